Context: an optimization exercise on an open-source flow, tuned for small area and a short achievable clock period. The choices shown serve that exercise and are no tape-out recipe. At most, simulation tests tie the RTL to the original design; equivalence was not proved. The runs stand in the order in which they began. Some may have run side by side, so a run need not build on the results above it, and the first need not be the original design. Not every run is shown, and edits may drop behaviour that the tests do not exercise. Function not checked in runs 2 to 14, 21 to 24, 28, 30, 32 to 36, 40 to 42, 50 and 52 to 55: the RTL went through the layout flow alone. Power is estimated from default activity; no workload was simulated.

File: flow/run.sh
#!/bin/bash
# synth_recipe.tcl (not shown) runs the flow's synth.tcl, then flattens the netlist and writes it again
# the make line also repeats each setting of config.mk as NAME=value (left out here)
make -C /OpenROAD-flow-scripts/flow DESIGN_CONFIG=/design/flow/config.mk WORK_HOME=/design/flow/orfs CLKGATE_MAP_FILE= SYNTH_SCRIPT=/design/flow/synth_recipe.tcl finish
File: flow/config.mk
export PLATFORM = sky130hd
export DESIGN_NAME = cpu_alu
export DESIGN_NICKNAME = cpu_alu
export VERILOG_FILES = /design/flow/design.v
export SDC_FILE = /design/flow/constraint.sdc
export NUM_CORES = 4
export LEC_CHECK = 0
export CAP_MARGIN = 20
export CORE_MARGIN = 2
export CORE_UTILIZATION = 40
export SLEW_MARGIN = 20
File: flow/constraint.sdc
create_clock -name core_clock -period 11.0 [get_ports {clk}]
set_input_delay 2.2000 -clock core_clock [delete_from_list [all_inputs] [get_ports {clk}]]
set_output_delay 2.2000 -clock core_clock [all_outputs]
set_load 0.01 [all_outputs]
File: flow/design.v
package pkg_cpu_alu;
    localparam int unsigned ALU_WIDTH = 32;
    localparam int unsigned FLAG_Z = 0;
    localparam int unsigned FLAG_C = 1;
    localparam int unsigned FLAG_V = 2;
    localparam int unsigned FLAG_N = 3;
    typedef enum logic [3:0] {
        OP_ADD = 4'd0,
        OP_ADC = 4'd1,
        OP_SUB = 4'd2,
        OP_SBC = 4'd3,
        OP_RSB = 4'd4,
        OP_MUL = 4'd5,
        OP_AND = 4'd6,
        OP_ORR = 4'd7,
        OP_XOR = 4'd8,
        OP_BIC = 4'd9,
        OP_LSL = 4'd10,
        OP_LSR = 4'd11,
        OP_ASR = 4'd12,
        OP_ROL = 4'd13,
        OP_ROR = 4'd14,
        OP_CPY = 4'd15
    } AluOper;
endpackage
import pkg_cpu_alu::*;
module cpu_alu_shifter (
    input  logic [pkg_cpu_alu::ALU_WIDTH-1:0] i_a,
    input  logic [pkg_cpu_alu::ALU_WIDTH-1:0] i_b,
    input  logic [3:0]                i_op,
    input  logic                 i_c,
    output logic [pkg_cpu_alu::ALU_WIDTH-1:0] o_result,
    output logic                 o_c
);
    logic                 w_big;
    logic [4:0]           w_n;
    logic [ALU_WIDTH:0]   w_lsl_ext;
    logic [ALU_WIDTH:0]   w_lsr_ext;
    logic [ALU_WIDTH:0]   w_asr_ext;
    logic [ALU_WIDTH-1:0] w_rol;
    logic [ALU_WIDTH-1:0] w_ror;
    assign w_big = |i_b[ALU_WIDTH-1:5];
    assign w_n   = i_b[4:0];
    assign w_lsl_ext = {1'b0, i_a} << w_n;
    assign w_lsr_ext = {i_a, 1'b0} >> w_n;
    assign w_asr_ext = $signed({i_a, 1'b0}) >>> w_n;
    assign w_rol     = (i_a << w_n) | (i_a >> (6'd32 - {1'b0, w_n}));
    assign w_ror     = (i_a >> w_n) | (i_a << (6'd32 - {1'b0, w_n}));
    always_comb begin
        o_result = i_a;
        o_c      = i_c;
        case (i_op)
            OP_LSL: begin
                if (w_big) begin
                    o_result = '0;
                    o_c      = 1'b0;
                end else if (w_n != 5'd0) begin
                    o_result = w_lsl_ext[ALU_WIDTH-1:0];
                    o_c      = w_lsl_ext[ALU_WIDTH];
                end
            end
            OP_LSR: begin
                if (w_big) begin
                    o_result = '0;
                    o_c      = 1'b0;
                end else if (w_n != 5'd0) begin
                    o_result = w_lsr_ext[ALU_WIDTH:1];
                    o_c      = w_lsr_ext[0];
                end
            end
            OP_ASR: begin
                if (w_big) begin
                    o_result = {ALU_WIDTH{i_a[ALU_WIDTH-1]}};
                    o_c      = i_a[ALU_WIDTH-1];
                end else if (w_n != 5'd0) begin
                    o_result = w_asr_ext[ALU_WIDTH:1];
                    o_c      = w_asr_ext[0];
                end
            end
            OP_ROL: begin
                if (w_n != 5'd0) begin
                    o_result = w_rol;
                    o_c      = w_rol[0];
                end
            end
            OP_ROR: begin
                if (w_n != 5'd0) begin
                    o_result = w_ror;
                    o_c      = w_ror[ALU_WIDTH-1];
                end
            end
            default: ;
        endcase
    end
endmodule
import pkg_cpu_alu::*;
module cpu_alu #(
    parameter int WIDTH = pkg_cpu_alu::ALU_WIDTH
) (
    input  logic             clk,
    input  logic             rst,
    input  logic             in_valid,
    input  logic [WIDTH-1:0] a,
    input  logic [WIDTH-1:0] b,
    input  logic [3:0]       oper,
    input  logic [3:0]       flags_in,
    output logic             out_valid,
    output logic [WIDTH-1:0] result,
    output logic [3:0]       flags_out
);
    logic [3:0]       w_op;
    logic [WIDTH-1:0] w_add_x;
    logic [WIDTH-1:0] w_add_y;
    logic             w_add_cin;
    logic [WIDTH:0]   w_sum;
    logic             w_add_v;
    logic [WIDTH-1:0] w_mul;
    logic [WIDTH-1:0] w_sh_result;
    logic             w_sh_c;
    logic [WIDTH-1:0] w_result;
    logic [3:0]       w_flags;
    logic             r_valid;
    logic [WIDTH-1:0] r_result;
    logic [3:0]       r_flags;
    assign w_op = oper;
    always_comb begin
        w_add_x   = a;
        w_add_y   = b;
        w_add_cin = 1'b0;
        case (w_op)
            OP_ADC: w_add_cin = flags_in[FLAG_C];
            OP_SUB: begin
                w_add_y   = ~b;
                w_add_cin = 1'b1;
            end
            OP_SBC: begin
                w_add_y   = ~b;
                w_add_cin = flags_in[FLAG_C];
            end
            OP_RSB: begin
                w_add_x   = b;
                w_add_y   = ~a;
                w_add_cin = 1'b1;
            end
            default: ;
        endcase
    end
    assign w_sum   = {1'b0, w_add_x} + {1'b0, w_add_y} + {{WIDTH{1'b0}}, w_add_cin};
    assign w_add_v = (w_add_x[WIDTH-1] == w_add_y[WIDTH-1]) &&
                     (w_sum[WIDTH-1] != w_add_x[WIDTH-1]);
    assign w_mul   = a * b;
    cpu_alu_shifter u_shifter (
        .i_a      (a),
        .i_b      (b),
        .i_op     (w_op),
        .i_c      (flags_in[FLAG_C]),
        .o_result (w_sh_result),
        .o_c      (w_sh_c)
    );
    always_comb begin
        w_result = w_sum[WIDTH-1:0];
        case (w_op)
            OP_MUL:                                w_result = w_mul;
            OP_AND:                                w_result = a & b;
            OP_ORR:                                w_result = a | b;
            OP_XOR:                                w_result = a ^ b;
            OP_BIC:                                w_result = a & ~b;
            OP_LSL, OP_LSR, OP_ASR, OP_ROL, OP_ROR: w_result = w_sh_result;
            OP_CPY:                                w_result = b;
            default: ;
        endcase
    end
    always_comb begin
        w_flags = flags_in;
        case (w_op)
            OP_ADD, OP_ADC, OP_SUB, OP_SBC, OP_RSB: begin
                w_flags[FLAG_C] = w_sum[WIDTH];
                w_flags[FLAG_V] = w_add_v;
            end
            OP_LSL, OP_LSR, OP_ASR, OP_ROL, OP_ROR: w_flags[FLAG_C] = w_sh_c;
            default: ;
        endcase
        w_flags[FLAG_Z] = (w_result == '0);
        w_flags[FLAG_N] = w_result[WIDTH-1];
    end
    always_ff @(posedge clk) begin
        if (rst) begin
            r_valid  <= 1'b0;
            r_result <= '0;
            r_flags  <= '0;
        end else begin
            r_valid <= in_valid;
            if (in_valid) begin
                r_result <= w_result;
                r_flags  <= w_flags;
            end
        end
    end
    assign out_valid = r_valid;
    assign result    = r_result;
    assign flags_out = r_flags;
endmodule
==> results.toml, run 1 <==
[status]
outcome = "complete, no violations"

[placed_design]
dpl_cell_area_um2 = 33100
io_buffers = 109
hpwlAfterDp_um = 125000
place_congestion = 1.08

[hold_path]
hp-class = "register to register"

[timing]
period_needed_ps = 10790
final_hold_viol_count = 0
finClkSkew_ps = 0
timing.hold.ws_ps = 462
fmax_mhz = 92.7
slew_violations = 0
rsz0062_at_grt = "false"
setup_tns_ps = 0
fin_crit_sh_pct = 98.1
slew_headroom_pct = 21.8
finalSetupViolCount = 0
worst_slew_pin_slew_ps = 1140

[drt]
first_iter_violations = 4630
ant_nets = 0
postRouteWirelength_um = 163000
via_per_inst = 6.61
wl_per_cell_um = 33.5
remaining_drc_errors = 0
vias = 32000
dr.pass1.iters = 7

[synthesis]
yosys.area.top_type = "fa_1"
synth-edff-count = 0
synth-seq-cells = 36
syn_area_um2 = 30100
synth_top_area_share_pct = 27.3
async_reset_ff_share_pct = 0
syn_area_per_cell_um2 = 7.88
synthCells = 3818
ys_warn_count = 2
synth_cell_type_count = 95
yosys-top-cells-area = "fa_1, ha_1, mux4_2"
yosysSeqAreaShare_pct = 2.40
synthTopCellsByCount = "nor2_1, nand2_1, inv_1"
ys.flop_type = "dfxtp_1"
yosysMostFrequentCell = "nor2_1"

[final_layout]
nets = 4557
drive_gt1_share_pct = 12.1
fin_util_pct = 44.8
fin_area_um2 = 33300
synthToLayoutAreaGrowth_pct = 10.9

[worst_setup_path]
worstPathArrival_ps = 10980
worstSetupEndpointType = "register"
cp_max_fo = 12
reg2reg_slack_ps = 10200
cp-start-kind = "primary input"
slowest_stage = "clkdlybuf4s50_1"
path_class = "primary input to register"
cp_data_required_time_ps = 11190
crit_top_cell = "fa_1"
slowest_delay_ps = 810
crit_family = "adder cells"
path_buf_inv = 8

[clock_tree]
cts_hold_buffers = 0
htree_levels = 2
clk_path_buf_depth = 2
clk_latency_ps = 280
numCtsBuffers = 5
clk_pin_slew_ps = 50
cts.sink_count = 36
cts-root-buf = "clkbuf_16"
cts_tree = "built"

[die]
core_area_um2 = 74400
fp-row-count = 100
pin_count = 112
die_y_um = 278
initial_core_util_pct = 40.4
die-width_um = 278
die_area_um2 = 77400

[global_route]
grt_pass1_wl_um = 231000
track_usage_pct = 41.5
grt_max_degree = 72
gr-total-overflow = 0
antenna_found_initial = 16
grt_pass1_vias = 31600

[run]
cap_violations = 0
repair_timing:
action | in CTS | in global routing
endpoints found under the setup margin | 0 | 1
setup buffers | 0 | 2
resized for setup | 0 | 6
metal layers:
| layer | GRT usage [%] | share of wire [%] | vias up |
|---|---|---|---|
| met1 | 53.4 | 37 | 15800 |
| li1 | - | - | 13100 |
| met2 | 59.4 | 41 | 2450 |
| met3 | 16.8 | 15 | 606 |
| met4 | 21.9 | 6.7 | 16 |
| met5 | 0.375 | 0.11 | - |
tightest hold or removal path, stage by stage, from the launching register on:
cell	delay, ps
dfxtp_1	300
nand2_1	60
a21oi_1	50
worst paths after layout:
| path | from | to | cells after the start |
|---|---|---|---|
| max | b[12] | r_flags[0] | 28 |
| min | r_result[6] | r_result[6] | 2 |
| max reg2reg | r_result[29] | r_result[29] | 2 |
| min reg2reg | r_result[6] | r_result[6] | 2 |
area by class of cell:
| cell class | count | area, um2 |
|---|---|---|
| Multi-Input combinational cell | 2991 | 26400 |
| Inverter | 464 | 1750 |
| Fill cell | 7531 | 41100 |
| Timing Repair Buffer | 369 | 3120 |
| Antenna cell | 11 | 27.5 |
| Clock buffer | 8 | 146 |
| Sequential cell | 36 | 721 |
| Tap cell | 969 | 1210 |
logic make-up (layout without fill, tap and decap cells):
group | Yosys count | after routing | synth area share (%)
flip-flops | 36 | 36 | 2.40
multiplexers | 244 | 244 | 12.7
adder cells (fa/ha/maj) | 615 | 615 | 35.8
AND/OR/NAND/NOR | 1247 | 1247 | 17.8
other | 0 | 11 | 0
buffers and inverters | 791 | 841 | 10.3
XOR/XNOR | 103 | 103 | 3.00
AO/OA/AOI/OAI | 782 | 782 | 17.9
registers in the layout (all words and copies together), names as in the netlist:
signal	count
r_result	32
r_flags	3
r_valid	1
stage by stage:
stage	instances	setup slack, ps
final	4848	211
after global routing	4841	3.27
after CTS	4835	171
after detailed placement	4827	-87.6
after global placement	4827	-62.9
after floorplan	3818	31.2
cell usage in the layout, fill, tap and decap left out, types with 22 or more instances in the layout:
cell | netlist | layout
fa_1 | 410 | 410
a21oi_1 | 150 | 149
clkdlybuf4s50_1 | 0 | 100
mux4_2 | 106 | 106
o21ai_0 | 167 | 167
nor3_1 | 43 | 42
buf_4 | 13 | 254
o211ai_1 | 35 | 35
mux2i_1 | 92 | 92
a21o_1 | 22 | 22
o221ai_1 | 46 | 46
nand2_1 | 459 | 458
nand3_1 | 44 | 44
xnor2_1 | 73 | 72
a22oi_1 | 26 | 26
dfxtp_1 | 36 | 36
nor2_1 | 515 | 514
nor4_1 | 29 | 29
a31oi_1 | 31 | 31
mux2_2 | 41 | 41
inv_1 | 436 | 435
ha_1 | 205 | 203
a211oi_1 | 55 | 54
xor2_1 | 30 | 29
Power of run 1 is not shown: the default activity estimate is doubtful for this run.
## Run 2: large edit since run 1, in outline
flow/design.v: 202 -> 990 lines; modules unchanged: 0
  cpu_alu_shifter: edited, 69 -> 41 lines, not shown
  cpu_alu: edited, 106 -> 870 lines, shown in part
  cpu_alu_benc: new, 11 lines, not shown
  cpu_alu_bpp: new, 11 lines, not shown
  cpu_alu_fa: new, 10 lines
  cpu_alu_ha: new, 9 lines
  cpu_alu_cpa: new, 11 lines, not shown
==> module cpu_alu, changes in run 2, first 22 of 910 lines <==
@@ -14,3 +14,6 @@
 );
-    logic [3:0]       w_op;
+    logic             w_mul;
+    logic             w_arith;
+    logic             w_rsb;
+    logic             w_invb;
     logic [WIDTH-1:0] w_add_x;
@@ -18,9 +21,16 @@
     logic             w_add_cin;
-    logic [WIDTH:0]   w_sum;
+    logic [WIDTH-1:0] w_row0;
+    logic [WIDTH-1:0] w_row1;
+    logic [WIDTH-1:0] w_sum;
+    logic             w_cout;
+    logic             w_sum_zero;
     logic             w_add_v;
-    logic [WIDTH-1:0] w_mul;
     logic [WIDTH-1:0] w_sh_result;
     logic             w_sh_c;
+    logic [WIDTH-1:0] w_other;
     logic [WIDTH-1:0] w_result;
==> module cpu_alu_fa as of run 2 <==
module cpu_alu_fa (
    input  logic i_a,
    input  logic i_b,
    input  logic i_c,
    output logic o_s,
    output logic o_c
);
    assign o_s = i_a ^ i_b ^ i_c;
    assign o_c = (i_a & i_b) | (i_c & (i_a | i_b));
endmodule
==> module cpu_alu_ha as of run 2 <==
module cpu_alu_ha (
    input  logic i_a,
    input  logic i_b,
    output logic o_s,
    output logic o_c
);
    assign o_s = i_a ^ i_b;
    assign o_c = i_a & i_b;
endmodule
==> run 2 against run 1 <==
Against the previous run:
- worst hold slack better by 2000 ps
- via count is 28% lower
- critical path depth is 1 lower
- maximum frequency is 5.0% higher
- still clean
- flip-flop and latch count stayed put
- design area is 28% lower
==> results.toml, run 2 <==
[placed_design]
io_buffers = 109
place_inst = 3594
place_congestion = 1.02
hpwlAfterDp_um = 79000
dpl_cell_area_um2 = 23800
dpl_worst_slack_ps = 608

[global_route]
grt_pass1_wl_um = 147000
grt_max_degree = 76
antenna_found_initial = 2
gr-total-overflow = 0
track_usage_pct = 35.0
grt_pass1_vias = 22100

[synthesis]
yosysMostFrequentCell = "inv_1"
synth-seq-cells = 36
syn_area_um2 = 21800
yosys-top-cells-area = "fa_1, xnor2_1, a22oi_1"
async_reset_ff_share_pct = 0
ys_warn_count = 3
syn_area_per_cell_um2 = 7.45
yosys.area.top_type = "fa_1"
ys.flop_type = "dfxtp_1"
yosysSeqAreaShare_pct = 3.31
synth-edff-count = 0
synth_cell_type_count = 79
synthTopCellsByCount = "inv_1, xnor2_1, nand2_1"
synth_top_area_share_pct = 18.1
synthCells = 2922

[drt]
postRouteWirelength_um = 101000
dr.pass1.iters = 8
via_per_inst = 6.38
remaining_drc_errors = 0
ant_nets = 0
wl_per_cell_um = 28.0
first_iter_violations = 3205
vias = 23000

[final_layout]
synthToLayoutAreaGrowth_pct = 10.3
fin_area_um2 = 24000
largest_reg_flops = 32
largest-register = "r_result"
largest_registers = "r_result: 32 flops, r_flags: 3 flops, r_valid: 1 flops"
mostFrequentLayoutCells = "inv_1, xnor2_1, nand2_1"
fillers = 5487
fin_util_pct = 44.6
final_cells = 3603
final_common_cell = "inv_1"
drive_gt1_share_pct = 8.53
nets = 3328

[clock_tree]
cts_setup_buffers = 0
clk_path_buf_depth = 2
clk_pin_slew_ps = 50
htree_levels = 2
cts_hold_buffers = 0
numCtsBuffers = 5
cts_tree = "built"
cts.sink_count = 36
cts_resized = 0
cts-root-buf = "clkbuf_16"

[timing]
worst_slew_pin_slew_ps = 1110
slew_violations = 0
setup_slack_ps = 729
fmax_mhz = 97.4
fin_crit_sh_pct = 93.4
final_hold_viol_count = 0
slew_headroom_pct = 26.0
setup_tns_ps = 0
finalSetupViolCount = 0
timing.hold.ws_ps = 2470
rsz0062_at_grt = "false"
period_needed_ps = 10270

[die]
core_area_um2 = 53800
fp-row-count = 85
die-width_um = 237
pin_count = 112
die_area_um2 = 56300
die_y_um = 237
initial_core_util_pct = 40.4

[pwr]
finalPower_w = 0.00204
p_leak_nw = 9.81
p_per_area_nw_per_um2 = 84.8
peakVddDrop_uv = 98.4

[run]
cap_violations = 0

[hold_path]
hp-class = "primary input to register"

[worst_setup_path]
worstPathArrival_ps = 10390
path_class = "primary input to register"
worstSetupEndpointType = "register"
cp_max_fo = 18
cp-start-kind = "primary input"
cp_data_required_time_ps = 11120

[status]
outcome = "complete, no violations"
==> run 2: power by group <==
| group | total, W | leakage (nW) | internal, W | switching (W) |
|---|---|---|---|---|
| Combinational | 0.00171 | 9.43 | 0.000648 | 0.00106 |
| Sequential | 0.000182 | 0.302 | 0.000171 | 0.0000116 |
| Clock | 0.000142 | 0.0760 | 0.0000948 | 0.0000476 |
| Total | 0.00204 | 9.81 | 0.000914 | 0.00112 |
==> run 2: critical path, stage by stage <==
cell and delay [ps]:
clkdlybuf4s50_1 610, nor2b_1 340, nand2_2 400, buf_4 360, nor2_1 120, buf_4 170
buf_4 260, a22oi_1 140, xnor2_1 190, fa_1 520, inv_1 60, fa_1 470
fa_1 450, fa_1 460, or3_1 480, ha_1 410, a21o_1 220, a21o_1 180
a21o_1 190, a21o_1 170, a21oi_1 140, o21ai_0 170, a31oi_1 380, o21ai_1 220
a221o_1 350, a221oi_1 600, a211oi_1 130
==> run 2: layer usage <==
metal,GRT usage (%),vias to the layer above,part of all wire (%)
met4,15.8,0,5.4
li1,-,9940,-
met5,0,-,0
met2,54.8,1536,44
met1,47.1,11200,40
met3,6.26,281,11
==> run 2: logic make-up after synthesis <==
logic type | Yosys count | synth area share [%]
DFF | 36 | 3.31
and+or+nand+nor | 651 | 13.2
xor gates and xnor gates | 369 | 14.9
buffers and inverters | 626 | 11.1
muxes | 76 | 5.61
AOI/OAI and AO/OA | 817 | 25.2
adders and majority gates | 347 | 26.7
==> run 2: final cells by class <==
| type | count | area [um2] | area share (%) |
|---|---|---|---|
| inverters | 340 | 1280 | 5.32 |
| repair buffers | 263 | 2270 | 9.47 |
| well taps | 696 | 871 | 3.63 |
| clock buffers | 7 | 153 | 0.636 |
| flip-flops and latches | 36 | 721 | 3.00 |
| diodes | 1 | 2.50 | 0.0104 |
| multi-input cells | 2260 | 18700 | 77.9 |
==> run 2: path summary, 6_finish.rpt <==
| path | startpoint | end | slack [ps] | cells after the start |
|---|---|---|---|---|
| max | oper[3] | r_flags[1] | 730 | 27 |
| min | rst | r_valid | 2470 | 2 |
==> run 3: changes to the inputs <==
--- a/flow/config.mk
+++ b/flow/config.mk
@@ -11 +11,2 @@
 export SLEW_MARGIN = 20
+export SYNTH_HIERARCHICAL = 1
==> run 3 against run 2 <==
Against the previous run:
- clock power fell by 4%
- sequential share of layout area increased by 0.11 points
- clock-buffer cell count down 2
- flip-flop and latch count unchanged
- first-iteration DRC count is 42% lower
- sequential power up 2%
- synthesized cell count decreased by 19%
- final cell count is 14% lower
- power up 4.1%
- synthesized area decreased by 1.4%
- global-route usage shrank 5.1 points
- die area shrank 1.3%
==> results.toml, run 3 <==
[synthesis]
ys_warn_count = 9
async_reset_ff_share_pct = 0
synthCells = 2378
synth_cell_type_count = 95
ys.flop_type = "dfxtp_1"
synth-edff-count = 0
yosysMostFrequentCell = "xnor2_1"
syn_area_um2 = 21500
yosysSeqAreaShare_pct = 3.36
yosys.area.top_type = "fa_1"
yosys-top-cells-area = "fa_1, xnor2_1, a22oi_2"
synth-seq-cells = 36
synth_top_area_share_pct = 19.8
syn_area_per_cell_um2 = 9.03
synthTopCellsByCount = "xnor2_1, fa_1, a21oi_1"

[global_route]
grt_pass1_vias = 19800
grt_max_degree = 68
track_usage_pct = 29.9
grt_pass1_wl_um = 127000
antenna_found_initial = 2
gr-total-overflow = 0

[drt]
wl_met2_um = 38500
postRouteWirelength_um = 85200
wl_met3_um = 7750
first_iter_violations = 1859
dr.pass1.iters = 6
via_per_inst = 6.41
wl_per_cell_um = 27.6
ant_nets = 0
top_layer = "met5"
wirelength_met1_um = 33500
vias = 19800
remaining_drc_errors = 0

[timing]
period_needed_ps = 10120
slew_violations = 0
worst_slew_pin_slew_ps = 1170
fin_crit_sh_pct = 92.0
final_hold_viol_count = 0
rsz0062_at_grt = "false"
setup_tns_ps = 0
timing.hold.ws_ps = 2470
setup_slack_ps = 879
finalSetupViolCount = 0
fmax_mhz = 98.8
slew_headroom_pct = 21.9

[worst_setup_path]
worstSetupEndpointType = "register"
cp_num_cells = 27
crit_top_cell = "fa_1"
crit_family = "adder cells"
slowest_delay_ps = 880
path_buf_inv = 3
slowest_stage = "o31ai_4"
cp_data_required_time_ps = 11210
cp_max_fo = 15
path_class = "primary input to register"
cp-start-kind = "primary input"
worstPathArrival_ps = 10330

[die]
die-width_um = 236
fp-row-count = 84
initial_core_util_pct = 40.7
core_area_um2 = 52800
die_area_um2 = 55500
pin_count = 112
die_y_um = 236

[clock_tree]
clk_pin_slew_ps = 60
cts.sink_count = 36
cts-root-buf = "clkbuf_16"
htree_levels = 2
cts_setup_buffers = 0
clk_path_buf_depth = 2
cts_hold_buffers = 0
cts_resized = 0
cts_tree = "built"
numCtsBuffers = 5

[final_layout]
largest_reg_flops = 32
final_common_cell = "xnor2_1"
synthToLayoutAreaGrowth_pct = 7.79
nets = 2812
largest-register = "r_result"
drive_gt1_share_pct = 14.6
largest_registers = "r_result: 32 flops, r_flags: 3 flops, r_valid: 1 flops"
mostFrequentLayoutCells = "xnor2_1, fa_1, a21oi_1"

[hold_path]
hold-path-cell-count = 2
hp-class = "primary input to register"

[pwr]
p_per_area_nw_per_um2 = 91.6
peakVddDrop_uv = 74.3
p_leak_nw = 9.43
finalPower_w = 0.00212

[placed_design]
io_buffers = 109
dpl_worst_slack_ps = 678
place_congestion = 0.957
hpwlAfterDp_um = 65800

[run]
cap_violations = 0

[status]
outcome = "complete, no violations"
run 3: cell count changes in the layout (fill, tap and decap cells not counted), moves of 24 or more:
cell and delta:
a211oi_1 -29, a221oi_1 -24, a22oi_1 -139, a22oi_2 +132
buf_4 -58, inv_1 -175, mux2i_1 +86, nand2_1 -131
nor2_1 -129
run 3: modules after synthesis, one instance, submodules excluded, excerpt:
| module | copies in the design | cell area, um2 |
|---|---|---|
| cpu_alu | 1 | 4390 |
| cpu_alu_shifter | 1 | 3230 |
| cpu_alu_fa | 210 | 20.0 |
| cpu_alu_cpa | 1 | 2840 |
| cpu_alu_ha | 30 | 12.5 |
| cpu_alu_benc | 16 | 38.8 |
run 3: metal layers:
layer,global-route usage (%),vias up
li1,-,8550
met1,38.3,9831
met2,47.8,1142
met3,5.01,255
met4,16.7,2
met5,0,-
run 3: cells by family after synthesis:
family | share of synthesized area (%)
AOI/OAI and AO/OA | 26.5
DFF | 3.36
and+or+nand+nor | 8.26
other | 0.0175
adders and majority gates | 27.2
xor gates and xnor gates | 15.7
muxes | 10.1
buffers and inverters | 8.83
run 3: per-stage QoR:
stage	instances	cell area, um2	util, %
3_5_place_dp	3077	23000	43.5
5_1_grt	3086	23100	43.9
4_1_cts	3085	23100	43.8
3_3_place_gp	3077	23000	43.5
2_1_floorplan	2380	21500	-
6_report	3087	23100	43.9
run 3: final cells by class:
cell class | count | area (um2)
Fill cell | 5212 | 29600
Multi-Input combinational cell | 1995 | 19100
Timing Repair Buffer | 203 | 1770
Tap cell | 688 | 861
Sequential cell | 36 | 721
Inverter | 156 | 586
Clock buffer | 5 | 125
Clock inverter | 3 | 18.8
Antenna cell | 1 | 2.50
run 3: power by group:
part | total [W] | switching (W) | leakage [nW] | internal [W]
Sequential | 0.000186 | 0.0000136 | 0.301 | 0.000173
Clock | 0.000137 | 0.0000532 | 0.0736 | 0.0000833
Combinational | 0.00180 | 0.00111 | 9.06 | 0.000686
run 3: final timing paths:
| kind | slack, ps | end | from |
|---|---|---|---|
| hold / removal | 2470 | r_valid | rst |
| setup / recovery | 880 | r_flags[2] | oper[3] |
==> run 4: changes to the inputs <==
--- a/flow/design.v
+++ b/flow/design.v
@@ -987,3 +987,250 @@
 );
-    assign {o_cout, o_sum} = {1'b0, i_x} + {1'b0, i_y} + {32'd0, i_cin};
+    logic [31:0] g;
+    logic [31:0] p;
+    logic [31:0] c;
+    assign g = (i_x & i_y) | {31'd0, (i_x[0] | i_y[0]) & i_cin};
+    assign p = i_x ^ i_y;
+    logic pg0, pp0;
+    assign pg0 = g[1] | (p[1] & g[0]);
+    assign pp0 = p[1] & p[0];
+    logic pg1, pp1;
+    assign pg1 = g[3] | (p[3] & g[2]);
+    assign pp1 = p[3] & p[2];
+    logic pg2, pp2;
+    assign pg2 = g[5] | (p[5] & g[4]);
+    assign pp2 = p[5] & p[4];
+    logic pg3, pp3;
+    assign pg3 = g[7] | (p[7] & g[6]);
+    assign pp3 = p[7] & p[6];
+    logic pg4, pp4;
+    assign pg4 = g[9] | (p[9] & g[8]);
+    assign pp4 = p[9] & p[8];
+    logic pg5, pp5;
+    assign pg5 = g[11] | (p[11] & g[10]);
+    assign pp5 = p[11] & p[10];
+    logic pg6, pp6;
+    assign pg6 = g[13] | (p[13] & g[12]);
+    assign pp6 = p[13] & p[12];
+    logic pg7, pp7;
+    assign pg7 = g[15] | (p[15] & g[14]);
+    assign pp7 = p[15] & p[14];
+    logic pg8, pp8;
+    assign pg8 = g[17] | (p[17] & g[16]);
+    assign pp8 = p[17] & p[16];
+    logic pg9, pp9;
+    assign pg9 = g[19] | (p[19] & g[18]);
+    assign pp9 = p[19] & p[18];
+    logic pg10, pp10;
+    assign pg10 = g[21] | (p[21] & g[20]);
+    assign pp10 = p[21] & p[20];
+    logic pg11, pp11;
+    assign pg11 = g[23] | (p[23] & g[22]);
+    assign pp11 = p[23] & p[22];
+    logic pg12, pp12;
+    assign pg12 = g[25] | (p[25] & g[24]);
+    assign pp12 = p[25] & p[24];
+    logic pg13, pp13;
+    assign pg13 = g[27] | (p[27] & g[26]);
+    assign pp13 = p[27] & p[26];
+    logic pg14, pp14;
+    assign pg14 = g[29] | (p[29] & g[28]);
+    assign pp14 = p[29] & p[28];
+    logic pg15, pp15;
+    assign pg15 = g[31] | (p[31] & g[30]);
+    assign pp15 = p[31] & p[30];
+    logic pg16, pp16;
+    assign pg16 = g[2] | (p[2] & pg0);
+    assign pp16 = p[2] & pp0;
+    logic pg17, pp17;
+    assign pg17 = pg1 | (pp1 & pg0);
+    assign pp17 = pp1 & pp0;
+    logic pg18, pp18;
+    assign pg18 = g[6] | (p[6] & pg2);
+    assign pp18 = p[6] & pp2;
+    logic pg19, pp19;
+    assign pg19 = pg3 | (pp3 & pg2);
+    assign pp19 = pp3 & pp2;
+    logic pg20, pp20;
+    assign pg20 = g[10] | (p[10] & pg4);
+    assign pp20 = p[10] & pp4;
+    logic pg21, pp21;
+    assign pg21 = pg5 | (pp5 & pg4);
+    assign pp21 = pp5 & pp4;
+    logic pg22, pp22;
+    assign pg22 = g[14] | (p[14] & pg6);
+    assign pp22 = p[14] & pp6;
+    logic pg23, pp23;
+    assign pg23 = pg7 | (pp7 & pg6);
+    assign pp23 = pp7 & pp6;
+    logic pg24, pp24;
+    assign pg24 = g[18] | (p[18] & pg8);
+    assign pp24 = p[18] & pp8;
+    logic pg25, pp25;
+    assign pg25 = pg9 | (pp9 & pg8);
+    assign pp25 = pp9 & pp8;
+    logic pg26, pp26;
+    assign pg26 = g[22] | (p[22] & pg10);
+    assign pp26 = p[22] & pp10;
+    logic pg27, pp27;
+    assign pg27 = pg11 | (pp11 & pg10);
+    assign pp27 = pp11 & pp10;
+    logic pg28, pp28;
+    assign pg28 = g[26] | (p[26] & pg12);
+    assign pp28 = p[26] & pp12;
+    logic pg29, pp29;
+    assign pg29 = pg13 | (pp13 & pg12);
+    assign pp29 = pp13 & pp12;
+    logic pg30, pp30;
+    assign pg30 = g[30] | (p[30] & pg14);
+    assign pp30 = p[30] & pp14;
+    logic pg31, pp31;
+    assign pg31 = pg15 | (pp15 & pg14);
+    assign pp31 = pp15 & pp14;
+    logic pg32, pp32;
+    assign pg32 = g[4] | (p[4] & pg17);
+    assign pp32 = p[4] & pp17;
+    logic pg33, pp33;
+    assign pg33 = pg2 | (pp2 & pg17);
+    assign pp33 = pp2 & pp17;
+    logic pg34, pp34;
+    assign pg34 = pg18 | (pp18 & pg17);
+    assign pp34 = pp18 & pp17;
+    logic pg35, pp35;
+    assign pg35 = pg19 | (pp19 & pg17);
+    assign pp35 = pp19 & pp17;
+    logic pg36, pp36;
+    assign pg36 = g[12] | (p[12] & pg21);
+    assign pp36 = p[12] & pp21;
+    logic pg37, pp37;
+    assign pg37 = pg6 | (pp6 & pg21);
+    assign pp37 = pp6 & pp21;
+    logic pg38, pp38;
+    assign pg38 = pg22 | (pp22 & pg21);
+    assign pp38 = pp22 & pp21;
+    logic pg39, pp39;
+    assign pg39 = pg23 | (pp23 & pg21);
+    assign pp39 = pp23 & pp21;
+    logic pg40, pp40;
+    assign pg40 = g[20] | (p[20] & pg25);
+    assign pp40 = p[20] & pp25;
+    logic pg41, pp41;
+    assign pg41 = pg10 | (pp10 & pg25);
+    assign pp41 = pp10 & pp25;
+    logic pg42, pp42;
+    assign pg42 = pg26 | (pp26 & pg25);
+    assign pp42 = pp26 & pp25;
+    logic pg43, pp43;
+    assign pg43 = pg27 | (pp27 & pg25);
+    assign pp43 = pp27 & pp25;
+    logic pg44, pp44;
+    assign pg44 = g[28] | (p[28] & pg29);
+    assign pp44 = p[28] & pp29;
+    logic pg45, pp45;
+    assign pg45 = pg14 | (pp14 & pg29);
+    assign pp45 = pp14 & pp29;
+    logic pg46, pp46;
+    assign pg46 = pg30 | (pp30 & pg29);
+    assign pp46 = pp30 & pp29;
+    logic pg47, pp47;
+    assign pg47 = pg31 | (pp31 & pg29);
+    assign pp47 = pp31 & pp29;
+    logic pg48, pp48;
+    assign pg48 = g[8] | (p[8] & pg35);
+    assign pp48 = p[8] & pp35;
+    logic pg49, pp49;
+    assign pg49 = pg4 | (pp4 & pg35);
+    assign pp49 = pp4 & pp35;
+    logic pg50, pp50;
+    assign pg50 = pg20 | (pp20 & pg35);
+    assign pp50 = pp20 & pp35;
+    logic pg51, pp51;
+    assign pg51 = pg21 | (pp21 & pg35);
+    assign pp51 = pp21 & pp35;
+    logic pg52, pp52;
+    assign pg52 = pg36 | (pp36 & pg35);
+    assign pp52 = pp36 & pp35;
+    logic pg53, pp53;
+    assign pg53 = pg37 | (pp37 & pg35);
+    assign pp53 = pp37 & pp35;
+    logic pg54, pp54;
+    assign pg54 = pg38 | (pp38 & pg35);
+    assign pp54 = pp38 & pp35;
+    logic pg55, pp55;
+    assign pg55 = pg39 | (pp39 & pg35);
+    assign pp55 = pp39 & pp35;
+    logic pg56, pp56;
+    assign pg56 = g[24] | (p[24] & pg43);
+    assign pp56 = p[24] & pp43;
+    logic pg57, pp57;
+    assign pg57 = pg12 | (pp12 & pg43);
+    assign pp57 = pp12 & pp43;
+    logic pg58, pp58;
+    assign pg58 = pg28 | (pp28 & pg43);
+    assign pp58 = pp28 & pp43;
+    logic pg59, pp59;
+    assign pg59 = pg29 | (pp29 & pg43);
+    assign pp59 = pp29 & pp43;
+    logic pg60, pp60;
+    assign pg60 = pg44 | (pp44 & pg43);
+    assign pp60 = pp44 & pp43;
+    logic pg61, pp61;
+    assign pg61 = pg45 | (pp45 & pg43);
+    assign pp61 = pp45 & pp43;
+    logic pg62, pp62;
+    assign pg62 = pg46 | (pp46 & pg43);
+    assign pp62 = pp46 & pp43;
+    logic pg63, pp63;
+    assign pg63 = pg47 | (pp47 & pg43);
+    assign pp63 = pp47 & pp43;
+    logic pg64, pp64;
+    assign pg64 = g[16] | (p[16] & pg55);
+    assign pp64 = p[16] & pp55;
+    logic pg65, pp65;
+    assign pg65 = pg8 | (pp8 & pg55);
+    assign pp65 = pp8 & pp55;
+    logic pg66, pp66;
+    assign pg66 = pg24 | (pp24 & pg55);
+    assign pp66 = pp24 & pp55;
+    logic pg67, pp67;
+    assign pg67 = pg25 | (pp25 & pg55);
+    assign pp67 = pp25 & pp55;
+    logic pg68, pp68;
+    assign pg68 = pg40 | (pp40 & pg55);
+    assign pp68 = pp40 & pp55;
+    logic pg69, pp69;
+    assign pg69 = pg41 | (pp41 & pg55);
+    assign pp69 = pp41 & pp55;
+    logic pg70, pp70;
+    assign pg70 = pg42 | (pp42 & pg55);
+    assign pp70 = pp42 & pp55;
+    logic pg71, pp71;
+    assign pg71 = pg43 | (pp43 & pg55);
+    assign pp71 = pp43 & pp55;
+    logic pg72, pp72;
+    assign pg72 = pg56 | (pp56 & pg55);
+    assign pp72 = pp56 & pp55;
+    logic pg73, pp73;
+    assign pg73 = pg57 | (pp57 & pg55);
+    assign pp73 = pp57 & pp55;
+    logic pg74, pp74;
+    assign pg74 = pg58 | (pp58 & pg55);
+    assign pp74 = pp58 & pp55;
+    logic pg75, pp75;
+    assign pg75 = pg59 | (pp59 & pg55);
+    assign pp75 = pp59 & pp55;
+    logic pg76, pp76;
+    assign pg76 = pg60 | (pp60 & pg55);
+    assign pp76 = pp60 & pp55;
+    logic pg77, pp77;
+    assign pg77 = pg61 | (pp61 & pg55);
+    assign pp77 = pp61 & pp55;
+    logic pg78, pp78;
+    assign pg78 = pg62 | (pp62 & pg55);
+    assign pp78 = pp62 & pp55;
+    logic pg79, pp79;
+    assign pg79 = pg63 | (pp63 & pg55);
+    assign pp79 = pp63 & pp55;
+    assign c = {pg79, pg78, pg77, pg76, pg75, pg74, pg73, pg72, pg71, pg70, pg69, pg68, pg67, pg66, pg65, pg64, pg55, pg54, pg53, pg52, pg51, pg50, pg49, pg48, pg35, pg34, pg33, pg32, pg17, pg16, pg0, g[0]};
+    assign o_sum  = p ^ {c[30:0], i_cin};
+    assign o_cout = c[31];
     assign o_zero = ~|((i_x ^ i_y) ^ {i_x[30:0] | i_y[30:0], i_cin});
--- a/flow/config.mk
+++ b/flow/config.mk
@@ -10,2 +10,3 @@
 export CORE_UTILIZATION = 40
+export SETUP_SLACK_MARGIN = 5
 export SLEW_MARGIN = 20
==> run 4 against run 3 <==
Against the previous run:
- sequential power about the same
- final cell count increased by 1.5%
- worst hold slack got worse by 7.1 ps
- maximum frequency is 16% higher
- non-clock buffer count up 144
- wire length up 1.3%
- sequential share of layout area fell by 0.27 points
- combinational power grew 6%
- clock power barely moved
- die area down 2.5%
- design area rose by 9.5%
- critical path type unchanged
- highest routed layer is now met4
==> results.toml, run 4 <==
[status]
outcome = "complete, no violations"

[timing]
fin_crit_sh_pct = 79.2
period_needed_ps = 8710
rsz0062_at_grt = "true"
timing.hold.ws_ps = 2460
slew_headroom_pct = 17.6
slew_violations = 0
worst_slew_pin_slew_ps = 1240
final_hold_viol_count = 0
setup_slack_ps = 2290
fmax_mhz = 115
finalSetupViolCount = 0
setup_tns_ps = 0

[final_layout]
fillers = 4817
fin_util_pct = 49.2
nets = 2869
mostFrequentLayoutCells = "xnor2_1, buf_4, fa_1"
largest_registers = "r_result: 32 flops, r_flags: 3 flops, r_valid: 1 flops"
largest_reg_flops = 32
final_cells = 3133
final_common_cell = "xnor2_1"
synthToLayoutAreaGrowth_pct = 21.1
largest-register = "r_result"
fin_area_um2 = 25300
drive_gt1_share_pct = 28.3

[pwr]
p_sw_share_pct = 50.7
seqPwrFrac_pct = 8.2
clkPwrFrac_pct = 6.1
finalPower_w = 0.00223
p_int_w = 0.00110
p_leak_nw = 10.3
p_per_area_nw_per_um2 = 88.0
p_sw_w = 0.00113
peakVddDrop_uv = 84.8
combPwrFrac_pct = 85.7

[die]
die_y_um = 233
die-width_um = 233
initial_core_util_pct = 40.6
die_area_um2 = 54100
core_area_um2 = 51500
fp-row-count = 83
pin_count = 112

[worst_setup_path]
crit_top_cell = "fa_2"
path_buf_inv = 2
slowest_delay_ps = 680
worstSetupEndpointType = "register"
crit_family = "adder cells"
path_class = "primary input to register"
cp-start-kind = "primary input"
endpoint = "r_flags[2]"
cp_num_cells = 23
worstPathArrival_ps = 8920
cp_max_fo = 12
cp-startpoint = "b[6]"
cp_data_required_time_ps = 11210
crit_chain = "clkdlybuf4s15_1, xor2_1, and2_2, a22oi_2, xnor2_2, fa_1, fa_2, fa_2, fa_2, fa_1, a21oi_2, o21ai_2, inv_2, ha_4, and4_4, a221oi_4, o21ai_2, o31a_2, mux2i_1, o211ai_1, nor4_1, a21oi_1, a31oi_1"
slowest_stage = "clkdlybuf4s15_1"

[hold_path]
hold_start = "rst"
hp-class = "primary input to register"
min_to = "r_valid"
hold-path-cell-count = 2

[synthesis]
syn_area_um2 = 20900
synthTopCellsByCount = "xnor2_1, fa_1, inv_1"
yosys.area_share.simple_pct = 7.46
yosys-top-cells-area = "fa_1, xnor2_1, a22oi_2"
ys.flop_type = "dfxtp_1"
synth_top_area_share_pct = 20.7
synthCells = 2268
async_reset_ff_share_pct = 0
synth_xor_area_share_pct = 15.8
yosysSeqAreaShare_pct = 3.45
syn_area_per_cell_um2 = 9.22
synth-seq-cells = 36
synth-edff-count = 0
yosysMostFrequentCell = "xnor2_1"
synth_comb_area_leader = "adder cells"
synthAdderAreaFrac_pct = 28.3
ys_warn_count = 9
yosys.area.top_type = "fa_1"
synth_cell_type_count = 93
synth-compound-area-share_pct = 26.0
synthMuxAreaShare_pct = 10.3

[clock_tree]
numCtsBuffers = 5
clk_path_buf_depth = 2
cts-root-buf = "clkbuf_16"
clk_pin_slew_ps = 60
cts_tree = "built"
cts.sink_count = 36
htree_levels = 2

[placed_design]
dpl_cell_area_um2 = 22600
io_buffers = 109
hpwlAfterDp_um = 60300
place_inst = 2966
dpl_worst_slack_ps = 838
place_congestion = 0.969

[global_route]
gr-total-overflow = 0
track_usage_pct = 31.0
antenna_found_initial = 1
grt_pass1_vias = 19600
grt_max_degree = 68
grt_pass1_wl_um = 126000

[drt]
postRouteWirelength_um = 86300
dr.pass1.iters = 6
remaining_drc_errors = 0
first_iter_violations = 2307
vias = 20000
ant_nets = 0
via_per_inst = 6.39
wl_per_cell_um = 27.6

[run]
cap_violations = 0
## run 4: cell count changes after synthesis, moves of 4 or more
cell | previous run | this run
clkbuf_1 | 60 | 47
o211ai_1 | 17 | 12
nand2_1 | 144 | 120
xor2_1 | 69 | 58
a21o_1 | 17 | 9
nor2b_1 | 10 | 6
nand4_1 | 15 | 10
o21ai_0 | 148 | 139
fa_1 | 212 | 216
a21oi_1 | 162 | 148
nand2b_1 | 8 | 3
a31oi_1 | 15 | 11
## run 4: power groups by stage
stage | Sequential [W] | Clock (W) | Combinational [W]
floorplan | 0.000208 | 0 | 0.00103
global placement | 0.000185 | 0 | 0.00158
detailed placement | 0.000188 | 0 | 0.00160
CTS | 0.000184 | 0.000139 | 0.00174
global route | 0.000187 | 0.000145 | 0.00203
finish | 0.000183 | 0.000136 | 0.00191
## run 4: per-layer routing
| layer | global-route usage, % | routed length (um) | share of wire, % |
|---|---|---|---|
| met5 | 0 | 0 | 0 |
| met1 | 41.3 | 34800 | 40 |
| met2 | 49.7 | 38900 | 45 |
| met4 | 11.9 | 4010 | 4.6 |
| met3 | 5.55 | 8610 | 10 |
## run 4: modules after synthesis (local to each module, per instance), a selection
module           times used  flip-flops and latches  area [um2]
cpu_alu                   1                      36        4390
cpu_alu_shifter           1                       0        3230
cpu_alu_cpa               1                       0        2280
cpu_alu_benc             16                       0        38.8
cpu_alu_fa              210                       0        20.0
cpu_alu_ha               30                       0        12.5
## run 4: final cells by class
| class | count | area (um2) | share of cell area [%] |
|---|---|---|---|
| multi-input cells | 1907 | 19700 | 77.7 |
| repair buffers | 347 | 3310 | 13.1 |
| well taps | 680 | 851 | 3.36 |
| flip-flops and latches | 36 | 721 | 2.85 |
| inverters | 154 | 626 | 2.47 |
| clock buffers | 5 | 125 | 0.494 |
| clock inverters | 3 | 18.8 | 0.0741 |
| diodes | 1 | 2.50 | 0.00988 |
## run 4: repair_timing
action,4_1_cts,5_1_grt
pin swaps,75,92
hold buffers,0,0
hold endpoints to repair,0,0
setup buffers,94,56
endpoints found under the setup margin,35,33
gates resized for setup,199,123
gates cloned,7,1
==> run 5: changes to the inputs <==
--- a/flow/config.mk
+++ b/flow/config.mk
@@ -10,3 +10,3 @@
 export CORE_UTILIZATION = 40
-export SETUP_SLACK_MARGIN = 5
+export SETUP_SLACK_MARGIN = 3
 export SLEW_MARGIN = 20
==> run 5 against run 4 <==
Against the previous run:
- clock-buffer cell count unchanged
- clock power about the same
- first-iteration DRC count up 7.5%
- synthesized cell count unchanged
- non-clock buffer count fell by 23
- maximum frequency about the same
- worst hold slack better by 0.78 ps
- sequential share of layout area increased by 0.061 points
- synthesized area unchanged
- die area unchanged
- combinational power decreased by 5%
- sequential power barely moved
- largest cell class unchanged
==> results.toml, run 5 <==
[status]
outcome = "complete, no violations"

[clock_tree]
clk_path_buf_depth = 2
htree_levels = 2
numCtsBuffers = 5
cts-root-buf = "clkbuf_16"
cts.sink_count = 36
clk_pin_slew_ps = 50
cts_hold_buffers = 0
cts_tree = "built"

[worst_setup_path]
worstSetupEndpointType = "register"
crit_top_cell = "buf_12"
path_buf_inv = 7
cp-start-kind = "primary input"
worstPathArrival_ps = 8910
path_class = "primary input to register"
crit_family = "adder cells"
slowest_stage = "fa_1"
slowest_delay_ps = 590
cp_max_fo = 8
cp_data_required_time_ps = 11210
cp_num_cells = 30

[pwr]
p_sw_share_pct = 51.7
clkPwrFrac_pct = 6.5
p_sw_w = 0.00110
p_per_area_nw_per_um2 = 85.8
peakVddDrop_uv = 69.2
combPwrFrac_pct = 84.9
p_leak_nw = 10.0
seqPwrFrac_pct = 8.6
p_int_w = 0.00103

[timing]
worst_slew_pin_slew_ps = 1230
finalSetupViolCount = 0
final_hold_viol_count = 0
rsz0062_at_grt = "true"
period_needed_ps = 8700
setup_slack_ps = 2300
setup_tns_ps = 0
slew_violations = 0
fmax_mhz = 115
fin_crit_sh_pct = 79.1
slew_headroom_pct = 18.3

[global_route]
grt_pass1_vias = 19400
grt_pass1_wl_um = 127000
antenna_found_initial = 0
gr-total-overflow = 0
grt_max_degree = 68
track_usage_pct = 31.2

[die]
die_area_um2 = 54100
core_area_um2 = 51500
die_y_um = 233
initial_core_util_pct = 40.6
die-width_um = 233
pin_count = 112
fp-row-count = 83

[drt]
first_iter_violations = 2479
postRouteWirelength_um = 86100
via_per_inst = 6.41
wl_per_cell_um = 27.7
remaining_drc_errors = 0
ant_nets = 0
dr.pass1.iters = 6
vias = 19900

[hold_path]
hp-class = "primary input to register"
hold-path-cell-count = 2

[synthesis]
synth-edff-count = 0
yosysSeqAreaShare_pct = 3.45
ys_warn_count = 9
synth_top_area_share_pct = 20.7
async_reset_ff_share_pct = 0
yosys-top-cells-area = "fa_1, xnor2_1, a22oi_2"
synth-seq-cells = 36
synthCells = 2268
synth_cell_type_count = 93
syn_area_um2 = 20900
synthTopCellsByCount = "xnor2_1, fa_1, inv_1"
yosys.area.top_type = "fa_1"
ys.flop_type = "dfxtp_1"
yosysMostFrequentCell = "xnor2_1"
syn_area_per_cell_um2 = 9.22

[final_layout]
fillers = 4895
fin_area_um2 = 24800
final_common_cell = "xnor2_1"
multi_input_area_um2 = 19300
final_cells = 3107
ff_latch_area_um2 = 721
largest-register = "r_result"
mostFrequentLayoutCells = "xnor2_1, fa_1, buf_4"
drive_gt1_share_pct = 25.6
largest_registers = "r_result: 32 flops, r_flags: 3 flops, r_valid: 1 flops"
fin_util_pct = 48.1
synthToLayoutAreaGrowth_pct = 18.6
antenna_cells = 0
nets = 2844
largest_reg_flops = 32

[placed_design]
place_inst = 2971
io_buffers = 109
place_congestion = 0.952
dpl_worst_slack_ps = 899
hpwlAfterDp_um = 61000
dpl_cell_area_um2 = 22700

[run]
cap_violations = 0
## run 5: cell counts after synthesis
No cell type changed its count.
## run 5: stage by stage
| step | hold slack, ps | power [W] |
|---|---|---|
| 2_1_floorplan | 2270 | 0.00124 |
| 3_3_place_gp | 2740 | 0.00177 |
| 3_5_place_dp | 2770 | 0.00179 |
| 4_1_cts | 2470 | 0.00201 |
| 5_1_grt | 2480 | 0.00225 |
| 6_report | 2460 | 0.00213 |
## run 5: routing by layer
| layer | up-vias | global-route usage, % | wire [um] |
|---|---|---|---|
| met5 | - | 0 | 0 |
| met4 | 0 | 12.5 | 3860 |
| met3 | 203 | 4.14 | 7970 |
| met2 | 1208 | 49.1 | 38500 |
| met1 | 10000 | 43.0 | 35800 |
| li1 | 8463 | - | - |
## run 5: cell families after synthesis
family,after synthesis,synth area share (%)
adders and majority gates,343,28.3
AOI/OAI and AO/OA,717,26.0
muxes,167,10.3
and+or+nand+nor,300,7.46
xor gates and xnor gates,375,15.8
buffers and inverters,329,8.67
other,1,0.0179
DFF,36,3.45
## run 5: power by group through the flow
stage | Sequential (W) | Clock [W] | Combinational, W
6_report | 0.000183 | 0.000139 | 0.00181
3_3_place_gp | 0.000185 | 0 | 0.00158
5_1_grt | 0.000186 | 0.000147 | 0.00191
2_1_floorplan | 0.000208 | 0 | 0.00103
4_1_cts | 0.000184 | 0.000140 | 0.00169
3_5_place_dp | 0.000187 | 0 | 0.00160
## run 5: final cells by class
cell class	instances	area share (%)
multi-input combinational	1905	77.8
clock buffer	5	0.505
clock inverter	3	0.0757
tap	680	3.43
timing repair buffer	324	12.8
sequential	36	2.91
inverter	154	2.49
## run 5: what timing repair did
item,in CTS,in global routing
hold endpoints to repair,0,0
setup endpoints to repair,25,16
pin swaps,61,51
cloned,8,0
setup buffers,76,44
gates resized for setup,155,67
## run 5: final timing paths
check	slack [ps]	from	end
worst max-delay path	2300	oper[3]	r_flags[2]
worst min-delay path	2460	rst	r_valid
==> run 6: changes to the inputs <==
--- a/flow/design.v
+++ b/flow/design.v
@@ -120,18 +120,18 @@
     end
-    cpu_alu_benc u_benc0 (.i_mul(w_mul), .i_b({b[1], b[0], 1'b0}), .o_one(bone[0]), .o_two(btwo[0]), .o_neg(bneg[0]));
-    cpu_alu_benc u_benc1 (.i_mul(w_mul), .i_b({b[3], b[2], b[1]}), .o_one(bone[1]), .o_two(btwo[1]), .o_neg(bneg[1]));
-    cpu_alu_benc u_benc2 (.i_mul(w_mul), .i_b({b[5], b[4], b[3]}), .o_one(bone[2]), .o_two(btwo[2]), .o_neg(bneg[2]));
-    cpu_alu_benc u_benc3 (.i_mul(w_mul), .i_b({b[7], b[6], b[5]}), .o_one(bone[3]), .o_two(btwo[3]), .o_neg(bneg[3]));
-    cpu_alu_benc u_benc4 (.i_mul(w_mul), .i_b({b[9], b[8], b[7]}), .o_one(bone[4]), .o_two(btwo[4]), .o_neg(bneg[4]));
-    cpu_alu_benc u_benc5 (.i_mul(w_mul), .i_b({b[11], b[10], b[9]}), .o_one(bone[5]), .o_two(btwo[5]), .o_neg(bneg[5]));
-    cpu_alu_benc u_benc6 (.i_mul(w_mul), .i_b({b[13], b[12], b[11]}), .o_one(bone[6]), .o_two(btwo[6]), .o_neg(bneg[6]));
-    cpu_alu_benc u_benc7 (.i_mul(w_mul), .i_b({b[15], b[14], b[13]}), .o_one(bone[7]), .o_two(btwo[7]), .o_neg(bneg[7]));
-    cpu_alu_benc u_benc8 (.i_mul(w_mul), .i_b({b[17], b[16], b[15]}), .o_one(bone[8]), .o_two(btwo[8]), .o_neg(bneg[8]));
-    cpu_alu_benc u_benc9 (.i_mul(w_mul), .i_b({b[19], b[18], b[17]}), .o_one(bone[9]), .o_two(btwo[9]), .o_neg(bneg[9]));
-    cpu_alu_benc u_benc10 (.i_mul(w_mul), .i_b({b[21], b[20], b[19]}), .o_one(bone[10]), .o_two(btwo[10]), .o_neg(bneg[10]));
-    cpu_alu_benc u_benc11 (.i_mul(w_mul), .i_b({b[23], b[22], b[21]}), .o_one(bone[11]), .o_two(btwo[11]), .o_neg(bneg[11]));
-    cpu_alu_benc u_benc12 (.i_mul(w_mul), .i_b({b[25], b[24], b[23]}), .o_one(bone[12]), .o_two(btwo[12]), .o_neg(bneg[12]));
-    cpu_alu_benc u_benc13 (.i_mul(w_mul), .i_b({b[27], b[26], b[25]}), .o_one(bone[13]), .o_two(btwo[13]), .o_neg(bneg[13]));
-    cpu_alu_benc u_benc14 (.i_mul(w_mul), .i_b({b[29], b[28], b[27]}), .o_one(bone[14]), .o_two(btwo[14]), .o_neg(bneg[14]));
-    cpu_alu_benc u_benc15 (.i_mul(w_mul), .i_b({b[31], b[30], b[29]}), .o_one(bone[15]), .o_two(btwo[15]), .o_neg(bneg[15]));
+    cpu_alu_benc u_benc0 (.i_b({b[1], b[0], 1'b0}), .o_one(bone[0]), .o_two(btwo[0]), .o_neg(bneg[0]));
+    cpu_alu_benc u_benc1 (.i_b({b[3], b[2], b[1]}), .o_one(bone[1]), .o_two(btwo[1]), .o_neg(bneg[1]));
+    cpu_alu_benc u_benc2 (.i_b({b[5], b[4], b[3]}), .o_one(bone[2]), .o_two(btwo[2]), .o_neg(bneg[2]));
+    cpu_alu_benc u_benc3 (.i_b({b[7], b[6], b[5]}), .o_one(bone[3]), .o_two(btwo[3]), .o_neg(bneg[3]));
+    cpu_alu_benc u_benc4 (.i_b({b[9], b[8], b[7]}), .o_one(bone[4]), .o_two(btwo[4]), .o_neg(bneg[4]));
+    cpu_alu_benc u_benc5 (.i_b({b[11], b[10], b[9]}), .o_one(bone[5]), .o_two(btwo[5]), .o_neg(bneg[5]));
+    cpu_alu_benc u_benc6 (.i_b({b[13], b[12], b[11]}), .o_one(bone[6]), .o_two(btwo[6]), .o_neg(bneg[6]));
+    cpu_alu_benc u_benc7 (.i_b({b[15], b[14], b[13]}), .o_one(bone[7]), .o_two(btwo[7]), .o_neg(bneg[7]));
+    cpu_alu_benc u_benc8 (.i_b({b[17], b[16], b[15]}), .o_one(bone[8]), .o_two(btwo[8]), .o_neg(bneg[8]));
+    cpu_alu_benc u_benc9 (.i_b({b[19], b[18], b[17]}), .o_one(bone[9]), .o_two(btwo[9]), .o_neg(bneg[9]));
+    cpu_alu_benc u_benc10 (.i_b({b[21], b[20], b[19]}), .o_one(bone[10]), .o_two(btwo[10]), .o_neg(bneg[10]));
+    cpu_alu_benc u_benc11 (.i_b({b[23], b[22], b[21]}), .o_one(bone[11]), .o_two(btwo[11]), .o_neg(bneg[11]));
+    cpu_alu_benc u_benc12 (.i_b({b[25], b[24], b[23]}), .o_one(bone[12]), .o_two(btwo[12]), .o_neg(bneg[12]));
+    cpu_alu_benc u_benc13 (.i_b({b[27], b[26], b[25]}), .o_one(bone[13]), .o_two(btwo[13]), .o_neg(bneg[13]));
+    cpu_alu_benc u_benc14 (.i_b({b[29], b[28], b[27]}), .o_one(bone[14]), .o_two(btwo[14]), .o_neg(bneg[14]));
+    cpu_alu_benc u_benc15 (.i_b({b[31], b[30], b[29]}), .o_one(bone[15]), .o_two(btwo[15]), .o_neg(bneg[15]));
     logic [31:0] pp0;
@@ -891,4 +891,4 @@
     cpu_alu_cpa u_cpa (
-        .i_x    (w_row0 | w_add_x),
-        .i_y    (w_row1 | w_add_y),
+        .i_x    ((w_row0 & {WIDTH{w_mul}}) | w_add_x),
+        .i_y    ((w_row1 & {WIDTH{w_mul}}) | w_add_y),
         .i_cin  (w_add_cin),
@@ -939,3 +939,2 @@
 module cpu_alu_benc (
-    input  logic       i_mul,
     input  logic [2:0] i_b,
@@ -945,5 +944,5 @@
 );
-    assign o_one = i_mul & (i_b[1] ^ i_b[0]);
-    assign o_two = i_mul & ((i_b[2] & ~i_b[1] & ~i_b[0]) | (~i_b[2] & i_b[1] & i_b[0]));
-    assign o_neg = i_mul & i_b[2];
+    assign o_one = i_b[1] ^ i_b[0];
+    assign o_two = (i_b[2] & ~i_b[1] & ~i_b[0]) | (~i_b[2] & i_b[1] & i_b[0]);
+    assign o_neg = i_b[2];
 endmodule
==> run 6 against run 5 <==
Against the previous run:
- combinational power increased by 140%
- die area increased by 1.7%
- non-clock buffer count decreased by 21
- critical path depth decreased by 2
- via count decreased by 0.89%
- wire length decreased by 4.0%
- power increased by 120%
- worst setup slack improved by 640 ps
- clock-buffer cell count increased by 2
- synthesized cell count increased by 1.2%
- first-iteration DRC count decreased by 7.2%
==> results.toml, run 6 <==
[clock_tree]
numCtsBuffers = 5
htree_levels = 2
clk_pin_slew_ps = 60
cts_tree = "built"
clk_path_buf_depth = 2
cts.sink_count = 36
cts-root-buf = "clkbuf_16"

[synthesis]
ys.flop_type = "dfxtp_1"
syn_area_per_cell_um2 = 9.26
yosysMostFrequentCell = "xnor2_1"
yosysSeqAreaShare_pct = 3.39
async_reset_ff_share_pct = 0
synth-edff-count = 0
yosys-top-cells-area = "fa_1, xnor2_1, a22oi_2"
ys_warn_count = 9
synthTopCellsByCount = "xnor2_1, fa_1, inv_1"
synth_top_area_share_pct = 20.3
synth-seq-cells = 36
yosys.area.top_type = "fa_1"
syn_area_um2 = 21300
synth_cell_type_count = 95
synthCells = 2296

[global_route]
antenna_found_initial = 1
top_usage_layer = "met2"
track_usage_pct = 29.7
met3_usage_pct = 3.77
use_met1_pct = 39.4
grt_max_degree = 65
grt_pass1_wl_um = 123000
grt_pass1_vias = 19700
gr-total-overflow = 0
grt_use_met2_pct = 47.8

[final_layout]
largest-register = "r_result"
largest_reg_flops = 32
nets = 2827
largest_registers = "r_result: 32 flops, r_flags: 3 flops, r_valid: 1 flops"
antenna_cells = 0
synthToLayoutAreaGrowth_pct = 16.8
final_common_cell = "xnor2_1"
mostFrequentLayoutCells = "xnor2_1, fa_1, inv_1"
drive_gt1_share_pct = 23.9

[pwr]
seqPwrFrac_pct = 3.9
combPwrFrac_pct = 92.8
p_int_w = 0.00221
peakVddDrop_uv = 187
comb_power_w = 0.00428
maxPowerGroup = "combinational cells"
powerSeq_w = 0.000180
p_sw_share_pct = 52.1
clkPwrFrac_pct = 3.3
p_per_area_nw_per_um2 = 186
pg_clk_w = 0.000155
p_leak_nw = 9.72
p_sw_w = 0.00240

[worst_setup_path]
cp-start-kind = "primary input"
cp_num_cells = 28
cp_data_required_time_ps = 11240
worstSetupEndpointType = "register"
cp_max_fo = 15
crit_family = "adder cells"
crit_top_cell = "fa_1"
slowest_stage = "fa_1"
path_class = "primary input to register"
path_buf_inv = 5
slowest_delay_ps = 570
worstPathArrival_ps = 8300

[hold_path]
hp-class = "primary input to register"
min_to = "r_valid"
hold-path-cell-count = 2
hold_start = "rst"

[timing]
worst_slew_pin_slew_ps = 1060
slew_headroom_pct = 29.5
period_needed_ps = 8060
fmax_mhz = 124
final_hold_viol_count = 0
setup_tns_ps = 0
setup_slack_ps = 2950
slew_violations = 0
fin_crit_sh_pct = 73.2
finalSetupViolCount = 0
timing.hold.ws_ps = 2430
rsz0062_at_grt = "true"

[placed_design]
dpl_worst_slack_ps = 1500
hpwlAfterDp_um = 58700
place_congestion = 0.981
io_buffers = 109

[drt]
wl_per_cell_um = 26.7
wirelength_met1_um = 32700
first_iter_violations = 2300
via_per_inst = 6.37
top_layer = "met4"
vias = 19700
remaining_drc_errors = 0
wl_met3_um = 7660
postRouteWirelength_um = 82700
wl_met2_um = 37900
ant_nets = 0
dr.pass1.iters = 9

[die]
die_y_um = 235
die-width_um = 235
core_area_um2 = 52600
initial_core_util_pct = 40.5
fp-row-count = 84
die_area_um2 = 55000
pin_count = 112

[status]
outcome = "complete, no violations"

[run]
cap_violations = 0
-- run 6: cell types whose count changed in the layout (fill, tap and decap cells not counted), sizes merged, moves of 30 or more --
| cell | change |
|---|---|
| a222oi | +31 |
| a21oi | -67 |
| nor2 | +30 |
| a22oi | +32 |
| inv | +36 |
-- run 6: worst max-delay path by stage --
stage               start    endpoint  slack [ps]
detailed placement  b[10]  r_flags[2]        1500
floorplan            b[0]  r_flags[2]        3280
global placement    b[16]  r_flags[2]        1590
CTS                  a[8]  r_flags[2]        3000
global route         b[1]  r_flags[2]        2620
finish               b[1]  r_flags[2]        2950
-- run 6: repair_timing --
| action | CTS | global route |
|---|---|---|
| hold buffers | 0 | 0 |
| pin swaps | 47 | 46 |
| cloned | 9 | 1 |
| gates resized for setup | 277 | 70 |
| setup buffers | 85 | 19 |
| setup endpoints to repair | 18 | 10 |
-- run 6: through the flow --
| step | cell area, um2 | power [W] | std cells | utilization (%) |
|---|---|---|---|---|
| final | 24800 | 0.00462 | 3098 | 47.3 |
| after global routing | 24800 | 0.00496 | 3098 | 47.3 |
| after CTS | 24400 | 0.00438 | 3077 | 46.4 |
| after detailed placement | 22500 | 0.00405 | 2975 | 42.9 |
| after global placement | 22500 | 0.00398 | 2973 | 42.8 |
| after floorplan | 21300 | 0.00267 | 2298 | - |
-- run 6: cell families after synthesis --
family / Yosys count / share of synthesized area [%]
buffers and inverters: 377 / 9.52
other: 1 / 0.0176
AO/OA/AOI/OAI: 672 / 25.8
multiplexers: 181 / 10.9
AND/OR/NAND/NOR: 311 / 7.06
flip-flops: 36 / 3.39
XOR/XNOR: 375 / 15.6
adder cells (fa/ha/maj): 343 / 27.8
-- run 6: layout make-up --
class	instances	area [um2]
clock inverter	1	7.51
sequential	36	721
fill	4867	27700
timing repair buffer	303	3160
multi-input combinational	1885	19300
tap	688	861
inverter	178	668
clock buffer	7	143
-- run 6: per-module statistics from Yosys (local to each module, per instance), excerpt --
module           copies in the design  flip-flops and latches  cells  cell area (um2)
cpu_alu                             1                      36    686             4740
cpu_alu_benc                       16                       0      5             38.8
cpu_alu_cpa                         1                       0    295             2280
cpu_alu_fa                        210                       0      1             20.0
cpu_alu_ha                         30                       0      1             12.5
cpu_alu_shifter                     1                       0    368             3230
--- run 7: outline of the changes from run 6 ---
flow/design.v: 1236 -> 1383 lines; modules unchanged: 6
  cpu_alu_cpa: edited, 258 -> 405 lines, shown in part
==> module cpu_alu_cpa, changes in run 7, first 39 of 546 lines <==
@@ -17,239 +17,386 @@
     logic pg1, pp1;
-    assign pg1 = g[3] | (p[3] & g[2]);
-    assign pp1 = p[3] & p[2];
+    assign pg1 = g[2] | (p[2] & g[1]);
+    assign pp1 = p[2] & p[1];
     logic pg2, pp2;
-    assign pg2 = g[5] | (p[5] & g[4]);
-    assign pp2 = p[5] & p[4];
+    assign pg2 = g[3] | (p[3] & g[2]);
+    assign pp2 = p[3] & p[2];
     logic pg3, pp3;
-    assign pg3 = g[7] | (p[7] & g[6]);
-    assign pp3 = p[7] & p[6];
+    assign pg3 = g[4] | (p[4] & g[3]);
+    assign pp3 = p[4] & p[3];
     logic pg4, pp4;
-    assign pg4 = g[9] | (p[9] & g[8]);
-    assign pp4 = p[9] & p[8];
+    assign pg4 = g[5] | (p[5] & g[4]);
+    assign pp4 = p[5] & p[4];
     logic pg5, pp5;
-    assign pg5 = g[11] | (p[11] & g[10]);
-    assign pp5 = p[11] & p[10];
+    assign pg5 = g[6] | (p[6] & g[5]);
+    assign pp5 = p[6] & p[5];
     logic pg6, pp6;
-    assign pg6 = g[13] | (p[13] & g[12]);
-    assign pp6 = p[13] & p[12];
+    assign pg6 = g[7] | (p[7] & g[6]);
+    assign pp6 = p[7] & p[6];
     logic pg7, pp7;
-    assign pg7 = g[15] | (p[15] & g[14]);
-    assign pp7 = p[15] & p[14];
+    assign pg7 = g[8] | (p[8] & g[7]);
+    assign pp7 = p[8] & p[7];
     logic pg8, pp8;
-    assign pg8 = g[17] | (p[17] & g[16]);
-    assign pp8 = p[17] & p[16];
==> run 7 against run 6 <==
Against the previous run:
- still clean
- first-iteration DRC count up 15%
- power increased by 11%
- worst hold slack better by 21 ps
- non-clock buffer count grew 46
- critical endpoint is now r_flags[0]
==> results.toml, run 7 <==
[status]
outcome = "complete, no violations"

[die]
die-width_um = 237
die_y_um = 237
die_area_um2 = 56300
fp-row-count = 85
core_area_um2 = 53800
initial_core_util_pct = 40.4
pin_count = 112

[timing]
slew_headroom_pct = 29.2
period_needed_ps = 8090
worst_slew_pin_slew_ps = 1050
slew_violations = 0
finalSetupViolCount = 0
setup_tns_ps = 0
fin_crit_sh_pct = 73.5
final_hold_viol_count = 0
fmax_mhz = 124
rsz0062_at_grt = "true"
setup_slack_ps = 2910

[drt]
wl_per_cell_um = 28.1
wl_met3_um = 9560
dr.pass1.iters = 7
via_per_inst = 6.47
wirelength_met1_um = 34400
wl_met2_um = 40300
ant_nets = 0
first_iter_violations = 2645
vias = 20900
top_layer = "met4"
remaining_drc_errors = 0
postRouteWirelength_um = 90900

[synthesis]
synthCells = 2394
synth_cell_type_count = 92
ys.flop_type = "dfxtp_1"
yosys.area.top_type = "fa_1"
synth-seq-cells = 36
synth_top_area_share_pct = 19.5
yosysSeqAreaShare_pct = 3.31
syn_area_um2 = 21800
yosys-top-cells-area = "fa_1, xnor2_1, a22oi_2"
synthAdderAreaFrac_pct = 26.9
synth-edff-count = 0
yosysMostFrequentCell = "xnor2_1"
synthTopCellsByCount = "xnor2_1, fa_1, inv_1"
ys_warn_count = 9
synth-compound-area-share_pct = 26.5
synth_comb_area_leader = "adder cells"
synth_xor_area_share_pct = 15.5
async_reset_ff_share_pct = 0
yosys.area_share.simple_pct = 7.49
synthMuxAreaShare_pct = 10.5
syn_area_per_cell_um2 = 9.09

[pwr]
peakVddDrop_uv = 319
p_leak_nw = 10.2
p_per_area_nw_per_um2 = 197

[worst_setup_path]
cp-start-kind = "primary input"
worstPathArrival_ps = 8260
worstSetupEndpointType = "register"
cp_data_required_time_ps = 11180
cp_max_fo = 7
path_class = "primary input to register"
cp-startpoint = "b[0]"

[final_layout]
ff_latch_area_um2 = 721
nets = 2949
fillers = 4987
largest_registers = "r_result: 32 flops, r_flags: 3 flops, r_valid: 1 flops"
largest_reg_flops = 32
drive_gt1_share_pct = 25.5
fin_area_um2 = 25900
synthToLayoutAreaGrowth_pct = 19.2
largest-register = "r_result"
antenna_cells = 0
final_common_cell = "xnor2_1"
mostFrequentLayoutCells = "xnor2_1, fa_1, inv_1"
multi_input_area_um2 = 19800
final_cells = 3231

[global_route]
grt_use_met2_pct = 49.0
grt_max_degree = 65
top_usage_layer = "met2"
use_met1_pct = 40.9
antenna_found_initial = 0
track_usage_pct = 31.2
grt_pass1_vias = 20700
gr-total-overflow = 0
met3_usage_pct = 4.94
grt_pass1_wl_um = 133000

[placed_design]
hpwlAfterDp_um = 65100
dpl_worst_slack_ps = 1250
place_congestion = 0.966
dpl_cell_area_um2 = 23100
io_buffers = 109
place_inst = 3084

[clock_tree]
clk_path_buf_depth = 2
cts.sink_count = 36
cts_tree = "built"
cts-root-buf = "clkbuf_16"
numCtsBuffers = 5
clk_pin_slew_ps = 50
htree_levels = 2

[hold_path]
hold_start = "rst"
hp-class = "primary input to register"

[run]
cap_violations = 0
run 7: cell types whose count changed in the layout (fill, tap and decap cells not counted), moves of 6 or more:
| cell | delta |
|---|---|
| nand2_1 | +20 |
| ha_2 | +8 |
| a21oi_1 | +8 |
| fa_1 | -9 |
| xnor2_1 | -9 |
| xor2_4 | +6 |
| xor2_1 | +7 |
| buf_12 | +10 |
| buf_4 | +28 |
| o21ai_1 | +7 |
| buf_6 | +13 |
| clkdlybuf4s50_1 | +6 |
run 7: timing repair:
action                                  4_1_cts  5_1_grt
gates cloned                                  6        3
endpoints found under the setup margin       19       14
hold buffers                                  0        0
gates resized for setup                     377       62
setup buffers                               102       26
pin swaps                                    72       49
run 7: report_power, final:
group	switching (W)	internal, W
clock network	0.0000503	0.000106
logic	0.00266	0.00211
registers	0.0000137	0.000168
total	0.00273	0.00238
run 7: path summary, 6_finish.rpt:
path | endpoint | slack [ps] | cells after the start
max | r_flags[0] | 2910 | 23
min | r_valid | 2450 | 2
run 7: kinds of logic after synthesis:
family | count (synthesis)
compound gates | 716
xor+xnor | 381
fa+ha+maj | 340
buf+inv | 401
flops | 36
mux | 179
other cells | 1
simple gates | 340
run 7: critical path, stage by stage:
cell	delay (ps)
buf_8	120
nand2b_4	140
o22ai_4	220
buf_12	190
buf_12	130
buf_4	150
a22oi_1	110
xnor2_1	200
fa_1	500
fa_1	540
fa_1	460
fa_1	410
fa_1	510
fa_2	480
a22oi_1	190
o21ai_0	120
ha_1	340
xnor2_1	170
nor4_1	310
nand2_1	140
nor4_4	410
nand2_1	110
o31ai_1	90
run 7: per-stage QoR:
step,utilization [%],hold slack (ps),power [W]
after floorplan,-,2270,0.00270
after detailed placement,42.9,2740,0.00448
after global routing,48.2,2470,0.00536
after CTS,47.1,2450,0.00489
after global placement,42.9,2730,0.00442
final,48.2,2450,0.00511
run 7: area by class of cell:
| class | instances | share of cell area, % |
|---|---|---|
| well taps | 696 | 3.36 |
| clock inverters | 2 | 0.135 |
| clock buffers | 6 | 0.497 |
| repair buffers | 349 | 14.1 |
| multi-input cells | 1959 | 76.5 |
| flip-flops and latches | 36 | 2.78 |
| inverters | 183 | 2.65 |
==> run 8: too many edits to list; what changed since run 7 <==
flow/design.v: 1383 -> 1233 lines; modules unchanged: 5
  cpu_alu: edited, 870 -> 865 lines, not shown
  cpu_alu_cpa: edited, 405 -> 260 lines, shown in part
==> module cpu_alu_cpa, changes in run 8, first 38 of 553 lines <==
@@ -6,2 +6,3 @@
     output logic        o_cout,
+    output logic        o_c31,
     output logic        o_zero
@@ -17,388 +18,242 @@
     logic pg1, pp1;
-    assign pg1 = g[2] | (p[2] & g[1]);
-    assign pp1 = p[2] & p[1];
+    assign pg1 = g[3] | (p[3] & g[2]);
+    assign pp1 = p[3] & p[2];
     logic pg2, pp2;
-    assign pg2 = g[3] | (p[3] & g[2]);
-    assign pp2 = p[3] & p[2];
+    assign pg2 = g[5] | (p[5] & g[4]);
+    assign pp2 = p[5] & p[4];
     logic pg3, pp3;
-    assign pg3 = g[4] | (p[4] & g[3]);
-    assign pp3 = p[4] & p[3];
+    assign pg3 = g[7] | (p[7] & g[6]);
+    assign pp3 = p[7] & p[6];
     logic pg4, pp4;
-    assign pg4 = g[5] | (p[5] & g[4]);
-    assign pp4 = p[5] & p[4];
+    assign pg4 = g[9] | (p[9] & g[8]);
+    assign pp4 = p[9] & p[8];
     logic pg5, pp5;
-    assign pg5 = g[6] | (p[6] & g[5]);
-    assign pp5 = p[6] & p[5];
+    assign pg5 = g[11] | (p[11] & g[10]);
+    assign pp5 = p[11] & p[10];
     logic pg6, pp6;
-    assign pg6 = g[7] | (p[7] & g[6]);
-    assign pp6 = p[7] & p[6];
+    assign pg6 = g[13] | (p[13] & g[12]);
+    assign pp6 = p[13] & p[12];
     logic pg7, pp7;
-    assign pg7 = g[8] | (p[8] & g[7]);
-    assign pp7 = p[8] & p[7];
==> run 8 against run 7 <==
Against the previous run:
- utilization fell by 0.64 points
- sequential power increased by 4%
- final cell count down 2.6%
==> results.toml, run 8 <==
[synthesis]
synth_top_area_share_pct = 20.3
async_reset_ff_share_pct = 0
ys.flop_type = "dfxtp_1"
yosys.area.top_type = "fa_1"
yosysMostFrequentCell = "xnor2_1"
synth-compound-area-share_pct = 23.8
synthMuxAreaShare_pct = 10.8
yosysSeqAreaShare_pct = 3.38
synth-seq-cells = 36
syn_area_per_cell_um2 = 9.19
synth_comb_area_leader = "adder cells"
yosys.area_share.simple_pct = 8.69
synthAdderAreaFrac_pct = 27.7
ys_warn_count = 9
synthTopCellsByCount = "xnor2_1, fa_1, nand2_1"
syn_area_um2 = 21300
synth_cell_type_count = 94
synthCells = 2323
synth-edff-count = 0
yosys-top-cells-area = "fa_1, xnor2_1, a22oi_2"
synth_xor_area_share_pct = 16.7

[global_route]
grt_pass1_vias = 20000
grt_pass1_wl_um = 128000
antenna_found_initial = 0
gr-total-overflow = 0
track_usage_pct = 30.3
grt_max_degree = 64

[drt]
wl_per_cell_um = 27.8
top_layer = "met4"
first_iter_violations = 2434
dr.pass1.iters = 9
vias = 20000
wirelength_met1_um = 34900
via_per_inst = 6.35
wl_met2_um = 40000
wl_met3_um = 7860
postRouteWirelength_um = 87500
ant_nets = 0
remaining_drc_errors = 0

[pwr]
peakVddDrop_uv = 359
clkPwrFrac_pct = 3.7
combPwrFrac_pct = 92.2
p_sw_share_pct = 52.5
p_sw_w = 0.00244
finalPower_w = 0.00464
p_int_w = 0.00220
p_per_area_nw_per_um2 = 185
seqPwrFrac_pct = 4.1
p_leak_nw = 9.67

[timing]
final_hold_viol_count = 0
finalSetupViolCount = 0
worst_slew_pin_slew_ps = 858
slew_violations = 0
fmax_mhz = 126
period_needed_ps = 7950
fin_crit_sh_pct = 72.2
rsz0062_at_grt = "false"
slew_headroom_pct = 42.3
setup_tns_ps = 0

[worst_setup_path]
worstSetupEndpointType = "register"
crit_top_cell = "fa_1"
cp_data_required_time_ps = 11230
cp-startpoint = "b[9]"
cp-start-kind = "primary input"
path_buf_inv = 4
slowest_stage = "fa_2"
path_class = "primary input to register"
worstPathArrival_ps = 8180
crit_family = "adder cells"
slowest_delay_ps = 610
crit_chain = "buf_16, buf_16, nand2b_1, o22ai_4, buf_12, a22oi_1, xnor2_1, fa_1, fa_1, fa_2, fa_1, fa_2, nand2_1, o21ai_2, inv_2, ha_4, and4_2, a221o_1, a22o_1, or2_4, a2111oi_4, a311o_1, o21a_1"
cp_max_fo = 17

[final_layout]
final_common_cell = "xnor2_1"
synthToLayoutAreaGrowth_pct = 17.4
largest_registers = "r_result: 32 flops, r_flags: 3 flops, r_valid: 1 flops"
final_cells = 3146
ff_latch_area_um2 = 721
fin_util_pct = 47.6
mostFrequentLayoutCells = "xnor2_1, fa_1, buf_4"
multi_input_area_um2 = 19500
drive_gt1_share_pct = 23.7
antenna_cells = 0
nets = 2875
largest-register = "r_result"
fillers = 4938
largest_reg_flops = 32

[die]
pin_count = 112
die_y_um = 235
fp-row-count = 84
die-width_um = 235
die_area_um2 = 55200
initial_core_util_pct = 40.5
core_area_um2 = 52700

[clock_tree]
htree_levels = 2
cts-root-buf = "clkbuf_16"
clk_pin_slew_ps = 60
clk_path_buf_depth = 2
numCtsBuffers = 5
cts.sink_count = 36
cts_tree = "built"

[hold_path]
hold_start = "rst"
hp-class = "primary input to register"

[placed_design]
io_buffers = 109
place_congestion = 1.00
place_inst = 3017
hpwlAfterDp_um = 62000

[status]
outcome = "complete, no violations"

[run]
cap_violations = 0
==> run 8: modules after synthesis (local to each module, per instance), excerpt <==
module           flops+latches  area [um2]
cpu_alu                     36        4780
cpu_alu_benc                 0        38.8
cpu_alu_cpa                  0        2340
cpu_alu_fa                   0        20.0
cpu_alu_ha                   0        12.5
cpu_alu_shifter              0        3200
==> run 8: per-stage QoR <==
stage                     hold slack [ps]  area (um2)  worst slack [ps]
final                                2440       25100              3050
after global routing                 2460       25100              2940
after CTS                            2440       24300              2970
after detailed placement             2740       22700              1590
after global placement               2730       22700              1550
after floorplan                      2270       21300              3430
==> run 8: final cells by class <==
class | instances | share of cell area [%]
clock buffer | 5 | 0.499
clock inverter | 3 | 0.185
inverter | 146 | 2.19
multi-input combinational | 1940 | 77.9
sequential | 36 | 2.88
tap | 688 | 3.44
timing repair buffer | 328 | 13.0
==> run 8: what timing repair did <==
item                                    CTS  global route
resized for setup                       168           136
setup buffers                            70            44
hold buffers                              0             0
gates cloned                              3             4
pin swaps                                29            59
endpoints found under the setup margin   20            15
==> run 8: metal layers <==
metal / track usage [%] / vias to the layer above
li1: - / 8488
met1: 40.2 / 10100
met2: 49.3 / 1197
met3: 3.41 / 225
met4: 14.0 / 0
met5: 0 / -
==> run 8: worst paths after layout <==
path / end / slack (ps) / depth (start not counted)
worst max-delay path: r_result[30] / 3050 / 23
worst min-delay path: r_valid / 2440 / 2
==> run 8: power by group through the flow <==
stage	Combinational [W]	Sequential [W]	Clock, W
6_report	0.00428	0.000189	0.000173
5_1_grt	0.00461	0.000193	0.000180
4_1_cts	0.00406	0.000190	0.000176
3_5_place_dp	0.00392	0.000193	0
3_3_place_gp	0.00387	0.000192	0
2_1_floorplan	0.00248	0.000212	0
==> run 8: cells by family (layout without fill, tap and decap cells) <==
kind of cell | count (synthesis) | after routing
XOR/XNOR | 405 | 405
AND/OR/NAND/NOR | 384 | 384
buffers and inverters | 349 | 482
multiplexers | 181 | 181
adder cells (fa/ha/maj) | 343 | 343
other | 1 | 3
flip-flops | 36 | 36
AO/OA/AOI/OAI | 624 | 624
==> run 9: changes to the inputs <==
--- a/flow/config.mk
+++ b/flow/config.mk
@@ -9,3 +9,3 @@
 export CORE_MARGIN = 2
-export CORE_UTILIZATION = 40
+export CORE_UTILIZATION = 60
 export SETUP_SLACK_MARGIN = 3
==> run 9 against run 8 <==
Against the previous run:
- via count barely moved
- worst hold slack improved by 3.1 ps
- flip-flop and latch count unchanged
- synthesized cell count is the same
- first-iteration DRC count increased by 16%
- still clean on timing, DRC and antenna
- highest routed layer unchanged
- largest power group unchanged
- critical path depth is 1 higher
- sequential power about the same
- die area decreased by 33%
- clock-buffer cell count is the same
==> results.toml, run 9 <==
[drt]
via_per_inst = 6.94
wl_per_cell_um = 28.8
ant_nets = 0
vias = 20000
remaining_drc_errors = 0
dr.pass1.iters = 12
postRouteWirelength_um = 82900
first_iter_violations = 2812

[timing]
rsz0062_at_grt = "true"
period_needed_ps = 8010
worst_slew_pin_slew_ps = 1090
fmax_mhz = 125
setup_tns_ps = 0
final_hold_viol_count = 0
finalSetupViolCount = 0
slew_violations = 0
fin_crit_sh_pct = 72.9
setup_slack_ps = 2990
slew_headroom_pct = 27.0

[worst_setup_path]
crit_chain = "buf_2, nand2b_4, o22ai_4, buf_4, buf_4, a22oi_1, xnor2_1, ha_1, fa_1, fa_1, fa_2, fa_1, nand2_1, o21ai_2, inv_1, ha_4, a21o_1, a21o_1, a221o_1, a22o_1, or2_4, buf_4, a311o_1, o21a_1"
cp_num_cells = 24
slowest_stage = "fa_2"
cp-start-kind = "primary input"
slowest_delay_ps = 550
path_buf_inv = 5
worstPathArrival_ps = 8200
cp-startpoint = "b[8]"
worstSetupEndpointType = "register"
endpoint = "r_result[30]"
cp_data_required_time_ps = 11180
cp_max_fo = 7
path_class = "primary input to register"
crit_family = "adder cells"

[clock_tree]
clk_pin_slew_ps = 60
cts_tree = "built"
cts-root-buf = "clkbuf_16"
cts_setup_buffers = 61
cts.sink_count = 36
htree_levels = 2
clk_path_buf_depth = 2
cts_hold_buffers = 0
numCtsBuffers = 5
cts_resized = 135

[die]
pin_count = 112
die-width_um = 193
initial_core_util_pct = 60.4
die_area_um2 = 37100
fp-row-count = 69
core_area_um2 = 35300
die_y_um = 193

[hold_path]
min_to = "r_valid"
hold_start = "rst"
hp-class = "primary input to register"
hold-path-cell-count = 2

[global_route]
grt_max_degree = 69
track_usage_pct = 43.9
gr-total-overflow = 0
grt_pass1_vias = 19600
antenna_found_initial = 4
grt_pass1_wl_um = 121000

[synthesis]
synthCells = 2323
yosysSeqAreaShare_pct = 3.38
ys.flop_type = "dfxtp_1"
ys_warn_count = 9
synth_top_area_share_pct = 20.3
synth-edff-count = 0
yosys.area.top_type = "fa_1"
synth-seq-cells = 36
synth_cell_type_count = 94
synthTopCellsByCount = "xnor2_1, fa_1, nand2_1"
yosys-top-cells-area = "fa_1, xnor2_1, a22oi_2"
async_reset_ff_share_pct = 0
syn_area_per_cell_um2 = 9.19
yosysMostFrequentCell = "xnor2_1"
syn_area_um2 = 21300

[placed_design]
dpl_worst_slack_ps = 1510
place_congestion = 1.03
io_buffers = 109
hpwlAfterDp_um = 59300

[final_layout]
largest_reg_flops = 32
largest-register = "r_result"
largest_registers = "r_result: 32 flops, r_flags: 3 flops, r_valid: 1 flops"
mostFrequentLayoutCells = "xnor2_1, fa_1, nand2_1"
nets = 2831
drive_gt1_share_pct = 22.1
synthToLayoutAreaGrowth_pct = 13.8
final_common_cell = "xnor2_1"

[pwr]
combPwrFrac_pct = 92.7
p_int_w = 0.00216
clkPwrFrac_pct = 3.1
p_per_area_nw_per_um2 = 189
p_sw_share_pct = 53.1
peakVddDrop_uv = 995
p_leak_nw = 9.42
p_sw_w = 0.00244
finalPower_w = 0.00460
seqPwrFrac_pct = 4.1

[status]
outcome = "complete, no violations"

[run]
cap_violations = 0
==> run 9: cell count changes in the layout (fill, tap and decap cells not counted), sizes merged, moves of 2 or more <==
cell	before	now
clkbuf	18	27
clkdlybuf4s50	58	56
clkinv	0	3
clkdlybuf4s15	5	3
diode	0	3
buf	242	193
bufbuf	3	0
==> run 9: cell type report <==
class	count	area (um2)
fill	2881	11000
inverter	146	548
tap	461	577
sequential	36	721
clock inverter	3	18.8
timing repair buffer	282	2710
multi-input combinational	1942	19600
antenna	3	7.51
clock buffer	5	125
==> run 9: logic make-up after synthesis <==
group / share of synthesized area [%]
AO/OA/AOI/OAI: 23.8
XOR/XNOR: 16.7
adder cells (fa/ha/maj): 27.7
buffers and inverters: 8.91
flip-flops: 3.38
multiplexers: 10.8
other: 0.0176
AND/OR/NAND/NOR: 8.69
==> run 9: modules after synthesis (local to each module, per instance), a selection <==
| module | cell area [um2] | flip-flops and latches |
|---|---|---|
| cpu_alu | 4780 | 36 |
| cpu_alu_shifter | 3200 | 0 |
| cpu_alu_cpa | 2340 | 0 |
| cpu_alu_benc | 38.8 | 0 |
| cpu_alu_fa | 20.0 | 0 |
| cpu_alu_ha | 12.5 | 0 |
==> run 9: stage by stage <==
| step | instances | cell area (um2) | util (%) | hold slack [ps] |
|---|---|---|---|---|
| final | 2878 | 24300 | 68.8 | 2440 |
| after global routing | 2878 | 24300 | 68.8 | 2460 |
| after CTS | 2850 | 23600 | 66.9 | 2440 |
| after detailed placement | 2781 | 22400 | 63.4 | 2740 |
| after global placement | 2780 | 22400 | 63.4 | 2730 |
| after floorplan | 2325 | 21300 | - | 2270 |
==> run 9: routing by layer <==
metal,wire (um),share of wire [%],global-route usage (%),vias to the layer above
li1,-,-,-,8427
met1,30900,37,56.1,9803
met5,0,0,0,-
met2,36400,44,67.4,1435
met4,5470,6.6,26.4,0
met3,10100,12,10.5,321
==> run 9: power groups by stage <==
stage | logic, W | registers, W | clock network, W
detailed placement | 0.00386 | 0.000193 | 0
global route | 0.00458 | 0.000192 | 0.000149
floorplan | 0.00248 | 0.000212 | 0
finish | 0.00426 | 0.000189 | 0.000145
CTS | 0.00400 | 0.000190 | 0.000146
global placement | 0.00382 | 0.000191 | 0
==> run 10: changes to the inputs <==
--- a/flow/config.mk
+++ b/flow/config.mk
@@ -7,2 +7,3 @@
 export LEC_CHECK = 0
+export ABC_AREA = 1
 export CAP_MARGIN = 20
==> run 10 against run 9 <==
Against the previous run:
- still clean on timing, DRC and antenna
- final cell count is 65% higher
- power is 17% lower
- maximum frequency is 2.0% higher
- design area is 5.6% higher
- clock power is 3% lower
- die area is 12% higher
- non-clock buffer count is 87 lower
- via count is 40% higher
- largest cell class unchanged
- highest routed layer unchanged
==> results.toml, run 10 <==
[global_route]
gr-total-overflow = 0
grt_pass1_wl_um = 140000
grt_max_degree = 92
grt_pass1_vias = 24700
track_usage_pct = 43.8
antenna_found_initial = 0

[timing]
slew_violations = 0
slew_headroom_pct = 28.0
rsz0062_at_grt = "true"
worst_slew_pin_slew_ps = 1080
final_hold_viol_count = 0
setup_tns_ps = 0
fin_crit_sh_pct = 71.4
setup_slack_ps = 3140
period_needed_ps = 7860
finalSetupViolCount = 0
fmax_mhz = 127

[hold_path]
hp-class = "primary input to register"
hold_start = "in_valid"

[worst_setup_path]
path_class = "primary input to register"
slowest_delay_ps = 520
worstSetupEndpointType = "register"
slowest_stage = "fa_1"
cp-start-kind = "primary input"
crit_top_cell = "nand2_1"
crit_family = "adder cells"
cp_max_fo = 24
worstPathArrival_ps = 8070
cp-startpoint = "a[1]"
cp_num_cells = 27
cp_data_required_time_ps = 11210
endpoint = "r_flags[2]"
path_buf_inv = 6

[synthesis]
syn_area_per_cell_um2 = 5.67
yosysMostFrequentCell = "nand2_1"
synthMuxAreaShare_pct = 0.669
syn_area_um2 = 24000
synth-seq-cells = 36
async_reset_ff_share_pct = 0
yosys-top-cells-area = "nand2_1, fa_1, nand3_1"
synthAdderAreaFrac_pct = 24.7
synth_top_area_share_pct = 31.7
synthTopCellsByCount = "nand2_1, nand3_1, inv_1"
yosysSeqAreaShare_pct = 3.01
synth_cell_type_count = 63
synth_xor_area_share_pct = 1.97
synth-edff-count = 0
ys.flop_type = "dfxtp_1"
synth-compound-area-share_pct = 8.56
synthCells = 4226
yosys.area_share.simple_pct = 48.9
synth_comb_area_leader = "simple AND/OR/NAND/NOR gates"
yosys.area.top_type = "nand2_1"
ys_warn_count = 9

[run]
cap_violations = 0

[pwr]
p_leak_nw = 14.3
peakVddDrop_uv = 269
finalPower_w = 0.00380
p_per_area_nw_per_um2 = 148

[drt]
first_iter_violations = 3064
remaining_drc_errors = 0
wl_per_cell_um = 19.6
dr.pass1.iters = 6
ant_nets = 0
via_per_inst = 5.88
vias = 27900
postRouteWirelength_um = 93000

[die]
core_area_um2 = 39500
die-width_um = 204
die_area_um2 = 41500
fp-row-count = 73
initial_core_util_pct = 60.6
die_y_um = 204
pin_count = 112

[final_layout]
antenna_cells = 0
mostFrequentLayoutCells = "nand2_1, nand3_1, inv_1"
final_common_cell = "nand2_1"
synthToLayoutAreaGrowth_pct = 7.03
largest-register = "r_result"
nets = 4640
largest_registers = "r_result: 32 flops, r_flags: 3 flops, r_valid: 1 flops"
drive_gt1_share_pct = 7.25
largest_reg_flops = 32
final_cells = 4748

[placed_design]
place_inst = 4710
dpl_worst_slack_ps = 1790
place_congestion = 0.996
io_buffers = 109
hpwlAfterDp_um = 66500

[status]
outcome = "complete, no violations"

[clock_tree]
clk_path_buf_depth = 2
numCtsBuffers = 5
cts.sink_count = 36
clk_pin_slew_ps = 60
cts-root-buf = "clkbuf_16"
cts_tree = "built"
htree_levels = 2
## run 10: repair_timing
item,4_1_cts,5_1_grt
pin swaps,2,8
gates cloned,2,6
resized for setup,104,110
endpoints found under the hold margin,0,0
setup buffers,7,15
setup endpoints to repair,19,13
hold buffers,0,0
## run 10: routing by layer
metal | GRT usage [%] | vias up | share of wire (%) | wire [um]
met1 | 58.3 | 12600 | 38 | 35400
li1 | - | 13200 | - | -
met2 | 67.7 | 1716 | 44 | 40500
met3 | 8.85 | 321 | 13 | 11700
met4 | 21.2 | 0 | 5.8 | 5380
met5 | 0 | - | 0 | 0
## run 10: worst min path at each step
stage	end	depth (start not counted)	slack, ps
5_1_grt	r_valid	3	2460
4_1_cts	r_valid	3	2440
3_5_place_dp	r_valid	3	2740
2_1_floorplan	r_valid	1	2270
6_report	r_valid	3	2430
3_3_place_gp	r_valid	3	2730
## run 10: final cells by class
class                      count  area [um2]
multi-input combinational   3620       20700
fill                        4032       13900
timing repair buffer         195        1990
inverter                     363        1380
sequential                    36         721
tap                          525         657
clock buffer                   5         125
clock inverter                 3        18.8
timing repair inverter         1        7.51
## run 10: kinds of logic after synthesis
logic type	Yosys count
DFF	36
other	1
buffers and inverters	573
and+or+nand+nor	2859
AOI/OAI and AO/OA	347
xor gates and xnor gates	51
adders and majority gates	343
muxes	16
## run 10: Yosys stat by module, one instance, submodules excluded, a selection
| module | cell area (um2) | copies in the design |
|---|---|---|
| cpu_alu_shifter | 3590 | 1 |
| cpu_alu_ha | 12.5 | 30 |
| cpu_alu_fa | 20.0 | 210 |
| cpu_alu_cpa | 2670 | 1 |
| cpu_alu | 5110 | 1 |
| cpu_alu_benc | 41.3 | 16 |
## run 10: where the power goes
group          switching (W)  total (W)  internal [W]
clock              0.0000565   0.000140     0.0000834
sequential        0.00000926   0.000176      0.000166
combinational        0.00209    0.00348       0.00139
## run 10: per-stage QoR
stage | hold slack, ps | cell area (um2) | util (%)
2_1_floorplan | 2270 | 24000 | -
3_3_place_gp | 2730 | 24600 | 62.2
3_5_place_dp | 2740 | 24600 | 62.2
4_1_cts | 2440 | 25200 | 63.7
5_1_grt | 2460 | 25600 | 64.8
6_report | 2430 | 25600 | 64.8
--- run 11: outline of the changes from run 10 ---
flow/design.v: 1233 -> 1380 lines; modules unchanged: 6
  cpu_alu_cpa: edited, 260 -> 407 lines, shown in part
==> module cpu_alu_cpa, changes in run 11, first 35 of 546 lines <==
@@ -18,239 +18,386 @@
     logic pg1, pp1;
-    assign pg1 = g[3] | (p[3] & g[2]);
-    assign pp1 = p[3] & p[2];
+    assign pg1 = g[2] | (p[2] & g[1]);
+    assign pp1 = p[2] & p[1];
     logic pg2, pp2;
-    assign pg2 = g[5] | (p[5] & g[4]);
-    assign pp2 = p[5] & p[4];
+    assign pg2 = g[3] | (p[3] & g[2]);
+    assign pp2 = p[3] & p[2];
     logic pg3, pp3;
-    assign pg3 = g[7] | (p[7] & g[6]);
-    assign pp3 = p[7] & p[6];
+    assign pg3 = g[4] | (p[4] & g[3]);
+    assign pp3 = p[4] & p[3];
     logic pg4, pp4;
-    assign pg4 = g[9] | (p[9] & g[8]);
-    assign pp4 = p[9] & p[8];
+    assign pg4 = g[5] | (p[5] & g[4]);
+    assign pp4 = p[5] & p[4];
     logic pg5, pp5;
-    assign pg5 = g[11] | (p[11] & g[10]);
-    assign pp5 = p[11] & p[10];
+    assign pg5 = g[6] | (p[6] & g[5]);
+    assign pp5 = p[6] & p[5];
     logic pg6, pp6;
-    assign pg6 = g[13] | (p[13] & g[12]);
-    assign pp6 = p[13] & p[12];
+    assign pg6 = g[7] | (p[7] & g[6]);
+    assign pp6 = p[7] & p[6];
     logic pg7, pp7;
-    assign pg7 = g[15] | (p[15] & g[14]);
-    assign pp7 = p[15] & p[14];
+    assign pg7 = g[8] | (p[8] & g[7]);
--- a/flow/config.mk
+++ b/flow/config.mk
@@ -7,3 +7,2 @@
 export LEC_CHECK = 0
-export ABC_AREA = 1
 export CAP_MARGIN = 20
==> run 11 against run 10 <==
Against the previous run:
- largest cell class unchanged
- flip-flop and latch count stayed put
- clock-buffer cell count grew 2
- critical path depth fell by 6
- sequential share of layout area increased by 0.15 points
- design area is 5.0% lower
- power rose by 25%
==> results.toml, run 11 <==
[timing]
slew_violations = 0
setup_tns_ps = 0
rsz0062_at_grt = "true"
final_hold_viol_count = 0
fmax_mhz = 127
fin_crit_sh_pct = 71.7
worst_slew_pin_slew_ps = 1180
timing.hold.ws_ps = 2460
slew_headroom_pct = 21.4
finalSetupViolCount = 0
period_needed_ps = 7890

[synthesis]
yosysMostFrequentCell = "xnor2_1"
synth-edff-count = 0
synth_cell_type_count = 97
synth-seq-cells = 36
synthTopCellsByCount = "xnor2_1, fa_1, nand2_1"
yosys.area.top_type = "fa_1"
ys_warn_count = 9
ys.flop_type = "dfxtp_1"
syn_area_per_cell_um2 = 9.00
async_reset_ff_share_pct = 0
synthCells = 2436
synth_top_area_share_pct = 19.4
yosysSeqAreaShare_pct = 3.29
yosys-top-cells-area = "fa_1, xnor2_1, a22oi_2"
syn_area_um2 = 21900

[global_route]
grt_pass1_vias = 19900
grt_max_degree = 71
use_met1_pct = 58.1
grt_pass1_wl_um = 123000
track_usage_pct = 42.2
antenna_found_initial = 0
top_usage_layer = "met2"
gr-total-overflow = 0
met3_usage_pct = 6.74
grt_use_met2_pct = 65.6

[placed_design]
dpl_cell_area_um2 = 22800
hpwlAfterDp_um = 58900
place_congestion = 0.963
io_buffers = 109

[final_layout]
fillers = 3002
fin_area_um2 = 24400
antenna_cells = 0
largest_reg_flops = 32
fin_util_pct = 67.2
largest_registers = "r_result: 32 flops, r_flags: 3 flops, r_valid: 1 flops"
nets = 2894
synthToLayoutAreaGrowth_pct = 11.1
mostFrequentLayoutCells = "xnor2_1, fa_1, nand2_1"
largest-register = "r_result"
drive_gt1_share_pct = 19.8
final_common_cell = "xnor2_1"

[pwr]
p_sw_w = 0.00254
peakVddDrop_uv = 388
maxPowerGroup = "combinational cells"
powerSeq_w = 0.000188
pg_clk_w = 0.000166
combPwrFrac_pct = 92.6
clkPwrFrac_pct = 3.5
comb_power_w = 0.00440
p_per_area_nw_per_um2 = 195
p_int_w = 0.00222
p_sw_share_pct = 53.3
seqPwrFrac_pct = 3.9
p_leak_nw = 9.36

[worst_setup_path]
worstSetupEndpointType = "register"
path_class = "primary input to register"
cp_max_fo = 7
cp-start-kind = "primary input"
worstPathArrival_ps = 8080
cp_data_required_time_ps = 11190

[die]
die_y_um = 195
fp-row-count = 70
pin_count = 112
core_area_um2 = 36300
initial_core_util_pct = 60.5
die-width_um = 195
die_area_um2 = 38100

[drt]
first_iter_violations = 2497
postRouteWirelength_um = 82100
top_layer = "met4"
vias = 20400
wl_met3_um = 8670
via_per_inst = 6.92
wl_met2_um = 36500
remaining_drc_errors = 0
wirelength_met1_um = 32900
dr.pass1.iters = 6
ant_nets = 0
wl_per_cell_um = 27.9

[clock_tree]
clk_pin_slew_ps = 50
cts.sink_count = 36
clk_path_buf_depth = 2
htree_levels = 2
cts_tree = "built"
numCtsBuffers = 5
cts-root-buf = "clkbuf_16"

[hold_path]
min_to = "r_valid"
hp-class = "primary input to register"
hold_start = "rst"
hold-path-cell-count = 2

[run]
cap_violations = 0

[status]
outcome = "complete, no violations"
run 11: worst max-delay path, stage by stage:
cell and delay (ps):
clkdlybuf4s50_1 520, buf_12 140, nand2b_1 90, o22ai_4 230, buf_4 180, a22oi_2 60
xnor2_1 180, fa_2 410, fa_1 570, fa_1 470, fa_1 410, fa_1 470
fa_2 650, nor2_1 70, a21oi_1 130, ha_2 340, xor2_2 250, nand4_1 180
nor4_2 300, nand2_1 100, o21ai_1 130
run 11: through the flow:
step	instances	power (W)	setup slack, ps
global route	2948	0.00509	2980
finish	2948	0.00476	3110
global placement	2878	0.00418	1400
CTS	2938	0.00449	3000
detailed placement	2878	0.00422	1370
floorplan	2438	0.00280	3660
run 11: logic make-up after synthesis:
family                     after synthesis  share of synthesized area [%]
adders and majority gates              340                           26.7
DFF                                     36                           3.29
xor gates and xnor gates               409                           16.4
buffers and inverters                  365                           9.05
muxes                                  183                           10.6
AOI/OAI and AO/OA                      672                           24.6
other                                    1                         0.0171
and+or+nand+nor                        430                           9.34
run 11: area by class of cell:
class	count	area, um2	area share [%]
multi-input cells	2037	19900	81.5
repair buffers	252	2460	10.1
flip-flops and latches	36	721	2.96
well taps	468	586	2.40
inverters	147	552	2.27
clock buffers	7	153	0.627
clock inverters	1	30.0	0.123
run 11: timing repair:
action | 4_1_cts | 5_1_grt
pin swaps | 20 | 22
gates resized for setup | 147 | 130
setup buffers | 51 | 8
setup endpoints to repair | 23 | 13
gates cloned | 1 | 2
hold buffers | 0 | 0
run 11: how the worst max path moves through the flow:
stage                     slack, ps  start            to
final                          3110  b[25]    r_flags[0]
after global routing           2980  b[21]    r_flags[0]
after CTS                      3000  a[22]    r_flags[2]
after detailed placement       1370   b[6]  r_result[29]
after global placement         1400   b[6]  r_result[29]
after floorplan                3660   b[0]    r_flags[2]
run 11: modules after synthesis (local to each module, per instance), a selection:
module	copies in the design	cells	flip-flops and latches
cpu_alu	1	701	36
cpu_alu_benc	16	5	0
cpu_alu_cpa	1	418	0
cpu_alu_fa	210	1	0
cpu_alu_ha	30	1	0
cpu_alu_shifter	1	370	0
==> run 12: too many edits to list; what changed since run 11 <==
flow/design.v: 1380 -> 1798 lines; modules unchanged: 5
  cpu_alu: edited, 865 -> 1121 lines, not shown
  cpu_alu_bppbit: new, 10 lines, not shown
  cpu_alu_cpa: edited, 407 -> 538 lines, not shown
  cpu_alu_nand2: new, 3 lines
  cpu_alu_nor2: new, 3 lines
  cpu_alu_xnor2: new, 3 lines, not shown
  cpu_alu_inv: new, 3 lines
  cpu_alu_aoi21: new, 3 lines, not shown
  cpu_alu_oai21: new, 3 lines, not shown
  cpu_alu_maj3n: new, 3 lines, not shown
==> module cpu_alu_nand2 as of run 12 <==
module cpu_alu_nand2 (input logic i_a, input logic i_b, output logic o_y);
    assign o_y = ~(i_a & i_b);
endmodule
==> module cpu_alu_nor2 as of run 12 <==
module cpu_alu_nor2 (input logic i_a, input logic i_b, output logic o_y);
    assign o_y = ~(i_a | i_b);
endmodule
==> module cpu_alu_inv as of run 12 <==
module cpu_alu_inv (input logic i_a, output logic o_y);
    assign o_y = ~i_a;
endmodule
==> run 12 against run 11 <==
Against the previous run:
- critical endpoint unchanged
- critical path depth decreased by 2
- sequential share of layout area decreased by 0.081 points
- design area increased by 2.8%
- highest routed layer unchanged
- largest power group unchanged
- critical path type unchanged
- via count increased by 1.0%
- die area shrank 3.6%
- flip-flop and latch count is the same
==> results.toml, run 12 <==
[timing]
slew_headroom_pct = 28.2
slew_violations = 0
fmax_mhz = 126
worst_slew_pin_slew_ps = 1080
timing.hold.ws_ps = 2460
finalSetupViolCount = 0
final_hold_viol_count = 0
rsz0062_at_grt = "true"
setup_tns_ps = 0
period_needed_ps = 7940
setup_slack_ps = 3060
fin_crit_sh_pct = 72.2

[worst_setup_path]
cp_max_fo = 12
crit_family = "adder cells"
crit_chain = "dlygate4sd2_1, a22oi_2, xnor2_1, fa_1, fa_1, fa_1, fa_1, fa_1, fa_1, nand2_1, o21ai_1, xnor2_2, nand2_2, xor2_2, nand4_1, or4_4, nor3_2, nand2_1, o31ai_2"
cp_num_cells = 19
slowest_stage = "dlygate4sd2_1"
path_buf_inv = 1
worstPathArrival_ps = 8120
slowest_delay_ps = 780
path_class = "primary input to register"
crit_top_cell = "fa_1"
cp-start-kind = "primary input"
worstSetupEndpointType = "register"
cp_data_required_time_ps = 11180

[global_route]
grt_pass1_wl_um = 119000
antenna_found_initial = 1
track_usage_pct = 42.9
gr-total-overflow = 0
grt_pass1_vias = 19600
grt_max_degree = 94

[placed_design]
place_congestion = 0.985
hpwlAfterDp_um = 57200
place_inst = 2880
dpl_cell_area_um2 = 23000
io_buffers = 109
dpl_worst_slack_ps = 1330

[pwr]
p_leak_nw = 9.29
finalPower_w = 0.00485
p_per_area_nw_per_um2 = 194
peakVddDrop_uv = 367

[die]
fp-row-count = 68
die_area_um2 = 36700
die-width_um = 192
initial_core_util_pct = 61.0
die_y_um = 192
pin_count = 112
core_area_um2 = 34600

[synthesis]
async_reset_ff_share_pct = 0
yosysMostFrequentCell = "xnor2_1"
synthTopCellsByCount = "xnor2_1, a22oi_2, nand2_1"
syn_area_um2 = 21100
synth-seq-cells = 36
synth_top_area_share_pct = 19.9
synth_cell_type_count = 86
synthCells = 2324
yosys.area.top_type = "fa_1"
syn_area_per_cell_um2 = 9.09
yosysSeqAreaShare_pct = 3.41
synth-edff-count = 0
yosys-top-cells-area = "fa_1, xnor2_1, a22oi_2"
ys.flop_type = "dfxtp_1"
ys_warn_count = 9

[drt]
first_iter_violations = 2241
via_per_inst = 6.85
remaining_drc_errors = 0
postRouteWirelength_um = 81400
dr.pass1.iters = 6
vias = 20600
wl_per_cell_um = 27.0
ant_nets = 0

[final_layout]
largest-register = "r_result"
synthToLayoutAreaGrowth_pct = 18.5
largest_registers = "r_result: 32 flops, r_flags: 3 flops, r_valid: 1 flops"
nets = 2903
largest_reg_flops = 32
final_cells = 3009
ff_latch_area_um2 = 721
mostFrequentLayoutCells = "xnor2_1, a22oi_2, nand2_1"
multi_input_area_um2 = 20100
fin_area_um2 = 25000
drive_gt1_share_pct = 28.3
fillers = 2603
final_common_cell = "xnor2_1"
fin_util_pct = 72.3

[hold_path]
hold_start = "rst"
hp-class = "primary input to register"
hold-path-cell-count = 2
min_to = "r_valid"

[run]
cap_violations = 0

[clock_tree]
clk_path_buf_depth = 2
numCtsBuffers = 5
cts-root-buf = "clkbuf_16"
cts_tree = "built"
htree_levels = 2
cts.sink_count = 36
clk_pin_slew_ps = 60

[status]
outcome = "complete, no violations"
run 12: worst max-delay path by stage:
stage / startpoint / endpoint / slack, ps
after global routing: b[9] / r_result[27] / 2940
after CTS: b[27] / r_flags[0] / 3000
final: a[26] / r_flags[0] / 3060
after detailed placement: b[23] / r_flags[0] / 1330
after global placement: b[23] / r_flags[0] / 1370
after floorplan: b[20] / r_flags[0] / 3010
run 12: layer usage:
layer / vias up / track usage (%) / part of all wire [%]
li1: 8797 / - / -
met1: 10100 / 55.3 / 37
met2: 1388 / 68.4 / 45
met3: 314 / 8.44 / 11
met4: 0 / 22.4 / 6.5
met5: - / 0 / 0
run 12: repair_timing:
action                                 CTS  global route
endpoints found under the hold margin    0             0
setup buffers                           57            57
setup endpoints to repair               19            19
pin swaps                               29            34
gates resized for setup                161           116
cloned                                   1             5
hold buffers                             0             0
run 12: kinds of logic (layout without fill, tap and decap cells):
family,Yosys count,in the layout,share of synthesized area [%]
AO/OA/AOI/OAI,719,720,29.6
AND/OR/NAND/NOR,451,451,9.61
XOR/XNOR,424,424,17.7
adder cells (fa/ha/maj),276,276,23.8
buffers and inverters,251,461,5.43
multiplexers,166,166,10.4
flip-flops,36,36,3.41
other,1,20,0.0178
run 12: layout make-up:
| type | instances | share of cell area, % |
|---|---|---|
| Multi-Input combinational cell | 2056 | 80.2 |
| Clock buffer | 5 | 0.500 |
| Antenna cell | 1 | 0.0100 |
| Timing Repair Buffer | 315 | 11.7 |
| Sequential cell | 36 | 2.88 |
| Inverter | 138 | 2.07 |
| Clock inverter | 3 | 0.360 |
| Tap cell | 455 | 2.27 |
run 12: power breakdown:
part / total (W) / switching [W] / leakage [nW] / internal, W
Combinational: 0.00445 / 0.00249 / 8.89 / 0.00196
Clock: 0.000207 / 0.0000542 / 0.104 / 0.000153
Sequential: 0.000186 / 0.0000110 / 0.302 / 0.000175
Total: 0.00485 / 0.00255 / 9.29 / 0.00229
## Run 13: large edit since run 12, in outline
flow/design.v: 1798 -> 1565 lines; modules unchanged: 14
  cpu_alu: edited, 1121 -> 865 lines, shown in part
  cpu_alu_benc2: new, 10 lines
  cpu_alu_bpp2: new, 13 lines, not shown
==> module cpu_alu as of run 13, first 28 of 865 lines <==
module cpu_alu #(
    parameter int WIDTH = pkg_cpu_alu::ALU_WIDTH
) (
    input  logic             clk,
    input  logic             rst,
    input  logic             in_valid,
    input  logic [WIDTH-1:0] a,
    input  logic [WIDTH-1:0] b,
    input  logic [3:0]       oper,
    input  logic [3:0]       flags_in,
    output logic             out_valid,
    output logic [WIDTH-1:0] result,
    output logic [3:0]       flags_out
);
    logic             w_mul;
    logic             w_arith;
    logic             w_rsb;
    logic             w_invb;
    logic [WIDTH-1:0] w_add_x;
    logic [WIDTH-1:0] w_add_y;
    logic             w_add_cin;
    logic [WIDTH-1:0] w_row0;
    logic [WIDTH-1:0] w_row1;
    logic [WIDTH-1:0] w_sum;
    logic             w_cout;
    logic             w_c31;
    logic             w_sum_zero;
    logic             w_add_v;
==> module cpu_alu_benc2 as of run 13 <==
module cpu_alu_benc2 (
    input  logic [2:0] i_b,
    output logic       o_onen,
    output logic       o_twon,
    output logic       o_neg
);
    assign o_onen = ~(i_b[1] ^ i_b[0]);
    assign o_twon = ~((i_b[2] & ~i_b[1] & ~i_b[0]) | (~i_b[2] & i_b[1] & i_b[0]));
    assign o_neg  = i_b[2] & ~(i_b[1] & i_b[0]);
endmodule
==> run 13 against run 12 <==
Against the previous run:
- still clean on timing, DRC and antenna
- sequential share of layout area rose by 0.11 points
- via count up 2.7%
- design area shrank 3.8%
- synthesized cell count is 5.3% higher
- power down 8.4%
- synthesized area shrank 2.6%
- combinational power is 8.1% lower
- critical path type unchanged
==> results.toml, run 13 <==
[final_layout]
mostFrequentLayoutCells = "xnor2_1, o22ai_1, fa_1"
largest_registers = "r_result: 32 flops, r_flags: 3 flops, r_valid: 1 flops"
largest_reg_flops = 32
final_common_cell = "xnor2_1"
synthToLayoutAreaGrowth_pct = 17.0
drive_gt1_share_pct = 19.7
nets = 2981
fin_util_pct = 71.6
largest-register = "r_result"

[clock_tree]
numCtsBuffers = 5
cts.sink_count = 36
clk_pin_slew_ps = 60
cts_hold_buffers = 0
clk_path_buf_depth = 2
htree_levels = 2
cts-root-buf = "clkbuf_16"
cts_tree = "built"

[die]
die_area_um2 = 35800
die-width_um = 189
die_y_um = 189
initial_core_util_pct = 61.2
pin_count = 112
core_area_um2 = 33600
fp-row-count = 67

[pwr]
peakVddDrop_uv = 521
p_per_area_nw_per_um2 = 184
finalPower_w = 0.00444
p_leak_nw = 9.71

[run]
cap_violations = 0

[synthesis]
yosys-top-cells-area = "fa_1, xnor2_1, o22ai_1"
syn_area_um2 = 20600
async_reset_ff_share_pct = 0
synth-seq-cells = 36
ys.flop_type = "dfxtp_1"
yosysSeqAreaShare_pct = 3.50
synth_top_area_share_pct = 20.4
yosys.area.top_type = "fa_1"
yosysMostFrequentCell = "xnor2_1"
syn_area_per_cell_um2 = 8.41
ys_warn_count = 9
synth_cell_type_count = 88
synthTopCellsByCount = "xnor2_1, o22ai_1, fa_1"
synth-edff-count = 0
synthCells = 2447

[worst_setup_path]
path_class = "primary input to register"
cp_data_required_time_ps = 11200
cp_max_fo = 22
worstPathArrival_ps = 8360
cp-start-kind = "primary input"
worstSetupEndpointType = "register"

[drt]
vias = 21200
ant_nets = 0
first_iter_violations = 2763
remaining_drc_errors = 0
wl_per_cell_um = 27.6
via_per_inst = 6.90
dr.pass1.iters = 6
postRouteWirelength_um = 84500

[global_route]
grt_pass1_vias = 20600
antenna_found_initial = 1
gr-total-overflow = 0
grt_max_degree = 69
grt_pass1_wl_um = 123000
track_usage_pct = 45.6

[timing]
rsz0062_at_grt = "true"
slew_headroom_pct = 12.8
slew_violations = 0
fmax_mhz = 123
fin_crit_sh_pct = 74.2
worst_slew_pin_slew_ps = 1310
setup_tns_ps = 0
timing.hold.ws_ps = 2470
finalSetupViolCount = 0
final_hold_viol_count = 0
setup_slack_ps = 2840
period_needed_ps = 8160

[placed_design]
io_buffers = 109
dpl_worst_slack_ps = 1400
hpwlAfterDp_um = 61800
place_congestion = 1.03

[status]
outcome = "complete, no violations"

[hold_path]
hp-class = "primary input to register"
-- run 13: per-stage QoR --
stage / cell area [um2] / cells
finish: 24100 / 3065
global route: 24100 / 3063
CTS: 23200 / 3006
detailed placement: 21800 / 2919
global placement: 21800 / 2919
floorplan: 20600 / 2449
-- run 13: kinds of logic (layout without fill, tap and decap cells) --
logic type,count (synthesis),after routing,synth area share [%]
AOI/OAI and AO/OA,696,697,21.5
and+or+nand+nor,465,467,11.2
xor gates and xnor gates,408,408,17.5
buffers and inverters,361,524,9.08
adders and majority gates,292,292,25.4
muxes,188,188,11.8
DFF,36,36,3.50
other,1,5,0.0182
-- run 13: what timing repair did --
item,4_1_cts,5_1_grt
setup buffers,76,53
endpoints found under the setup margin,23,19
cloned,3,4
pin swaps,23,51
resized for setup,130,150
-- run 13: power by group --
group,internal (W),switching [W],total [W]
Combinational,0.00179,0.00230,0.00409
Clock,0.000106,0.0000538,0.000160
Sequential,0.000175,0.0000123,0.000188
Total,0.00208,0.00236,0.00444
-- run 13: worst max-delay path, cell delays in order --
cell	delay [ps]
clkdlybuf4s50_1	460
buf_4	520
xnor2_2	210
o22ai_2	140
fa_1	620
fa_1	460
fa_1	490
fa_2	380
fa_1	470
fa_2	580
nor2_1	60
a21oi_2	140
xnor2_1	140
buf_4	180
nor2_1	50
a2111o_1	280
or4_4	530
nor3_4	210
nand2_1	100
o21ai_2	90
-- run 13: final cells by class --
type,instances,area (um2)
antenna,2,5.00
timing repair inverter,3,17.5
multi-input combinational,2055,18900
timing repair buffer,338,3000
clock inverter,3,42.5
clock buffer,5,125
inverter,175,679
fill,2646,9540
tap,448,561
sequential,36,721
-- run 13: final timing paths --
kind | start | endpoint | depth (start not counted)
worst min-delay path | rst | r_valid | 2
worst max-delay path | a[3] | r_flags[0] | 20
-- run 13: routing by layer --
| metal | vias to the layer above | track usage, % | wire (um) |
|---|---|---|---|
| met5 | - | 0 | 0 |
| met4 | 0 | 34.8 | 8080 |
| met3 | 452 | 8.34 | 9620 |
| met2 | 1574 | 71.5 | 37200 |
| met1 | 10100 | 55.8 | 29700 |
| li1 | 9025 | - | - |
==> run 14: changes to the inputs <==
--- a/flow/design.v
+++ b/flow/design.v
@@ -51,3 +51,10 @@
     for (genvar s = 0; s < 5; s++) begin : g_rot
-        assign w_r[s+1] = w_amt[s] ? {w_r[s][(1<<s)-1:0], w_r[s][ALU_WIDTH-1:(1<<s)]} : w_r[s];
+        for (genvar k = 0; k < ALU_WIDTH; k++) begin : g_bit
+            cpu_alu_mux2i u_mux (
+                .i_s (w_amt[s]),
+                .i_0 (w_r[s][k]),
+                .i_1 (w_r[s][(k + (1 << s)) % ALU_WIDTH]),
+                .o_y (w_r[s+1][k])
+            );
+        end
     end
@@ -57,3 +64,3 @@
     end
-    assign o_result = (w_r[5] & w_keep) | ({ALU_WIDTH{w_fill}} & ~w_keep);
+    assign o_result = (~w_r[5] & w_keep) | ({ALU_WIDTH{w_fill}} & ~w_keep);
     always_comb begin
@@ -64,5 +71,13 @@
         else
-            o_c = w_left ? w_r[5][0] : w_r[5][ALU_WIDTH-1];
+            o_c = w_left ? ~w_r[5][0] : ~w_r[5][ALU_WIDTH-1];
     end
 endmodule
+module cpu_alu_mux2i (
+    input  logic i_s,
+    input  logic i_0,
+    input  logic i_1,
+    output logic o_y
+);
+    assign o_y = ~(i_s ? i_1 : i_0);
+endmodule
 import pkg_cpu_alu::*;
--- a/flow/config.mk
+++ b/flow/config.mk
@@ -10,3 +10,3 @@
 export CORE_UTILIZATION = 60
-export SETUP_SLACK_MARGIN = 3
+export SETUP_SLACK_MARGIN = 5
 export SLEW_MARGIN = 20
==> run 14 against run 13 <==
Against the previous run:
- maximum frequency is 3.6% lower
- flip-flop and latch count did not move
- via count grew 9.2%
- utilization rose by 6.7 points
- clock power fell by 17%
- worst setup slack lost 300 ps
- critical path depth is 3 higher
- global-route usage rose by 3.6 points
- final cell count is 2.3% higher
- worst hold slack improved by 3.6 ps
==> results.toml, run 14 <==
[status]
outcome = "complete, no violations"

[worst_setup_path]
cp-start-kind = "primary input"
worstPathArrival_ps = 8650
cp_data_required_time_ps = 11190
worstSetupEndpointType = "register"
path_class = "primary input to register"
cp_max_fo = 7

[final_layout]
final_common_cell = "xnor2_1"
fillers = 2141
nets = 3054
largest-register = "r_result"
synthToLayoutAreaGrowth_pct = 29.0
largest_registers = "r_result: 32 flops, r_flags: 3 flops, r_valid: 1 flops"
drive_gt1_share_pct = 28.1
mostFrequentLayoutCells = "xnor2_1, o22ai_1, mux2i_1"
largest_reg_flops = 32
final_cells = 3137
fin_util_pct = 78.4

[die]
core_area_um2 = 33400
die_y_um = 188
die-width_um = 188
fp-row-count = 67
initial_core_util_pct = 60.7
pin_count = 112
die_area_um2 = 35300

[drt]
first_iter_violations = 3469
postRouteWirelength_um = 98100
wl_met2_um = 40600
via_per_inst = 7.36
wirelength_met1_um = 32000
wl_met3_um = 14000
vias = 23100
top_layer = "met5"
dr.pass1.iters = 10
ant_nets = 0
wl_per_cell_um = 31.3
remaining_drc_errors = 0

[clock_tree]
numCtsBuffers = 5
htree_levels = 2
clk_path_buf_depth = 2
cts_tree = "built"
cts-root-buf = "clkbuf_16"
clk_pin_slew_ps = 50
cts.sink_count = 36

[synthesis]
synthTopCellsByCount = "xnor2_1, o22ai_1, fa_1"
syn_area_per_cell_um2 = 8.30
yosys.area.top_type = "fa_1"
yosysMostFrequentCell = "xnor2_1"
synth_cell_type_count = 85
synth_top_area_share_pct = 20.7
async_reset_ff_share_pct = 0
yosys-top-cells-area = "fa_1, xnor2_1, mux2i_1"
synthCells = 2442
synth-seq-cells = 36
syn_area_um2 = 20300
synth-edff-count = 0
ys_warn_count = 10
ys.flop_type = "dfxtp_1"
yosysSeqAreaShare_pct = 3.56

[pwr]
peakVddDrop_uv = 257
clkPwrFrac_pct = 2.6
p_sw_share_pct = 54.2
combPwrFrac_pct = 93.7
p_int_w = 0.00231
p_sw_w = 0.00273
maxPowerGroup = "combinational cells"
powerSeq_w = 0.000186
seqPwrFrac_pct = 3.7
p_per_area_nw_per_um2 = 193
p_leak_nw = 10.7
pg_clk_w = 0.000133
comb_power_w = 0.00472

[hold_path]
hp-class = "primary input to register"
min_to = "r_valid"
hold-path-cell-count = 2
hold_start = "in_valid"

[timing]
slew_headroom_pct = 34.5
rsz0062_at_grt = "true"
final_hold_viol_count = 0
finalSetupViolCount = 0
setup_slack_ps = 2540
fmax_mhz = 118
period_needed_ps = 8460
slew_violations = 0
worst_slew_pin_slew_ps = 980
fin_crit_sh_pct = 76.9
setup_tns_ps = 0

[placed_design]
dpl_worst_slack_ps = 1670
io_buffers = 109
hpwlAfterDp_um = 61100
place_congestion = 1.03
place_inst = 2916

[global_route]
antenna_found_initial = 1
grt_pass1_vias = 22100
track_usage_pct = 49.1
grt_max_degree = 78
gr-total-overflow = 0
grt_pass1_wl_um = 132000

[run]
cap_violations = 0
-- run 14: area by class of cell --
type / instances / area [um2] / share of cell area [%]
inverter: 176 / 702 / 2.68
clock inverter: 1 / 5.00 / 0.0191
clock buffer: 6 / 129 / 0.493
timing repair inverter: 3 / 20.0 / 0.0766
sequential: 36 / 721 / 2.76
antenna: 2 / 5.00 / 0.0191
timing repair buffer: 397 / 4040 / 15.4
multi-input combinational: 2068 / 20000 / 76.4
tap: 448 / 561 / 2.14
-- run 14: per-stage QoR --
stage	hold WS [ps]	cell area, um2	power [W]
after floorplan	2270	20900	0.00256
after global placement	2740	22100	0.00378
after detailed placement	2750	22100	0.00382
after CTS	2450	25100	0.00437
after global routing	2470	26100	0.00521
final	2480	26100	0.00504
-- run 14: critical path, stage by stage --
cell      delay, ps
buf_4           180
ha_4            180
nor2b_4         140
buf_12          170
buf_4           130
xnor2_1         110
o22ai_1         780
fa_2            550
fa_1            480
fa_1            480
fa_1            420
fa_1            480
fa_1            580
nand2_1         120
o21ai_2         120
nand2_1         180
nand2b_1        200
mux2_2          270
o22ai_1         250
nand4_1         160
nor3_2          250
nand2_1         100
o21ai_2         110
-- run 14: how the worst max path moves through the flow --
stage               startpoint    endpoint  depth (start not counted)  slack, ps
floorplan                b[19]  r_flags[2]                         24       3690
global placement          b[5]  r_flags[0]                         19       1770
detailed placement        b[5]  r_flags[0]                         19       1670
CTS                      b[28]  r_flags[0]                         20       3270
global route             b[20]  r_flags[0]                         23       2600
finish                   b[20]  r_flags[0]                         23       2540
-- run 14: what timing repair did --
action / CTS / global route
hold endpoints to repair: 0 / 0
setup buffers: 157 / 45
gates resized for setup: 465 / 185
pin swaps: 99 / 43
endpoints found under the setup margin: 35 / 33
hold buffers: 0 / 0
gates cloned: 6 / 4
-- run 14: kinds of logic after synthesis --
family	count (synthesis)	share of synthesized area, %
AOI/OAI and AO/OA	672	21.5
xor gates and xnor gates	408	17.6
adders and majority gates	292	25.8
buffers and inverters	343	8.61
DFF	36	3.56
muxes	225	11.2
other	1	0.0185
and+or+nand+nor	465	11.6
-- run 14: routing by layer --
layer	GRT usage (%)	up-vias
met4	42.6	2
met2	75.8	2157
met3	12.0	890
met1	57.2	10900
met5	0	-
li1	-	9128
==> run 15: changes to the inputs <==
--- a/flow/design.v
+++ b/flow/design.v
@@ -1519,37 +1519,226 @@
     cpu_alu_oai21 u_n243 (.i_a(n219), .i_b(n195), .i_c(n218), .o_y(n243));
-    assign p = ~{n64, n63, n62, n61, n60, n59, n58, n57, n56, n55, n54, n53, n52, n51, n50, n49, n48, n47, n46, n45, n44, n43, n42, n41, n40, n39, n38, n37, n36, n35, n34, n33};
-    assign gn = {n32, n31, n30, n29, n28, n27, n26, n25, n24, n23, n22, n21, n20, n19, n18, n17, n16, n15, n14, n13, n12, n11, n10, n9, n8, n7, n6, n5, n4, n3, n2, n1};
     logic n244;
-    cpu_alu_inv u_n244 (.i_a(n242), .o_y(n244));
+    cpu_alu_nand2 u_n244 (.i_a(n33), .i_b(n1), .o_y(n244));
     logic n245;
-    cpu_alu_inv u_n245 (.i_a(n240), .o_y(n245));
+    cpu_alu_nand2 u_n245 (.i_a(n34), .i_b(n2), .o_y(n245));
     logic n246;
-    cpu_alu_inv u_n246 (.i_a(n237), .o_y(n246));
+    cpu_alu_nand2 u_n246 (.i_a(n35), .i_b(n3), .o_y(n246));
     logic n247;
-    cpu_alu_inv u_n247 (.i_a(n233), .o_y(n247));
+    cpu_alu_nand2 u_n247 (.i_a(n36), .i_b(n4), .o_y(n247));
     logic n248;
-    cpu_alu_inv u_n248 (.i_a(n231), .o_y(n248));
+    cpu_alu_nand2 u_n248 (.i_a(n37), .i_b(n5), .o_y(n248));
     logic n249;
-    cpu_alu_inv u_n249 (.i_a(n227), .o_y(n249));
+    cpu_alu_nand2 u_n249 (.i_a(n38), .i_b(n6), .o_y(n249));
     logic n250;
-    cpu_alu_inv u_n250 (.i_a(n224), .o_y(n250));
+    cpu_alu_nand2 u_n250 (.i_a(n39), .i_b(n7), .o_y(n250));
     logic n251;
-    cpu_alu_inv u_n251 (.i_a(n222), .o_y(n251));
+    cpu_alu_nand2 u_n251 (.i_a(n40), .i_b(n8), .o_y(n251));
     logic n252;
-    cpu_alu_inv u_n252 (.i_a(n195), .o_y(n252));
+    cpu_alu_nand2 u_n252 (.i_a(n41), .i_b(n9), .o_y(n252));
     logic n253;
-    cpu_alu_inv u_n253 (.i_a(n190), .o_y(n253));
+    cpu_alu_nand2 u_n253 (.i_a(n42), .i_b(n10), .o_y(n253));
     logic n254;
-    cpu_alu_inv u_n254 (.i_a(n187), .o_y(n254));
+    cpu_alu_nand2 u_n254 (.i_a(n43), .i_b(n11), .o_y(n254));
     logic n255;
-    cpu_alu_inv u_n255 (.i_a(n186), .o_y(n255));
+    cpu_alu_nand2 u_n255 (.i_a(n44), .i_b(n12), .o_y(n255));
     logic n256;
-    cpu_alu_inv u_n256 (.i_a(n146), .o_y(n256));
+    cpu_alu_nand2 u_n256 (.i_a(n45), .i_b(n13), .o_y(n256));
     logic n257;
-    cpu_alu_inv u_n257 (.i_a(n144), .o_y(n257));
+    cpu_alu_nand2 u_n257 (.i_a(n46), .i_b(n14), .o_y(n257));
     logic n258;
-    cpu_alu_inv u_n258 (.i_a(n99), .o_y(n258));
+    cpu_alu_nand2 u_n258 (.i_a(n47), .i_b(n15), .o_y(n258));
     logic n259;
-    cpu_alu_inv u_n259 (.i_a(n65), .o_y(n259));
-    assign c = {n243, n244, n245, n238, n246, n235, n234, n247, n248, n229, n228, n249, n225, n250, n251, n220, n252, n194, n192, n253, n189, n254, n255, n185, n147, n256, n257, n142, n258, n98, n66, n259};
+    cpu_alu_nand2 u_n259 (.i_a(n48), .i_b(n16), .o_y(n259));
+    logic n260;
+    cpu_alu_nand2 u_n260 (.i_a(n49), .i_b(n17), .o_y(n260));
+    logic n261;
+    cpu_alu_nand2 u_n261 (.i_a(n50), .i_b(n18), .o_y(n261));
+    logic n262;
+    cpu_alu_nand2 u_n262 (.i_a(n51), .i_b(n19), .o_y(n262));
+    logic n263;
+    cpu_alu_nand2 u_n263 (.i_a(n52), .i_b(n20), .o_y(n263));
+    logic n264;
+    cpu_alu_nand2 u_n264 (.i_a(n53), .i_b(n21), .o_y(n264));
+    logic n265;
+    cpu_alu_nand2 u_n265 (.i_a(n54), .i_b(n22), .o_y(n265));
+    logic n266;
+    cpu_alu_nand2 u_n266 (.i_a(n55), .i_b(n23), .o_y(n266));
+    logic n267;
+    cpu_alu_nand2 u_n267 (.i_a(n56), .i_b(n24), .o_y(n267));
+    logic n268;
+    cpu_alu_nand2 u_n268 (.i_a(n57), .i_b(n25), .o_y(n268));
+    logic n269;
+    cpu_alu_nand2 u_n269 (.i_a(n58), .i_b(n26), .o_y(n269));
+    logic n270;
+    cpu_alu_nand2 u_n270 (.i_a(n59), .i_b(n27), .o_y(n270));
+    logic n271;
+    cpu_alu_nand2 u_n271 (.i_a(n60), .i_b(n28), .o_y(n271));
+    logic n272;
+    cpu_alu_nand2 u_n272 (.i_a(n61), .i_b(n29), .o_y(n272));
+    logic n273;
+    cpu_alu_nand2 u_n273 (.i_a(n62), .i_b(n30), .o_y(n273));
+    logic n274;
+    cpu_alu_nand2 u_n274 (.i_a(n63), .i_b(n31), .o_y(n274));
+    logic n275;
+    cpu_alu_xnor2 u_n275 (.i_a(n33), .i_b(i_cin), .o_y(n275));
+    logic n276;
+    cpu_alu_xnor2 u_n276 (.i_a(n34), .i_b(n244), .o_y(n276));
+    logic n277;
+    cpu_alu_xnor2 u_n277 (.i_a(n35), .i_b(n245), .o_y(n277));
+    logic n278;
+    cpu_alu_xnor2 u_n278 (.i_a(n36), .i_b(n246), .o_y(n278));
+    logic n279;
+    cpu_alu_xnor2 u_n279 (.i_a(n37), .i_b(n247), .o_y(n279));
+    logic n280;
+    cpu_alu_xnor2 u_n280 (.i_a(n38), .i_b(n248), .o_y(n280));
+    logic n281;
+    cpu_alu_xnor2 u_n281 (.i_a(n39), .i_b(n249), .o_y(n281));
+    logic n282;
+    cpu_alu_xnor2 u_n282 (.i_a(n40), .i_b(n250), .o_y(n282));
+    logic n283;
+    cpu_alu_xnor2 u_n283 (.i_a(n41), .i_b(n251), .o_y(n283));
+    logic n284;
+    cpu_alu_xnor2 u_n284 (.i_a(n42), .i_b(n252), .o_y(n284));
+    logic n285;
+    cpu_alu_xnor2 u_n285 (.i_a(n43), .i_b(n253), .o_y(n285));
+    logic n286;
+    cpu_alu_xnor2 u_n286 (.i_a(n44), .i_b(n254), .o_y(n286));
+    logic n287;
+    cpu_alu_xnor2 u_n287 (.i_a(n45), .i_b(n255), .o_y(n287));
+    logic n288;
+    cpu_alu_xnor2 u_n288 (.i_a(n46), .i_b(n256), .o_y(n288));
+    logic n289;
+    cpu_alu_xnor2 u_n289 (.i_a(n47), .i_b(n257), .o_y(n289));
+    logic n290;
+    cpu_alu_xnor2 u_n290 (.i_a(n48), .i_b(n258), .o_y(n290));
+    logic n291;
+    cpu_alu_xnor2 u_n291 (.i_a(n49), .i_b(n259), .o_y(n291));
+    logic n292;
+    cpu_alu_xnor2 u_n292 (.i_a(n50), .i_b(n260), .o_y(n292));
+    logic n293;
+    cpu_alu_xnor2 u_n293 (.i_a(n51), .i_b(n261), .o_y(n293));
+    logic n294;
+    cpu_alu_xnor2 u_n294 (.i_a(n52), .i_b(n262), .o_y(n294));
+    logic n295;
+    cpu_alu_xnor2 u_n295 (.i_a(n53), .i_b(n263), .o_y(n295));
+    logic n296;
+    cpu_alu_xnor2 u_n296 (.i_a(n54), .i_b(n264), .o_y(n296));
+    logic n297;
+    cpu_alu_xnor2 u_n297 (.i_a(n55), .i_b(n265), .o_y(n297));
+    logic n298;
+    cpu_alu_xnor2 u_n298 (.i_a(n56), .i_b(n266), .o_y(n298));
+    logic n299;
+    cpu_alu_xnor2 u_n299 (.i_a(n57), .i_b(n267), .o_y(n299));
+    logic n300;
+    cpu_alu_xnor2 u_n300 (.i_a(n58), .i_b(n268), .o_y(n300));
+    logic n301;
+    cpu_alu_xnor2 u_n301 (.i_a(n59), .i_b(n269), .o_y(n301));
+    logic n302;
+    cpu_alu_xnor2 u_n302 (.i_a(n60), .i_b(n270), .o_y(n302));
+    logic n303;
+    cpu_alu_xnor2 u_n303 (.i_a(n61), .i_b(n271), .o_y(n303));
+    logic n304;
+    cpu_alu_xnor2 u_n304 (.i_a(n62), .i_b(n272), .o_y(n304));
+    logic n305;
+    cpu_alu_xnor2 u_n305 (.i_a(n63), .i_b(n273), .o_y(n305));
+    logic n306;
+    cpu_alu_xnor2 u_n306 (.i_a(n64), .i_b(n274), .o_y(n306));
+    logic n307;
+    cpu_alu_nor2 u_n307 (.i_a(n275), .i_b(n276), .o_y(n307));
+    logic n308;
+    cpu_alu_nor2 u_n308 (.i_a(n277), .i_b(n278), .o_y(n308));
+    logic n309;
+    cpu_alu_nor2 u_n309 (.i_a(n279), .i_b(n280), .o_y(n309));
+    logic n310;
+    cpu_alu_nor2 u_n310 (.i_a(n281), .i_b(n282), .o_y(n310));
+    logic n311;
+    cpu_alu_nor2 u_n311 (.i_a(n283), .i_b(n284), .o_y(n311));
+    logic n312;
+    cpu_alu_nor2 u_n312 (.i_a(n285), .i_b(n286), .o_y(n312));
+    logic n313;
+    cpu_alu_nor2 u_n313 (.i_a(n287), .i_b(n288), .o_y(n313));
+    logic n314;
+    cpu_alu_nor2 u_n314 (.i_a(n289), .i_b(n290), .o_y(n314));
+    logic n315;
+    cpu_alu_nor2 u_n315 (.i_a(n291), .i_b(n292), .o_y(n315));
+    logic n316;
+    cpu_alu_nor2 u_n316 (.i_a(n293), .i_b(n294), .o_y(n316));
+    logic n317;
+    cpu_alu_nor2 u_n317 (.i_a(n295), .i_b(n296), .o_y(n317));
+    logic n318;
+    cpu_alu_nor2 u_n318 (.i_a(n297), .i_b(n298), .o_y(n318));
+    logic n319;
+    cpu_alu_nor2 u_n319 (.i_a(n299), .i_b(n300), .o_y(n319));
+    logic n320;
+    cpu_alu_nor2 u_n320 (.i_a(n301), .i_b(n302), .o_y(n320));
+    logic n321;
+    cpu_alu_nor2 u_n321 (.i_a(n303), .i_b(n304), .o_y(n321));
+    logic n322;
+    cpu_alu_nor2 u_n322 (.i_a(n305), .i_b(n306), .o_y(n322));
+    logic n323;
+    cpu_alu_nand2 u_n323 (.i_a(n307), .i_b(n308), .o_y(n323));
+    logic n324;
+    cpu_alu_nand2 u_n324 (.i_a(n309), .i_b(n310), .o_y(n324));
+    logic n325;
+    cpu_alu_nand2 u_n325 (.i_a(n311), .i_b(n312), .o_y(n325));
+    logic n326;
+    cpu_alu_nand2 u_n326 (.i_a(n313), .i_b(n314), .o_y(n326));
+    logic n327;
+    cpu_alu_nand2 u_n327 (.i_a(n315), .i_b(n316), .o_y(n327));
+    logic n328;
+    cpu_alu_nand2 u_n328 (.i_a(n317), .i_b(n318), .o_y(n328));
+    logic n329;
+    cpu_alu_nand2 u_n329 (.i_a(n319), .i_b(n320), .o_y(n329));
+    logic n330;
+    cpu_alu_nand2 u_n330 (.i_a(n321), .i_b(n322), .o_y(n330));
+    logic n331;
+    cpu_alu_nor2 u_n331 (.i_a(n323), .i_b(n324), .o_y(n331));
+    logic n332;
+    cpu_alu_nor2 u_n332 (.i_a(n325), .i_b(n326), .o_y(n332));
+    logic n333;
+    cpu_alu_nor2 u_n333 (.i_a(n327), .i_b(n328), .o_y(n333));
+    logic n334;
+    cpu_alu_nor2 u_n334 (.i_a(n329), .i_b(n330), .o_y(n334));
+    logic n335;
+    cpu_alu_nand2 u_n335 (.i_a(n331), .i_b(n332), .o_y(n335));
+    logic n336;
+    cpu_alu_nand2 u_n336 (.i_a(n333), .i_b(n334), .o_y(n336));
+    logic n337;
+    cpu_alu_nor2 u_n337 (.i_a(n335), .i_b(n336), .o_y(n337));
+    assign o_zero = n337;
+    assign p = ~{n64, n63, n62, n61, n60, n59, n58, n57, n56, n55, n54, n53, n52, n51, n50, n49, n48, n47, n46, n45, n44, n43, n42, n41, n40, n39, n38, n37, n36, n35, n34, n33};
+    assign gn = {n32, n31, n30, n29, n28, n27, n26, n25, n24, n23, n22, n21, n20, n19, n18, n17, n16, n15, n14, n13, n12, n11, n10, n9, n8, n7, n6, n5, n4, n3, n2, n1};
+    logic n338;
+    cpu_alu_inv u_n338 (.i_a(n242), .o_y(n338));
+    logic n339;
+    cpu_alu_inv u_n339 (.i_a(n240), .o_y(n339));
+    logic n340;
+    cpu_alu_inv u_n340 (.i_a(n237), .o_y(n340));
+    logic n341;
+    cpu_alu_inv u_n341 (.i_a(n233), .o_y(n341));
+    logic n342;
+    cpu_alu_inv u_n342 (.i_a(n231), .o_y(n342));
+    logic n343;
+    cpu_alu_inv u_n343 (.i_a(n227), .o_y(n343));
+    logic n344;
+    cpu_alu_inv u_n344 (.i_a(n224), .o_y(n344));
+    logic n345;
+    cpu_alu_inv u_n345 (.i_a(n222), .o_y(n345));
+    logic n346;
+    cpu_alu_inv u_n346 (.i_a(n195), .o_y(n346));
+    logic n347;
+    cpu_alu_inv u_n347 (.i_a(n190), .o_y(n347));
+    logic n348;
+    cpu_alu_inv u_n348 (.i_a(n187), .o_y(n348));
+    logic n349;
+    cpu_alu_inv u_n349 (.i_a(n186), .o_y(n349));
+    logic n350;
+    cpu_alu_inv u_n350 (.i_a(n146), .o_y(n350));
+    logic n351;
+    cpu_alu_inv u_n351 (.i_a(n144), .o_y(n351));
+    logic n352;
+    cpu_alu_inv u_n352 (.i_a(n99), .o_y(n352));
+    logic n353;
+    cpu_alu_inv u_n353 (.i_a(n65), .o_y(n353));
+    assign c = {n243, n338, n339, n238, n340, n235, n234, n341, n342, n229, n228, n343, n225, n344, n345, n220, n346, n194, n192, n347, n189, n348, n349, n185, n147, n350, n351, n142, n352, n98, n66, n353};
     assign o_sum  = p ^ {c[30:0], i_cin};
@@ -1557,3 +1746,2 @@
     assign o_c31  = c[30];
-    assign o_zero = ~|(p ^ {p[30:0] | ~gn[30:0], i_cin});
 endmodule
==> flow/flow/run.sh (new file) <==
#!/bin/bash
# Standard layout, except that the port buffers are plain buf_2 cells instead of the
# resizer's default choice.
set -e
export BUFFER_PORTS_ARGS="-buffer_cell sky130_fd_sc_hd__buf_2"
bash standard.sh > standard.log 2>&1
==> flow/standard.sh (new file) <==
#!/bin/bash
# synth_recipe.tcl (not shown) runs the flow's synth.tcl, then flattens the netlist and writes it again
# the make line also repeats each setting of config.mk as NAME=value (left out here)
make -C /OpenROAD-flow-scripts/flow DESIGN_CONFIG=/design/flow/config.mk WORK_HOME=/design/flow/orfs CLKGATE_MAP_FILE= SYNTH_SCRIPT=/design/flow/synth_recipe.tcl "${@:-finish}"
removed: flow/run.sh
==> run 15 against run 14 <==
Against the previous run:
- synthesized cell count rose by 0.33%
- sequential power hardly changed
- worst setup slack improved by 950 ps
- sequential share of layout area about the same
- flip-flop and latch count stayed put
- wire length is 7.0% lower
- non-clock buffer count fell by 14
- synthesized area about the same
- critical endpoint is now r_result[26]
- largest power group unchanged
==> results.toml, run 15 <==
[pwr]
p_per_area_nw_per_um2 = 189
finalPower_w = 0.00492
peakVddDrop_uv = 782
combPwrFrac_pct = 93.1
p_sw_w = 0.00261
seqPwrFrac_pct = 3.8
p_sw_share_pct = 53.0
p_int_w = 0.00231
p_leak_nw = 10.7
clkPwrFrac_pct = 3.1

[drt]
ant_nets = 0
remaining_drc_errors = 0
wl_per_cell_um = 29.1
postRouteWirelength_um = 91200
dr.pass1.iters = 8
via_per_inst = 7.12
vias = 22300
first_iter_violations = 2963

[final_layout]
largest_registers = "r_result: 32 flops, r_flags: 3 flops, r_valid: 1 flops"
final_common_cell = "xnor2_1"
mostFrequentLayoutCells = "xnor2_1, o22ai_1, buf_4"
drive_gt1_share_pct = 30.9
fin_util_pct = 78.1
nets = 3053
largest-register = "r_result"
largest_reg_flops = 32
final_cells = 3135
synthToLayoutAreaGrowth_pct = 28.7

[clock_tree]
cts-root-buf = "clkbuf_16"
cts_tree = "built"
cts.sink_count = 36
cts_hold_buffers = 0
clk_path_buf_depth = 2
numCtsBuffers = 5
clk_pin_slew_ps = 50
htree_levels = 2

[worst_setup_path]
cp-start-kind = "primary input"
slowest_stage = "fa_1"
path_class = "primary input to register"
worstSetupEndpointType = "register"
crit_top_cell = "fa_1"
slowest_delay_ps = 480
path_buf_inv = 6
cp_num_cells = 26
cp_max_fo = 7
worstPathArrival_ps = 7660
crit_family = "adder cells"
cp_data_required_time_ps = 11150

[placed_design]
io_buffers = 109
dpl_worst_slack_ps = 2400
place_congestion = 0.992
hpwlAfterDp_um = 56100
place_inst = 2880

[hold_path]
hp-class = "primary input to register"
hold-path-cell-count = 2
hold_start = "rst"
min_to = "r_valid"

[synthesis]
synth_cell_type_count = 80
syn_area_um2 = 20300
synth_xor_area_share_pct = 18.9
yosys-top-cells-area = "fa_1, xnor2_1, mux2i_1"
synth-compound-area-share_pct = 20.6
async_reset_ff_share_pct = 0
syn_area_per_cell_um2 = 8.27
yosys.area_share.simple_pct = 11.6
synthAdderAreaFrac_pct = 25.8
synthCells = 2450
synth_comb_area_leader = "adder cells"
synthMuxAreaShare_pct = 11.0
yosysMostFrequentCell = "xnor2_1"
synth-seq-cells = 36
synth-edff-count = 0
synthTopCellsByCount = "xnor2_1, o22ai_1, nand2_1"
ys.flop_type = "dfxtp_1"
yosysSeqAreaShare_pct = 3.56
synth_top_area_share_pct = 20.8
yosys.area.top_type = "fa_1"
ys_warn_count = 10

[timing]
setup_tns_ps = 0
rsz0062_at_grt = "true"
fmax_mhz = 133
final_hold_viol_count = 0
slew_violations = 0
setup_slack_ps = 3490
finalSetupViolCount = 0
fin_crit_sh_pct = 68.3
worst_slew_pin_slew_ps = 1340
period_needed_ps = 7510
slew_headroom_pct = 8.42

[global_route]
grt_max_degree = 65
grt_pass1_vias = 20900
antenna_found_initial = 3
gr-total-overflow = 0
grt_pass1_wl_um = 125000
track_usage_pct = 46.5

[status]
outcome = "complete, no violations"

[die]
initial_core_util_pct = 60.7
die_area_um2 = 35200
die-width_um = 188
die_y_um = 188
core_area_um2 = 33400
pin_count = 112
fp-row-count = 67

[run]
cap_violations = 0
==> run 15: cell count changes after synthesis, sizes merged, moves of 5 or more <==
cell | before | now
inv | 176 | 171
nand2b | 6 | 1
nor2 | 89 | 109
o21ai | 170 | 164
xnor2 | 402 | 434
nand2 | 198 | 219
o22ai | 285 | 280
nand4 | 7 | 2
nor2b | 52 | 46
==> run 15: cell families (layout without fill, tap and decap cells) <==
logic type,Yosys count,after routing
xor gates and xnor gates,436,436
buffers and inverters,338,566
and+or+nand+nor,482,487
adders and majority gates,292,292
DFF,36,36
other,1,4
AOI/OAI and AO/OA,644,645
muxes,221,221
==> run 15: repair_timing <==
item | 4_1_cts | 5_1_grt
pin swaps | 107 | 85
cloned | 19 | 5
endpoints found under the setup margin | 35 | 29
resized for setup | 305 | 209
setup buffers | 153 | 70
==> run 15: per-layer routing <==
layer	up-vias	GRT usage (%)	routed length, um
li1	9092	-	-
met1	10500	56.2	30600
met2	2014	73.5	39500
met3	694	11.8	12400
met4	2	31.0	8640
met5	-	0	11
==> run 15: worst max path at each step <==
| stage | slack, ps | from | to |
|---|---|---|---|
| floorplan | 3750 | b[19] | r_flags[2] |
| global placement | 2510 | b[4] | r_flags[0] |
| detailed placement | 2400 | b[0] | r_flags[0] |
| CTS | 3770 | b[21] | r_flags[2] |
| global route | 3380 | b[8] | r_flags[2] |
| finish | 3490 | b[3] | r_result[26] |
==> run 15: stage by stage <==
step	hold WS, ps	cell area [um2]
after floorplan	2270	20900
after global placement	2360	21200
after detailed placement	2370	21200
after CTS	2060	24500
after global routing	2080	26100
final	2070	26100
==> run 15: final cells by class <==
| class | count | area, um2 |
|---|---|---|
| antenna | 1 | 2.50 |
| clock buffer | 7 | 153 |
| fill | 2178 | 7290 |
| inverter | 171 | 687 |
| multi-input combinational | 2084 | 20200 |
| sequential | 36 | 721 |
| tap | 448 | 561 |
| timing repair buffer | 383 | 3700 |
| timing repair inverter | 5 | 35.0 |
==> run 15: power by group through the flow <==
stage	registers, W	logic (W)	clock network [W]
floorplan	0.000212	0.00239	0
global placement	0.000187	0.00342	0
detailed placement	0.000189	0.00348	0
CTS	0.000186	0.00394	0.000155
global route	0.000189	0.00479	0.000161
finish	0.000186	0.00458	0.000154
==> run 16: changes to the inputs <==
--- a/flow/config.mk
+++ b/flow/config.mk
@@ -10,3 +10,3 @@
 export CORE_UTILIZATION = 60
-export SETUP_SLACK_MARGIN = 5
+export SETUP_SLACK_MARGIN = 4
 export SLEW_MARGIN = 20
==> run 16 against run 15 <==
Against the previous run:
- still clean on timing, DRC and antenna
- worst hold slack lost 3.8 ps
- synthesized area unchanged
- maximum frequency rose by 0.83%
- sequential share of layout area increased by 0.097 points
- critical path depth unchanged
- non-clock buffer count fell by 37
- utilization shrank 2.7 points
- worst setup slack better by 62 ps
- largest power group unchanged
==> results.toml, run 16 <==
[status]
outcome = "complete, no violations"

[final_layout]
fillers = 2404
final-nonclk-buf-share_pct = 13.4
fin_area_um2 = 25200
largest_reg_flops = 32
largest-register = "r_result"
multi_input_area_um2 = 19600
n_all_buffers = 346
ff_latch_area_um2 = 721
nClkBuffers = 7
nets = 3015
synthToLayoutAreaGrowth_pct = 24.3
largest_registers = "r_result: 32 flops, r_flags: 3 flops, r_valid: 1 flops"
clk_share_pct = 0.606
largest_class = "multi-input gates"
drive_gt1_share_pct = 27.2
multi_input_area_share_pct = 77.9
antenna_cells = 0
final_cells = 3096
num-nonclk-inverters = 178
final_common_cell = "xnor2_1"
mostFrequentLayoutCells = "xnor2_1, o22ai_1, nand2_1"
seq_area_share_pct = 2.86
seq_cell_count = 36
multi_input_gates = 2081

[die]
pin_count = 112
fp-row-count = 67
die_area_um2 = 35200
core_area_um2 = 33400
die-width_um = 188
initial_core_util_pct = 60.7
die_y_um = 188
num_tap_cells = 448

[drt]
ant_nets = 0
remaining_drc_errors = 0
vias = 21500
first_iter_violations = 2844
via_per_inst = 6.93
postRouteWirelength_um = 86400
dr.pass1.iters = 8
wl_per_cell_um = 27.9

[hold_path]
hold-path-cell-count = 2
hold_start = "rst"
hp-class = "primary input to register"
min_to = "r_valid"

[pwr]
seqPwrFrac_pct = 4.1
p_int_w = 0.00216
peakVddDrop_uv = 449
combPwrFrac_pct = 92.5
p_sw_w = 0.00237
p_leak_nw = 10.4
finalPower_w = 0.00453
p_sw_share_pct = 52.4
clkPwrFrac_pct = 3.4
p_per_area_nw_per_um2 = 180

[timing]
setup_slack_ps = 3550
final_hold_viol_count = 0
slew_headroom_pct = 17.1
fin_crit_sh_pct = 67.7
period_needed_ps = 7450
rsz0062_at_grt = "true"
worst_slew_pin_slew_ps = 1210
fmax_mhz = 134
slew_violations = 0
finalSetupViolCount = 0
setup_tns_ps = 0

[synthesis]
yosys-top-cells-area = "fa_1, xnor2_1, mux2i_1"
synth_cell_type_count = 80
yosysSeqAreaShare_pct = 3.56
yosysMostFrequentCell = "xnor2_1"
synth-edff-count = 0
yosys.area.top_type = "fa_1"
syn_area_um2 = 20300
synth_top_area_share_pct = 20.8
ys_warn_count = 10
synth-seq-cells = 36
ys.flop_type = "dfxtp_1"
async_reset_ff_share_pct = 0
synthCells = 2450
syn_area_per_cell_um2 = 8.27
synthTopCellsByCount = "xnor2_1, o22ai_1, nand2_1"

[global_route]
grt_pass1_wl_um = 124000
gr-total-overflow = 0
antenna_found_initial = 0
grt_max_degree = 69
track_usage_pct = 46.0
grt_pass1_vias = 20500

[worst_setup_path]
cp-start-kind = "primary input"
crit_top_cell = "fa_1"
cp_data_required_time_ps = 11200
path_class = "primary input to register"
slowest_stage = "fa_1"
worstSetupEndpointType = "register"
cp_max_fo = 6
slowest_delay_ps = 540
worstPathArrival_ps = 7650

[placed_design]
dpl_worst_slack_ps = 2180
hpwlAfterDp_um = 55100
place_inst = 2881
place_congestion = 1.00
io_buffers = 109
dpl_cell_area_um2 = 20900

[clock_tree]
numCtsBuffers = 5
cts_hold_buffers = 0
htree_levels = 2
clk_path_buf_depth = 2
cts_tree = "built"
clk_pin_slew_ps = 60
cts-root-buf = "clkbuf_16"
cts.sink_count = 36

[run]
cap_violations = 0
-- run 16: worst max-delay path by stage --
stage | start | end | slack (ps) | cells past startpoint
floorplan | b[19] | r_flags[2] | 3750 | 24
global placement | b[2] | r_result[19] | 2240 | 21
detailed placement | b[2] | r_result[19] | 2180 | 21
CTS | b[19] | r_flags[2] | 3840 | 23
global route | b[21] | r_flags[2] | 3400 | 25
finish | b[21] | r_flags[0] | 3550 | 26
-- run 16: critical path: cells and delay by family --
family / cells / cell delay, ps
adders and majority gates: 6 / 2620
buffers and inverters: 6 / 830
and+or+nand+nor: 8 / 820
AOI/OAI and AO/OA: 3 / 750
xor gates and xnor gates: 3 / 420
-- run 16: cells by family after synthesis --
kind of cell,Yosys count,share of synthesized area [%]
buffers and inverters,338,8.52
adder cells (fa/ha/maj),292,25.8
AND/OR/NAND/NOR,482,11.6
XOR/XNOR,436,18.9
other,1,0.0185
flip-flops,36,3.56
multiplexers,221,11.0
AO/OA/AOI/OAI,644,20.6
-- run 16: repair_timing --
item | CTS | global route
gates resized for setup | 258 | 155
gates cloned | 21 | 3
endpoints found under the setup margin | 26 | 19
setup buffers | 127 | 57
pin swaps | 75 | 59
-- run 16: metal layers --
layer | wire length [um] | global-route usage [%] | share of wire [%] | vias up
met3 | 11000 | 10.2 | 13 | 541
met5 | 0 | 0 | 0 | -
li1 | - | - | - | 8999
met2 | 37500 | 72.5 | 43 | 1782
met4 | 7240 | 28.2 | 8.4 | 0
met1 | 30600 | 57.4 | 35 | 10100
-- run 16: per-stage QoR --
step                      hold WS (ps)  util [%]
after global routing              2080      75.5
after CTS                         2060      71.6
after global placement            2350      62.6
final                             2060      75.5
after floorplan                   2270         -
after detailed placement          2370      62.6
-- run 16: power groups by stage --
stage / Combinational [W] / Sequential [W] / Clock (W)
4_1_cts: 0.00376 / 0.000186 / 0.000156
2_1_floorplan: 0.00234 / 0.000212 / 0
3_3_place_gp: 0.00333 / 0.000187 / 0
6_report: 0.00419 / 0.000185 / 0.000155
3_5_place_dp: 0.00338 / 0.000189 / 0
5_1_grt: 0.00445 / 0.000189 / 0.000161
==> run 17: changes to the inputs <==
==> flow/flow/run.sh (replaced) <==
#!/bin/bash
# Standard layout, except that the port buffers are plain buf_2 cells instead of the
# resizer's default choice, and non-critical cells are downsized after global routing.
set -e
export BUFFER_PORTS_ARGS="-buffer_cell sky130_fd_sc_hd__buf_2"
export RECOVER_POWER=100
bash standard.sh > standard.log 2>&1
==> run 17 against run 16 <==
Against the previous run:
- via count up 0.14%
- clock-buffer cell count unchanged
- the layout now fails its checks (capacitance limit, slew limit)
- worst hold slack worse by 2.0 ps
==> results.toml, run 17 <==
[synthesis]
synthTopCellsByCount = "xnor2_1, o22ai_1, nand2_1"
ys.flop_type = "dfxtp_1"
ys_warn_count = 10
async_reset_ff_share_pct = 0
synth_cell_type_count = 80
synth_top_area_share_pct = 20.8
syn_area_per_cell_um2 = 8.27
yosysSeqAreaShare_pct = 3.56
synth-seq-cells = 36
synth-edff-count = 0
yosys.area.top_type = "fa_1"
yosysMostFrequentCell = "xnor2_1"
synthCells = 2450
syn_area_um2 = 20300
yosys-top-cells-area = "fa_1, xnor2_1, mux2i_1"

[clock_tree]
cts.sink_count = 36
cts_hold_buffers = 0
cts_tree = "built"
numCtsBuffers = 5
cts_setup_buffers = 127
cts-root-buf = "clkbuf_16"
cts_resized = 258
clk_pin_slew_ps = 60
clk_path_buf_depth = 2
htree_levels = 2

[timing]
fmax_mhz = 113
final_hold_viol_count = 0
slew_violations = 33
worst_slew_pin_slew_ps = 2220
setup_tns_ps = 0
fin_crit_sh_pct = 80.4
period_needed_ps = 8840
setup_slack_ps = 2160
slew_headroom_pct = -48.0
rsz0062_at_grt = "true"
finalSetupViolCount = 0

[placed_design]
place_congestion = 1.00
io_buffers = 109
hpwlAfterDp_um = 55100
dpl_cell_area_um2 = 20900
dpl_worst_slack_ps = 2180

[pwr]
seqPwrFrac_pct = 4.2
p_int_w = 0.00213
combPwrFrac_pct = 92.4
p_per_area_nw_per_um2 = 180
clkPwrFrac_pct = 3.5
finalPower_w = 0.00450
p_sw_share_pct = 52.6
peakVddDrop_uv = 458
p_sw_w = 0.00237
p_leak_nw = 10.2

[die]
core_area_um2 = 33400
initial_core_util_pct = 60.7
pin_count = 112
die-width_um = 188
die_y_um = 188
fp-row-count = 67
die_area_um2 = 35200

[worst_setup_path]
worstSetupEndpointType = "register"
crit_top_cell = "fa_1"
cp-start-kind = "primary input"
worstPathArrival_ps = 9060
cp_data_required_time_ps = 11230
path_class = "primary input to register"
slowest_delay_ps = 950
slowest_stage = "clkbuf_1"
cp_max_fo = 7

[final_layout]
fin_area_um2 = 25100
antenna_cells = 0
largest_registers = "r_result: 32 flops, r_flags: 3 flops, r_valid: 1 flops"
fillers = 2426
largest-register = "r_result"
largest_reg_flops = 32
nets = 3015
synthToLayoutAreaGrowth_pct = 23.7
fin_util_pct = 75.1
final_common_cell = "xnor2_1"
drive_gt1_share_pct = 25.2
mostFrequentLayoutCells = "xnor2_1, o22ai_1, nand2_1"

[drt]
wirelength_met1_um = 30500
wl_met3_um = 11300
remaining_drc_errors = 0
vias = 21500
top_layer = "met4"
postRouteWirelength_um = 86500
wl_met2_um = 37300
wl_per_cell_um = 28.0
via_per_inst = 6.94
ant_nets = 0
first_iter_violations = 2862
dr.pass1.iters = 7

[global_route]
antenna_found_initial = 0
grt_pass1_vias = 20500
grt_pass1_wl_um = 124000
met3_usage_pct = 10.2
track_usage_pct = 46.0
top_usage_layer = "met2"
grt_max_degree = 69
grt_use_met2_pct = 72.5
use_met1_pct = 57.4
gr-total-overflow = 0

[hold_path]
hp-class = "primary input to register"

[run]
cap_violations = 1

[status]
outcome = "failed layout checks"
so_faults = "capacitance limit, slew limit"
-- run 17: cell counts after synthesis --
Identical to the previous run, type by type.
-- run 17: area by class of cell --
type,count,area [um2],area share (%)
multi-input combinational,2081,19600,78.3
inverter,171,683,2.73
sequential,36,721,2.88
clock buffer,7,153,0.609
timing repair inverter,7,52.6,0.210
timing repair buffer,346,3280,13.1
tap,448,561,2.24
-- run 17: worst max-delay path, delay by kind of cell --
family                     cells  cell delay, ps
xor gates and xnor gates       3             440
adders and majority gates      6            2600
buffers and inverters          9            2330
AOI/OAI and AO/OA              6             800
and+or+nand+nor                5             660
-- run 17: path summary, 6_finish.rpt --
check | slack, ps | endpoint | cells after the start | from
worst max-delay path | 2160 | r_result[31] | 29 | b[1]
worst min-delay path | 2060 | r_valid | 2 | rst
-- run 17: power by group through the flow --
stage          combinational (W)  clock, W  sequential, W
3_3_place_gp             0.00333         0       0.000187
3_5_place_dp             0.00338         0       0.000189
2_1_floorplan            0.00234         0       0.000212
5_1_grt                  0.00441  0.000161       0.000191
4_1_cts                  0.00376  0.000156       0.000186
6_report                 0.00416  0.000156       0.000187
-- run 17: modules after synthesis (local to each module, per instance), a selection --
| module | flops+latches | cell area [um2] |
|---|---|---|
| cpu_alu | 36 | 4780 |
| cpu_alu_aoi21 | 0 | 8.76 |
| cpu_alu_benc2 | 0 | 50.0 |
| cpu_alu_cpa | 0 | 280 |
| cpu_alu_inv | 0 | 3.75 |
| cpu_alu_nand2 | 0 | 3.75 |
| cpu_alu_nor2 | 0 | 3.75 |
| cpu_alu_oai21 | 0 | 5.00 |
-- run 17: per-stage QoR --
stage,cells,hold WS [ps]
2_1_floorplan,2452,2270
3_3_place_gp,2881,2350
3_5_place_dp,2881,2370
4_1_cts,3036,2060
5_1_grt,3096,2080
6_report,3096,2060
-- run 17: kinds of logic (layout without fill, tap and decap cells) --
family,count (synthesis),after routing,synth area share (%)
AO/OA/AOI/OAI,644,645,20.6
AND/OR/NAND/NOR,482,484,11.6
XOR/XNOR,436,436,18.9
buffers and inverters,338,531,8.52
adder cells (fa/ha/maj),292,292,25.8
multiplexers,221,221,11.0
flip-flops,36,36,3.56
other,1,3,0.0185
==> run 18: changes to the inputs <==
==> flow/flow/run.sh (replaced) <==
#!/bin/bash
# Standard layout, except that the port buffers are plain buf_2 cells instead of the
# resizer's default choice.
set -e
export BUFFER_PORTS_ARGS="-buffer_cell sky130_fd_sc_hd__buf_2"
bash standard.sh > standard.log 2>&1
--- a/flow/config.mk
+++ b/flow/config.mk
@@ -10,3 +10,3 @@
 export CORE_UTILIZATION = 60
-export SETUP_SLACK_MARGIN = 4
+export SETUP_SLACK_MARGIN = 3
 export SLEW_MARGIN = 20
==> run 18 against run 17 <==
Against the previous run:
- the run now finishes clean
- non-clock buffer count down 149
- die area unchanged
- power fell by 13%
- wire length down 14%
- combinational power down 14%
- via count decreased by 9.7%
- largest cell class unchanged
- final cell count is 4.9% lower
==> results.toml, run 18 <==
[worst_setup_path]
path_class = "primary input to register"
cp_num_cells = 21
endpoint = "r_flags[0]"
worstSetupEndpointType = "register"
slowest_delay_ps = 620
cp-startpoint = "b[1]"
worstPathArrival_ps = 8090
cp-start-kind = "primary input"
cp_data_required_time_ps = 11210
path_buf_inv = 1
cp_max_fo = 22
crit_chain = "clkbuf_4, nor3b_2, a21oi_4, o22ai_1, fa_1, fa_1, fa_1, fa_1, fa_1, fa_1, nor2_1, a21oi_1, xnor2_2, xnor2_1, nor2_1, nand2_1, nor2_1, nand2_1, nor2_1, nand2_1, o21ai_1"
slowest_stage = "fa_1"
crit_family = "adder cells"
crit_top_cell = "fa_1"

[die]
die_y_um = 188
core_area_um2 = 33400
initial_core_util_pct = 60.7
die-width_um = 188
die_area_um2 = 35200
fp-row-count = 67
pin_count = 112

[synthesis]
synthTopCellsByCount = "xnor2_1, o22ai_1, nand2_1"
synth_top_area_share_pct = 20.8
synth_xor_area_share_pct = 18.9
yosysSeqAreaShare_pct = 3.56
synthCells = 2450
synth-seq-cells = 36
yosysMostFrequentCell = "xnor2_1"
synth-edff-count = 0
async_reset_ff_share_pct = 0
synthMuxAreaShare_pct = 11.0
syn_area_per_cell_um2 = 8.27
ys.flop_type = "dfxtp_1"
synth_comb_area_leader = "adder cells"
yosys-top-cells-area = "fa_1, xnor2_1, mux2i_1"
yosys.area_share.simple_pct = 11.6
synthAdderAreaFrac_pct = 25.8
synth-compound-area-share_pct = 20.6
syn_area_um2 = 20300
yosys.area.top_type = "fa_1"
synth_cell_type_count = 80
ys_warn_count = 10

[pwr]
seqPwrFrac_pct = 4.7
comb_power_w = 0.00357
clkPwrFrac_pct = 3.8
powerSeq_w = 0.000184
maxPowerGroup = "combinational cells"
p_sw_share_pct = 53.8
finalPower_w = 0.00390
p_int_w = 0.00180
p_sw_w = 0.00210
pg_clk_w = 0.000147
peakVddDrop_uv = 385
p_per_area_nw_per_um2 = 180
combPwrFrac_pct = 91.5
p_leak_nw = 8.75

[timing]
period_needed_ps = 7880
finalSetupViolCount = 0
slew_violations = 0
rsz0062_at_grt = "true"
worst_slew_pin_slew_ps = 1030
setup_tns_ps = 0
fmax_mhz = 127
final_hold_viol_count = 0
fin_crit_sh_pct = 71.7
slew_headroom_pct = 31.6

[drt]
dr.pass1.iters = 6
first_iter_violations = 1778
wl_per_cell_um = 25.2
remaining_drc_errors = 0
postRouteWirelength_um = 74000
ant_nets = 0
vias = 19400
via_per_inst = 6.60

[clock_tree]
clk_pin_slew_ps = 60
numCtsBuffers = 5
cts_hold_buffers = 0
htree_levels = 2
cts_tree = "built"
clk_path_buf_depth = 2
cts-root-buf = "clkbuf_16"
cts.sink_count = 36

[hold_path]
hp-class = "primary input to register"
hold_start = "rst"

[status]
outcome = "complete, no violations"

[final_layout]
synthToLayoutAreaGrowth_pct = 6.79
largest-register = "r_result"
largest_registers = "r_result: 32 flops, r_flags: 3 flops, r_valid: 1 flops"
antenna_cells = 0
mostFrequentLayoutCells = "xnor2_1, o22ai_1, nand2_1"
nets = 2861
final_common_cell = "xnor2_1"
largest_reg_flops = 32
drive_gt1_share_pct = 14.1

[global_route]
grt_max_degree = 67
grt_pass1_wl_um = 112000
track_usage_pct = 41.4
antenna_found_initial = 0
grt_pass1_vias = 19000
gr-total-overflow = 0

[placed_design]
place_congestion = 0.987
io_buffers = 109
hpwlAfterDp_um = 55300

[run]
cap_violations = 0
==> run 18: cell counts after synthesis <==
No cell type changed its count.
==> run 18: area by class of cell <==
type                       instances  area (um2)
clock buffer                       8         146
fill                            2999       11700
inverter                         171         661
multi-input combinational       2081       18200
sequential                        36         721
tap                              448         561
timing repair buffer             197        1350
timing repair inverter             2        15.0
==> run 18: worst min path at each step <==
stage / end / cells past startpoint / slack [ps]
finish: r_valid / 2 / 2050
global placement: r_valid / 2 / 2360
floorplan: r_valid / 1 / 2270
CTS: r_valid / 2 / 2050
global route: r_valid / 2 / 2070
detailed placement: r_valid / 2 / 2360
==> run 18: metrics by stage <==
step / utilization (%) / instances / setup slack, ps / hold WS, ps / cell area (um2)
6_report: 64.8 / 2943 / 3120 / 2050 / 21600
5_1_grt: 64.8 / 2943 / 2850 / 2070 / 21600
4_1_cts: 63.1 / 2899 / 3010 / 2050 / 21100
3_5_place_dp: 61.9 / 2879 / 1960 / 2360 / 20700
3_3_place_gp: 61.9 / 2879 / 2040 / 2360 / 20700
2_1_floorplan: - / 2452 / 3450 / 2270 / 20300
==> run 18: routing by layer <==
layer | GRT usage (%) | up-vias | part of all wire (%)
met5 | 0 | - | 0
met4 | 23.2 | 0 | 7.1
met3 | 7.60 | 323 | 9.6
met2 | 66.5 | 1083 | 44
met1 | 52.6 | 9348 | 39
li1 | - | 8668 | -
==> run 18: modules after synthesis (local to each module, per instance), a selection <==
module         times used  cells  cell area [um2]  flops+latches
cpu_alu                 1    701             4780             36
cpu_alu_cpa             1     32              280              0
cpu_alu_benc2          16      6             50.0              0
cpu_alu_fa            210      1             20.0              0
cpu_alu_maj3n           1      2             12.5              0
cpu_alu_mux2i         160      1             10.0              0
cpu_alu_xnor2          64      1             8.76              0
cpu_alu_aoi21          32      1             8.76              0
cpu_alu_oai21          48      1             5.00              0
cpu_alu_nand2          90      1             3.75              0
cpu_alu_inv            65      1             3.75              0
cpu_alu_nor2           53      1             3.75              0
==> run 18: timing repair <==
| action | CTS | global route |
|---|---|---|
| cloned | 5 | 0 |
| setup buffers | 7 | 44 |
| gates resized for setup | 24 | 29 |
| setup endpoints to repair | 19 | 19 |
| pin swaps | 1 | 3 |
==> run 19: changes to the inputs <==
--- a/flow/config.mk
+++ b/flow/config.mk
@@ -10,3 +10,3 @@
 export CORE_UTILIZATION = 60
-export SETUP_SLACK_MARGIN = 3
+export SETUP_SLACK_MARGIN = 2
 export SLEW_MARGIN = 20
==> run 19 against run 18 <==
Against the previous run:
- power fell by 2.3%
- design area fell by 3.6%
- critical endpoint is now r_result[19]
- highest routed layer unchanged
- still clean
- global-route usage fell by 0.82 points
- critical path depth rose by 2
- worst setup slack got worse by 810 ps
- final cell count fell by 1.9%
- synthesized cell count did not move
==> results.toml, run 19 <==
[status]
outcome = "complete, no violations"

[placed_design]
place_congestion = 0.994
dpl_cell_area_um2 = 20700
io_buffers = 109
place_inst = 2879
hpwlAfterDp_um = 55500

[drt]
dr.pass1.iters = 5
vias = 19200
via_per_inst = 6.66
remaining_drc_errors = 0
ant_nets = 0
postRouteWirelength_um = 72500
first_iter_violations = 1773
wl_per_cell_um = 25.1

[synthesis]
synthCells = 2450
synth_top_area_share_pct = 20.8
yosysSeqAreaShare_pct = 3.56
ys.flop_type = "dfxtp_1"
synth-edff-count = 0
syn_area_um2 = 20300
synthTopCellsByCount = "xnor2_1, o22ai_1, nand2_1"
synth_cell_type_count = 80
yosys.area.top_type = "fa_1"
yosysMostFrequentCell = "xnor2_1"
synth-seq-cells = 36
syn_area_per_cell_um2 = 8.27
ys_warn_count = 10
yosys-top-cells-area = "fa_1, xnor2_1, mux2i_1"
async_reset_ff_share_pct = 0

[final_layout]
drive_gt1_share_pct = 11.1
fillers = 3097
final_cells = 2887
largest_registers = "r_result: 32 flops, r_flags: 3 flops, r_valid: 1 flops"
largest_reg_flops = 32
synthToLayoutAreaGrowth_pct = 2.89
antenna_cells = 0
largest-register = "r_result"
final_common_cell = "xnor2_1"
fin_area_um2 = 20800
mostFrequentLayoutCells = "xnor2_1, o22ai_1, nand2_1"
fin_util_pct = 62.5
nets = 2805

[clock_tree]
clk_path_buf_depth = 2
htree_levels = 2
cts.sink_count = 36
cts-root-buf = "clkbuf_16"
cts_setup_buffers = 0
cts_tree = "built"
clk_pin_slew_ps = 60
numCtsBuffers = 5

[timing]
period_needed_ps = 8690
worst_slew_pin_slew_ps = 1110
rsz0062_at_grt = "false"
final_hold_viol_count = 0
slew_violations = 0
slew_headroom_pct = 25.7
fin_crit_sh_pct = 79.0
fmax_mhz = 115
setup_tns_ps = 0
finalSetupViolCount = 0

[die]
pin_count = 112
die_y_um = 188
die-width_um = 188
fp-row-count = 67
die_area_um2 = 35200
initial_core_util_pct = 60.7
core_area_um2 = 33400

[pwr]
p_leak_nw = 8.32
maxPowerGroup = "combinational cells"
pg_clk_w = 0.000148
seqPwrFrac_pct = 4.8
clkPwrFrac_pct = 3.9
p_sw_share_pct = 54.4
peakVddDrop_uv = 398
finalPower_w = 0.00381
p_int_w = 0.00174
p_per_area_nw_per_um2 = 183
comb_power_w = 0.00348
p_sw_w = 0.00207
combPwrFrac_pct = 91.3
powerSeq_w = 0.000184

[global_route]
track_usage_pct = 40.6
gr-total-overflow = 0
antenna_found_initial = 0
grt_pass1_wl_um = 111000
grt_pass1_vias = 18900
grt_max_degree = 68

[run]
cap_violations = 0

[hold_path]
hp-class = "primary input to register"
hold_start = "rst"
hold-path-cell-count = 2
min_to = "r_valid"

[worst_setup_path]
cp_max_fo = 21
cp-start-kind = "primary input"
worstSetupEndpointType = "register"
worstPathArrival_ps = 8850
cp_data_required_time_ps = 11160
path_class = "primary input to register"
-- run 19: changes by cell type in the layout (fill, tap and decap cells not counted), sizes merged --
| cell | previous run | this run |
|---|---|---|
| buf | 196 | 146 |
| inv | 166 | 169 |
| clkbuf | 9 | 8 |
| clkinvlp | 7 | 2 |
| nor2b | 49 | 46 |
-- run 19: cell families after synthesis --
group,synth area share [%]
flops,3.56
mux,11.0
buf+inv,8.52
simple gates,11.6
compound gates,20.6
other cells,0.0185
xor+xnor,18.9
fa+ha+maj,25.8
-- run 19: what timing repair did --
action / 4_1_cts / 5_1_grt
resized for setup: 0 / 5
setup endpoints to repair: 0 / 19
hold buffers: 0 / 0
-- run 19: worst max-delay path, cell delays in order --
cell and delay, ps:
buf_2 260, ha_1 310, nor2b_4 610, buf_4 400, xnor2_1 150, o22ai_1 240, fa_1 480, fa_1 430
fa_1 530, fa_1 460, nand2_1 100, o21ai_0 140, xnor2_1 640, nor2_1 160, a21oi_2 160, o21ai_1 110
a21oi_4 520, inv_1 120, a21oi_2 140, inv_1 60, xnor2_1 250, nand2_1 140, o21ai_0 200
-- run 19: metal layers --
layer	share of wire, %	vias to the layer above	global-route usage [%]
met2	45	1063	65.8
met5	0	-	0
met3	9.2	222	6.01
met1	40	9392	53.4
li1	-	8554	-
met4	5.2	0	19.1
-- run 19: area by class of cell --
cell class                      instances  area [um2]  area share [%]
Sequential cell                        36         721            3.46
Inverter                              171         649            3.12
Clock buffer                            8         146           0.702
Timing Repair Buffer                  146         823            3.95
Tap cell                              448         561            2.69
Multi-Input combinational cell       2078       17900            86.1
-- run 19: worst max-delay path by stage --
stage	from	end	slack, ps	cells after the start
floorplan	oper[2]	r_flags[0]	2340	15
global placement	b[1]	r_result[19]	2100	23
detailed placement	b[0]	r_result[19]	2040	22
CTS	b[0]	r_result[19]	2320	22
global route	b[1]	r_result[19]	2020	23
finish	b[1]	r_result[19]	2310	23
-- run 19: stage by stage --
step	hold slack [ps]	worst slack, ps
6_report	2050	2310
5_1_grt	2070	2020
4_1_cts	2050	2320
3_3_place_gp	2360	2100
2_1_floorplan	2270	2340
3_5_place_dp	2360	2040
==> run 20: changes to the inputs <==
--- a/flow/config.mk
+++ b/flow/config.mk
@@ -10,4 +10,5 @@
 export CORE_UTILIZATION = 60
-export SETUP_SLACK_MARGIN = 2
+export SETUP_SLACK_MARGIN = 3.5
 export SLEW_MARGIN = 20
 export SYNTH_HIERARCHICAL = 1
+export TNS_END_PERCENT = 0
==> run 20 against run 19 <==
Against the previous run:
- sequential power about the same
- synthesized cell count unchanged
- die area unchanged
- clock power about the same
- clock-buffer cell count unchanged
- highest routed layer unchanged
- flip-flop and latch count unchanged
- combinational power increased by 7.5%
- global-route usage increased by 1.8 points
- maximum frequency increased by 16%
- wire length increased by 7.2%
- critical path depth decreased by 1
- power increased by 7.0%
==> results.toml, run 20 <==
[final_layout]
final_common_cell = "xnor2_1"
largest-register = "r_result"
antenna_cells = 0
nets = 2932
drive_gt1_share_pct = 18.9
mostFrequentLayoutCells = "xnor2_1, o22ai_1, nand2_1"
synthToLayoutAreaGrowth_pct = 12.8
largest_reg_flops = 32
fillers = 2809
fin_area_um2 = 22800
largest_registers = "r_result: 32 flops, r_flags: 3 flops, r_valid: 1 flops"

[placed_design]
hpwlAfterDp_um = 55300
place_congestion = 0.987
dpl_cell_area_um2 = 20700
io_buffers = 109

[pwr]
p_leak_nw = 9.24
p_per_area_nw_per_um2 = 178
peakVddDrop_uv = 356

[worst_setup_path]
worstSetupEndpointType = "register"
worstPathArrival_ps = 7730
crit_family = "adder cells"
cp_max_fo = 18
path_class = "primary input to register"
slowest_delay_ps = 700
crit_chain = "buf_2, xnor2_1, o22ai_2, fa_2, fa_2, fa_1, fa_2, fa_1, fa_1, nand2_1, o21ai_2, xnor2_2, buf_4, buf_4, xnor2_1, nor2_1, nand2_1, nor2_2, nand2_1, nor2_1, nand2_1, o21ai_2"
path_buf_inv = 3
cp-start-kind = "primary input"
slowest_stage = "buf_2"
crit_top_cell = "nand2_1"
cp_data_required_time_ps = 11210

[timing]
worst_slew_pin_slew_ps = 933
final_hold_viol_count = 0
period_needed_ps = 7520
slew_headroom_pct = 37.6
slew_violations = 0
setup_tns_ps = 0
fin_crit_sh_pct = 68.4
fmax_mhz = 133
finalSetupViolCount = 0
rsz0062_at_grt = "true"

[die]
pin_count = 112
die-width_um = 188
core_area_um2 = 33400
fp-row-count = 67
die_y_um = 188
die_area_um2 = 35200
initial_core_util_pct = 60.7

[drt]
first_iter_violations = 1889
vias = 20000
via_per_inst = 6.64
wl_per_cell_um = 25.8
ant_nets = 0
postRouteWirelength_um = 77700
remaining_drc_errors = 0
dr.pass1.iters = 7

[clock_tree]
cts.sink_count = 36
cts_hold_buffers = 0
clk_pin_slew_ps = 60
clk_path_buf_depth = 2
cts-root-buf = "clkbuf_16"
cts_tree = "built"
htree_levels = 2
numCtsBuffers = 5

[hold_path]
hp-class = "primary input to register"

[synthesis]
yosys-top-cells-area = "fa_1, xnor2_1, mux2i_1"
ys_warn_count = 10
synthCells = 2450
yosys.area.top_type = "fa_1"
synthMuxAreaShare_pct = 11.0
synth-edff-count = 0
async_reset_ff_share_pct = 0
ys.flop_type = "dfxtp_1"
synthTopCellsByCount = "xnor2_1, o22ai_1, nand2_1"
synth_comb_area_leader = "adder cells"
yosysSeqAreaShare_pct = 3.56
yosysMostFrequentCell = "xnor2_1"
syn_area_per_cell_um2 = 8.27
synth_cell_type_count = 80
synth-compound-area-share_pct = 20.6
synth_top_area_share_pct = 20.8
synthAdderAreaFrac_pct = 25.8
syn_area_um2 = 20300
synth-seq-cells = 36
yosys.area_share.simple_pct = 11.6
synth_xor_area_share_pct = 18.9

[global_route]
track_usage_pct = 42.4
grt_max_degree = 67
gr-total-overflow = 0
grt_pass1_vias = 19400
antenna_found_initial = 0
grt_pass1_wl_um = 115000

[run]
cap_violations = 0

[status]
outcome = "complete, no violations"
## run 20: path summary, 6_finish.rpt
kind | cells after the start | to | slack (ps) | from
max | 22 | r_flags[0] | 3480 | a[6]
min | 2 | r_valid | 2050 | rst
## run 20: modules after synthesis (local to each module, per instance), excerpt
module / flip-flops and latches / copies in the design / cells inside
cpu_alu_nor2: 0 / 53 / 1
cpu_alu_aoi21: 0 / 32 / 1
cpu_alu_ha: 0 / 30 / 1
cpu_alu_mux2i: 0 / 160 / 1
cpu_alu_xnor2: 0 / 64 / 1
cpu_alu_nand2: 0 / 90 / 1
cpu_alu_shifter: 0 / 1 / 220
cpu_alu: 36 / 1 / 701
cpu_alu_cpa: 0 / 1 / 32
cpu_alu_maj3n: 0 / 1 / 2
## run 20: metal layers
layer / vias up / share of wire (%) / GRT usage, % / routed length, um
li1: 8821 / - / - / -
met1: 9581 / 38 / 53.6 / 29300
met2: 1256 / 44 / 68.2 / 34400
met3: 349 / 10 / 7.95 / 8100
met4: 0 / 7.6 / 24.3 / 5890
met5: - / 0 / 0 / 0
## run 20: layout make-up
cell class                 count  area, um2  share of cell area, %
clock buffer                   8        146                  0.641
inverter                     171        683                   2.99
multi-input combinational   2082      18600                   81.4
tap                          448        561                   2.45
sequential                    36        721                   3.15
timing repair inverter        10       70.1                  0.307
timing repair buffer         259       2070                   9.04
## run 20: metrics by stage
stage	instances	total power (W)	utilization (%)	worst slack (ps)	hold WS, ps
floorplan	2452	0.00252	-	3450	2270
global placement	2879	0.00351	61.9	2040	2360
detailed placement	2879	0.00353	61.9	1960	2360
CTS	2956	0.00382	65.5	3500	2050
global route	3014	0.00441	68.5	3330	2070
finish	3014	0.00408	68.5	3480	2050
## run 20: report_power, final
group / total [W] / internal [W] / switching (W)
Clock: 0.000148 / 0.0000904 / 0.0000571
Combinational: 0.00374 / 0.00164 / 0.00210
Sequential: 0.000184 / 0.000175 / 0.00000941
## run 20: what timing repair did
item / in CTS / in global routing
gates resized for setup: 83 / 120
setup endpoints to repair: 19 / 19
pin swaps: 15 / 40
cloned: 10 / 7
setup buffers: 59 / 51
hold endpoints to repair: 0 / 0
## Run 21: large edit since run 20, in outline
flow/design.v: 1768 -> 1777 lines; modules unchanged: 15
  cpu_alu: edited, 865 -> 871 lines, not shown
  cpu_alu_cpa: edited, 726 -> 726 lines, not shown
  cpu_alu_maj3i: new, 3 lines
  cpu_alu_xor2: new, 3 lines
  removed: cpu_alu_maj3n
==> module cpu_alu_maj3i as of run 21 <==
module cpu_alu_maj3i (input logic i_a, input logic i_b, input logic i_c, output logic o_y);
    assign o_y = (~i_a & ~i_b) | (i_c & (~i_a | ~i_b));
endmodule
==> module cpu_alu_xor2 as of run 21 <==
module cpu_alu_xor2 (input logic i_a, input logic i_b, output logic o_y);
    assign o_y = i_a ^ i_b;
endmodule
--- a/flow/config.mk
+++ b/flow/config.mk
@@ -10,5 +10,4 @@
 export CORE_UTILIZATION = 60
-export SETUP_SLACK_MARGIN = 3.5
+export SETUP_SLACK_MARGIN = 3
 export SLEW_MARGIN = 20
 export SYNTH_HIERARCHICAL = 1
-export TNS_END_PERCENT = 0
==> run 21 against run 20 <==
Against the previous run:
- largest cell class unchanged
- synthesized cell count is 3.1% lower
- critical path type unchanged
- final cell count is 4.1% lower
- wire length is 2.2% lower
- clock-buffer cell count is 3 lower
==> results.toml, run 21 <==
[timing]
period_needed_ps = 7830
setup_tns_ps = 0
fmax_mhz = 128
slew_headroom_pct = 27.0
fin_crit_sh_pct = 71.2
rsz0062_at_grt = "false"
finalSetupViolCount = 0
slew_violations = 0
final_hold_viol_count = 0
worst_slew_pin_slew_ps = 1070

[clock_tree]
cts-root-buf = "clkbuf_16"
htree_levels = 2
numCtsBuffers = 5
clk_pin_slew_ps = 50
cts.sink_count = 36
cts_tree = "built"
clk_path_buf_depth = 2

[worst_setup_path]
worstPathArrival_ps = 8030
crit_top_cell = "fa_1"
crit_family = "adder cells"
slowest_stage = "fa_1"
cp-start-kind = "primary input"
cp_max_fo = 23
path_class = "primary input to register"
worstSetupEndpointType = "register"
path_buf_inv = 3
crit_chain = "clkbuf_4, ha_2, clkinvlp_4, buf_4, o22ai_1, ha_1, fa_1, fa_1, fa_1, fa_1, fa_1, mux2i_1, xor2_2, nor2_1, xnor2_1, nor2_1, nand2_1, nor2_1, nand2_1, nor2_1, nand2_1, o21ai_1"
slowest_delay_ps = 510
cp_data_required_time_ps = 11200

[final_layout]
largest-register = "r_result"
multi_input_area_um2 = 18300
largest_reg_flops = 32
nets = 2807
synthToLayoutAreaGrowth_pct = 7.36
mostFrequentLayoutCells = "xnor2_1, o22ai_1, mux2i_1"
largest_registers = "r_result: 32 flops, r_flags: 3 flops, r_valid: 1 flops"
fin_area_um2 = 21900
fillers = 2858
final_common_cell = "xnor2_1"
ff_latch_area_um2 = 721
drive_gt1_share_pct = 15.5

[synthesis]
synth_top_area_share_pct = 20.6
synth_xor_area_share_pct = 18.8
yosys.area_share.simple_pct = 10.4
async_reset_ff_share_pct = 0
syn_area_um2 = 20400
yosys-top-cells-area = "fa_1, xnor2_1, mux2i_1"
synth_cell_type_count = 81
synthCells = 2375
synthMuxAreaShare_pct = 14.1
synthTopCellsByCount = "xnor2_1, o22ai_1, mux2i_1"
synth_comb_area_leader = "adder cells"
yosysMostFrequentCell = "xnor2_1"
synth-compound-area-share_pct = 19.2
synth-edff-count = 0
syn_area_per_cell_um2 = 8.57
yosys.area.top_type = "fa_1"
synthAdderAreaFrac_pct = 25.7
synth-seq-cells = 36
ys.flop_type = "dfxtp_1"
ys_warn_count = 9
yosysSeqAreaShare_pct = 3.54

[drt]
dr.pass1.iters = 8
ant_nets = 0
first_iter_violations = 2281
remaining_drc_errors = 0
via_per_inst = 6.72
postRouteWirelength_um = 76100
vias = 19400
wl_per_cell_um = 26.3

[global_route]
gr-total-overflow = 0
grt_max_degree = 62
grt_pass1_wl_um = 112000
antenna_found_initial = 1
grt_pass1_vias = 18700
track_usage_pct = 41.6

[pwr]
p_sw_w = 0.00238
p_leak_nw = 8.91
p_int_w = 0.00201
p_sw_share_pct = 54.2
comb_power_w = 0.00405
seqPwrFrac_pct = 4.3
combPwrFrac_pct = 92.1
maxPowerGroup = "combinational cells"
p_per_area_nw_per_um2 = 201
powerSeq_w = 0.000190
clkPwrFrac_pct = 3.6
peakVddDrop_uv = 345
pg_clk_w = 0.000158

[die]
pin_count = 112
die-width_um = 188
fp-row-count = 67
die_y_um = 188
core_area_um2 = 33400
initial_core_util_pct = 60.9
die_area_um2 = 35400

[placed_design]
io_buffers = 109
place_congestion = 0.957
dpl_cell_area_um2 = 20900
hpwlAfterDp_um = 56200

[hold_path]
hold-path-cell-count = 2
min_to = "r_valid"
hp-class = "primary input to register"
hold_start = "rst"

[run]
cap_violations = 0

[status]
outcome = "complete, no violations"
==> run 21: how the worst max path moves through the flow <==
stage,startpoint,end,depth (start not counted)
after floorplan,oper[2],r_flags[0],16
after global placement,b[1],r_result[31],22
after detailed placement,b[1],r_result[24],20
after CTS,b[1],r_result[29],21
after global routing,b[19],r_result[31],24
final,b[4],r_flags[0],22
==> run 21: stage by stage <==
step | util (%) | hold WS (ps) | worst slack (ps) | total power, W | cells
6_report | 65.3 | 2070 | 3170 | 0.00439 | 2890
5_1_grt | 65.3 | 2080 | 2980 | 0.00472 | 2890
4_1_cts | 63.9 | 2060 | 3000 | 0.00420 | 2852
3_5_place_dp | 62.5 | 2360 | 1940 | 0.00397 | 2829
3_3_place_gp | 62.5 | 2360 | 2070 | 0.00392 | 2829
2_1_floorplan | - | 2270 | 3530 | 0.00273 | 2378
==> run 21: metal layers <==
| metal | track usage (%) | vias to the layer above | wire length [um] |
|---|---|---|---|
| met5 | 0 | - | 0 |
| li1 | - | 8498 | - |
| met2 | 66.0 | 1278 | 34100 |
| met1 | 53.5 | 9385 | 29000 |
| met4 | 19.2 | 0 | 4250 |
| met3 | 10.3 | 254 | 8690 |
==> run 21: modules after synthesis, one instance, submodules excluded, excerpt <==
module	cell area, um2	times used	flops+latches	cells inside
cpu_alu_benc2	50.0	16	0	6
cpu_alu_maj3i	18.8	1	0	3
cpu_alu_mux2i	10.0	224	0	1
cpu_alu_nand2	3.75	42	0	1
cpu_alu_nor2	3.75	101	0	1
cpu_alu_oai21	5.00	32	0	1
cpu_alu_shifter	1460	1	0	220
cpu_alu_xnor2	8.76	32	0	1
==> run 21: timing repair <==
item	CTS	global route
setup endpoints to repair	19	18
gates resized for setup	26	34
hold buffers	0	0
setup buffers	12	36
pin swaps	1	12
cloned	3	1
==> run 21: layout make-up <==
type / count / area share [%]
inverters: 174 / 3.06
clock inverters: 3 / 0.195
repair buffers: 204 / 6.45
diodes: 1 / 0.0114
well taps: 448 / 2.56
multi-input cells: 2017 / 83.8
flip-flops and latches: 36 / 3.30
repair inverters: 2 / 0.0687
clock buffers: 5 / 0.572
## Run 22: large edit since run 21, in outline
flow/design.v: 1777 -> 1886 lines; modules unchanged: 18
  cpu_alu: edited, 871 -> 977 lines, shown in part
  cpu_alu_mux2: new, 3 lines
==> module cpu_alu, changes in run 22, first 60 of 262 lines <==
@@ -482,36 +482,54 @@
     logic fc164;
+    logic ft164;
     logic fs165;
     logic fc165;
+    logic ft165;
     logic fs166;
     logic fc166;
+    logic ft166;
     logic fs167;
     logic fc167;
+    logic ft167;
     logic fs168;
     logic fc168;
+    logic ft168;
     logic fs169;
     logic fc169;
+    logic ft169;
     logic fs170;
     logic fc170;
+    logic ft170;
     logic fs171;
     logic fc171;
+    logic ft171;
     logic fs172;
     logic fc172;
+    logic ft172;
     logic fs173;
     logic fc173;
+    logic ft173;
     logic fs174;
     logic fc174;
+    logic ft174;
     logic fs175;
     logic fc175;
+    logic ft175;
     logic fs176;
     logic fc176;
+    logic ft176;
     logic fs177;
     logic fc177;
+    logic ft177;
     logic fs178;
     logic fc178;
+    logic ft178;
     logic fs179;
     logic fc179;
+    logic ft179;
     logic fs180;
     logic fc180;
+    logic ft180;
     logic fs181;
     logic fc181;
+    logic ft181;
     logic hs28;
@@ -542,36 +560,54 @@
     logic fc192;
+    logic ft192;
     logic fs193;
     logic fc193;
==> module cpu_alu_mux2 as of run 22 <==
module cpu_alu_mux2 (input logic i_s, input logic i_0, input logic i_1, output logic o_y);
    assign o_y = i_s ? i_1 : i_0;
endmodule
==> run 22 against run 21 <==
Against the previous run:
- still clean
- synthesized area rose by 2.1%
- design area increased by 1.4%
- utilization down 0.71 points
- critical path type unchanged
==> results.toml, run 22 <==
[pwr]
peakVddDrop_uv = 273
comb_power_w = 0.00498
seqPwrFrac_pct = 3.6
powerSeq_w = 0.000191
p_int_w = 0.00248
finalPower_w = 0.00534
p_leak_nw = 9.15
combPwrFrac_pct = 93.4
p_sw_share_pct = 53.4
maxPowerGroup = "combinational cells"
p_per_area_nw_per_um2 = 241
clkPwrFrac_pct = 3.0
p_sw_w = 0.00285
pg_clk_w = 0.000160

[drt]
vias = 19500
via_per_inst = 6.60
postRouteWirelength_um = 75600
first_iter_violations = 2093
dr.pass1.iters = 6
ant_nets = 0
wl_per_cell_um = 25.6
remaining_drc_errors = 0

[clock_tree]
cts_tree = "built"
cts.sink_count = 36
clk_pin_slew_ps = 60
clk_path_buf_depth = 2
htree_levels = 2
cts_hold_buffers = 0
numCtsBuffers = 5
cts-root-buf = "clkbuf_16"

[die]
initial_core_util_pct = 60.6
die-width_um = 190
die_y_um = 190
core_area_um2 = 34300
fp-row-count = 68
die_area_um2 = 36100
pin_count = 112

[worst_setup_path]
endpoint = "r_flags[0]"
path_class = "primary input to register"
crit_chain = "buf_2, ha_4, nor2b_4, buf_4, xnor2_1, o22ai_1, fa_1, fa_1, fa_1, fa_1, xor2_1, xor2_1, mux2i_1, xor2_2, xnor2_1, nor2_1, nand2_1, nor2_1, nand2_1, nor2_1, nand2_1, o21ai_1"
cp_max_fo = 11
worstPathArrival_ps = 8020
cp_data_required_time_ps = 11200
slowest_delay_ps = 550
slowest_stage = "fa_1"
crit_top_cell = "fa_1"
cp-startpoint = "b[2]"
cp-start-kind = "primary input"
worstSetupEndpointType = "register"

[final_layout]
largest-register = "r_result"
mostFrequentLayoutCells = "xnor2_1, o22ai_1, mux2i_1"
antenna_cells = 0
largest_registers = "r_result: 32 flops, r_flags: 3 flops, r_valid: 1 flops"
drive_gt1_share_pct = 16.1
largest_reg_flops = 32
fin_util_pct = 64.6
nets = 2827
final_common_cell = "xnor2_1"
synthToLayoutAreaGrowth_pct = 6.65
fillers = 2988

[hold_path]
hp-class = "primary input to register"
hold-path-cell-count = 2

[timing]
setup_slack_ps = 3190
fin_crit_sh_pct = 71.0
period_needed_ps = 7810
worst_slew_pin_slew_ps = 1150
timing.hold.ws_ps = 2070
rsz0062_at_grt = "true"
final_hold_viol_count = 0
setup_tns_ps = 0
slew_headroom_pct = 21.3
finalSetupViolCount = 0
slew_violations = 0
fmax_mhz = 128

[synthesis]
synth-seq-cells = 36
yosys-top-cells-area = "fa_1, xnor2_1, mux2i_1"
synth-edff-count = 0
synthTopCellsByCount = "xnor2_1, o22ai_1, mux2i_1"
syn_area_um2 = 20800
synthCells = 2445
synth_top_area_share_pct = 16.8
synth_cell_type_count = 82
yosysSeqAreaShare_pct = 3.47
async_reset_ff_share_pct = 0
yosys.area.top_type = "fa_1"
ys_warn_count = 9
ys.flop_type = "dfxtp_1"
yosysMostFrequentCell = "xnor2_1"
syn_area_per_cell_um2 = 8.50

[placed_design]
place_congestion = 0.967
dpl_worst_slack_ps = 2030
hpwlAfterDp_um = 57100
io_buffers = 109

[status]
outcome = "complete, no violations"

[global_route]
gr-total-overflow = 0
grt_pass1_vias = 19000
grt_pass1_wl_um = 114000
grt_max_degree = 68
antenna_found_initial = 0
track_usage_pct = 41.0

[run]
cap_violations = 0
run 22: worst min path at each step:
| stage | from | end | slack (ps) |
|---|---|---|---|
| finish | rst | r_valid | 2070 |
| global route | rst | r_valid | 2080 |
| floorplan | rst | r_valid | 2270 |
| global placement | rst | r_valid | 2360 |
| CTS | rst | r_valid | 2070 |
| detailed placement | rst | r_valid | 2360 |
run 22: routing by layer:
| layer | track usage (%) | vias up | share of wire [%] |
|---|---|---|---|
| met5 | 0 | - | 0 |
| met4 | 21.0 | 0 | 6.2 |
| met3 | 7.29 | 259 | 11 |
| met2 | 64.4 | 1150 | 43 |
| met1 | 54.0 | 9371 | 40 |
| li1 | - | 8691 | - |
run 22: worst max-delay path: cells and delay by family:
| kind | cells | cell delay [ps] |
|---|---|---|
| buf+inv | 2 | 530 |
| mux | 1 | 240 |
| xor+xnor | 5 | 1260 |
| simple gates | 7 | 1190 |
| fa+ha+maj | 5 | 2260 |
| compound gates | 2 | 320 |
run 22: layout make-up:
cell class / count / area (um2) / share of cell area (%)
Clock buffer: 5 / 125 / 0.565
Multi-Input combinational cell: 2087 / 18800 / 84.6
Timing Repair Buffer: 189 / 1250 / 5.65
Inverter: 174 / 672 / 3.03
Clock inverter: 3 / 46.3 / 0.209
Tap cell: 455 / 569 / 2.57
Sequential cell: 36 / 721 / 3.25
Timing Repair inverter: 3 / 17.5 / 0.0790
run 22: timing repair:
| item | CTS | global route |
|---|---|---|
| resized for setup | 30 | 31 |
| pin swaps | 1 | 8 |
| cloned | 3 | 3 |
| hold endpoints to repair | 0 | 0 |
| setup endpoints to repair | 19 | 14 |
| setup buffers | 16 | 19 |
run 22: cell families after synthesis:
logic type,after synthesis,synth area share (%)
AOI/OAI and AO/OA,579,18.8
xor gates and xnor gates,508,21.4
and+or+nand+nor,418,10.2
buffers and inverters,327,8.12
muxes,319,16.3
adders and majority gates,257,21.8
DFF,36,3.47
other,1,0.0180
run 22: per-stage QoR:
step / instance area, um2 / instances
2_1_floorplan: 20800 / 2448
3_3_place_gp: 21300 / 2903
3_5_place_dp: 21300 / 2903
4_1_cts: 21800 / 2930
5_1_grt: 22200 / 2952
6_report: 22200 / 2952
==> run 23: changes to the inputs <==
--- a/flow/config.mk
+++ b/flow/config.mk
@@ -10,3 +10,3 @@
 export CORE_UTILIZATION = 60
-export SETUP_SLACK_MARGIN = 3
+export SETUP_SLACK_MARGIN = 3.4
 export SLEW_MARGIN = 20
==> run 23 against run 22 <==
Against the previous run:
- flip-flop and latch count did not move
- final cell count rose by 2.0%
- critical path depth fell by 1
- synthesized area did not move
- utilization rose by 2.8 points
- clock-buffer cell count did not move
- worst hold slack barely moved
- combinational power rose by 8.8%
- sequential power barely moved
- first-iteration DRC count fell by 0.67%
- critical endpoint is now r_result[24]
==> results.toml, run 23 <==
[status]
outcome = "complete, no violations"

[timing]
worst_slew_pin_slew_ps = 1140
timing.hold.ws_ps = 2070
rsz0062_at_grt = "false"
slew_headroom_pct = 21.9
slew_violations = 0
fmax_mhz = 132
setup_tns_ps = 0
final_hold_viol_count = 0
fin_crit_sh_pct = 68.8
period_needed_ps = 7560
finalSetupViolCount = 0

[drt]
dr.pass1.iters = 8
wl_met3_um = 8360
ant_nets = 0
wl_met2_um = 34200
wirelength_met1_um = 30400
postRouteWirelength_um = 78600
first_iter_violations = 2079
wl_per_cell_um = 26.1
remaining_drc_errors = 0
vias = 20000
via_per_inst = 6.65
top_layer = "met5"

[worst_setup_path]
path_class = "primary input to register"
crit_chain = "buf_2, ha_1, clkinvlp_4, o22ai_1, fa_1, fa_1, xor2_1, mux2_4, xor2_1, mux2_4, mux2i_1, xor2_2, nand2_1, o21ai_4, a21oi_4, clkbuf_2, buf_4, o21ai_1, xor2_1, nand2_1, o31ai_1"
cp-start-kind = "primary input"
crit_top_cell = "xor2_1"
slowest_delay_ps = 500
cp_max_fo = 11
worstPathArrival_ps = 7740
cp_data_required_time_ps = 11180
slowest_stage = "ha_1"
worstSetupEndpointType = "register"

[final_layout]
synthToLayoutAreaGrowth_pct = 11.3
fin_area_um2 = 23100
nets = 2886
final_cells = 3011
fin_util_pct = 67.4
mostFrequentLayoutCells = "xnor2_1, o22ai_1, mux2i_1"
largest-register = "r_result"
final_common_cell = "xnor2_1"
largest_registers = "r_result: 32 flops, r_flags: 3 flops, r_valid: 1 flops"
antenna_cells = 0
drive_gt1_share_pct = 19.8
largest_reg_flops = 32
fillers = 2865

[global_route]
use_met1_pct = 54.5
grt_use_met2_pct = 65.3
grt_pass1_wl_um = 115000
grt_pass1_vias = 19200
antenna_found_initial = 1
grt_max_degree = 68
track_usage_pct = 41.5
gr-total-overflow = 0
top_usage_layer = "met2"
met3_usage_pct = 7.23

[synthesis]
synth-seq-cells = 36
async_reset_ff_share_pct = 0
synthCells = 2445
syn_area_um2 = 20800
yosys.area.top_type = "fa_1"
yosysSeqAreaShare_pct = 3.47
syn_area_per_cell_um2 = 8.50
synth_cell_type_count = 82
synthTopCellsByCount = "xnor2_1, o22ai_1, mux2i_1"
yosysMostFrequentCell = "xnor2_1"
ys.flop_type = "dfxtp_1"
synth_top_area_share_pct = 16.8
ys_warn_count = 9
synth-edff-count = 0
yosys-top-cells-area = "fa_1, xnor2_1, mux2i_1"

[placed_design]
hpwlAfterDp_um = 57100
dpl_cell_area_um2 = 21300
place_congestion = 0.967
io_buffers = 109
place_inst = 2903

[pwr]
p_sw_share_pct = 53.4
combPwrFrac_pct = 93.9
peakVddDrop_uv = 367
seqPwrFrac_pct = 3.3
p_int_w = 0.00269
p_sw_w = 0.00308
clkPwrFrac_pct = 2.8
p_leak_nw = 9.56
p_per_area_nw_per_um2 = 250

[hold_path]
hp-class = "primary input to register"

[die]
pin_count = 112
die_area_um2 = 36100
die-width_um = 190
die_y_um = 190
fp-row-count = 68
core_area_um2 = 34300
initial_core_util_pct = 60.6

[run]
cap_violations = 0

[clock_tree]
clk_pin_slew_ps = 60
clk_path_buf_depth = 2
cts-root-buf = "clkbuf_16"
cts_hold_buffers = 0
cts_tree = "built"
cts.sink_count = 36
numCtsBuffers = 5
htree_levels = 2
-- run 23: cell counts after synthesis --
No cell type changed its count.
-- run 23: area by class of cell --
class	instances	area [um2]	area share, %
timing repair inverter	6	42.5	0.184
multi-input combinational	2087	19100	82.5
inverter	174	676	2.92
sequential	36	721	3.12
timing repair buffer	245	1860	8.06
tap	455	569	2.46
clock buffer	5	125	0.541
clock inverter	3	46.3	0.200
-- run 23: Yosys stat by module, one instance, submodules excluded, excerpt --
| module | flip-flops and latches | cell area, um2 | cells inside |
|---|---|---|---|
| cpu_alu_benc2 | 0 | 50.0 | 6 |
| cpu_alu | 36 | 4170 | 560 |
| cpu_alu_nor2 | 0 | 3.75 | 1 |
| cpu_alu_mux2i | 0 | 10.0 | 1 |
| cpu_alu_xnor2 | 0 | 8.76 | 1 |
| cpu_alu_cpa | 0 | 280 | 32 |
-- run 23: power groups by stage --
stage                     clock network [W]  logic, W  registers [W]
after floorplan                           0   0.00352       0.000223
after global placement                    0   0.00461       0.000193
after detailed placement                  0   0.00469       0.000195
after CTS                          0.000162   0.00486       0.000192
after global routing               0.000168   0.00574       0.000195
final                              0.000160   0.00542       0.000191
-- run 23: cell families after synthesis --
logic type / synth area share (%)
compound gates: 18.8
xor+xnor: 21.4
simple gates: 10.2
buf+inv: 8.12
mux: 16.3
fa+ha+maj: 21.8
flops: 3.47
other cells: 0.0180
-- run 23: through the flow --
step / power, W / setup WS (ps)
after floorplan: 0.00374 / 3530
after global placement: 0.00480 / 2110
after detailed placement: 0.00489 / 2030
after CTS: 0.00521 / 3410
after global routing: 0.00611 / 3260
final: 0.00577 / 3440
-- run 23: worst paths after layout --
path / start / end / slack, ps / cells past startpoint
min: rst / r_valid / 2070 / 2
max: b[9] / r_result[24] / 3440 / 21
-- run 23: timing repair --
item / CTS / global route
resized for setup: 59 / 88
pin swaps: 8 / 21
hold endpoints to repair: 0 / 0
cloned: 5 / 7
setup buffers: 35 / 53
setup endpoints to repair: 19 / 18
-- run 23: critical path: cells and delay by family --
family / cells / cell delay, ps
AND/OR/NAND/NOR: 2 / 290
buffers and inverters: 4 / 870
multiplexers: 3 / 940
AO/OA/AOI/OAI: 5 / 900
adder cells (fa/ha/maj): 3 / 1350
XOR/XNOR: 4 / 1160
--- run 24: outline of the changes from run 23 ---
flow/design.v: 1886 -> 1992 lines; modules unchanged: 19
  cpu_alu: edited, 977 -> 1083 lines, shown in part
==> module cpu_alu, changes in run 24, first 70 of 450 lines <==
@@ -390,72 +390,108 @@
     logic fc120;
+    logic ft120;
     logic fs121;
     logic fc121;
+    logic ft121;
     logic fs122;
     logic fc122;
+    logic ft122;
     logic fs123;
     logic fc123;
+    logic ft123;
     logic fs124;
     logic fc124;
+    logic ft124;
     logic fs125;
     logic fc125;
+    logic ft125;
     logic fs126;
     logic fc126;
+    logic ft126;
     logic fs127;
     logic fc127;
+    logic ft127;
     logic fs128;
     logic fc128;
+    logic ft128;
     logic fs129;
     logic fc129;
+    logic ft129;
     logic fs130;
     logic fc130;
+    logic ft130;
     logic fs131;
     logic fc131;
+    logic ft131;
     logic fs132;
     logic fc132;
+    logic ft132;
     logic fs133;
     logic fc133;
+    logic ft133;
     logic fs134;
     logic fc134;
+    logic ft134;
     logic fs135;
     logic fc135;
+    logic ft135;
     logic fs136;
     logic fc136;
+    logic ft136;
     logic fs137;
     logic fc137;
+    logic ft137;
     logic fs138;
     logic fc138;
+    logic ft138;
     logic fs139;
     logic fc139;
+    logic ft139;
     logic fs140;
     logic fc140;
+    logic ft140;
     logic fs141;
     logic fc141;
+    logic ft141;
     logic fs142;
     logic fc142;
+    logic ft142;
     logic fs143;
==> run 24 against run 23 <==
Against the previous run:
- critical endpoint is now r_flags[0]
- critical path type unchanged
- sequential share of layout area shrank 0.073 points
- global-route usage decreased by 0.32 points
- via count up 1.9%
- flip-flop and latch count stayed put
- synthesized area rose by 2.0%
==> results.toml, run 24 <==
[status]
outcome = "complete, no violations"

[pwr]
p_per_area_nw_per_um2 = 276
peakVddDrop_uv = 343
p_leak_nw = 9.90

[final_layout]
final_cells = 3081
drive_gt1_share_pct = 21.4
largest-register = "r_result"
largest_registers = "r_result: 32 flops, r_flags: 3 flops, r_valid: 1 flops"
fin_area_um2 = 23700
nets = 2920
synthToLayoutAreaGrowth_pct = 11.7
mostFrequentLayoutCells = "xnor2_1, o22ai_1, mux2i_1"
largest_reg_flops = 32
final_common_cell = "xnor2_1"

[clock_tree]
htree_levels = 2
clk_path_buf_depth = 2
cts_hold_buffers = 0
cts.sink_count = 36
numCtsBuffers = 5
cts-root-buf = "clkbuf_16"
cts_tree = "built"
clk_pin_slew_ps = 50

[die]
core_area_um2 = 34600
die_area_um2 = 36900
fp-row-count = 68
die-width_um = 192
pin_count = 112
die_y_um = 192
initial_core_util_pct = 61.2

[synthesis]
syn_area_per_cell_um2 = 8.43
synth_cell_type_count = 82
synth-seq-cells = 36
async_reset_ff_share_pct = 0
ys_warn_count = 9
yosysSeqAreaShare_pct = 3.40
yosys-top-cells-area = "xnor2_1, fa_1, mux2i_1"
synth_top_area_share_pct = 15.3
yosysMostFrequentCell = "xnor2_1"
synthCells = 2515
synthTopCellsByCount = "xnor2_1, o22ai_1, mux2i_1"
synth-edff-count = 0
syn_area_um2 = 21200
ys.flop_type = "dfxtp_1"
yosys.area.top_type = "xnor2_1"

[drt]
first_iter_violations = 2151
wl_met3_um = 8270
wl_per_cell_um = 25.7
top_layer = "met4"
wirelength_met1_um = 30900
via_per_inst = 6.62
ant_nets = 0
vias = 20400
remaining_drc_errors = 0
dr.pass1.iters = 6
postRouteWirelength_um = 79300
wl_met2_um = 34900

[placed_design]
place_congestion = 0.964
dpl_cell_area_um2 = 21700
io_buffers = 109
dpl_worst_slack_ps = 1930
hpwlAfterDp_um = 57400
place_inst = 2970

[worst_setup_path]
worstSetupEndpointType = "register"
slowest_stage = "fa_1"
cp_data_required_time_ps = 11200
cp_max_fo = 9
worstPathArrival_ps = 7740
slowest_delay_ps = 450
path_class = "primary input to register"
cp-start-kind = "primary input"

[global_route]
grt_use_met2_pct = 64.3
grt_max_degree = 64
gr-total-overflow = 0
track_usage_pct = 41.2
grt_pass1_wl_um = 115000
grt_pass1_vias = 19500
antenna_found_initial = 1
use_met1_pct = 53.2
met3_usage_pct = 8.46
top_usage_layer = "met2"

[timing]
setup_tns_ps = 0
fmax_mhz = 133
fin_crit_sh_pct = 68.5
worst_slew_pin_slew_ps = 1060
final_hold_viol_count = 0
setup_slack_ps = 3460
rsz0062_at_grt = "true"
slew_headroom_pct = 27.2
slew_violations = 0
period_needed_ps = 7540
finalSetupViolCount = 0

[run]
cap_violations = 0

[hold_path]
hp-class = "primary input to register"
## run 24: changes by cell type after synthesis, sizes merged
cell,delta
fa,-36
mux2,+34
xor2,+72
## run 24: layout make-up
| type | instances | area, um2 |
|---|---|---|
| clock inverter | 1 | 5.00 |
| sequential | 36 | 721 |
| timing repair inverter | 2 | 15.0 |
| tap | 455 | 569 |
| inverter | 174 | 687 |
| multi-input combinational | 2161 | 19700 |
| antenna | 1 | 2.50 |
| fill | 2901 | 11000 |
| clock buffer | 6 | 129 |
| timing repair buffer | 245 | 1840 |
## run 24: power by group
part	internal, W	total, W	switching (W)
clock	0.0000820	0.000128	0.0000457
sequential	0.000182	0.000192	0.0000106
combinational	0.00279	0.00622	0.00343
## run 24: worst paths after layout
| path | from | endpoint | depth (start not counted) |
|---|---|---|---|
| min | rst | r_valid | 2 |
| max | b[15] | r_flags[0] | 25 |
## run 24: critical path: cells and delay by family
family	cells	cell delay (ps)
multiplexers	4	1300
XOR/XNOR	6	1290
adder cells (fa/ha/maj)	3	1150
AND/OR/NAND/NOR	7	1020
buffers and inverters	3	530
AO/OA/AOI/OAI	2	230
## run 24: through the flow
stage	hold WS [ps]	utilization, %	power (W)
floorplan	2270	-	0.00430
global placement	2360	62.7	0.00538
detailed placement	2360	62.7	0.00548
CTS	2070	65.2	0.00580
global route	2080	68.4	0.00692
finish	2080	68.4	0.00654
## run 24: timing repair
action,4_1_cts,5_1_grt
setup buffers,41,53
pin swaps,8,27
endpoints found under the setup margin,21,18
gates resized for setup,65,102
gates cloned,5,4
## run 24: kinds of logic after synthesis
logic type	Yosys count	share of synthesized area, %
compound gates	579	18.4
xor+xnor	580	24.0
fa+ha+maj	221	17.9
buf+inv	327	7.96
flops	36	3.40
mux	353	18.4
other cells	1	0.0177
simple gates	418	9.98
## run 24: modules after synthesis (local to each module, per instance), excerpt
module	times used	area, um2
cpu_alu	1	4170
cpu_alu_nand2	42	3.75
cpu_alu_nor2	101	3.75
cpu_alu_ha	30	12.5
cpu_alu_xor2	176	8.76
cpu_alu_inv	66	3.75
cpu_alu_benc2	16	50.0
cpu_alu_oai21	32	5.00
cpu_alu_maj3i	1	18.8
cpu_alu_aoi21	48	8.76
cpu_alu_mux2	68	15.0
==> run 25: too many edits to list; what changed since run 24 <==
flow/design.v: 1992 -> 1789 lines; modules unchanged: 18
  cpu_alu: edited, 1083 -> 871 lines, shown in part
  cpu_alu_benc2: edited, 10 -> 16 lines, not shown
  cpu_alu_and2: new, 3 lines
==> module cpu_alu as of run 25, first 29 of 871 lines <==
module cpu_alu #(
    parameter int WIDTH = pkg_cpu_alu::ALU_WIDTH
) (
    input  logic             clk,
    input  logic             rst,
    input  logic             in_valid,
    input  logic [WIDTH-1:0] a,
    input  logic [WIDTH-1:0] b,
    input  logic [3:0]       oper,
    input  logic [3:0]       flags_in,
    output logic             out_valid,
    output logic [WIDTH-1:0] result,
    output logic [3:0]       flags_out
);
    logic             w_mul;
    logic             w_arith;
    logic             w_rsb;
    logic             w_invb;
    logic [WIDTH-1:0] w_add_x;
    logic [WIDTH-1:0] w_add_y;
    logic             w_add_cin;
    logic [WIDTH-1:0] w_row0;
    logic [WIDTH-1:0] w_row1;
    logic [WIDTH-1:0] w_cpa_xn;
    logic [WIDTH-1:0] w_cpa_yn;
    logic [WIDTH-1:0] w_sum;
    logic             w_cout;
    logic             w_c31;
    logic             w_sum_zero;
==> module cpu_alu_and2 as of run 25 <==
module cpu_alu_and2 (input logic i_a, input logic i_b, output logic o_y);
    assign o_y = i_a & i_b;
endmodule
--- a/flow/config.mk
+++ b/flow/config.mk
@@ -10,3 +10,3 @@
 export CORE_UTILIZATION = 60
-export SETUP_SLACK_MARGIN = 3.4
+export SETUP_SLACK_MARGIN = 3
 export SLEW_MARGIN = 20
==> run 25 against run 24 <==
Against the previous run:
- wire length is 8.0% lower
- maximum frequency fell by 3.5%
- worst setup slack lost 270 ps
- design area fell by 10%
- non-clock buffer count decreased by 75
- combinational power down 29%
- critical path depth shrank 2
- synthesized area shrank 5.1%
- clock power rose by 9%
- die area fell by 5.0%
- via count is 8.3% lower
- critical path type unchanged
==> results.toml, run 25 <==
[pwr]
p_per_area_nw_per_um2 = 222
peakVddDrop_uv = 183
p_leak_nw = 8.70
comb_power_w = 0.00440
powerSeq_w = 0.000196
pg_clk_w = 0.000139
p_sw_w = 0.00261
maxPowerGroup = "combinational cells"
combPwrFrac_pct = 92.9
seqPwrFrac_pct = 4.1
p_int_w = 0.00212
p_sw_share_pct = 55.2
clkPwrFrac_pct = 2.9

[final_layout]
final_common_cell = "xnor2_1"
fillers = 2936
seq_area_share_pct = 3.38
drive_gt1_share_pct = 13.4
largest_registers = "r_result: 32 flops, r_flags: 3 flops, r_valid: 1 flops"
nClkBuffers = 8
multi_input_area_um2 = 18100
final-nonclk-buf-share_pct = 5.33
antenna_cells = 1
fin_area_um2 = 21300
multi_input_gates = 2015
num-nonclk-inverters = 174
largest_class = "multi-input gates"
largest-register = "r_result"
seq_cell_count = 36
largest_reg_flops = 32
multi_input_area_share_pct = 84.9
clk_share_pct = 0.687
n_all_buffers = 170
mostFrequentLayoutCells = "xnor2_1, o22ai_1, mux2i_1"
ff_latch_area_um2 = 721
synthToLayoutAreaGrowth_pct = 5.94
nets = 2753

[status]
outcome = "complete, no violations"

[worst_setup_path]
path_buf_inv = 5
cp_max_fo = 27
worstSetupEndpointType = "register"
slowest_delay_ps = 510
worstPathArrival_ps = 7940
crit_top_cell = "fa_1"
crit_family = "adder cells"
cp-start-kind = "primary input"
slowest_stage = "fa_1"
crit_chain = "buf_2, xor2_1, inv_1, buf_4, nand2_1, buf_4, o22ai_1, fa_1, fa_1, fa_1, fa_1, fa_1, mux2i_2, xor2_2, nand2_1, nor2_1, nand2_2, nor2_1, a21oi_2, inv_1, xor2_1, nand2_1, o21ai_0"
path_class = "primary input to register"
cp_data_required_time_ps = 11130

[synthesis]
yosys.area_share.simple_pct = 9.62
async_reset_ff_share_pct = 0
syn_area_um2 = 20100
yosysMostFrequentCell = "xnor2_1"
synth_cell_type_count = 80
synthCells = 2375
synthMuxAreaShare_pct = 14.3
synth-compound-area-share_pct = 18.7
synth_comb_area_leader = "adder cells"
syn_area_per_cell_um2 = 8.47
ys_warn_count = 9
yosysSeqAreaShare_pct = 3.58
synthTopCellsByCount = "xnor2_1, o22ai_1, mux2i_1"
yosys-top-cells-area = "fa_1, xnor2_1, mux2i_1"
ys.flop_type = "dfxtp_1"
yosys.area.top_type = "fa_1"
synth_top_area_share_pct = 20.9
synth_xor_area_share_pct = 20.4
synth-seq-cells = 36
synth-edff-count = 0
synthAdderAreaFrac_pct = 25.1

[die]
initial_core_util_pct = 60.5
die_y_um = 187
die-width_um = 187
fp-row-count = 67
die_area_um2 = 35000
pin_count = 112
num_tap_cells = 448
core_area_um2 = 33300

[global_route]
grt_pass1_vias = 18500
grt_pass1_wl_um = 110000
use_met1_pct = 55.5
top_usage_layer = "met2"
antenna_found_initial = 2
grt_use_met2_pct = 63.8
grt_max_degree = 67
met3_usage_pct = 7.45
gr-total-overflow = 0
track_usage_pct = 40.7

[placed_design]
io_buffers = 109
hpwlAfterDp_um = 55800
place_congestion = 0.967
dpl_cell_area_um2 = 20600

[timing]
worst_slew_pin_slew_ps = 1150
rsz0062_at_grt = "false"
setup_tns_ps = 0
slew_violations = 0
slew_headroom_pct = 23.4
fmax_mhz = 128
period_needed_ps = 7810
fin_crit_sh_pct = 71.0
finalSetupViolCount = 0
final_hold_viol_count = 0

[drt]
via_per_inst = 6.56
dr.pass1.iters = 10
vias = 18700
first_iter_violations = 1845
postRouteWirelength_um = 72900
wl_per_cell_um = 25.6
ant_nets = 0
remaining_drc_errors = 0

[clock_tree]
clk_pin_slew_ps = 50
cts_resized = 33
cts_tree = "built"
cts_setup_buffers = 1
cts_hold_buffers = 0
clk_path_buf_depth = 2
numCtsBuffers = 5
cts.sink_count = 36
cts-root-buf = "clkbuf_16"
htree_levels = 2

[run]
cap_violations = 0

[hold_path]
hp-class = "primary input to register"
[run 25: changes by cell type in the layout (fill, tap and decap cells not counted), sizes merged, moves of 32 or more]
cell   previous run  this run
xor2            210        98
buf             239       163
fa              138       210
mux2             84        16
nor2b            51        14
nand2           110       142
[run 25: layer usage]
metal  vias up  share of wire [%]
met4         2                4.7
met5         -              0.011
met2      1041                 44
met3       223                9.8
met1      9097                 41
li1       8352                  -
[run 25: modules after synthesis (local to each module, per instance), excerpt]
module | cells | flip-flops and latches | times used | area, um2
cpu_alu | 560 | 36 | 1 | 4170
cpu_alu_and2 | 1 | 0 | 16 | 6.26
cpu_alu_aoi21 | 1 | 0 | 48 | 8.76
cpu_alu_fa | 1 | 0 | 210 | 20.0
cpu_alu_ha | 1 | 0 | 30 | 12.5
cpu_alu_inv | 1 | 0 | 82 | 3.75
cpu_alu_maj3i | 3 | 0 | 1 | 18.8
cpu_alu_mux2i | 1 | 0 | 224 | 10.0
cpu_alu_nand2 | 1 | 0 | 74 | 3.75
cpu_alu_nor2 | 1 | 0 | 101 | 3.75
cpu_alu_oai21 | 1 | 0 | 32 | 5.00
cpu_alu_shifter | 220 | 0 | 1 | 1460
cpu_alu_xnor2 | 1 | 0 | 32 | 8.76
cpu_alu_xor2 | 1 | 0 | 64 | 8.76
[run 25: per-stage QoR]
| stage | utilization [%] | cells | hold WS (ps) | worst slack (ps) | power [W] |
|---|---|---|---|---|---|
| 6_report | 64.0 | 2852 | 2070 | 3190 | 0.00474 |
| 5_1_grt | 64.0 | 2851 | 2080 | 2990 | 0.00513 |
| 4_1_cts | 62.7 | 2829 | 2060 | 3000 | 0.00445 |
| 3_5_place_dp | 61.8 | 2819 | 2360 | 1740 | 0.00421 |
| 3_3_place_gp | 61.7 | 2818 | 2360 | 1650 | 0.00420 |
| 2_1_floorplan | - | 2377 | 2270 | 3530 | 0.00291 |
[run 25: worst paths after layout]
| path | depth (start not counted) | from | endpoint | slack [ps] |
|---|---|---|---|---|
| worst max-delay path | 23 | b[5] | r_result[29] | 3190 |
| worst min-delay path | 2 | rst | r_valid | 2070 |
==> run 26: changes to the inputs <==
--- a/flow/config.mk
+++ b/flow/config.mk
@@ -10,3 +10,3 @@
 export CORE_UTILIZATION = 60
-export SETUP_SLACK_MARGIN = 3
+export SETUP_SLACK_MARGIN = 3.4
 export SLEW_MARGIN = 20
==> run 26 against run 25 <==
Against the previous run:
- synthesized cell count did not move
- via count rose by 2.4%
- critical path depth fell by 1
- flip-flop and latch count did not move
- still clean
- final cell count rose by 1.5%
- worst hold slack improved by 1.2 ps
- first-iteration DRC count fell by 3.9%
- sequential share of layout area fell by 0.12 points
- maximum frequency rose by 3.3%
==> results.toml, run 26 <==
[status]
outcome = "complete, no violations"

[timing]
setup_tns_ps = 0
slew_headroom_pct = 19.5
period_needed_ps = 7560
slew_violations = 0
worst_slew_pin_slew_ps = 1210
rsz0062_at_grt = "true"
finalSetupViolCount = 0
final_hold_viol_count = 0
fmax_mhz = 132
setup_slack_ps = 3440
fin_crit_sh_pct = 68.7

[synthesis]
synth_comb_area_leader = "adder cells"
yosysMostFrequentCell = "xnor2_1"
synth-edff-count = 0
syn_area_um2 = 20100
ys_warn_count = 9
synthCells = 2375
yosysSeqAreaShare_pct = 3.58
synthTopCellsByCount = "xnor2_1, o22ai_1, mux2i_1"
ys.flop_type = "dfxtp_1"
synthAdderAreaFrac_pct = 25.1
async_reset_ff_share_pct = 0
syn_area_per_cell_um2 = 8.47
synthMuxAreaShare_pct = 14.3
synth_xor_area_share_pct = 20.4
yosys.area_share.simple_pct = 9.62
synth_top_area_share_pct = 20.9
synth-seq-cells = 36
synth-compound-area-share_pct = 18.7
synth_cell_type_count = 80
yosys-top-cells-area = "fa_1, xnor2_1, mux2i_1"
yosys.area.top_type = "fa_1"

[clock_tree]
htree_levels = 2
numCtsBuffers = 5
cts_tree = "built"
cts.sink_count = 36
clk_path_buf_depth = 2
cts-root-buf = "clkbuf_16"
clk_pin_slew_ps = 50

[global_route]
antenna_found_initial = 2
gr-total-overflow = 0
grt_pass1_vias = 18800
grt_pass1_wl_um = 111000
track_usage_pct = 41.2
grt_max_degree = 67

[placed_design]
hpwlAfterDp_um = 55800
dpl_worst_slack_ps = 1740
place_inst = 2819
io_buffers = 109
place_congestion = 0.967

[drt]
vias = 19200
ant_nets = 0
wl_per_cell_um = 25.8
postRouteWirelength_um = 74700
first_iter_violations = 1773
remaining_drc_errors = 0
dr.pass1.iters = 6
via_per_inst = 6.62

[die]
die_area_um2 = 35000
pin_count = 112
initial_core_util_pct = 60.5
fp-row-count = 67
die_y_um = 187
core_area_um2 = 33300
die-width_um = 187

[worst_setup_path]
worstPathArrival_ps = 7760
slowest_stage = "fa_1"
cp-start-kind = "primary input"
cp_data_required_time_ps = 11200
crit_family = "adder cells"
slowest_delay_ps = 510
crit_top_cell = "fa_1"
worstSetupEndpointType = "register"
path_class = "primary input to register"
crit_chain = "buf_2, xor2_1, inv_1, buf_6, nand2_1, buf_6, o22ai_1, fa_1, fa_1, fa_1, fa_1, fa_1, mux2i_2, xor2_2, nand2_1, nor2_4, nand2_2, inv_1, nand2_1, o21ai_1, xor2_1, o21a_1"
cp_max_fo = 27
path_buf_inv = 5

[run]
cap_violations = 0

[final_layout]
final_cells = 2895
nets = 2796
fillers = 2806
mostFrequentLayoutCells = "xnor2_1, o22ai_1, mux2i_1"
largest-register = "r_result"
ff_latch_area_um2 = 721
largest_registers = "r_result: 32 flops, r_flags: 3 flops, r_valid: 1 flops"
largest_reg_flops = 32
final_common_cell = "xnor2_1"
synthToLayoutAreaGrowth_pct = 9.78
drive_gt1_share_pct = 16.5
multi_input_area_um2 = 18400

[pwr]
p_leak_nw = 9.09
peakVddDrop_uv = 208
finalPower_w = 0.00494
p_per_area_nw_per_um2 = 224

[hold_path]
hp-class = "primary input to register"
==> run 26: cell counts after synthesis <==
No cell type changed its count.
==> run 26: layer usage <==
metal | GRT usage [%] | vias up | part of all wire [%]
li1 | - | 8443 | -
met3 | 7.95 | 258 | 11
met5 | 0 | - | 0.011
met2 | 64.6 | 1192 | 44
met1 | 55.7 | 9266 | 40
met4 | 17.8 | 2 | 5.3
==> run 26: through the flow <==
step	area, um2	hold WS [ps]	util (%)
floorplan	20100	2270	-
global placement	20500	2360	61.7
detailed placement	20600	2360	61.8
CTS	21200	2060	63.8
global route	22100	2080	66.4
finish	22100	2070	66.4
==> run 26: cell families after synthesis <==
family,count (synthesis)
compound gates,563
xor+xnor,468
simple gates,418
buf+inv,327
mux,285
fa+ha+maj,277
flops,36
other cells,1
==> run 26: path summary, 6_finish.rpt <==
kind                      endpoint  start  depth (start not counted)  slack (ps)
worst min-delay path       r_valid    rst                          2        2070
worst max-delay path  r_result[30]   b[5]                         22        3440
==> run 26: repair_timing <==
action / in CTS / in global routing
setup endpoints to repair: 21 / 19
cloned: 2 / 2
pin swaps: 16 / 11
gates resized for setup: 78 / 94
setup buffers: 21 / 40
hold buffers: 0 / 0
==> run 26: layout make-up <==
cell class / count / share of cell area (%)
antenna: 1 / 0.0113
inverter: 174 / 2.96
timing repair buffer: 211 / 7.34
clock buffer: 8 / 0.663
multi-input combinational: 2017 / 83.2
sequential: 36 / 3.26
tap: 448 / 2.54
==> run 26: power breakdown <==
part / total [W] / switching, W / internal [W]
Clock: 0.000139 / 0.0000491 / 0.0000902
Sequential: 0.000196 / 0.0000138 / 0.000182
Combinational: 0.00461 / 0.00266 / 0.00194
Total: 0.00494 / 0.00272 / 0.00222
==> run 26: Yosys stat by module (local to each module, per instance), a selection <==
module	cell area [um2]	times used	cells inside
cpu_alu_shifter	1460	1	220
cpu_alu_fa	20.0	210	1
cpu_alu_ha	12.5	30	1
cpu_alu_mux2i	10.0	224	1
cpu_alu_xnor2	8.76	32	1
cpu_alu_and2	6.26	16	1
cpu_alu_nand2	3.75	74	1
==> run 27: changes to the inputs <==
--- a/flow/config.mk
+++ b/flow/config.mk
@@ -10,3 +10,3 @@
 export CORE_UTILIZATION = 60
-export SETUP_SLACK_MARGIN = 3.4
+export SETUP_SLACK_MARGIN = 3.6
 export SLEW_MARGIN = 20
==> run 27 against run 26 <==
Against the previous run:
- critical path type unchanged
- non-clock buffer count rose by 21
- utilization rose by 3.1 points
- maximum frequency rose by 1.9%
- clock power barely moved
- combinational power rose by 7.6%
- still clean on timing, DRC and antenna
- critical path depth rose by 1
==> results.toml, run 27 <==
[synthesis]
async_reset_ff_share_pct = 0
ys_warn_count = 9
yosys-top-cells-area = "fa_1, xnor2_1, mux2i_1"
syn_area_um2 = 20100
synth-seq-cells = 36
synth_top_area_share_pct = 20.9
yosys.area.top_type = "fa_1"
yosysSeqAreaShare_pct = 3.58
ys.flop_type = "dfxtp_1"
synth_cell_type_count = 80
synthCells = 2375
synth-edff-count = 0
synthTopCellsByCount = "xnor2_1, o22ai_1, mux2i_1"
syn_area_per_cell_um2 = 8.47
yosysMostFrequentCell = "xnor2_1"

[worst_setup_path]
worstSetupEndpointType = "register"
cp_data_required_time_ps = 11200
cp-startpoint = "b[3]"
cp_max_fo = 29
cp-start-kind = "primary input"
path_class = "primary input to register"
worstPathArrival_ps = 7620

[timing]
slew_headroom_pct = 27.8
setup_slack_ps = 3580
period_needed_ps = 7420
fin_crit_sh_pct = 67.4
rsz0062_at_grt = "true"
fmax_mhz = 135
slew_violations = 0
timing.hold.ws_ps = 2070
finalSetupViolCount = 0
worst_slew_pin_slew_ps = 1060
final_hold_viol_count = 0
setup_tns_ps = 0

[drt]
ant_nets = 0
wl_met2_um = 34500
wirelength_met1_um = 30400
remaining_drc_errors = 0
first_iter_violations = 2070
dr.pass1.iters = 6
top_layer = "met5"
vias = 19700
via_per_inst = 6.75
postRouteWirelength_um = 78900
wl_met3_um = 9010
wl_per_cell_um = 27.0

[global_route]
antenna_found_initial = 2
grt_pass1_wl_um = 113000
grt_pass1_vias = 19000
track_usage_pct = 42.0
gr-total-overflow = 0
grt_max_degree = 67

[final_layout]
final_cells = 2922
largest_reg_flops = 32
fin_area_um2 = 23100
drive_gt1_share_pct = 20.7
largest-register = "r_result"
synthToLayoutAreaGrowth_pct = 14.9
fillers = 2605
fin_util_pct = 69.5
largest_registers = "r_result: 32 flops, r_flags: 3 flops, r_valid: 1 flops"
nets = 2823
mostFrequentLayoutCells = "xnor2_1, o22ai_1, mux2i_1"
final_common_cell = "xnor2_1"

[hold_path]
hp-class = "primary input to register"
hold-path-cell-count = 2
hold_start = "rst"
min_to = "r_valid"

[placed_design]
io_buffers = 109
place_inst = 2819
dpl_worst_slack_ps = 1740
dpl_cell_area_um2 = 20600
hpwlAfterDp_um = 55800
place_congestion = 0.967

[clock_tree]
cts_tree = "built"
numCtsBuffers = 5
clk_path_buf_depth = 2
cts_hold_buffers = 0
htree_levels = 2
clk_pin_slew_ps = 50
cts-root-buf = "clkbuf_16"
cts.sink_count = 36

[die]
initial_core_util_pct = 60.5
core_area_um2 = 33300
die_y_um = 187
pin_count = 112
die_area_um2 = 35000
die-width_um = 187
fp-row-count = 67

[pwr]
p_per_area_nw_per_um2 = 229
peakVddDrop_uv = 258
finalPower_w = 0.00529
p_leak_nw = 9.58

[run]
cap_violations = 0

[status]
outcome = "complete, no violations"
-- run 27: changes by cell type in the layout (fill, tap and decap cells not counted), moves of 16 or more --
| cell | before | now |
|---|---|---|
| xnor2_1 | 357 | 324 |
| o22ai_1 | 273 | 253 |
| xnor2_2 | 13 | 44 |
| buf_4 | 81 | 97 |
| o22ai_2 | 6 | 26 |
-- run 27: final cells by class --
class	count	area [um2]	area share, %
flip-flops and latches	36	721	3.12
well taps	448	561	2.42
multi-input cells	2023	19000	82.3
diodes	1	2.50	0.0108
inverters	174	656	2.84
clock buffers	8	146	0.633
repair buffers	232	2000	8.67
-- run 27: per-layer routing --
metal / global-route usage, % / vias to the layer above
met5: 0 / -
met4: 19.9 / 2
met3: 8.41 / 297
met2: 65.0 / 1367
met1: 56.4 / 9529
li1: - / 8519
-- run 27: where the power goes --
group | switching (W) | internal, W
sequential | 0.0000144 | 0.000182
clock | 0.0000501 | 0.0000902
combinational | 0.00284 | 0.00212
-- run 27: how the worst max path moves through the flow --
stage,endpoint,slack (ps),depth (start not counted)
floorplan,r_flags[0],3530,16
global placement,r_result[31],1650,23
detailed placement,r_result[31],1740,22
CTS,r_flags[2],3600,23
global route,r_result[27],3470,23
finish,r_result[30],3580,23
-- run 27: timing repair --
item,in CTS,in global routing
gates cloned,5,10
hold endpoints to repair,0,0
setup buffers,27,50
endpoints found under the setup margin,23,19
gates resized for setup,121,192
pin swaps,19,18
-- run 27: kinds of logic (layout without fill, tap and decap cells) --
kind of cell	count (synthesis)	count (layout)	synth area share, %
flip-flops	36	36	3.58
AO/OA/AOI/OAI	563	564	18.7
adder cells (fa/ha/maj)	277	277	25.1
multiplexers	285	285	14.3
AND/OR/NAND/NOR	418	425	9.62
buffers and inverters	327	414	8.38
XOR/XNOR	468	469	20.4
other	1	4	0.0186
-- run 27: worst max-delay path: stages --
cell     delay [ps]
buf_12          150
xor2_1          180
inv_2           140
buf_12          180
nand2_2         130
buf_12          180
o22ai_1         170
fa_1            470
fa_1            460
fa_1            410
fa_1            510
fa_1            460
mux2i_2         260
xor2_2          310
nand2_2         150
nor2_4          200
buf_4           150
a21oi_2          90
inv_1           100
a21oi_2          50
o21ai_1         100
xor2_1          310
o21a_1          250
==> run 28: changes to the inputs <==
--- a/flow/design.v
+++ b/flow/design.v
@@ -108,3 +108,2 @@
     logic [WIDTH-1:0] w_cpa_yn;
-    logic [WIDTH-1:0] w_sum;
     logic             w_cout;
@@ -909,3 +908,5 @@
         .i_cin  (w_add_cin && !w_mul),
-        .o_sum  (w_sum),
+        .i_sel  (w_arith || w_mul),
+        .i_other(w_other),
+        .o_result(w_result),
         .o_cout (w_cout),
@@ -933,3 +934,2 @@
     end
-    assign w_result = (w_arith || w_mul) ? w_sum : w_other;
     always_comb begin
@@ -981,9 +981,9 @@
 );
-    logic w_one;
+    logic w_one;   
     logic w_hi;
     logic w_n10;
-    cpu_alu_xor2  u_one (.i_a(i_b[1]), .i_b(i_b[0]), .o_y(w_one));
+    cpu_alu_xnor2 u_onen (.i_a(i_b[1]), .i_b(i_b[0]), .o_y(o_onen));
+    cpu_alu_xnor2 u_eq  (.i_a(i_b[1]), .i_b(i_b[0]), .o_y(w_one));
     cpu_alu_xor2  u_hi  (.i_a(i_b[2]), .i_b(i_b[1]), .o_y(w_hi));
-    cpu_alu_inv   u_onen (.i_a(w_one), .o_y(o_onen));
-    cpu_alu_nand2 u_twon (.i_a(w_hi), .i_b(o_onen), .o_y(o_twon));
+    cpu_alu_nand2 u_twon (.i_a(w_hi), .i_b(w_one), .o_y(o_twon));
     cpu_alu_nand2 u_n10 (.i_a(i_b[1]), .i_b(i_b[0]), .o_y(w_n10));
@@ -1037,3 +1037,5 @@
     input  logic        i_cin,
-    output logic [31:0] o_sum,
+    input  logic        i_sel,
+    input  logic [31:0] i_other,
+    output logic [31:0] o_result,
     output logic        o_cout,
@@ -1755,3 +1757,38 @@
     assign c = {n339, n242, n240, n340, n237, n341, n342, n233, n231, n343, n344, n227, n345, n224, n222, n346, n195, n347, n348, n190, n349, n187, n186, n350, n351, n146, n144, n352, n99, n353, n354, n65};
-    assign o_sum  = p ^ {c[30:0], i_cin};
+    cpu_alu_mux2i u_res0 (.i_s(i_cin), .i_0(d0n[0]), .i_1(d1n[0]), .o_y(o_result[0]));
+    cpu_alu_mux2i u_res1 (.i_s(n65), .i_0(d0n[1]), .i_1(d1n[1]), .o_y(o_result[1]));
+    cpu_alu_mux2i u_res2 (.i_s(n66), .i_0(d1n[2]), .i_1(d0n[2]), .o_y(o_result[2]));
+    cpu_alu_mux2i u_res3 (.i_s(n98), .i_0(d1n[3]), .i_1(d0n[3]), .o_y(o_result[3]));
+    cpu_alu_mux2i u_res4 (.i_s(n99), .i_0(d0n[4]), .i_1(d1n[4]), .o_y(o_result[4]));
+    cpu_alu_mux2i u_res5 (.i_s(n142), .i_0(d1n[5]), .i_1(d0n[5]), .o_y(o_result[5]));
+    cpu_alu_mux2i u_res6 (.i_s(n144), .i_0(d0n[6]), .i_1(d1n[6]), .o_y(o_result[6]));
+    cpu_alu_mux2i u_res7 (.i_s(n146), .i_0(d0n[7]), .i_1(d1n[7]), .o_y(o_result[7]));
+    cpu_alu_mux2i u_res8 (.i_s(n147), .i_0(d1n[8]), .i_1(d0n[8]), .o_y(o_result[8]));
+    cpu_alu_mux2i u_res9 (.i_s(n185), .i_0(d1n[9]), .i_1(d0n[9]), .o_y(o_result[9]));
+    cpu_alu_mux2i u_res10 (.i_s(n186), .i_0(d0n[10]), .i_1(d1n[10]), .o_y(o_result[10]));
+    cpu_alu_mux2i u_res11 (.i_s(n187), .i_0(d0n[11]), .i_1(d1n[11]), .o_y(o_result[11]));
+    cpu_alu_mux2i u_res12 (.i_s(n189), .i_0(d1n[12]), .i_1(d0n[12]), .o_y(o_result[12]));
+    cpu_alu_mux2i u_res13 (.i_s(n190), .i_0(d0n[13]), .i_1(d1n[13]), .o_y(o_result[13]));
+    cpu_alu_mux2i u_res14 (.i_s(n192), .i_0(d1n[14]), .i_1(d0n[14]), .o_y(o_result[14]));
+    cpu_alu_mux2i u_res15 (.i_s(n194), .i_0(d1n[15]), .i_1(d0n[15]), .o_y(o_result[15]));
+    cpu_alu_mux2i u_res16 (.i_s(n195), .i_0(d0n[16]), .i_1(d1n[16]), .o_y(o_result[16]));
+    cpu_alu_mux2i u_res17 (.i_s(n220), .i_0(d1n[17]), .i_1(d0n[17]), .o_y(o_result[17]));
+    cpu_alu_mux2i u_res18 (.i_s(n222), .i_0(d0n[18]), .i_1(d1n[18]), .o_y(o_result[18]));
+    cpu_alu_mux2i u_res19 (.i_s(n224), .i_0(d0n[19]), .i_1(d1n[19]), .o_y(o_result[19]));
+    cpu_alu_mux2i u_res20 (.i_s(n225), .i_0(d1n[20]), .i_1(d0n[20]), .o_y(o_result[20]));
+    cpu_alu_mux2i u_res21 (.i_s(n227), .i_0(d0n[21]), .i_1(d1n[21]), .o_y(o_result[21]));
+    cpu_alu_mux2i u_res22 (.i_s(n228), .i_0(d1n[22]), .i_1(d0n[22]), .o_y(o_result[22]));
+    cpu_alu_mux2i u_res23 (.i_s(n229), .i_0(d1n[23]), .i_1(d0n[23]), .o_y(o_result[23]));
+    cpu_alu_mux2i u_res24 (.i_s(n231), .i_0(d0n[24]), .i_1(d1n[24]), .o_y(o_result[24]));
+    cpu_alu_mux2i u_res25 (.i_s(n233), .i_0(d0n[25]), .i_1(d1n[25]), .o_y(o_result[25]));
+    cpu_alu_mux2i u_res26 (.i_s(n234), .i_0(d1n[26]), .i_1(d0n[26]), .o_y(o_result[26]));
+    cpu_alu_mux2i u_res27 (.i_s(n235), .i_0(d1n[27]), .i_1(d0n[27]), .o_y(o_result[27]));
+    cpu_alu_mux2i u_res28 (.i_s(n237), .i_0(d0n[28]), .i_1(d1n[28]), .o_y(o_result[28]));
+    cpu_alu_mux2i u_res29 (.i_s(n238), .i_0(d1n[29]), .i_1(d0n[29]), .o_y(o_result[29]));
+    cpu_alu_mux2i u_res30 (.i_s(n240), .i_0(d0n[30]), .i_1(d1n[30]), .o_y(o_result[30]));
+    cpu_alu_mux2i u_res31 (.i_s(n242), .i_0(d0n[31]), .i_1(d1n[31]), .o_y(o_result[31]));
+    logic [31:0] d0n;
+    logic [31:0] d1n;
+    assign d0n = ~(i_sel ? p : i_other);
+    assign d1n = ~(i_sel ? ~p : i_other);
     assign o_cout = c[31];
--- a/flow/config.mk
+++ b/flow/config.mk
@@ -10,3 +10,3 @@
 export CORE_UTILIZATION = 60
-export SETUP_SLACK_MARGIN = 3.6
+export SETUP_SLACK_MARGIN = 3.2
 export SLEW_MARGIN = 20
==> run 28 against run 27 <==
Against the previous run:
- still clean
- via count fell by 3.4%
- combinational power decreased by 4.6%
- non-clock buffer count decreased by 52
- design area down 6.7%
- power fell by 4.2%
- global-route usage fell by 2.0 points
- wire length shrank 8.4%
- clock power hardly changed
- sequential power barely moved
- critical endpoint is now r_flags[0]
- largest cell class unchanged
- largest power group unchanged
==> results.toml, run 28 <==
[global_route]
grt_pass1_wl_um = 109000
track_usage_pct = 40.0
grt_pass1_vias = 18500
antenna_found_initial = 0
grt_max_degree = 63
met3_usage_pct = 7.08
top_usage_layer = "met2"
gr-total-overflow = 0
use_met1_pct = 53.7
grt_use_met2_pct = 63.8

[clock_tree]
cts_tree = "built"
clk_pin_slew_ps = 50
cts.sink_count = 36
numCtsBuffers = 5
cts-root-buf = "clkbuf_16"
clk_path_buf_depth = 2
htree_levels = 2
cts_hold_buffers = 0

[drt]
vias = 19100
wl_met2_um = 32300
dr.pass1.iters = 5
via_per_inst = 6.56
remaining_drc_errors = 0
wirelength_met1_um = 29300
wl_met3_um = 7390
ant_nets = 0
first_iter_violations = 2037
postRouteWirelength_um = 72300
top_layer = "met4"
wl_per_cell_um = 24.9

[hold_path]
hp-class = "primary input to register"

[worst_setup_path]
slowest_stage = "fa_1"
cp-start-kind = "primary input"
crit_chain = "buf_2, nand2_1, and2_2, xnor2_1, o22ai_2, fa_1, fa_1, fa_1, fa_1, fa_1, fa_1, mux2i_2, xor2_2, xnor2_1, nor2_1, nand2_1, nor2_2, nand2_1, nor2_1, nand2_1, o41ai_2"
cp_data_required_time_ps = 11150
cp_max_fo = 12
worstPathArrival_ps = 7830
crit_top_cell = "fa_1"
cp_num_cells = 21
cp-startpoint = "b[21]"
path_class = "primary input to register"
endpoint = "r_flags[0]"
slowest_delay_ps = 620
worstSetupEndpointType = "register"
crit_family = "adder cells"
path_buf_inv = 1

[synthesis]
ys_warn_count = 9
syn_area_um2 = 20400
syn_area_per_cell_um2 = 8.43
yosysSeqAreaShare_pct = 3.54
async_reset_ff_share_pct = 0
synth_cell_type_count = 75
yosys.area.top_type = "fa_1"
synth-seq-cells = 36
synth_top_area_share_pct = 20.6
synth-edff-count = 0
yosysMostFrequentCell = "xnor2_1"
ys.flop_type = "dfxtp_1"
synthTopCellsByCount = "xnor2_1, mux2i_1, o22ai_1"
synthCells = 2416
yosys-top-cells-area = "fa_1, xnor2_1, mux2i_1"

[die]
initial_core_util_pct = 60.9
die-width_um = 188
pin_count = 112
core_area_um2 = 33400
fp-row-count = 67
die_y_um = 188
die_area_um2 = 35400

[final_layout]
final_cells = 2906
fin_util_pct = 64.5
fillers = 2938
synthToLayoutAreaGrowth_pct = 5.88
nets = 2808
largest_reg_flops = 32
antenna_cells = 0
drive_gt1_share_pct = 13.7
largest-register = "r_result"
final_common_cell = "xnor2_1"
fin_area_um2 = 21600
ff_latch_area_um2 = 721
largest_registers = "r_result: 32 flops, r_flags: 3 flops, r_valid: 1 flops"
mostFrequentLayoutCells = "xnor2_1, mux2i_1, o22ai_1"
multi_input_area_um2 = 18400

[pwr]
p_sw_w = 0.00285
peakVddDrop_uv = 1080
pg_clk_w = 0.000137
maxPowerGroup = "combinational cells"
combPwrFrac_pct = 93.4
p_int_w = 0.00222
comb_power_w = 0.00473
powerSeq_w = 0.000199
p_leak_nw = 8.63
finalPower_w = 0.00507
p_sw_share_pct = 56.2
seqPwrFrac_pct = 3.9
p_per_area_nw_per_um2 = 235
clkPwrFrac_pct = 2.7

[timing]
setup_slack_ps = 3320
rsz0062_at_grt = "true"
setup_tns_ps = 0
fmax_mhz = 130
slew_violations = 0
period_needed_ps = 7680
finalSetupViolCount = 0
slew_headroom_pct = 32.5
fin_crit_sh_pct = 69.8
worst_slew_pin_slew_ps = 1010
final_hold_viol_count = 0
timing.hold.ws_ps = 2070

[status]
outcome = "complete, no violations"

[placed_design]
dpl_cell_area_um2 = 20900
dpl_worst_slack_ps = 1980
place_inst = 2865
hpwlAfterDp_um = 54800
place_congestion = 0.984
io_buffers = 109

[run]
cap_violations = 0
[run 28: cell count changes after synthesis, moves of 28 or more]
cell      previous run  this run
o211ai_1             3        34
mux2i_1            269       310
nand2_1            141       169
xnor2_1            370       402
xor2_1              98        50
o21ai_1             34        63
a22oi_1              0        31
[run 28: how the worst min path moves through the flow]
stage / slack, ps / cells past startpoint / from / to
floorplan: 2270 / 1 / rst / r_valid
global placement: 2360 / 2 / rst / r_valid
detailed placement: 2370 / 2 / rst / r_valid
CTS: 2070 / 2 / rst / r_valid
global route: 2080 / 2 / rst / r_valid
finish: 2070 / 2 / rst / r_valid
[run 28: final cells by class]
cell class	count	share of cell area, %
tap	448	2.60
clock inverter	3	0.0870
sequential	36	3.34
inverter	153	2.66
timing repair buffer	180	5.37
multi-input combinational	2081	85.4
clock buffer	5	0.580
[run 28: cell families (layout without fill, tap and decap cells)]
family / after synthesis / after routing / share of synthesized area, %
AO/OA/AOI/OAI: 609 / 609 / 19.3
other: 1 / 4 / 0.0184
flip-flops: 36 / 36 / 3.54
buffers and inverters: 304 / 341 / 8.24
AND/OR/NAND/NOR: 420 / 422 / 9.07
adder cells (fa/ha/maj): 277 / 277 / 24.7
multiplexers: 317 / 317 / 15.6
XOR/XNOR: 452 / 452 / 19.4
[run 28: per-module statistics from Yosys, one instance, submodules excluded, a selection]
module,area [um2],cells inside
cpu_alu_cpa,718,108
cpu_alu_maj3i,18.8,3
cpu_alu_aoi21,8.76,1
cpu_alu,3640,508
cpu_alu_and2,6.26,1
cpu_alu_nor2,3.75,1
cpu_alu_oai21,5.00,1
cpu_alu_xnor2,8.76,1
cpu_alu_nand2,3.75,1
cpu_alu_fa,20.0,1
cpu_alu_ha,12.5,1
cpu_alu_xor2,8.76,1
cpu_alu_inv,3.75,1
cpu_alu_shifter,1460,220
cpu_alu_mux2i,10.0,1
[run 28: repair_timing]
action / in CTS / in global routing
cloned: 2 / 0
gates resized for setup: 36 / 42
setup endpoints to repair: 19 / 16
pin swaps: 4 / 12
setup buffers: 2 / 29
==> run 29: changes to the inputs <==
==> flow/design.v: back to that of run 25 <==
--- a/flow/config.mk
+++ b/flow/config.mk
@@ -9,3 +9,3 @@
 export CORE_MARGIN = 2
-export CORE_UTILIZATION = 60
+export CORE_UTILIZATION = 70
 export SETUP_SLACK_MARGIN = 3.2
==> run 29 against run 28 <==
Against the previous run:
- sequential share of layout area hardly changed
- critical path type unchanged
- largest cell class unchanged
- combinational power barely moved
- synthesized area down 1.2%
- synthesized cell count is 1.7% lower
- highest routed layer is now met5
==> results.toml, run 29 <==
[drt]
first_iter_violations = 3113
vias = 20200
wl_per_cell_um = 27.4
postRouteWirelength_um = 77100
via_per_inst = 7.19
dr.pass1.iters = 12
remaining_drc_errors = 0
ant_nets = 0

[status]
outcome = "complete, no violations"

[worst_setup_path]
cp_max_fo = 31
cp-start-kind = "primary input"
worstPathArrival_ps = 8020
path_buf_inv = 5
slowest_delay_ps = 530
worstSetupEndpointType = "register"
crit_family = "adder cells"
cp_data_required_time_ps = 11150
crit_chain = "buf_4, xor2_1, inv_1, buf_8, nand2_4, buf_4, o22ai_1, ha_1, fa_1, fa_1, fa_1, fa_1, mux2i_1, xor2_2, nand2_1, nor2_2, nand2_4, nor2_1, a21oi_2, inv_1, xor2_1, nand2_1, o21ai_0"
path_class = "primary input to register"
crit_top_cell = "fa_1"
slowest_stage = "fa_1"

[placed_design]
place_inst = 2755
place_congestion = 1.04
io_buffers = 109
hpwlAfterDp_um = 55800

[synthesis]
ys.flop_type = "dfxtp_1"
synth_cell_type_count = 80
async_reset_ff_share_pct = 0
yosys-top-cells-area = "fa_1, xnor2_1, mux2i_1"
synthCells = 2375
yosys.area.top_type = "fa_1"
synth-edff-count = 0
yosysSeqAreaShare_pct = 3.58
ys_warn_count = 9
yosysMostFrequentCell = "xnor2_1"
synthTopCellsByCount = "xnor2_1, o22ai_1, mux2i_1"
synthMuxAreaShare_pct = 14.3
synth_top_area_share_pct = 20.9
syn_area_um2 = 20100
synth_xor_area_share_pct = 20.4
synth-compound-area-share_pct = 18.7
yosys.area_share.simple_pct = 9.62
syn_area_per_cell_um2 = 8.47
synth-seq-cells = 36
synth_comb_area_leader = "adder cells"
synthAdderAreaFrac_pct = 25.1

[timing]
rsz0062_at_grt = "true"
slew_violations = 0
final_hold_viol_count = 0
finalSetupViolCount = 0
slew_headroom_pct = 20.2
fin_crit_sh_pct = 71.6
worst_slew_pin_slew_ps = 1180
setup_tns_ps = 0
fmax_mhz = 127
period_needed_ps = 7870

[clock_tree]
clk_path_buf_depth = 2
cts_hold_buffers = 0
numCtsBuffers = 5
htree_levels = 2
cts-root-buf = "clkbuf_16"
cts_tree = "built"
clk_pin_slew_ps = 50
cts.sink_count = 36

[global_route]
grt_pass1_wl_um = 115000
antenna_found_initial = 0
gr-total-overflow = 0
grt_pass1_vias = 19900
track_usage_pct = 49.4
grt_max_degree = 65

[pwr]
p_int_w = 0.00224
combPwrFrac_pct = 92.9
p_per_area_nw_per_um2 = 236
peakVddDrop_uv = 323
p_sw_w = 0.00284
p_leak_nw = 8.86
clkPwrFrac_pct = 3.2
p_sw_share_pct = 55.9
seqPwrFrac_pct = 3.9

[die]
fp-row-count = 62
pin_count = 112
die_area_um2 = 30100
die_y_um = 174
die-width_um = 174
core_area_um2 = 28500
initial_core_util_pct = 70.7

[final_layout]
final_cells = 2812
largest_registers = "r_result: 32 flops, r_flags: 3 flops, r_valid: 1 flops"
drive_gt1_share_pct = 15.2
nets = 2778
final_common_cell = "xnor2_1"
mostFrequentLayoutCells = "xnor2_1, o22ai_1, mux2i_1"
largest_reg_flops = 32
antenna_cells = 0
synthToLayoutAreaGrowth_pct = 7.11
largest-register = "r_result"

[hold_path]
hp-class = "primary input to register"

[run]
cap_violations = 0
[run 29: modules after synthesis (local to each module, per instance), excerpt]
module	cells inside	copies in the design
cpu_alu_maj3i	3	1
cpu_alu_mux2i	1	224
cpu_alu_xor2	1	64
cpu_alu_xnor2	1	32
cpu_alu_aoi21	1	48
cpu_alu_inv	1	82
cpu_alu_cpa	32	1
cpu_alu	560	1
cpu_alu_ha	1	30
cpu_alu_fa	1	210
cpu_alu_nand2	1	74
[run 29: per-stage QoR]
stage,worst slack [ps],hold slack [ps],power (W),instance area [um2],utilization (%)
global placement,2020,2360,0.00415,20500,71.9
floorplan,3530,2270,0.00291,20100,-
detailed placement,1840,2360,0.00426,20500,71.9
finish,3130,2060,0.00508,21500,75.7
CTS,3170,2060,0.00464,21100,74.0
global route,3090,2070,0.00536,21500,75.7
[run 29: repair_timing]
action,in CTS,in global routing
resized for setup,62,62
setup endpoints to repair,19,19
gates cloned,4,0
setup buffers,20,24
pin swaps,15,12
[run 29: power by group through the flow]
stage / clock [W] / sequential [W] / combinational [W]
after floorplan: 0 / 0.000224 / 0.00269
after CTS: 0.000164 / 0.000196 / 0.00428
final: 0.000163 / 0.000197 / 0.00472
after global routing: 0.000169 / 0.000201 / 0.00499
after global placement: 0 / 0.000196 / 0.00396
after detailed placement: 0 / 0.000196 / 0.00406
[run 29: cell type report]
cell class,count,area [um2]
clock inverter,2,35.0
clock buffer,6,129
timing repair buffer,192,1310
sequential,36,721
fill,2006,6920
multi-input combinational,2016,18200
inverter,174,661
timing repair inverter,2,15.0
tap,384,480
[run 29: final timing paths]
kind              startpoint            to  slack [ps]  cells after the start
setup / recovery        b[1]  r_result[29]        3130                     23
hold / removal           rst       r_valid        2060                      2
[run 29: layer usage]
| metal | vias up | wire (um) | GRT usage [%] |
|---|---|---|---|
| met5 | - | 23 | 0 |
| met4 | 2 | 6100 | 30.2 |
| met3 | 541 | 10900 | 14.5 |
| met2 | 1800 | 33100 | 75.9 |
| met1 | 9476 | 27000 | 61.4 |
| li1 | 8387 | - | - |
## Run 30: large edit since run 29, in outline
flow/design.v: 1789 -> 1824 lines; modules unchanged: 18
  cpu_alu: edited, 871 -> 871 lines
  cpu_alu_benc2: edited, 16 -> 16 lines, not shown
  cpu_alu_cpa: edited, 726 -> 761 lines, shown in part
==> module cpu_alu, changes in run 30 <==
@@ -25,3 +25,2 @@
     logic [WIDTH-1:0] w_cpa_yn;
-    logic [WIDTH-1:0] w_sum;
     logic             w_cout;
@@ -826,3 +825,5 @@
         .i_cin  (w_add_cin && !w_mul),
-        .o_sum  (w_sum),
+        .i_sel  (w_arith || w_mul),
+        .i_other(w_other),
+        .o_result(w_result),
         .o_cout (w_cout),
@@ -850,3 +851,2 @@
     end
-    assign w_result = (w_arith || w_mul) ? w_sum : w_other;
     always_comb begin
==> module cpu_alu_cpa, changes in run 30, first 15 of 384 lines <==
@@ -4,3 +4,5 @@
     input  logic        i_cin,
-    output logic [31:0] o_sum,
+    input  logic        i_sel,
+    input  logic [31:0] i_other,
+    output logic [31:0] o_result,
     output logic        o_cout,
@@ -498,227 +500,260 @@
     logic n244;
-    cpu_alu_inv u_n244 (.i_a(i_cin), .o_y(n244));
+    cpu_alu_nand2 u_n244 (.i_a(i_xn[0]), .i_b(i_yn[0]), .o_y(n244));
     logic n245;
-    cpu_alu_nor2 u_n245 (.i_a(n33), .i_b(n1), .o_y(n245));
+    cpu_alu_nand2 u_n245 (.i_a(i_xn[1]), .i_b(i_yn[1]), .o_y(n245));
     logic n246;
--- a/flow/config.mk
+++ b/flow/config.mk
@@ -9,4 +9,4 @@
 export CORE_MARGIN = 2
-export CORE_UTILIZATION = 70
-export SETUP_SLACK_MARGIN = 3.2
+export CORE_UTILIZATION = 60
+export SETUP_SLACK_MARGIN = 3.4
 export SLEW_MARGIN = 20
==> run 30 against run 29 <==
Against the previous run:
- via count is 4.2% lower
- non-clock buffer count shrank 4
- power rose by 1.5%
- combinational power rose by 2%
- design area is 2.3% higher
- sequential power hardly changed
- clock power barely moved
- sequential share of layout area shrank 0.074 points
- die area grew 18%
- wire length shrank 3.1%
- flip-flop and latch count stayed put
- critical endpoint is now r_result[25]
- highest routed layer is now met4
==> results.toml, run 30 <==
[status]
outcome = "complete, no violations"

[synthesis]
ys_warn_count = 9
synthMuxAreaShare_pct = 15.6
synth_comb_area_leader = "adder cells"
syn_area_um2 = 20400
yosys.area.top_type = "fa_1"
syn_area_per_cell_um2 = 8.44
synth_top_area_share_pct = 20.6
synthTopCellsByCount = "xnor2_1, mux2i_1, o22ai_1"
synth_xor_area_share_pct = 19.4
yosys.area_share.simple_pct = 9.05
yosys-top-cells-area = "fa_1, xnor2_1, mux2i_1"
ys.flop_type = "dfxtp_1"
synth-compound-area-share_pct = 19.3
synthAdderAreaFrac_pct = 24.8
async_reset_ff_share_pct = 0
synthCells = 2414
synth_cell_type_count = 75
synth-seq-cells = 36
yosysSeqAreaShare_pct = 3.54
yosysMostFrequentCell = "xnor2_1"
synth-edff-count = 0

[final_layout]
multi_input_area_um2 = 18700
final_cells = 2913
largest-register = "r_result"
ff_latch_area_um2 = 721
drive_gt1_share_pct = 16.0
fillers = 2876
synthToLayoutAreaGrowth_pct = 8.22
largest_reg_flops = 32
antenna_cells = 0
nets = 2815
mostFrequentLayoutCells = "xnor2_1, o22ai_1, mux2i_1"
largest_registers = "r_result: 32 flops, r_flags: 3 flops, r_valid: 1 flops"
final_common_cell = "xnor2_1"

[worst_setup_path]
worstSetupEndpointType = "register"
cp-start-kind = "primary input"
worstPathArrival_ps = 7730
cp_max_fo = 30
path_class = "primary input to register"
cp_data_required_time_ps = 11170

[global_route]
antenna_found_initial = 0
grt_pass1_vias = 19000
grt_use_met2_pct = 65.0
gr-total-overflow = 0
track_usage_pct = 41.1
grt_pass1_wl_um = 112000
top_usage_layer = "met2"
use_met1_pct = 54.1
met3_usage_pct = 7.73
grt_max_degree = 73

[placed_design]
dpl_worst_slack_ps = 2150
place_inst = 2864
io_buffers = 109
hpwlAfterDp_um = 55400
place_congestion = 0.973

[timing]
fin_crit_sh_pct = 68.8
setup_slack_ps = 3430
period_needed_ps = 7570
finalSetupViolCount = 0
rsz0062_at_grt = "true"
setup_tns_ps = 0
fmax_mhz = 132
slew_violations = 0
worst_slew_pin_slew_ps = 1140
slew_headroom_pct = 23.8
final_hold_viol_count = 0

[die]
fp-row-count = 67
core_area_um2 = 33400
die_area_um2 = 35400
initial_core_util_pct = 60.9
die_y_um = 188
die-width_um = 188
pin_count = 112

[pwr]
p_leak_nw = 8.91
peakVddDrop_uv = 1180
p_per_area_nw_per_um2 = 234

[run]
cap_violations = 0

[drt]
first_iter_violations = 1959
dr.pass1.iters = 5
postRouteWirelength_um = 74700
ant_nets = 0
wl_per_cell_um = 25.6
wirelength_met1_um = 29600
wl_met2_um = 33200
via_per_inst = 6.65
vias = 19400
top_layer = "met4"
wl_met3_um = 7790
remaining_drc_errors = 0

[clock_tree]
clk_path_buf_depth = 2
numCtsBuffers = 5
htree_levels = 2
cts_hold_buffers = 0
cts_tree = "built"
clk_pin_slew_ps = 60
cts-root-buf = "clkbuf_16"
cts.sink_count = 36

[hold_path]
min_to = "r_valid"
hold_start = "rst"
hp-class = "primary input to register"
hold-path-cell-count = 2
## run 30: worst max-delay path, stage by stage
cell and delay [ps]:
buf_4 180, buf_12 180, nand2_1 70, and2_2 200, buf_12 180, xnor2_2 200, o22ai_1 240, fa_1 490
fa_1 510, fa_1 400, fa_1 540, fa_1 470, mux2i_4 210, xor2_2 290, nand2_1 190, nor2_4 240
nand2_4 150, inv_1 100, nand2_1 50, o21ai_1 200, mux2i_2 370
## run 30: kinds of logic (layout without fill, tap and decap cells)
group           after synthesis  after routing
compound gates              609            610
xor+xnor                    452            452
simple gates                419            421
mux                         317            317
buf+inv                     303            348
fa+ha+maj                   277            277
flops                        36             36
other cells                   1              4
## run 30: final cells by class
| type | instances | share of cell area, % |
|---|---|---|
| Clock buffer | 5 | 0.568 |
| Clock inverter | 3 | 0.193 |
| Inverter | 152 | 2.59 |
| Multi-Input combinational cell | 2081 | 85.1 |
| Sequential cell | 36 | 3.27 |
| Tap cell | 448 | 2.54 |
| Timing Repair Buffer | 188 | 5.79 |
## run 30: power by group
part	leakage (nW)	switching (W)	internal [W]	total [W]
Combinational	8.53	0.00281	0.00199	0.00480
Clock	0.0798	0.0000546	0.000106	0.000161
Sequential	0.302	0.0000107	0.000185	0.000196
## run 30: worst max-delay path by stage
stage | from | end | slack [ps] | cells after the start
floorplan | b[4] | r_flags[2] | 3740 | 19
global placement | b[1] | r_flags[0] | 2190 | 20
detailed placement | b[1] | r_flags[0] | 2150 | 20
CTS | b[3] | r_result[25] | 3400 | 21
global route | b[2] | r_result[25] | 3300 | 19
finish | b[3] | r_result[25] | 3430 | 21
## run 30: through the flow
| step | util [%] | hold slack (ps) | power (W) | instance area [um2] |
|---|---|---|---|---|
| global placement | 62.3 | 2350 | 0.00423 | 20800 |
| detailed placement | 62.3 | 2360 | 0.00432 | 20800 |
| CTS | 64.0 | 2060 | 0.00474 | 21400 |
| global route | 65.9 | 2070 | 0.00548 | 22000 |
| finish | 65.9 | 2070 | 0.00515 | 22000 |
| floorplan | - | 2270 | 0.00283 | 20400 |
## run 30: timing repair
action / CTS / global route
gates cloned: 2 / 2
setup buffers: 14 / 23
hold endpoints to repair: 0 / 0
endpoints found under the setup margin: 19 / 19
pin swaps: 11 / 12
resized for setup: 69 / 81
==> run 31: changes to the inputs <==
==> flow/design.v: back to that of run 25 <==
--- a/flow/config.mk
+++ b/flow/config.mk
@@ -10,3 +10,3 @@
 export CORE_UTILIZATION = 60
-export SETUP_SLACK_MARGIN = 3.4
+export SETUP_SLACK_MARGIN = 3.2
 export SLEW_MARGIN = 20
==> run 31 against run 30 <==
Against the previous run:
- sequential power is essentially flat
- synthesized area fell by 1.2%
- wire length fell by 1.9%
- worst hold slack gained 4.4 ps
- sequential share of layout area rose by 0.089 points
- first-iteration DRC count is 12% lower
- final cell count fell by 2.0%
- synthesized cell count shrank 1.6%
- critical path depth is 2 higher
==> results.toml, run 31 <==
[run]
cap_violations = 0

[final_layout]
fillers = 2932
final_common_cell = "xnor2_1"
largest-register = "r_result"
drive_gt1_share_pct = 13.9
final_cells = 2856
nets = 2757
multi_input_area_um2 = 18200
fin_area_um2 = 21500
largest_reg_flops = 32
ff_latch_area_um2 = 721
largest_registers = "r_result: 32 flops, r_flags: 3 flops, r_valid: 1 flops"
synthToLayoutAreaGrowth_pct = 6.64
mostFrequentLayoutCells = "xnor2_1, o22ai_1, mux2i_1"
fin_util_pct = 64.5

[timing]
final_hold_viol_count = 0
slew_headroom_pct = 22.4
worst_slew_pin_slew_ps = 1160
setup_slack_ps = 3320
rsz0062_at_grt = "true"
period_needed_ps = 7680
setup_tns_ps = 0
fmax_mhz = 130
slew_violations = 0
finalSetupViolCount = 0
fin_crit_sh_pct = 69.8

[worst_setup_path]
cp-start-kind = "primary input"
crit_family = "adder cells"
worstSetupEndpointType = "register"
crit_top_cell = "fa_1"
path_buf_inv = 5
slowest_stage = "fa_1"
cp_max_fo = 27
path_class = "primary input to register"
cp_data_required_time_ps = 11140
crit_chain = "buf_2, xor2_1, inv_1, buf_6, nand2_1, buf_4, o22ai_1, fa_1, fa_1, fa_1, fa_1, fa_1, mux2i_2, xor2_2, nand2_1, nor2_2, nand2_2, nor2_1, a21oi_2, inv_1, xor2_1, nand2_1, o21ai_0"
worstPathArrival_ps = 7820
slowest_delay_ps = 510

[drt]
ant_nets = 0
first_iter_violations = 1724
postRouteWirelength_um = 73300
vias = 18800
wl_per_cell_um = 25.7
remaining_drc_errors = 0
via_per_inst = 6.57
dr.pass1.iters = 6

[synthesis]
synth_cell_type_count = 80
syn_area_um2 = 20100
async_reset_ff_share_pct = 0
yosys.area.top_type = "fa_1"
synthCells = 2375
synth-edff-count = 0
ys.flop_type = "dfxtp_1"
yosysMostFrequentCell = "xnor2_1"
ys_warn_count = 9
synth-seq-cells = 36
synthTopCellsByCount = "xnor2_1, o22ai_1, mux2i_1"
syn_area_per_cell_um2 = 8.47
synth_top_area_share_pct = 20.9
yosysSeqAreaShare_pct = 3.58
yosys-top-cells-area = "fa_1, xnor2_1, mux2i_1"

[pwr]
p_sw_share_pct = 55.3
p_per_area_nw_per_um2 = 222
p_int_w = 0.00213
clkPwrFrac_pct = 2.9
seqPwrFrac_pct = 4.1
peakVddDrop_uv = 182
p_leak_nw = 8.77
combPwrFrac_pct = 93.0
p_sw_w = 0.00263

[global_route]
grt_max_degree = 67
grt_pass1_vias = 18700
grt_pass1_wl_um = 111000
antenna_found_initial = 3
gr-total-overflow = 0
track_usage_pct = 41.0

[placed_design]
io_buffers = 109
place_congestion = 0.967
place_inst = 2819
dpl_worst_slack_ps = 1740
dpl_cell_area_um2 = 20600
hpwlAfterDp_um = 55800

[die]
die_area_um2 = 35000
die_y_um = 187
fp-row-count = 67
die-width_um = 187
core_area_um2 = 33300
pin_count = 112
initial_core_util_pct = 60.5

[hold_path]
hp-class = "primary input to register"

[clock_tree]
clk_pin_slew_ps = 50
htree_levels = 2
cts.sink_count = 36
cts_hold_buffers = 0
numCtsBuffers = 5
cts_tree = "built"
cts-root-buf = "clkbuf_16"
clk_path_buf_depth = 2

[status]
outcome = "complete, no violations"
-- run 31: cell count changes in the layout (fill, tap and decap cells not counted), moves of 24 or more --
cell / previous run / this run
xnor2_1: 340 / 364
nand2_1: 191 / 132
o21ai_1: 57 / 31
a22oi_1: 31 / 0
mux2i_1: 285 / 260
o211ai_1: 34 / 3
-- run 31: path summary, 6_finish.rpt --
path	from	endpoint	slack, ps	depth (start not counted)
max	b[5]	r_result[29]	3320	23
min	rst	r_valid	2070	2
-- run 31: metal layers --
metal / GRT usage (%) / wire length, um / vias to the layer above
met1: 55.8 / 30300 / 9142
met4: 17.0 / 3640 / 2
met5: 0 / 8 / -
met3: 7.43 / 7230 / 221
met2: 64.3 / 32100 / 1052
li1: - / - / 8361
-- run 31: final cells by class --
class                      count  share of cell area (%)
multi-input combinational   2016                    84.7
timing repair buffer         173                    5.60
sequential                    36                    3.36
inverter                     174                    3.04
tap                          448                    2.61
clock buffer                   8                   0.682
antenna                        1                  0.0117
-- run 31: cell families after synthesis --
family,share of synthesized area (%)
compound gates,18.7
xor+xnor,20.4
fa+ha+maj,25.1
buf+inv,8.38
flops,3.58
mux,14.3
other cells,0.0186
simple gates,9.62
-- run 31: per-stage QoR --
stage	power, W	hold slack (ps)
2_1_floorplan	0.00291	2270
3_3_place_gp	0.00420	2360
3_5_place_dp	0.00421	2360
4_1_cts	0.00451	2060
5_1_grt	0.00515	2080
6_report	0.00477	2070
-- run 31: what timing repair did --
action,CTS,global route
setup buffers,9,15
endpoints found under the setup margin,20,19
gates resized for setup,55,59
pin swaps,8,12
cloned,1,1
-- run 31: power groups by stage --
stage | Clock [W] | Sequential, W | Combinational [W]
after floorplan | 0 | 0.000224 | 0.00269
final | 0.000139 | 0.000196 | 0.00443
after global routing | 0.000145 | 0.000200 | 0.00481
after detailed placement | 0 | 0.000195 | 0.00401
after global placement | 0 | 0.000195 | 0.00401
after CTS | 0.000141 | 0.000196 | 0.00417
-- run 31: Yosys stat by module, one instance, submodules excluded, excerpt --
module / times used / cells inside
cpu_alu_cpa: 1 / 32
cpu_alu_xnor2: 32 / 1
cpu_alu_nor2: 101 / 1
cpu_alu_shifter: 1 / 220
cpu_alu_aoi21: 48 / 1
cpu_alu_maj3i: 1 / 3
--- run 32: outline of the changes from run 31 ---
flow/design.v: 1789 -> 1824 lines; modules unchanged: 18
  cpu_alu: edited, 871 -> 871 lines, not shown
  cpu_alu_benc2: edited, 16 -> 16 lines, not shown
  cpu_alu_cpa: edited, 726 -> 761 lines, not shown
==> run 32 against run 31 <==
Against the previous run:
- still clean
- wire length shrank 1.0%
- global-route usage down 0.85 points
- power decreased by 0.85%
- sequential share of layout area about the same
- maximum frequency shrank 0.30%
- clock power up 17%
- sequential power is essentially flat
- critical path type unchanged
- largest cell class unchanged
==> results.toml, run 32 <==
[timing]
finalSetupViolCount = 0
setup_tns_ps = 0
period_needed_ps = 7700
slew_violations = 0
setup_slack_ps = 3300
fin_crit_sh_pct = 70.0
worst_slew_pin_slew_ps = 1150
rsz0062_at_grt = "true"
timing.hold.ws_ps = 2060
slew_headroom_pct = 23.3
final_hold_viol_count = 0
fmax_mhz = 130

[clock_tree]
cts_tree = "built"
clk_pin_slew_ps = 60
clk_path_buf_depth = 2
numCtsBuffers = 5
htree_levels = 2
cts.sink_count = 36
cts-root-buf = "clkbuf_16"

[final_layout]
mostFrequentLayoutCells = "xnor2_1, mux2i_1, o22ai_1"
final_common_cell = "xnor2_1"
fin_util_pct = 64.5
final_cells = 2889
drive_gt1_share_pct = 12.9
fin_area_um2 = 21600
nets = 2790
largest_reg_flops = 32
largest-register = "r_result"
synthToLayoutAreaGrowth_pct = 5.94
largest_registers = "r_result: 32 flops, r_flags: 3 flops, r_valid: 1 flops"

[worst_setup_path]
path_class = "primary input to register"
cp_data_required_time_ps = 11160
worstPathArrival_ps = 7860
worstSetupEndpointType = "register"
cp_max_fo = 26
cp-start-kind = "primary input"

[global_route]
antenna_found_initial = 1
met3_usage_pct = 7.17
grt_use_met2_pct = 63.9
track_usage_pct = 40.2
grt_max_degree = 98
grt_pass1_vias = 18500
top_usage_layer = "met2"
use_met1_pct = 54.1
gr-total-overflow = 0
grt_pass1_wl_um = 110000

[pwr]
peakVddDrop_uv = 1030
p_leak_nw = 8.71
seqPwrFrac_pct = 4.2
finalPower_w = 0.00473
clkPwrFrac_pct = 3.4
p_sw_share_pct = 56.1
combPwrFrac_pct = 92.4
p_per_area_nw_per_um2 = 219
p_sw_w = 0.00265
p_int_w = 0.00207

[drt]
wirelength_met1_um = 29300
remaining_drc_errors = 0
wl_met2_um = 32100
via_per_inst = 6.60
postRouteWirelength_um = 72500
wl_per_cell_um = 25.1
top_layer = "met4"
vias = 19100
first_iter_violations = 1997
ant_nets = 0
wl_met3_um = 7530
dr.pass1.iters = 6

[status]
outcome = "complete, no violations"

[placed_design]
io_buffers = 109
place_inst = 2862
place_congestion = 0.950
hpwlAfterDp_um = 54100
dpl_cell_area_um2 = 20800
dpl_worst_slack_ps = 1830

[synthesis]
synth_cell_type_count = 75
syn_area_per_cell_um2 = 8.44
yosys.area_share.simple_pct = 9.05
synth-seq-cells = 36
synthAdderAreaFrac_pct = 24.8
async_reset_ff_share_pct = 0
yosysSeqAreaShare_pct = 3.54
syn_area_um2 = 20400
synth-compound-area-share_pct = 19.3
synth_xor_area_share_pct = 19.4
synth-edff-count = 0
synth_comb_area_leader = "adder cells"
synthCells = 2414
ys_warn_count = 9
yosys-top-cells-area = "fa_1, xnor2_1, mux2i_1"
synth_top_area_share_pct = 20.6
synthTopCellsByCount = "xnor2_1, mux2i_1, o22ai_1"
yosys.area.top_type = "fa_1"
ys.flop_type = "dfxtp_1"
synthMuxAreaShare_pct = 15.6
yosysMostFrequentCell = "xnor2_1"

[die]
die-width_um = 188
core_area_um2 = 33400
die_y_um = 188
die_area_um2 = 35400
fp-row-count = 67
initial_core_util_pct = 60.9
pin_count = 112

[hold_path]
hp-class = "primary input to register"

[run]
cap_violations = 0
run 32: kinds of logic (layout without fill, tap and decap cells):
| kind of cell | Yosys count | after routing |
|---|---|---|
| other | 1 | 5 |
| DFF | 36 | 36 |
| muxes | 317 | 317 |
| adders and majority gates | 277 | 277 |
| buffers and inverters | 303 | 325 |
| xor gates and xnor gates | 452 | 452 |
| and+or+nand+nor | 419 | 420 |
| AOI/OAI and AO/OA | 609 | 609 |
run 32: layout make-up:
type | count | area (um2)
diodes | 1 | 2.50
clock buffers | 5 | 125
clock inverters | 3 | 42.5
fillers | 2954 | 11900
inverters | 152 | 571
multi-input cells | 2079 | 18500
flip-flops and latches | 36 | 721
well taps | 448 | 561
repair buffers | 165 | 1100
run 32: path summary, 6_finish.rpt:
check / startpoint / slack (ps) / endpoint / depth (start not counted)
worst min-delay path: rst / 2060 / r_valid / 2
worst max-delay path: b[4] / 3300 / r_result[25] / 19
run 32: timing repair:
action / in CTS / in global routing
setup endpoints to repair: 19 / 19
setup buffers: 3 / 14
pin swaps: 2 / 8
cloned: 0 / 1
gates resized for setup: 44 / 50
hold buffers: 0 / 0
run 32: per-module statistics from Yosys, one instance, submodules excluded, excerpt:
module	cells	flops+latches	times used
cpu_alu_xnor2	1	0	32
cpu_alu_oai21	1	0	32
cpu_alu_fa	1	0	210
cpu_alu_mux2i	1	0	256
cpu_alu_and2	1	0	16
cpu_alu_xor2	1	0	80
cpu_alu_ha	1	0	30
cpu_alu_shifter	220	0	1
run 32: critical path: stages:
cell	delay, ps
buf_2	90
buf_6	270
xor2_4	370
nand2_4	240
o22ai_1	260
fa_1	480
fa_1	460
fa_1	390
fa_1	510
fa_1	450
mux2i_2	290
xor2_2	350
nand2_1	190
nor2_1	290
nand2_2	240
inv_1	110
nand2_1	60
o21ai_1	190
mux2i_2	390
run 32: power groups by stage:
stage / Sequential (W) / Clock, W / Combinational [W]
final: 0.000197 / 0.000163 / 0.00437
after detailed placement: 0.000200 / 0 / 0.00396
after CTS: 0.000197 / 0.000165 / 0.00405
after global placement: 0.000199 / 0 / 0.00389
after floorplan: 0.000229 / 0 / 0.00248
after global routing: 0.000201 / 0.000169 / 0.00470
## Run 33: large edit since run 32, in outline
flow/design.v: 1824 -> 1752 lines; modules unchanged: 20
  cpu_alu_cpa: edited, 761 -> 689 lines, not shown
==> run 33 against run 32 <==
Against the previous run:
- synthesized cell count decreased by 1.5%
- highest routed layer unchanged
- maximum frequency is 0.67% higher
- combinational power fell by 5.5%
==> results.toml, run 33 <==
[final_layout]
largest_reg_flops = 32
largest_registers = "r_result: 32 flops, r_flags: 3 flops, r_valid: 1 flops"
largest-register = "r_result"
multi_input_area_um2 = 18400
antenna_cells = 0
fin_util_pct = 64.3
fin_area_um2 = 21400
ff_latch_area_um2 = 721
mostFrequentLayoutCells = "xnor2_1, mux2i_1, o22ai_1"
final_cells = 2855
final_common_cell = "xnor2_1"
synthToLayoutAreaGrowth_pct = 6.18
nets = 2757
drive_gt1_share_pct = 13.0
fillers = 3036

[placed_design]
dpl_cell_area_um2 = 20700
hpwlAfterDp_um = 54000
io_buffers = 109
place_congestion = 0.948
place_inst = 2826

[worst_setup_path]
cp-start-kind = "primary input"
slowest_delay_ps = 600
worstPathArrival_ps = 7810
cp_data_required_time_ps = 11160
cp_max_fo = 34
crit_family = "adder cells"
slowest_stage = "fa_1"
crit_top_cell = "fa_1"
path_class = "primary input to register"
path_buf_inv = 3
worstSetupEndpointType = "register"
crit_chain = "buf_2, buf_8, xnor2_4, nand2_4, buf_4, o22ai_1, ha_1, fa_1, fa_1, fa_1, fa_1, fa_1, mux2i_2, xor2_2, xor2_1, nor2_1, nand2_1, nor2_1, nand2_1, nor2_1, nand2_1, o41ai_2"

[synthesis]
synth-seq-cells = 36
synthTopCellsByCount = "xnor2_1, mux2i_1, o22ai_1"
syn_area_um2 = 20200
yosysMostFrequentCell = "xnor2_1"
synth-edff-count = 0
synth_top_area_share_pct = 20.8
yosys.area.top_type = "fa_1"
ys.flop_type = "dfxtp_1"
syn_area_per_cell_um2 = 8.49
yosys-top-cells-area = "fa_1, xnor2_1, mux2i_1"
synth_cell_type_count = 75
ys_warn_count = 9
yosysSeqAreaShare_pct = 3.57
synthCells = 2378
async_reset_ff_share_pct = 0

[timing]
slew_headroom_pct = 25.6
slew_violations = 0
fmax_mhz = 131
finalSetupViolCount = 0
setup_tns_ps = 0
fin_crit_sh_pct = 69.6
period_needed_ps = 7650
final_hold_viol_count = 0
rsz0062_at_grt = "false"
worst_slew_pin_slew_ps = 1110

[die]
die_area_um2 = 35100
pin_count = 112
die_y_um = 187
core_area_um2 = 33400
die-width_um = 187
fp-row-count = 67
initial_core_util_pct = 60.5

[drt]
postRouteWirelength_um = 72400
remaining_drc_errors = 0
first_iter_violations = 1998
via_per_inst = 6.58
vias = 18800
wl_per_cell_um = 25.4
dr.pass1.iters = 6
ant_nets = 0

[global_route]
track_usage_pct = 40.1
grt_pass1_vias = 18100
gr-total-overflow = 0
antenna_found_initial = 0
grt_max_degree = 96
grt_pass1_wl_um = 108000

[clock_tree]
cts_tree = "built"
cts-root-buf = "clkbuf_16"
htree_levels = 2
cts.sink_count = 36
numCtsBuffers = 5
clk_pin_slew_ps = 50
clk_path_buf_depth = 2

[pwr]
p_leak_nw = 8.62
peakVddDrop_uv = 976
p_per_area_nw_per_um2 = 209

[run]
cap_violations = 0

[hold_path]
hp-class = "primary input to register"

[status]
outcome = "complete, no violations"
==> run 33: changes by cell type in the layout (fill, tap and decap cells not counted), moves of 3 or more <==
cell / delta
nand2_1: -4
nor2_1: -6
o21ai_1: -6
xor2_2: +5
inv_1: -12
xnor2_4: +3
xor2_1: -5
a21oi_2: -6
buf_6: -5
buf_4: +8
==> run 33: worst paths after layout <==
check | from | end | slack, ps | cells past startpoint
max | b[3] | r_flags[0] | 3350 | 22
min | rst | r_valid | 2070 | 2
==> run 33: power breakdown <==
group / leakage, nW / total, W / internal [W] / switching, W
clock: 0.0701 / 0.000147 / 0.0000902 / 0.0000568
combinational: 8.25 / 0.00413 / 0.00171 / 0.00242
sequential: 0.302 / 0.000200 / 0.000185 / 0.0000145
==> run 33: cells by family after synthesis <==
group                    share of synthesized area, %
AO/OA/AOI/OAI                                    19.1
XOR/XNOR                                         19.6
adder cells (fa/ha/maj)                          25.0
buffers and inverters                            8.07
flip-flops                                       3.57
multiplexers                                     15.8
other                                          0.0186
AND/OR/NAND/NOR                                  8.90
==> run 33: layout make-up <==
type	count	share of cell area, %
Timing Repair Buffer	167	5.11
Multi-Input combinational cell	2056	85.8
Clock buffer	7	0.665
Clock inverter	1	0.0350
Inverter	140	2.45
Sequential cell	36	3.36
Tap cell	448	2.61
==> run 33: stage by stage <==
stage	hold WS, ps	total power (W)	setup WS [ps]
after global routing	2060	0.00480	3200
after floorplan	2270	0.00266	3620
after detailed placement	2370	0.00399	2160
final	2070	0.00447	3350
after global placement	2360	0.00390	2240
after CTS	2060	0.00421	3190
==> run 33: routing by layer <==
metal  routed length [um]  up-vias  part of all wire (%)  track usage [%]
li1                     -     8405                     -                -
met1                29400     9118                    41             54.7
met2                32200     1058                    45             63.7
met3                 6820      214                   9.4             5.18
met4                 4000        0                   5.5             18.5
met5                    0        -                     0                0
==> run 33: what timing repair did <==
item	CTS	global route
hold buffers	0	0
cloned	0	2
setup buffers	3	16
gates resized for setup	45	45
hold endpoints to repair	0	0
endpoints found under the setup margin	15	11
pin swaps	3	11
==> run 34: changes to the inputs <==
--- a/flow/config.mk
+++ b/flow/config.mk
@@ -10,3 +10,3 @@
 export CORE_UTILIZATION = 60
-export SETUP_SLACK_MARGIN = 3.2
+export SETUP_SLACK_MARGIN = 3.4
 export SLEW_MARGIN = 20
==> run 34 against run 33 <==
Against the previous run:
- synthesized area stayed put
- global-route usage rose by 0.28 points
- maximum frequency is 2.1% higher
- critical endpoint is now r_flags[2]
- clock power hardly changed
- clock-buffer cell count did not move
- flip-flop and latch count unchanged
- non-clock buffer count is 12 higher
- wire length is 1.6% higher
- sequential share of layout area fell by 0.054 points
- sequential power barely moved
- critical path type unchanged
- final cell count grew 0.46%
- worst hold slack improved by 4.2 ps
==> results.toml, run 34 <==
[synthesis]
ys_warn_count = 9
synthTopCellsByCount = "xnor2_1, mux2i_1, o22ai_1"
synth_top_area_share_pct = 20.8
async_reset_ff_share_pct = 0
yosys-top-cells-area = "fa_1, xnor2_1, mux2i_1"
synth_cell_type_count = 75
ys.flop_type = "dfxtp_1"
synthCells = 2378
synth-seq-cells = 36
yosysSeqAreaShare_pct = 3.57
syn_area_um2 = 20200
synth-edff-count = 0
yosys.area.top_type = "fa_1"
syn_area_per_cell_um2 = 8.49
yosysMostFrequentCell = "xnor2_1"

[global_route]
grt_pass1_wl_um = 109000
grt_pass1_vias = 18200
use_met1_pct = 55.3
track_usage_pct = 40.4
gr-total-overflow = 0
met3_usage_pct = 4.73
grt_use_met2_pct = 64.2
grt_max_degree = 96
antenna_found_initial = 1
top_usage_layer = "met2"

[drt]
wl_per_cell_um = 25.7
via_per_inst = 6.64
wl_met2_um = 33000
wirelength_met1_um = 30200
postRouteWirelength_um = 73600
top_layer = "met5"
dr.pass1.iters = 5
ant_nets = 0
vias = 19100
first_iter_violations = 2113
remaining_drc_errors = 0
wl_met3_um = 6610

[worst_setup_path]
crit_family = "adder cells"
cp_data_required_time_ps = 11170
cp-startpoint = "b[7]"
slowest_stage = "fa_1"
path_buf_inv = 3
crit_chain = "buf_2, buf_12, xnor2_2, buf_4, o22ai_1, fa_1, fa_1, fa_1, fa_1, mux2i_1, xor2_4, nand2_1, nor2_2, nand2_1, o21ai_4, a21oi_4, o21ai_2, nand3b_1, a31oi_1"
worstSetupEndpointType = "register"
cp_num_cells = 19
slowest_delay_ps = 590
cp_max_fo = 26
cp-start-kind = "primary input"
worstPathArrival_ps = 7660
crit_top_cell = "fa_1"
endpoint = "r_flags[2]"
path_class = "primary input to register"

[final_layout]
multi_input_area_um2 = 18600
largest_registers = "r_result: 32 flops, r_flags: 3 flops, r_valid: 1 flops"
final_common_cell = "xnor2_1"
fin_util_pct = 65.3
ff_latch_area_um2 = 721
largest-register = "r_result"
synthToLayoutAreaGrowth_pct = 7.92
fillers = 2988
drive_gt1_share_pct = 14.4
mostFrequentLayoutCells = "xnor2_1, mux2i_1, o22ai_1"
nets = 2770
antenna_cells = 0
largest_reg_flops = 32

[timing]
finalSetupViolCount = 0
slew_violations = 0
fin_crit_sh_pct = 68.1
worst_slew_pin_slew_ps = 1130
fmax_mhz = 133
final_hold_viol_count = 0
slew_headroom_pct = 24.9
setup_tns_ps = 0
rsz0062_at_grt = "true"
period_needed_ps = 7490

[pwr]
p_sw_share_pct = 55.6
seqPwrFrac_pct = 4.3
clkPwrFrac_pct = 3.1
p_leak_nw = 8.75
combPwrFrac_pct = 92.6
peakVddDrop_uv = 1110
p_sw_w = 0.00262
p_int_w = 0.00209
finalPower_w = 0.00470
p_per_area_nw_per_um2 = 216

[hold_path]
hp-class = "primary input to register"

[clock_tree]
cts_tree = "built"
htree_levels = 2
clk_pin_slew_ps = 60
clk_path_buf_depth = 2
cts.sink_count = 36
numCtsBuffers = 5
cts-root-buf = "clkbuf_16"

[run]
cap_violations = 0

[die]
pin_count = 112
fp-row-count = 67
die_area_um2 = 35100
die-width_um = 187
die_y_um = 187
core_area_um2 = 33400
initial_core_util_pct = 60.5

[status]
outcome = "complete, no violations"

[placed_design]
hpwlAfterDp_um = 54000
io_buffers = 109
place_congestion = 0.948
-- run 34: cell counts after synthesis --
Identical to the previous run, type by type.
-- run 34: repair_timing --
| item | in CTS | in global routing |
|---|---|---|
| gates cloned | 1 | 3 |
| setup buffers | 4 | 26 |
| setup endpoints to repair | 17 | 11 |
| pin swaps | 7 | 12 |
| resized for setup | 67 | 64 |
| hold buffers | 0 | 0 |
-- run 34: per-stage QoR --
stage	area, um2	hold slack, ps	setup slack (ps)	std cells
after global routing	21800	2070	3350	2868
after CTS	21200	2060	3370	2839
after floorplan	20200	2270	3620	2381
after global placement	20600	2360	2240	2825
after detailed placement	20700	2370	2160	2826
final	21800	2070	3510	2868
-- run 34: power by group through the flow --
stage / combinational, W / clock, W / sequential [W]
after global placement: 0.00370 / 0 / 0.000202
after detailed placement: 0.00379 / 0 / 0.000203
after global routing: 0.00461 / 0.000155 / 0.000204
after floorplan: 0.00243 / 0 / 0.000229
after CTS: 0.00393 / 0.000150 / 0.000200
final: 0.00435 / 0.000147 / 0.000200
-- run 34: worst min path at each step --
stage	from	cells after the start	endpoint	slack [ps]
floorplan	rst	1	r_valid	2270
global placement	rst	2	r_valid	2360
detailed placement	rst	2	r_valid	2370
CTS	rst	2	r_valid	2060
global route	rst	2	r_valid	2070
finish	rst	2	r_valid	2070
-- run 34: cell families (layout without fill, tap and decap cells) --
| kind of cell | count (synthesis) | in the layout | synth area share, % |
|---|---|---|---|
| and+or+nand+nor | 407 | 409 | 8.90 |
| adders and majority gates | 277 | 277 | 25.0 |
| buffers and inverters | 291 | 327 | 8.07 |
| xor gates and xnor gates | 452 | 453 | 19.6 |
| muxes | 317 | 317 | 15.8 |
| other | 1 | 4 | 0.0186 |
| DFF | 36 | 36 | 3.57 |
| AOI/OAI and AO/OA | 597 | 597 | 19.1 |
-- run 34: area by class of cell --
| type | instances | area share, % |
|---|---|---|
| inverter | 140 | 2.41 |
| sequential | 36 | 3.31 |
| tap | 448 | 2.57 |
| clock inverter | 1 | 0.0345 |
| clock buffer | 7 | 0.655 |
| timing repair buffer | 179 | 5.65 |
| multi-input combinational | 2057 | 85.4 |
==> run 35: changes to the inputs <==
==> flow/flow/run.sh (replaced) <==
#!/bin/bash
# Standard layout, except that the port buffers are plain buf_2 cells instead of the
# resizer's default choice, and synthesis maps each module for a light output load, so that
# the one-gate modules get minimum-size cells (the resizer upsizes what timing needs).
set -e
export BUFFER_PORTS_ARGS="-buffer_cell sky130_fd_sc_hd__buf_2"
bash standard.sh finish ABC_LOAD_IN_FF=1 > standard.log 2>&1
--- a/flow/config.mk
+++ b/flow/config.mk
@@ -10,3 +10,3 @@
 export CORE_UTILIZATION = 60
-export SETUP_SLACK_MARGIN = 3.4
+export SETUP_SLACK_MARGIN = 3.3
 export SLEW_MARGIN = 20
==> run 35 against run 34 <==
Against the previous run:
- still clean
- non-clock buffer count fell by 14
- maximum frequency fell by 0.98%
- worst setup slack got worse by 74 ps
- sequential power fell by 2%
- clock power barely moved
- die area fell by 0.37%
- synthesized cell count barely moved
- worst hold slack got worse by 5.3 ps
- via count fell by 1.5%
- critical path depth rose by 3
- largest cell class unchanged
- largest power group unchanged
==> results.toml, run 35 <==
[die]
die_area_um2 = 35000
initial_core_util_pct = 60.4
die-width_um = 187
pin_count = 112
fp-row-count = 67
die_y_um = 187
core_area_um2 = 33300

[global_route]
grt_max_degree = 63
track_usage_pct = 39.8
antenna_found_initial = 1
grt_pass1_vias = 18000
gr-total-overflow = 0
grt_pass1_wl_um = 107000

[synthesis]
yosys-top-cells-area = "fa_1, xnor2_1, mux2i_1"
synth_cell_type_count = 76
synth-edff-count = 0
yosys.area.top_type = "fa_1"
synthCells = 2379
ys.flop_type = "dfxtp_1"
ys_warn_count = 9
synth_top_area_share_pct = 20.9
synthTopCellsByCount = "xnor2_1, mux2i_1, o22ai_1"
syn_area_um2 = 20100
async_reset_ff_share_pct = 0
yosysMostFrequentCell = "xnor2_1"
synth-seq-cells = 36
syn_area_per_cell_um2 = 8.46
yosysSeqAreaShare_pct = 3.58

[run]
cap_violations = 0

[timing]
slew_violations = 0
rsz0062_at_grt = "true"
period_needed_ps = 7570
setup_tns_ps = 0
worst_slew_pin_slew_ps = 1130
finalSetupViolCount = 0
fmax_mhz = 132
final_hold_viol_count = 0
slew_headroom_pct = 24.5
fin_crit_sh_pct = 68.8

[final_layout]
largest_reg_flops = 32
fin_util_pct = 64.2
final_common_cell = "xnor2_1"
largest-register = "r_result"
largest_registers = "r_result: 32 flops, r_flags: 3 flops, r_valid: 1 flops"
nets = 2753
synthToLayoutAreaGrowth_pct = 6.20
mostFrequentLayoutCells = "xnor2_1, mux2i_1, o22ai_1"
drive_gt1_share_pct = 11.6
final_cells = 2852

[hold_path]
hold_start = "rst"
hp-class = "primary input to register"

[clock_tree]
cts.sink_count = 36
htree_levels = 2
cts_tree = "built"
numCtsBuffers = 5
clk_pin_slew_ps = 50
clk_path_buf_depth = 2
cts_hold_buffers = 0
cts-root-buf = "clkbuf_16"

[worst_setup_path]
worstSetupEndpointType = "register"
cp_max_fo = 39
cp_data_required_time_ps = 11120
cp-start-kind = "primary input"
worstPathArrival_ps = 7690
cp-startpoint = "b[3]"
path_class = "primary input to register"

[drt]
first_iter_violations = 2011
postRouteWirelength_um = 71000
remaining_drc_errors = 0
wl_per_cell_um = 24.9
ant_nets = 0
vias = 18800
via_per_inst = 6.58
dr.pass1.iters = 6

[status]
outcome = "complete, no violations"

[placed_design]
place_congestion = 0.953
hpwlAfterDp_um = 53700
io_buffers = 109
place_inst = 2827

[pwr]
p_per_area_nw_per_um2 = 206
peakVddDrop_uv = 957
finalPower_w = 0.00439
p_leak_nw = 8.64
-- run 35: power by group --
part	switching (W)	internal (W)
Clock	0.0000539	0.0000901
Sequential	0.0000111	0.000185
Combinational	0.00238	0.00168
Total	0.00244	0.00195
-- run 35: critical path: stages --
cell and delay, ps:
buf_2 140, buf_12 240, xnor2_2 160, nand2_4 180, buf_4 270, o22ai_1 240
ha_1 280, fa_1 500, fa_1 520, fa_1 410, fa_1 510, fa_1 530
mux2i_2 280, xor2_2 230, xor2_1 90, nor2_1 150, nand2_1 140, nor2_1 160
nand2_1 110, nor2_1 110, nand2_1 50, o41ai_1 120
-- run 35: cell type report --
type / count / area (um2)
Antenna cell: 1 / 2.50
Clock buffer: 7 / 143
Clock inverter: 1 / 7.51
Fill cell: 2970 / 11900
Inverter: 140 / 526
Multi-Input combinational cell: 2054 / 18300
Sequential cell: 36 / 721
Tap cell: 448 / 561
Timing Repair Buffer: 165 / 1130
-- run 35: cells by family (layout without fill, tap and decap cells) --
kind of cell	count (synthesis)	count (layout)	share of synthesized area, %
buffers and inverters	292	313	8.22
adder cells (fa/ha/maj)	277	277	25.1
AND/OR/NAND/NOR	407	407	8.93
multiplexers	317	317	15.8
AO/OA/AOI/OAI	597	597	18.4
other	1	5	0.0186
flip-flops	36	36	3.58
XOR/XNOR	452	452	20.0
-- run 35: path summary, 6_finish.rpt --
check	endpoint	depth (start not counted)	slack, ps
setup / recovery	r_flags[0]	22	3430
hold / removal	r_valid	2	2060
-- run 35: timing repair --
action | CTS | global route
setup buffers | 6 | 10
cloned | 0 | 0
gates resized for setup | 51 | 55
pin swaps | 5 | 7
setup endpoints to repair | 17 | 11
-- run 35: routing by layer --
layer / GRT usage (%) / vias to the layer above / share of wire [%]
met5: 0 / - / 0
met4: 16.1 / 0 / 4.3
met3: 6.23 / 190 / 10
met2: 63.6 / 1043 / 45
met1: 54.1 / 9127 / 40
li1: - / 8409 / -
-- run 35: through the flow --
step | hold slack (ps) | worst slack [ps] | instance area (um2)
finish | 2060 | 3430 | 21400
global route | 2070 | 3260 | 21400
CTS | 2060 | 3300 | 21000
detailed placement | 2360 | 2030 | 20600
global placement | 2360 | 2140 | 20500
floorplan | 2270 | 3790 | 20100
==> run 36: changes to the inputs <==
==> flow/flow/run.sh (replaced) <==
#!/bin/bash
# Standard layout, except that the port buffers are plain buf_2 cells instead of the
# resizer's default choice.
set -e
export BUFFER_PORTS_ARGS="-buffer_cell sky130_fd_sc_hd__buf_2"
bash standard.sh > standard.log 2>&1
--- a/flow/config.mk
+++ b/flow/config.mk
@@ -9,3 +9,3 @@
 export CORE_MARGIN = 2
-export CORE_UTILIZATION = 60
+export CORE_UTILIZATION = 55
 export SETUP_SLACK_MARGIN = 3.3
==> run 36 against run 35 <==
Against the previous run:
- via count increased by 0.54%
- largest power group unchanged
- clock power about the same
- worst hold slack got worse by 3.5 ps
- critical endpoint unchanged
- sequential share of layout area about the same
- first-iteration DRC count decreased by 12%
==> results.toml, run 36 <==
[status]
outcome = "complete, no violations"

[pwr]
p_per_area_nw_per_um2 = 212
p_sw_w = 0.00257
p_leak_nw = 8.65
clkPwrFrac_pct = 3.2
p_sw_share_pct = 56.2
combPwrFrac_pct = 92.5
p_int_w = 0.00200
finalPower_w = 0.00458
seqPwrFrac_pct = 4.3
peakVddDrop_uv = 933

[synthesis]
yosys.area.top_type = "fa_1"
synth-compound-area-share_pct = 19.1
async_reset_ff_share_pct = 0
synth-seq-cells = 36
yosysMostFrequentCell = "xnor2_1"
syn_area_per_cell_um2 = 8.49
synth-edff-count = 0
ys.flop_type = "dfxtp_1"
synth_xor_area_share_pct = 19.6
synthMuxAreaShare_pct = 15.8
synth_comb_area_leader = "adder cells"
ys_warn_count = 9
synth_top_area_share_pct = 20.8
synthAdderAreaFrac_pct = 25.0
synthTopCellsByCount = "xnor2_1, mux2i_1, o22ai_1"
synth_cell_type_count = 75
synthCells = 2378
yosys.area_share.simple_pct = 8.90
yosysSeqAreaShare_pct = 3.57
yosys-top-cells-area = "fa_1, xnor2_1, mux2i_1"
syn_area_um2 = 20200

[die]
die-width_um = 196
num_tap_cells = 468
core_area_um2 = 36300
die_y_um = 196
fp-row-count = 70
die_area_um2 = 38300
initial_core_util_pct = 55.6
pin_count = 112

[timing]
period_needed_ps = 7620
finalSetupViolCount = 0
setup_tns_ps = 0
rsz0062_at_grt = "true"
fmax_mhz = 131
final_hold_viol_count = 0
timing.hold.ws_ps = 2060
slew_violations = 0
fin_crit_sh_pct = 69.3
slew_headroom_pct = 25.7
worst_slew_pin_slew_ps = 1110

[global_route]
grt_max_degree = 99
track_usage_pct = 38.4
grt_pass1_wl_um = 112000
grt_pass1_vias = 18300
antenna_found_initial = 0
gr-total-overflow = 0

[clock_tree]
cts_resized = 55
clk_pin_slew_ps = 50
cts-root-buf = "clkbuf_16"
cts.sink_count = 36
cts_setup_buffers = 3
clk_path_buf_depth = 2
cts_tree = "built"
cts_hold_buffers = 0
numCtsBuffers = 5
htree_levels = 2

[drt]
postRouteWirelength_um = 75300
remaining_drc_errors = 0
dr.pass1.iters = 6
via_per_inst = 6.56
vias = 18900
wl_per_cell_um = 26.2
first_iter_violations = 1776
ant_nets = 0

[final_layout]
final-nonclk-buf-share_pct = 5.40
synthToLayoutAreaGrowth_pct = 6.86
seq_area_share_pct = 3.34
largest_registers = "r_result: 32 flops, r_flags: 3 flops, r_valid: 1 flops"
largest_class = "multi-input gates"
largest_reg_flops = 32
multi_input_gates = 2055
nets = 2759
clk_share_pct = 0.696
final_common_cell = "xnor2_1"
multi_input_area_share_pct = 85.4
drive_gt1_share_pct = 13.5
nClkBuffers = 7
fillers = 3390
ff_latch_area_um2 = 721
fin_area_um2 = 21600
num-nonclk-inverters = 140
multi_input_area_um2 = 18400
mostFrequentLayoutCells = "xnor2_1, o22ai_1, mux2i_1"
antenna_cells = 0
largest-register = "r_result"
seq_cell_count = 36
n_all_buffers = 170

[worst_setup_path]
cp_max_fo = 27
path_class = "primary input to register"
worstPathArrival_ps = 7780
cp-start-kind = "primary input"
worstSetupEndpointType = "register"
cp_data_required_time_ps = 11160

[hold_path]
hp-class = "primary input to register"

[placed_design]
place_congestion = 0.952
hpwlAfterDp_um = 55900
io_buffers = 109
dpl_cell_area_um2 = 20700

[run]
cap_violations = 0
[run 36: changes by cell type after synthesis, moves of 3 or more]
| cell | delta |
|---|---|
| a21oi_1 | -42 |
| a21oi_2 | +42 |
| and2_0 | -18 |
| and2_1 | +18 |
| buf_1 | +3 |
| buf_2 | -3 |
| o21ai_0 | -26 |
| o21ai_1 | +26 |
| xnor2_1 | +9 |
| xnor2_2 | -9 |
[run 36: metrics by stage]
| step | util (%) | cells | setup slack [ps] |
|---|---|---|---|
| after global routing | 59.4 | 2877 | 3250 |
| after floorplan | - | 2381 | 3620 |
| after global placement | 56.9 | 2847 | 2000 |
| after CTS | 58.1 | 2859 | 3310 |
| after detailed placement | 56.9 | 2848 | 2090 |
| final | 59.4 | 2877 | 3380 |
[run 36: power groups by stage]
stage | Sequential (W) | Clock (W) | Combinational, W
after detailed placement | 0.000200 | 0 | 0.00385
after CTS | 0.000197 | 0.000151 | 0.00393
after global routing | 0.000200 | 0.000155 | 0.00454
after floorplan | 0.000229 | 0 | 0.00243
after global placement | 0.000199 | 0 | 0.00375
final | 0.000196 | 0.000147 | 0.00423
[run 36: path summary, 6_finish.rpt]
| kind | from | cells after the start | endpoint | slack, ps |
|---|---|---|---|---|
| max | b[1] | 21 | r_flags[0] | 3380 |
| min | rst | 2 | r_valid | 2060 |
[run 36: routing by layer]
metal / GRT usage [%] / vias to the layer above / wire length, um
met5: 0 / - / 0
met4: 14.9 / 0 / 3420
met3: 4.77 / 210 / 6660
met2: 62.0 / 1018 / 33800
met1: 52.7 / 9244 / 31400
li1: - / 8399 / -
[run 36: critical path, cell delays in order]
cell and delay [ps]:
buf_2 170, buf_12 220, buf_12 260, xnor2_1 200
o22ai_2 150, fa_1 550, fa_1 550, fa_1 440
fa_1 400, fa_1 520, fa_1 550, mux2i_2 290
xor2_2 300, xor2_1 110, nor2_1 130, nand2_1 130
nor2_1 170, nand2_1 100, nor2_1 110, nand2_1 60
o41ai_2 110
[run 36: cell families (layout without fill, tap and decap cells)]
family,Yosys count,count (layout)
AOI/OAI and AO/OA,597,597
DFF,36,36
and+or+nand+nor,407,408
adders and majority gates,277,277
xor gates and xnor gates,452,452
muxes,317,317
other,1,4
buffers and inverters,291,318
--- run 37: outline of the changes from run 36 ---
flow/design.v: 1752 -> 1740 lines; modules unchanged: 20
  cpu_alu_cpa: edited, 689 -> 677 lines, not shown
--- a/flow/config.mk
+++ b/flow/config.mk
@@ -9,4 +9,4 @@
 export CORE_MARGIN = 2
-export CORE_UTILIZATION = 55
-export SETUP_SLACK_MARGIN = 3.3
+export CORE_UTILIZATION = 60
+export SETUP_SLACK_MARGIN = 3.4
 export SLEW_MARGIN = 20
==> run 37 against run 36 <==
Against the previous run:
- global-route usage up 2.2 points
- highest routed layer unchanged
- synthesized area down 0.14%
- first-iteration DRC count up 24%
- sequential share of layout area about the same
- die area down 8.3%
- worst hold slack better by 22 ps
==> results.toml, run 37 <==
[status]
outcome = "complete, no violations"

[die]
die_y_um = 187
initial_core_util_pct = 60.6
pin_count = 112
die_area_um2 = 35100
core_area_um2 = 33300
fp-row-count = 67
die-width_um = 187

[pwr]
p_leak_nw = 8.70
finalPower_w = 0.00449
p_per_area_nw_per_um2 = 207
peakVddDrop_uv = 331

[final_layout]
drive_gt1_share_pct = 14.2
mostFrequentLayoutCells = "xnor2_1, o22ai_1, mux2i_1"
antenna_cells = 0
synthToLayoutAreaGrowth_pct = 7.86
nets = 2751
fin_area_um2 = 21700
fillers = 2960
largest-register = "r_result"
largest_reg_flops = 32
final_common_cell = "xnor2_1"
fin_util_pct = 65.3
largest_registers = "r_result: 32 flops, r_flags: 3 flops, r_valid: 1 flops"

[timing]
finalSetupViolCount = 0
fmax_mhz = 134
slew_violations = 0
final_hold_viol_count = 0
period_needed_ps = 7480
fin_crit_sh_pct = 68.0
rsz0062_at_grt = "false"
worst_slew_pin_slew_ps = 1120
slew_headroom_pct = 25.2
setup_tns_ps = 0

[drt]
vias = 19100
first_iter_violations = 2200
wl_per_cell_um = 25.4
remaining_drc_errors = 0
via_per_inst = 6.69
ant_nets = 0
postRouteWirelength_um = 72400
dr.pass1.iters = 5

[clock_tree]
cts.sink_count = 36
cts-root-buf = "clkbuf_16"
htree_levels = 2
clk_pin_slew_ps = 50
cts_tree = "built"
clk_path_buf_depth = 2
numCtsBuffers = 5

[synthesis]
syn_area_per_cell_um2 = 8.50
async_reset_ff_share_pct = 0
synthTopCellsByCount = "xnor2_1, mux2i_1, o22ai_1"
yosysSeqAreaShare_pct = 3.57
synth-seq-cells = 36
yosys.area_share.simple_pct = 8.88
synth-edff-count = 0
ys.flop_type = "dfxtp_1"
synthCells = 2372
synth_xor_area_share_pct = 19.6
yosys.area.top_type = "fa_1"
synth_comb_area_leader = "adder cells"
yosys-top-cells-area = "fa_1, xnor2_1, mux2i_1"
yosysMostFrequentCell = "xnor2_1"
syn_area_um2 = 20200
synthMuxAreaShare_pct = 15.8
synth_top_area_share_pct = 20.9
synth_cell_type_count = 75
synthAdderAreaFrac_pct = 25.0
ys_warn_count = 9
synth-compound-area-share_pct = 19.1

[placed_design]
hpwlAfterDp_um = 53800
io_buffers = 109
place_congestion = 0.987
dpl_cell_area_um2 = 20600

[worst_setup_path]
cp_max_fo = 26
worstPathArrival_ps = 7690
path_class = "primary input to register"
cp_data_required_time_ps = 11210
worstSetupEndpointType = "register"
cp-start-kind = "primary input"

[global_route]
grt_max_degree = 99
gr-total-overflow = 0
grt_pass1_wl_um = 110000
track_usage_pct = 40.7
antenna_found_initial = 1
grt_pass1_vias = 18600

[run]
cap_violations = 0

[hold_path]
hold-path-cell-count = 2
hp-class = "primary input to register"
==> run 37: kinds of logic after synthesis <==
family / Yosys count
AOI/OAI and AO/OA: 595
xor gates and xnor gates: 452
and+or+nand+nor: 405
muxes: 317
buffers and inverters: 289
adders and majority gates: 277
DFF: 36
other: 1
==> run 37: power breakdown <==
| group | total (W) | switching, W | internal [W] |
|---|---|---|---|
| Clock | 0.000146 | 0.0000514 | 0.0000950 |
| Sequential | 0.000196 | 0.0000110 | 0.000185 |
| Combinational | 0.00415 | 0.00241 | 0.00174 |
==> run 37: final cells by class <==
cell class	count	area, um2	area share [%]
Clock buffer	7	153	0.702
Inverter	138	518	2.38
Multi-Input combinational cell	2051	18600	85.6
Sequential cell	36	721	3.31
Timing Repair Buffer	168	1180	5.43
Tap cell	448	561	2.58
==> run 37: timing repair <==
item | in CTS | in global routing
pin swaps | 5 | 11
endpoints found under the hold margin | 0 | 0
setup buffers | 5 | 18
endpoints found under the setup margin | 19 | 9
resized for setup | 77 | 81
hold buffers | 0 | 0
gates cloned | 1 | 1
==> run 37: stage by stage <==
stage,instances,setup WS [ps],hold WS (ps)
floorplan,2375,3470,2270
global placement,2816,1950,2360
detailed placement,2816,1800,2370
CTS,2829,3390,2080
global route,2848,3370,2090
finish,2848,3520,2080
==> run 37: path summary, 6_finish.rpt <==
path | end | slack (ps) | start
min | r_valid | 2080 | rst
max | r_flags[2] | 3520 | b[4]
==> run 37: worst max-delay path, cell delays in order <==
cell      delay [ps]
buf_6            250
xor2_2           220
nand2_4          170
buf_4            260
o22ai_1          180
fa_1             460
fa_1             490
fa_1             390
fa_1             540
fa_1             480
mux2i_2          270
xor2_2           160
a21oi_2          240
o21ai_1          120
a21oi_2          150
o21ai_4          100
a21oi_4          180
o21ai_2          110
a21oi_2          210
inv_1             80
nand3b_1         200
a31oi_1          190
==> run 37: per-layer routing <==
layer / part of all wire (%) / GRT usage (%) / wire, um / vias to the layer above
met3: 10 / 6.85 / 7310 / 231
li1: - / - / - / 8395
met5: 0 / 0 / 0 / -
met2: 44 / 64.2 / 31900 / 1181
met1: 40 / 54.8 / 29300 / 9243
met4: 5.4 / 18.3 / 3910 / 0
==> run 38: changes to the inputs <==
--- a/flow/config.mk
+++ b/flow/config.mk
@@ -10,2 +10,3 @@
 export CORE_UTILIZATION = 60
+export PLACE_DENSITY = 0.75
 export SETUP_SLACK_MARGIN = 3.4
==> run 38 against run 37 <==
Against the previous run:
- still clean
- worst setup slack got worse by 31 ps
- final cell count about the same
- combinational power about the same
- global-route usage decreased by 1.5 points
- clock power grew about 10%
- power hardly changed
- clock-buffer cell count is 2 lower
- synthesized cell count unchanged
- maximum frequency fell by 0.41%
- synthesized area did not move
- flip-flop and latch count is the same
- first-iteration DRC count up 11%
- largest power group unchanged
- highest routed layer is now met5
==> results.toml, run 38 <==
[synthesis]
synthCells = 2372
yosysMostFrequentCell = "xnor2_1"
syn_area_um2 = 20200
yosys.area.top_type = "fa_1"
ys.flop_type = "dfxtp_1"
synth_cell_type_count = 75
synthTopCellsByCount = "xnor2_1, mux2i_1, o22ai_1"
synth-seq-cells = 36
synth-edff-count = 0
async_reset_ff_share_pct = 0
syn_area_per_cell_um2 = 8.50
ys_warn_count = 9
synth_top_area_share_pct = 20.9
yosys-top-cells-area = "fa_1, xnor2_1, mux2i_1"
yosysSeqAreaShare_pct = 3.57

[global_route]
grt_use_met2_pct = 61.9
track_usage_pct = 39.2
grt_max_degree = 63
met3_usage_pct = 8.26
grt_pass1_vias = 18700
gr-total-overflow = 0
grt_pass1_wl_um = 108000
top_usage_layer = "met2"
antenna_found_initial = 1
use_met1_pct = 51.7

[placed_design]
place_inst = 2819
io_buffers = 109
hpwlAfterDp_um = 52000
place_congestion = 1.02

[die]
die-width_um = 187
die_area_um2 = 35100
core_area_um2 = 33300
initial_core_util_pct = 60.6
die_y_um = 187
fp-row-count = 67
pin_count = 112

[timing]
fmax_mhz = 133
rsz0062_at_grt = "true"
period_needed_ps = 7510
finalSetupViolCount = 0
final_hold_viol_count = 0
slew_headroom_pct = 31.7
fin_crit_sh_pct = 68.3
slew_violations = 0
worst_slew_pin_slew_ps = 1020
setup_tns_ps = 0

[worst_setup_path]
crit_top_cell = "fa_1"
cp-start-kind = "primary input"
path_class = "primary input to register"
path_buf_inv = 1
crit_family = "adder cells"
crit_chain = "buf_8, xor2_1, nand2_4, o22ai_1, fa_1, fa_1, fa_1, fa_1, fa_1, fa_1, mux2i_2, xor2_2, xor2_1, nor2_1, nand2_1, nor2_1, nand2_1, nor2_1, nand2_1, o41ai_2"
slowest_delay_ps = 570
cp_data_required_time_ps = 11130
worstPathArrival_ps = 7640
slowest_stage = "fa_1"
cp_max_fo = 25
worstSetupEndpointType = "register"

[hold_path]
hp-class = "primary input to register"
hold_start = "rst"
hold-path-cell-count = 2
min_to = "r_valid"

[pwr]
p_leak_nw = 8.64
p_per_area_nw_per_um2 = 208
peakVddDrop_uv = 279

[final_layout]
fillers = 2862
drive_gt1_share_pct = 13.5
synthToLayoutAreaGrowth_pct = 7.02
nets = 2751
largest_reg_flops = 32
largest_registers = "r_result: 32 flops, r_flags: 3 flops, r_valid: 1 flops"
largest-register = "r_result"
mostFrequentLayoutCells = "xnor2_1, mux2i_1, o22ai_1"
final_common_cell = "xnor2_1"
final_cells = 2850

[drt]
wl_met3_um = 8100
via_per_inst = 6.74
wl_per_cell_um = 24.7
vias = 19200
first_iter_violations = 2444
wirelength_met1_um = 27400
remaining_drc_errors = 0
wl_met2_um = 31400
postRouteWirelength_um = 70500
ant_nets = 0
dr.pass1.iters = 7
top_layer = "met5"

[clock_tree]
clk_path_buf_depth = 2
clk_pin_slew_ps = 60
numCtsBuffers = 5
cts_tree = "built"
htree_levels = 2
cts-root-buf = "clkbuf_16"
cts.sink_count = 36

[status]
outcome = "complete, no violations"

[run]
cap_violations = 0
run 38: power breakdown:
part | internal [W] | switching [W] | total [W]
sequential | 0.000185 | 0.00000971 | 0.000194
clock | 0.000106 | 0.0000551 | 0.000161
combinational | 0.00172 | 0.00241 | 0.00414
run 38: final cells by class:
type,instances,area (um2),share of cell area (%)
diodes,1,2.50,0.0116
clock inverters,3,42.5,0.197
well taps,448,561,2.60
inverters,138,518,2.40
repair buffers,169,1170,5.43
multi-input cells,2050,18400,85.4
clock buffers,5,125,0.580
flip-flops and latches,36,721,3.34
run 38: modules after synthesis (local to each module, per instance), excerpt:
| module | times used | flops+latches | cell area (um2) |
|---|---|---|---|
| cpu_alu_and2 | 16 | 0 | 6.26 |
| cpu_alu_shifter | 1 | 0 | 1460 |
| cpu_alu_xor2 | 80 | 0 | 8.76 |
| cpu_alu_fa | 210 | 0 | 20.0 |
| cpu_alu_oai21 | 25 | 0 | 5.00 |
| cpu_alu_cpa | 1 | 0 | 718 |
run 38: worst max path at each step:
| stage | slack [ps] | cells after the start | startpoint | to |
|---|---|---|---|---|
| floorplan | 3470 | 23 | b[4] | r_flags[2] |
| global placement | 2020 | 21 | b[1] | r_flags[2] |
| detailed placement | 1880 | 21 | b[1] | r_flags[2] |
| CTS | 3420 | 21 | b[1] | r_flags[2] |
| global route | 3280 | 23 | b[7] | r_flags[2] |
| finish | 3490 | 20 | b[1] | r_flags[0] |
run 38: cell families after synthesis:
logic type	after synthesis	synth area share, %
other cells	1	0.0186
compound gates	595	19.1
flops	36	3.57
fa+ha+maj	277	25.0
mux	317	15.8
xor+xnor	452	19.6
simple gates	405	8.88
buf+inv	289	8.05
run 38: metrics by stage:
stage                     cell area [um2]  hold slack [ps]  util (%)  total power [W]  setup WS (ps)
after global placement              20600             2360      61.9          0.00381           2020
after CTS                           21100             2060      63.4          0.00415           3420
final                               21600             2060      64.8          0.00449           3490
after global routing                21600             2060      64.8          0.00482           3280
after floorplan                     20200             2270         -          0.00264           3470
after detailed placement            20600             2360      61.9          0.00389           1880
run 38: what timing repair did:
action | in CTS | in global routing
hold buffers | 0 | 0
setup endpoints to repair | 17 | 10
gates cloned | 0 | 1
pin swaps | 3 | 11
gates resized for setup | 77 | 54
setup buffers | 2 | 19
==> run 39: changes to the inputs <==
==> flow/flow/run.sh (replaced) <==
#!/bin/bash
# Standard layout, except that the port buffers are plain buf_2 cells instead of the
# resizer's default choice, and synthesis maps each module for a light output load, so that
# the one-gate modules get minimum-size cells (the resizer upsizes what timing needs).
set -e
export BUFFER_PORTS_ARGS="-buffer_cell sky130_fd_sc_hd__buf_2"
bash standard.sh finish ABC_LOAD_IN_FF=1 > standard.log 2>&1
--- a/flow/config.mk
+++ b/flow/config.mk
@@ -10,3 +10,2 @@
 export CORE_UTILIZATION = 60
-export PLACE_DENSITY = 0.75
 export SETUP_SLACK_MARGIN = 3.4
==> run 39 against run 38 <==
Against the previous run:
- maximum frequency is 0.33% higher
- clock-buffer cell count grew 3
- flip-flop and latch count did not move
- synthesized cell count is essentially flat
- via count shrank 2.1%
- design area up 0.51%
- die area shrank 0.35%
- sequential power is essentially flat
- final cell count is 0.28% higher
- wire length rose by 2.3%
- largest cell class unchanged
- highest routed layer is now met4
==> results.toml, run 39 <==
[status]
outcome = "complete, no violations"

[final_layout]
synthToLayoutAreaGrowth_pct = 7.95
final_cells = 2858
fin_area_um2 = 21700
largest_registers = "r_result: 32 flops, r_flags: 3 flops, r_valid: 1 flops"
largest_reg_flops = 32
drive_gt1_share_pct = 12.8
fin_util_pct = 65.2
mostFrequentLayoutCells = "xnor2_1, o22ai_1, mux2i_1"
fillers = 2932
multi_input_area_um2 = 18500
antenna_cells = 0
final_common_cell = "xnor2_1"
ff_latch_area_um2 = 721
largest-register = "r_result"
nets = 2760

[worst_setup_path]
path_class = "primary input to register"
cp_max_fo = 12
worstSetupEndpointType = "register"
cp-start-kind = "primary input"
worstPathArrival_ps = 7600
cp_data_required_time_ps = 11110

[pwr]
seqPwrFrac_pct = 4.3
clkPwrFrac_pct = 3.2
p_sw_share_pct = 55.1
p_per_area_nw_per_um2 = 208
p_int_w = 0.00203
peakVddDrop_uv = 300
finalPower_w = 0.00451
p_sw_w = 0.00248
combPwrFrac_pct = 92.5
p_leak_nw = 8.73

[timing]
worst_slew_pin_slew_ps = 1060
finalSetupViolCount = 0
fmax_mhz = 134
period_needed_ps = 7490
timing.hold.ws_ps = 2070
rsz0062_at_grt = "true"
slew_violations = 0
setup_tns_ps = 0
slew_headroom_pct = 29.3
setup_slack_ps = 3510
final_hold_viol_count = 0
fin_crit_sh_pct = 68.1

[global_route]
antenna_found_initial = 0
grt_pass1_vias = 18300
grt_use_met2_pct = 63.8
met3_usage_pct = 6.29
gr-total-overflow = 0
grt_pass1_wl_um = 108000
top_usage_layer = "met2"
track_usage_pct = 40.0
use_met1_pct = 54.4
grt_max_degree = 93

[synthesis]
synth_cell_type_count = 76
synthTopCellsByCount = "xnor2_1, mux2i_1, o22ai_1"
yosysSeqAreaShare_pct = 3.59
synth-seq-cells = 36
synth-edff-count = 0
async_reset_ff_share_pct = 0
synthCells = 2373
syn_area_per_cell_um2 = 8.47
ys.flop_type = "dfxtp_1"
yosys-top-cells-area = "fa_1, xnor2_1, mux2i_1"
yosysMostFrequentCell = "xnor2_1"
ys_warn_count = 9
syn_area_um2 = 20100
yosys.area.top_type = "fa_1"
synth_top_area_share_pct = 20.9

[clock_tree]
clk_pin_slew_ps = 50
cts-root-buf = "clkbuf_16"
htree_levels = 2
cts_tree = "built"
cts.sink_count = 36
clk_path_buf_depth = 2
numCtsBuffers = 5
cts_hold_buffers = 0

[drt]
vias = 18800
first_iter_violations = 1782
remaining_drc_errors = 0
postRouteWirelength_um = 72100
wl_per_cell_um = 25.2
dr.pass1.iters = 5
via_per_inst = 6.57
ant_nets = 0

[die]
die_area_um2 = 35000
initial_core_util_pct = 60.4
pin_count = 112
core_area_um2 = 33300
die_y_um = 187
die-width_um = 187
fp-row-count = 67

[run]
cap_violations = 0

[placed_design]
dpl_worst_slack_ps = 1820
place_congestion = 0.973
io_buffers = 109
hpwlAfterDp_um = 53600
dpl_cell_area_um2 = 20500
place_inst = 2821

[hold_path]
hp-class = "primary input to register"
-- run 39: cell count changes in the layout (fill, tap and decap cells not counted), moves of 4 or more --
cell,delta
and2_0,+17
a21oi_2,-36
o21ai_1,-25
xor2_2,+4
xor2_1,-4
o21ai_0,+26
xnor2_1,-11
a21oi_1,+35
xnor2_2,+7
xnor2_4,+5
buf_6,-5
and2_1,-17
-- run 39: final cells by class --
| class | instances | share of cell area [%] |
|---|---|---|
| Clock buffer | 8 | 0.675 |
| Tap cell | 448 | 2.58 |
| Multi-Input combinational cell | 2053 | 85.2 |
| Timing Repair Buffer | 175 | 5.87 |
| Sequential cell | 36 | 3.32 |
| Inverter | 138 | 2.39 |
-- run 39: cell families (layout without fill, tap and decap cells) --
group           after synthesis  after routing  share of synthesized area [%]
compound gates              595            595                           18.3
xor+xnor                    452            453                           20.0
simple gates                405            407                           8.91
mux                         317            317                           15.8
buf+inv                     290            321                           8.19
fa+ha+maj                   277            277                           25.1
flops                        36             36                           3.59
other cells                   1              4                         0.0187
-- run 39: critical path: stages --
cell	delay (ps)
clkbuf_4	210
xnor2_4	250
nand2_4	180
buf_4	220
o22ai_1	190
fa_1	480
fa_1	530
fa_1	440
fa_1	390
fa_1	510
fa_1	500
mux2i_2	310
xor2_2	300
xor2_1	110
nor2_1	110
nand2_1	80
nor2_1	140
nand2_1	90
nor2_1	110
nand2_1	50
o41ai_1	150
-- run 39: layer usage --
metal | routed length [um] | part of all wire, %
met5 | 0 | 0
met4 | 3820 | 5.3
met3 | 6930 | 9.6
met2 | 31800 | 44
met1 | 29600 | 41
-- run 39: power by group through the flow --
stage	combinational (W)	sequential [W]	clock, W
4_1_cts	0.00381	0.000196	0.000145
6_report	0.00417	0.000196	0.000143
3_5_place_dp	0.00368	0.000199	0
3_3_place_gp	0.00360	0.000198	0
2_1_floorplan	0.00236	0.000229	0
5_1_grt	0.00450	0.000201	0.000151
-- run 39: path summary, 6_finish.rpt --
check | start | endpoint | slack (ps) | cells after the start
hold / removal | rst | r_valid | 2070 | 2
setup / recovery | b[0] | r_flags[0] | 3510 | 21
-- run 39: repair_timing --
item,in CTS,in global routing
setup buffers,8,16
endpoints found under the setup margin,19,10
gates cloned,2,3
gates resized for setup,68,74
pin swaps,7,12
--- run 40: outline of the changes from run 39 ---
flow/design.v: 1740 -> 1727 lines; modules unchanged: 19
  cpu_alu: edited, 871 -> 875 lines, not shown
  cpu_alu_cpa: edited, 677 -> 660 lines, shown in part
==> module cpu_alu_cpa, changes in run 40, first 24 of 690 lines <==
@@ -5,4 +5,8 @@
     input  logic        i_sel,
+    input  logic        i_seland,
+    input  logic        i_selor,
+    input  logic        i_selxor,
     input  logic [31:0] i_other,
     output logic [31:0] o_result,
+    output logic        o_zero_l,
     output logic        o_cout,
@@ -222,418 +226,392 @@
     logic n105;
-    cpu_alu_inv u_n105 (.i_a(n83), .o_y(n105));
+    cpu_alu_oai21 u_n105 (.i_a(n87), .i_b(n103), .i_c(n85), .o_y(n105));
     logic n106;
-    cpu_alu_oai21 u_n106 (.i_a(n87), .i_b(n105), .i_c(n85), .o_y(n106));
+    cpu_alu_aoi21 u_n106 (.i_a(n89), .i_b(n83), .i_c(n88), .o_y(n106));
     logic n107;
-    cpu_alu_aoi21 u_n107 (.i_a(n89), .i_b(n83), .i_c(n88), .o_y(n107));
+    cpu_alu_aoi21 u_n107 (.i_a(n45), .i_b(n94), .i_c(n13), .o_y(n107));
     logic n108;
-    cpu_alu_aoi21 u_n108 (.i_a(n45), .i_b(n94), .i_c(n13), .o_y(n108));
+    cpu_alu_nand2 u_n108 (.i_a(n45), .i_b(n95), .o_y(n108));
     logic n109;
-    cpu_alu_nand2 u_n109 (.i_a(n45), .i_b(n95), .o_y(n109));
==> flow/flow/run.sh (replaced) <==
#!/bin/bash
# Standard layout, except that the port buffers are plain buf_2 cells instead of the
# resizer's default choice.
set -e
export BUFFER_PORTS_ARGS="-buffer_cell sky130_fd_sc_hd__buf_2"
bash standard.sh > standard.log 2>&1
==> run 40 against run 39 <==
Against the previous run:
- design area up 0.70%
- utilization up 4.2 points
- critical path depth down 3
- power up 12%
- global-route usage up 0.36 points
- clock power about the same
- synthesized area down 4.9%
- die area down 4.8%
- synthesized cell count down 9.1%
- maximum frequency down 0.19%
- sequential share of layout area about the same
- worst setup slack worse by 14 ps
- largest cell class unchanged
==> results.toml, run 40 <==
[placed_design]
hpwlAfterDp_um = 50600
place_congestion = 0.955
io_buffers = 109

[timing]
setup_tns_ps = 0
worst_slew_pin_slew_ps = 987
finalSetupViolCount = 0
slew_headroom_pct = 34.0
period_needed_ps = 7500
final_hold_viol_count = 0
slew_violations = 0
rsz0062_at_grt = "true"
fmax_mhz = 133
fin_crit_sh_pct = 68.2

[final_layout]
largest_reg_flops = 32
largest_registers = "r_result: 32 flops, r_flags: 3 flops, r_valid: 1 flops"
fin_util_pct = 69.4
final_common_cell = "xnor2_1"
nets = 2556
mostFrequentLayoutCells = "xnor2_1, mux2i_1, o22ai_1"
fillers = 2540
antenna_cells = 0
largest-register = "r_result"
drive_gt1_share_pct = 20.1
synthToLayoutAreaGrowth_pct = 14.4

[die]
pin_count = 112
die_area_um2 = 33300
die-width_um = 182
fp-row-count = 65
core_area_um2 = 31500
initial_core_util_pct = 60.7
die_y_um = 182

[pwr]
p_leak_nw = 8.87
clkPwrFrac_pct = 2.8
p_sw_share_pct = 55.7
seqPwrFrac_pct = 3.8
p_sw_w = 0.00282
p_per_area_nw_per_um2 = 232
p_int_w = 0.00224
combPwrFrac_pct = 93.4
finalPower_w = 0.00506
peakVddDrop_uv = 520

[synthesis]
yosysMostFrequentCell = "xnor2_1"
syn_area_per_cell_um2 = 8.85
synth_cell_type_count = 85
synth_top_area_share_pct = 22.0
yosysSeqAreaShare_pct = 3.77
yosys.area_share.simple_pct = 8.87
synthTopCellsByCount = "xnor2_1, mux2i_1, o22ai_1"
synth-seq-cells = 36
synth_comb_area_leader = "adder cells"
synthAdderAreaFrac_pct = 24.3
synth_xor_area_share_pct = 20.7
yosys.area.top_type = "fa_1"
synthMuxAreaShare_pct = 16.1
ys_warn_count = 9
ys.flop_type = "dfxtp_1"
synthCells = 2157
synth-compound-area-share_pct = 19.8
async_reset_ff_share_pct = 0
yosys-top-cells-area = "fa_1, mux2i_1, xnor2_1"
synth-edff-count = 0
syn_area_um2 = 19100

[worst_setup_path]
cp_max_fo = 17
cp-start-kind = "primary input"
slowest_stage = "fa_2"
worstPathArrival_ps = 7710
path_buf_inv = 1
path_class = "primary input to register"
crit_family = "adder cells"
worstSetupEndpointType = "register"
crit_chain = "buf_8, xor2_4, nand2_4, o22ai_1, ha_1, fa_1, fa_1, fa_1, fa_1, fa_2, mux2i_4, xor2_4, nor3_4, nand3_2, a2111oi_4, nand3_1, nor4_2, mux2_4"
crit_top_cell = "fa_1"
cp_data_required_time_ps = 11210
slowest_delay_ps = 670

[global_route]
gr-total-overflow = 0
antenna_found_initial = 1
grt_pass1_wl_um = 103000
grt_max_degree = 74
track_usage_pct = 40.4
grt_pass1_vias = 17200

[clock_tree]
cts_tree = "built"
cts_setup_buffers = 16
clk_path_buf_depth = 2
cts-root-buf = "clkbuf_16"
htree_levels = 2
cts_resized = 144
numCtsBuffers = 5
cts_hold_buffers = 0
cts.sink_count = 36
clk_pin_slew_ps = 50

[drt]
via_per_inst = 6.94
first_iter_violations = 2152
remaining_drc_errors = 0
wl_per_cell_um = 27.0
postRouteWirelength_um = 71200
dr.pass1.iters = 7
vias = 18300
ant_nets = 0

[status]
outcome = "complete, no violations"

[run]
cap_violations = 0

[hold_path]
hp-class = "primary input to register"
run 40: power by group through the flow:
stage / clock (W) / combinational, W / sequential, W
2_1_floorplan: 0 / 0.00244 / 0.000225
3_3_place_gp: 0 / 0.00378 / 0.000194
3_5_place_dp: 0 / 0.00386 / 0.000195
4_1_cts: 0.000144 / 0.00415 / 0.000193
5_1_grt: 0.000148 / 0.00500 / 0.000197
6_report: 0.000141 / 0.00473 / 0.000192
run 40: kinds of logic (layout without fill, tap and decap cells):
group / count (synthesis) / count (layout)
other: 1 / 4
and+or+nand+nor: 368 / 373
buffers and inverters: 188 / 260
adders and majority gates: 245 / 245
DFF: 36 / 36
AOI/OAI and AO/OA: 561 / 561
muxes: 307 / 307
xor gates and xnor gates: 451 / 451
run 40: area by class of cell:
class / count / area (um2) / area share, %
Clock buffer: 7 / 153 / 0.699
Multi-Input combinational cell: 1941 / 18500 / 84.6
Tap cell: 402 / 503 / 2.30
Timing Repair Buffer: 204 / 1800 / 8.26
Sequential cell: 36 / 721 / 3.30
Inverter: 49 / 184 / 0.842
run 40: modules after synthesis (local to each module, per instance), excerpt:
module,cells,copies in the design
cpu_alu_fa,1,210
cpu_alu_cpa,231,1
cpu_alu_oai21,1,25
cpu_alu,116,1
cpu_alu_nand2,1,99
cpu_alu_shifter,220,1
cpu_alu_inv,1,24
cpu_alu_xor2,1,144
cpu_alu_ha,1,30
cpu_alu_and2,1,16
cpu_alu_mux2i,1,256
run 40: layer usage:
layer	track usage (%)	vias up	wire (um)	part of all wire, %
met3	5.79	244	7430	10
met1	54.8	8974	28100	39
met2	64.8	1202	31400	44
met5	0	-	44	0.062
li1	-	7890	-	-
met4	17.0	2	4180	5.9
run 40: final timing paths:
path              start    endpoint  slack, ps  depth (start not counted)
setup / recovery   b[3]  r_flags[0]       3500                         18
hold / removal      rst     r_valid       2080                          2
run 40: through the flow:
stage | setup WS, ps | hold WS (ps) | cell area (um2) | instances
6_report | 3500 | 2080 | 21800 | 2639
5_1_grt | 3340 | 2080 | 21800 | 2639
4_1_cts | 3400 | 2070 | 20500 | 2594
3_5_place_dp | 1650 | 2360 | 19500 | 2570
3_3_place_gp | 1690 | 2360 | 19500 | 2570
2_1_floorplan | 3320 | 2270 | 19100 | 2160
==> run 41: changes to the inputs <==
--- a/flow/design.v
+++ b/flow/design.v
@@ -1005,4 +1005,9 @@
     logic [N-1:0] w_axn;
-    assign w_axn = ~(i_a ^ {N{i_neg}});
-    assign o_pp  = ~(({N{i_onen}} | w_axn) & ({N{i_twon}} | {w_axn[N-2:0], ~i_neg}));
+    logic         w_negn;
+    cpu_alu_inv u_negn (.i_a(i_neg), .o_y(w_negn));
+    for (genvar k = 0; k < N; k++) begin : g_bit
+        cpu_alu_xnor2 u_axn (.i_a(i_a[k]), .i_b(i_neg), .o_y(w_axn[k]));
+        cpu_alu_o22ai u_pp (.i_a(i_onen), .i_b(w_axn[k]), .i_c(i_twon),
+                            .i_d(k == 0 ? w_negn : w_axn[k == 0 ? 0 : k-1]), .o_y(o_pp[k]));
+    end
 endmodule
@@ -1721,2 +1726,6 @@
 endmodule
+module cpu_alu_o22ai (input logic i_a, input logic i_b, input logic i_c, input logic i_d,
+                      output logic o_y);
+    assign o_y = ~((i_a | i_b) & (i_c | i_d));
+endmodule
 module cpu_alu_and2 (input logic i_a, input logic i_b, output logic o_y);
--- a/flow/config.mk
+++ b/flow/config.mk
@@ -10,3 +10,3 @@
 export CORE_UTILIZATION = 60
-export SETUP_SLACK_MARGIN = 3.4
+export SETUP_SLACK_MARGIN = 3.0
 export SLEW_MARGIN = 20
==> run 41 against run 40 <==
Against the previous run:
- still clean
- global-route usage grew 0.56 points
- critical path depth is the same
- final cell count down 1.6%
- combinational power down 9.9%
- first-iteration DRC count fell by 7.2%
- wire length down 5.6%
- synthesized area is 3.8% lower
- flip-flop and latch count unchanged
- worst setup slack got worse by 410 ps
- critical path type unchanged
- largest power group unchanged
==> results.toml, run 41 <==
[placed_design]
io_buffers = 109
place_congestion = 0.975
dpl_worst_slack_ps = 1480
dpl_cell_area_um2 = 19600
hpwlAfterDp_um = 50200
place_inst = 2564

[synthesis]
yosysSeqAreaShare_pct = 3.92
ys.flop_type = "dfxtp_1"
syn_area_um2 = 18400
async_reset_ff_share_pct = 0
ys_warn_count = 9
synth-seq-cells = 36
synth_top_area_share_pct = 22.9
synthCells = 2070
synth-edff-count = 0
yosys-top-cells-area = "fa_1, mux2i_1, xnor2_1"
yosys.area.top_type = "fa_1"
synth_cell_type_count = 82
syn_area_per_cell_um2 = 8.87
synthTopCellsByCount = "xnor2_1, mux2i_1, o22ai_1"
yosysMostFrequentCell = "xnor2_1"

[global_route]
grt_pass1_vias = 16800
gr-total-overflow = 0
grt_max_degree = 74
use_met1_pct = 55.8
top_usage_layer = "met2"
grt_pass1_wl_um = 98700
grt_use_met2_pct = 64.0
met3_usage_pct = 6.55
antenna_found_initial = 1
track_usage_pct = 40.9

[timing]
period_needed_ps = 7910
final_hold_viol_count = 0
finalSetupViolCount = 0
slew_headroom_pct = 36.4
slew_violations = 0
setup_tns_ps = 0
worst_slew_pin_slew_ps = 952
fmax_mhz = 126
timing.hold.ws_ps = 2060
setup_slack_ps = 3090
fin_crit_sh_pct = 71.9
rsz0062_at_grt = "true"

[clock_tree]
clk_pin_slew_ps = 60
cts_tree = "built"
cts_hold_buffers = 0
cts-root-buf = "clkbuf_16"
numCtsBuffers = 5
htree_levels = 2
cts.sink_count = 36
clk_path_buf_depth = 2

[worst_setup_path]
crit_top_cell = "fa_1"
crit_chain = "buf_2, xor2_1, nand2_2, o22ai_1, fa_1, fa_1, fa_1, fa_1, fa_1, fa_1, mux2i_4, xor2_2, nor3_2, nand3_1, a2111oi_1, nand3_1, nor4_2, mux2_2"
crit_family = "adder cells"
cp_num_cells = 18
cp_max_fo = 12
worstPathArrival_ps = 8130
path_class = "primary input to register"
slowest_delay_ps = 690
cp-start-kind = "primary input"
path_buf_inv = 1
worstSetupEndpointType = "register"
slowest_stage = "fa_1"
cp_data_required_time_ps = 11220

[die]
die-width_um = 179
initial_core_util_pct = 60.5
pin_count = 112
die_y_um = 179
die_area_um2 = 32000
core_area_um2 = 30300
fp-row-count = 64

[drt]
wl_per_cell_um = 25.9
dr.pass1.iters = 5
wirelength_met1_um = 27100
postRouteWirelength_um = 67200
remaining_drc_errors = 0
ant_nets = 0
via_per_inst = 6.87
vias = 17800
wl_met2_um = 29500
first_iter_violations = 1996
top_layer = "met5"
wl_met3_um = 6950

[final_layout]
final_common_cell = "xnor2_1"
largest_reg_flops = 32
largest-register = "r_result"
final_cells = 2598
largest_registers = "r_result: 32 flops, r_flags: 3 flops, r_valid: 1 flops"
nets = 2519
mostFrequentLayoutCells = "xnor2_1, mux2i_1, o22ai_1"
fin_area_um2 = 20400
drive_gt1_share_pct = 15.4
synthToLayoutAreaGrowth_pct = 11.3
fillers = 2551

[status]
outcome = "complete, no violations"

[pwr]
clkPwrFrac_pct = 3.5
combPwrFrac_pct = 92.4
p_leak_nw = 8.34
peakVddDrop_uv = 467
p_sw_w = 0.00259
p_per_area_nw_per_um2 = 226
p_int_w = 0.00202
p_sw_share_pct = 56.1
seqPwrFrac_pct = 4.2

[run]
cap_violations = 0

[hold_path]
hold-path-cell-count = 2
hp-class = "primary input to register"
## run 41: power by group through the flow
stage          clock [W]  sequential (W)  combinational (W)
3_5_place_dp           0        0.000194            0.00382
4_1_cts         0.000162        0.000192            0.00391
3_3_place_gp           0        0.000194            0.00374
6_report        0.000160        0.000192            0.00426
2_1_floorplan          0        0.000225            0.00240
5_1_grt         0.000167        0.000200            0.00452
## run 41: cells by family (layout without fill, tap and decap cells)
| family | count (synthesis) | count (layout) | synth area share [%] |
|---|---|---|---|
| and+or+nand+nor | 368 | 368 | 9.23 |
| muxes | 307 | 307 | 16.8 |
| buffers and inverters | 101 | 229 | 2.68 |
| DFF | 36 | 36 | 3.92 |
| adders and majority gates | 245 | 245 | 25.3 |
| xor gates and xnor gates | 451 | 451 | 21.5 |
| AOI/OAI and AO/OA | 561 | 561 | 20.6 |
| other | 1 | 5 | 0.0204 |
## run 41: modules after synthesis (local to each module, per instance), excerpt
module	cells inside	flip-flops and latches
cpu_alu	116	36
cpu_alu_aoi21	1	0
cpu_alu_cpa	231	0
cpu_alu_fa	1	0
cpu_alu_ha	1	0
cpu_alu_inv	1	0
cpu_alu_maj3i	3	0
cpu_alu_mux2i	1	0
cpu_alu_nand2	1	0
cpu_alu_nor2	1	0
cpu_alu_o22ai	1	0
cpu_alu_oai21	1	0
cpu_alu_xor2	1	0
## run 41: path summary, 6_finish.rpt
check,from,end,slack [ps]
max,b[20],r_flags[0],3090
min,rst,r_valid,2060
## run 41: metrics by stage
stage	total power, W	util (%)
final	0.00461	67.3
after global routing	0.00489	67.3
after CTS	0.00426	66.0
after detailed placement	0.00402	64.4
after global placement	0.00393	64.3
after floorplan	0.00262	-
## run 41: repair_timing
item                                    CTS  global route
pin swaps                                 7             6
gates cloned                              0             1
setup buffers                             6            17
hold endpoints to repair                  0             0
gates resized for setup                  55            43
endpoints found under the setup margin   14             4
## run 41: final cells by class
type | count | area [um2] | area share (%)
well taps | 396 | 495 | 2.42
diodes | 1 | 2.50 | 0.0122
flip-flops and latches | 36 | 721 | 3.53
multi-input cells | 1936 | 17700 | 86.5
clock buffers | 5 | 125 | 0.612
repair buffers | 172 | 1180 | 5.79
clock inverters | 3 | 42.5 | 0.208
inverters | 49 | 184 | 0.900
==> run 42: changes to the inputs <==
--- a/flow/config.mk
+++ b/flow/config.mk
@@ -10,3 +10,3 @@
 export CORE_UTILIZATION = 60
-export SETUP_SLACK_MARGIN = 3.0
+export SETUP_SLACK_MARGIN = 3.3
 export SLEW_MARGIN = 20
==> run 42 against run 41 <==
Against the previous run:
- still clean
- design area is 5.7% higher
- non-clock buffer count is 12 higher
- power is 6.6% higher
- die area stayed put
- first-iteration DRC count is 18% higher
- sequential share of layout area is 0.19 points lower
- largest cell class unchanged
- largest power group unchanged
- highest routed layer is now met4
==> results.toml, run 42 <==
[clock_tree]
cts-root-buf = "clkbuf_16"
clk_pin_slew_ps = 60
htree_levels = 2
cts.sink_count = 36
cts_hold_buffers = 0
cts_tree = "built"
numCtsBuffers = 5
cts_resized = 110
cts_setup_buffers = 20
clk_path_buf_depth = 2

[drt]
dr.pass1.iters = 6
vias = 18400
ant_nets = 0
first_iter_violations = 2348
postRouteWirelength_um = 71200
via_per_inst = 7.03
wl_per_cell_um = 27.2
remaining_drc_errors = 0

[worst_setup_path]
worstPathArrival_ps = 7840
path_class = "primary input to register"
cp_data_required_time_ps = 11200
worstSetupEndpointType = "register"
crit_top_cell = "fa_1"
slowest_stage = "fa_1"
cp_max_fo = 14
cp-start-kind = "primary input"
slowest_delay_ps = 490

[pwr]
p_per_area_nw_per_um2 = 227
finalPower_w = 0.00491
peakVddDrop_uv = 470
p_leak_nw = 8.75

[synthesis]
synth-seq-cells = 36
synth_top_area_share_pct = 22.9
yosysSeqAreaShare_pct = 3.92
async_reset_ff_share_pct = 0
ys.flop_type = "dfxtp_1"
syn_area_um2 = 18400
syn_area_per_cell_um2 = 8.87
yosys-top-cells-area = "fa_1, mux2i_1, xnor2_1"
yosysMostFrequentCell = "xnor2_1"
synthCells = 2070
synthTopCellsByCount = "xnor2_1, mux2i_1, o22ai_1"
ys_warn_count = 9
yosys.area.top_type = "fa_1"
synth_cell_type_count = 82
synth-edff-count = 0

[status]
outcome = "complete, no violations"

[die]
die_area_um2 = 32000
core_area_um2 = 30300
pin_count = 112
fp-row-count = 64
die-width_um = 179
initial_core_util_pct = 60.5
die_y_um = 179

[placed_design]
dpl_worst_slack_ps = 1800
dpl_cell_area_um2 = 19500
hpwlAfterDp_um = 49800
place_congestion = 0.976
place_inst = 2556
io_buffers = 109

[timing]
timing.hold.ws_ps = 2060
setup_slack_ps = 3360
worst_slew_pin_slew_ps = 992
rsz0062_at_grt = "false"
finalSetupViolCount = 0
period_needed_ps = 7640
slew_violations = 0
slew_headroom_pct = 33.7
fmax_mhz = 131
setup_tns_ps = 0
final_hold_viol_count = 0
fin_crit_sh_pct = 69.4

[global_route]
track_usage_pct = 42.5
gr-total-overflow = 0
grt_pass1_vias = 17000
antenna_found_initial = 0
grt_pass1_wl_um = 102000
grt_max_degree = 74

[final_layout]
fin_util_pct = 71.1
largest-register = "r_result"
mostFrequentLayoutCells = "xnor2_1, mux2i_1, o22ai_1"
drive_gt1_share_pct = 19.1
nets = 2541
fin_area_um2 = 21600
synthToLayoutAreaGrowth_pct = 17.6
antenna_cells = 0
final_cells = 2619
final_common_cell = "xnor2_1"
largest_reg_flops = 32
fillers = 2362
largest_registers = "r_result: 32 flops, r_flags: 3 flops, r_valid: 1 flops"

[run]
cap_violations = 0

[hold_path]
hp-class = "primary input to register"
[run 42: cell types whose count changed in the layout (fill, tap and decap cells not counted), sizes merged]
| cell | previous run | this run |
|---|---|---|
| nand2 | 183 | 188 |
| clkbuf | 8 | 21 |
| xnor2 | 305 | 310 |
| bufbuf | 0 | 1 |
| buf | 169 | 168 |
| diode | 1 | 0 |
| clkinvlp | 1 | 0 |
[run 42: where the power goes]
group	total [W]	leakage (nW)	internal, W	switching [W]
logic	0.00456	8.37	0.00190	0.00266
clock network	0.000160	0.0808	0.000107	0.0000538
registers	0.000192	0.302	0.000182	0.00000925
[run 42: kinds of logic (layout without fill, tap and decap cells)]
kind of cell / count (synthesis) / after routing / synth area share [%]
compound gates: 561 / 561 / 20.6
xor+xnor: 451 / 456 / 21.5
simple gates: 368 / 373 / 9.23
mux: 307 / 307 / 16.8
fa+ha+maj: 245 / 245 / 25.3
buf+inv: 101 / 241 / 2.68
flops: 36 / 36 / 3.92
other cells: 1 / 4 / 0.0204
[run 42: layer usage]
metal | wire length, um | vias up | share of wire, % | GRT usage (%)
met5 | 0 | - | 0 | 0
met4 | 4040 | 0 | 5.7 | 19.6
met3 | 8290 | 260 | 12 | 7.87
met2 | 31000 | 1389 | 43 | 65.4
met1 | 27900 | 8890 | 39 | 58.0
li1 | - | 7872 | - | -
[run 42: worst max-delay path: cells and delay by family]
kind / cells / cell delay (ps)
simple gates: 2 / 310
buf+inv: 5 / 720
fa+ha+maj: 5 / 2270
mux: 1 / 360
compound gates: 10 / 1510
xor+xnor: 2 / 450
[run 42: path summary, 6_finish.rpt]
| check | to | start | cells past startpoint |
|---|---|---|---|
| max | r_flags[2] | b[1] | 25 |
| min | r_valid | rst | 2 |
[run 42: layout make-up]
| cell class | instances | area (um2) | area share, % |
|---|---|---|---|
| Clock buffer | 6 | 129 | 0.597 |
| Clock inverter | 2 | 35.0 | 0.162 |
| Inverter | 49 | 184 | 0.852 |
| Multi-Input combinational cell | 1946 | 18500 | 85.8 |
| Sequential cell | 36 | 721 | 3.34 |
| Tap cell | 396 | 495 | 2.29 |
| Timing Repair Buffer | 184 | 1490 | 6.91 |
--- run 43: outline of the changes from run 42 ---
flow/design.v: 1736 -> 2052 lines; modules unchanged: 21
  cpu_alu_cpa: edited, 660 -> 972 lines, shown in part
  cpu_alu_a222oi: new, 4 lines
==> module cpu_alu_cpa, changes in run 43, first 9 of 381 lines <==
@@ -586,32 +586,349 @@
     assign o_zero = n284;
-    assign p = {n64, n63, n62, n61, n60, n59, n58, n57, n56, n55, n54, n53, n52, n51, n50, n49, n48, n47, n46, n45, n44, n43, n42, n41, n40, n39, n38, n37, n36, n35, n34, n33};
-    assign gv = {n32, n31, n30, n29, n28, n27, n26, n25, n24, n23, n22, n21, n20, n19, n18, n17, n16, n15, n14, n13, n12, n11, n10, n9, n8, n7, n6, n5, n4, n3, n2, n1};
-    assign kv = {n221, n220, n219, n218, n217, n216, n215, n214, n213, n212, n211, n210, n209, n208, n207, n206, n205, n204, n203, n202, n201, n200, n199, n198, n197, n196, n195, n194, n193, n192, n191, n190};
     logic n285;
-    cpu_alu_inv u_n285 (.i_a(n187), .o_y(n285));
+    cpu_alu_a222oi u_n285 (.i_a(i_seland), .i_b(n1), .i_c(i_selor), .i_d(n190), .i_e(i_selxor), .i_f(n33), .o_y(n285));
     logic n286;
==> module cpu_alu_a222oi as of run 43 <==
module cpu_alu_a222oi (input logic i_a, input logic i_b, input logic i_c, input logic i_d,
                       input logic i_e, input logic i_f, output logic o_y);
    assign o_y = ~((i_a & i_b) | (i_c & i_d) | (i_e & i_f));
endmodule
--- a/flow/config.mk
+++ b/flow/config.mk
@@ -10,3 +10,3 @@
 export CORE_UTILIZATION = 60
-export SETUP_SLACK_MARGIN = 3.3
+export SETUP_SLACK_MARGIN = 3.0
 export SLEW_MARGIN = 20
==> run 43 against run 42 <==
Against the previous run:
- still clean
- die area grew 0.20%
- synthesized cell count fell by 0.39%
- power down 12%
- worst hold slack got worse by 12 ps
- utilization shrank 3.7 points
- global-route usage fell by 1.0 points
- critical path depth is 1 lower
- final cell count is 0.65% lower
- clock-buffer cell count unchanged
- combinational power fell by 12%
- largest cell class unchanged
- highest routed layer unchanged
==> results.toml, run 43 <==
[status]
outcome = "complete, no violations"

[synthesis]
synth_cell_type_count = 72
yosysSeqAreaShare_pct = 3.92
synthTopCellsByCount = "mux2i_1, xnor2_1, o22ai_1"
ys.flop_type = "dfxtp_1"
synthCells = 2062
ys_warn_count = 9
synth-edff-count = 0
synth_top_area_share_pct = 22.8
yosys-top-cells-area = "fa_1, mux2i_1, xnor2_1"
yosysMostFrequentCell = "mux2i_1"
synth-seq-cells = 36
yosys.area.top_type = "fa_1"
syn_area_um2 = 18400
syn_area_per_cell_um2 = 8.92
async_reset_ff_share_pct = 0

[placed_design]
io_buffers = 109
hpwlAfterDp_um = 50200
place_congestion = 0.978
dpl_worst_slack_ps = 1410

[worst_setup_path]
cp-startpoint = "b[2]"
path_class = "primary input to register"
cp_num_cells = 24
slowest_stage = "fa_1"
slowest_delay_ps = 570
cp_data_required_time_ps = 11210
worstPathArrival_ps = 8080
crit_chain = "buf_2, buf_6, xnor2_2, buf_8, o22ai_1, fa_1, fa_1, fa_1, fa_1, fa_1, mux2i_1, xor2_2, buf_4, a21oi_2, o21ai_1, a21oi_2, o21ai_4, a21oi_2, o21ai_2, a21oi_2, inv_1, and3b_1, a21oi_2, o31ai_1"
endpoint = "r_flags[2]"
path_buf_inv = 5
cp-start-kind = "primary input"
worstSetupEndpointType = "register"
crit_family = "adder cells"
cp_max_fo = 30

[clock_tree]
cts.sink_count = 36
htree_levels = 2
clk_path_buf_depth = 2
cts_tree = "built"
cts-root-buf = "clkbuf_16"
numCtsBuffers = 5
clk_pin_slew_ps = 60
cts_hold_buffers = 0

[run]
cap_violations = 0

[global_route]
antenna_found_initial = 1
gr-total-overflow = 0
grt_max_degree = 49
grt_pass1_vias = 17100
track_usage_pct = 41.5
grt_pass1_wl_um = 101000

[timing]
period_needed_ps = 7870
rsz0062_at_grt = "true"
slew_headroom_pct = 30.8
setup_slack_ps = 3130
worst_slew_pin_slew_ps = 1040
finalSetupViolCount = 0
final_hold_viol_count = 0
setup_tns_ps = 0
fmax_mhz = 127
fin_crit_sh_pct = 71.6
timing.hold.ws_ps = 2050
slew_violations = 0

[final_layout]
final_common_cell = "mux2i_1"
mostFrequentLayoutCells = "mux2i_1, xnor2_1, o22ai_1"
antenna_cells = 0
nets = 2525
drive_gt1_share_pct = 14.1
largest-register = "r_result"
synthToLayoutAreaGrowth_pct = 11.5
largest_reg_flops = 32
largest_registers = "r_result: 32 flops, r_flags: 3 flops, r_valid: 1 flops"

[drt]
remaining_drc_errors = 0
ant_nets = 0
via_per_inst = 6.91
postRouteWirelength_um = 68100
wl_per_cell_um = 26.2
first_iter_violations = 2436
dr.pass1.iters = 7
vias = 18000

[hold_path]
hp-class = "primary input to register"

[die]
die-width_um = 179
fp-row-count = 64
die_y_um = 179
die_area_um2 = 32100
initial_core_util_pct = 60.5
core_area_um2 = 30400
pin_count = 112

[pwr]
p_leak_nw = 8.54
peakVddDrop_uv = 264
p_per_area_nw_per_um2 = 211
run 43: worst min path at each step:
stage | slack [ps] | start | cells after the start | endpoint
floorplan | 2270 | rst | 1 | r_valid
global placement | 2360 | rst | 2 | r_valid
detailed placement | 2360 | rst | 2 | r_valid
CTS | 2040 | rst | 2 | r_valid
global route | 2060 | rst | 2 | r_valid
finish | 2050 | rst | 2 | r_valid
run 43: metrics by stage:
stage / instance area [um2] / cells / utilization (%) / total power (W)
2_1_floorplan: 18400 / 2065 / - / 0.00264
3_3_place_gp: 19700 / 2577 / 64.6 / 0.00377
3_5_place_dp: 19700 / 2577 / 64.6 / 0.00386
4_1_cts: 20100 / 2587 / 65.9 / 0.00407
5_1_grt: 20500 / 2602 / 67.4 / 0.00466
6_report: 20500 / 2602 / 67.4 / 0.00433
run 43: logic make-up after synthesis:
| logic type | count (synthesis) | synth area share [%] |
|---|---|---|
| muxes | 353 | 19.3 |
| DFF | 36 | 3.92 |
| other | 1 | 0.0204 |
| xor gates and xnor gates | 451 | 21.5 |
| AOI/OAI and AO/OA | 489 | 18.3 |
| adders and majority gates | 245 | 25.2 |
| buffers and inverters | 143 | 3.39 |
| and+or+nand+nor | 344 | 8.39 |
run 43: repair_timing:
action	CTS	global route
cloned	0	3
hold endpoints to repair	0	0
endpoints found under the setup margin	11	4
setup buffers	3	12
resized for setup	49	57
pin swaps	4	8
run 43: power by group:
group	total (W)	internal (W)	switching (W)	leakage, nW
sequential	0.000191	0.000182	0.00000960	0.301
combinational	0.00400	0.00166	0.00234	8.18
clock	0.000142	0.0000825	0.0000591	0.0667
run 43: final cells by class:
type	count	area [um2]
multi-input combinational	1888	17700
tap	396	495
clock buffer	6	129
inverter	112	420
sequential	36	721
clock inverter	1	5.00
fill	2604	9920
timing repair buffer	163	1090
run 43: per-layer routing:
layer	vias up	share of wire, %	global-route usage (%)
li1	7762	-	-
met1	8748	40	56.2
met2	1234	44	64.5
met3	229	11	6.55
met4	0	5.8	20.5
met5	-	0	0
==> run 44: changes to the inputs <==
--- a/flow/config.mk
+++ b/flow/config.mk
@@ -10,3 +10,3 @@
 export CORE_UTILIZATION = 60
-export SETUP_SLACK_MARGIN = 3.0
+export SETUP_SLACK_MARGIN = 3.5
 export SLEW_MARGIN = 20
==> run 44 against run 43 <==
Against the previous run:
- still clean on timing, DRC and antenna
- clock-buffer cell count shrank 1
- non-clock buffer count rose by 21
- final cell count grew 1.3%
- combinational power rose by 8.5%
- largest cell class unchanged
==> results.toml, run 44 <==
[final_layout]
final_common_cell = "mux2i_1"
final_cells = 2635
synthToLayoutAreaGrowth_pct = 20.9
fin_area_um2 = 22200
drive_gt1_share_pct = 19.1
largest-register = "r_result"
nets = 2557
fin_util_pct = 73.1
mostFrequentLayoutCells = "mux2i_1, xnor2_1, o22ai_1"
largest_registers = "r_result: 32 flops, r_flags: 3 flops, r_valid: 1 flops"
antenna_cells = 0
largest_reg_flops = 32

[worst_setup_path]
path_class = "primary input to register"
path_buf_inv = 1
worstSetupEndpointType = "register"
slowest_stage = "fa_2"
cp-start-kind = "primary input"
cp_max_fo = 15
cp_data_required_time_ps = 11240
slowest_delay_ps = 660
worstPathArrival_ps = 7710
crit_chain = "clkbuf_4, xnor2_1, o22ai_1, fa_1, fa_1, fa_1, fa_1, fa_1, fa_2, mux2i_4, xor2_4, a222oi_1, nand2_1, nor2_1, nand2_1, nor2_2, nand2_1, nor2_1, mux2_2"
crit_top_cell = "fa_1"
crit_family = "adder cells"

[drt]
first_iter_violations = 2648
vias = 18800
ant_nets = 0
dr.pass1.iters = 8
via_per_inst = 7.12
wl_per_cell_um = 28.0
remaining_drc_errors = 0
postRouteWirelength_um = 73700

[placed_design]
io_buffers = 109
place_inst = 2568
hpwlAfterDp_um = 49700
dpl_cell_area_um2 = 19700
place_congestion = 1.01

[timing]
final_hold_viol_count = 0
setup_tns_ps = 0
period_needed_ps = 7470
finalSetupViolCount = 0
slew_headroom_pct = 28.2
fmax_mhz = 134
slew_violations = 0
fin_crit_sh_pct = 67.9
rsz0062_at_grt = "true"
worst_slew_pin_slew_ps = 1080
timing.hold.ws_ps = 2050

[synthesis]
synth_top_area_share_pct = 22.8
synth-seq-cells = 36
synth_cell_type_count = 72
ys.flop_type = "dfxtp_1"
synthTopCellsByCount = "mux2i_1, xnor2_1, o22ai_1"
async_reset_ff_share_pct = 0
yosysSeqAreaShare_pct = 3.92
synthCells = 2062
ys_warn_count = 9
yosysMostFrequentCell = "mux2i_1"
syn_area_per_cell_um2 = 8.92
yosys.area.top_type = "fa_1"
syn_area_um2 = 18400
yosys-top-cells-area = "fa_1, mux2i_1, xnor2_1"
synth-edff-count = 0

[global_route]
gr-total-overflow = 0
met3_usage_pct = 8.82
antenna_found_initial = 1
track_usage_pct = 43.5
use_met1_pct = 58.0
grt_use_met2_pct = 66.7
top_usage_layer = "met2"
grt_pass1_wl_um = 104000
grt_pass1_vias = 17500
grt_max_degree = 66

[pwr]
combPwrFrac_pct = 92.8
seqPwrFrac_pct = 4.1
p_per_area_nw_per_um2 = 210
p_leak_nw = 9.21
p_sw_share_pct = 55.7
p_int_w = 0.00207
p_sw_w = 0.00260
clkPwrFrac_pct = 3.1
peakVddDrop_uv = 296

[die]
initial_core_util_pct = 60.5
pin_count = 112
die-width_um = 179
die_y_um = 179
fp-row-count = 64
die_area_um2 = 32100
core_area_um2 = 30400

[status]
outcome = "complete, no violations"

[clock_tree]
htree_levels = 2
numCtsBuffers = 5
clk_pin_slew_ps = 60
cts-root-buf = "clkbuf_16"
cts_tree = "built"
cts.sink_count = 36
clk_path_buf_depth = 2
cts_hold_buffers = 0

[run]
cap_violations = 0

[hold_path]
hp-class = "primary input to register"
[run 44: cell counts after synthesis]
No cell type changed its count.
[run 44: what timing repair did]
action                     4_1_cts  5_1_grt
cloned                          10        9
pin swaps                       20       27
setup endpoints to repair       16        7
gates resized for setup        146      157
setup buffers                   14       26
hold endpoints to repair         0        0
[run 44: kinds of logic after synthesis]
group	Yosys count	share of synthesized area, %
other	1	0.0204
flip-flops	36	3.92
AND/OR/NAND/NOR	344	8.39
multiplexers	353	19.3
adder cells (fa/ha/maj)	245	25.2
buffers and inverters	143	3.39
XOR/XNOR	451	21.5
AO/OA/AOI/OAI	489	18.3
[run 44: final timing paths]
check	from	endpoint	slack, ps	cells past startpoint
setup / recovery	a[9]	r_flags[0]	3530	19
hold / removal	rst	r_valid	2050	2
[run 44: through the flow]
stage | total power, W | setup WS [ps]
global route | 0.00498 | 3380
CTS | 0.00422 | 3490
floorplan | 0.00264 | 3410
detailed placement | 0.00386 | 1690
global placement | 0.00377 | 1810
finish | 0.00468 | 3530
[run 44: final cells by class]
type / count / area [um2]
fillers: 2297 / 8180
flip-flops and latches: 36 / 721
inverters: 112 / 420
multi-input cells: 1899 / 18800
repair buffers: 184 / 1700
clock buffers: 5 / 125
well taps: 396 / 495
clock inverters: 3 / 18.8
[run 44: Yosys stat by module, one instance, submodules excluded, excerpt]
module	flip-flops and latches	cells inside
cpu_alu_shifter	0	220
cpu_alu_maj3i	0	3
cpu_alu_a222oi	0	1
cpu_alu_xnor2	0	1
cpu_alu_xor2	0	1
cpu_alu_and2	0	1
cpu_alu_o22ai	0	1
cpu_alu_oai21	0	1
cpu_alu_nor2	0	1
cpu_alu_inv	0	1
[run 44: metal layers]
metal  up-vias  routed length, um
li1       7854                  -
met1      9058              27600
met2      1499              32000
met3       352               9330
met4         0               4760
met5         -                  0
[run 44: power by group through the flow]
stage                     sequential, W  combinational [W]  clock, W
final                          0.000191            0.00434  0.000145
after global placement         0.000193            0.00358         0
after detailed placement       0.000194            0.00366         0
after CTS                      0.000192            0.00388  0.000150
after floorplan                0.000223            0.00241         0
after global routing           0.000199            0.00463  0.000154
==> run 45: changes to the inputs <==
--- a/flow/config.mk
+++ b/flow/config.mk
@@ -10,3 +10,3 @@
 export CORE_UTILIZATION = 60
-export SETUP_SLACK_MARGIN = 3.5
+export SETUP_SLACK_MARGIN = 3.3
 export SLEW_MARGIN = 20
==> run 45 against run 44 <==
Against the previous run:
- synthesized area unchanged
- maximum frequency fell by 1.0%
- synthesized cell count did not move
- first-iteration DRC count fell by 1.2%
- design area fell by 4.7%
- clock-buffer cell count increased by 2
- combinational power is 2% lower
- critical path depth increased by 5
- global-route usage down 1.8 points
- critical path type unchanged
- largest power group unchanged
==> results.toml, run 45 <==
[status]
outcome = "complete, no violations"

[timing]
period_needed_ps = 7550
final_hold_viol_count = 0
timing.hold.ws_ps = 2040
rsz0062_at_grt = "true"
finalSetupViolCount = 0
slew_violations = 0
worst_slew_pin_slew_ps = 1080
fmax_mhz = 132
slew_headroom_pct = 28.2
setup_tns_ps = 0
fin_crit_sh_pct = 68.6

[placed_design]
io_buffers = 109
place_congestion = 0.980
hpwlAfterDp_um = 49400

[drt]
vias = 18000
top_layer = "met4"
wl_per_cell_um = 26.5
wl_met3_um = 7820
first_iter_violations = 2615
dr.pass1.iters = 7
wl_met2_um = 29800
wirelength_met1_um = 28000
ant_nets = 0
via_per_inst = 6.88
postRouteWirelength_um = 69700
remaining_drc_errors = 0

[final_layout]
largest-register = "r_result"
final_common_cell = "mux2i_1"
nets = 2546
multi_input_area_um2 = 18000
fillers = 2478
ff_latch_area_um2 = 721
antenna_cells = 0
drive_gt1_share_pct = 16.5
largest_registers = "r_result: 32 flops, r_flags: 3 flops, r_valid: 1 flops"
mostFrequentLayoutCells = "mux2i_1, xnor2_1, o22ai_1"
synthToLayoutAreaGrowth_pct = 15.2
largest_reg_flops = 32

[global_route]
grt_max_degree = 66
top_usage_layer = "met2"
antenna_found_initial = 0
met3_usage_pct = 8.25
gr-total-overflow = 0
track_usage_pct = 41.6
grt_use_met2_pct = 63.0
use_met1_pct = 56.3
grt_pass1_wl_um = 101000
grt_pass1_vias = 17100

[synthesis]
yosys.area_share.simple_pct = 8.39
synthAdderAreaFrac_pct = 25.2
synth_cell_type_count = 72
synth-edff-count = 0
synth-seq-cells = 36
syn_area_per_cell_um2 = 8.92
yosys-top-cells-area = "fa_1, mux2i_1, xnor2_1"
yosys.area.top_type = "fa_1"
async_reset_ff_share_pct = 0
ys_warn_count = 9
synthTopCellsByCount = "mux2i_1, xnor2_1, o22ai_1"
synth_xor_area_share_pct = 21.5
yosysSeqAreaShare_pct = 3.92
synth-compound-area-share_pct = 18.3
yosysMostFrequentCell = "mux2i_1"
ys.flop_type = "dfxtp_1"
synth_top_area_share_pct = 22.8
synth_comb_area_leader = "adder cells"
synthMuxAreaShare_pct = 19.3
synthCells = 2062
syn_area_um2 = 18400

[die]
die_y_um = 179
fp-row-count = 64
die-width_um = 179
pin_count = 112
die_area_um2 = 32100
initial_core_util_pct = 60.5
core_area_um2 = 30400

[worst_setup_path]
cp-startpoint = "b[4]"
cp_max_fo = 24
path_class = "primary input to register"
cp-start-kind = "primary input"
worstPathArrival_ps = 7730
cp_data_required_time_ps = 11180
endpoint = "r_flags[2]"
worstSetupEndpointType = "register"

[hold_path]
hold-path-cell-count = 2
min_to = "r_valid"
hold_start = "rst"
hp-class = "primary input to register"

[clock_tree]
cts_setup_buffers = 14
cts_resized = 94
clk_path_buf_depth = 2
clk_pin_slew_ps = 70
cts_tree = "built"
cts-root-buf = "clkbuf_16"
cts.sink_count = 36
cts_hold_buffers = 0
htree_levels = 2
numCtsBuffers = 5

[pwr]
peakVddDrop_uv = 539
p_per_area_nw_per_um2 = 217
p_leak_nw = 8.81

[run]
cap_violations = 0
[run 45: cell counts after synthesis]
Identical to the previous run, type by type.
[run 45: area by class of cell]
class                      count  share of cell area, %
clock inverter                 1                 0.0354
multi-input combinational   1891                   84.9
clock buffer                   7                  0.673
timing repair buffer         181                   6.70
inverter                     112                   1.98
tap                          396                   2.34
sequential                    36                   3.40
[run 45: worst max-delay path, stage by stage]
cell and delay (ps):
buf_6 240, xor2_1 290, nand2_4 190, buf_4 250, o22ai_1 240, fa_1 490
fa_1 410, fa_1 520, mux2i_2 320, xor2_2 340, nand2_1 150, nor2_1 320
nand2_1 90, o21ai_1 140, buf_4 190, inv_1 130, o21ai_4 250, a21oi_4 110
o21ai_4 180, a21oi_2 90, inv_1 110, and3b_1 190, a21oi_2 160, o31ai_1 80
[run 45: per-stage QoR]
step / setup slack (ps) / area, um2 / total power [W] / util, % / std cells
2_1_floorplan: 3110 / 18500 / 0.00264 / - / 2065
3_3_place_gp: 1670 / 19600 / 0.00383 / 64.6 / 2576
3_5_place_dp: 1500 / 19600 / 0.00393 / 64.6 / 2576
4_1_cts: 3300 / 20400 / 0.00423 / 67.0 / 2600
5_1_grt: 3270 / 21200 / 0.00493 / 69.6 / 2624
6_report: 3450 / 21200 / 0.00460 / 69.6 / 2624
[run 45: where the power goes]
part,internal [W],switching [W],total [W],leakage [nW]
sequential,0.000181,0.00000941,0.000191,0.301
clock,0.0000905,0.0000638,0.000154,0.0701
combinational,0.00178,0.00248,0.00426,8.44
[run 45: Yosys stat by module (local to each module, per instance), excerpt]
module | cell area (um2) | cells | copies in the design
cpu_alu_shifter | 1460 | 220 | 1
cpu_alu | 1370 | 116 | 1
cpu_alu_nand2 | 3.75 | 1 | 141
cpu_alu_nor2 | 3.75 | 1 | 84
cpu_alu_fa | 20.0 | 1 | 210
cpu_alu_aoi21 | 8.76 | 1 | 41
cpu_alu_and2 | 6.26 | 1 | 16
cpu_alu_xor2 | 8.76 | 1 | 144
cpu_alu_maj3i | 18.8 | 3 | 1
cpu_alu_xnor2 | 8.76 | 1 | 304
cpu_alu_inv | 3.75 | 1 | 72
==> run 46: changes to the inputs <==
--- a/flow/config.mk
+++ b/flow/config.mk
@@ -9,3 +9,3 @@
 export CORE_MARGIN = 2
-export CORE_UTILIZATION = 60
+export CORE_UTILIZATION = 70
 export SETUP_SLACK_MARGIN = 3.3
==> run 46 against run 45 <==
Against the previous run:
- still clean
- critical path depth shrank 2
- worst setup slack got worse by 140 ps
- synthesized area unchanged
- final cell count down 2.2%
- clock-buffer cell count down 2
- combinational power rose by 4.7%
- die area shrank 14%
- utilization increased by 12 points
- flip-flop and latch count unchanged
- global-route usage increased by 5.3 points
- first-iteration DRC count rose by 13%
- largest power group unchanged
==> results.toml, run 46 <==
[status]
outcome = "complete, no violations"

[global_route]
track_usage_pct = 47.0
grt_pass1_wl_um = 102000
grt_use_met2_pct = 71.8
met3_usage_pct = 12.7
top_usage_layer = "met2"
antenna_found_initial = 0
gr-total-overflow = 0
grt_max_degree = 66
grt_pass1_vias = 18200
use_met1_pct = 59.5

[hold_path]
min_to = "r_valid"
hold-path-cell-count = 2
hp-class = "primary input to register"
hold_start = "rst"

[timing]
worst_slew_pin_slew_ps = 1090
rsz0062_at_grt = "false"
fin_crit_sh_pct = 69.9
final_hold_viol_count = 0
timing.hold.ws_ps = 2050
fmax_mhz = 130
slew_headroom_pct = 27.5
period_needed_ps = 7690
setup_tns_ps = 0
slew_violations = 0
finalSetupViolCount = 0

[synthesis]
synth_xor_area_share_pct = 21.5
ys_warn_count = 9
yosysMostFrequentCell = "mux2i_1"
synthAdderAreaFrac_pct = 25.2
syn_area_per_cell_um2 = 8.92
syn_area_um2 = 18400
synth_comb_area_leader = "adder cells"
ys.flop_type = "dfxtp_1"
synth_cell_type_count = 72
yosys-top-cells-area = "fa_1, mux2i_1, xnor2_1"
synthMuxAreaShare_pct = 19.3
yosys.area.top_type = "fa_1"
synth-seq-cells = 36
synthTopCellsByCount = "mux2i_1, xnor2_1, o22ai_1"
synth-edff-count = 0
synthCells = 2062
yosysSeqAreaShare_pct = 3.92
async_reset_ff_share_pct = 0
yosys.area_share.simple_pct = 8.39
synth_top_area_share_pct = 22.8
synth-compound-area-share_pct = 18.3

[worst_setup_path]
path_class = "primary input to register"
crit_chain = "clkbuf_4, xnor2_1, o22ai_1, fa_1, fa_1, fa_1, mux2i_1, xor2_1, nand2_1, nor2_1, nand2_1, o21ai_1, buf_4, inv_1, o21ai_4, a21oi_4, o21ai_4, a21oi_2, inv_1, and3b_1, a21oi_1, o31ai_1"
cp-start-kind = "primary input"
cp_max_fo = 16
crit_top_cell = "fa_1"
slowest_delay_ps = 520
slowest_stage = "xor2_1"
worstSetupEndpointType = "register"
cp_data_required_time_ps = 11170
worstPathArrival_ps = 7860

[final_layout]
nets = 2548
largest_registers = "r_result: 32 flops, r_flags: 3 flops, r_valid: 1 flops"
final_cells = 2565
largest_reg_flops = 32
largest-register = "r_result"
mostFrequentLayoutCells = "mux2i_1, xnor2_1, o22ai_1"
final_common_cell = "mux2i_1"
fin_area_um2 = 21200
fin_util_pct = 81.8
synthToLayoutAreaGrowth_pct = 15.2
antenna_cells = 0
drive_gt1_share_pct = 17.2

[die]
fp-row-count = 59
die_y_um = 166
core_area_um2 = 25900
pin_count = 112
initial_core_util_pct = 71.0
die_area_um2 = 27600
die-width_um = 166

[clock_tree]
numCtsBuffers = 5
cts-root-buf = "clkbuf_16"
clk_path_buf_depth = 2
cts_hold_buffers = 0
clk_pin_slew_ps = 70
cts_tree = "built"
cts.sink_count = 36
htree_levels = 2

[pwr]
clkPwrFrac_pct = 3.5
p_leak_nw = 8.86
combPwrFrac_pct = 92.5
p_per_area_nw_per_um2 = 227
peakVddDrop_uv = 578
seqPwrFrac_pct = 4.0
p_sw_w = 0.00269
p_sw_share_pct = 55.7
p_int_w = 0.00213

[placed_design]
io_buffers = 109
hpwlAfterDp_um = 48700
place_inst = 2514
dpl_cell_area_um2 = 19600
place_congestion = 0.993

[drt]
postRouteWirelength_um = 69300
via_per_inst = 7.31
first_iter_violations = 2946
dr.pass1.iters = 9
vias = 18800
wl_per_cell_um = 27.0
ant_nets = 0
remaining_drc_errors = 0

[run]
cap_violations = 0
-- run 46: power by group through the flow --
stage / sequential [W] / combinational (W) / clock, W
6_report: 0.000191 / 0.00446 / 0.000168
5_1_grt: 0.000194 / 0.00471 / 0.000171
4_1_cts: 0.000192 / 0.00389 / 0.000168
3_5_place_dp: 0.000194 / 0.00371 / 0
3_3_place_gp: 0.000193 / 0.00358 / 0
2_1_floorplan: 0.000223 / 0.00241 / 0
-- run 46: cell type report --
class | instances | area [um2]
Tap cell | 335 | 419
Multi-Input combinational cell | 1889 | 18000
Clock buffer | 5 | 125
Sequential cell | 36 | 721
Inverter | 112 | 420
Clock inverter | 3 | 42.5
Fill cell | 1646 | 4710
Timing Repair Buffer | 185 | 1450
-- run 46: through the flow --
stage          setup slack [ps]  total power [W]
2_1_floorplan              3110          0.00264
3_3_place_gp               1680          0.00378
3_5_place_dp               1400          0.00391
4_1_cts                    3300          0.00425
5_1_grt                    3200          0.00508
6_report                   3310          0.00482
-- run 46: timing repair --
action                     CTS  global route
resized for setup           90           117
gates cloned                 2             3
setup endpoints to repair   19             6
setup buffers               10            27
pin swaps                   13            17
-- run 46: worst max-delay path by stage --
stage          startpoint         end  slack [ps]  depth (start not counted)
2_1_floorplan        b[9]  r_flags[2]        3110                         21
3_3_place_gp         b[1]  r_flags[2]        1680                         22
3_5_place_dp         b[1]  r_flags[2]        1400                         22
4_1_cts              a[2]  r_flags[2]        3300                         21
5_1_grt              b[2]  r_flags[2]        3200                         24
6_report             a[7]  r_flags[2]        3310                         22
-- run 46: layer usage --
layer | wire length (um) | up-vias
li1 | - | 7800
met3 | 9820 | 399
met5 | 0 | -
met1 | 24500 | 8833
met4 | 5360 | 0
met2 | 29600 | 1730
-- run 46: worst max-delay path: cells and delay by family --
family	cells	cell delay [ps]
AOI/OAI and AO/OA	8	1390
adders and majority gates	3	1420
muxes	1	330
buffers and inverters	4	730
and+or+nand+nor	4	780
xor gates and xnor gates	2	1000
==> run 47: changes to the inputs <==
--- a/flow/config.mk
+++ b/flow/config.mk
@@ -9,4 +9,4 @@
 export CORE_MARGIN = 2
-export CORE_UTILIZATION = 70
-export SETUP_SLACK_MARGIN = 3.3
+export CORE_UTILIZATION = 65
+export SETUP_SLACK_MARGIN = 3.2
 export SLEW_MARGIN = 20
==> run 47 against run 46 <==
Against the previous run:
- still clean on timing, DRC and antenna
- synthesized cell count unchanged
- worst hold slack improved by 5.6 ps
- final cell count increased by 0.70%
- critical endpoint unchanged
- largest cell class unchanged
- largest power group unchanged
==> results.toml, run 47 <==
[status]
outcome = "complete, no violations"

[timing]
setup_tns_ps = 0
fmax_mhz = 130
rsz0062_at_grt = "true"
worst_slew_pin_slew_ps = 1080
final_hold_viol_count = 0
slew_violations = 0
period_needed_ps = 7720
slew_headroom_pct = 28.0
finalSetupViolCount = 0
fin_crit_sh_pct = 70.2

[clock_tree]
cts_hold_buffers = 0
cts-root-buf = "clkbuf_16"
clk_pin_slew_ps = 70
cts_tree = "built"
htree_levels = 2
cts.sink_count = 36
clk_path_buf_depth = 2
numCtsBuffers = 5

[drt]
via_per_inst = 7.07
wl_per_cell_um = 26.3
dr.pass1.iters = 10
ant_nets = 0
remaining_drc_errors = 0
vias = 18300
postRouteWirelength_um = 68000
first_iter_violations = 2713

[pwr]
maxPowerGroup = "combinational cells"
p_per_area_nw_per_um2 = 218
clkPwrFrac_pct = 3.9
p_sw_w = 0.00253
finalPower_w = 0.00455
p_int_w = 0.00202
seqPwrFrac_pct = 4.2
combPwrFrac_pct = 91.9
p_sw_share_pct = 55.7
p_leak_nw = 8.67
peakVddDrop_uv = 433
pg_clk_w = 0.000178
comb_power_w = 0.00418
powerSeq_w = 0.000192

[synthesis]
ys.flop_type = "dfxtp_1"
syn_area_um2 = 18400
ys_warn_count = 9
synth_top_area_share_pct = 22.8
yosys.area.top_type = "fa_1"
synth-seq-cells = 36
yosysMostFrequentCell = "mux2i_1"
yosysSeqAreaShare_pct = 3.92
syn_area_per_cell_um2 = 8.92
async_reset_ff_share_pct = 0
yosys-top-cells-area = "fa_1, mux2i_1, xnor2_1"
synthCells = 2062
synth-edff-count = 0
synthTopCellsByCount = "mux2i_1, xnor2_1, o22ai_1"
synth_cell_type_count = 72

[die]
initial_core_util_pct = 66.0
die_area_um2 = 29700
die-width_um = 172
pin_count = 112
fp-row-count = 61
core_area_um2 = 27900
die_y_um = 172

[global_route]
grt_max_degree = 66
grt_pass1_wl_um = 99200
antenna_found_initial = 0
gr-total-overflow = 0
grt_pass1_vias = 17500
track_usage_pct = 44.2

[final_layout]
final_cells = 2583
antenna_cells = 0
largest_reg_flops = 32
nets = 2523
largest_registers = "r_result: 32 flops, r_flags: 3 flops, r_valid: 1 flops"
largest-register = "r_result"
synthToLayoutAreaGrowth_pct = 13.1
ff_latch_area_um2 = 721
fin_area_um2 = 20800
multi_input_area_um2 = 17800
fillers = 2083
drive_gt1_share_pct = 15.3
final_common_cell = "mux2i_1"
mostFrequentLayoutCells = "mux2i_1, xnor2_1, o22ai_1"

[placed_design]
place_congestion = 1.03
place_inst = 2555
hpwlAfterDp_um = 49000
io_buffers = 109
dpl_cell_area_um2 = 19600

[worst_setup_path]
cp-start-kind = "primary input"
worstSetupEndpointType = "register"
path_buf_inv = 4
slowest_stage = "fa_1"
crit_top_cell = "fa_1"
crit_chain = "buf_2, xnor2_1, o22ai_2, fa_1, fa_1, fa_1, fa_1, mux2i_2, xor2_2, nand2_1, nor2_1, nand2_1, o21ai_1, buf_4, inv_1, o21ai_4, a21oi_2, o21ai_2, a21oi_2, inv_1, and3b_1, a21oi_1, o31ai_1"
cp_max_fo = 14
path_class = "primary input to register"
crit_family = "adder cells"
slowest_delay_ps = 530
cp_data_required_time_ps = 11170
worstPathArrival_ps = 7890

[run]
cap_violations = 0

[hold_path]
hp-class = "primary input to register"
[run 47: cell count changes in the layout (fill, tap and decap cells not counted), moves of 3 or more]
| cell | before | now |
|---|---|---|
| xnor2_1 | 285 | 290 |
| o22ai_1 | 261 | 265 |
| xnor2_2 | 12 | 8 |
| buf_8 | 8 | 2 |
| mux2i_1 | 315 | 321 |
| o22ai_2 | 12 | 8 |
| buf_2 | 78 | 87 |
| clkbuf_4 | 18 | 10 |
| buf_4 | 62 | 43 |
| mux2i_4 | 9 | 4 |
| fa_1 | 207 | 210 |
| fa_2 | 3 | 0 |
[run 47: final timing paths]
| kind | start | depth (start not counted) | slack (ps) | to |
|---|---|---|---|---|
| max | a[10] | 23 | 3280 | r_flags[2] |
| min | rst | 2 | 2060 | r_valid |
[run 47: cells by family (layout without fill, tap and decap cells)]
family	Yosys count	after routing	share of synthesized area, %
adders and majority gates	245	245	25.2
and+or+nand+nor	344	346	8.39
buffers and inverters	143	281	3.39
muxes	353	353	19.3
other	1	4	0.0204
xor gates and xnor gates	451	451	21.5
DFF	36	36	3.92
AOI/OAI and AO/OA	489	489	18.3
[run 47: layout make-up]
type                    instances  share of cell area (%)
multi-input cells            1888                    85.6
repair buffers                161                    5.73
flip-flops and latches         36                    3.46
well taps                     378                    2.27
inverters                     112                    2.02
clock buffers                   7                   0.733
clock inverters                 1                   0.144
[run 47: metal layers]
metal  track usage [%]  wire length (um)  vias to the layer above
met5                 0                 0                        -
met4              23.6              4540                        0
met3              9.64              8170                      304
met2              68.6             29400                     1456
met1              57.8             25900                     8740
li1                  -                 -                     7750
[run 47: stage by stage]
stage	util (%)	hold WS (ps)	worst slack (ps)
floorplan	-	2270	3050
global placement	70.4	2360	1720
detailed placement	70.5	2370	1590
CTS	72.4	2060	3130
global route	74.7	2070	3120
finish	74.7	2060	3280
[run 47: repair_timing]
item,4_1_cts,5_1_grt
gates resized for setup,71,92
setup buffers,4,12
hold endpoints to repair,0,0
gates cloned,0,3
setup endpoints to repair,14,5
pin swaps,8,8
==> run 48: changes to the inputs <==
--- a/flow/config.mk
+++ b/flow/config.mk
@@ -10,3 +10,3 @@
 export CORE_UTILIZATION = 65
-export SETUP_SLACK_MARGIN = 3.2
+export SETUP_SLACK_MARGIN = 3.3
 export SLEW_MARGIN = 20
==> run 48 against run 47 <==
Against the previous run:
- worst hold slack better by 7.9 ps
- synthesized area stayed put
- via count is 0.14% lower
- synthesized cell count stayed put
- power is 3.0% higher
- first-iteration DRC count is 1.2% lower
- sequential power hardly changed
- combinational power is 3% higher
- worst setup slack better by 100 ps
- largest cell class unchanged
==> results.toml, run 48 <==
[synthesis]
synthCells = 2062
yosysMostFrequentCell = "mux2i_1"
ys.flop_type = "dfxtp_1"
async_reset_ff_share_pct = 0
synth_cell_type_count = 72
synth_top_area_share_pct = 22.8
yosysSeqAreaShare_pct = 3.92
synth-seq-cells = 36
ys_warn_count = 9
synthTopCellsByCount = "mux2i_1, xnor2_1, o22ai_1"
syn_area_per_cell_um2 = 8.92
yosys.area.top_type = "fa_1"
yosys-top-cells-area = "fa_1, mux2i_1, xnor2_1"
syn_area_um2 = 18400
synth-edff-count = 0

[final_layout]
fin_area_um2 = 20800
largest-register = "r_result"
final_cells = 2593
fin_util_pct = 74.8
drive_gt1_share_pct = 15.3
synthToLayoutAreaGrowth_pct = 13.3
nets = 2533
mostFrequentLayoutCells = "mux2i_1, xnor2_1, o22ai_1"
final_common_cell = "mux2i_1"
largest_registers = "r_result: 32 flops, r_flags: 3 flops, r_valid: 1 flops"
largest_reg_flops = 32
antenna_cells = 0

[clock_tree]
cts.sink_count = 36
numCtsBuffers = 5
htree_levels = 2
cts-root-buf = "clkbuf_16"
clk_pin_slew_ps = 60
cts_tree = "built"
clk_path_buf_depth = 2

[pwr]
combPwrFrac_pct = 92.2
p_leak_nw = 8.68
p_sw_w = 0.00261
finalPower_w = 0.00468
p_per_area_nw_per_um2 = 225
clkPwrFrac_pct = 3.7
seqPwrFrac_pct = 4.1
p_int_w = 0.00207
p_sw_share_pct = 55.8
peakVddDrop_uv = 470

[worst_setup_path]
worstSetupEndpointType = "register"
cp_data_required_time_ps = 11220
slowest_stage = "buf_2"
crit_chain = "buf_2, xnor2_1, o22ai_1, fa_1, fa_1, fa_1, fa_1, fa_1, fa_1, mux2i_1, xor2_2, a222oi_1, nand2_1, nor2_1, nand2_1, nor2_1, nand2_1, nor2_1, mux2_2"
cp_max_fo = 16
path_class = "primary input to register"
crit_top_cell = "fa_1"
cp-start-kind = "primary input"
slowest_delay_ps = 560
worstPathArrival_ps = 7840

[timing]
rsz0062_at_grt = "true"
slew_headroom_pct = 3.64
fin_crit_sh_pct = 69.3
slew_violations = 0
setup_slack_ps = 3380
final_hold_viol_count = 0
timing.hold.ws_ps = 2070
finalSetupViolCount = 0
setup_tns_ps = 0
fmax_mhz = 131
period_needed_ps = 7620
worst_slew_pin_slew_ps = 1440

[die]
core_area_um2 = 27900
initial_core_util_pct = 66.0
die_y_um = 172
pin_count = 112
die_area_um2 = 29700
die-width_um = 172
fp-row-count = 61

[hold_path]
hp-class = "primary input to register"

[placed_design]
dpl_worst_slack_ps = 1690
hpwlAfterDp_um = 49000
place_inst = 2557
io_buffers = 109
dpl_cell_area_um2 = 19600
place_congestion = 1.01

[global_route]
grt_max_degree = 66
grt_pass1_wl_um = 98700
grt_pass1_vias = 17200
track_usage_pct = 44.1
antenna_found_initial = 0
gr-total-overflow = 0

[drt]
first_iter_violations = 2681
ant_nets = 0
postRouteWirelength_um = 67300
wl_per_cell_um = 25.9
remaining_drc_errors = 0
dr.pass1.iters = 9
via_per_inst = 7.03
vias = 18200

[run]
cap_violations = 0

[status]
outcome = "complete, no violations"
[run 48: metal layers]
layer / global-route usage (%) / vias to the layer above / wire length (um)
met2: 70.4 / 1376 / 30000
met5: 0 / - / 0
met1: 57.5 / 8799 / 25100
met4: 23.3 / 0 / 4350
li1: - / 7758 / -
met3: 7.69 / 292 / 7900
[run 48: power by group through the flow]
stage          registers, W  logic (W)  clock network [W]
6_report           0.000192    0.00432           0.000175
5_1_grt            0.000199    0.00461           0.000183
4_1_cts            0.000192    0.00396           0.000178
3_5_place_dp       0.000194    0.00381                  0
3_3_place_gp       0.000194    0.00367                  0
2_1_floorplan      0.000223    0.00241                  0
[run 48: cell families (layout without fill, tap and decap cells)]
family,Yosys count,count (layout),share of synthesized area [%]
other cells,1,4,0.0204
simple gates,344,345,8.39
mux,353,353,19.3
buf+inv,143,292,3.39
fa+ha+maj,245,245,25.2
flops,36,36,3.92
compound gates,489,489,18.3
xor+xnor,451,451,21.5
[run 48: per-module statistics from Yosys, one instance, submodules excluded, a selection]
module | times used | cells inside
cpu_alu_ha | 30 | 1
cpu_alu_cpa | 1 | 32
cpu_alu_xnor2 | 304 | 1
cpu_alu_fa | 210 | 1
cpu_alu_o22ai | 272 | 1
cpu_alu_nor2 | 84 | 1
cpu_alu | 1 | 116
[run 48: path summary, 6_finish.rpt]
path	startpoint	to	slack [ps]	depth (start not counted)
worst max-delay path	a[7]	r_flags[0]	3380	19
worst min-delay path	rst	r_valid	2070	2
[run 48: repair_timing]
item	CTS	global route
hold buffers	0	0
cloned	0	2
endpoints found under the setup margin	15	6
pin swaps	10	11
setup buffers	12	14
resized for setup	70	82
[run 48: worst max-delay path, delay by kind of cell]
kind	cells	cell delay, ps
compound gates	2	600
xor+xnor	2	430
fa+ha+maj	6	2690
buf+inv	1	560
mux	2	690
simple gates	6	650
[run 48: layout make-up]
class	instances	area, um2
multi-input cells	1887	17800
fillers	2130	7020
repair buffers	172	1270
flip-flops and latches	36	721
well taps	378	473
inverters	112	420
clock buffers	7	153
clock inverters	1	30.0
==> run 49: changes to the inputs <==
==> flow/flow/run.sh (replaced) <==
#!/bin/bash
# Standard layout, except that the port buffers are plain buf_4 cells instead of the
# resizer's default choice.
set -e
export BUFFER_PORTS_ARGS="-buffer_cell sky130_fd_sc_hd__buf_4"
bash standard.sh > standard.log 2>&1
==> run 49 against run 48 <==
Against the previous run:
- critical endpoint is now r_flags[2]
- clock power decreased by 16%
- non-clock buffer count is 5 lower
- final cell count hardly changed
- still clean
- via count rose by 2.7%
==> results.toml, run 49 <==
[drt]
wl_met3_um = 9450
wl_met2_um = 30500
first_iter_violations = 3534
wl_per_cell_um = 27.2
wirelength_met1_um = 25800
remaining_drc_errors = 0
dr.pass1.iters = 10
postRouteWirelength_um = 70600
ant_nets = 0
via_per_inst = 7.22
top_layer = "met4"
vias = 18700

[synthesis]
ys.flop_type = "dfxtp_1"
yosysMostFrequentCell = "mux2i_1"
ys_warn_count = 9
synth_cell_type_count = 72
yosysSeqAreaShare_pct = 3.92
synthCells = 2062
synth-seq-cells = 36
syn_area_um2 = 18400
async_reset_ff_share_pct = 0
synth-edff-count = 0
synthTopCellsByCount = "mux2i_1, xnor2_1, o22ai_1"
yosys-top-cells-area = "fa_1, mux2i_1, xnor2_1"
yosys.area.top_type = "fa_1"
synth_top_area_share_pct = 22.8
syn_area_per_cell_um2 = 8.92

[final_layout]
largest-register = "r_result"
nets = 2534
drive_gt1_share_pct = 16.8
largest_registers = "r_result: 32 flops, r_flags: 3 flops, r_valid: 1 flops"
final_common_cell = "mux2i_1"
final_cells = 2594
fin_util_pct = 77.2
synthToLayoutAreaGrowth_pct = 16.8
antenna_cells = 0
mostFrequentLayoutCells = "mux2i_1, xnor2_1, o22ai_1"
largest_reg_flops = 32

[global_route]
grt_pass1_vias = 17700
grt_max_degree = 66
antenna_found_initial = 0
gr-total-overflow = 0
top_usage_layer = "met2"
use_met1_pct = 58.0
met3_usage_pct = 9.54
grt_pass1_wl_um = 101000
grt_use_met2_pct = 69.8
track_usage_pct = 45.0

[pwr]
maxPowerGroup = "combinational cells"
powerSeq_w = 0.000195
p_int_w = 0.00209
p_sw_w = 0.00261
clkPwrFrac_pct = 3.1
pg_clk_w = 0.000147
seqPwrFrac_pct = 4.2
p_leak_nw = 8.88
p_per_area_nw_per_um2 = 218
combPwrFrac_pct = 92.7
p_sw_share_pct = 55.6
comb_power_w = 0.00435
peakVddDrop_uv = 572

[hold_path]
hp-class = "primary input to register"

[timing]
worst_slew_pin_slew_ps = 1100
period_needed_ps = 7710
slew_violations = 0
final_hold_viol_count = 0
slew_headroom_pct = 26.5
fin_crit_sh_pct = 70.1
finalSetupViolCount = 0
setup_tns_ps = 0
rsz0062_at_grt = "false"
fmax_mhz = 130

[clock_tree]
clk_pin_slew_ps = 70
cts_hold_buffers = 0
cts.sink_count = 36
cts-root-buf = "clkbuf_16"
clk_path_buf_depth = 2
cts_tree = "built"
numCtsBuffers = 5
htree_levels = 2

[run]
cap_violations = 0

[placed_design]
hpwlAfterDp_um = 48800
io_buffers = 109
place_congestion = 1.00
place_inst = 2546

[die]
pin_count = 112
die_y_um = 172
core_area_um2 = 27900
initial_core_util_pct = 66.0
die-width_um = 172
die_area_um2 = 29700
fp-row-count = 61

[worst_setup_path]
path_class = "primary input to register"
cp_max_fo = 23
endpoint = "r_flags[2]"
cp-startpoint = "b[0]"
cp-start-kind = "primary input"
worstPathArrival_ps = 7890
worstSetupEndpointType = "register"
cp_data_required_time_ps = 11180

[status]
outcome = "complete, no violations"
-- run 49: cell counts after synthesis --
Identical to the previous run, type by type.
-- run 49: worst min path at each step --
stage	startpoint	endpoint	slack, ps	cells after the start
detailed placement	rst	r_valid	2360	2
global placement	rst	r_valid	2360	2
floorplan	rst	r_valid	2270	1
CTS	rst	r_valid	2050	2
finish	rst	r_valid	2050	2
global route	rst	r_valid	2050	2
-- run 49: final cells by class --
| type | count | area (um2) |
|---|---|---|
| multi-input combinational | 1893 | 18200 |
| clock inverter | 3 | 18.8 |
| sequential | 36 | 721 |
| tap | 378 | 473 |
| timing repair buffer | 167 | 1530 |
| clock buffer | 5 | 125 |
| inverter | 112 | 420 |
| fill | 1921 | 6360 |
-- run 49: through the flow --
step | instance area (um2) | setup WS [ps] | hold slack (ps) | total power [W]
final | 21500 | 3290 | 2050 | 0.00469
after global routing | 21500 | 3250 | 2050 | 0.00497
after global placement | 19800 | 1680 | 2360 | 0.00377
after floorplan | 18500 | 3110 | 2270 | 0.00264
after detailed placement | 19800 | 1560 | 2360 | 0.00392
after CTS | 20500 | 3310 | 2050 | 0.00421
-- run 49: what timing repair did --
item                                    CTS  global route
pin swaps                                13            16
endpoints found under the setup margin   16             5
gates resized for setup                  81           111
setup buffers                            15            15
gates cloned                              1             8
-- run 49: cells by family after synthesis --
family / Yosys count / share of synthesized area [%]
adder cells (fa/ha/maj): 245 / 25.2
AO/OA/AOI/OAI: 489 / 18.3
buffers and inverters: 143 / 3.39
multiplexers: 353 / 19.3
other: 1 / 0.0204
flip-flops: 36 / 3.92
XOR/XNOR: 451 / 21.5
AND/OR/NAND/NOR: 344 / 8.39
-- run 49: worst max-delay path: stages --
cell	delay [ps]
buf_16	170
xnor2_2	280
nand2_4	200
o22ai_1	320
ha_1	320
fa_1	400
fa_1	450
fa_1	550
fa_1	480
mux2i_2	300
xor2_2	360
nand2_1	160
nor2_2	210
nand2_1	130
o21ai_4	260
a21oi_2	130
o21ai_2	240
a21oi_2	100
inv_1	90
and3b_1	170
a21oi_1	230
o31ai_1	100
==> run 50: changes to the inputs <==
--- a/flow/design.v
+++ b/flow/design.v
@@ -1820,3 +1820,3 @@
     logic n380;
-    cpu_alu_inv u_n380 (.i_a(n33), .o_y(n380));
+    cpu_alu_xnor2 u_n380 (.i_a(i_xn[0]), .i_b(i_yn[0]), .o_y(n380));
     cpu_alu_mux2i u_d0_0 (.i_s(i_sel), .i_0(n317), .i_1(n33), .o_y(d0n[0]));
@@ -1824,3 +1824,3 @@
     logic n381;
-    cpu_alu_inv u_n381 (.i_a(n34), .o_y(n381));
+    cpu_alu_xnor2 u_n381 (.i_a(i_xn[1]), .i_b(i_yn[1]), .o_y(n381));
     cpu_alu_mux2i u_d0_1 (.i_s(i_sel), .i_0(n318), .i_1(n34), .o_y(d0n[1]));
@@ -1828,3 +1828,3 @@
     logic n382;
-    cpu_alu_inv u_n382 (.i_a(n35), .o_y(n382));
+    cpu_alu_xnor2 u_n382 (.i_a(i_xn[2]), .i_b(i_yn[2]), .o_y(n382));
     cpu_alu_mux2i u_d0_2 (.i_s(i_sel), .i_0(n319), .i_1(n35), .o_y(d0n[2]));
@@ -1832,3 +1832,3 @@
     logic n383;
-    cpu_alu_inv u_n383 (.i_a(n36), .o_y(n383));
+    cpu_alu_xnor2 u_n383 (.i_a(i_xn[3]), .i_b(i_yn[3]), .o_y(n383));
     cpu_alu_mux2i u_d0_3 (.i_s(i_sel), .i_0(n320), .i_1(n36), .o_y(d0n[3]));
@@ -1836,3 +1836,3 @@
     logic n384;
-    cpu_alu_inv u_n384 (.i_a(n37), .o_y(n384));
+    cpu_alu_xnor2 u_n384 (.i_a(i_xn[4]), .i_b(i_yn[4]), .o_y(n384));
     cpu_alu_mux2i u_d0_4 (.i_s(i_sel), .i_0(n321), .i_1(n37), .o_y(d0n[4]));
@@ -1840,3 +1840,3 @@
     logic n385;
-    cpu_alu_inv u_n385 (.i_a(n38), .o_y(n385));
+    cpu_alu_xnor2 u_n385 (.i_a(i_xn[5]), .i_b(i_yn[5]), .o_y(n385));
     cpu_alu_mux2i u_d0_5 (.i_s(i_sel), .i_0(n322), .i_1(n38), .o_y(d0n[5]));
@@ -1844,3 +1844,3 @@
     logic n386;
-    cpu_alu_inv u_n386 (.i_a(n39), .o_y(n386));
+    cpu_alu_xnor2 u_n386 (.i_a(i_xn[6]), .i_b(i_yn[6]), .o_y(n386));
     cpu_alu_mux2i u_d0_6 (.i_s(i_sel), .i_0(n323), .i_1(n39), .o_y(d0n[6]));
@@ -1848,3 +1848,3 @@
     logic n387;
-    cpu_alu_inv u_n387 (.i_a(n40), .o_y(n387));
+    cpu_alu_xnor2 u_n387 (.i_a(i_xn[7]), .i_b(i_yn[7]), .o_y(n387));
     cpu_alu_mux2i u_d0_7 (.i_s(i_sel), .i_0(n324), .i_1(n40), .o_y(d0n[7]));
@@ -1852,3 +1852,3 @@
     logic n388;
-    cpu_alu_inv u_n388 (.i_a(n41), .o_y(n388));
+    cpu_alu_xnor2 u_n388 (.i_a(i_xn[8]), .i_b(i_yn[8]), .o_y(n388));
     cpu_alu_mux2i u_d0_8 (.i_s(i_sel), .i_0(n325), .i_1(n41), .o_y(d0n[8]));
@@ -1856,3 +1856,3 @@
     logic n389;
-    cpu_alu_inv u_n389 (.i_a(n42), .o_y(n389));
+    cpu_alu_xnor2 u_n389 (.i_a(i_xn[9]), .i_b(i_yn[9]), .o_y(n389));
     cpu_alu_mux2i u_d0_9 (.i_s(i_sel), .i_0(n326), .i_1(n42), .o_y(d0n[9]));
@@ -1860,3 +1860,3 @@
     logic n390;
-    cpu_alu_inv u_n390 (.i_a(n43), .o_y(n390));
+    cpu_alu_xnor2 u_n390 (.i_a(i_xn[10]), .i_b(i_yn[10]), .o_y(n390));
     cpu_alu_mux2i u_d0_10 (.i_s(i_sel), .i_0(n327), .i_1(n43), .o_y(d0n[10]));
@@ -1864,3 +1864,3 @@
     logic n391;
-    cpu_alu_inv u_n391 (.i_a(n44), .o_y(n391));
+    cpu_alu_xnor2 u_n391 (.i_a(i_xn[11]), .i_b(i_yn[11]), .o_y(n391));
     cpu_alu_mux2i u_d0_11 (.i_s(i_sel), .i_0(n328), .i_1(n44), .o_y(d0n[11]));
@@ -1868,3 +1868,3 @@
     logic n392;
-    cpu_alu_inv u_n392 (.i_a(n45), .o_y(n392));
+    cpu_alu_xnor2 u_n392 (.i_a(i_xn[12]), .i_b(i_yn[12]), .o_y(n392));
     cpu_alu_mux2i u_d0_12 (.i_s(i_sel), .i_0(n329), .i_1(n45), .o_y(d0n[12]));
@@ -1872,3 +1872,3 @@
     logic n393;
-    cpu_alu_inv u_n393 (.i_a(n46), .o_y(n393));
+    cpu_alu_xnor2 u_n393 (.i_a(i_xn[13]), .i_b(i_yn[13]), .o_y(n393));
     cpu_alu_mux2i u_d0_13 (.i_s(i_sel), .i_0(n330), .i_1(n46), .o_y(d0n[13]));
@@ -1876,3 +1876,3 @@
     logic n394;
-    cpu_alu_inv u_n394 (.i_a(n47), .o_y(n394));
+    cpu_alu_xnor2 u_n394 (.i_a(i_xn[14]), .i_b(i_yn[14]), .o_y(n394));
     cpu_alu_mux2i u_d0_14 (.i_s(i_sel), .i_0(n331), .i_1(n47), .o_y(d0n[14]));
@@ -1880,3 +1880,3 @@
     logic n395;
-    cpu_alu_inv u_n395 (.i_a(n48), .o_y(n395));
+    cpu_alu_xnor2 u_n395 (.i_a(i_xn[15]), .i_b(i_yn[15]), .o_y(n395));
     cpu_alu_mux2i u_d0_15 (.i_s(i_sel), .i_0(n332), .i_1(n48), .o_y(d0n[15]));
@@ -1884,3 +1884,3 @@
     logic n396;
-    cpu_alu_inv u_n396 (.i_a(n49), .o_y(n396));
+    cpu_alu_xnor2 u_n396 (.i_a(i_xn[16]), .i_b(i_yn[16]), .o_y(n396));
     cpu_alu_mux2i u_d0_16 (.i_s(i_sel), .i_0(n333), .i_1(n49), .o_y(d0n[16]));
@@ -1888,3 +1888,3 @@
     logic n397;
-    cpu_alu_inv u_n397 (.i_a(n50), .o_y(n397));
+    cpu_alu_xnor2 u_n397 (.i_a(i_xn[17]), .i_b(i_yn[17]), .o_y(n397));
     cpu_alu_mux2i u_d0_17 (.i_s(i_sel), .i_0(n334), .i_1(n50), .o_y(d0n[17]));
@@ -1892,3 +1892,3 @@
     logic n398;
-    cpu_alu_inv u_n398 (.i_a(n51), .o_y(n398));
+    cpu_alu_xnor2 u_n398 (.i_a(i_xn[18]), .i_b(i_yn[18]), .o_y(n398));
     cpu_alu_mux2i u_d0_18 (.i_s(i_sel), .i_0(n335), .i_1(n51), .o_y(d0n[18]));
@@ -1896,3 +1896,3 @@
     logic n399;
-    cpu_alu_inv u_n399 (.i_a(n52), .o_y(n399));
+    cpu_alu_xnor2 u_n399 (.i_a(i_xn[19]), .i_b(i_yn[19]), .o_y(n399));
     cpu_alu_mux2i u_d0_19 (.i_s(i_sel), .i_0(n336), .i_1(n52), .o_y(d0n[19]));
@@ -1900,3 +1900,3 @@
     logic n400;
-    cpu_alu_inv u_n400 (.i_a(n53), .o_y(n400));
+    cpu_alu_xnor2 u_n400 (.i_a(i_xn[20]), .i_b(i_yn[20]), .o_y(n400));
     cpu_alu_mux2i u_d0_20 (.i_s(i_sel), .i_0(n337), .i_1(n53), .o_y(d0n[20]));
@@ -1904,3 +1904,3 @@
     logic n401;
-    cpu_alu_inv u_n401 (.i_a(n54), .o_y(n401));
+    cpu_alu_xnor2 u_n401 (.i_a(i_xn[21]), .i_b(i_yn[21]), .o_y(n401));
     cpu_alu_mux2i u_d0_21 (.i_s(i_sel), .i_0(n338), .i_1(n54), .o_y(d0n[21]));
@@ -1908,3 +1908,3 @@
     logic n402;
-    cpu_alu_inv u_n402 (.i_a(n55), .o_y(n402));
+    cpu_alu_xnor2 u_n402 (.i_a(i_xn[22]), .i_b(i_yn[22]), .o_y(n402));
     cpu_alu_mux2i u_d0_22 (.i_s(i_sel), .i_0(n339), .i_1(n55), .o_y(d0n[22]));
@@ -1912,3 +1912,3 @@
     logic n403;
-    cpu_alu_inv u_n403 (.i_a(n56), .o_y(n403));
+    cpu_alu_xnor2 u_n403 (.i_a(i_xn[23]), .i_b(i_yn[23]), .o_y(n403));
     cpu_alu_mux2i u_d0_23 (.i_s(i_sel), .i_0(n340), .i_1(n56), .o_y(d0n[23]));
@@ -1916,3 +1916,3 @@
     logic n404;
-    cpu_alu_inv u_n404 (.i_a(n57), .o_y(n404));
+    cpu_alu_xnor2 u_n404 (.i_a(i_xn[24]), .i_b(i_yn[24]), .o_y(n404));
     cpu_alu_mux2i u_d0_24 (.i_s(i_sel), .i_0(n341), .i_1(n57), .o_y(d0n[24]));
@@ -1920,3 +1920,3 @@
     logic n405;
-    cpu_alu_inv u_n405 (.i_a(n58), .o_y(n405));
+    cpu_alu_xnor2 u_n405 (.i_a(i_xn[25]), .i_b(i_yn[25]), .o_y(n405));
     cpu_alu_mux2i u_d0_25 (.i_s(i_sel), .i_0(n342), .i_1(n58), .o_y(d0n[25]));
@@ -1924,3 +1924,3 @@
     logic n406;
-    cpu_alu_inv u_n406 (.i_a(n59), .o_y(n406));
+    cpu_alu_xnor2 u_n406 (.i_a(i_xn[26]), .i_b(i_yn[26]), .o_y(n406));
     cpu_alu_mux2i u_d0_26 (.i_s(i_sel), .i_0(n343), .i_1(n59), .o_y(d0n[26]));
@@ -1928,3 +1928,3 @@
     logic n407;
-    cpu_alu_inv u_n407 (.i_a(n60), .o_y(n407));
+    cpu_alu_xnor2 u_n407 (.i_a(i_xn[27]), .i_b(i_yn[27]), .o_y(n407));
     cpu_alu_mux2i u_d0_27 (.i_s(i_sel), .i_0(n344), .i_1(n60), .o_y(d0n[27]));
@@ -1932,3 +1932,3 @@
     logic n408;
-    cpu_alu_inv u_n408 (.i_a(n61), .o_y(n408));
+    cpu_alu_xnor2 u_n408 (.i_a(i_xn[28]), .i_b(i_yn[28]), .o_y(n408));
     cpu_alu_mux2i u_d0_28 (.i_s(i_sel), .i_0(n345), .i_1(n61), .o_y(d0n[28]));
@@ -1936,3 +1936,3 @@
     logic n409;
-    cpu_alu_inv u_n409 (.i_a(n62), .o_y(n409));
+    cpu_alu_xnor2 u_n409 (.i_a(i_xn[29]), .i_b(i_yn[29]), .o_y(n409));
     cpu_alu_mux2i u_d0_29 (.i_s(i_sel), .i_0(n346), .i_1(n62), .o_y(d0n[29]));
@@ -1940,3 +1940,3 @@
     logic n410;
-    cpu_alu_inv u_n410 (.i_a(n63), .o_y(n410));
+    cpu_alu_xnor2 u_n410 (.i_a(i_xn[30]), .i_b(i_yn[30]), .o_y(n410));
     cpu_alu_mux2i u_d0_30 (.i_s(i_sel), .i_0(n347), .i_1(n63), .o_y(d0n[30]));
@@ -1944,3 +1944,3 @@
     logic n411;
-    cpu_alu_inv u_n411 (.i_a(n64), .o_y(n411));
+    cpu_alu_xnor2 u_n411 (.i_a(i_xn[31]), .i_b(i_yn[31]), .o_y(n411));
     cpu_alu_mux2i u_d0_31 (.i_s(i_sel), .i_0(n348), .i_1(n64), .o_y(d0n[31]));
==> flow/flow/run.sh (replaced) <==
#!/bin/bash
# Standard layout, except that the port buffers are plain buf_2 cells instead of the
# resizer's default choice.
set -e
export BUFFER_PORTS_ARGS="-buffer_cell sky130_fd_sc_hd__buf_2"
bash standard.sh > standard.log 2>&1
==> run 50 against run 49 <==
Against the previous run:
- final cell count grew 1.2%
- global-route usage increased by 0.24 points
- flip-flop and latch count did not move
- maximum frequency grew 0.50%
- non-clock buffer count grew 36
- combinational power up 2%
- critical path depth unchanged
- clock-buffer cell count up 2
- sequential share of layout area decreased by 0.053 points
- power is 1.7% higher
==> results.toml, run 50 <==
[placed_design]
dpl_cell_area_um2 = 19800
place_inst = 2560
dpl_worst_slack_ps = 1500
place_congestion = 0.986
io_buffers = 109
hpwlAfterDp_um = 51000

[clock_tree]
cts-root-buf = "clkbuf_16"
cts.sink_count = 36
clk_pin_slew_ps = 60
htree_levels = 2
clk_path_buf_depth = 2
cts_tree = "built"
numCtsBuffers = 5
cts_hold_buffers = 0

[worst_setup_path]
slowest_delay_ps = 510
cp_max_fo = 7
worstSetupEndpointType = "register"
crit_top_cell = "fa_1"
path_class = "primary input to register"
slowest_stage = "fa_1"
crit_family = "adder cells"
path_buf_inv = 2
endpoint = "r_flags[2]"
worstPathArrival_ps = 7850
cp-startpoint = "b[20]"
crit_chain = "clkbuf_4, xor2_4, nand2_2, o22ai_1, fa_1, fa_1, fa_1, fa_1, fa_1, mux2i_4, xor2_4, nand2_1, nor2_2, nand2_1, o21ai_4, a21oi_4, o21ai_4, a21oi_2, inv_1, and3b_1, a21oi_4, o31ai_1"
cp_data_required_time_ps = 11180
cp_num_cells = 22
cp-start-kind = "primary input"

[synthesis]
synthCells = 2062
synth-edff-count = 0
ys.flop_type = "dfxtp_1"
synthTopCellsByCount = "mux2i_1, xnor2_1, o22ai_1"
yosys-top-cells-area = "fa_1, mux2i_1, xnor2_1"
synth_cell_type_count = 72
async_reset_ff_share_pct = 0
yosys.area.top_type = "fa_1"
yosysSeqAreaShare_pct = 3.88
ys_warn_count = 9
syn_area_um2 = 18600
synth_top_area_share_pct = 22.7
yosysMostFrequentCell = "mux2i_1"
synth-seq-cells = 36
syn_area_per_cell_um2 = 9.00

[drt]
remaining_drc_errors = 0
top_layer = "met4"
wirelength_met1_um = 25100
postRouteWirelength_um = 72900
wl_per_cell_um = 27.8
vias = 19100
wl_met3_um = 9620
wl_met2_um = 32000
dr.pass1.iters = 8
first_iter_violations = 2920
ant_nets = 0
via_per_inst = 7.27

[global_route]
gr-total-overflow = 0
antenna_found_initial = 1
grt_max_degree = 61
grt_pass1_wl_um = 105000
track_usage_pct = 45.3
grt_pass1_vias = 18300

[pwr]
p_per_area_nw_per_um2 = 218
finalPower_w = 0.00477
p_leak_nw = 8.90
peakVddDrop_uv = 625

[timing]
finalSetupViolCount = 0
worst_slew_pin_slew_ps = 1130
slew_violations = 0
setup_slack_ps = 3330
final_hold_viol_count = 0
rsz0062_at_grt = "true"
slew_headroom_pct = 24.8
period_needed_ps = 7670
fin_crit_sh_pct = 69.7
timing.hold.ws_ps = 2040
setup_tns_ps = 0
fmax_mhz = 130

[die]
die-width_um = 173
core_area_um2 = 27900
fp-row-count = 61
pin_count = 112
die_y_um = 173
initial_core_util_pct = 66.4
die_area_um2 = 29900

[final_layout]
antenna_cells = 0
synthToLayoutAreaGrowth_pct = 17.7
fin_util_pct = 78.2
nets = 2566
drive_gt1_share_pct = 18.3
largest_reg_flops = 32
final_cells = 2626
largest-register = "r_result"
final_common_cell = "xnor2_1"
fin_area_um2 = 21800
mostFrequentLayoutCells = "xnor2_1, mux2i_1, o22ai_1"
largest_registers = "r_result: 32 flops, r_flags: 3 flops, r_valid: 1 flops"

[hold_path]
hold_start = "rst"
hp-class = "primary input to register"
min_to = "r_valid"
hold-path-cell-count = 2

[status]
outcome = "complete, no violations"

[run]
cap_violations = 0
[run 50: modules after synthesis (local to each module, per instance), a selection]
module | copies in the design | flops+latches | cells inside
cpu_alu | 1 | 36 | 116
cpu_alu_a222oi | 32 | 0 | 1
cpu_alu_and2 | 16 | 0 | 1
cpu_alu_aoi21 | 41 | 0 | 1
cpu_alu_cpa | 1 | 0 | 32
cpu_alu_ha | 30 | 0 | 1
cpu_alu_inv | 40 | 0 | 1
cpu_alu_maj3i | 1 | 0 | 3
cpu_alu_mux2i | 320 | 0 | 1
cpu_alu_nor2 | 84 | 0 | 1
cpu_alu_o22ai | 272 | 0 | 1
cpu_alu_oai21 | 25 | 0 | 1
cpu_alu_shifter | 1 | 0 | 220
cpu_alu_xnor2 | 336 | 0 | 1
cpu_alu_xor2 | 144 | 0 | 1
[run 50: layer usage]
| layer | global-route usage, % | vias up |
|---|---|---|
| met5 | 0 | - |
| met4 | 29.2 | 0 |
| met3 | 10.9 | 496 |
| met2 | 71.8 | 1707 |
| met1 | 55.3 | 9029 |
| li1 | - | 7858 |
[run 50: final cells by class]
cell class | instances | area, um2
Clock buffer | 7 | 143
Tap cell | 378 | 473
Timing Repair Buffer | 203 | 1650
Clock inverter | 1 | 7.51
Multi-Input combinational cell | 1921 | 18500
Fill cell | 1927 | 6090
Sequential cell | 36 | 721
Inverter | 80 | 300
[run 50: logic make-up after synthesis]
logic type               count (synthesis)  synth area share, %
AO/OA/AOI/OAI                          489                 18.2
XOR/XNOR                               483                 22.8
multiplexers                           353                 19.1
AND/OR/NAND/NOR                        344                 8.32
adder cells (fa/ha/maj)                245                 25.0
buffers and inverters                  111                 2.72
flip-flops                              36                 3.88
other                                    1               0.0202
[run 50: where the power goes]
part / internal [W] / switching (W) / total, W
registers: 0.000182 / 0.0000110 / 0.000193
logic: 0.00188 / 0.00254 / 0.00442
clock network: 0.0000906 / 0.0000693 / 0.000160
[run 50: timing repair]
action                     4_1_cts  5_1_grt
resized for setup              111      128
setup buffers                   17       36
cloned                           1        4
setup endpoints to repair       15        5
hold endpoints to repair         0        0
pin swaps                       16       20
==> run 51: changes to the inputs <==
==> flow/design.v: back to that of run 43 <==
--- a/flow/config.mk
+++ b/flow/config.mk
@@ -10,2 +10,3 @@
 export CORE_UTILIZATION = 65
+export PLACE_DENSITY = 0.72
 export SETUP_SLACK_MARGIN = 3.3
==> run 51 against run 50 <==
Against the previous run:
- synthesized cell count stayed put
- sequential share of layout area up 0.11 points
- critical path depth decreased by 2
- via count fell by 2.6%
- maximum frequency rose by 0.16%
- worst setup slack improved by 12 ps
- synthesized area decreased by 0.86%
- design area is 3.3% lower
- clock power rose by 9%
- utilization is 2.4 points lower
- highest routed layer is now met5
==> results.toml, run 51 <==
[global_route]
track_usage_pct = 46.4
antenna_found_initial = 2
grt_pass1_wl_um = 103000
gr-total-overflow = 0
grt_max_degree = 66
grt_pass1_vias = 17900

[timing]
fmax_mhz = 131
fin_crit_sh_pct = 69.6
rsz0062_at_grt = "true"
final_hold_viol_count = 0
finalSetupViolCount = 0
worst_slew_pin_slew_ps = 1090
period_needed_ps = 7660
slew_violations = 0
slew_headroom_pct = 27.1
setup_tns_ps = 0

[synthesis]
synth-seq-cells = 36
yosys-top-cells-area = "fa_1, mux2i_1, xnor2_1"
yosysMostFrequentCell = "mux2i_1"
synth-edff-count = 0
synth_top_area_share_pct = 22.8
ys_warn_count = 9
synth_xor_area_share_pct = 21.5
syn_area_per_cell_um2 = 8.92
synth_comb_area_leader = "adder cells"
async_reset_ff_share_pct = 0
yosys.area.top_type = "fa_1"
syn_area_um2 = 18400
synth_cell_type_count = 72
yosysSeqAreaShare_pct = 3.92
synthTopCellsByCount = "mux2i_1, xnor2_1, o22ai_1"
synthAdderAreaFrac_pct = 25.2
synthCells = 2062
synthMuxAreaShare_pct = 19.3
yosys.area_share.simple_pct = 8.39
synth-compound-area-share_pct = 18.3
ys.flop_type = "dfxtp_1"

[worst_setup_path]
worstPathArrival_ps = 7840
crit_top_cell = "fa_1"
slowest_delay_ps = 600
crit_chain = "clkbuf_4, buf_4, xnor2_1, o22ai_1, fa_1, fa_1, fa_1, fa_1, fa_1, mux2i_1, xor2_2, nand2_1, nor2_1, a21oi_4, o21ai_4, a21oi_2, inv_1, and3b_1, a21oi_2, o31ai_1"
cp-startpoint = "a[0]"
cp-start-kind = "primary input"
path_class = "primary input to register"
worstSetupEndpointType = "register"
crit_family = "adder cells"
endpoint = "r_flags[2]"
cp_num_cells = 20
cp_data_required_time_ps = 11190
path_buf_inv = 3
cp_max_fo = 10
slowest_stage = "fa_1"

[placed_design]
place_inst = 2565
place_congestion = 1.01
dpl_cell_area_um2 = 19700
io_buffers = 109
hpwlAfterDp_um = 49600

[clock_tree]
numCtsBuffers = 5
clk_path_buf_depth = 2
cts_hold_buffers = 0
clk_pin_slew_ps = 70
cts-root-buf = "clkbuf_16"
cts.sink_count = 36
cts_tree = "built"
htree_levels = 2

[final_layout]
synthToLayoutAreaGrowth_pct = 14.7
fillers = 2041
nets = 2551
fin_util_pct = 75.8
largest-register = "r_result"
ff_latch_area_um2 = 721
mostFrequentLayoutCells = "mux2i_1, xnor2_1, o22ai_1"
final_cells = 2612
largest_registers = "r_result: 32 flops, r_flags: 3 flops, r_valid: 1 flops"
final_common_cell = "mux2i_1"
multi_input_area_um2 = 18000
fin_area_um2 = 21100
drive_gt1_share_pct = 17.0
largest_reg_flops = 32

[hold_path]
hp-class = "primary input to register"

[pwr]
finalPower_w = 0.00463
p_per_area_nw_per_um2 = 219
p_leak_nw = 8.79
peakVddDrop_uv = 394

[drt]
ant_nets = 0
wl_per_cell_um = 26.7
vias = 18600
first_iter_violations = 2795
postRouteWirelength_um = 69800
via_per_inst = 7.12
remaining_drc_errors = 0
dr.pass1.iters = 8

[status]
outcome = "complete, no violations"

[run]
cap_violations = 0

[die]
die-width_um = 172
die_y_um = 172
die_area_um2 = 29700
pin_count = 112
fp-row-count = 61
initial_core_util_pct = 66.0
core_area_um2 = 27900
run 51: changes by cell type in the layout (fill, tap and decap cells not counted), sizes merged:
cell    previous run  this run
inv               80       112
xnor2            337       307
clkbuf            24        14
buf              185       176
bufbuf             1         0
bufinv             0         1
clkinv             0         1
diode              0         1
nand2            166       167
run 51: repair_timing:
| item | in CTS | in global routing |
|---|---|---|
| gates cloned | 4 | 3 |
| endpoints found under the setup margin | 14 | 7 |
| setup buffers | 24 | 7 |
| pin swaps | 17 | 5 |
| resized for setup | 94 | 84 |
run 51: final cells by class:
class / count / share of cell area (%)
Multi-Input combinational cell: 1892 / 85.3
Clock buffer: 5 / 0.593
Antenna cell: 1 / 0.0119
Timing Repair Buffer: 185 / 6.24
Tap cell: 378 / 2.24
Inverter: 112 / 1.99
Clock inverter: 3 / 0.202
Sequential cell: 36 / 3.41
run 51: modules after synthesis, one instance, submodules excluded, excerpt:
module	cells	flops+latches
cpu_alu_fa	1	0
cpu_alu_xnor2	1	0
cpu_alu_maj3i	3	0
cpu_alu_nand2	1	0
cpu_alu_mux2i	1	0
cpu_alu_ha	1	0
cpu_alu_and2	1	0
cpu_alu_xor2	1	0
cpu_alu	116	36
cpu_alu_inv	1	0
cpu_alu_aoi21	1	0
cpu_alu_oai21	1	0
run 51: layer usage:
layer / wire [um] / GRT usage [%]
met1: 25600 / 59.9
met2: 30000 / 70.6
met3: 8970 / 11.1
met4: 5260 / 28.1
met5: 18 / 0
run 51: how the worst min path moves through the flow:
stage,to,cells past startpoint,start
6_report,r_valid,2,rst
5_1_grt,r_valid,2,rst
4_1_cts,r_valid,2,rst
3_5_place_dp,r_valid,2,rst
3_3_place_gp,r_valid,2,rst
2_1_floorplan,r_valid,1,rst
run 51: power breakdown:
group	switching [W]	total, W	leakage (nW)	internal (W)
Clock	0.0000685	0.000175	0.0798	0.000107
Sequential	0.00000963	0.000191	0.301	0.000181
Combinational	0.00250	0.00426	8.41	0.00177
run 51: per-stage QoR:
| stage | hold slack (ps) | setup WS (ps) |
|---|---|---|
| after global routing | 2050 | 3230 |
| after detailed placement | 2360 | 1520 |
| final | 2040 | 3340 |
| after floorplan | 2270 | 3110 |
| after global placement | 2360 | 1640 |
| after CTS | 2040 | 3300 |
==> run 52: too many edits to list; what changed since run 51 <==
flow/design.v: 2052 -> 2094 lines; modules unchanged: 21
  cpu_alu: edited, 875 -> 880 lines, not shown
  cpu_alu_cpa: edited, 972 -> 1006 lines, shown in part
  cpu_alu_nand3: new, 3 lines
==> module cpu_alu_cpa, changes in run 52, first 25 of 609 lines <==
@@ -10,6 +10,9 @@
     output logic [31:0] o_result,
-    output logic        o_zero_l,
-    output logic        o_cout,
-    output logic        o_c31,
-    output logic        o_zero
+    input  logic        i_v0n,
+    input  logic        i_v1n,
+    input  logic        i_c0n,
+    input  logic        i_c1n,
+    output logic        o_zflag,
+    output logic        o_vflag,
+    output logic        o_cflag
 );
@@ -460,128 +463,127 @@
     logic n222;
-    cpu_alu_xor2 u_n222 (.i_a(n33), .i_b(i_cin), .o_y(n222));
+    cpu_alu_xnor2 u_n222 (.i_a(n33), .i_b(i_cin), .o_y(n222));
     logic n223;
-    cpu_alu_xor2 u_n223 (.i_a(n34), .i_b(n190), .o_y(n223));
+    cpu_alu_xnor2 u_n223 (.i_a(n34), .i_b(n190), .o_y(n223));
     logic n224;
-    cpu_alu_xor2 u_n224 (.i_a(n35), .i_b(n191), .o_y(n224));
+    cpu_alu_xnor2 u_n224 (.i_a(n35), .i_b(n191), .o_y(n224));
     logic n225;
==> module cpu_alu_nand3 as of run 52 <==
module cpu_alu_nand3 (input logic i_a, input logic i_b, input logic i_c, output logic o_y);
    assign o_y = ~(i_a & i_b & i_c);
endmodule
--- a/flow/config.mk
+++ b/flow/config.mk
@@ -10,3 +10,2 @@
 export CORE_UTILIZATION = 65
-export PLACE_DENSITY = 0.72
 export SETUP_SLACK_MARGIN = 3.3
==> run 52 against run 51 <==
Against the previous run:
- combinational power about the same
- worst setup slack better by 8.9 ps
- synthesized area is 0.93% higher
- critical path type unchanged
- power rose by 0.20%
- sequential power is 3% higher
- non-clock buffer count down 8
- synthesized cell count increased by 0.78%
- via count increased by 0.80%
- clock power down 14%
- clock-buffer cell count stayed put
- final cell count hardly changed
- largest cell class unchanged
- global-route usage fell by 1.3 points
- largest power group unchanged
==> results.toml, run 52 <==
[worst_setup_path]
worstPathArrival_ps = 7860
cp_data_required_time_ps = 11220
cp-startpoint = "b[9]"
path_class = "primary input to register"
cp_max_fo = 16
endpoint = "r_flags[1]"
cp-start-kind = "primary input"
worstSetupEndpointType = "register"

[timing]
rsz0062_at_grt = "true"
setup_slack_ps = 3350
finalSetupViolCount = 0
setup_tns_ps = 0
slew_headroom_pct = 28.5
fin_crit_sh_pct = 69.5
period_needed_ps = 7650
timing.hold.ws_ps = 2070
final_hold_viol_count = 0
worst_slew_pin_slew_ps = 1070
fmax_mhz = 131
slew_violations = 0

[drt]
remaining_drc_errors = 0
ant_nets = 0
dr.pass1.iters = 10
vias = 18700
postRouteWirelength_um = 70500
wl_per_cell_um = 27.0
first_iter_violations = 3091
via_per_inst = 7.17

[hold_path]
hp-class = "primary input to register"
hold-path-cell-count = 2
min_to = "r_valid"
hold_start = "rst"

[die]
pin_count = 112
initial_core_util_pct = 66.5
core_area_um2 = 27900
die_y_um = 173
die-width_um = 173
fp-row-count = 61
die_area_um2 = 29900

[placed_design]
dpl_cell_area_um2 = 19900
dpl_worst_slack_ps = 1870
place_congestion = 1.02
place_inst = 2581
hpwlAfterDp_um = 51200
io_buffers = 109

[final_layout]
mostFrequentLayoutCells = "mux2i_1, xnor2_1, o22ai_1"
drive_gt1_share_pct = 16.8
fin_area_um2 = 21100
fin_util_pct = 75.6
final_common_cell = "mux2i_1"
largest-register = "r_result"
antenna_cells = 0
largest_registers = "r_result: 32 flops, r_flags: 3 flops, r_valid: 1 flops"
multi_input_area_um2 = 18000
largest_reg_flops = 32
synthToLayoutAreaGrowth_pct = 13.7
fillers = 2089
nets = 2554
final_cells = 2614
ff_latch_area_um2 = 721

[synthesis]
synth-compound-area-share_pct = 18.2
async_reset_ff_share_pct = 0
yosys.area.top_type = "fa_1"
synth-seq-cells = 36
yosysMostFrequentCell = "mux2i_1"
yosys.area_share.simple_pct = 9.01
ys_warn_count = 9
yosys-top-cells-area = "fa_1, mux2i_1, xnor2_1"
yosysSeqAreaShare_pct = 3.88
synthMuxAreaShare_pct = 19.3
synthTopCellsByCount = "mux2i_1, xnor2_1, o22ai_1"
synth_comb_area_leader = "adder cells"
syn_area_um2 = 18600
ys.flop_type = "dfxtp_1"
synth_xor_area_share_pct = 21.3
synth-edff-count = 0
synth_cell_type_count = 72
synthCells = 2078
syn_area_per_cell_um2 = 8.94
synthAdderAreaFrac_pct = 25.0
synth_top_area_share_pct = 22.6

[pwr]
pg_clk_w = 0.000151
p_per_area_nw_per_um2 = 220
p_leak_nw = 8.80
powerSeq_w = 0.000197
finalPower_w = 0.00464
comb_power_w = 0.00429
p_sw_share_pct = 55.9
maxPowerGroup = "combinational cells"
clkPwrFrac_pct = 3.3
peakVddDrop_uv = 817
combPwrFrac_pct = 92.5
seqPwrFrac_pct = 4.2
p_int_w = 0.00205
p_sw_w = 0.00259

[global_route]
antenna_found_initial = 0
grt_max_degree = 64
grt_pass1_vias = 18200
gr-total-overflow = 0
track_usage_pct = 45.1
grt_pass1_wl_um = 105000

[clock_tree]
htree_levels = 2
numCtsBuffers = 5
clk_pin_slew_ps = 60
clk_path_buf_depth = 2
cts_hold_buffers = 0
cts.sink_count = 36
cts_tree = "built"
cts-root-buf = "clkbuf_16"

[status]
outcome = "complete, no violations"

[run]
cap_violations = 0
## run 52: changes by cell type after synthesis, moves of 2 or more
cell,previous run,this run
nor2_2,0,2
mux2i_1,345,350
a22o_1,30,8
nand3_1,11,27
nand2_1,161,166
xor2_1,146,114
and2_1,18,35
a22o_2,2,24
o21ai_0,24,22
inv_1,112,110
xnor2_1,305,337
a21oi_1,21,19
nor2_1,111,89
## run 52: per-layer routing
layer  vias to the layer above  part of all wire [%]  track usage (%)
li1                       7848                     -                -
met1                      8923                    36             58.4
met2                      1580                    43             68.4
met3                       393                    13             10.2
met4                         0                   8.1             28.5
met5                         -                     0                0
## run 52: what timing repair did
item,4_1_cts,5_1_grt
endpoints found under the setup margin,11,7
gates cloned,0,4
setup buffers,6,15
pin swaps,9,17
gates resized for setup,64,106
## run 52: Yosys stat by module (local to each module, per instance), excerpt
module / cell area [um2] / times used / cells / flip-flops and latches
cpu_alu_shifter: 1460 / 1 / 220 / 0
cpu_alu: 1400 / 1 / 114 / 36
cpu_alu_cpa: 120 / 1 / 32 / 0
cpu_alu_fa: 20.0 / 210 / 1 / 0
cpu_alu_maj3i: 18.8 / 1 / 3 / 0
cpu_alu_mux2i: 10.0 / 323 / 1 / 0
cpu_alu_aoi21: 8.76 / 41 / 1 / 0
cpu_alu_xor2: 8.76 / 112 / 1 / 0
cpu_alu_o22ai: 6.26 / 272 / 1 / 0
cpu_alu_and2: 6.26 / 32 / 1 / 0
cpu_alu_nand3: 5.00 / 16 / 1 / 0
cpu_alu_inv: 3.75 / 71 / 1 / 0
## run 52: critical path, stage by stage
cell,delay [ps]
buf_2,230
buf_12,230
xnor2_1,170
nand2_2,200
o22ai_1,230
fa_1,490
fa_1,500
fa_1,400
fa_1,580
fa_1,490
mux2i_4,240
xor2_2,240
nand2_1,100
nor2_1,170
nand2_1,120
o21ai_4,270
a21oi_2,140
o21ai_2,260
inv_1,90
o21ai_2,260
mux2i_1,210
## run 52: final cells by class
type,instances,share of cell area (%)
inverters,110,1.96
clock inverters,3,0.0889
clock buffers,5,0.592
repair buffers,177,6.28
multi-input cells,1905,85.4
flip-flops and latches,36,3.41
well taps,378,2.24
==> run 53: changes to the inputs <==
--- a/flow/config.mk
+++ b/flow/config.mk
@@ -10,3 +10,3 @@
 export CORE_UTILIZATION = 65
-export SETUP_SLACK_MARGIN = 3.3
+export SETUP_SLACK_MARGIN = 3.5
 export SLEW_MARGIN = 20
==> run 53 against run 52 <==
Against the previous run:
- sequential power barely moved
- worst hold slack worse by 15 ps
- first-iteration DRC count shrank 0.81%
- die area stayed put
- highest routed layer unchanged
==> results.toml, run 53 <==
[synthesis]
synth_comb_area_leader = "adder cells"
synth_xor_area_share_pct = 21.3
syn_area_per_cell_um2 = 8.94
synthCells = 2078
synthTopCellsByCount = "mux2i_1, xnor2_1, o22ai_1"
synth-compound-area-share_pct = 18.2
yosys.area.top_type = "fa_1"
synth_top_area_share_pct = 22.6
synth-seq-cells = 36
ys.flop_type = "dfxtp_1"
syn_area_um2 = 18600
yosysMostFrequentCell = "mux2i_1"
synthMuxAreaShare_pct = 19.3
ys_warn_count = 9
synth-edff-count = 0
yosys.area_share.simple_pct = 9.01
yosysSeqAreaShare_pct = 3.88
synthAdderAreaFrac_pct = 25.0
yosys-top-cells-area = "fa_1, mux2i_1, xnor2_1"
async_reset_ff_share_pct = 0
synth_cell_type_count = 72

[global_route]
track_usage_pct = 45.8
antenna_found_initial = 1
gr-total-overflow = 0
grt_pass1_vias = 18500
grt_pass1_wl_um = 106000
grt_max_degree = 61

[placed_design]
place_inst = 2573
place_congestion = 1.04
hpwlAfterDp_um = 49700
io_buffers = 109
dpl_worst_slack_ps = 1450

[drt]
postRouteWirelength_um = 73800
remaining_drc_errors = 0
first_iter_violations = 3066
vias = 19200
via_per_inst = 7.27
wl_per_cell_um = 28.0
ant_nets = 0
dr.pass1.iters = 10

[die]
die-width_um = 173
die_area_um2 = 29900
fp-row-count = 61
initial_core_util_pct = 66.5
core_area_um2 = 27900
die_y_um = 173
pin_count = 112

[final_layout]
nets = 2578
largest-register = "r_result"
mostFrequentLayoutCells = "mux2i_1, xnor2_1, o22ai_1"
largest_registers = "r_result: 32 flops, r_flags: 3 flops, r_valid: 1 flops"
final_common_cell = "mux2i_1"
synthToLayoutAreaGrowth_pct = 18.2
largest_reg_flops = 32
drive_gt1_share_pct = 19.2
final_cells = 2639

[worst_setup_path]
worstPathArrival_ps = 7810
path_class = "primary input to register"
path_buf_inv = 2
worstSetupEndpointType = "register"
crit_top_cell = "fa_1"
slowest_stage = "fa_2"
cp_data_required_time_ps = 11220
endpoint = "r_flags[0]"
cp-start-kind = "primary input"
cp_max_fo = 16
crit_family = "adder cells"
slowest_delay_ps = 660
crit_chain = "buf_2, buf_12, xnor2_4, nand2_2, o22ai_1, fa_1, fa_1, fa_1, fa_1, fa_2, mux2i_4, xor2_4, a222oi_1, nand3_1, nor2_1, nand2_1, nor2_2, nand2_1, mux2i_1"
cp-startpoint = "b[9]"
cp_num_cells = 19

[timing]
final_hold_viol_count = 0
period_needed_ps = 7590
fmax_mhz = 132
setup_tns_ps = 0
slew_violations = 0
rsz0062_at_grt = "true"
setup_slack_ps = 3410
worst_slew_pin_slew_ps = 1330
slew_headroom_pct = 11.4
finalSetupViolCount = 0
fin_crit_sh_pct = 69.0
timing.hold.ws_ps = 2060

[pwr]
combPwrFrac_pct = 92.7
peakVddDrop_uv = 658
seqPwrFrac_pct = 4.1
pg_clk_w = 0.000154
p_sw_w = 0.00265
finalPower_w = 0.00477
maxPowerGroup = "combinational cells"
p_int_w = 0.00212
p_per_area_nw_per_um2 = 217
comb_power_w = 0.00442
powerSeq_w = 0.000195
p_sw_share_pct = 55.6
p_leak_nw = 9.11
clkPwrFrac_pct = 3.2

[clock_tree]
cts_hold_buffers = 0
htree_levels = 2
cts-root-buf = "clkbuf_16"
cts_tree = "built"
clk_path_buf_depth = 2
cts.sink_count = 36
numCtsBuffers = 5
clk_pin_slew_ps = 60

[run]
cap_violations = 0

[hold_path]
min_to = "r_valid"
hold_start = "rst"
hp-class = "primary input to register"
hold-path-cell-count = 2

[status]
outcome = "complete, no violations"
-- run 53: stage by stage --
step                      utilization [%]  area [um2]
after floorplan                         -       18700
after global placement               71.1       19900
after detailed placement             71.1       19900
after CTS                            75.2       21000
after global routing                 78.6       22000
final                                78.6       22000
-- run 53: Yosys stat by module (local to each module, per instance), excerpt --
module,flops+latches,area (um2),cells inside,copies in the design
cpu_alu_a222oi,0,10.0,1,32
cpu_alu_and2,0,6.26,1,32
cpu_alu_aoi21,0,8.76,1,41
cpu_alu_cpa,0,120,32,1
cpu_alu_ha,0,12.5,1,30
cpu_alu_inv,0,3.75,1,71
cpu_alu_maj3i,0,18.8,3,1
cpu_alu_mux2i,0,10.0,1,323
cpu_alu_nand2,0,3.75,1,147
cpu_alu_nand3,0,5.00,1,16
cpu_alu_nor2,0,3.75,1,62
cpu_alu_o22ai,0,6.26,1,272
cpu_alu_oai21,0,5.00,1,25
cpu_alu_shifter,0,1460,220,1
cpu_alu_xnor2,0,8.76,1,336
cpu_alu_xor2,0,8.76,1,112
-- run 53: timing repair --
action	in CTS	in global routing
cloned	11	2
gates resized for setup	123	124
endpoints found under the setup margin	17	8
setup buffers	18	26
pin swaps	17	23
-- run 53: logic make-up (layout without fill, tap and decap cells) --
group | count (synthesis) | in the layout
AOI/OAI and AO/OA | 485 | 485
xor gates and xnor gates | 451 | 455
adders and majority gates | 245 | 245
buffers and inverters | 141 | 311
DFF | 36 | 36
muxes | 357 | 357
other | 1 | 5
and+or+nand+nor | 362 | 367
-- run 53: routing by layer --
metal | part of all wire [%] | wire length [um] | track usage (%)
met3 | 14 | 10400 | 12.6
met1 | 35 | 25800 | 56.5
met4 | 9.0 | 6610 | 30.4
met5 | 0 | 0 | 0
met2 | 42 | 31100 | 70.3
-- run 53: area by class of cell --
class	count	area, um2
timing repair buffer	193	1660
sequential	36	721
clock inverter	3	18.8
tap	378	473
antenna	1	2.50
inverter	110	413
multi-input combinational	1913	18500
fill	1961	5980
clock buffer	5	125
--- run 54: outline of the changes from run 53 ---
flow/design.v: 2094 -> 2158 lines; modules unchanged: 23
  cpu_alu_cpa: edited, 1006 -> 1070 lines, not shown
--- a/flow/config.mk
+++ b/flow/config.mk
@@ -10,3 +10,3 @@
 export CORE_UTILIZATION = 65
-export SETUP_SLACK_MARGIN = 3.5
+export SETUP_SLACK_MARGIN = 3.3
 export SLEW_MARGIN = 20
==> run 54 against run 53 <==
Against the previous run:
- still clean on timing, DRC and antenna
- flip-flop and latch count is the same
- wire length shrank 7.6%
- power shrank 0.27%
- combinational power is essentially flat
- first-iteration DRC count shrank 1.7%
- largest cell class unchanged
- largest power group unchanged
- highest routed layer unchanged
==> results.toml, run 54 <==
[placed_design]
dpl_cell_area_um2 = 20000
io_buffers = 109
place_inst = 2613
hpwlAfterDp_um = 49100
place_congestion = 1.03
dpl_worst_slack_ps = 2180

[drt]
wl_per_cell_um = 25.8
first_iter_violations = 3014
remaining_drc_errors = 0
via_per_inst = 7.00
postRouteWirelength_um = 68200
ant_nets = 0
vias = 18500
dr.pass1.iters = 10

[status]
outcome = "complete, no violations"

[final_layout]
largest_registers = "r_result: 32 flops, r_flags: 3 flops, r_valid: 1 flops"
fin_area_um2 = 21100
drive_gt1_share_pct = 15.9
synthToLayoutAreaGrowth_pct = 12.5
final_common_cell = "mux2i_1"
largest_reg_flops = 32
nets = 2580
fin_util_pct = 73.8
fillers = 2289
largest-register = "r_result"
antenna_cells = 0
multi_input_area_um2 = 18000
mostFrequentLayoutCells = "mux2i_1, xnor2_1, o22ai_1"
ff_latch_area_um2 = 721
final_cells = 2646

[synthesis]
synthAdderAreaFrac_pct = 24.8
syn_area_per_cell_um2 = 8.88
synth_comb_area_leader = "adder cells"
synth_cell_type_count = 72
synthTopCellsByCount = "mux2i_1, xnor2_1, o22ai_1"
synth_xor_area_share_pct = 21.1
yosys.area_share.simple_pct = 9.21
yosysMostFrequentCell = "mux2i_1"
synth_top_area_share_pct = 22.4
yosys.area.top_type = "fa_1"
syn_area_um2 = 18700
synth-seq-cells = 36
synth-edff-count = 0
ys.flop_type = "dfxtp_1"
synthCells = 2109
ys_warn_count = 9
yosys-top-cells-area = "fa_1, mux2i_1, xnor2_1"
async_reset_ff_share_pct = 0
yosysSeqAreaShare_pct = 3.85
synthMuxAreaShare_pct = 19.1
synth-compound-area-share_pct = 18.6

[timing]
setup_slack_ps = 3330
finalSetupViolCount = 0
setup_tns_ps = 0
slew_violations = 0
fin_crit_sh_pct = 69.7
final_hold_viol_count = 0
slew_headroom_pct = 20.4
timing.hold.ws_ps = 2060
rsz0062_at_grt = "true"
worst_slew_pin_slew_ps = 1190
period_needed_ps = 7670
fmax_mhz = 130

[die]
die_y_um = 174
initial_core_util_pct = 65.6
core_area_um2 = 28500
die_area_um2 = 30200
pin_count = 112
fp-row-count = 62
die-width_um = 174

[clock_tree]
cts.sink_count = 36
cts_hold_buffers = 0
cts-root-buf = "clkbuf_16"
cts_tree = "built"
numCtsBuffers = 5
clk_pin_slew_ps = 60
htree_levels = 2
clk_path_buf_depth = 2

[global_route]
gr-total-overflow = 0
track_usage_pct = 43.4
met3_usage_pct = 8.55
grt_pass1_vias = 17700
top_usage_layer = "met2"
grt_pass1_wl_um = 102000
use_met1_pct = 57.2
antenna_found_initial = 0
grt_use_met2_pct = 67.8
grt_max_degree = 66

[pwr]
finalPower_w = 0.00475
p_per_area_nw_per_um2 = 226
p_leak_nw = 8.76
peakVddDrop_uv = 826

[worst_setup_path]
worstPathArrival_ps = 7860
crit_top_cell = "fa_1"
cp_max_fo = 15
slowest_stage = "fa_2"
endpoint = "r_flags[0]"
slowest_delay_ps = 680
crit_chain = "clkbuf_4, xnor2_1, o22ai_2, fa_1, fa_1, fa_1, fa_1, fa_1, fa_2, mux2i_4, xor2_2, a222oi_1, nand3_1, nor2_1, nand2_1, nor2_1, nand2_1, mux2i_1"
cp-start-kind = "primary input"
cp_data_required_time_ps = 11190
cp-startpoint = "a[9]"
worstSetupEndpointType = "register"
path_class = "primary input to register"

[run]
cap_violations = 0

[hold_path]
hp-class = "primary input to register"
==> run 54: changes by cell type after synthesis <==
cell	before	now
o21ai_1	26	33
inv_1	110	113
nand2_1	166	173
nor2_1	89	96
a21oi_2	41	48
==> run 54: kinds of logic after synthesis <==
group | Yosys count
multiplexers | 357
AO/OA/AOI/OAI | 499
other | 1
adder cells (fa/ha/maj) | 245
buffers and inverters | 144
flip-flops | 36
AND/OR/NAND/NOR | 376
XOR/XNOR | 451
==> run 54: how the worst min path moves through the flow <==
| stage | start | cells after the start | end |
|---|---|---|---|
| global route | rst | 2 | r_valid |
| global placement | rst | 2 | r_valid |
| detailed placement | rst | 2 | r_valid |
| CTS | rst | 2 | r_valid |
| floorplan | rst | 1 | r_valid |
| finish | rst | 2 | r_valid |
==> run 54: final cells by class <==
class	instances	share of cell area [%]
clock inverter	3	0.202
sequential	36	3.42
multi-input combinational	1933	85.4
tap	384	2.28
clock buffer	5	0.594
timing repair buffer	172	6.09
inverter	113	2.01
==> run 54: layer usage <==
layer  vias to the layer above  wire, um
li1                       7938         -
met1                      8818     25800
met2                      1446     29500
met3                       314      8330
met4                         0      4530
met5                         -         0
==> run 54: what timing repair did <==
item | CTS | global route
setup endpoints to repair | 17 | 13
setup buffers | 0 | 23
gates cloned | 0 | 2
pin swaps | 2 | 16
gates resized for setup | 42 | 113
==> run 54: modules after synthesis, one instance, submodules excluded, excerpt <==
module,cells,cell area [um2],copies in the design,flip-flops and latches
cpu_alu_nor2,1,3.75,69,0
cpu_alu_oai21,1,5.00,32,0
cpu_alu_fa,1,20.0,210,0
cpu_alu_shifter,220,1460,1,0
cpu_alu_nand2,1,3.75,154,0
cpu_alu_ha,1,12.5,30,0
cpu_alu,114,1400,1,36
==> run 54: power breakdown <==
group	internal [W]	total [W]	leakage, nW	switching [W]
Combinational	0.00184	0.00439	8.38	0.00255
Sequential	0.000183	0.000196	0.301	0.0000124
Clock	0.000107	0.000170	0.0798	0.0000629
Total	0.00213	0.00475	8.76	0.00262
==> run 54: critical path, delay by kind of cell <==
family,cells,cell delay [ps]
multiplexers,2,320
XOR/XNOR,2,660
adder cells (fa/ha/maj),6,3070
AND/OR/NAND/NOR,5,660
buffers and inverters,1,310
AO/OA/AOI/OAI,2,620
--- run 55: outline of the changes from run 54 ---
flow/design.v: 2158 -> 2124 lines; modules unchanged: 23
  cpu_alu_cpa: edited, 1070 -> 1036 lines, not shown
==> run 55 against run 54 <==
Against the previous run:
- global-route usage is 1.4 points higher
- maximum frequency is 0.81% lower
- worst setup slack worse by 63 ps
- first-iteration DRC count fell by 11%
- flip-flop and latch count unchanged
- design area rose by 0.68%
- sequential share of layout area hardly changed
- combinational power increased by 2%
- synthesized area shrank 0.47%
- largest cell class unchanged
==> results.toml, run 55 <==
[die]
fp-row-count = 61
die-width_um = 173
initial_core_util_pct = 66.6
die_y_um = 173
core_area_um2 = 28000
pin_count = 112
die_area_um2 = 30100

[drt]
ant_nets = 0
remaining_drc_errors = 0
wl_per_cell_um = 26.8
postRouteWirelength_um = 70500
via_per_inst = 7.16
dr.pass1.iters = 7
vias = 18900
first_iter_violations = 2697

[synthesis]
yosysMostFrequentCell = "mux2i_1"
synthCells = 2092
synth_top_area_share_pct = 22.6
yosysSeqAreaShare_pct = 3.87
yosys-top-cells-area = "fa_1, mux2i_1, xnor2_1"
synth_cell_type_count = 72
ys.flop_type = "dfxtp_1"
syn_area_per_cell_um2 = 8.91
yosys.area.top_type = "fa_1"
synth-seq-cells = 36
syn_area_um2 = 18600
synth-edff-count = 0
synthTopCellsByCount = "mux2i_1, xnor2_1, o22ai_1"
ys_warn_count = 9
async_reset_ff_share_pct = 0

[worst_setup_path]
worstPathArrival_ps = 7940
cp-start-kind = "primary input"
cp_max_fo = 14
worstSetupEndpointType = "register"
cp_data_required_time_ps = 11210
path_class = "primary input to register"

[global_route]
grt_max_degree = 66
gr-total-overflow = 0
track_usage_pct = 44.8
grt_pass1_vias = 18500
grt_pass1_wl_um = 105000
antenna_found_initial = 0

[pwr]
p_per_area_nw_per_um2 = 228
peakVddDrop_uv = 956
p_leak_nw = 8.85
seqPwrFrac_pct = 4.0
combPwrFrac_pct = 92.6
p_sw_w = 0.00272
comb_power_w = 0.00448
p_int_w = 0.00213
powerSeq_w = 0.000194
maxPowerGroup = "combinational cells"
p_sw_share_pct = 56.1
pg_clk_w = 0.000166
clkPwrFrac_pct = 3.4

[final_layout]
final_common_cell = "xnor2_1"
largest_reg_flops = 32
mostFrequentLayoutCells = "xnor2_1, mux2i_1, o22ai_1"
drive_gt1_share_pct = 17.4
largest_registers = "r_result: 32 flops, r_flags: 3 flops, r_valid: 1 flops"
ff_latch_area_um2 = 721
fillers = 2092
largest-register = "r_result"
multi_input_area_um2 = 18100
fin_area_um2 = 21200
synthToLayoutAreaGrowth_pct = 13.8
antenna_cells = 0
nets = 2576

[clock_tree]
cts_setup_buffers = 1
clk_pin_slew_ps = 60
cts.sink_count = 36
clk_path_buf_depth = 2
cts_hold_buffers = 0
cts_resized = 64
htree_levels = 2
numCtsBuffers = 5
cts_tree = "built"
cts-root-buf = "clkbuf_16"

[timing]
fmax_mhz = 129
setup_tns_ps = 0
period_needed_ps = 7730
finalSetupViolCount = 0
slew_violations = 0
fin_crit_sh_pct = 70.3
slew_headroom_pct = 24.3
final_hold_viol_count = 0
worst_slew_pin_slew_ps = 1130
rsz0062_at_grt = "false"

[placed_design]
dpl_cell_area_um2 = 19900
place_congestion = 1.00
io_buffers = 109
hpwlAfterDp_um = 51400

[status]
outcome = "complete, no violations"

[hold_path]
hp-class = "primary input to register"

[run]
cap_violations = 0
## run 55: modules after synthesis, one instance, submodules excluded, excerpt
module          area (um2)  cells  times used  flip-flops and latches
cpu_alu_and2          6.26      1          32                       0
cpu_alu_aoi21         8.76      1          44                       0
cpu_alu_nor2          3.75      1          65                       0
cpu_alu_nand3         5.00      1          16                       0
cpu_alu               1400    114           1                      36
cpu_alu_fa            20.0      1         210                       0
cpu_alu_a222oi        10.0      1          32                       0
cpu_alu_maj3i         18.8      3           1                       0
## run 55: cell type report
cell class	count	area share [%]
multi-input combinational	1917	85.3
timing repair buffer	185	6.29
sequential	36	3.40
tap	378	2.23
inverter	112	1.98
clock buffer	5	0.590
clock inverter	3	0.201
## run 55: critical path, cell delays in order
cell and delay, ps:
clkbuf_4 220, buf_12 210, xnor2_1 250, nand2_2 190
buf_4 200, buf_4 140, o22ai_1 180, fa_1 490
fa_1 440, fa_1 560, fa_1 440, fa_1 440
mux2i_2 400, xor2_2 240, a222oi_1 430, nand3_1 160
nor2_1 210, nand2_1 90, nor2_1 180, nand2_1 80
mux2i_1 170
## run 55: routing by layer
layer / vias up / track usage [%] / part of all wire, %
met5: - / 0 / 0
met4: 0 / 26.6 / 7.0
met3: 382 / 10.3 / 13
met2: 1564 / 70.6 / 44
met1: 9009 / 56.2 / 36
li1: 7914 / - / -
## run 55: cells by family after synthesis
kind of cell	share of synthesized area, %
XOR/XNOR	21.2
AND/OR/NAND/NOR	9.09
flip-flops	3.87
adder cells (fa/ha/maj)	24.9
multiplexers	19.2
other	0.0201
AO/OA/AOI/OAI	18.4
buffers and inverters	3.35
## run 55: per-stage QoR
step | total power, W | hold WS, ps | instances | setup slack [ps] | util (%)
2_1_floorplan | 0.00270 | 2270 | 2095 | 3330 | -
3_3_place_gp | 0.00390 | 2360 | 2595 | 1990 | 71.2
3_5_place_dp | 0.00404 | 2360 | 2595 | 1900 | 71.2
4_1_cts | 0.00436 | 2050 | 2604 | 3290 | 72.9
5_1_grt | 0.00515 | 2070 | 2636 | 3150 | 75.7
6_report | 0.00484 | 2060 | 2636 | 3270 | 75.7
## run 55: final timing paths
check             slack (ps)  from          to  cells past startpoint
setup / recovery        3270  b[7]  r_flags[0]                     21
hold / removal          2060   rst     r_valid                      2
==> run 56: changes to the inputs <==
==> flow/design.v: back to that of run 43 <==
--- a/flow/config.mk
+++ b/flow/config.mk
@@ -10,3 +10,3 @@
 export CORE_UTILIZATION = 65
-export SETUP_SLACK_MARGIN = 3.3
+export SETUP_SLACK_MARGIN = 3.4
 export SLEW_MARGIN = 20
==> run 56 against run 55 <==
Against the previous run:
- clock-buffer cell count is 1 higher
- power decreased by 4.3%
- clock power is 12% lower
- combinational power fell by 4%
- design area rose by 1.9%
- still clean
- final cell count shrank 0.83%
- non-clock buffer count unchanged
- first-iteration DRC count up 22%
- critical path type unchanged
- maximum frequency grew 2.0%
- flip-flop and latch count unchanged
- global-route usage grew 1.9 points
==> results.toml, run 56 <==
[status]
outcome = "complete, no violations"

[die]
die-width_um = 172
pin_count = 112
core_area_um2 = 27900
die_area_um2 = 29700
fp-row-count = 61
initial_core_util_pct = 66.0
die_y_um = 172

[drt]
dr.pass1.iters = 9
postRouteWirelength_um = 72300
wl_met3_um = 10200
ant_nets = 0
wl_met2_um = 30500
vias = 18900
first_iter_violations = 3285
wirelength_met1_um = 25800
via_per_inst = 7.21
wl_per_cell_um = 27.6
remaining_drc_errors = 0
top_layer = "met4"

[pwr]
pg_clk_w = 0.000146
comb_power_w = 0.00430
clkPwrFrac_pct = 3.1
p_leak_nw = 8.96
combPwrFrac_pct = 92.7
finalPower_w = 0.00464
powerSeq_w = 0.000191
seqPwrFrac_pct = 4.1
maxPowerGroup = "combinational cells"
peakVddDrop_uv = 556
p_int_w = 0.00207
p_sw_share_pct = 55.4
p_sw_w = 0.00257
p_per_area_nw_per_um2 = 214

[synthesis]
synth-edff-count = 0
synthMuxAreaShare_pct = 19.3
ys.flop_type = "dfxtp_1"
synth_xor_area_share_pct = 21.5
synth-compound-area-share_pct = 18.3
yosysMostFrequentCell = "mux2i_1"
ys_warn_count = 9
async_reset_ff_share_pct = 0
synth_top_area_share_pct = 22.8
yosysSeqAreaShare_pct = 3.92
yosys.area_share.simple_pct = 8.39
synth-seq-cells = 36
synthAdderAreaFrac_pct = 25.2
syn_area_um2 = 18400
syn_area_per_cell_um2 = 8.92
yosys.area.top_type = "fa_1"
synthCells = 2062
synthTopCellsByCount = "mux2i_1, xnor2_1, o22ai_1"
synth_cell_type_count = 72
synth_comb_area_leader = "adder cells"
yosys-top-cells-area = "fa_1, mux2i_1, xnor2_1"

[placed_design]
hpwlAfterDp_um = 49500
dpl_cell_area_um2 = 19700
place_inst = 2556
dpl_worst_slack_ps = 1540
place_congestion = 1.00
io_buffers = 109

[hold_path]
min_to = "r_valid"
hold-path-cell-count = 2
hp-class = "primary input to register"
hold_start = "rst"

[final_layout]
largest_reg_flops = 32
final_cells = 2614
nets = 2554
final_common_cell = "mux2i_1"
fin_area_um2 = 21600
largest_registers = "r_result: 32 flops, r_flags: 3 flops, r_valid: 1 flops"
fin_util_pct = 77.6
synthToLayoutAreaGrowth_pct = 17.5
largest-register = "r_result"
drive_gt1_share_pct = 17.6
multi_input_area_um2 = 18400
mostFrequentLayoutCells = "mux2i_1, xnor2_1, o22ai_1"
ff_latch_area_um2 = 721
fillers = 1928

[run]
cap_violations = 0

[timing]
slew_violations = 0
finalSetupViolCount = 0
period_needed_ps = 7580
slew_headroom_pct = 9.22
fin_crit_sh_pct = 68.9
rsz0062_at_grt = "false"
fmax_mhz = 132
final_hold_viol_count = 0
timing.hold.ws_ps = 2040
setup_slack_ps = 3420
setup_tns_ps = 0
worst_slew_pin_slew_ps = 1360

[clock_tree]
cts_setup_buffers = 10
cts.sink_count = 36
htree_levels = 2
cts-root-buf = "clkbuf_16"
cts_hold_buffers = 0
cts_resized = 99
clk_pin_slew_ps = 70
clk_path_buf_depth = 2
numCtsBuffers = 5
cts_tree = "built"

[worst_setup_path]
cp_max_fo = 21
worstSetupEndpointType = "register"
path_class = "primary input to register"
worstPathArrival_ps = 7760
cp_data_required_time_ps = 11180
cp-start-kind = "primary input"
cp-startpoint = "b[0]"

[global_route]
grt_pass1_wl_um = 104000
grt_use_met2_pct = 70.6
grt_max_degree = 66
top_usage_layer = "met2"
gr-total-overflow = 0
grt_pass1_vias = 17800
antenna_found_initial = 0
met3_usage_pct = 11.6
track_usage_pct = 46.7
use_met1_pct = 59.7
[run 56: cell count changes in the layout (fill, tap and decap cells not counted), sizes merged, moves of 16 or more]
cell,delta
xor2,+32
xnor2,-28
nor2,+18
and2,-17
nand3,-16
[run 56: kinds of logic (layout without fill, tap and decap cells)]
group                      count (synthesis)  after routing
AOI/OAI and AO/OA                        489            489
xor gates and xnor gates                 451            455
adders and majority gates                245            245
buffers and inverters                    143            304
DFF                                       36             36
muxes                                    353            353
other                                      1              5
and+or+nand+nor                          344            349
[run 56: how the worst max path moves through the flow]
| stage | end | slack, ps | depth (start not counted) |
|---|---|---|---|
| 5_1_grt | r_flags[2] | 3340 | 23 |
| 2_1_floorplan | r_flags[2] | 3410 | 19 |
| 3_5_place_dp | r_flags[2] | 1540 | 22 |
| 6_report | r_flags[2] | 3420 | 24 |
| 4_1_cts | r_flags[2] | 3410 | 24 |
| 3_3_place_gp | r_flags[2] | 1690 | 22 |
[run 56: Yosys stat by module (local to each module, per instance), excerpt]
module	cells	flip-flops and latches	times used	cell area [um2]
cpu_alu	116	36	1	1370
cpu_alu_and2	1	0	16	6.26
cpu_alu_cpa	32	0	1	120
cpu_alu_fa	1	0	210	20.0
cpu_alu_maj3i	3	0	1	18.8
cpu_alu_nor2	1	0	84	3.75
cpu_alu_o22ai	1	0	272	6.26
cpu_alu_oai21	1	0	25	5.00
[run 56: worst max-delay path, stage by stage]
cell,delay [ps]
clkbuf_4,190
xnor2_4,340
buf_12,220
o22ai_1,110
fa_1,490
fa_1,410
fa_1,520
fa_1,460
mux2i_4,250
xor2_2,330
nand2_1,170
nor2_1,230
nand2_1,80
o21ai_1,140
buf_4,200
inv_1,130
o21ai_4,270
a21oi_4,100
o21ai_2,210
a21oi_2,110
inv_1,110
and3b_1,190
a21oi_2,180
o31ai_1,100
[run 56: area by class of cell]
| class | instances | share of cell area [%] |
|---|---|---|
| Clock buffer | 6 | 0.596 |
| Timing Repair Buffer | 185 | 7.00 |
| Sequential cell | 36 | 3.33 |
| Tap cell | 378 | 2.19 |
| Clock inverter | 1 | 0.0232 |
| Multi-Input combinational cell | 1895 | 84.9 |
| Antenna cell | 1 | 0.0116 |
| Inverter | 112 | 1.95 |
==> run 57: changes to the inputs <==
--- a/flow/config.mk
+++ b/flow/config.mk
@@ -10,3 +10,3 @@
 export CORE_UTILIZATION = 65
-export SETUP_SLACK_MARGIN = 3.4
+export SETUP_SLACK_MARGIN = 3.1
 export SLEW_MARGIN = 20
==> run 57 against run 56 <==
Against the previous run:
- non-clock buffer count fell by 1
- wire length shrank 5.6%
- largest power group unchanged
- combinational power hardly changed
- maximum frequency decreased by 3.1%
- highest routed layer unchanged
- critical endpoint unchanged
- sequential share of layout area increased by 0.13 points
- design area is 3.7% lower
- utilization is 2.9 points lower
- synthesized area unchanged
==> results.toml, run 57 <==
[die]
pin_count = 112
die-width_um = 172
core_area_um2 = 27900
initial_core_util_pct = 66.0
fp-row-count = 61
die_area_um2 = 29700
die_y_um = 172

[clock_tree]
cts_tree = "built"
cts-root-buf = "clkbuf_16"
clk_path_buf_depth = 2
clk_pin_slew_ps = 60
htree_levels = 2
cts.sink_count = 36
numCtsBuffers = 5

[pwr]
p_leak_nw = 8.71
peakVddDrop_uv = 434
finalPower_w = 0.00468
p_per_area_nw_per_um2 = 225

[final_layout]
fin_util_pct = 74.7
multi_input_area_um2 = 17700
antenna_cells = 0
drive_gt1_share_pct = 15.4
largest_registers = "r_result: 32 flops, r_flags: 3 flops, r_valid: 1 flops"
largest-register = "r_result"
fillers = 2134
fin_area_um2 = 20800
nets = 2545
mostFrequentLayoutCells = "mux2i_1, xnor2_1, o22ai_1"
largest_reg_flops = 32
final_common_cell = "mux2i_1"
ff_latch_area_um2 = 721
synthToLayoutAreaGrowth_pct = 13.1
final_cells = 2605

[worst_setup_path]
cp-start-kind = "primary input"
cp_data_required_time_ps = 11160
worstSetupEndpointType = "register"
path_class = "primary input to register"
worstPathArrival_ps = 7980
cp_max_fo = 33

[drt]
ant_nets = 0
vias = 18500
wl_per_cell_um = 26.2
via_per_inst = 7.09
remaining_drc_errors = 0
first_iter_violations = 2895
dr.pass1.iters = 9
postRouteWirelength_um = 68200

[timing]
setup_slack_ps = 3180
setup_tns_ps = 0
period_needed_ps = 7820
fin_crit_sh_pct = 71.1
worst_slew_pin_slew_ps = 1110
finalSetupViolCount = 0
slew_headroom_pct = 26.0
slew_violations = 0
fmax_mhz = 128
rsz0062_at_grt = "true"
timing.hold.ws_ps = 2060
final_hold_viol_count = 0

[hold_path]
hp-class = "primary input to register"
hold-path-cell-count = 2

[synthesis]
yosysSeqAreaShare_pct = 3.92
synth-edff-count = 0
ys.flop_type = "dfxtp_1"
async_reset_ff_share_pct = 0
yosys.area.top_type = "fa_1"
synth_top_area_share_pct = 22.8
syn_area_um2 = 18400
yosysMostFrequentCell = "mux2i_1"
yosys-top-cells-area = "fa_1, mux2i_1, xnor2_1"
synth-seq-cells = 36
synthTopCellsByCount = "mux2i_1, xnor2_1, o22ai_1"
synthCells = 2062
syn_area_per_cell_um2 = 8.92
synth_cell_type_count = 72
ys_warn_count = 9

[global_route]
grt_pass1_vias = 17400
gr-total-overflow = 0
grt_max_degree = 66
track_usage_pct = 44.8
antenna_found_initial = 0
grt_pass1_wl_um = 100000

[placed_design]
dpl_worst_slack_ps = 1680
hpwlAfterDp_um = 49600
io_buffers = 109
place_inst = 2558
dpl_cell_area_um2 = 19600
place_congestion = 0.998

[status]
outcome = "complete, no violations"

[run]
cap_violations = 0
run 57: cell counts after synthesis:
No cell type changed its count.
run 57: path summary, 6_finish.rpt:
kind | startpoint | to | slack, ps
setup / recovery | b[9] | r_flags[2] | 3180
hold / removal | rst | r_valid | 2060
run 57: repair_timing:
action                     CTS  global route
gates resized for setup     54            71
cloned                       0             3
hold buffers                 0             0
setup buffers                5            30
setup endpoints to repair   11             7
pin swaps                    2            14
run 57: metal layers:
layer  global-route usage, %  share of wire [%]  wire length, um  vias up
li1                        -                  -                -     7781
met1                    59.0                 37            25300     8849
met2                    68.2                 42            28900     1498
met3                    10.7                 14             9210      331
met4                    24.3                7.1             4820        0
met5                       0                  0                0        -
run 57: layout make-up:
class                   count  share of cell area (%)
inverters                 112                    2.02
flip-flops and latches     36                    3.46
clock buffers               7                   0.733
repair buffers            184                    6.32
well taps                 378                    2.27
multi-input cells        1887                    85.1
clock inverters             1                   0.144
run 57: kinds of logic (layout without fill, tap and decap cells):
| family | after synthesis | count (layout) | share of synthesized area (%) |
|---|---|---|---|
| other | 1 | 4 | 0.0204 |
| multiplexers | 353 | 353 | 19.3 |
| XOR/XNOR | 451 | 452 | 21.5 |
| adder cells (fa/ha/maj) | 245 | 245 | 25.2 |
| AND/OR/NAND/NOR | 344 | 344 | 8.39 |
| flip-flops | 36 | 36 | 3.92 |
| buffers and inverters | 143 | 304 | 3.39 |
| AO/OA/AOI/OAI | 489 | 489 | 18.3 |
run 57: where the power goes:
group	total, W	internal [W]	switching [W]
Sequential	0.000191	0.000182	0.00000967
Combinational	0.00431	0.00176	0.00255
Clock	0.000176	0.000119	0.0000567
run 57: worst max-delay path, cell delays in order:
cell and delay (ps):
buf_6 340, xnor2_1 240, nand2_4 250, o22ai_1 280, fa_1 480, fa_1 490
fa_1 390, fa_1 560, fa_1 510, mux2i_4 230, xor2_2 280, nand2_1 120
nor2_1 170, nand2_1 120, o21ai_4 270, a21oi_2 120, o21ai_2 220, a21oi_2 110
inv_1 90, and3b_1 170, a21oi_1 170, o31ai_1 90

[separate check: timing with driven ports]
In the flow no input, the clock included, has a driving cell. The finished layouts below were timed again as built, in two steps. Step 1, drivers: a clkbuf_16 drives clk and a buf_2 each remaining input, both assumed. Step 2 adds t to the input delays and takes it off the output delays; t is the mean of the earliest and latest rising clock arrival at the registers after step 1. Input paths then give back, and output paths get back, about the clock's delay inside the block. a / b / c = no drivers / after step 1 / after step 2; a / b = the first two.
run	t (ns)	setup slack, ns	hold WS [ns]	worst data-port slew with drivers (ns)	pins driven straight from the clock port
run 1	0.309	0.211 / 0.206 / -0.103	0.462 / 0.462 / 0.462	0.09	1
run 2	0.297	0.729 / 0.728 / 0.431	2.472 / 2.487 / 2.785	0.12	1
run 3	0.306	0.879 / 0.884 / 0.578	2.471 / 2.463 / 2.770	0.05	1
run 4	0.320	2.292 / 2.301 / 1.981	2.463 / 2.448 / 2.768	0.05	1
run 5	0.322	2.300 / 2.295 / 1.973	2.464 / 2.453 / 2.775	0.06	1
run 6	0.345	2.945 / 2.839 / 2.494	2.434 / 2.404 / 2.750	0.24	1
run 7	0.298	2.912 / 2.891 / 2.593	2.455 / 2.450 / 2.748	0.19	1
run 8	0.339	3.055 / 2.908 / 2.569	2.437 / 2.408 / 2.747	0.27	1
run 9	0.327	2.986 / 2.948 / 2.621	2.440 / 2.418 / 2.745	0.10	1
run 10	0.321	3.144 / 3.158 / 2.837	2.434 / 2.424 / 2.745	0.04	1
run 11	0.308	3.111 / 3.117 / 2.809	2.464 / 2.458 / 2.766	0.06	1
run 12	0.324	3.056 / 3.075 / 2.751	2.462 / 2.447 / 2.771	0.09	1
run 13	0.315	2.842 / 2.857 / 2.542	2.475 / 2.463 / 2.777	0.04	1
run 14	0.316	2.538 / 2.552 / 2.236	2.479 / 2.467 / 2.783	0.07	1
run 15	0.336	3.490 / 3.445 / 3.110	2.067 / 2.045 / 2.381	0.15	1
run 16	0.328	3.552 / 3.492 / 3.165	2.064 / 2.051 / 2.379	0.19	1
run 17	0.328	2.161 / 2.081 / 1.753	2.061 / 2.049 / 2.377	0.18	1
run 18	0.333	3.117 / 3.137 / 2.805	2.053 / 2.039 / 2.371	0.04	1
run 19	0.339	2.310 / 2.330 / 1.991	2.054 / 2.031 / 2.370	0.06	1
run 20	0.333	3.481 / 3.480 / 3.147	2.053 / 2.040 / 2.373	0.07	1
run 21	0.306	3.172 / 3.183 / 2.877	2.068 / 2.057 / 2.363	0.07	1
run 22	0.307	3.185 / 3.197 / 2.890	2.070 / 2.061 / 2.368	0.08	1
run 23	0.307	3.437 / 3.446 / 3.139	2.070 / 2.060 / 2.367	0.07	1
run 24	0.302	3.464 / 3.471 / 3.169	2.077 / 2.068 / 2.370	0.04	1
run 25	0.305	3.192 / 3.200 / 2.895	2.068 / 2.059 / 2.365	0.10	1
run 26	0.305	3.444 / 3.447 / 3.142	2.069 / 2.061 / 2.366	0.10	1
run 27	0.305	3.582 / 3.561 / 3.256	2.067 / 2.059 / 2.364	0.11	1
run 28	0.319	3.323 / 3.310 / 2.991	2.071 / 2.065 / 2.384	0.09	1
run 29	0.320	3.127 / 3.139 / 2.820	2.062 / 2.049 / 2.368	0.04	1
run 30	0.318	3.433 / 3.443 / 3.125	2.065 / 2.053 / 2.371	0.07	1
run 31	0.304	3.320 / 3.328 / 3.024	2.070 / 2.062 / 2.366	0.10	1
run 32	0.318	3.296 / 3.244 / 2.926	2.061 / 2.053 / 2.371	0.11	1
run 33	0.324	3.347 / 3.357 / 3.033	2.065 / 2.054 / 2.378	0.06	1
run 34	0.320	3.508 / 3.497 / 3.178	2.069 / 2.058 / 2.378	0.06	1
run 35	0.319	3.434 / 3.444 / 3.126	2.064 / 2.054 / 2.372	0.06	1
run 36	0.323	3.378 / 3.384 / 3.061	2.060 / 2.050 / 2.373	0.07	1
run 37	0.321	3.517 / 3.519 / 3.198	2.082 / 2.060 / 2.381	0.06	1
run 38	0.319	3.487 / 3.472 / 3.153	2.062 / 2.045 / 2.363	0.07	1
run 39	0.317	3.511 / 3.524 / 3.207	2.072 / 2.058 / 2.375	0.05	1
run 40	0.304	3.497 / 3.397 / 3.093	2.078 / 2.070 / 2.375	0.17	1
run 41	0.317	3.092 / 3.102 / 2.786	2.061 / 2.054 / 2.371	0.05	1
run 42	0.320	3.363 / 3.295 / 2.975	2.060 / 2.044 / 2.364	0.14	1
run 43	0.334	3.129 / 3.144 / 2.810	2.048 / 2.028 / 2.362	0.05	1
run 44	0.339	3.527 / 3.410 / 3.071	2.050 / 2.023 / 2.362	0.25	1
run 45	0.336	3.452 / 3.456 / 3.120	2.044 / 2.029 / 2.364	0.06	1
run 46	0.324	3.313 / 3.223 / 2.899	2.053 / 2.041 / 2.365	0.21	1
run 47	0.323	3.282 / 3.282 / 2.959	2.059 / 2.041 / 2.364	0.06	1
run 48	0.325	3.382 / 3.385 / 3.060	2.067 / 2.042 / 2.367	0.08	1
run 49	0.334	3.294 / 3.169 / 2.836	2.050 / 2.030 / 2.364	0.22	1
run 50	0.360	3.333 / 3.358 / 2.997	2.041 / 2.016 / 2.376	0.08	1
run 51	0.344	3.345 / 3.361 / 3.018	2.042 / 2.017 / 2.361	0.13	1
run 52	0.333	3.354 / 3.376 / 3.043	2.070 / 2.048 / 2.381	0.06	1
run 53	0.352	3.407 / 3.404 / 3.052	2.055 / 2.031 / 2.383	0.08	1
run 54	0.333	3.332 / 3.334 / 3.001	2.064 / 2.047 / 2.380	0.07	1
run 55	0.331	3.269 / 3.281 / 2.950	2.056 / 2.040 / 2.371	0.07	1
run 56	0.348	3.419 / 3.289 / 2.941	2.042 / 2.014 / 2.362	0.26	1
run 57	0.322	3.178 / 3.180 / 2.859	2.061 / 2.046 / 2.367	0.05	1
Met with ideal ports but missed after step 2: setup timing in run 1. For run 8, which loses most, drivers alone change the setup slack by -0.147 ns; drivers and shift together by -0.486 ns.
